From an optimization exercise on the open Yosys and OpenROAD flow, aimed at small area, a short achievable clock period and few clock cycles; shortcuts taken in it are not production practice. RTL that was checked went through simulation tests only; none was proved equivalent to the original. Order is by start time. A run may have started before the one above it ended, and the first run may already hold edits. The series may have gaps, and a smaller design here may also do less where the tests do not look. No functional check of the RTL was part of runs 6, 7, 16, 17 and 26. Power and IR drop assume default switching activity.

==> design.v <==
package stp_pkg;
  localparam int REQ_W        = 3;
  localparam int VEL_W        = 24;
  localparam int VAL_W        = 32;
  localparam int POS_W        = 32;
  localparam int PERIOD_OUT_W = 24;
  localparam int SPR_W  = 16;
  localparam int MINP_W = 16;
  localparam int PW_W   = 8;
  localparam logic [SPR_W-1:0]  SPR_RST  = 16'd200;
  localparam logic [MINP_W-1:0] MINP_RST = 16'd100;
  localparam logic [PW_W-1:0]   PW_RST   = 8'd2;
  localparam int CFG_DATA_W = 32;
  localparam int CFG_ADDR_W = 4;
  localparam int REG_IDX_W  = 2;
  localparam logic [REG_IDX_W-1:0] REG_SPR  = 2'd0;
  localparam logic [REG_IDX_W-1:0] REG_MINP = 2'd1;
  localparam logic [REG_IDX_W-1:0] REG_PW   = 2'd2;
  localparam int PERIOD_BITS_DEF = 24;
  localparam int DEN_W           = SPR_W + VEL_W;
  localparam int DVS_W           = DEN_W + 1;
  localparam logic [DEN_W-1:0] TWO_TICKS_Q16 = 40'd131072000000;
  localparam int ENTRY_W     = 3 + 1 + VEL_W + VAL_W;
  localparam int QUEUE_DEPTH = 2;
  localparam logic [REQ_W-1:0] REQ_TICK    = 3'd0;
  localparam logic [REQ_W-1:0] REQ_VEL     = 3'd1;
  localparam logic [REQ_W-1:0] REQ_MOVE_AB = 3'd2;
  localparam logic [REQ_W-1:0] REQ_MOVE_RL = 3'd3;
  localparam logic [REQ_W-1:0] REQ_ENABLE  = 3'd4;
  localparam logic [REQ_W-1:0] REQ_DISABLE = 3'd5;
  typedef logic [2:0] cmd_t;
  localparam cmd_t CMD_NOP      = 3'd0;
  localparam cmd_t CMD_TICK     = 3'd1;
  localparam cmd_t CMD_RUN      = 3'd2;
  localparam cmd_t CMD_HALT     = 3'd3;
  localparam cmd_t CMD_MOVE_ABS = 3'd4;
  localparam cmd_t CMD_MOVE_REL = 3'd5;
  localparam cmd_t CMD_ENABLE   = 3'd6;
  localparam cmd_t CMD_DISABLE  = 3'd7;
  typedef struct packed {
    cmd_t             cmd;
    logic             fwd;
    logic [VEL_W-1:0] mag;
    logic [VAL_W-1:0] value;
  } q_entry_t;
  typedef struct packed {
    logic [SPR_W-1:0]  spr;
    logic [MINP_W-1:0] min_period;
    logic [PW_W-1:0]   pulse_width;
  } cfg_t;
endpackage
module stepper_step_pulse_generator #(
  parameter int PERIOD_BITS = 24
) (
  input  logic        clk,
  input  logic        rst_n,
  input  logic        in_valid,
  output logic        in_ready,
  input  logic [2:0]  in_req_type,
  input  logic [23:0] in_velocity,
  input  logic [31:0] in_step_value,
  output logic        out_valid,
  input  logic        out_ready,
  output logic        out_step_level,
  output logic        out_dir_level,
  output logic        out_enable_n,
  output logic [31:0] out_position,
  output logic        out_is_moving,
  output logic [23:0] out_period_out,
  input  logic        psel,
  input  logic        penable,
  input  logic        pwrite,
  input  logic [3:0]  paddr,
  input  logic [31:0] pwdata,
  output logic [31:0] prdata,
  output logic        pready
);
  localparam logic [37:0] FOUR_N = 38'h3D09000000;   
  localparam logic [37:0] K_RST  = 38'd1310720000;    
  logic [15:0] spr_r, minp_r;
  logic [7:0]  pw_r;
  logic        spr_wr;
  logic [37:0] k_r;
  logic        kbusy_r;
  logic [23:0] r_r;
  logic [25:0] q_r;
  logic [5:0]  it_r;
  logic        ftest_r, fslow_r, frun_r, ffin_r, fdone_r, ovf_r;
  logic [31:0] pos_r, tgt_r;
  logic        seek_r, dir_r, moving_r, en_n_r, step_r;
  logic [23:0] period_r, rem_r;
  logic [7:0]  pulse_r;
  logic        out_valid_r;
  assign pready = !kbusy_r || (it_r == 6'd22) || (it_r == 6'd6);
  assign spr_wr = psel && !penable && pwrite && (paddr[3:2] == 2'd0);
  always_ff @(posedge clk) begin
    if (!rst_n) begin
      spr_r  <= 16'd200;
      minp_r <= 16'd100;
      pw_r   <= 8'd2;
    end else begin
      if (spr_wr) spr_r <= pwdata[15:0];
      if (psel && penable && pwrite) begin
        case (paddr[3:2])
          2'd1: minp_r <= pwdata[15:0];
          2'd2: pw_r   <= pwdata[7:0];
          default: ;
        endcase
      end
    end
  end
  always_comb begin
    case (paddr[3:2])
      2'd0:    prdata = {16'd0, spr_r};
      2'd1:    prdata = {16'd0, minp_r};
      2'd2:    prdata = {24'd0, pw_r};
      default: prdata = 32'd0;
    endcase
  end
  logic [5:0]  a_r, b_r;        
  logic        sv_r, tld_r;     
  logic [2:0]  sc_r;            
  logic        srun_r;          
  logic        sfwd_r;          
  logic [23:0] sm_r;            
  logic [31:0] sval_r;
  logic in_tick, tick_in, cmd_in, accept, out_free, exec_tick, exec_cmd;
  logic vneg, vzero, s_move, s_rel, run_move, s_ready, f_start;
  assign in_tick   = (in_req_type == 3'd0);
  assign in_ready  = in_tick ? (sv_r ? (b_r != 6'd63) : (a_r != 6'd63)) : !sv_r;
  assign accept    = in_valid && in_ready;
  assign tick_in   = accept && in_tick;
  assign cmd_in    = accept && !in_tick;
  assign vneg      = in_velocity[23];
  assign vzero     = (in_velocity == 24'd0);
  assign s_move    = (sc_r[2:1] == 2'b01);
  assign s_rel     = sc_r[0];
  assign run_move  = s_move && srun_r;
  assign s_ready   = !srun_r || (fdone_r && (tld_r || !run_move));
  assign out_free  = !out_valid_r || out_ready;
  assign exec_tick = out_free && (a_r != 6'd0);
  assign exec_cmd  = out_free && (a_r == 6'd0) && sv_r && s_ready;
  assign f_start   = sv_r && srun_r && !kbusy_r && !ftest_r && !fslow_r && !frun_r && !ffin_r
                     && !fdone_r;
  always_ff @(posedge clk) begin
    if (!rst_n) begin
      a_r  <= '0;
      b_r  <= '0;
      sv_r <= 1'b0;
    end else begin
      if (exec_cmd) begin
        a_r  <= b_r + {5'd0, tick_in};
        b_r  <= '0;
        sv_r <= 1'b0;
      end else begin
        a_r  <= a_r - {5'd0, exec_tick} + {5'd0, tick_in && !sv_r};
        b_r  <= b_r + {5'd0, tick_in && sv_r};
        if (cmd_in) sv_r <= 1'b1;
      end
    end
  end
  always_ff @(posedge clk) begin
    if (cmd_in) begin
      sc_r   <= in_req_type;
      srun_r <= (in_req_type == 3'd1) ? !vzero
              : (in_req_type[2:1] == 2'b01) ? (!vneg && !vzero) : 1'b0;
      sfwd_r <= !vneg;
      sm_r   <= in_velocity ^ {24{!vneg}};
      sval_r <= in_step_value;
    end
  end
  logic [24:0] t_in, b_op;
  logic        cin, qbit, dbit, fast;
  logic [25:0] diff;
  always_comb begin
    if (f_start)                          t_in = {1'b0, k_r[32:9]};         
    else if (fslow_r)                     t_in = {12'd0, k_r[37:25]};       
    else if (kbusy_r && it_r == 6'd37)    t_in = 25'd1;                     
    else                                  t_in = {r_r, dbit};
  end
  assign dbit = kbusy_r ? FOUR_N[it_r] : k_r[it_r];
  assign b_op = kbusy_r ? {9'h1FF, ~spr_r} : {1'b1, sm_r};
  assign cin  = kbusy_r || sfwd_r;
  assign diff = {1'b0, t_in} + {b_op[24], b_op} + {25'd0, cin};
  assign qbit = !diff[25];
  assign fast = (k_r[37:33] == 5'd0) && !qbit;
  logic [24:0] q_rnd;
  logic [15:0] lo;
  logic        sat;
  logic [23:0] newp;
  assign q_rnd = {1'b0, q_r[25:2]} + {24'd0, q_r[1]};
  assign sat   = q_rnd[24] || ovf_r || (spr_r == 16'd0);
  assign lo    = (minp_r == 16'd0) ? 16'd1 : minp_r;
  assign newp  = sat ? 24'hFFFFFF : (q_rnd[23:0] < {8'd0, lo}) ? {8'd0, lo} : q_rnd[23:0];
  always_ff @(posedge clk) begin
    if (!rst_n) begin
      kbusy_r <= 1'b0;
      ftest_r <= 1'b0;
      fslow_r <= 1'b0;
      frun_r  <= 1'b0;
      ffin_r  <= 1'b0;
      fdone_r <= 1'b0;
      k_r     <= K_RST;
    end else begin
      if (spr_wr) begin
        kbusy_r <= 1'b1;
        it_r    <= 6'd37;
      end else if (kbusy_r) begin
        r_r  <= qbit ? diff[23:0] : t_in[23:0];
        k_r  <= {k_r[36:0], qbit};
        it_r <= it_r - 6'd1;
        if (it_r == 6'd0) kbusy_r <= 1'b0;
      end else if (f_start) begin
        q_r     <= '0;
        ovf_r   <= 1'b0;
        r_r     <= t_in[23:0];
        it_r    <= 6'd8;
        frun_r  <= fast;
        fslow_r <= !fast;
      end else if (fslow_r || frun_r) begin
        r_r     <= qbit ? diff[23:0] : t_in[23:0];
        q_r     <= {q_r[24:0], qbit};
        ovf_r   <= ovf_r | (qbit & diff[24]);
        it_r    <= fslow_r ? 6'd24 : it_r - 6'd1;
        fslow_r <= 1'b0;
        frun_r  <= fslow_r || (it_r != 6'd0);
        ffin_r  <= frun_r && (it_r == 6'd0);
      end else if (ffin_r) begin
        q_r[23:0] <= newp;
        ffin_r    <= 1'b0;
        fdone_r   <= 1'b1;
      end else if (exec_cmd) begin
        fdone_r <= 1'b0;
      end
    end
  end
  logic [31:0] target;
  logic        eq, gt, sdir;
  logic [7:0]  pulse_dec;
  assign target    = s_rel ? pos_r + sval_r : sval_r;
  assign eq        = (pos_r == tgt_r);
  assign gt        = $signed(tgt_r) > $signed(pos_r);
  assign sdir      = seek_r ? gt : dir_r;
  assign pulse_dec = pulse_r - 8'd1;
  always_ff @(posedge clk) begin
    if (!rst_n) begin
      pos_r       <= '0;
      tgt_r       <= '0;
      tld_r       <= 1'b0;
      seek_r      <= 1'b0;
      dir_r       <= 1'b0;
      moving_r    <= 1'b0;
      en_n_r      <= 1'b1;
      period_r    <= '0;
      pulse_r     <= '0;
      step_r      <= 1'b0;
      out_valid_r <= 1'b0;
    end else begin
      out_valid_r <= exec_tick || exec_cmd || (out_valid_r && !out_ready);
      if (sv_r && run_move && a_r == 6'd0 && !tld_r) begin
        tgt_r <= target;
        tld_r <= 1'b1;
      end
      if (exec_tick) begin
        if (pulse_r != 8'd0) begin
          pulse_r <= pulse_dec;
          if (pulse_dec == 8'd0) step_r <= 1'b0;
        end
        if (moving_r) begin
          if (rem_r != 24'd1) begin
            rem_r <= rem_r - 24'd1;
          end else begin
            rem_r <= period_r;
            if (seek_r && eq) begin
              moving_r <= 1'b0;
              period_r <= '0;
            end else begin
              dir_r   <= sdir;
              step_r  <= 1'b1;
              pulse_r <= (pw_r == 8'd0) ? 8'd1 : pw_r;
              pos_r   <= sdir ? pos_r + 32'd1 : pos_r - 32'd1;
            end
          end
        end
      end
      if (exec_cmd) begin
        tld_r <= 1'b0;
        case (sc_r)
          3'd1, 3'd2, 3'd3: begin
            if (!srun_r || (run_move && eq)) begin
              moving_r <= 1'b0;
              period_r <= '0;
              tgt_r    <= pos_r;
              seek_r   <= 1'b1;
            end else begin
              seek_r   <= run_move;
              dir_r    <= run_move ? gt : sfwd_r;
              moving_r <= 1'b1;
              period_r <= q_r[23:0];
              if (q_r[23:0] != period_r) rem_r <= q_r[23:0];
            end
          end
          3'd4: en_n_r <= 1'b0;
          3'd5: begin
            moving_r <= 1'b0;
            period_r <= '0;
            en_n_r   <= 1'b1;
          end
          default: ;
        endcase
      end
    end
  end
  assign out_valid      = out_valid_r;
  assign out_step_level = step_r;
  assign out_dir_level  = dir_r;
  assign out_enable_n   = en_n_r;
  assign out_position   = pos_r;
  assign out_is_moving  = moving_r;
  assign out_period_out = period_r;
endmodule
==> run.sh <==
#!/bin/bash
# synth_recipe.tcl (not shown) runs the flow's synth.tcl, then flattens the netlist and writes it again
# the make line also repeats each setting of config.mk as NAME=value (left out here)
make -C /OpenROAD-flow-scripts/flow DESIGN_CONFIG=/design/flow/config.mk WORK_HOME=/design/flow/orfs CLKGATE_MAP_FILE= SYNTH_SCRIPT=/design/flow/synth_recipe.tcl finish
==> config.mk <==
export PLATFORM = sky130hd
export DESIGN_NAME = stepper_step_pulse_generator
export DESIGN_NICKNAME = stepper_step_pulse_generator
export VERILOG_FILES = /design/flow/design.v
export SDC_FILE = /design/flow/constraint.sdc
export NUM_CORES = 4
export LEC_CHECK = 0
export CAP_MARGIN = 20
export CORE_MARGIN = 2
export CORE_UTILIZATION = 40
export SLEW_MARGIN = 20
==> constraint.sdc <==
create_clock -name core_clock -period 9.0 [get_ports {clk}]
set_input_delay 1.8000 -clock core_clock [delete_from_list [all_inputs] [get_ports {clk}]]
set_output_delay 1.8000 -clock core_clock [all_outputs]
set_load 0.01 [all_outputs]
==> metrics.md, run 1 <==
| Metric | Value |
|---|---|
| Dominant synthesized flop cell | dfxtp_1 |
| I/O Buffers | approximately 160 |
| Htree depth | 2 |
| Synth async-reset ratio | 0% |
| Syn Std Cell Area | around 22000 sq um |
| Peak supply drop | 0.000137 V |
| CP endpoint kind | flip-flop |
| Most common cell after layout, fill and taps aside | nand2_1 |
| Yosys reg bits | between 300 and 400 |
| Max-slew headroom | between 20% and 30% |
| Fraction of power consumed by sequential logic | 39.1% |
| Die Wd | about 240 microns |
| RSZ-0062 raised after global routing | false |
| # hold bufs at CTS | 0 |
| Post-synthesis compound-gate area fraction | 19.7% |
| CP Data Arrival Time | 6.62 ns |
| GPL Wtd Cong | 0.936 |
| Die ar. | approximately 57000 sq um |
| Clk slew on worst S/H paths | 0.06 ns |
| CP cell instances | ha_1, and4b_1, nand3b_1, nor2b_1, o211ai_1, a31oi_1, fa_1, fa_1, nor2b_1, o21ai_0, a21oi_1, o221ai_1, a211oi_1, a41o_1, a211oi_1, o31ai_1, a31oi_1, a21oi_1 |
| Post-synthesis adder-cell area fraction | ~7.4% |
| Hold violation count in the final report | 0 |
| Top post-synthesis cells by area | edfxtp_1, dfxtp_1, ha_1 |
| Maximum fanout along the worst path | 17 |
| Design Area, Final | 25800 sq um |
| Post-synth EDFFs | roughly 140 |
| Hold endpoint | k_r[3] |
| Final Power | 4.67 mW |
| CP max stage delay | 0.91 ns |
| CP Data Required Time | around 9.4 ns |
| Worst r2r path cells | 18 |
| Worst r2r dst | ovf_r |
| First-pass GRT wire length | 108000 microns |
| Hold crit path type | flip-flop to flip-flop |
| Yosys warnings | 1 |
| Sequential fraction of the synthesis area | 37.0% |
| Iter 0 DRT Violations | ~1600 |
| Largest net degree at the start of global routing | around 120 |
| Detailed Place HPWL | 50000 microns |
| Kind of critical path | flip-flop to flip-flop |
| Post-cts sizing count | 0 |
| MaxCap Viol Count | 0 |
| Area growth syn-to-layout | 16.5% |
| Vias in the first global route | 19429 |
| DRT antenna net count | 0 |
| Clock buffer depth | 3 |
| Dominant cell type by area after synthesis | edfxtp_1 |
| Clock power frac | 37.6% |
| Initial core utilization | between 40% and 50% |
| Cells after synthesis | 2695 |
| Critical path's top delay family | compound AO/OA/AOI/OAI gates |
| Power Dens Cells | 181 nW/um^2 |
| Share of post-route cells with drive strength above 1 | 5.63% |
| Final setup viols | 0 |
| Overflow after GRT | 0 |
| Status | complete, no violations |
| Fin Clk Skew | 0.0160 ns |
| Most frequent cells in the layout | nand2_1, a21oi_1, nor2_1, dfxtp_1, o21ai_0 |
| I/O pins | approximately 200 |
| Leak pwr | 9.69 nW |
| Gate power share | 23.3% |
| Crit share post-route | 69.5% |
| CORE AREA | 55000 sq um |
| # DRC | 0 |
| WL per Instance | 19.4 microns |
| Internal power | 3.24 mW |
| HP Start | k_r[2] |
| Average cell area after synthesis | 8.23 sq um |
| Vias | 20505 |
| Reg2Reg Setup Slack | 2.75 ns |
| Clock Tree Root | clkbuf_16 |
| Buf/Inv on CP | 0 |
| Number of library cell types mapped by synthesis | 84 |
| Row cnt | 86 |
| Final WL | 68900 microns |
| Initial DRT Pass Iterations | 5 |
| CTS buffer count | 42 |
| Worst-Margin Slew | 1.07 ns |
| Clock latency at the later pin of the worst-skew pair | approximately 0.58 ns |
| Hold path cells | 2 |
| Slowest CP cell | edfxtp_1 |
| Final net count | between 3000 and 4000 |
| Via density per instance | 5.77 |
| Critical path launch point type | flip-flop |
| Die height | 239 microns |
| CTS tree | done |
| XOR/XNOR Fraction of Synth Area | 5.65% |
| Slew Limit Fails | 0 |
| Final worst path period need | 6.25 ns |
| NetSw | roughly 1.4 mW |
| Simple-gate area share of the yosys netlist | approximately a fifth |
| Layout fillers | around 5300 |
| Post-CTS setup buffers | 0 |
| Dpl cell area | around 24000 sq um |
| Max Fclk | 160 MHz |
| Mux contribution to synthesized area | 4.58% |
| Post-Route Setup TNS | 0 ns |
| Net Sw Frac | 30.6% |
| Reg2reg start | it_r[0] |
| Top-area cell type share of the netlist area | 19.1% |
| Non-Filler Instances | 3554 |
| Largest family of logic cells by synthesized area | simple AND/OR/NAND/NOR gates |
| Placed Cells | 3475 |
| Total clock sinks | 340 |
| GRT Util Overall | 23.8% |
| Initial antenna violation count | 4 |
[worst register-to-register path: cells and delay by family (launching register included)]
kind	cells	cell delay, ns
flip-flops	1	0.91
AO/OA/AOI/OAI	11	2.83
adder cells (fa/ha/maj)	3	1.18
AND/OR/NAND/NOR	4	1.13
[cell families after synthesis]
family	after synthesis
flip-flops	340
XOR/XNOR	143
buffers and inverters	292
multiplexers	90
other	2
AO/OA/AOI/OAI	733
AND/OR/NAND/NOR	966
adder cells (fa/ha/maj)	129
[final cells by class]
type | count | area [sq um] | area share (%)
clock inverter | 14 | 124 | 0.479
antenna | 1 | 2.50 | 0.00968
timing repair buffer | 195 | 1860 | 7.21
inverter | 114 | 433 | 1.68
tap | 748 | 936 | 3.62
sequential | 340 | 8220 | 31.8
multi-input combinational | 2078 | 13000 | 50.2
clock buffer | 64 | 1300 | 5.03
[registers in the layout, summed over array words and instances, names as in the netlist, 23 cells and up]
| signal | count |
|---|---|
| period_r | 24 |
| k_r | 38 |
| q_r | 26 |
| tgt_r | 32 |
| sval_r | 32 |
| rem_r | 24 |
| pos_r | 32 |
| r_r | 24 |
| sm_r | 23 |
[how the worst max path moves through the flow]
stage	from	to	slack [ns]	cells past startpoint
after global placement	it_r[1]	r_r[9]	2.79	21
after global routing	it_r[0]	ovf_r	2.19	18
final	it_r[0]	ovf_r	2.75	18
after detailed placement	it_r[1]	r_r[9]	2.80	21
after floorplan	in_req_type[0]	sc_r[0]	2.13	2
after CTS	it_r[0]	ovf_r	2.75	18
[stage by stage]
step	hold WS (ns)	setup WS (ns)	utilization (%)
floorplan	0.442	2.13	-
global placement	0.452	2.79	44.4
detailed placement	0.460	2.80	44.4
CTS	0.478	2.75	47.0
global route	0.491	2.19	47.0
finish	0.473	2.75	47.0
[synthesized netlist by cell type, types with 5 or more instances]
| cell type | count |
|---|---|
| a31oi_1 | 35 |
| o211ai_1 | 21 |
| nor2b_1 | 17 |
| xor2_1 | 41 |
| xnor2_1 | 102 |
| o31a_1 | 5 |
| nand3_1 | 80 |
| mux2_2 | 12 |
| o21a_1 | 18 |
| o221ai_1 | 11 |
| buf_4 | 16 |
| o22ai_1 | 10 |
| ha_1 | 125 |
| mux2i_1 | 70 |
| a41oi_1 | 9 |
| clkbuf_1 | 145 |
| a22oi_1 | 29 |
| nand2_1 | 337 |
| or4_1 | 10 |
| o21ai_0 | 163 |
| nor3_1 | 68 |
| a211o_1 | 7 |
| dfxtp_1 | 199 |
| and3_1 | 22 |
| a21o_1 | 23 |
| a211oi_1 | 38 |
| or2_2 | 14 |
| nor3b_1 | 8 |
| a21oi_1 | 306 |
| and2_1 | 11 |
| nand4_1 | 32 |
| nor4_1 | 42 |
| mux4_2 | 8 |
| or3_1 | 39 |
| nor2_1 | 242 |
| and4_1 | 7 |
| o21bai_1 | 10 |
| nand2b_1 | 15 |
| edfxtp_1 | 141 |
| buf_1 | 12 |
| inv_1 | 113 |
[power by group through the flow]
stage | registers (mW) | logic (mW) | clock network, mW
2_1_floorplan | 1.81 | 0.811 | 0
3_3_place_gp | 1.85 | 1.06 | 0
3_5_place_dp | 1.86 | 1.07 | 0
4_1_cts | 1.82 | 1.08 | 1.80
5_1_grt | 1.84 | 1.22 | 1.85
6_report | 1.82 | 1.09 | 1.76
[layer usage]
| metal | track usage [%] | share of wire [%] |
|---|---|---|
| met5 | 0 | 0.046 |
| met4 | 8.13 | 3.3 |
| met3 | 3.56 | 6.8 |
| met2 | 37.9 | 45 |
| met1 | 32.9 | 45 |
Testbench counts, summed over its fixed seeds: cycles 21,800.
==> run 2, diff against run 1 <==
--- a/design.v
+++ b/design.v
@@ -85,7 +85,8 @@
   logic [23:0] r_r;
   logic [25:0] q_r;
   logic [5:0]  it_r;
-  logic        ftest_r, fslow_r, frun_r, ffin_r, fdone_r, ovf_r;
+  logic        kfirst;
+  logic        fslow_r, frun_r, ffin_r, fdone_r, ovf_r, dbit_r;
   logic [31:0] pos_r, tgt_r;
   logic        seek_r, dir_r, moving_r, en_n_r, step_r;
   logic [23:0] period_r, rem_r;
@@ -109,8 +110,10 @@
       end
     end
   end
+  logic [1:0] rsel_r;
+  always_ff @(posedge clk) if (psel && !penable) rsel_r <= paddr[3:2];
   always_comb begin
-    case (paddr[3:2])
+    case (rsel_r)
       2'd0:    prdata = {16'd0, spr_r};
       2'd1:    prdata = {16'd0, minp_r};
       2'd2:    prdata = {24'd0, pw_r};
@@ -140,7 +143,7 @@
   assign out_free  = !out_valid_r || out_ready;
   assign exec_tick = out_free && (a_r != 6'd0);
   assign exec_cmd  = out_free && (a_r == 6'd0) && sv_r && s_ready;
-  assign f_start   = sv_r && srun_r && !kbusy_r && !ftest_r && !fslow_r && !frun_r && !ffin_r
+  assign f_start   = sv_r && srun_r && !kbusy_r && !fslow_r && !frun_r && !ffin_r
                      && !fdone_r;
   always_ff @(posedge clk) begin
     if (!rst_n) begin
@@ -175,15 +178,23 @@
   always_comb begin
     if (f_start)                          t_in = {1'b0, k_r[32:9]};         
     else if (fslow_r)                     t_in = {12'd0, k_r[37:25]};       
-    else if (kbusy_r && it_r == 6'd37)    t_in = 25'd1;                     
-    else                                  t_in = {r_r, dbit};
+    else if (kfirst)                      t_in = 25'd1;                     
+    else                                  t_in = {r_r, dbit_r};
   end
-  assign dbit = kbusy_r ? FOUR_N[it_r] : k_r[it_r];
+  logic [5:0] it_nx;
+  assign dbit = kbusy_r ? FOUR_N[it_nx] : k_r[it_nx];
   assign b_op = kbusy_r ? {9'h1FF, ~spr_r} : {1'b1, sm_r};
   assign cin  = kbusy_r || sfwd_r;
   assign diff = {1'b0, t_in} + {b_op[24], b_op} + {25'd0, cin};
   assign qbit = !diff[25];
   assign fast = (k_r[37:33] == 5'd0) && !qbit;
+  always_comb begin
+    if (spr_wr)                          it_nx = 6'd37;
+    else if (kbusy_r)                    it_nx = it_r - 6'd1;
+    else if (f_start)                    it_nx = fast ? 6'd8 : 6'd25;
+    else if (fslow_r || frun_r)          it_nx = it_r - 6'd1;
+    else                                 it_nx = it_r;
+  end
   logic [24:0] q_rnd;
   logic [15:0] lo;
   logic        sat;
@@ -195,33 +206,33 @@
   always_ff @(posedge clk) begin
     if (!rst_n) begin
       kbusy_r <= 1'b0;
-      ftest_r <= 1'b0;
+      kfirst  <= 1'b0;
       fslow_r <= 1'b0;
       frun_r  <= 1'b0;
       ffin_r  <= 1'b0;
       fdone_r <= 1'b0;
       k_r     <= K_RST;
     end else begin
+      dbit_r <= dbit;
+      it_r   <= it_nx;
       if (spr_wr) begin
         kbusy_r <= 1'b1;
-        it_r    <= 6'd37;
+        kfirst  <= 1'b1;
       end else if (kbusy_r) begin
+        kfirst <= 1'b0;
         r_r  <= qbit ? diff[23:0] : t_in[23:0];
         k_r  <= {k_r[36:0], qbit};
-        it_r <= it_r - 6'd1;
         if (it_r == 6'd0) kbusy_r <= 1'b0;
       end else if (f_start) begin
         q_r     <= '0;
         ovf_r   <= 1'b0;
         r_r     <= t_in[23:0];
-        it_r    <= 6'd8;
         frun_r  <= fast;
         fslow_r <= !fast;
       end else if (fslow_r || frun_r) begin
         r_r     <= qbit ? diff[23:0] : t_in[23:0];
         q_r     <= {q_r[24:0], qbit};
         ovf_r   <= ovf_r | (qbit & diff[24]);
-        it_r    <= fslow_r ? 6'd24 : it_r - 6'd1;
         fslow_r <= 1'b0;
         frun_r  <= fslow_r || (it_r != 6'd0);
         ffin_r  <= frun_r && (it_r == 6'd0);
@@ -234,13 +245,14 @@
       end
     end
   end
-  logic [31:0] target;
-  logic        eq, gt, sdir;
+  logic [31:0] sum, target;
+  logic        ld_tgt, eq, gt;
   logic [7:0]  pulse_dec;
-  assign target    = s_rel ? pos_r + sval_r : sval_r;
+  assign ld_tgt    = sv_r && run_move && (a_r == 6'd0) && !tld_r;
+  assign sum       = pos_r + (ld_tgt ? sval_r : {{31{!dir_r}}, 1'b1});
+  assign target    = s_rel ? sum : sval_r;
   assign eq        = (pos_r == tgt_r);
   assign gt        = $signed(tgt_r) > $signed(pos_r);
-  assign sdir      = seek_r ? gt : dir_r;
   assign pulse_dec = pulse_r - 8'd1;
   always_ff @(posedge clk) begin
     if (!rst_n) begin
@@ -257,7 +269,7 @@
       out_valid_r <= 1'b0;
     end else begin
       out_valid_r <= exec_tick || exec_cmd || (out_valid_r && !out_ready);
-      if (sv_r && run_move && a_r == 6'd0 && !tld_r) begin
+      if (ld_tgt) begin
         tgt_r <= target;
         tld_r <= 1'b1;
       end
@@ -275,10 +287,9 @@
               moving_r <= 1'b0;
               period_r <= '0;
             end else begin
-              dir_r   <= sdir;
               step_r  <= 1'b1;
               pulse_r <= (pw_r == 8'd0) ? 8'd1 : pw_r;
-              pos_r   <= sdir ? pos_r + 32'd1 : pos_r - 32'd1;
+              pos_r   <= sum;
             end
           end
         end
==> metrics.md, run 2 <==
| Metric | Value |
|---|---|
| Status | complete, no violations |
| Hold Slack | 0.490 ns (+0.0167 ns) |
| Multi-input gate area | 12400 sq um (-4.5%) |
| Iter 0 DRT Violations | 1450 (-9.1%) |
| Worst path most repeated cell | a21oi_1 |
| CP max stage delay | 0.76 ns (-0.15 ns) |
| Hold crit path type | flip-flop to flip-flop |
| Slowest CP cell | and3_2 |
| # hold bufs at CTS | 0 (unchanged) |
| Net Sw Frac | 31.1% (+0.48 points) |
| Non-Filler Instances | 3357 (-5.5%) |
| Share of post-route cells with drive strength above 1 | 6.21% (+0.57 points) |
| Post-synth EDFFs | 144 (+2.1%) |
| Post-CTS setup buffers | 0 (unchanged) |
| Row cnt | 85 (-1.2%) |
| Area growth syn-to-layout | 16.9% |
| Final WL | 67800 microns (-1.6%) |
| Slew Limit Fails | 0 (unchanged) |
| Post-synthesis adder-cell area fraction | 7.52% (+0.11 points) |
| Largest family of logic cells by synthesized area | compound AO/OA/AOI/OAI gates |
| Die height | 237 microns (-1.1%) |
| Kind of critical path | flip-flop to flip-flop |
| Simple-gate area share of the yosys netlist | 17.2% (-3.1 points) |
| Dpl ws | 3.14 ns (+0.344 ns) |
| CP Data Required Time | 9.50 ns (+0.13 ns) |
| Initial DRT Pass Iterations | 8 (+3) |
| WL per Instance | 20.2 microns (+4.2%) |
| Clock buffer depth | 3 (unchanged) |
| Post-Route Setup TNS | 0 ns (unchanged) |
| Power Dens Cells | 192 nW/um^2 (+6.1%) |
| Max-slew headroom | 21.1% (-7.5 points) |
| RSZ-0062 raised after global routing | false |
| Die Wd | 237 microns (-1.1%) |
| Layout fillers | 5099 (-3.7%) |
| CTS buffer count | 43 (+2.4%) |
| Yosys reg bits | 344 (+1.2%) |
| Post-synth top cells | nand2_1, a21oi_1, nor2_1 |
| Initial antenna violation count | 9 (+5) |
| First-pass GRT wire length | 105000 microns (-2.7%) |
| CTS tree | done |
| Top-area cell type share of the netlist area | 19.9% (+0.85 points) |
| Fraction of power consumed by sequential logic | 38.3% (-0.8 points) |
| Most common cell after layout, fill and taps aside | nand2_1 |
| DRT antenna net count | 0 (unchanged) |
| I/O Buffers | 162 (unchanged) |
| Crit share post-route | 64.4% (-5.0 points) |
| Sequential fraction of the synthesis area | 38.4% (+1.4 points) |
| Flip-flop count of the largest register after layout | 38 (unchanged) |
| FF/Latch Area | 8330 sq um (+1.3%) |
| Dominant synthesized flop cell | dfxtp_1 |
| Peak supply drop | 0.000150 V (+8.9%) |
| Via density per instance | 5.82 (+0.79%) |
| XOR/XNOR Fraction of Synth Area | 5.49% (-0.15 points) |
| Gate power share | 24.5% (+1.2 points) |
| Post-cts sizing count | 0 (unchanged) |
| Fin Clk Skew | 0.0202 ns (+0.00415 ns) |
| Htree depth | 2 (unchanged) |
| CP cell instances | inv_1, ha_1, nand2_1, nor3_1, and3_2, nor2_2, buf_4, a21o_1, ha_1, a211oi_1, o2111ai_1, a311oi_1, a21oi_1, o41ai_1, o21ai_0, nand4_1, a21boi_0, a21oi_1, nand2_1, a21oi_1 |
| Final net count | 2855 (-4.9%) |
| Clock Tree Root | clkbuf_16 |
| Clock power frac | 37.3% (-0.3 points) |
| Average cell area after synthesis | 8.54 sq um (+3.8%) |
| MaxCap Viol Count | 0 (unchanged) |
| Clk slew on worst S/H paths | 0.06 ns (about the same) |
| Most frequent cell after synthesis | nand2_1 |
| Internal power | 3.35 mW (+3.4%) |
| Synth async-reset ratio | 0% (unchanged) |
| CORE AREA | 53700 sq um (-2.3%) |
| Post-synthesis compound-gate area fraction | 22.5% (+2.8 points) |
| Vias in the first global route | 18696 (-3.8%) |
| CP Data Arrival Time | 6.30 ns (-0.32 ns) |
| Final worst path period need | 5.80 ns (-0.451 ns) |
| Max Fclk | 172 MHz (+7.8%) |
| I/O pins | 197 (unchanged) |
| Total clock sinks | 344 (+1.2%) |
| GPL Wtd Cong | 0.906 (-3.3%) |
| Hold violation count in the final report | 0 (unchanged) |
| Detailed Place HPWL | 48300 microns (-3.2%) |
| Leak pwr | 9.74 nW (+0.52%) |
| # DRC | 0 (unchanged) |
| Mux contribution to synthesized area | 3.62% (-0.96 points) |
| Critical path launch point type | flip-flop |
| Placed Cells | 3276 (-5.7%) |
| NetSw | 1.51 mW (+5.7%) |
| Setup WS post-layout | 3.20 ns (+0.451 ns) |
| Most frequent cells in the layout | nand2_1, a21oi_1, nor2_1, dfxtp_1, clkdlybuf4s50_1 |
| Vias | 19521 (-4.8%) |
| Yosys warnings | 1 (unchanged) |
| CP endpoint kind | flip-flop |
| Largest net degree at the start of global routing | 62 (-47%) |
| Final setup viols | 0 (unchanged) |
| GRT Util Overall | 23.7% (-0.16 points) |
| Dominant cell type by area after synthesis | edfxtp_1 |
| Clock latency at the later pin of the worst-skew pair | 0.58 ns (about the same) |
| Overflow after GRT | 0 (unchanged) |
| Die ar. | 56100 sq um (-2.2%) |
| Top post-synthesis cells by area | edfxtp_1, dfxtp_1, ha_1 |
| Maximum fanout along the worst path | 33 (+16) |
| Top reg by flops | k_r |
| Cells after synthesis | 2539 (-5.8%) |
| Initial core utilization | 40.4% (about the same) |
| Worst-Margin Slew | 1.18 ns (+0.109 ns) |
| Syn Std Cell Area | 21700 sq um (-2.3%) |
| Number of library cell types mapped by synthesis | 85 (+1.2%) |
-- run 2: cell types whose count changed after synthesis, sizes merged, moves of 22 or more --
cell and change:
nand2 -44, a22o +31, nand3 -22, a21oi -56
or3 -27, a21o +48
-- run 2: worst max-delay path, delay by kind of cell (launching register included) --
kind            cells  cell delay (ns)
compound gates     10             2.90
buf+inv             2             0.36
flops               1             0.32
simple gates        6             1.69
fa+ha+maj           2             0.43
-- run 2: worst paths after layout --
kind | startpoint | endpoint | slack, ns | cells past startpoint
worst max-delay path | a_r[2] | pos_r[29] | 3.20 | 20
worst min-delay path | spr_r[0] | spr_r[0] | 0.49 | 2
worst max register to register | a_r[2] | pos_r[29] | 3.20 | 20
worst min register to register | spr_r[0] | spr_r[0] | 0.49 | 2
-- run 2: logic make-up (layout without fill, tap and decap cells) --
| logic type | count (synthesis) | count (layout) |
|---|---|---|
| xor+xnor | 136 | 136 |
| mux | 77 | 77 |
| other cells | 2 | 19 |
| buf+inv | 278 | 383 |
| flops | 344 | 344 |
| simple gates | 809 | 809 |
| fa+ha+maj | 128 | 128 |
| compound gates | 765 | 765 |
-- run 2: per-stage QoR --
step | instance area, sq um | power [mW] | utilization, %
detailed placement | 23900 | 3.07 | 44.4
global route | 25400 | 5.11 | 47.2
floorplan | 21700 | 2.74 | -
global placement | 23800 | 3.03 | 44.4
finish | 25400 | 4.86 | 47.2
CTS | 25400 | 4.88 | 47.2
-- run 2: area by class of cell --
class                   instances  share of cell area, %
diodes                          2                 0.0197
clock buffers                  58                   5.12
clock inverters                21                  0.775
inverters                     109                   1.62
multi-input cells            1932                   48.8
flip-flops and latches        344                   32.8
well taps                     696                   3.43
repair buffers                195                   7.35
-- run 2: power groups by stage --
stage	clock network, mW	registers, mW	logic, mW
2_1_floorplan	0	1.85	0.895
3_3_place_gp	0	1.89	1.14
3_5_place_dp	0	1.89	1.17
4_1_cts	1.84	1.86	1.18
5_1_grt	1.91	1.87	1.33
6_report	1.81	1.86	1.19
-- run 2: routing by layer --
metal | vias to the layer above | wire length (microns) | track usage (%)
met5 | - | 92 | 0
met4 | 14 | 1350 | 5.70
met3 | 102 | 5390 | 5.30
met2 | 657 | 31500 | 39.2
met1 | 9381 | 29500 | 31.3
li1 | 9367 | - | -
Testbench counts for the RTL of run 2, summed over its fixed seeds: cycles 21,800.
==> run 3, diff against run 2 <==
--- a/config.mk
+++ b/config.mk
@@ -5,6 +5,7 @@
 export SDC_FILE = /design/flow/constraint.sdc
 export NUM_CORES = 4
 export LEC_CHECK = 0
+export ABC_CLOCK_PERIOD_IN_PS = 5000
 export CAP_MARGIN = 20
 export CORE_MARGIN = 2
 export CORE_UTILIZATION = 40
==> metrics.md, run 3 <==
| Metric | Value |
|---|---|
| Crit share post-route | 64.4% (unchanged) |
| CORE AREA | 53700 sq um (unchanged) |
| Max-slew headroom | 21.1% (unchanged) |
| Share of post-route cells with drive strength above 1 | 6.21% (unchanged) |
| Initial antenna violation count | 9 (unchanged) |
| Die ar. | 56100 sq um (unchanged) |
| Overflow after GRT | 0 (unchanged) |
| Die height | 237 microns (unchanged) |
| # DRC | 0 (unchanged) |
| Final net count | 2855 (unchanged) |
| Initial core utilization | 40.4% (unchanged) |
| Leak pwr | 9.74 nW (unchanged) |
| Gate power share | 24.5% (about the same) |
| Post-synth EDFFs | 144 (unchanged) |
| Met3 usage in global routing | 5.30% (unchanged) |
| Vias in the first global route | 18696 (unchanged) |
| Status | complete, no violations |
| Vias | 19521 (unchanged) |
| I/O pins | 197 (unchanged) |
| CP max stage delay | 0.76 ns (about the same) |
| GRT met2 Usage | 39.2% (unchanged) |
| Mux contribution to synthesized area | 3.62% (unchanged) |
| Power Dens Cells | 192 nW/um^2 (unchanged) |
| Met1 usage | 31.3% (unchanged) |
| Fin Clk Skew | 0.0202 ns (unchanged) |
| Slowest CP cell | and3_2 |
| Final WL | 67800 microns (unchanged) |
| Most frequent cell after synthesis | nand2_1 |
| RSZ-0062 raised after global routing | false |
| Dominant synthesized flop cell | dfxtp_1 |
| Post-CTS setup buffers | 0 (unchanged) |
| MaxCap Viol Count | 0 (unchanged) |
| CP Data Arrival Time | 6.30 ns (about the same) |
| CP Data Required Time | 9.50 ns (about the same) |
| Most common cell after layout, fill and taps aside | nand2_1 |
| Post-synth top cells | nand2_1, a21oi_1, nor2_1 |
| Total clock sinks | 344 (unchanged) |
| Simple-gate area share of the yosys netlist | 17.2% (unchanged) |
| Detailed Place HPWL | 48300 microns (unchanged) |
| Hold crit path type | flip-flop to flip-flop |
| Hold violation count in the final report | 0 (unchanged) |
| Final Power | 4.86 mW (unchanged) |
| GR peak layer | met2 |
| Sequential fraction of the synthesis area | 38.4% (unchanged) |
| Post-synthesis adder-cell area fraction | 7.52% (unchanged) |
| Clk slew on worst S/H paths | 0.06 ns (about the same) |
| Area growth syn-to-layout | 16.9% (unchanged) |
| Clock latency at the later pin of the worst-skew pair | 0.58 ns (about the same) |
| Post-cts sizing count | 0 (unchanged) |
| Clock buffer depth | 3 (unchanged) |
| Final core occ | 47.2% (unchanged) |
| Kind of critical path | flip-flop to flip-flop |
| WL per Instance | 20.2 microns (unchanged) |
| CP cell instances | inv_1, ha_1, nand2_1, nor3_1, and3_2, nor2_2, buf_4, a21o_1, ha_1, a211oi_1, o2111ai_1, a311oi_1, a21oi_1, o41ai_1, o21ai_0, nand4_1, a21boi_0, a21oi_1, nand2_1, a21oi_1 |
| Net Sw Frac | 31.1% (unchanged) |
| Clock Tree Root | clkbuf_16 |
| XOR/XNOR Fraction of Synth Area | 5.49% (unchanged) |
| Iter 0 DRT Violations | 1450 (unchanged) |
| Final worst path period need | 5.80 ns (unchanged) |
| Post-synthesis compound-gate area fraction | 22.5% (unchanged) |
| Final setup viols | 0 (unchanged) |
| Yosys reg bits | 344 (unchanged) |
| Maximum fanout along the worst path | 33 (unchanged) |
| Top post-synthesis cells by area | edfxtp_1, dfxtp_1, ha_1 |
| Max Fclk | 172 MHz (unchanged) |
| Dominant cell type by area after synthesis | edfxtp_1 |
| Largest family of logic cells by synthesized area | compound AO/OA/AOI/OAI gates |
| Post-Route Setup TNS | 0 ns (unchanged) |
| Via density per instance | 5.82 (unchanged) |
| Top reg by flops | k_r |
| Internal power | 3.35 mW (unchanged) |
| Yosys warnings | 1 (unchanged) |
| GPL Wtd Cong | 0.906 (unchanged) |
| Worst-Margin Slew | 1.18 ns (unchanged) |
| Average cell area after synthesis | 8.54 sq um (unchanged) |
| Synth async-reset ratio | 0% (unchanged) |
| Htree depth | 2 (unchanged) |
| Row cnt | 85 (unchanged) |
| Die Wd | 237 microns (unchanged) |
| First-pass GRT wire length | 105000 microns (unchanged) |
| Slew Limit Fails | 0 (unchanged) |
| CP endpoint kind | flip-flop |
| Top-area cell type share of the netlist area | 19.9% (unchanged) |
| GRT Util Overall | 23.7% (unchanged) |
| NetSw | 1.51 mW (unchanged) |
| Cells after synthesis | 2539 (unchanged) |
| Flip-flop count of the largest register after layout | 38 (unchanged) |
| Initial DRT Pass Iterations | 8 (unchanged) |
| Syn Std Cell Area | 21700 sq um (unchanged) |
| # hold bufs at CTS | 0 (unchanged) |
| CTS buffer count | 43 (unchanged) |
| Number of library cell types mapped by synthesis | 85 (unchanged) |
| Worst path most repeated cell | a21oi_1 |
| CTS tree | done |
| I/O Buffers | 162 (unchanged) |
| Most frequent cells in the layout | nand2_1, a21oi_1, nor2_1, dfxtp_1, clkdlybuf4s50_1 |
| Critical path launch point type | flip-flop |
| Fraction of power consumed by sequential logic | 38.3% (about the same) |
| Clock power frac | 37.3% (about the same) |
| Largest net degree at the start of global routing | 62 (unchanged) |
| Peak supply drop | 0.000150 V (unchanged) |
| DRT antenna net count | 0 (unchanged) |
-- run 3: cell counts after synthesis --
Identical to the previous run, type by type.
-- run 3: kinds of logic after synthesis --
logic type      count (synthesis)
simple gates                  809
other cells                     2
flops                         344
mux                            77
compound gates                765
fa+ha+maj                     128
xor+xnor                      136
buf+inv                       278
-- run 3: metrics by stage --
step | hold slack (ns) | setup WS, ns | area, sq um | cells
after floorplan | 0.441 | 2.13 | 21700 | 2554
after global placement | 0.468 | 3.14 | 23800 | 3276
after detailed placement | 0.479 | 3.14 | 23900 | 3276
after CTS | 0.490 | 3.14 | 25400 | 3355
after global routing | 0.518 | 2.61 | 25400 | 3355
final | 0.490 | 3.20 | 25400 | 3357
-- run 3: routing by layer --
metal,vias to the layer above,routed length [microns]
li1,9367,-
met3,102,5390
met5,-,92
met1,9381,29500
met2,657,31500
met4,14,1350
-- run 3: critical path: cells and delay by family (launching register included) --
kind	cells	cell delay (ns)
buffers and inverters	2	0.36
DFF	1	0.32
adders and majority gates	2	0.43
AOI/OAI and AO/OA	10	2.90
and+or+nand+nor	6	1.69
-- run 3: final cells by class --
class,instances,area [sq um]
sequential,344,8330
tap,696,871
fill,5099,28400
antenna,2,5.00
timing repair buffer,195,1860
clock buffer,58,1300
multi-input combinational,1932,12400
clock inverter,21,196
inverter,109,412
-- run 3: final timing paths --
kind                             endpoint  depth (start not counted)  slack (ns)      from
worst max-delay path            pos_r[29]                         20        3.20    a_r[2]
worst min-delay path             spr_r[0]                          2        0.49  spr_r[0]
worst max register to register  pos_r[29]                         20        3.20    a_r[2]
worst min register to register   spr_r[0]                          2        0.49  spr_r[0]
-- run 3: power by group through the flow --
stage	combinational (mW)	sequential [mW]	clock, mW
2_1_floorplan	0.895	1.85	0
3_3_place_gp	1.14	1.89	0
5_1_grt	1.33	1.87	1.91
4_1_cts	1.18	1.86	1.84
6_report	1.19	1.86	1.81
3_5_place_dp	1.17	1.89	0
==> run 4, diff against run 3 <==
--- a/config.mk
+++ b/config.mk
@@ -5,8 +5,8 @@
 export SDC_FILE = /design/flow/constraint.sdc
 export NUM_CORES = 4
 export LEC_CHECK = 0
-export ABC_CLOCK_PERIOD_IN_PS = 5000
 export CAP_MARGIN = 20
 export CORE_MARGIN = 2
 export CORE_UTILIZATION = 40
+export SETUP_SLACK_MARGIN = 4.5
 export SLEW_MARGIN = 20
==> metrics.md, run 4 <==
| Metric | Value |
|---|---|
| GRT Util Overall | 24.2% (+0.54 points) |
| Buf/Inv on CP | 2 (unchanged) |
| Design Area, Final | 26100 sq um (+3.0%) |
| Final net count | 2903 (+1.7%) |
| Yosys reg bits | 344 (unchanged) |
| Kind of critical path | primary input to primary output |
| Worst-Margin Slew | 1.11 ns (-0.0671 ns) |
| Dominant synthesized flop cell | dfxtp_1 |
| Critical path's top delay family | simple AND/OR/NAND/NOR gates |
| Max Fclk | 221 MHz (+28%) |
| Fin Clk Skew | 0.0344 ns (+0.0142 ns) |
| Most common cell after layout, fill and taps aside | nand2_1 |
| Clock latency at the later pin of the worst-skew pair | 0.59 ns (about the same) |
| Via density per instance | 5.85 (+0.55%) |
| Met3 usage in global routing | 5.05% (-0.26 points) |
| Most frequent cells in the layout | nand2_1, a21oi_1, nor2_1, dfxtp_1, clkdlybuf4s50_1 |
| CP Data Required Time | 7.20 ns (-2.30 ns) |
| Met1 usage | 31.9% (+0.61 points) |
| Maximum fanout along the worst path | 3 (-91%) |
| Htree depth | 2 (unchanged) |
| Final core occ | 48.6% (+1.4 points) |
| Leak pwr | 10.0 nW (+3.1%) |
| Peak supply drop | 0.000150 V (+0.52%) |
| I/O pins | 197 (unchanged) |
| Row cnt | 85 (unchanged) |
| Setup WS post-layout | 4.48 ns (+1.28 ns) |
| Number of library cell types mapped by synthesis | 85 (unchanged) |
| Critical path launch point type | primary input |
| Final Power | 4.82 mW (-0.95%) |
| I/O Buffers | 162 (unchanged) |
| Synth async-reset ratio | 0% (unchanged) |
| Yosys warnings | 1 (unchanged) |
| Status | complete, no violations |
| Worst r2r path cells | 17 (-15%) |
| Hold endpoint | k_r[0] |
| Share of post-route cells with drive strength above 1 | 9.61% (+3.4 points) |
| RSZ-0062 raised after global routing | true |
| CP Data Arrival Time | 2.72 ns (-3.58 ns) |
| Top reg by flops | k_r |
| CP endpoint kind | primary output |
| Detailed Place HPWL | 48500 microns (+0.36%) |
| GR peak layer | met2 |
| Dpl ws | 3.05 ns (-0.0893 ns) |
| Post-synth EDFFs | 144 (unchanged) |
| Top-area cell type share of the netlist area | 19.9% (unchanged) |
| Slowest CP cell | nor3_4 |
| # DRC | 0 (unchanged) |
| Top post-synthesis cells by area | edfxtp_1, dfxtp_1, ha_1 |
| Dominant cell type by area after synthesis | edfxtp_1 |
| HP Start | k_r[0] |
| Reg2Reg Setup Slack | 4.50 ns (+1.30 ns) |
| MaxCap Viol Count | 0 (unchanged) |
| Most frequent cell after synthesis | nand2_1 |
| Initial antenna violation count | 10 (+1) |
| Cells after synthesis | 2539 (unchanged) |
| Die Wd | 237 microns (unchanged) |
| Layout fillers | 5044 (-1.1%) |
| Initial DRT Pass Iterations | 8 (unchanged) |
| Clock Tree Root | clkbuf_16 |
| DRT antenna net count | 0 (unchanged) |
| Area growth syn-to-layout | 20.5% |
| CORE AREA | 53700 sq um (unchanged) |
| Max-slew headroom | 25.6% (+4.5 points) |
| Final setup viols | 0 (unchanged) |
| Worst r2r dst | dbit_r |
| # hold bufs at CTS | 0 (unchanged) |
| Overflow after GRT | 0 (unchanged) |
| Reg2reg start | srun_r |
| Clk slew on worst S/H paths | 0.06 ns (about the same) |
| Hold path cells | 2 (unchanged) |
| Total clock sinks | 344 (unchanged) |
| Power Dens Cells | 184 nW/um^2 (-3.9%) |
| CTS buffer count | 41 (-4.7%) |
| Hold crit path type | flip-flop to flip-flop |
| GPL Wtd Cong | 0.903 (-0.30%) |
| Sequential fraction of the synthesis area | 38.4% (unchanged) |
| Clock buffer depth | 3 (unchanged) |
| Vias | 19898 (+1.9%) |
| CTS tree | done |
| Die height | 237 microns (unchanged) |
| Average cell area after synthesis | 8.54 sq um (unchanged) |
| Syn Std Cell Area | 21700 sq um (unchanged) |
| Largest net degree at the start of global routing | 62 (unchanged) |
| Crit path depth | 6 (-70%) |
| Hold violation count in the final report | 0 (unchanged) |
| Initial core utilization | 40.4% (unchanged) |
| Post-Route Setup TNS | 0 ns (unchanged) |
| Vias in the first global route | 19012 (+1.7%) |
| Iter 0 DRT Violations | 1797 (+24%) |
| CP cell instances | buf_8, nor3_4, nand4_1, nor3_2, a21oi_2, buf_2 |
| WL per Instance | 20.5 microns (+1.5%) |
| Die ar. | 56100 sq um (unchanged) |
| GRT met2 Usage | 39.2% (about the same) |
| Final WL | 69800 microns (+2.9%) |
| Final worst path period need | 4.52 ns (-1.28 ns) |
| Post-synth top cells | nand2_1, a21oi_1, nor2_1 |
| Slew Limit Fails | 0 (unchanged) |
| Crit share post-route | 50.2% (-14 points) |
| Dpl cell area | 23900 sq um (about the same) |
| CP max stage delay | 0.26 ns (-0.50 ns) |
| Flip-flop count of the largest register after layout | 38 (unchanged) |
| First-pass GRT wire length | 108000 microns (+2.1%) |
run 4: cell types whose count changed in the layout (fill, tap and decap cells not counted), sizes merged, moves of 2 or more:
cell,change
buf,+48
clkbuf,+4
clkdlybuf4s50,-4
inv,-4
bufinv,-2
run 4: area by class of cell:
| type | instances | area [sq um] | area share (%) |
|---|---|---|---|
| clock buffer | 60 | 1240 | 4.76 |
| tap | 696 | 871 | 3.33 |
| antenna | 2 | 5.00 | 0.0192 |
| timing repair buffer | 242 | 2350 | 9.01 |
| multi-input combinational | 1935 | 12800 | 49.0 |
| clock inverter | 15 | 109 | 0.417 |
| sequential | 344 | 8340 | 31.9 |
| inverter | 109 | 415 | 1.59 |
run 4: routing by layer:
metal	routed length (microns)	part of all wire [%]
met1	30200	43
met2	32100	46
met3	5280	7.6
met4	2160	3.1
met5	81	0.12
run 4: report_power, final:
group	switching, mW	total (mW)	internal (mW)
Clock	0.687	1.68	0.990
Sequential	0.101	1.86	1.76
Combinational	0.743	1.28	0.534
run 4: metrics by stage:
stage	hold WS (ns)	std cells
2_1_floorplan	0.441	2554
3_3_place_gp	0.466	3275
3_5_place_dp	0.478	3275
4_1_cts	0.490	3374
5_1_grt	0.508	3401
6_report	0.486	3403
run 4: kinds of logic (layout without fill, tap and decap cells):
kind of cell	Yosys count	count (layout)	share of synthesized area [%]
and+or+nand+nor	809	811	17.2
AOI/OAI and AO/OA	765	766	22.5
DFF	344	344	38.4
buffers and inverters	278	426	5.19
xor gates and xnor gates	136	136	5.49
adders and majority gates	128	128	7.52
muxes	77	77	3.62
other	2	19	0.0346
run 4: worst max-delay path by stage:
stage / start / end / slack [ns]
3_3_place_gp: in_req_type[0] / in_ready / 3.06
3_5_place_dp: in_req_type[0] / in_ready / 3.05
6_report: in_req_type[1] / in_ready / 4.48
5_1_grt: srun_r / dbit_r / 4.35
2_1_floorplan: sc_r[2] / tgt_r[22] / 4.51
4_1_cts: in_req_type[2] / in_ready / 4.28
run 4: repair_timing:
item                                   in CTS  in global routing
setup buffers                              21                 24
gates resized for setup                    73                 57
setup endpoints to repair                  98                 58
endpoints found under the hold margin       0                  0
cloned                                      3                  3
pin swaps                                  24                 25
run 4: worst reg2reg max path, stage by stage, from the launching register on:
cell	delay, ns
edfxtp_1	0.44
buf_4	0.17
and4bb_4	0.33
nand2_8	0.14
nor2_1	0.28
a21oi_1	0.12
ha_1	0.39
a21oi_2	0.21
o21ai_0	0.13
a221oi_1	0.30
o211ai_1	0.21
o21a_4	0.29
o31a_4	0.39
nor3_4	0.18
mux2_1	0.35
a22oi_1	0.18
nand4_1	0.11
nand4_1	0.13
==> run 5, diff against run 4 <==
--- a/config.mk
+++ b/config.mk
@@ -8,5 +8,5 @@
 export CAP_MARGIN = 20
 export CORE_MARGIN = 2
 export CORE_UTILIZATION = 40
-export SETUP_SLACK_MARGIN = 4.5
+export SETUP_SLACK_MARGIN = 3.5
 export SLEW_MARGIN = 20
==> metrics.md, run 5 <==
| Metric | Value |
|---|---|
| CTS tree | done |
| Syn Std Cell Area | 21700 sq um (unchanged) |
| Post-synth EDFFs | 144 (unchanged) |
| Initial core utilization | 40.4% (unchanged) |
| Hold crit path type | flip-flop to flip-flop |
| I/O Buffers | 162 (unchanged) |
| CP Data Arrival Time | 3.60 ns (+0.88 ns) |
| GPL Wtd Cong | 0.880 (-2.6%) |
| Power Dens Cells | 190 nW/um^2 (+3.0%) |
| Via density per instance | 5.78 (-1.2%) |
| Max-slew headroom | 29.1% (+3.5 points) |
| Hold path cells | 2 (unchanged) |
| Kind of critical path | primary input to primary output |
| Largest net degree at the start of global routing | 112 (+81%) |
| Die ar. | 56100 sq um (unchanged) |
| CP endpoint kind | primary output |
| Most common cell after layout, fill and taps aside | nand2_1 |
| Maximum fanout along the worst path | 4 (+1) |
| RSZ-0062 raised after global routing | true |
| Total clock sinks | 344 (unchanged) |
| Initial DRT Pass Iterations | 5 (-3) |
| Critical path launch point type | primary input |
| Die height | 237 microns (unchanged) |
| Worst r2r path cells | 18 (+1) |
| Fin Clk Skew | 0.0258 ns (-0.00862 ns) |
| # hold bufs at CTS | 0 (unchanged) |
| Dominant synthesized flop cell | dfxtp_1 |
| Top reg by flops | k_r |
| Crit share post-route | 60.1% (+9.8 points) |
| Slew Limit Fails | 0 (unchanged) |
| Hold violation count in the final report | 0 (unchanged) |
| MaxCap Viol Count | 0 (unchanged) |
| Synth async-reset ratio | 0% (unchanged) |
| Vias in the first global route | 18823 (-0.99%) |
| Detailed Place HPWL | 48000 microns (-1.1%) |
| Iter 0 DRT Violations | 1435 (-20%) |
| Top-area cell type share of the netlist area | 19.9% (unchanged) |
| Vias | 19415 (-2.4%) |
| Leak pwr | 9.75 nW (-2.9%) |
| Setup WS post-layout | 3.60 ns (-0.884 ns) |
| Final setup viols | 0 (unchanged) |
| Overflow after GRT | 0 (unchanged) |
| Clock latency at the later pin of the worst-skew pair | 0.58 ns (about the same) |
| Worst r2r dst | dbit_r |
| Peak supply drop | 0.000117 V (-22%) |
| Post-synth top cells | nand2_1, a21oi_1, nor2_1 |
| Die Wd | 237 microns (unchanged) |
| I/O pins | 197 (unchanged) |
| Clk slew on worst S/H paths | 0.05 ns (about the same) |
| Htree depth | 2 (unchanged) |
| Clock Tree Root | clkbuf_16 |
| Reg2Reg Setup Slack | 3.83 ns (-0.67 ns) |
| CTS buffer count | 42 (+2.4%) |
| HP Start | spr_r[0] |
| Final Power | 4.83 mW (+0.29%) |
| Post-Route Setup TNS | 0 ns (unchanged) |
| Dominant cell type by area after synthesis | edfxtp_1 |
| GRT Util Overall | 23.7% (-0.50 points) |
| Sequential fraction of the synthesis area | 38.4% (unchanged) |
| CP Data Required Time | 7.20 ns (about the same) |
| # DRC | 0 (unchanged) |
| Yosys reg bits | 344 (unchanged) |
| CORE AREA | 53700 sq um (unchanged) |
| Worst-Margin Slew | 1.06 ns (-0.0515 ns) |
| Final net count | 2858 (-1.6%) |
| Top post-synthesis cells by area | edfxtp_1, dfxtp_1, ha_1 |
| Row cnt | 85 (unchanged) |
| Reg2reg start | srun_r |
| WL per Instance | 20.2 microns (-1.7%) |
| Area growth syn-to-layout | 17.3% |
| Average cell area after synthesis | 8.54 sq um (unchanged) |
| Yosys warnings | 1 (unchanged) |
| Initial antenna violation count | 8 (-2) |
| First-pass GRT wire length | 106000 microns (-1.5%) |
| Most frequent cell after synthesis | nand2_1 |
| Clock buffer depth | 3 (unchanged) |
| Final worst path period need | 5.40 ns (+0.884 ns) |
| Flip-flop count of the largest register after layout | 38 (unchanged) |
| Max Fclk | 185 MHz (-16%) |
| Dpl ws | 2.98 ns (-0.0751 ns) |
| Cells after synthesis | 2539 (unchanged) |
| Status | complete, no violations |
| Number of library cell types mapped by synthesis | 85 (unchanged) |
| Most frequent cells in the layout | nand2_1, a21oi_1, nor2_1, dfxtp_1, clkdlybuf4s50_1 |
| DRT antenna net count | 0 (unchanged) |
| Hold endpoint | spr_r[0] |
| Final WL | 67800 microns (-2.9%) |
| Share of post-route cells with drive strength above 1 | 6.57% (-3.0 points) |
## run 5: metrics by stage
step           cells  util [%]  hold slack, ns  cell area [sq um]
2_1_floorplan   2554         -           0.441              21700
3_3_place_gp    3273      44.4           0.466              23800
3_5_place_dp    3274      44.4           0.469              23900
4_1_cts         3352      47.2           0.484              25300
5_1_grt         3358      47.3           0.509              25400
6_report        3361      47.3           0.485              25400
## run 5: how the worst max path moves through the flow
stage,startpoint,slack (ns),endpoint,cells past startpoint
floorplan,a_r[2],4.24,tgt_r[22],22
global placement,in_req_type[1],3.03,in_ready,5
detailed placement,in_req_type[1],2.98,in_ready,5
CTS,in_req_type[1],3.42,in_ready,5
global route,sc_r[2],3.48,tgt_r[27],18
finish,in_req_type[0],3.60,in_ready,5
## run 5: layer usage
metal,global-route usage [%],part of all wire [%]
met3,5.88,7.7
met2,39.0,46
met5,0,0.087
met1,31.3,44
met4,5.50,1.9
## run 5: cell type report
class	instances	area [sq um]
antenna	3	7.51
clock buffer	58	1240
clock inverter	20	196
fill	5075	28300
inverter	109	412
multi-input combinational	1933	12500
sequential	344	8330
tap	696	871
timing repair buffer	198	1910
## run 5: what timing repair did
item / 4_1_cts / 5_1_grt
setup buffers: 0 / 5
endpoints found under the hold margin: 0 / 0
setup endpoints to repair: 14 / 27
gates resized for setup: 5 / 11
gates cloned: 0 / 1
pin swaps: 0 / 3
## run 5: kinds of logic (layout without fill, tap and decap cells)
family | Yosys count | in the layout | synth area share [%]
and+or+nand+nor | 809 | 810 | 17.2
AOI/OAI and AO/OA | 765 | 765 | 22.5
DFF | 344 | 344 | 38.4
buffers and inverters | 278 | 385 | 5.19
xor gates and xnor gates | 136 | 136 | 5.49
adders and majority gates | 128 | 128 | 7.52
muxes | 77 | 77 | 3.62
other | 2 | 20 | 0.0346
## run 5: report_power, final
group	internal (mW)	total, mW	leakage (nW)	switching (mW)
sequential	1.76	1.86	2.97	0.102
clock	1.06	1.76	0.717	0.708
combinational	0.493	1.20	6.06	0.710
## run 5: critical path: stages
cell	delay [ns]
clkdlybuf4s50_1	0.51
nor3_4	0.35
o21ai_0	0.17
a21oi_2	0.20
clkdlybuf4s50_1	0.56
==> run 6, diff against run 5 <==
--- a/design.v
+++ b/design.v
@@ -75,15 +75,15 @@
   output logic [31:0] prdata,
   output logic        pready
 );
-  localparam logic [37:0] FOUR_N = 38'h3D09000000;   
-  localparam logic [37:0] K_RST  = 38'd1310720000;    
+  localparam logic [36:0] TWO_N = 37'h1E84800000;   
+  localparam logic [36:0] K_RST = 37'd655360000;     
   logic [15:0] spr_r, minp_r;
   logic [7:0]  pw_r;
   logic        spr_wr;
-  logic [37:0] k_r;
+  logic [36:0] k_r;
   logic        kbusy_r;
   logic [23:0] r_r;
-  logic [25:0] q_r;
+  logic [24:0] q_r;
   logic [5:0]  it_r;
   logic        kfirst;
   logic        fslow_r, frun_r, ffin_r, fdone_r, ovf_r, dbit_r;
@@ -92,7 +92,7 @@
   logic [23:0] period_r, rem_r;
   logic [7:0]  pulse_r;
   logic        out_valid_r;
-  assign pready = !kbusy_r || (it_r == 6'd22) || (it_r == 6'd6);
+  assign pready = !kbusy_r || (it_r == 6'd21) || (it_r == 6'd5);
   assign spr_wr = psel && !penable && pwrite && (paddr[3:2] == 2'd0);
   always_ff @(posedge clk) begin
     if (!rst_n) begin
@@ -176,22 +176,22 @@
   logic        cin, qbit, dbit, fast;
   logic [25:0] diff;
   always_comb begin
-    if (f_start)                          t_in = {1'b0, k_r[32:9]};         
-    else if (fslow_r)                     t_in = {12'd0, k_r[37:25]};       
+    if (f_start)                          t_in = {1'b0, k_r[31:8]};         
+    else if (fslow_r)                     t_in = {12'd0, k_r[36:24]};       
     else if (kfirst)                      t_in = 25'd1;                     
     else                                  t_in = {r_r, dbit_r};
   end
   logic [5:0] it_nx;
-  assign dbit = kbusy_r ? FOUR_N[it_nx] : k_r[it_nx];
+  assign dbit = kbusy_r ? TWO_N[it_nx] : k_r[it_nx];
   assign b_op = kbusy_r ? {9'h1FF, ~spr_r} : {1'b1, sm_r};
   assign cin  = kbusy_r || sfwd_r;
   assign diff = {1'b0, t_in} + {b_op[24], b_op} + {25'd0, cin};
   assign qbit = !diff[25];
-  assign fast = (k_r[37:33] == 5'd0) && !qbit;
+  assign fast = (k_r[36:32] == 5'd0) && !qbit;
   always_comb begin
-    if (spr_wr)                          it_nx = 6'd37;
+    if (spr_wr)                          it_nx = 6'd36;
     else if (kbusy_r)                    it_nx = it_r - 6'd1;
-    else if (f_start)                    it_nx = fast ? 6'd8 : 6'd25;
+    else if (f_start)                    it_nx = fast ? 6'd7 : 6'd24;
     else if (fslow_r || frun_r)          it_nx = it_r - 6'd1;
     else                                 it_nx = it_r;
   end
@@ -199,7 +199,7 @@
   logic [15:0] lo;
   logic        sat;
   logic [23:0] newp;
-  assign q_rnd = {1'b0, q_r[25:2]} + {24'd0, q_r[1]};
+  assign q_rnd = {1'b0, q_r[24:1]} + {24'd0, q_r[0]};
   assign sat   = q_rnd[24] || ovf_r || (spr_r == 16'd0);
   assign lo    = (minp_r == 16'd0) ? 16'd1 : minp_r;
   assign newp  = sat ? 24'hFFFFFF : (q_rnd[23:0] < {8'd0, lo}) ? {8'd0, lo} : q_rnd[23:0];
@@ -221,7 +221,7 @@
       end else if (kbusy_r) begin
         kfirst <= 1'b0;
         r_r  <= qbit ? diff[23:0] : t_in[23:0];
-        k_r  <= {k_r[36:0], qbit};
+        k_r  <= {k_r[35:0], qbit};
         if (it_r == 6'd0) kbusy_r <= 1'b0;
       end else if (f_start) begin
         q_r     <= '0;
@@ -231,7 +231,7 @@
         fslow_r <= !fast;
       end else if (fslow_r || frun_r) begin
         r_r     <= qbit ? diff[23:0] : t_in[23:0];
-        q_r     <= {q_r[24:0], qbit};
+        q_r     <= {q_r[23:0], qbit};
         ovf_r   <= ovf_r | (qbit & diff[24]);
         fslow_r <= 1'b0;
         frun_r  <= fslow_r || (it_r != 6'd0);
--- a/config.mk
+++ b/config.mk
@@ -8,5 +8,5 @@
 export CAP_MARGIN = 20
 export CORE_MARGIN = 2
 export CORE_UTILIZATION = 40
-export SETUP_SLACK_MARGIN = 3.5
+export SETUP_SLACK_MARGIN = 4.5
 export SLEW_MARGIN = 20
==> metrics.md, run 6 <==
| Metric | Value |
|---|---|
| Dpl ws | 3.01 ns (+0.0339 ns) |
| MaxCap Viol Count | 0 (unchanged) |
| Vias in the first global route | 18668 (-0.82%) |
| I/O Buffers | 162 (unchanged) |
| CTS buffer count | 43 (+2.4%) |
| DRT antenna net count | 0 (unchanged) |
| Top reg by flops | k_r |
| Hold crit path type | flip-flop to flip-flop |
| # hold bufs at CTS | 0 (unchanged) |
| Row cnt | 85 (unchanged) |
| Area growth syn-to-layout | 22.1% |
| Final net count | 2908 (+1.7%) |
| Post-synth top cells | nand2_1, a21oi_1, nor2_1 |
| Worst r2r path cells | 20 (+2) |
| CTS tree | done |
| Setup WS post-layout | 4.55 ns (+0.959 ns) |
| Top post-synthesis cells by area | edfxtp_1, dfxtp_1, ha_1 |
| Most frequent cells in the layout | nand2_1, a21oi_1, nor2_1, dfxtp_1, clkdlybuf4s50_1 |
| Initial core utilization | 40.3% (-0.10 points) |
| # DRC | 0 (unchanged) |
| Dominant synthesized flop cell | dfxtp_1 |
| Final setup viols | 0 (unchanged) |
| Clk slew on worst S/H paths | 0.06 ns (about the same) |
| Slew Limit Fails | 0 (unchanged) |
| Crit share post-route | 49.4% (-11 points) |
| Final worst path period need | 4.45 ns (-0.959 ns) |
| Max Fclk | 225 MHz (+22%) |
| Layout fillers | 5082 (+0.14%) |
| Fin Clk Skew | 0.0190 ns (-0.00675 ns) |
| Number of library cell types mapped by synthesis | 93 (+9.4%) |
| Slowest CP cell | nor3_4 |
| Max-slew headroom | 25.8% (-3.3 points) |
| Die ar. | 55700 sq um (-0.63%) |
| Initial DRT Pass Iterations | 5 (unchanged) |
| Yosys reg bits | 342 (-0.58%) |
| Share of post-route cells with drive strength above 1 | 11.3% (+4.7 points) |
| Hold path cells | 2 (unchanged) |
| Largest net degree at the start of global routing | 72 (-36%) |
| Yosys warnings | 1 (unchanged) |
| Most frequent cell after synthesis | nand2_1 |
| Peak supply drop | 0.000138 V (+18%) |
| Synth async-reset ratio | 0% (unchanged) |
| I/O pins | 197 (unchanged) |
| Clock latency at the later pin of the worst-skew pair | 0.59 ns (about the same) |
| Status | complete, no violations |
| Final WL | 68900 microns (+1.6%) |
| Cells after synthesis | 2519 (-0.79%) |
| Initial antenna violation count | 8 (unchanged) |
| Final Power | 4.94 mW (+2.2%) |
| Worst-Margin Slew | 1.11 ns (+0.0473 ns) |
| CP max stage delay | 0.22 ns (-0.34 ns) |
| CP Data Arrival Time | 2.65 ns (-0.95 ns) |
| RSZ-0062 raised after global routing | true |
| First-pass GRT wire length | 105000 microns (-1.3%) |
| Most common cell after layout, fill and taps aside | nand2_1 |
| Total clock sinks | 342 (-0.58%) |
| Post-Route Setup TNS | 0 ns (unchanged) |
| Syn Std Cell Area | 21500 sq um (-0.65%) |
| Die Wd | 236 microns (-0.32%) |
| CP endpoint kind | primary output |
| Htree depth | 2 (unchanged) |
| Vias | 19649 (+1.2%) |
| GPL Wtd Cong | 0.922 (+4.8%) |
| Iter 0 DRT Violations | 1674 (+17%) |
| Clock buffer depth | 3 (unchanged) |
| CP cell instances | buf_6, nor3_4, nand4_1, nor3_2, a21oi_2, buf_2 |
| Via density per instance | 5.76 (-0.28%) |
| Die height | 236 microns (-0.32%) |
| Buf/Inv on CP | 2 (unchanged) |
| Maximum fanout along the worst path | 4 (unchanged) |
| Top-area cell type share of the netlist area | 19.9% (about the same) |
| Crit path depth | 6 (+1) |
| Overflow after GRT | 0 (unchanged) |
| Power Dens Cells | 188 nW/um^2 (-1.2%) |
| Critical path's top delay family | simple AND/OR/NAND/NOR gates |
| Dominant cell type by area after synthesis | edfxtp_1 |
| GRT Util Overall | 23.6% (-0.11 points) |
| Hold violation count in the final report | 0 (unchanged) |
| Detailed Place HPWL | 47900 microns (-0.22%) |
| CORE AREA | 53500 sq um (-0.40%) |
| Sequential fraction of the synthesis area | 38.4% (about the same) |
| Leak pwr | 10.2 nW (+4.4%) |
| Clock Tree Root | clkbuf_16 |
| WL per Instance | 20.2 microns (+0.11%) |
| CP Data Required Time | 7.20 ns (about the same) |
| Critical path launch point type | primary input |
| Average cell area after synthesis | 8.55 sq um (+0.14%) |
| Flip-flop count of the largest register after layout | 37 (-2.6%) |
| Post-synth EDFFs | 143 (-0.69%) |
| Kind of critical path | primary input to primary output |
-- run 6: changes by cell type after synthesis, moves of 9 or more --
cell / previous run / this run
a21oi_1: 249 / 227
nand3_1: 58 / 76
o21ai_0: 142 / 157
o211ai_1: 26 / 13
a21o_1: 71 / 81
nor2_1: 228 / 218
a31oi_1: 28 / 19
buf_2: 8 / 17
clkbuf_1: 132 / 123
nand2b_1: 10 / 19
-- run 6: routing by layer --
layer	global-route usage, %	routed length, microns	vias to the layer above
li1	-	-	9399
met1	31.2	30100	9474
met2	37.7	31700	646
met3	5.48	4950	120
met4	8.40	2040	10
met5	0	64	-
-- run 6: per-stage QoR --
stage | cells | area, sq um | util [%] | hold slack (ns)
floorplan | 2534 | 21600 | - | 0.441
global placement | 3256 | 23700 | 44.3 | 0.466
detailed placement | 3256 | 23700 | 44.3 | 0.464
CTS | 3369 | 25600 | 47.9 | 0.491
global route | 3411 | 26300 | 49.2 | 0.515
finish | 3411 | 26300 | 49.2 | 0.490
-- run 6: final timing paths --
path / to / slack [ns] / from
max: in_ready / 4.55 / in_req_type[1]
min: minp_r[0] / 0.49 / minp_r[0]
max reg2reg: ovf_r / 4.60 / kbusy_r
min reg2reg: minp_r[0] / 0.49 / minp_r[0]
-- run 6: layout make-up --
type / count / area [sq um] / share of cell area (%)
multi-input combinational: 1916 / 12700 / 48.3
sequential: 342 / 8290 / 31.5
timing repair buffer: 267 / 2590 / 9.85
clock buffer: 65 / 1280 / 4.88
tap: 696 / 871 / 3.31
inverter: 109 / 424 / 1.61
clock inverter: 15 / 135 / 0.514
antenna: 1 / 2.50 / 0.00951
-- run 6: worst reg2reg max path, delay by kind of cell, from the launching register on --
family / cells / cell delay, ns
AO/OA/AOI/OAI: 11 / 2.00
adder cells (fa/ha/maj): 2 / 0.78
AND/OR/NAND/NOR: 4 / 0.49
flip-flops: 1 / 0.35
multiplexers: 1 / 0.34
buffers and inverters: 2 / 0.30
-- run 6: timing repair --
item	CTS	global route
setup buffers	31	36
pin swaps	20	47
setup endpoints to repair	111	72
gates cloned	2	5
resized for setup	80	74
-- run 6: logic make-up (layout without fill, tap and decap cells) --
family	after synthesis	count (layout)	share of synthesized area [%]
fa+ha+maj	127	127	7.52
compound gates	722	722	21.4
buf+inv	279	456	5.35
other cells	2	18	0.0349
xor+xnor	137	137	5.57
mux	83	83	3.93
simple gates	827	830	17.8
flops	342	342	38.4
-- run 6: power by group --
| group | switching, mW | total (mW) | internal, mW |
|---|---|---|---|
| combinational | 0.752 | 1.33 | 0.579 |
| clock | 0.704 | 1.75 | 1.04 |
| sequential | 0.108 | 1.86 | 1.75 |
==> run 7, diff against run 6 <==
--- a/config.mk
+++ b/config.mk
@@ -8,5 +8,5 @@
 export CAP_MARGIN = 20
 export CORE_MARGIN = 2
 export CORE_UTILIZATION = 40
-export SETUP_SLACK_MARGIN = 4.5
+export SETUP_SLACK_MARGIN = 5.0
 export SLEW_MARGIN = 20
==> metrics.md, run 7 <==
| Metric | Value |
|---|---|
| Internal power | 3.57 mW (+5.8%) |
| MaxCap Viol Count | 0 (unchanged) |
| Yosys warnings | 1 (unchanged) |
| Dominant cell type by area after synthesis | edfxtp_1 |
| Worst r2r path cells | 21 (+5.0%) |
| Max Fclk | 223 MHz (-0.93%) |
| Dpl cell area | 23900 sq um (+0.79%) |
| Status | complete, no violations |
| Post-synth top cells | nand2_1, a21oi_1, nor2_1 |
| Final net count | 2987 (+2.7%) |
| Vias in the first global route | 19532 (+4.6%) |
| Clock latency at the later pin of the worst-skew pair | 0.59 ns (about the same) |
| Htree depth | 2 (unchanged) |
| ANT cells | 0 (-1) |
| Worst r2r dst | dbit_r |
| Most frequent cell after synthesis | nand2_1 |
| Most frequent cells in the layout | nand2_1, nor2_1, a21oi_1, dfxtp_1, clkdlybuf4s50_1 |
| Initial DRT Pass Iterations | 6 (+1) |
| GPL Wtd Cong | 0.934 (+1.3%) |
| CTS tree | done |
| Clock Tree Root | clkbuf_16 |
| Fin Clk Skew | 0.0308 ns (+0.0118 ns) |
| Layout fillers | 4828 (-5.0%) |
| Net Sw Frac | 31.5% (-0.18 points) |
| RSZ-0062 raised after global routing | true |
| CORE AREA | 53500 sq um (unchanged) |
| Die Wd | 236 microns (unchanged) |
| Number of library cell types mapped by synthesis | 93 (unchanged) |
| # hold bufs at CTS | 0 (unchanged) |
| Met2 WL | 35400 microns (+12%) |
| CTS buffer count | 43 (unchanged) |
| Post-Route Setup TNS | 0 ns (unchanged) |
| Gate power share | 29.3% (+2.3 points) |
| Vias | 20316 (+3.4%) |
| Fraction of power consumed by sequential logic | 35.5% (-2.1 points) |
| Crit share post-route | 49.9% (+0.46 points) |
| Detailed Place HPWL | 48200 microns (+0.68%) |
| Slew Limit Fails | 0 (unchanged) |
| Clk slew on worst S/H paths | 0.06 ns (about the same) |
| DR top layer | met5 |
| Max-slew headroom | 24.1% (-1.7 points) |
| Overflow after GRT | 0 (unchanged) |
| WL per Instance | 20.9 microns (+3.4%) |
| Met1 wire length | 30000 microns (-0.25%) |
| Met3 Routed Length | 4940 microns (-0.18%) |
| CP cell instances | buf_6, nor3_4, nand4_1, nor3_2, a21oi_2, buf_4 |
| Clock buffer depth | 3 (unchanged) |
| GRT Util Overall | 25.0% (+1.4 points) |
| Synth async-reset ratio | 0% (unchanged) |
| Die height | 236 microns (unchanged) |
| Reg2Reg Setup Slack | 4.65 ns (+0.05 ns) |
| Kind of critical path | primary input to primary output |
| Critical path's top delay family | simple AND/OR/NAND/NOR gates |
| Worst-Margin Slew | 1.13 ns (+0.0256 ns) |
| Cells after synthesis | 2519 (unchanged) |
| Maximum fanout along the worst path | 3 (-1) |
| Power Dens Cells | 187 nW/um^2 (-0.55%) |
| Post-synth EDFFs | 143 (unchanged) |
| Yosys reg bits | 342 (unchanged) |
| Final WL | 72800 microns (+5.8%) |
| DRT antenna net count | 0 (unchanged) |
| Total clock sinks | 342 (unchanged) |
| CP Data Required Time | 7.20 ns (about the same) |
| Initial core utilization | 40.3% (unchanged) |
| FF/Latch Area | 8300 sq um (about the same) |
| # DRC | 0 (unchanged) |
| Multi-input gate area | 13500 sq um (+6.0%) |
| Area growth syn-to-layout | 29.6% |
| I/O Buffers | 162 (unchanged) |
| HP Start | minp_r[0] |
| Slowest CP cell | nor3_4 |
| Sequential fraction of the synthesis area | 38.4% (unchanged) |
| Hold violation count in the final report | 0 (unchanged) |
| Largest net degree at the start of global routing | 89 (+24%) |
| Share of post-route cells with drive strength above 1 | 17.9% (+6.6 points) |
| Dominant synthesized flop cell | dfxtp_1 |
| Top reg by flops | k_r |
| Flip-flop count of the largest register after layout | 37 (unchanged) |
| Top post-synthesis cells by area | edfxtp_1, dfxtp_1, ha_1 |
| Critical path launch point type | primary input |
| Peak supply drop | 0.000138 V (-0.23%) |
| CP max stage delay | 0.22 ns (about the same) |
| Clock power frac | 35.3% (about the same) |
| Hold endpoint | minp_r[0] |
| Top-area cell type share of the netlist area | 19.9% (unchanged) |
| Final setup viols | 0 (unchanged) |
| Iter 0 DRT Violations | 1565 (-6.5%) |
| Design Area, Final | 27900 sq um (+6.1%) |
| CP Data Arrival Time | 2.69 ns (+0.04 ns) |
| Via density per instance | 5.82 (+1.1%) |
| Row cnt | 85 (unchanged) |
| First-pass GRT wire length | 111000 microns (+5.6%) |
| Initial antenna violation count | 6 (-2) |
| CP endpoint kind | primary output |
| Average cell area after synthesis | 8.55 sq um (unchanged) |
| I/O pins | 197 (unchanged) |
| Reg2reg start | kbusy_r |
| Die ar. | 55700 sq um (unchanged) |
| Final worst path period need | 4.49 ns (+0.0416 ns) |
| Most common cell after layout, fill and taps aside | nand2_1 |
| Buf/Inv on CP | 2 (unchanged) |
| NetSw | 1.64 mW (+4.9%) |
| Leak pwr | 10.9 nW (+6.9%) |
| Syn Std Cell Area | 21500 sq um (unchanged) |
| Hold crit path type | flip-flop to flip-flop |
| Hold path cells | 2 (unchanged) |
## run 7: final cells by class
cell class,count,area share (%)
clock buffers,68,4.89
clock inverters,12,0.533
inverters,109,1.51
multi-input cells,1921,48.3
flip-flops and latches,342,29.7
well taps,696,3.12
repair buffers,341,12.0
## run 7: power by group through the flow
stage	Sequential, mW	Combinational [mW]	Clock (mW)
floorplan	1.83	0.945	0
global placement	1.88	1.18	0
detailed placement	1.88	1.21	0
CTS	1.85	1.35	1.86
global route	1.86	1.67	1.93
finish	1.85	1.52	1.84
## run 7: cell families after synthesis
logic type                 Yosys count  share of synthesized area [%]
muxes                               83                           3.93
xor gates and xnor gates           137                           5.57
adders and majority gates          127                           7.52
and+or+nand+nor                    827                           17.8
other                                2                         0.0349
DFF                                342                           38.4
AOI/OAI and AO/OA                  722                           21.4
buffers and inverters              279                           5.35
## run 7: metrics by stage
stage / worst slack (ns) / util, % / std cells / hold slack [ns] / power, mW
floorplan: 4.83 / - / 2534 / 0.441 / 2.78
global placement: 3.22 / 44.6 / 3255 / 0.455 / 3.06
detailed placement: 3.17 / 44.6 / 3255 / 0.460 / 3.09
CTS: 4.50 / 49.9 / 3425 / 0.473 / 5.06
global route: 4.43 / 52.2 / 3489 / 0.504 / 5.46
finish: 4.51 / 52.2 / 3489 / 0.479 / 5.21
## run 7: worst min-delay path, stage by stage (launching register included)
cell and delay [ns]:
dfxtp_1 0.32, nand2_1 0.06, a21oi_1 0.05
## run 7: layer usage
| metal | vias up | track usage [%] |
|---|---|---|
| met1 | 9817 | 31.4 |
| met3 | 160 | 4.24 |
| met4 | 12 | 8.78 |
| met5 | - | 0 |
| met2 | 758 | 43.0 |
| li1 | 9569 | - |
## run 7: how the worst max path moves through the flow
stage	slack, ns	end	startpoint	cells after the start
3_3_place_gp	3.22	dbit_r	fslow_r	18
2_1_floorplan	4.83	in_ready	in_req_type[2]	4
3_5_place_dp	3.17	dbit_r	fslow_r	18
4_1_cts	4.50	in_ready	in_req_type[1]	6
6_report	4.51	in_ready	in_req_type[2]	6
5_1_grt	4.43	in_ready	in_req_type[1]	6
## run 7: repair_timing
item | 4_1_cts | 5_1_grt
setup buffers | 75 | 61
gates resized for setup | 155 | 148
gates cloned | 15 | 3
pin swaps | 61 | 91
endpoints found under the setup margin | 189 | 161
==> run 8, diff against run 7 <==
--- a/design.v
+++ b/design.v
@@ -128,9 +128,12 @@
   logic [23:0] sm_r;            
   logic [31:0] sval_r;
   logic in_tick, tick_in, cmd_in, accept, out_free, exec_tick, exec_cmd;
-  logic vneg, vzero, s_move, s_rel, run_move, s_ready, f_start;
+  logic vneg, vzero, run_in, s_move, s_rel, run_move, s_ready, f_start;
+  logic tick_ok_r, azero_r, pend_r;
+  logic [5:0] a_nx, b_nx;
+  logic       sv_nx;
   assign in_tick   = (in_req_type == 3'd0);
-  assign in_ready  = in_tick ? (sv_r ? (b_r != 6'd63) : (a_r != 6'd63)) : !sv_r;
+  assign in_ready  = in_tick ? tick_ok_r : !sv_r;
   assign accept    = in_valid && in_ready;
   assign tick_in   = accept && in_tick;
   assign cmd_in    = accept && !in_tick;
@@ -141,32 +144,46 @@
   assign run_move  = s_move && srun_r;
   assign s_ready   = !srun_r || (fdone_r && (tld_r || !run_move));
   assign out_free  = !out_valid_r || out_ready;
-  assign exec_tick = out_free && (a_r != 6'd0);
-  assign exec_cmd  = out_free && (a_r == 6'd0) && sv_r && s_ready;
-  assign f_start   = sv_r && srun_r && !kbusy_r && !fslow_r && !frun_r && !ffin_r
-                     && !fdone_r;
+  assign exec_tick = out_free && !azero_r;
+  assign exec_cmd  = out_free && azero_r && sv_r && s_ready;
+  assign run_in    = (in_req_type == 3'd1) ? !vzero
+                   : (in_req_type[2:1] == 2'b01) ? (!vneg && !vzero) : 1'b0;
+  always_comb begin
+    if (exec_cmd) begin
+      a_nx  = b_r + {5'd0, tick_in};
+      b_nx  = '0;
+      sv_nx = 1'b0;
+    end else begin
+      a_nx  = a_r - {5'd0, exec_tick} + {5'd0, tick_in && !sv_r};
+      b_nx  = b_r + {5'd0, tick_in && sv_r};
+      sv_nx = sv_r || cmd_in;
+    end
+  end
+  logic go_nx;
+  assign go_nx = (cmd_in ? run_in : pend_r) && !(kbusy_r && it_r != 6'd0) && !spr_wr;
   always_ff @(posedge clk) begin
     if (!rst_n) begin
-      a_r  <= '0;
-      b_r  <= '0;
-      sv_r <= 1'b0;
+      a_r       <= '0;
+      b_r       <= '0;
+      sv_r      <= 1'b0;
+      azero_r   <= 1'b1;
+      tick_ok_r <= 1'b1;
+      pend_r    <= 1'b0;
+      f_start   <= 1'b0;
     end else begin
-      if (exec_cmd) begin
-        a_r  <= b_r + {5'd0, tick_in};
-        b_r  <= '0;
-        sv_r <= 1'b0;
-      end else begin
-        a_r  <= a_r - {5'd0, exec_tick} + {5'd0, tick_in && !sv_r};
-        b_r  <= b_r + {5'd0, tick_in && sv_r};
-        if (cmd_in) sv_r <= 1'b1;
-      end
+      a_r       <= a_nx;
+      b_r       <= b_nx;
+      sv_r      <= sv_nx;
+      azero_r   <= (a_nx == 6'd0);
+      tick_ok_r <= sv_nx ? (b_nx != 6'd63) : (a_nx != 6'd63);
+      pend_r    <= (cmd_in ? run_in : pend_r) && !go_nx;
+      f_start   <= go_nx;
     end
   end
   always_ff @(posedge clk) begin
     if (cmd_in) begin
       sc_r   <= in_req_type;
-      srun_r <= (in_req_type == 3'd1) ? !vzero
-              : (in_req_type[2:1] == 2'b01) ? (!vneg && !vzero) : 1'b0;
+      srun_r <= run_in;
       sfwd_r <= !vneg;
       sm_r   <= in_velocity ^ {24{!vneg}};
       sval_r <= in_step_value;
@@ -191,8 +208,9 @@
   always_comb begin
     if (spr_wr)                          it_nx = 6'd36;
     else if (kbusy_r)                    it_nx = it_r - 6'd1;
-    else if (f_start)                    it_nx = fast ? 6'd7 : 6'd24;
-    else if (fslow_r || frun_r)          it_nx = it_r - 6'd1;
+    else if (f_start)                    it_nx = 6'd7;
+    else if (fslow_r)                    it_nx = 6'd23;
+    else if (frun_r)                     it_nx = it_r - 6'd1;
     else                                 it_nx = it_r;
   end
   logic [24:0] q_rnd;
@@ -248,8 +266,8 @@
   logic [31:0] sum, target;
   logic        ld_tgt, eq, gt;
   logic [7:0]  pulse_dec;
-  assign ld_tgt    = sv_r && run_move && (a_r == 6'd0) && !tld_r;
-  assign sum       = pos_r + (ld_tgt ? sval_r : {{31{!dir_r}}, 1'b1});
+  assign ld_tgt    = sv_r && run_move && azero_r && !tld_r;
+  assign sum       = pos_r + (azero_r ? sval_r : {{31{!dir_r}}, 1'b1});
   assign target    = s_rel ? sum : sval_r;
   assign eq        = (pos_r == tgt_r);
   assign gt        = $signed(tgt_r) > $signed(pos_r);
--- a/config.mk
+++ b/config.mk
@@ -8,5 +8,5 @@
 export CAP_MARGIN = 20
 export CORE_MARGIN = 2
 export CORE_UTILIZATION = 40
-export SETUP_SLACK_MARGIN = 5.0
+export SETUP_SLACK_MARGIN = 4.0
 export SLEW_MARGIN = 20
==> metrics.md, run 8 <==
| Metric | Value |
|---|---|
| Setup crit end | in_ready |
| Area growth syn-to-layout | 15.4% |
| WL per Instance | 19.8 microns (-5.1%) |
| Final Power | 4.73 mW (-9.3%) |
| Final net count | 2961 (-0.87%) |
| DRT antenna net count | 0 (unchanged) |
| Final setup viols | 0 (unchanged) |
| Iter 0 DRT Violations | 1718 (+9.8%) |
| Layout fillers | 5329 (+10%) |
| I/O pins | 197 (unchanged) |
| Detailed Place HPWL | 49900 microns (+3.5%) |
| Vias in the first global route | 19148 (-2.0%) |
| Total clock sinks | 346 (+1.2%) |
| Peak supply drop | 0.000132 V (-4.0%) |
| Vias | 20100 (-1.1%) |
| MaxCap Viol Count | 0 (unchanged) |
| Final worst path period need | 4.83 ns (+0.343 ns) |
| Htree depth | 2 (unchanged) |
| Fin Clk Skew | 0.0195 ns (-0.0113 ns) |
| Crit share post-route | 53.7% (+3.8 points) |
| Post-synth top cells | nand2_1, a21oi_1, nor2_1 |
| Initial antenna violation count | 4 (-2) |
| CP endpoint kind | primary output |
| Worst r2r path cells | 15 (-29%) |
| Initial DRT Pass Iterations | 5 (-1) |
| Cells after synthesis | 2664 (+5.8%) |
| Clock power frac | 35.6% (+0.3 points) |
| Worst-Margin Slew | 1.11 ns (-0.0235 ns) |
| Dpl cell area | 24400 sq um (+2.2%) |
| Post-Route Setup TNS | 0 ns (unchanged) |
| Reg2Reg Setup Slack | 4.40 ns (-0.25 ns) |
| HP Start | k_r[1] |
| Share of post-route cells with drive strength above 1 | 5.65% (-12 points) |
| CORE AREA | 55200 sq um (+3.2%) |
| Maximum fanout along the worst path | 4 (+1) |
| Internal power | 3.25 mW (-9.1%) |
| Design Area, Final | 25800 sq um (-7.6%) |
| Final WL | 69600 microns (-4.5%) |
| Dominant synthesized flop cell | dfxtp_1 |
| Die ar. | 57800 sq um (+3.7%) |
| Placed Cells | 3434 (+5.5%) |
| Row cnt | 86 (+1.2%) |
| Synth async-reset ratio | 0% (unchanged) |
| Die Wd | 240 microns (+1.8%) |
| Reg2reg start | q_r[0] |
| Clock buffer depth | 3 (unchanged) |
| Largest net degree at the start of global routing | 89 (unchanged) |
| Sequential fraction of the synthesis area | 37.4% (-1.0 points) |
| CP Launch Point | in_req_type[2] |
| CTS buffer count | 41 (-4.7%) |
| CP Data Arrival Time | 3.03 ns (+0.34 ns) |
| GPL Wtd Cong | 0.897 (-4.0%) |
| Clk slew on worst S/H paths | 0.06 ns (about the same) |
| Top post-synthesis cells by area | edfxtp_1, dfxtp_1, ha_1 |
| # DRC | 0 (unchanged) |
| Via density per instance | 5.72 (-1.7%) |
| Net Sw Frac | 31.3% (-0.19 points) |
| Yosys warnings | 1 (unchanged) |
| I/O Buffers | 162 (unchanged) |
| Initial core utilization | 40.5% (+0.21 points) |
| Yosys reg bits | 346 (+1.2%) |
| Max-slew headroom | 26.0% (+1.9 points) |
| Average cell area after synthesis | 8.39 sq um (-1.9%) |
| Flip-flop count of the largest register after layout | 37 (unchanged) |
| First-pass GRT wire length | 109000 microns (-1.5%) |
| Post-synth EDFFs | 143 (unchanged) |
| # hold bufs at CTS | 0 (unchanged) |
| Dominant cell type by area after synthesis | edfxtp_1 |
| Clock Tree Root | clkbuf_16 |
| Power Dens Cells | 183 nW/um^2 (-1.8%) |
| RSZ-0062 raised after global routing | false |
| Syn Std Cell Area | 22300 sq um (+3.7%) |
| Die height | 240 microns (+1.8%) |
| Most frequent cells in the layout | nand2_1, a21oi_1, nor2_1, dfxtp_1, clkdlybuf4s50_1 |
| CTS tree | done |
| Slew Limit Fails | 0 (unchanged) |
| Max Fclk | 207 MHz (-7.1%) |
| Overflow after GRT | 0 (unchanged) |
| Hold violation count in the final report | 0 (unchanged) |
| Gate power share | 25.7% (-3.6 points) |
| Kind of critical path | primary input to primary output |
| CP Data Required Time | 7.20 ns (about the same) |
| Non-Filler Instances | 3512 (+0.66%) |
| Most frequent cell after synthesis | nand2_1 |
| Leak pwr | 9.93 nW (-8.7%) |
| Number of library cell types mapped by synthesis | 88 (-5.4%) |
| Top-area cell type share of the netlist area | 19.2% (-0.72 points) |
| GRT Util Overall | 23.9% (-1.1 points) |
| Top reg by flops | k_r |
| Hold crit path type | flip-flop to flip-flop |
| Status | complete, no violations |
| Clock latency at the later pin of the worst-skew pair | 0.57 ns (-0.02 ns) |
| Critical path launch point type | primary input |
| Fraction of power consumed by sequential logic | 38.7% (+3.2 points) |
| Worst r2r dst | q_r[14] |
| NetSw | 1.48 mW (-9.9%) |
| Most common cell after layout, fill and taps aside | nand2_1 |
==> run 8: cell count changes after synthesis, moves of 8 or more <==
cell	previous run	this run
nand2_1	301	350
mux2_2	8	18
a22o_1	28	5
o211ai_1	13	30
mux2i_1	73	82
o22ai_1	16	8
nor2b_1	8	23
o21ai_0	157	102
a21oi_1	227	284
and3_1	17	29
o21ai_1	2	40
==> run 8: stage by stage <==
stage / utilization (%) / hold WS [ns] / setup slack (ns)
CTS: 46.7 / 0.468 / 4.09
finish: 46.7 / 0.466 / 4.17
detailed placement: 44.2 / 0.459 / 3.64
floorplan: - / 0.441 / 4.42
global route: 46.7 / 0.496 / 4.08
global placement: 44.2 / 0.454 / 3.61
==> run 8: cells by family (layout without fill, tap and decap cells) <==
family                   count (synthesis)  after routing  synth area share (%)
multiplexers                           101            101                  4.63
XOR/XNOR                               135            135                  5.29
adder cells (fa/ha/maj)                129            129                  7.36
buffers and inverters                  300            384                  5.82
flip-flops                             346            346                  37.4
other                                    2             18                0.0336
AO/OA/AOI/OAI                          751            751                  20.7
AND/OR/NAND/NOR                        900            900                  18.8
==> run 8: cell type report <==
class	instances	area, sq um	area share, %
inverter	115	434	1.68
antenna	1	2.50	0.00970
clock buffer	67	1270	4.91
clock inverter	9	78.8	0.306
timing repair buffer	193	1850	7.18
multi-input combinational	2033	12900	49.9
sequential	346	8360	32.4
tap	748	936	3.63
==> run 8: worst min-delay path by stage <==
| stage | cells after the start | end | slack, ns |
|---|---|---|---|
| detailed placement | 2 | k_r[7] | 0.46 |
| CTS | 2 | k_r[7] | 0.47 |
| floorplan | 2 | tld_r | 0.44 |
| global placement | 2 | k_r[2] | 0.45 |
| global route | 2 | k_r[6] | 0.50 |
| finish | 2 | k_r[2] | 0.47 |
==> run 8: power groups by stage <==
stage | clock (mW) | combinational, mW | sequential (mW)
after CTS | 1.71 | 1.20 | 1.83
after global placement | 0 | 1.17 | 1.86
after detailed placement | 0 | 1.19 | 1.86
final | 1.68 | 1.21 | 1.83
after floorplan | 0 | 0.914 | 1.82
after global routing | 1.79 | 1.34 | 1.84
==> run 8: critical path: stages <==
cell and delay (ns):
clkdlybuf4s50_1 0.49, nor3_4 0.30, nand2_1 0.08, o21ai_0 0.07, dlygate4sd2_1 0.30
==> run 8: what timing repair did <==
action	in CTS	in global routing
setup endpoints to repair	3	17
gates resized for setup	4	1
pin swaps	1	1
setup buffers	0	1
==> run 8: layer usage <==
metal / GRT usage (%) / wire length (microns)
met5: 0 / 52
met3: 4.16 / 4370
met4: 6.14 / 1510
met2: 38.0 / 31600
met1: 33.4 / 32000
Testbench counts for the RTL of run 8, summed over its fixed seeds: cycles 21,557.
==> run 9, diff against run 8 <==
--- a/config.mk
+++ b/config.mk
@@ -8,5 +8,5 @@
 export CAP_MARGIN = 20
 export CORE_MARGIN = 2
 export CORE_UTILIZATION = 40
-export SETUP_SLACK_MARGIN = 4.0
+export SETUP_SLACK_MARGIN = 4.5
 export SLEW_MARGIN = 20
==> metrics.md, run 9 <==
| Metric | Value |
|---|---|
| Die height | 240 microns (unchanged) |
| GPL Wtd Cong | 0.901 (+0.38%) |
| Clock buffer depth | 3 (unchanged) |
| Hold endpoint | k_r[1] |
| Most frequent cell after synthesis | nand2_1 |
| Post-synth top cells | nand2_1, a21oi_1, nor2_1 |
| Crit share post-route | 48.8% (-4.8 points) |
| Detailed Place HPWL | 49900 microns (about the same) |
| Leak pwr | 10.0 nW (+0.93%) |
| Largest net degree at the start of global routing | 73 (-18%) |
| Worst r2r path cells | 13 (-2) |
| Hold violation count in the final report | 0 (unchanged) |
| Cells after synthesis | 2664 (unchanged) |
| CP Launch Point | psel |
| Internal power | 3.25 mW (about the same) |
| Overflow after GRT | 0 (unchanged) |
| I/O Buffers | 162 (unchanged) |
| Final setup viols | 0 (unchanged) |
| Row cnt | 86 (unchanged) |
| Slew Limit Fails | 0 (unchanged) |
| Area growth syn-to-layout | 16.2% |
| Final WL | 69400 microns (-0.29%) |
| Met1 usage | 32.0% (-1.4 points) |
| Final net count | 2977 (+0.54%) |
| Multi-input gate area | 12900 sq um (+0.31%) |
| Reg2reg start | azero_r |
| CTS tree | done |
| Hold path cells | 2 (unchanged) |
| Dominant synthesized flop cell | dfxtp_1 |
| Hold crit path type | flip-flop to flip-flop |
| Sequential fraction of the synthesis area | 37.4% (unchanged) |
| Worst r2r dst | tgt_r[28] |
| Vias in the first global route | 19241 (+0.49%) |
| Worst path most repeated cell | a21oi_1 |
| Critical path launch point type | primary input |
| Initial DRT Pass Iterations | 5 (unchanged) |
| CP max stage delay | 0.64 ns (+0.15 ns) |
| Most common cell after layout, fill and taps aside | nand2_1 |
| Slowest CP cell | clkdlybuf4s50_1 |
| Top-area cell type share of the netlist area | 19.2% (unchanged) |
| Initial antenna violation count | 3 (-1) |
| # DRC | 0 (unchanged) |
| Fraction of power consumed by sequential logic | 38.5% (-0.2 points) |
| Initial core utilization | 40.5% (unchanged) |
| Fin Clk Skew | 0.0239 ns (+0.00434 ns) |
| Dominant cell type by area after synthesis | edfxtp_1 |
| Layout fillers | 5328 (-0.019%) |
| Die ar. | 57800 sq um (unchanged) |
| CORE AREA | 55200 sq um (unchanged) |
| CP Data Arrival Time | 4.71 ns (+1.68 ns) |
| DRT antenna net count | 0 (unchanged) |
| RSZ-0062 raised after global routing | false |
| Flip-flop count of the largest register after layout | 37 (unchanged) |
| Hold Slack | 0.469 ns (+0.00342 ns) |
| Die Wd | 240 microns (unchanged) |
| GRT Util Overall | 23.7% (-0.17 points) |
| Status | complete, no violations |
| Net Sw Frac | 31.6% (+0.27 points) |
| Vias | 20065 (-0.17%) |
| Total clock sinks | 346 (unchanged) |
| Yosys warnings | 1 (unchanged) |
| Top post-synthesis cells by area | edfxtp_1, dfxtp_1, ha_1 |
| Htree depth | 2 (unchanged) |
| Post-synth EDFFs | 143 (unchanged) |
| CP endpoint kind | flip-flop |
| Clock latency at the later pin of the worst-skew pair | 0.58 ns (about the same) |
| Yosys reg bits | 346 (unchanged) |
| Gate power share | 25.7% (about the same) |
| Average cell area after synthesis | 8.39 sq um (unchanged) |
| CP Data Required Time | 9.32 ns (+2.12 ns) |
| Clk slew on worst S/H paths | 0.06 ns (about the same) |
| Clock Tree Root | clkbuf_16 |
| I/O pins | 197 (unchanged) |
| Most frequent cells in the layout | nand2_1, a21oi_1, nor2_1, dfxtp_1, clkdlybuf4s50_1 |
| Syn Std Cell Area | 22300 sq um (unchanged) |
| GRT met2 Usage | 37.9% (-0.096 points) |
| Synth async-reset ratio | 0% (unchanged) |
| NetSw | 1.50 mW (+1.2%) |
| Max Fclk | 228 MHz (+9.9%) |
| Met3 usage in global routing | 4.41% (+0.25 points) |
| FF/Latch Area | 8360 sq um (about the same) |
| Max-slew headroom | 32.0% (+6.0 points) |
| Worst-Margin Slew | 1.02 ns (-0.0930 ns) |
| Final worst path period need | 4.39 ns (-0.436 ns) |
| Iter 0 DRT Violations | 1570 (-8.6%) |
| Share of post-route cells with drive strength above 1 | 6.51% (+0.86 points) |
| Post-Route Setup TNS | 0 ns (unchanged) |
| Maximum fanout along the worst path | 39 (+35) |
| CP cell instances | clkdlybuf4s50_1, nand2_1, or4_4, and2_1, buf_4, a21oi_1, nor4_1, a221o_1, a22o_1, a21oi_1, o21ai_1 |
| Via density per instance | 5.69 (-0.66%) |
| Kind of critical path | primary input to flip-flop |
| HP Start | k_r[0] |
| WL per Instance | 19.7 microns (-0.77%) |
| First-pass GRT wire length | 108000 microns (-0.64%) |
| GR peak layer | met2 |
| CTS buffer count | 42 (+2.4%) |
| Peak supply drop | 0.000142 V (+7.2%) |
| Clock power frac | 35.8% (+0.2 points) |
| Number of library cell types mapped by synthesis | 88 (unchanged) |
| Power Dens Cells | 183 nW/um^2 (-0.30%) |
| Reg2Reg Setup Slack | 4.75 ns (+0.35 ns) |
| MaxCap Viol Count | 0 (unchanged) |
| Top reg by flops | k_r |
## run 9: cell counts after synthesis
No cell type changed its count.
## run 9: per-layer routing
metal / wire (microns) / vias up
met2: 31600 / 663
met3: 4940 / 118
met4: 2130 / 4
met1: 30600 / 9555
li1: - / 9725
met5: 29 / -
## run 9: cell type report
type	count	share of cell area [%]
Sequential cell	346	32.2
Antenna cell	1	0.00964
Clock inverter	14	0.357
Clock buffer	64	4.92
Timing Repair Buffer	207	7.55
Tap cell	748	3.60
Inverter	115	1.67
Multi-Input combinational cell	2034	49.7
## run 9: metrics by stage
step | worst slack [ns] | instances | area, sq um | total power [mW] | utilization (%)
final | 4.61 | 3529 | 26000 | 4.74 | 47.0
after global placement | 3.76 | 3438 | 24400 | 3.02 | 44.3
after detailed placement | 3.72 | 3438 | 24400 | 3.05 | 44.3
after floorplan | 4.52 | 2679 | 22400 | 2.74 | -
after global routing | 4.50 | 3529 | 26000 | 4.98 | 47.0
after CTS | 4.52 | 3524 | 25900 | 4.76 | 46.9
## run 9: critical path, delay by kind of cell
kind / cells / cell delay (ns)
simple gates: 4 / 1.05
buf+inv: 2 / 0.89
compound gates: 5 / 0.95
## run 9: what timing repair did
item                                    in CTS  in global routing
pin swaps                                    2                  0
hold buffers                                 0                  0
resized for setup                           12                 16
setup buffers                                8                  3
hold endpoints to repair                     0                  0
endpoints found under the setup margin      44                 54
cloned                                       0                  1
## run 9: worst max path at each step
| stage | endpoint | depth (start not counted) |
|---|---|---|
| final | dbit_r | 11 |
| after global placement | dbit_r | 10 |
| after CTS | in_ready | 5 |
| after floorplan | azero_r | 15 |
| after global routing | q_r[10] | 15 |
| after detailed placement | dbit_r | 10 |
## run 9: power groups by stage
| stage | sequential, mW | clock [mW] | combinational, mW |
|---|---|---|---|
| 2_1_floorplan | 1.82 | 0 | 0.915 |
| 3_3_place_gp | 1.86 | 0 | 1.16 |
| 3_5_place_dp | 1.86 | 0 | 1.19 |
| 4_1_cts | 1.83 | 1.73 | 1.21 |
| 5_1_grt | 1.84 | 1.79 | 1.36 |
| 6_report | 1.83 | 1.70 | 1.22 |
## run 9: cell families (layout without fill, tap and decap cells)
kind of cell	Yosys count	in the layout	synth area share [%]
AO/OA/AOI/OAI	751	752	20.7
adder cells (fa/ha/maj)	129	129	7.36
other	2	18	0.0336
flip-flops	346	346	37.4
multiplexers	101	101	4.63
AND/OR/NAND/NOR	900	900	18.8
XOR/XNOR	135	135	5.29
buffers and inverters	300	400	5.82
==> run 10, diff against run 9 <==
--- a/config.mk
+++ b/config.mk
@@ -7,6 +7,6 @@
 export LEC_CHECK = 0
 export CAP_MARGIN = 20
 export CORE_MARGIN = 2
-export CORE_UTILIZATION = 40
+export CORE_UTILIZATION = 65
 export SETUP_SLACK_MARGIN = 4.5
 export SLEW_MARGIN = 20
==> metrics.md, run 10 <==
| Metric | Value |
|---|---|
| Die height | 189 microns (-21%) |
| RSZ-0062 raised after global routing | false |
| Flip-flop count of the largest register after layout | 37 (unchanged) |
| Initial core utilization | 66.3% (+26 points) |
| Peak supply drop | 0.000220 V (+55%) |
| Yosys reg bits | 346 (unchanged) |
| Dominant cell type by area after synthesis | edfxtp_1 |
| DRT antenna net count | 0 (unchanged) |
| Setup crit end | in_ready |
| WL per Instance | 20.6 microns (+4.6%) |
| Htree depth | 2 (unchanged) |
| Dpl cell area | 24000 sq um (-1.7%) |
| CTS buffer count | 39 (-7.1%) |
| Clock latency at the later pin of the worst-skew pair | 0.55 ns (-0.03 ns) |
| Design Area, Final | 25400 sq um (-2.2%) |
| Via density per instance | 6.49 (+14%) |
| Syn Std Cell Area | 22300 sq um (unchanged) |
| Final worst path period need | 4.41 ns (+0.0150 ns) |
| I/O pins | 197 (unchanged) |
| Final setup viols | 0 (unchanged) |
| Yosys warnings | 1 (unchanged) |
| Largest net degree at the start of global routing | 79 (+8.2%) |
| Net Sw Frac | 31.6% (+0.035 points) |
| Total clock sinks | 346 (unchanged) |
| GPL Wtd Cong | 0.965 (+7.1%) |
| Worst r2r dst | tgt_r[28] |
| CORE AREA | 33700 sq um (-39%) |
| Reg2reg start | azero_r |
| Cells after synthesis | 2664 (unchanged) |
| Internal power | 3.15 mW (-3.0%) |
| Top-area cell type share of the netlist area | 19.2% (unchanged) |
| Most frequent cell after synthesis | nand2_1 |
| Area growth syn-to-layout | 13.6% |
| Slew Limit Fails | 0 (unchanged) |
| Dominant synthesized flop cell | dfxtp_1 |
| Power Dens Cells | 181 nW/um^2 (-0.76%) |
| First-pass GRT wire length | 104000 microns (-3.6%) |
| Vias | 20825 (+3.8%) |
| Worst r2r path cells | 14 (+1) |
| Hold crit path type | flip-flop to flip-flop |
| Final net count | 2961 (-0.54%) |
| CTS tree | done |
| Clk slew on worst S/H paths | 0.06 ns (about the same) |
| CP Data Required Time | 7.20 ns (-2.12 ns) |
| Number of library cell types mapped by synthesis | 88 (unchanged) |
| MaxCap Viol Count | 0 (unchanged) |
| Iter 0 DRT Violations | 2271 (+45%) |
| GRT Util Overall | 36.1% (+12 points) |
| Vias in the first global route | 19541 (+1.6%) |
| Clock Tree Root | clkbuf_16 |
| Fraction of power consumed by sequential logic | 39.7% (+1.2 points) |
| Final WL | 66000 microns (-4.9%) |
| Share of post-route cells with drive strength above 1 | 6.20% (-0.32 points) |
| Row cnt | 67 (-22%) |
| Die ar. | 35900 sq um (-38%) |
| Maximum fanout along the worst path | 4 (-90%) |
| Sequential fraction of the synthesis area | 37.4% (unchanged) |
| CP Launch Point | in_req_type[1] |
| Initial DRT Pass Iterations | 6 (+1) |
| I/O Buffers | 162 (unchanged) |
| NetSw | 1.45 mW (-2.9%) |
| Leak pwr | 9.91 nW (-1.0%) |
| Initial antenna violation count | 4 (+1) |
| CP Data Arrival Time | 2.61 ns (-2.10 ns) |
| Max Fclk | 227 MHz (-0.34%) |
| Post-synth top cells | nand2_1, a21oi_1, nor2_1 |
| Gate power share | 26.8% (+1.1 points) |
| Top reg by flops | k_r |
| Status | complete, no violations |
| Most common cell after layout, fill and taps aside | nand2_1 |
| Fin Clk Skew | 0.0261 ns (+0.00223 ns) |
| Crit share post-route | 49.0% (+0.17 points) |
| Top post-synthesis cells by area | edfxtp_1, dfxtp_1, ha_1 |
| # DRC | 0 (unchanged) |
| Worst-Margin Slew | 1.03 ns (+0.0130 ns) |
| Post-Route Setup TNS | 0 ns (unchanged) |
| Most frequent cells in the layout | nand2_1, a21oi_1, nor2_1, dfxtp_1, clkdlybuf4s50_1 |
| Overflow after GRT | 0 (unchanged) |
| Reg2Reg Setup Slack | 4.71 ns (-0.04 ns) |
| Clock power frac | 33.5% (-2.3 points) |
| Max-slew headroom | 31.0% (-0.98 points) |
| Average cell area after synthesis | 8.39 sq um (unchanged) |
| # hold bufs at CTS | 0 (unchanged) |
| Critical path launch point type | primary input |
| Post-synth EDFFs | 143 (unchanged) |
| Kind of critical path | primary input to primary output |
| Clock buffer depth | 3 (unchanged) |
| Hold violation count in the final report | 0 (unchanged) |
| Synth async-reset ratio | 0% (unchanged) |
| Detailed Place HPWL | 46800 microns (-6.3%) |
| CP endpoint kind | primary output |
| Die Wd | 189 microns (-21%) |
-- run 10: cell types whose count changed in the layout (fill, tap and decap cells not counted), moves of 2 or more --
cell	delta
buf_4	-12
clkinv_2	+7
clkbuf_16	-4
and3_1	-3
clkbuf_1	-3
and3_2	+2
clkinv_1	-2
clkinv_4	-2
nand2b_1	+2
nand2b_2	-2
-- run 10: cell families after synthesis --
family / share of synthesized area (%)
mux: 4.63
buf+inv: 5.82
flops: 37.4
other cells: 0.0336
fa+ha+maj: 7.36
compound gates: 20.7
simple gates: 18.8
xor+xnor: 5.29
-- run 10: cell type report --
type	count	area (sq um)
Multi-Input combinational cell	2033	12900
Timing Repair Buffer	195	1880
Antenna cell	2	5.00
Inverter	115	434
Clock inverter	15	73.8
Clock buffer	56	1150
Tap cell	448	561
Fill cell	2569	8310
Sequential cell	346	8370
-- run 10: power groups by stage --
stage                     logic [mW]  registers, mW  clock network (mW)
final                           1.23           1.83                1.54
after CTS                       1.20           1.82                1.55
after global routing            1.36           1.83                1.60
after floorplan                0.915           1.82                   0
after detailed placement        1.18           1.86                   0
after global placement          1.14           1.86                   0
-- run 10: worst min-delay path by stage --
stage | startpoint | end | slack, ns | cells past startpoint
after global routing | ffin_r | ffin_r | 0.50 | 2
after global placement | k_r[2] | k_r[3] | 0.45 | 2
after floorplan | tld_r | tld_r | 0.44 | 2
final | k_r[1] | k_r[2] | 0.48 | 2
after CTS | k_r[2] | k_r[2] | 0.47 | 2
after detailed placement | k_r[2] | k_r[2] | 0.46 | 2
-- run 10: per-layer routing --
metal | vias up | GRT usage, % | part of all wire (%)
met5 | - | 0 | 0.061
met4 | 4 | 13.3 | 3.7
met3 | 172 | 5.65 | 9.4
met2 | 1166 | 58.7 | 46
met1 | 9800 | 48.7 | 41
li1 | 9683 | - | -
-- run 10: metrics by stage --
step / utilization [%] / setup WS [ns] / total power, mW / hold WS [ns] / cells
finish: 75.3 / 4.59 / 4.60 / 0.476 / 3210
floorplan: - / 4.52 / 2.74 / 0.441 / 2679
detailed placement: 71.3 / 3.73 / 3.04 / 0.462 / 3133
global placement: 71.3 / 3.77 / 3.00 / 0.452 / 3133
CTS: 75.1 / 4.52 / 4.57 / 0.470 / 3208
global route: 75.3 / 4.49 / 4.80 / 0.500 / 3209
-- run 10: what timing repair did --
action	4_1_cts	5_1_grt
setup endpoints to repair	29	78
gates resized for setup	11	22
pin swaps	1	1
setup buffers	4	0
-- run 10: worst max-delay path, cell delays in order --
cell and delay [ns]:
dlygate4sd2_1 0.29, nor3_4 0.23, nand2_1 0.07, o21ai_0 0.07, buf_2 0.15
==> run 11, diff against run 10 <==
--- a/design.v
+++ b/design.v
@@ -85,8 +85,7 @@
   logic [23:0] r_r;
   logic [24:0] q_r;
   logic [5:0]  it_r;
-  logic        kfirst;
-  logic        fslow_r, frun_r, ffin_r, fdone_r, ovf_r, dbit_r;
+  logic        frun_r, ffin_r, fdone_r, ovf_r, dbit_r;
   logic [31:0] pos_r, tgt_r;
   logic        seek_r, dir_r, moving_r, en_n_r, step_r;
   logic [23:0] period_r, rem_r;
@@ -110,16 +109,12 @@
       end
     end
   end
-  logic [1:0] rsel_r;
-  always_ff @(posedge clk) if (psel && !penable) rsel_r <= paddr[3:2];
-  always_comb begin
-    case (rsel_r)
-      2'd0:    prdata = {16'd0, spr_r};
-      2'd1:    prdata = {16'd0, minp_r};
-      2'd2:    prdata = {24'd0, pw_r};
-      default: prdata = 32'd0;
-    endcase
-  end
+  logic [2:0] rsel_r;
+  always_ff @(posedge clk)
+    if (psel && !penable)
+      rsel_r <= {paddr[3:2] == 2'd2, paddr[3:2] == 2'd1, paddr[3:2] == 2'd0};
+  assign prdata = {16'd0, ({16{rsel_r[0]}} & spr_r) | ({16{rsel_r[1]}} & minp_r)
+                          | ({16{rsel_r[2]}} & {8'd0, pw_r})};
   logic [5:0]  a_r, b_r;        
   logic        sv_r, tld_r;     
   logic [2:0]  sc_r;            
@@ -190,16 +185,13 @@
     end
   end
   logic [24:0] t_in, b_op;
-  logic        cin, qbit, dbit, fast;
+  logic        cin, qbit, dbit_f, fast, ph_top, ph_mid;
   logic [25:0] diff;
-  always_comb begin
-    if (f_start)                          t_in = {1'b0, k_r[31:8]};         
-    else if (fslow_r)                     t_in = {12'd0, k_r[36:24]};       
-    else if (kfirst)                      t_in = 25'd1;                     
-    else                                  t_in = {r_r, dbit_r};
-  end
-  logic [5:0] it_nx;
-  assign dbit = kbusy_r ? TWO_N[it_nx] : k_r[it_nx];
+  logic [5:0]  it_nx;
+  assign ph_top = (it_r == 6'd24);
+  assign ph_mid = (it_r >= 6'd8);
+  assign dbit_f = ph_top ? k_r[24] : ph_mid ? k_r[23] : k_r[7];
+  assign t_in   = f_start ? {1'b0, k_r[31:8]} : {r_r, kbusy_r ? dbit_r : dbit_f};
   assign b_op = kbusy_r ? {9'h1FF, ~spr_r} : {1'b1, sm_r};
   assign cin  = kbusy_r || sfwd_r;
   assign diff = {1'b0, t_in} + {b_op[24], b_op} + {25'd0, cin};
@@ -208,8 +200,7 @@
   always_comb begin
     if (spr_wr)                          it_nx = 6'd36;
     else if (kbusy_r)                    it_nx = it_r - 6'd1;
-    else if (f_start)                    it_nx = 6'd7;
-    else if (fslow_r)                    it_nx = 6'd23;
+    else if (f_start)                    it_nx = fast ? 6'd7 : 6'd24;
     else if (frun_r)                     it_nx = it_r - 6'd1;
     else                                 it_nx = it_r;
   end
@@ -224,36 +215,34 @@
   always_ff @(posedge clk) begin
     if (!rst_n) begin
       kbusy_r <= 1'b0;
-      kfirst  <= 1'b0;
-      fslow_r <= 1'b0;
       frun_r  <= 1'b0;
       ffin_r  <= 1'b0;
       fdone_r <= 1'b0;
       k_r     <= K_RST;
     end else begin
-      dbit_r <= dbit;
+      dbit_r <= TWO_N[it_nx];
       it_r   <= it_nx;
       if (spr_wr) begin
         kbusy_r <= 1'b1;
-        kfirst  <= 1'b1;
+        r_r     <= '0;
       end else if (kbusy_r) begin
-        kfirst <= 1'b0;
         r_r  <= qbit ? diff[23:0] : t_in[23:0];
         k_r  <= {k_r[35:0], qbit};
         if (it_r == 6'd0) kbusy_r <= 1'b0;
       end else if (f_start) begin
-        q_r     <= '0;
-        ovf_r   <= 1'b0;
-        r_r     <= t_in[23:0];
-        frun_r  <= fast;
-        fslow_r <= !fast;
-      end else if (fslow_r || frun_r) begin
-        r_r     <= qbit ? diff[23:0] : t_in[23:0];
-        q_r     <= {q_r[23:0], qbit};
-        ovf_r   <= ovf_r | (qbit & diff[24]);
-        fslow_r <= 1'b0;
-        frun_r  <= fslow_r || (it_r != 6'd0);
-        ffin_r  <= frun_r && (it_r == 6'd0);
+        q_r    <= '0;
+        ovf_r  <= 1'b0;
+        r_r    <= fast ? t_in[23:0] : {12'd0, k_r[36:25]};
+        frun_r <= 1'b1;
+      end else if (frun_r) begin
+        r_r    <= qbit ? diff[23:0] : t_in[23:0];
+        q_r    <= {q_r[23:0], qbit};
+        ovf_r  <= ovf_r | (qbit & diff[24]);
+        frun_r <= (it_r != 6'd0);
+        ffin_r <= (it_r == 6'd0);
+        if (ph_top) ;
+        else if (ph_mid) k_r[23:8]  <= {k_r[22:8], k_r[23]};
+        else             k_r[7:0]   <= {k_r[6:0], k_r[7]};
       end else if (ffin_r) begin
         q_r[23:0] <= newp;
         ffin_r    <= 1'b0;
--- a/config.mk
+++ b/config.mk
@@ -7,6 +7,6 @@
 export LEC_CHECK = 0
 export CAP_MARGIN = 20
 export CORE_MARGIN = 2
-export CORE_UTILIZATION = 65
+export CORE_UTILIZATION = 40
 export SETUP_SLACK_MARGIN = 4.5
 export SLEW_MARGIN = 20
==> metrics.md, run 11 <==
| Metric | Value |
|---|---|
| Final core occ | 47.4% (-28 points) |
| Row cnt | 85 (+27%) |
| Overflow after GRT | 0 (unchanged) |
| CORE AREA | 53600 sq um (+59%) |
| Share of post-route cells with drive strength above 1 | 7.78% (+1.6 points) |
| Die height | 237 microns (+25%) |
| CP max stage delay | 0.30 ns (about the same) |
| Post-synth top cells | nand2_1, a21oi_1, dfxtp_1 |
| Area growth syn-to-layout | 17.4% |
| Critical path's top delay family | buffers and inverters |
| Largest net degree at the start of global routing | 84 (+6.3%) |
| MaxCap Viol Count | 0 (unchanged) |
| Reg2Reg Setup Slack | 4.68 ns (-0.03 ns) |
| Status | complete, no violations |
| Met3 Routed Length | 4310 microns (-31%) |
| Fin Clk Skew | 0.0217 ns (-0.00447 ns) |
| I/O pins | 197 (unchanged) |
| Average cell area after synthesis | 8.63 sq um (+2.9%) |
| Final setup viols | 0 (unchanged) |
| Vias in the first global route | 18515 (-5.3%) |
| Hold violation count in the final report | 0 (unchanged) |
| Power Dens Cells | 179 nW/um^2 (-1.3%) |
| Flip-flop count of the largest register after layout | 37 (unchanged) |
| Met2 WL | 30100 microns (-1.0%) |
| Number of library cell types mapped by synthesis | 80 (-9.1%) |
| Sequential fraction of the synthesis area | 38.6% (+1.2 points) |
| Dominant synthesized flop cell | dfxtp_1 |
| Vias | 19264 (-7.5%) |
| I/O Buffers | 162 (unchanged) |
| Final worst path period need | 4.43 ns (+0.0247 ns) |
| Most common cell after layout, fill and taps aside | nand2_1 |
| Iter 0 DRT Violations | 1532 (-33%) |
| Max Fclk | 226 MHz (-0.56%) |
| Slowest CP cell | dlygate4sd2_1 |
| # hold bufs at CTS | 0 (unchanged) |
| Leak pwr | 9.63 nW (-2.8%) |
| Peak supply drop | 0.000124 V (-44%) |
| Via density per instance | 5.78 (-11%) |
| Top post-synthesis cells by area | edfxtp_1, dfxtp_1, ha_1 |
| Dpl cell area | 23700 sq um (-1.2%) |
| Internal power | 3.17 mW (+0.84%) |
| CTS buffer count | 41 (+5.1%) |
| HP Start | k_r[0] |
| Clock power frac | 36.9% (+3.4 points) |
| Syn Std Cell Area | 21600 sq um (-3.2%) |
| CP endpoint kind | primary output |
| Worst-Margin Slew | 1.15 ns (+0.116 ns) |
| GRT Util Overall | 23.0% (-13 points) |
| Hold endpoint | k_r[0] |
| Kind of critical path | primary input to primary output |
| DR top layer | met5 |
| Detailed Place HPWL | 45800 microns (-2.1%) |
| DRT antenna net count | 0 (unchanged) |
| Clock latency at the later pin of the worst-skew pair | 0.57 ns (+0.02 ns) |
| Worst r2r path cells | 19 (+5) |
| Hold crit path type | flip-flop to flip-flop |
| RSZ-0062 raised after global routing | true |
| Net Sw Frac | 30.2% (-1.4 points) |
| Max-slew headroom | 23.6% (-7.4 points) |
| Most frequent cell after synthesis | nand2_1 |
| Gate power share | 23.3% (-3.5 points) |
| # DRC | 0 (unchanged) |
| CTS tree | done |
| First-pass GRT wire length | 103000 microns (-1.0%) |
| Clk slew on worst S/H paths | 0.06 ns (about the same) |
| Initial DRT Pass Iterations | 6 (unchanged) |
| Post-Route Setup TNS | 0 ns (unchanged) |
| Design Area, Final | 25400 sq um (about the same) |
| Top-area cell type share of the netlist area | 20.0% (+0.77 points) |
| Top reg by flops | k_r |
| Final WL | 66000 microns (unchanged) |
| Buf/Inv on CP | 2 (unchanged) |
| Reg2reg start | it_r[0] |
| ANT cells | 0 (-2) |
| Final net count | 2829 (-4.5%) |
| Crit share post-route | 49.3% (+0.27 points) |
| Critical path launch point type | primary input |
| Met1 wire length | 29300 microns (+9.3%) |
| Clock buffer depth | 3 (unchanged) |
| Initial antenna violation count | 4 (unchanged) |
| Worst r2r dst | dbit_r |
| Clock Tree Root | clkbuf_16 |
| Initial core utilization | 40.4% (-26 points) |
| Total clock sinks | 345 (-0.29%) |
| Die Wd | 237 microns (+25%) |
| Hold path cells | 2 (unchanged) |
| NetSw | 1.37 mW (-5.7%) |
| WL per Instance | 19.8 microns (-3.6%) |
| Htree depth | 2 (unchanged) |
| Yosys warnings | 1 (unchanged) |
| Yosys reg bits | 345 (-0.29%) |
| Post-synth EDFFs | 144 (+0.70%) |
| Die ar. | 56000 sq um (+56%) |
| Synth async-reset ratio | 0% (unchanged) |
| CP Data Arrival Time | 2.63 ns (+0.02 ns) |
| CP Data Required Time | 7.20 ns (about the same) |
| Most frequent cells in the layout | nand2_1, a21oi_1, dfxtp_1, nor2_1, clkdlybuf4s50_1 |
| Maximum fanout along the worst path | 3 (-1) |
| Cells after synthesis | 2506 (-5.9%) |
| Fraction of power consumed by sequential logic | 39.8% (about the same) |
| GPL Wtd Cong | 0.928 (-3.8%) |
| CP cell instances | dlygate4sd2_1, nor3_4, nand2_1, o21ai_1, buf_2 |
| Dominant cell type by area after synthesis | edfxtp_1 |
| Slew Limit Fails | 0 (unchanged) |
run 11: changes by cell type after synthesis, moves of 9 or more:
| cell | change |
|---|---|
| o21ai_1 | -37 |
| nand3_1 | -9 |
| a211oi_1 | +10 |
| a22oi_1 | -17 |
| nor2_1 | -22 |
| mux2i_1 | -11 |
| mux2_2 | +9 |
| nand2_1 | -57 |
| o22ai_1 | +12 |
| a21oi_1 | -62 |
| o21ai_0 | +44 |
run 11: worst max path at each step:
stage / start / end / depth (start not counted)
global placement: kbusy_r / r_r[14] / 15
detailed placement: kbusy_r / r_r[14] / 15
finish: in_req_type[2] / in_ready / 5
CTS: it_r[1] / r_r[14] / 17
floorplan: out_ready / tick_ok_r / 16
global route: it_r[0] / r_r[4] / 18
run 11: logic make-up after synthesis:
group / count (synthesis) / share of synthesized area (%)
DFF: 345 / 38.6
buffers and inverters: 284 / 5.37
adders and majority gates: 126 / 7.43
xor gates and xnor gates: 126 / 5.10
and+or+nand+nor: 800 / 17.4
muxes: 98 / 4.69
AOI/OAI and AO/OA: 725 / 21.4
other: 2 / 0.0347
run 11: tightest hold or removal path, cell delays in order, from the launching register on:
cell and delay, ns:
dfxtp_1 0.29, inv_1 0.06, a221oi_1 0.07
run 11: layout make-up:
type | count | area (sq um)
clock inverter | 16 | 133
timing repair buffer | 204 | 1940
multi-input combinational | 1893 | 12400
clock buffer | 60 | 1210
inverter | 116 | 449
fill | 5149 | 28200
sequential | 345 | 8350
tap | 696 | 871
run 11: power groups by stage:
stage                     clock [mW]  sequential [mW]  combinational (mW)
after floorplan                    0             1.80               0.782
after global placement             0             1.84               0.981
after detailed placement           0             1.84                1.00
after CTS                       1.71             1.81                1.03
after global routing            1.77             1.82                1.17
final                           1.68             1.81                1.06
run 11: stage by stage:
step / hold WS (ns) / instances / setup slack [ns] / power [mW]
floorplan: 0.444 / 2521 / 4.50 / 2.58
detailed placement: 0.472 / 3239 / 3.15 / 2.84
CTS: 0.481 / 3323 / 4.47 / 4.55
finish: 0.479 / 3330 / 4.57 / 4.55
global route: 0.506 / 3330 / 4.47 / 4.76
global placement: 0.465 / 3239 / 3.23 / 2.82
run 11: timing repair:
action	4_1_cts	5_1_grt
hold endpoints to repair	0	0
endpoints found under the setup margin	40	34
gates cloned	1	0
setup buffers	7	7
resized for setup	37	16
pin swaps	6	10
run 11: layer usage:
layer / vias up / global-route usage, %
li1: 9266 / -
met1: 9237 / 30.7
met2: 618 / 37.6
met3: 135 / 3.81
met4: 8 / 8.34
met5: - / 0
Testbench counts for the RTL of run 11, summed over its fixed seeds: cycles 21,557.
==> run 12, diff against run 11 <==
--- a/design.v
+++ b/design.v
@@ -91,7 +91,8 @@
   logic [23:0] period_r, rem_r;
   logic [7:0]  pulse_r;
   logic        out_valid_r;
-  assign pready = !kbusy_r || (it_r == 6'd21) || (it_r == 6'd5);
+  logic pready_r;
+  assign pready = pready_r;
   assign spr_wr = psel && !penable && pwrite && (paddr[3:2] == 2'd0);
   always_ff @(posedge clk) begin
     if (!rst_n) begin
@@ -170,7 +171,7 @@
       b_r       <= b_nx;
       sv_r      <= sv_nx;
       azero_r   <= (a_nx == 6'd0);
-      tick_ok_r <= sv_nx ? (b_nx != 6'd63) : (a_nx != 6'd63);
+      tick_ok_r <= (a_r < 6'd62) && (b_r < 6'd62);
       pend_r    <= (cmd_in ? run_in : pend_r) && !go_nx;
       f_start   <= go_nx;
     end
@@ -186,10 +187,9 @@
   end
   logic [24:0] t_in, b_op;
   logic        cin, qbit, dbit_f, fast, ph_top, ph_mid;
+  logic [5:0]  itk_nx;
   logic [25:0] diff;
   logic [5:0]  it_nx;
-  assign ph_top = (it_r == 6'd24);
-  assign ph_mid = (it_r >= 6'd8);
   assign dbit_f = ph_top ? k_r[24] : ph_mid ? k_r[23] : k_r[7];
   assign t_in   = f_start ? {1'b0, k_r[31:8]} : {r_r, kbusy_r ? dbit_r : dbit_f};
   assign b_op = kbusy_r ? {9'h1FF, ~spr_r} : {1'b1, sm_r};
@@ -197,6 +197,7 @@
   assign diff = {1'b0, t_in} + {b_op[24], b_op} + {25'd0, cin};
   assign qbit = !diff[25];
   assign fast = (k_r[36:32] == 5'd0) && !qbit;
+  assign itk_nx = spr_wr ? 6'd36 : it_r - 6'd1;
   always_comb begin
     if (spr_wr)                          it_nx = 6'd36;
     else if (kbusy_r)                    it_nx = it_r - 6'd1;
@@ -219,9 +220,13 @@
       ffin_r  <= 1'b0;
       fdone_r <= 1'b0;
       k_r     <= K_RST;
+      pready_r <= 1'b1;
     end else begin
-      dbit_r <= TWO_N[it_nx];
+      pready_r <= !(spr_wr || (kbusy_r && it_r != 6'd0)) || (itk_nx == 6'd21) || (itk_nx == 6'd5);
+      dbit_r <= TWO_N[itk_nx];
       it_r   <= it_nx;
+      ph_top <= (it_nx == 6'd24);
+      ph_mid <= (it_nx >= 6'd8);
       if (spr_wr) begin
         kbusy_r <= 1'b1;
         r_r     <= '0;
==> metrics.md, run 12 <==
| Metric | Value |
|---|---|
| NetSw | 1.39 mW (+1.1%) |
| Hold violation count in the final report | 0 (unchanged) |
| Final core occ | 47.2% (-0.23 points) |
| Synth async-reset ratio | 0% (unchanged) |
| Top reg by flops | k_r |
| Cells after synthesis | 2510 (+0.16%) |
| Slew Limit Fails | 0 (unchanged) |
| Status | complete, no violations |
| Initial antenna violation count | 4 (unchanged) |
| Flip-flop count of the largest register after layout | 37 (unchanged) |
| Dominant cell type by area after synthesis | edfxtp_1 |
| Critical path launch point type | primary input |
| Area growth syn-to-layout | 16.1% |
| Overflow after GRT | 0 (unchanged) |
| Clk slew on worst S/H paths | 0.05 ns (about the same) |
| Final setup viols | 0 (unchanged) |
| # hold bufs at CTS | 0 (unchanged) |
| Net Sw Frac | 29.7% (-0.47 points) |
| Clock power frac | 39.3% (+2.4 points) |
| Peak supply drop | 0.000127 V (+2.8%) |
| Yosys reg bits | 348 (+0.87%) |
| Syn Std Cell Area | 21900 sq um (+1.4%) |
| Vias | 19243 (-0.11%) |
| Hold crit path type | flip-flop to flip-flop |
| Fraction of power consumed by sequential logic | 39.0% (-0.8 points) |
| Clock Tree Root | clkbuf_16 |
| Fin Clk Skew | 0.0343 ns (+0.0126 ns) |
| Most frequent cell after synthesis | nand2_1 |
| Post-synth top cells | nand2_1, a21oi_1, nor2_1 |
| MaxCap Viol Count | 0 (unchanged) |
| Top post-synthesis cells by area | edfxtp_1, dfxtp_1, ha_1 |
| Kind of critical path | primary input to primary output |
| DRT antenna net count | 0 (unchanged) |
| Yosys warnings | 1 (unchanged) |
| Largest net degree at the start of global routing | 66 (-21%) |
| CP max stage delay | 0.21 ns (-0.09 ns) |
| Htree depth | 2 (unchanged) |
| Worst-Margin Slew | 1.19 ns (+0.0468 ns) |
| Most frequent cells in the layout | nand2_1, a21oi_1, nor2_1, dfxtp_1, clkdlybuf4s50_1 |
| Most common cell after layout, fill and taps aside | nand2_1 |
| Top-area cell type share of the netlist area | 20.0% (about the same) |
| WL per Instance | 20.1 microns (+1.2%) |
| CP Launch Point | in_req_type[0] |
| Clock buffer depth | 3 (unchanged) |
| CTS buffer count | 43 (+4.9%) |
| CORE AREA | 54000 sq um (+0.79%) |
| ANT cells | 0 (unchanged) |
| I/O Buffers | 162 (unchanged) |
| Post-Route Setup TNS | 0 ns (unchanged) |
| Design Area, Final | 25500 sq um (+0.31%) |
| Share of post-route cells with drive strength above 1 | 7.29% (-0.49 points) |
| Buf/Inv on CP | 3 (+1) |
| Vias in the first global route | 18472 (-0.23%) |
| Final worst path period need | 4.41 ns (-0.0208 ns) |
| RSZ-0062 raised after global routing | false |
| Power Dens Cells | 183 nW/um^2 (+2.4%) |
| CTS tree | done |
| Slowest CP cell | clkdlybuf4s15_1 |
| CP Data Required Time | 7.20 ns (about the same) |
| Dpl cell area | 23900 sq um (+0.46%) |
| Layout fillers | 5252 (+2.0%) |
| Detailed Place HPWL | 47000 microns (+2.5%) |
| Final Power | 4.67 mW (+2.7%) |
| CP endpoint kind | primary output |
| Critical path's top delay family | buffers and inverters |
| Reg2reg start | azero_r |
| Max-slew headroom | 20.2% (-3.5 points) |
| Final WL | 66800 microns (+1.2%) |
| Initial core utilization | 40.6% (+0.25 points) |
| I/O pins | 197 (unchanged) |
| Final net count | 2825 (-0.14%) |
| HP Start | k_r[36] |
| Via density per instance | 5.78 (about the same) |
| # DRC | 0 (unchanged) |
| Gate power share | 21.7% (-1.6 points) |
| Die height | 238 microns (+0.69%) |
| Post-synth EDFFs | 146 (+1.4%) |
| Total clock sinks | 348 (+0.87%) |
| Average cell area after synthesis | 8.74 sq um (+1.3%) |
| Max Fclk | 227 MHz (+0.47%) |
| Multi-input gate area | 12300 sq um (-1.2%) |
| Crit share post-route | 49.0% (-0.23 points) |
| GPL Wtd Cong | 0.924 (-0.44%) |
| Row cnt | 85 (unchanged) |
| CP Data Arrival Time | 2.61 ns (-0.02 ns) |
| Clock latency at the later pin of the worst-skew pair | 0.59 ns (+0.02 ns) |
| Die Wd | 238 microns (+0.69%) |
| Initial DRT Pass Iterations | 6 (unchanged) |
| Die ar. | 56700 sq um (+1.4%) |
| FF/Latch Area | 8430 sq um (+0.96%) |
| First-pass GRT wire length | 104000 microns (+1.0%) |
| CP cell instances | clkdlybuf4s15_1, nor3_2, buf_6, nand2_1, o21ai_2, buf_2 |
| Number of library cell types mapped by synthesis | 90 (+13%) |
| Maximum fanout along the worst path | 4 (+1) |
| Internal power | 3.28 mW (+3.4%) |
| Iter 0 DRT Violations | 1632 (+6.5%) |
| GRT Util Overall | 23.1% (+0.080 points) |
| Dominant synthesized flop cell | dfxtp_1 |
| Hold Slack | 0.467 ns (-0.0116 ns) |
| Leak pwr | 9.80 nW (+1.7%) |
| Sequential fraction of the synthesis area | 38.4% (-0.17 points) |
-- run 12: cells by family (layout without fill, tap and decap cells) --
kind of cell | Yosys count | count (layout) | share of synthesized area, %
simple gates | 787 | 787 | 17.0
flops | 348 | 348 | 38.4
mux | 98 | 98 | 4.67
other cells | 2 | 17 | 0.0342
xor+xnor | 137 | 137 | 5.47
fa+ha+maj | 126 | 126 | 7.32
buf+inv | 298 | 404 | 6.39
compound gates | 714 | 715 | 20.7
-- run 12: path summary, 6_finish.rpt --
path	depth (start not counted)	endpoint	slack [ns]
setup reg to reg	16	tgt_r[26]	4.76
hold reg to reg	2	k_r[36]	0.47
hold / removal	2	k_r[36]	0.47
setup / recovery	6	in_ready	4.59
-- run 12: cell type report --
| class | instances | area share [%] |
|---|---|---|
| inverters | 126 | 1.88 |
| repair buffers | 198 | 7.46 |
| clock buffers | 57 | 4.68 |
| well taps | 696 | 3.42 |
| multi-input cells | 1880 | 48.3 |
| clock inverters | 23 | 1.20 |
| flip-flops and latches | 348 | 33.1 |
-- run 12: power groups by stage --
stage,Combinational (mW),Clock (mW),Sequential [mW]
2_1_floorplan,0.770,0,1.81
3_3_place_gp,0.968,0,1.85
3_5_place_dp,0.986,0,1.86
4_1_cts,0.998,1.87,1.82
5_1_grt,1.13,1.93,1.83
6_report,1.01,1.84,1.82
-- run 12: routing by layer --
layer / vias to the layer above / part of all wire, % / track usage [%] / routed length [microns]
li1: 9261 / - / - / -
met1: 9191 / 44 / 30.3 / 29600
met2: 639 / 46 / 38.1 / 30900
met3: 144 / 5.8 / 3.59 / 3840
met4: 8 / 3.6 / 9.19 / 2420
met5: - / 0.064 / 0 / 43
-- run 12: repair_timing --
| item | 4_1_cts | 5_1_grt |
|---|---|---|
| gates cloned | 1 | 0 |
| setup buffers | 2 | 4 |
| resized for setup | 16 | 19 |
| setup endpoints to repair | 55 | 58 |
| endpoints found under the hold margin | 0 | 0 |
| pin swaps | 3 | 2 |
-- run 12: stage by stage --
stage | cells | worst slack [ns]
global placement | 3241 | 3.41
detailed placement | 3241 | 3.35
floorplan | 2525 | 4.59
finish | 3328 | 4.59
CTS | 3324 | 4.40
global route | 3328 | 4.51
-- run 12: worst register-to-register path, cell delays in order, from the launching register on --
cell	delay, ns
dfxtp_1	0.30
buf_4	0.27
nor2_2	0.14
buf_4	0.38
a21o_1	0.19
inv_1	0.07
fa_1	0.43
nor2b_1	0.13
o21a_1	0.14
o21ai_0	0.16
a211o_1	0.36
a21oi_1	0.34
o221ai_1	0.25
o21bai_1	0.25
xor2_1	0.26
a21boi_0	0.12
a2111oi_0	0.35
Testbench counts for the RTL of run 12, summed over its fixed seeds: cycles 21,557.
==> run 13, diff against run 12 <==
--- a/config.mk
+++ b/config.mk
@@ -8,5 +8,5 @@
 export CAP_MARGIN = 20
 export CORE_MARGIN = 2
 export CORE_UTILIZATION = 40
-export SETUP_SLACK_MARGIN = 4.5
+export SETUP_SLACK_MARGIN = 4.8
 export SLEW_MARGIN = 20
==> metrics.md, run 13 <==
| Metric | Value |
|---|---|
| Flip-flop count of the largest register after layout | 37 (unchanged) |
| Average cell area after synthesis | 8.74 sq um (unchanged) |
| CP endpoint kind | primary output |
| Peak supply drop | 0.000128 V (+0.85%) |
| Final worst path period need | 4.18 ns (-0.231 ns) |
| Die Wd | 238 microns (unchanged) |
| I/O Buffers | 162 (unchanged) |
| Initial antenna violation count | 0 (-4) |
| Final net count | 2835 (+0.35%) |
| Status | complete, no violations |
| First-pass GRT wire length | 104000 microns (-0.31%) |
| NetSw | 1.39 mW (about the same) |
| Detailed Place HPWL | 46200 microns (-1.6%) |
| Area growth syn-to-layout | 16.6% |
| Via density per instance | 5.79 (+0.10%) |
| ANT cells | 0 (unchanged) |
| Total clock sinks | 348 (unchanged) |
| Fin Clk Skew | 0.0205 ns (-0.0138 ns) |
| Critical path's top delay family | simple AND/OR/NAND/NOR gates |
| CP Data Required Time | 7.20 ns (about the same) |
| Row cnt | 85 (unchanged) |
| # hold bufs at CTS | 0 (unchanged) |
| Layout fillers | 5152 (-1.9%) |
| Sequential fraction of the synthesis area | 38.4% (unchanged) |
| Largest family of logic cells by synthesized area | compound AO/OA/AOI/OAI gates |
| Yosys warnings | 1 (unchanged) |
| Clock latency at the later pin of the worst-skew pair | 0.58 ns (about the same) |
| Top post-synthesis cells by area | edfxtp_1, dfxtp_1, ha_1 |
| GRT met2 Usage | 37.6% (-0.55 points) |
| Met3 usage in global routing | 3.11% (-0.47 points) |
| Vias in the first global route | 18712 (+1.3%) |
| Initial DRT Pass Iterations | 6 (unchanged) |
| Top-area cell type share of the netlist area | 20.0% (unchanged) |
| Hold violation count in the final report | 0 (unchanged) |
| Leak pwr | 9.86 nW (+0.65%) |
| CORE AREA | 54000 sq um (unchanged) |
| CTS buffer count | 43 (unchanged) |
| CP Data Arrival Time | 2.38 ns (-0.23 ns) |
| Buf/Inv on CP | 2 (-1) |
| Dominant cell type by area after synthesis | edfxtp_1 |
| Dominant synthesized flop cell | dfxtp_1 |
| Power Dens Cells | 180 nW/um^2 (-2.0%) |
| Most frequent cells in the layout | nand2_1, a21oi_1, nor2_1, dfxtp_1, clkdlybuf4s50_1 |
| Final setup viols | 0 (unchanged) |
| Post-synth EDFFs | 146 (unchanged) |
| Critical path launch point type | primary input |
| Non-Filler Instances | 3335 (+0.21%) |
| Die height | 238 microns (unchanged) |
| GRT Util Overall | 22.8% (-0.27 points) |
| Clk slew on worst S/H paths | 0.06 ns (about the same) |
| XOR/XNOR Fraction of Synth Area | 5.47% (unchanged) |
| GR peak layer | met2 |
| Net Sw Frac | 30.2% (+0.50 points) |
| Maximum fanout along the worst path | 3 (-1) |
| Most frequent cell after synthesis | nand2_1 |
| MaxCap Viol Count | 0 (unchanged) |
| Post-Route Setup TNS | 0 ns (unchanged) |
| Iter 0 DRT Violations | 1675 (+2.6%) |
| Met1 usage | 30.8% (+0.56 points) |
| I/O pins | 197 (unchanged) |
| DRT antenna net count | 0 (unchanged) |
| Htree depth | 2 (unchanged) |
| Clock Tree Root | clkbuf_16 |
| Fraction of power consumed by sequential logic | 39.6% (+0.6 points) |
| Synth async-reset ratio | 0% (unchanged) |
| Yosys reg bits | 348 (unchanged) |
| Die ar. | 56700 sq um (unchanged) |
| CP max stage delay | 0.20 ns (about the same) |
| Placed Cells | 3239 (-0.062%) |
| CTS tree | done |
| Vias | 19303 (+0.31%) |
| Worst-Margin Slew | 1.02 ns (-0.172 ns) |
| Most common cell after layout, fill and taps aside | nand2_1 |
| Number of library cell types mapped by synthesis | 90 (unchanged) |
| CP cell instances | buf_8, nor3_4, nand2_1, o21ai_1, buf_2 |
| Mux contribution to synthesized area | 4.67% (unchanged) |
| GPL Wtd Cong | 0.911 (-1.4%) |
| Gate power share | 22.6% (+0.9 points) |
| Final core occ | 47.3% (+0.19 points) |
| RSZ-0062 raised after global routing | true |
| Post-synthesis compound-gate area fraction | 20.7% (unchanged) |
| Clock power frac | 37.7% (-1.6 points) |
| WL per Instance | 19.8 microns (-1.2%) |
| Post-synthesis adder-cell area fraction | 7.32% (unchanged) |
| Overflow after GRT | 0 (unchanged) |
| Share of post-route cells with drive strength above 1 | 8.11% (+0.81 points) |
| Slew Limit Fails | 0 (unchanged) |
| Largest net degree at the start of global routing | 82 (+24%) |
| Top reg by flops | k_r |
| Cells after synthesis | 2510 (unchanged) |
| Kind of critical path | primary input to primary output |
| Clock buffer depth | 3 (unchanged) |
| Max Fclk | 239 MHz (+5.5%) |
| Simple-gate area share of the yosys netlist | 17.0% (unchanged) |
| Initial core utilization | 40.6% (unchanged) |
| Crit share post-route | 46.5% (-2.6 points) |
| Final Power | 4.59 mW (-1.6%) |
| Slowest CP cell | nor3_4 |
| Max-slew headroom | 31.6% (+11 points) |
| Final WL | 66100 microns (-0.96%) |
| Internal power | 3.21 mW (-2.3%) |
| Syn Std Cell Area | 21900 sq um (unchanged) |
| Hold crit path type | flip-flop to flip-flop |
| Post-synth top cells | nand2_1, a21oi_1, nor2_1 |
| # DRC | 0 (unchanged) |
==> run 13: cell counts after synthesis <==
No cell type changed its count.
==> run 13: worst reg2reg max path: stages (launching register included) <==
cell and delay (ns):
edfxtp_1 0.55, and4_4 0.31, nand4_4 0.15, nor2_4 0.17
nand3_1 0.12, xnor2_1 0.24, ha_1 0.28, a21oi_1 0.15
nor2b_1 0.06, o21ai_0 0.23, o21ai_0 0.14, nor3_1 0.18
o211ai_1 0.11, or4_4 0.60, mux2i_1 0.28, a221oi_1 0.11
==> run 13: per-layer routing <==
metal	up-vias	routed length, microns
met5	-	0
met4	0	1840
met3	116	3940
met2	584	31000
met1	9340	29300
li1	9263	-
==> run 13: layout make-up <==
cell class	count	area, sq um	share of cell area, %
clock buffers	58	1240	4.83
multi-input cells	1879	12400	48.4
well taps	696	871	3.40
repair buffers	209	2020	7.88
inverters	126	483	1.89
clock inverters	19	155	0.607
flip-flops and latches	348	8430	32.9
==> run 13: path summary, 6_finish.rpt <==
kind | start | to | slack, ns | depth (start not counted)
worst min-delay path | minp_r[0] | minp_r[0] | 0.48 | 2
worst max-delay path | in_req_type[0] | in_ready | 4.82 | 5
worst max register to register | q_r[4] | q_r[6] | 5.02 | 15
worst min register to register | minp_r[0] | minp_r[0] | 0.48 | 2
==> run 13: what timing repair did <==
item / in CTS / in global routing
pin swaps: 4 / 8
endpoints found under the setup margin: 77 / 74
resized for setup: 27 / 40
setup buffers: 8 / 10
==> run 13: per-stage QoR <==
stage / worst slack (ns) / cell area, sq um / hold WS [ns]
4_1_cts: 4.57 / 25400 / 0.479
3_3_place_gp: 3.83 / 23900 / 0.458
3_5_place_dp: 3.83 / 23900 / 0.470
2_1_floorplan: 4.82 / 22000 / 0.441
6_report: 4.82 / 25600 / 0.479
5_1_grt: 4.74 / 25600 / 0.505
==> run 13: power by group through the flow <==
stage	Clock, mW	Sequential, mW	Combinational (mW)
after floorplan	0	1.81	0.772
after global placement	0	1.85	0.970
after detailed placement	0	1.86	0.992
after CTS	1.78	1.82	1.01
after global routing	1.84	1.83	1.16
final	1.73	1.82	1.04
==> run 13: kinds of logic after synthesis <==
family                   count (synthesis)
multiplexers                            98
AO/OA/AOI/OAI                          714
AND/OR/NAND/NOR                        787
other                                    2
flip-flops                             348
XOR/XNOR                               137
adder cells (fa/ha/maj)                126
buffers and inverters                  298
==> run 14, diff against run 13 <==
--- a/config.mk
+++ b/config.mk
@@ -8,5 +8,5 @@
 export CAP_MARGIN = 20
 export CORE_MARGIN = 2
 export CORE_UTILIZATION = 40
-export SETUP_SLACK_MARGIN = 4.8
+export SETUP_SLACK_MARGIN = 5.0
 export SLEW_MARGIN = 20
==> metrics.md, run 14 <==
| Metric | Value |
|---|---|
| Status | complete, no violations |
| Initial DRT Pass Iterations | 8 (+2) |
| Dominant cell type by area after synthesis | edfxtp_1 |
| Max-slew headroom | 30.6% (-0.99 points) |
| Largest net degree at the start of global routing | 70 (-15%) |
| Vias in the first global route | 18841 (+0.69%) |
| CTS tree | done |
| Yosys warnings | 1 (unchanged) |
| Critical path launch point type | primary input |
| Final setup viols | 0 (unchanged) |
| Clk slew on worst S/H paths | 0.06 ns (about the same) |
| Htree depth | 2 (unchanged) |
| RSZ-0062 raised after global routing | true |
| Yosys reg bits | 348 (unchanged) |
| Most frequent cell after synthesis | nand2_1 |
| Fin Clk Skew | 0.0236 ns (+0.00314 ns) |
| Slew Limit Fails | 0 (unchanged) |
| DRT antenna net count | 0 (unchanged) |
| Final Power | 4.67 mW (+1.6%) |
| Most frequent cells in the layout | nand2_1, a21oi_1, nor2_1, dfxtp_1, clkdlybuf4s50_1 |
| NetSw | 1.43 mW (+3.0%) |
| Clock power frac | 37.3% (-0.4 points) |
| Internal power | 3.24 mW (+0.94%) |
| Row cnt | 85 (unchanged) |
| Sequential fraction of the synthesis area | 38.4% (unchanged) |
| MaxCap Viol Count | 0 (unchanged) |
| Dpl ws | 3.36 ns (-0.465 ns) |
| Post-synth EDFFs | 146 (unchanged) |
| Layout fillers | 5139 (-0.25%) |
| WL per Instance | 20.4 microns (+3.1%) |
| Post-Route Setup TNS | 0 ns (unchanged) |
| Final WL | 68700 microns (+3.9%) |
| Crit share post-route | 47.8% (+1.3 points) |
| Multi-input gate area | 12600 sq um (+2.0%) |
| Cells after synthesis | 2510 (unchanged) |
| Share of post-route cells with drive strength above 1 | 10.8% (+2.7 points) |
| Synth async-reset ratio | 0% (unchanged) |
| Average cell area after synthesis | 8.74 sq um (unchanged) |
| GRT Util Overall | 23.5% (+0.73 points) |
| Maximum fanout along the worst path | 3 (unchanged) |
| Hold crit path type | flip-flop to flip-flop |
| Dominant synthesized flop cell | dfxtp_1 |
| Area growth syn-to-layout | 18.9% |
| Detailed Place HPWL | 47300 microns (+2.3%) |
| Gate power share | 23.6% (+1.0 points) |
| Kind of critical path | primary input to primary output |
| Total clock sinks | 348 (unchanged) |
| CP Data Required Time | 7.20 ns (about the same) |
| First-pass GRT wire length | 106000 microns (+2.2%) |
| Die height | 238 microns (unchanged) |
| Clock Tree Root | clkbuf_16 |
| I/O pins | 197 (unchanged) |
| Net Sw Frac | 30.6% (+0.42 points) |
| Fraction of power consumed by sequential logic | 39.0% (-0.6 points) |
| Hold Slack | 0.477 ns (-0.00211 ns) |
| Die Wd | 238 microns (unchanged) |
| Iter 0 DRT Violations | 1603 (-4.3%) |
| Initial core utilization | 40.6% (unchanged) |
| I/O Buffers | 162 (unchanged) |
| Most common cell after layout, fill and taps aside | nand2_1 |
| CP Launch Point | in_req_type[2] |
| CORE AREA | 54000 sq um (unchanged) |
| Top post-synthesis cells by area | edfxtp_1, dfxtp_1, ha_1 |
| CP Data Arrival Time | 2.50 ns (+0.12 ns) |
| Power Dens Cells | 179 nW/um^2 (-0.39%) |
| CP endpoint kind | primary output |
| HP Start | k_r[36] |
| Clock buffer depth | 3 (unchanged) |
| Final worst path period need | 4.30 ns (+0.117 ns) |
| Top-area cell type share of the netlist area | 20.0% (unchanged) |
| Final net count | 2859 (+0.85%) |
| Worst r2r path cells | 15 (unchanged) |
| Leak pwr | 10.0 nW (+1.8%) |
| Number of library cell types mapped by synthesis | 90 (unchanged) |
| GPL Wtd Cong | 0.953 (+4.6%) |
| Worst r2r dst | q_r[9] |
| Die ar. | 56700 sq um (unchanged) |
| Hold violation count in the final report | 0 (unchanged) |
| Setup crit end | in_ready |
| Clock latency at the later pin of the worst-skew pair | 0.59 ns (about the same) |
| Worst-Margin Slew | 1.04 ns (+0.0187 ns) |
| Via density per instance | 5.84 (+0.81%) |
| Overflow after GRT | 0 (unchanged) |
| Max Fclk | 233 MHz (-2.7%) |
| Reg2reg start | q_r[1] |
| Peak supply drop | 0.000116 V (-9.6%) |
| Setup WS post-layout | 4.70 ns (-0.117 ns) |
| Reg2Reg Setup Slack | 5.14 ns (+0.12 ns) |
| Top reg by flops | k_r |
| # DRC | 0 (unchanged) |
| Vias | 19612 (+1.6%) |
| Initial antenna violation count | 3 (+3) |
| Syn Std Cell Area | 21900 sq um (unchanged) |
| # hold bufs at CTS | 0 (unchanged) |
| CTS buffer count | 42 (-2.3%) |
| Final core occ | 48.3% (+0.92 points) |
| Post-synth top cells | nand2_1, a21oi_1, nor2_1 |
| Flip-flop count of the largest register after layout | 37 (unchanged) |
| FF/Latch Area | 8430 sq um (about the same) |
-- run 14: cell counts after synthesis --
No cell type changed its count.
-- run 14: worst min-delay path by stage --
stage              end  depth (start not counted)  slack [ns]
2_1_floorplan    tld_r                          2        0.44
3_3_place_gp   k_r[36]                          2        0.45
3_5_place_dp   k_r[36]                          2        0.47
4_1_cts        k_r[36]                          2        0.48
5_1_grt        k_r[36]                          2        0.50
6_report       k_r[36]                          2        0.48
-- run 14: critical path, stage by stage --
cell     delay [ns]
buf_8          0.10
nor3_4         0.21
buf_12         0.16
nand2_4        0.04
o21ai_2        0.05
buf_2          0.14
-- run 14: layer usage --
layer | global-route usage, % | up-vias | wire length, microns | share of wire [%]
li1 | - | 9330 | - | -
met5 | 0 | - | 27 | 0.039
met3 | 4.03 | 113 | 4950 | 7.2
met2 | 39.9 | 668 | 32400 | 47
met1 | 30.5 | 9497 | 29200 | 42
met4 | 7.42 | 4 | 2120 | 3.1
-- run 14: area by class of cell --
type,count,share of cell area (%)
antenna,1,0.00960
clock buffer,61,4.70
clock inverter,16,0.662
inverter,126,1.89
multi-input combinational,1883,48.5
sequential,348,32.3
tap,696,3.34
timing repair buffer,229,8.57
timing repair inverter,1,0.0192
-- run 14: repair_timing --
item | 4_1_cts | 5_1_grt
endpoints found under the hold margin | 0 | 0
cloned | 4 | 2
pin swaps | 15 | 20
setup buffers | 17 | 19
setup endpoints to repair | 131 | 118
gates resized for setup | 67 | 74
-- run 14: metrics by stage --
| step | cells | area (sq um) |
|---|---|---|
| final | 3361 | 26100 |
| after global placement | 3241 | 23900 |
| after CTS | 3339 | 25600 |
| after global routing | 3360 | 26100 |
| after floorplan | 2525 | 22100 |
| after detailed placement | 3241 | 23900 |
-- run 14: power groups by stage --
stage               sequential, mW  combinational [mW]  clock (mW)
detailed placement            1.86               0.998           0
finish                        1.82                1.10        1.74
global route                  1.83                1.22        1.84
global placement              1.85               0.980           0
CTS                           1.82                1.04        1.78
floorplan                     1.81               0.778           0
-- run 14: logic make-up after synthesis --
group / count (synthesis) / synth area share (%)
buffers and inverters: 298 / 6.39
multiplexers: 98 / 4.67
other: 2 / 0.0342
AO/OA/AOI/OAI: 714 / 20.7
XOR/XNOR: 137 / 5.47
adder cells (fa/ha/maj): 126 / 7.32
AND/OR/NAND/NOR: 787 / 17.0
flip-flops: 348 / 38.4
==> run 15, diff against run 14 <==
--- a/config.mk
+++ b/config.mk
@@ -7,6 +7,6 @@
 export LEC_CHECK = 0
 export CAP_MARGIN = 20
 export CORE_MARGIN = 2
-export CORE_UTILIZATION = 40
+export CORE_UTILIZATION = 65
 export SETUP_SLACK_MARGIN = 5.0
 export SLEW_MARGIN = 20
==> metrics.md, run 15 <==
| Metric | Value |
|---|---|
| Status | complete, no violations |
| Hold crit path type | flip-flop to flip-flop |
| Via density per instance | 6.51 (+12%) |
| I/O Buffers | 162 (unchanged) |
| First-pass GRT wire length | 103000 microns (-3.1%) |
| Max-slew headroom | 31.2% (+0.67 points) |
| GRT Util Overall | 36.4% (+13 points) |
| MaxCap Viol Count | 0 (unchanged) |
| Sequential fraction of the synthesis area | 38.4% (unchanged) |
| Area growth syn-to-layout | 16.6% |
| Initial DRT Pass Iterations | 6 (-2) |
| WL per Instance | 21.4 microns (+4.7%) |
| CP cell instances | buf_12, nor3_4, nand2_1, o21ai_1, buf_2 |
| Final net count | 2853 (-0.21%) |
| CP endpoint kind | primary output |
| Post-synth EDFFs | 146 (unchanged) |
| Clock latency at the later pin of the worst-skew pair | 0.55 ns (-0.04 ns) |
| Syn Std Cell Area | 21900 sq um (unchanged) |
| Most common cell after layout, fill and taps aside | nand2_1 |
| Initial core utilization | 65.8% (+25 points) |
| Largest net degree at the start of global routing | 86 (+23%) |
| Crit share post-route | 47.8% (about the same) |
| Number of library cell types mapped by synthesis | 90 (unchanged) |
| CORE AREA | 33400 sq um (-38%) |
| FF/Latch Area | 8430 sq um (about the same) |
| Detailed Place HPWL | 45400 microns (-4.0%) |
| Iter 0 DRT Violations | 2091 (+30%) |
| CP Data Required Time | 7.20 ns (about the same) |
| # DRC | 0 (unchanged) |
| CTS tree | done |
| Post-synth top cells | nand2_1, a21oi_1, nor2_1 |
| Peak supply drop | 0.000207 V (+78%) |
| Worst-Margin Slew | 1.03 ns (-0.0101 ns) |
| Die height | 188 microns (-21%) |
| Synth async-reset ratio | 0% (unchanged) |
| CP max stage delay | 0.28 ns (+0.07 ns) |
| Htree depth | 2 (unchanged) |
| Final Power | 4.59 mW (-1.6%) |
| Row cnt | 67 (-21%) |
| CTS buffer count | 40 (-4.8%) |
| Hold violation count in the final report | 0 (unchanged) |
| Initial antenna violation count | 6 (+3) |
| Max Fclk | 233 MHz (about the same) |
| Final setup viols | 0 (unchanged) |
| Flip-flop count of the largest register after layout | 37 (unchanged) |
| RSZ-0062 raised after global routing | true |
| Multi-input gate area | 12500 sq um (-1.3%) |
| Vias in the first global route | 19047 (+1.1%) |
| DRT antenna net count | 0 (unchanged) |
| Slowest CP cell | nor3_4 |
| Vias | 20229 (+3.1%) |
| Final WL | 66500 microns (-3.1%) |
| Kind of critical path | primary input to primary output |
| Total clock sinks | 348 (unchanged) |
| Clock Tree Root | clkbuf_16 |
| Clock buffer depth | 3 (unchanged) |
| I/O pins | 197 (unchanged) |
| Share of post-route cells with drive strength above 1 | 9.67% (-1.1 points) |
| GPL Wtd Cong | 0.956 (+0.34%) |
| Dominant cell type by area after synthesis | edfxtp_1 |
| Fin Clk Skew | 0.0140 ns (-0.00963 ns) |
| Slew Limit Fails | 0 (unchanged) |
| Most frequent cells in the layout | nand2_1, a21oi_1, nor2_1, dfxtp_1, clkdlybuf4s50_1 |
| Overflow after GRT | 0 (unchanged) |
| Clk slew on worst S/H paths | 0.06 ns (about the same) |
| CP Data Arrival Time | 2.50 ns (about the same) |
| Most frequent cell after synthesis | nand2_1 |
| Die Wd | 188 microns (-21%) |
| Final worst path period need | 4.30 ns (+0.000220 ns) |
| Die ar. | 35200 sq um (-38%) |
| Maximum fanout along the worst path | 4 (+1) |
| Post-Route Setup TNS | 0 ns (unchanged) |
| Critical path launch point type | primary input |
| Dominant synthesized flop cell | dfxtp_1 |
| Top-area cell type share of the netlist area | 20.0% (unchanged) |
| Top reg by flops | k_r |
| Leak pwr | 10.0 nW (-0.27%) |
| Power Dens Cells | 179 nW/um^2 (+0.29%) |
| Top post-synthesis cells by area | edfxtp_1, dfxtp_1, ha_1 |
| Yosys reg bits | 348 (unchanged) |
| Yosys warnings | 1 (unchanged) |
| Cells after synthesis | 2510 (unchanged) |
| Average cell area after synthesis | 8.74 sq um (unchanged) |
| Layout fillers | 2422 (-53%) |
-- run 15: path summary, 6_finish.rpt --
path | end | cells past startpoint | startpoint | slack [ns]
worst max-delay path | in_ready | 5 | in_req_type[1] | 4.70
worst max register to register | q_r[12] | 16 | q_r[0] | 5.10
worst min register to register | minp_r[0] | 2 | minp_r[0] | 0.47
worst min-delay path | minp_r[0] | 2 | minp_r[0] | 0.47
-- run 15: worst max-delay path, delay by kind of cell --
| family | cells | cell delay (ns) |
|---|---|---|
| AND/OR/NAND/NOR | 2 | 0.37 |
| buffers and inverters | 2 | 0.25 |
| AO/OA/AOI/OAI | 1 | 0.08 |
-- run 15: per-layer routing --
layer / vias to the layer above / share of wire [%] / GRT usage (%)
li1: 9306 / - / -
met1: 9687 / 40 / 48.5
met2: 1041 / 45 / 58.1
met3: 189 / 10 / 8.24
met4: 6 / 3.9 / 13.4
met5: - / 0.078 / 0
-- run 15: repair_timing --
action,4_1_cts,5_1_grt
hold buffers,0,0
resized for setup,57,55
setup endpoints to repair,122,82
pin swaps,7,14
cloned,1,3
setup buffers,15,23
-- run 15: cell type report --
| cell class | count | share of cell area (%) |
|---|---|---|
| multi-input combinational | 1880 | 48.8 |
| sequential | 348 | 33.0 |
| timing repair buffer | 228 | 8.86 |
| clock buffer | 52 | 4.45 |
| tap | 448 | 2.19 |
| inverter | 126 | 1.90 |
| clock inverter | 22 | 0.846 |
| antenna | 3 | 0.0293 |
| timing repair inverter | 1 | 0.0196 |
-- run 15: cell families (layout without fill, tap and decap cells) --
logic type,Yosys count,in the layout,synth area share [%]
buf+inv,298,429,6.39
flops,348,348,38.4
other cells,2,20,0.0342
simple gates,787,788,17.0
mux,98,98,4.67
xor+xnor,137,137,5.47
compound gates,714,714,20.7
fa+ha+maj,126,126,7.32
-- run 15: through the flow --
stage / cells / area [sq um] / worst slack (ns) / hold slack [ns] / utilization [%]
5_1_grt: 3105 / 25600 / 4.64 / 0.512 / 76.7
3_3_place_gp: 2988 / 23500 / 3.61 / 0.462 / 70.5
2_1_floorplan: 2525 / 22100 / 4.84 / 0.441 / -
6_report: 3108 / 25600 / 4.70 / 0.475 / 76.7
4_1_cts: 3079 / 25100 / 4.69 / 0.475 / 75.3
3_5_place_dp: 2989 / 23500 / 3.54 / 0.465 / 70.6
-- run 15: report_power, final --
part	total, mW	switching, mW	internal (mW)
clock	1.69	0.682	1.01
combinational	1.07	0.612	0.460
sequential	1.83	0.0839	1.74
total	4.59	1.38	3.21
==> run 16, diff against run 15 <==
--- a/design.v
+++ b/design.v
@@ -79,7 +79,7 @@
   localparam logic [36:0] K_RST = 37'd655360000;     
   logic [15:0] spr_r, minp_r;
   logic [7:0]  pw_r;
-  logic        spr_wr;
+  logic        spr_wr, kst_r;
   logic [36:0] k_r;
   logic        kbusy_r;
   logic [23:0] r_r;
@@ -156,7 +156,7 @@
     end
   end
   logic go_nx;
-  assign go_nx = (cmd_in ? run_in : pend_r) && !(kbusy_r && it_r != 6'd0) && !spr_wr;
+  assign go_nx = (cmd_in ? run_in : pend_r) && !(kbusy_r && it_r != 6'd0) && !kst_r;
   always_ff @(posedge clk) begin
     if (!rst_n) begin
       a_r       <= '0;
@@ -197,9 +197,9 @@
   assign diff = {1'b0, t_in} + {b_op[24], b_op} + {25'd0, cin};
   assign qbit = !diff[25];
   assign fast = (k_r[36:32] == 5'd0) && !qbit;
-  assign itk_nx = spr_wr ? 6'd36 : it_r - 6'd1;
+  assign itk_nx = kst_r ? 6'd36 : it_r - 6'd1;
   always_comb begin
-    if (spr_wr)                          it_nx = 6'd36;
+    if (kst_r)                           it_nx = 6'd36;
     else if (kbusy_r)                    it_nx = it_r - 6'd1;
     else if (f_start)                    it_nx = fast ? 6'd7 : 6'd24;
     else if (frun_r)                     it_nx = it_r - 6'd1;
@@ -221,13 +221,16 @@
       fdone_r <= 1'b0;
       k_r     <= K_RST;
       pready_r <= 1'b1;
+      kst_r    <= 1'b0;
     end else begin
-      pready_r <= !(spr_wr || (kbusy_r && it_r != 6'd0)) || (itk_nx == 6'd21) || (itk_nx == 6'd5);
+      kst_r    <= spr_wr;
+      pready_r <= !(spr_wr || kst_r || (kbusy_r && it_r != 6'd0)) || (itk_nx == 6'd22)
+                  || (itk_nx == 6'd6);
       dbit_r <= TWO_N[itk_nx];
       it_r   <= it_nx;
       ph_top <= (it_nx == 6'd24);
       ph_mid <= (it_nx >= 6'd8);
-      if (spr_wr) begin
+      if (kst_r) begin
         kbusy_r <= 1'b1;
         r_r     <= '0;
       end else if (kbusy_r) begin
--- a/config.mk
+++ b/config.mk
@@ -8,5 +8,5 @@
 export CAP_MARGIN = 20
 export CORE_MARGIN = 2
 export CORE_UTILIZATION = 65
-export SETUP_SLACK_MARGIN = 5.0
+export SETUP_SLACK_MARGIN = 4.8
 export SLEW_MARGIN = 20
==> metrics.md, run 16 <==
| Metric | Value |
|---|---|
| Clock Tree Root | clkbuf_16 |
| Die ar. | 35800 sq um (+1.7%) |
| Placed Cells | 3066 (+2.6%) |
| Leak pwr | 9.92 nW (-0.90%) |
| Most frequent cell after synthesis | nand2_1 |
| Reg2reg start | ph_mid |
| Hold crit path type | flip-flop to flip-flop |
| Vias | 20880 (+3.2%) |
| Design Area, Final | 25800 sq um (+0.82%) |
| Post-synth top cells | nand2_1, dfxtp_1, nor2_1 |
| Worst-Margin Slew | 1.14 ns (+0.113 ns) |
| Top reg by flops | k_r |
| Synth async-reset ratio | 0% (unchanged) |
| CP endpoint kind | primary output |
| Average cell area after synthesis | 8.68 sq um (-0.76%) |
| # hold bufs at CTS | 0 (unchanged) |
| Syn Std Cell Area | 22300 sq um (+1.7%) |
| Initial core utilization | 66.2% (+0.45 points) |
| Dominant cell type by area after synthesis | edfxtp_1 |
| Largest net degree at the start of global routing | 76 (-12%) |
| GRT Util Overall | 36.2% (-0.14 points) |
| Power Dens Cells | 173 nW/um^2 (-3.3%) |
| Met1 wire length | 26300 microns (-1.7%) |
| CP Launch Point | in_req_type[0] |
| Row cnt | 67 (unchanged) |
| Buf/Inv on CP | 3 (+1) |
| First-pass GRT wire length | 104000 microns (+1.5%) |
| Yosys reg bits | 349 (+0.29%) |
| Top post-synthesis cells by area | edfxtp_1, dfxtp_1, ha_1 |
| HP Start | k_r[0] |
| Clock buffer depth | 3 (unchanged) |
| # DRC | 0 (unchanged) |
| Max-slew headroom | 23.6% (-7.7 points) |
| Iter 0 DRT Violations | 2083 (-0.38%) |
| CORE AREA | 33700 sq um (+1.0%) |
| Dpl ws | 3.56 ns (+0.0129 ns) |
| Multi-input gate area | 13000 sq um (+4.0%) |
| Post-synth EDFFs | 146 (unchanged) |
| Die Wd | 189 microns (+0.83%) |
| CP Data Required Time | 7.20 ns (about the same) |
| Number of library cell types mapped by synthesis | 85 (-5.6%) |
| CP max stage delay | 0.17 ns (-0.11 ns) |
| Crit share post-route | 47.4% (-0.37 points) |
| CTS tree | done |
| Post-Route Setup TNS | 0 ns (unchanged) |
| DRT antenna net count | 0 (unchanged) |
| Maximum fanout along the worst path | 3 (-1) |
| Flip-flop count of the largest register after layout | 37 (unchanged) |
| Internal power | 3.12 mW (-3.0%) |
| Fin Clk Skew | 0.0197 ns (+0.00573 ns) |
| Final Power | 4.47 mW (-2.5%) |
| NetSw | 1.36 mW (-1.4%) |
| GPL Wtd Cong | 0.989 (+3.4%) |
| Final WL | 67200 microns (+0.99%) |
| I/O pins | 197 (unchanged) |
| Hold Slack | 0.491 ns (+0.0160 ns) |
| CP Data Arrival Time | 2.47 ns (-0.03 ns) |
| Dominant synthesized flop cell | dfxtp_1 |
| Kind of critical path | primary input to primary output |
| Htree depth | 2 (unchanged) |
| RSZ-0062 raised after global routing | true |
| I/O Buffers | 162 (unchanged) |
| Final core occ | 76.5% (-0.14 points) |
| Area growth syn-to-layout | 15.6% |
| CP cell instances | buf_8, nor3_4, buf_6, nand2_2, o21ai_2, buf_2 |
| Met3 Routed Length | 6840 microns (-1.3%) |
| Setup WS post-layout | 4.73 ns (+0.0329 ns) |
| Fraction of power consumed by sequential logic | 40.8% (+1.0 points) |
| Max Fclk | 234 MHz (+0.77%) |
| Top-area cell type share of the netlist area | 19.6% (-0.33 points) |
| Critical path's top delay family | buffers and inverters |
| Status | complete, no violations |
| Yosys warnings | 1 (unchanged) |
| Non-Filler Instances | 3167 (+1.9%) |
| FF/Latch Area | 8450 sq um (+0.27%) |
| Final worst path period need | 4.27 ns (-0.0329 ns) |
| Clk slew on worst S/H paths | 0.06 ns (about the same) |
| Cells after synthesis | 2572 (+2.5%) |
| Net Sw Frac | 30.3% (+0.34 points) |
| Sequential fraction of the synthesis area | 37.9% (-0.55 points) |
| Via density per instance | 6.59 (+1.3%) |
| Hold violation count in the final report | 0 (unchanged) |
| Most common cell after layout, fill and taps aside | nand2_1 |
| Most frequent cells in the layout | nand2_1, dfxtp_1, nor2_1, a21oi_1, clkdlybuf4s50_1 |
| CTS buffer count | 40 (unchanged) |
| Die height | 189 microns (+0.83%) |
| Total clock sinks | 349 (+0.29%) |
| MaxCap Viol Count | 0 (unchanged) |
| Peak supply drop | 0.000162 V (-22%) |
| Slowest CP cell | nor3_4 |
| Initial antenna violation count | 5 (-1) |
| Dpl cell area | 24200 sq um (+2.7%) |
| Met2 WL | 31100 microns (+2.7%) |
| Vias in the first global route | 19713 (+3.5%) |
| Initial DRT Pass Iterations | 8 (+2) |
| Critical path launch point type | primary input |
| Share of post-route cells with drive strength above 1 | 8.14% (-1.5 points) |
| Clock power frac | 35.1% (-1.7 points) |
| Final setup viols | 0 (unchanged) |
| Layout fillers | 2452 (+1.2%) |
| Slew Limit Fails | 0 (unchanged) |
| Final net count | 2914 (+2.1%) |
| Gate power share | 24.1% (+0.7 points) |
| Overflow after GRT | 0 (unchanged) |
| DR top layer | met5 |
| WL per Instance | 21.2 microns (-0.89%) |
| Clock latency at the later pin of the worst-skew pair | 0.55 ns (about the same) |
| Detailed Place HPWL | 45900 microns (+1.2%) |
run 16: cell types whose count changed after synthesis, moves of 11 or more:
cell,delta
a22oi_1,+11
nand2_1,+28
nor3_1,+16
nor2_1,-19
xor2_1,-16
a21oi_1,-59
mux2i_1,+23
nand3_1,+20
run 16: logic make-up (layout without fill, tap and decap cells):
logic type                 Yosys count  after routing  share of synthesized area (%)
buffers and inverters              295            421                           5.34
DFF                                349            349                           37.9
muxes                              113            113                           5.22
and+or+nand+nor                    859            860                           18.5
adders and majority gates          126            126                           7.20
xor gates and xnor gates           131            131                           5.14
AOI/OAI and AO/OA                  697            699                           20.7
other                                2             20                         0.0337
run 16: area by class of cell:
class | instances | area share, %
Antenna cell | 3 | 0.0291
Clock buffer | 63 | 4.65
Clock inverter | 9 | 0.170
Inverter | 134 | 1.97
Multi-Input combinational cell | 1946 | 50.3
Sequential cell | 349 | 32.8
Tap cell | 448 | 2.17
Timing Repair Buffer | 213 | 7.88
Timing Repair inverter | 2 | 0.0582
run 16: worst register-to-register path, cell delays in order (launching register included):
cell and delay [ns]:
edfxtp_1 0.45, mux2i_1 0.18, nor2_1 0.06, a21oi_1 0.13, nor2_1 0.05, a21oi_1 0.17, o21ai_2 0.10, fa_1 0.49
inv_1 0.09, fa_1 0.21, nor2b_1 0.10, o31ai_4 0.29, a2111oi_2 0.15, nor3_1 0.41, o21ai_1 0.20, a211oi_1 0.28
o21ai_0 0.17, a32o_1 0.27
run 16: final timing paths:
path              depth (start not counted)        to  slack [ns]
setup / recovery                          6  in_ready        4.73
hold / removal                            2    k_r[0]        0.49
setup reg to reg                         17     ovf_r        4.93
hold reg to reg                           2    k_r[0]        0.49
run 16: power groups by stage:
stage,logic [mW],registers [mW],clock network [mW]
3_3_place_gp,0.971,1.85,0
4_1_cts,1.03,1.82,1.58
2_1_floorplan,0.770,1.82,0
6_report,1.08,1.83,1.57
5_1_grt,1.18,1.83,1.64
3_5_place_dp,1.00,1.86,0
run 16: repair_timing:
| action | in CTS | in global routing |
|---|---|---|
| resized for setup | 28 | 40 |
| endpoints found under the setup margin | 46 | 60 |
| pin swaps | 3 | 7 |
| setup buffers | 10 | 10 |
| gates cloned | 3 | 3 |
run 16: per-layer routing:
| layer | track usage, % | up-vias |
|---|---|---|
| met5 | 0 | - |
| met2 | 59.4 | 1248 |
| met1 | 46.9 | 9786 |
| li1 | - | 9638 |
| met4 | 15.8 | 2 |
| met3 | 6.93 | 206 |
==> run 17, diff against run 16 <==
--- a/config.mk
+++ b/config.mk
@@ -7,6 +7,6 @@
 export LEC_CHECK = 0
 export CAP_MARGIN = 20
 export CORE_MARGIN = 2
-export CORE_UTILIZATION = 65
+export CORE_UTILIZATION = 40
 export SETUP_SLACK_MARGIN = 4.8
 export SLEW_MARGIN = 20
==> metrics.md, run 17 <==
| Metric | Value |
|---|---|
| Htree depth | 2 (unchanged) |
| Setup WS post-layout | 4.81 ns (+0.0750 ns) |
| Initial core utilization | 40.5% (-26 points) |
| Total clock sinks | 349 (unchanged) |
| Average cell area after synthesis | 8.68 sq um (unchanged) |
| Peak supply drop | 0.000126 V (-22%) |
| Status | complete, no violations |
| Slowest CP cell | nor3_4 |
| Hold violation count in the final report | 0 (unchanged) |
| DRT antenna net count | 0 (unchanged) |
| Worst-Margin Slew | 1.10 ns (-0.0387 ns) |
| CP max stage delay | 0.20 ns (+0.03 ns) |
| Final worst path period need | 4.19 ns (-0.0750 ns) |
| Dominant cell type by area after synthesis | edfxtp_1 |
| Placed Cells | 3370 (+9.9%) |
| Area growth syn-to-layout | 17.7% |
| Clk slew on worst S/H paths | 0.05 ns (about the same) |
| Post-synth top cells | nand2_1, dfxtp_1, nor2_1 |
| GPL Wtd Cong | 0.945 (-4.4%) |
| Via density per instance | 5.82 (-12%) |
| Final WL | 71700 microns (+6.7%) |
| CP Launch Point | in_req_type[2] |
| CTS tree | done |
| Reg2Reg Setup Slack | 4.89 ns (-0.04 ns) |
| Synth async-reset ratio | 0% (unchanged) |
| CP Data Required Time | 7.20 ns (about the same) |
| Leak pwr | 9.97 nW (+0.45%) |
| Iter 0 DRT Violations | 1736 (-17%) |
| Vias in the first global route | 19059 (-3.3%) |
| Most frequent cell after synthesis | nand2_1 |
| CORE AREA | 55100 sq um (+63%) |
| Most frequent cells in the layout | nand2_1, dfxtp_1, nor2_1, a21oi_1, clkdlybuf4s50_1 |
| Hold crit path type | flip-flop to flip-flop |
| GRT Util Overall | 24.5% (-12 points) |
| Yosys warnings | 1 (unchanged) |
| Buf/Inv on CP | 2 (-1) |
| Syn Std Cell Area | 22300 sq um (unchanged) |
| CP cell instances | buf_8, nor3_4, nand2_1, o21ai_1, buf_2 |
| Top-area cell type share of the netlist area | 19.6% (unchanged) |
| Share of post-route cells with drive strength above 1 | 8.18% (+0.046 points) |
| Detailed Place HPWL | 52200 microns (+14%) |
| Vias | 20177 (-3.4%) |
| Hold endpoint | k_r[0] |
| Slew Limit Fails | 0 (unchanged) |
| Crit share post-route | 46.6% (-0.83 points) |
| Initial antenna violation count | 8 (+3) |
| Cells after synthesis | 2572 (unchanged) |
| HP Start | k_r[0] |
| MaxCap Viol Count | 0 (unchanged) |
| Layout fillers | 5355 (+120%) |
| Dpl ws | 3.49 ns (-0.0656 ns) |
| Clock buffer depth | 3 (unchanged) |
| Final setup viols | 0 (unchanged) |
| Non-Filler Instances | 3464 (+9.4%) |
| Final net count | 2907 (-0.24%) |
| Largest net degree at the start of global routing | 68 (-11%) |
| Maximum fanout along the worst path | 3 (unchanged) |
| Worst r2r path cells | 12 (-5) |
| Dominant synthesized flop cell | dfxtp_1 |
| Row cnt | 86 (+28%) |
| Fin Clk Skew | 0.0256 ns (+0.00586 ns) |
| Flip-flop count of the largest register after layout | 37 (unchanged) |
| Top post-synthesis cells by area | edfxtp_1, dfxtp_1, ha_1 |
| Post-synth EDFFs | 146 (unchanged) |
| Die height | 240 microns (+27%) |
| Power Dens Cells | 176 nW/um^2 (+1.6%) |
| Reg2reg start | f_start |
| Multi-input gate area | 13000 sq um (about the same) |
| RSZ-0062 raised after global routing | true |
| # hold bufs at CTS | 0 (unchanged) |
| Kind of critical path | primary input to primary output |
| Critical path's top delay family | simple AND/OR/NAND/NOR gates |
| WL per Instance | 20.7 microns (-2.4%) |
| Clock latency at the later pin of the worst-skew pair | 0.58 ns (+0.03 ns) |
| Number of library cell types mapped by synthesis | 85 (unchanged) |
| Yosys reg bits | 349 (unchanged) |
| CTS buffer count | 43 (+7.5%) |
| # DRC | 0 (unchanged) |
| Clock Tree Root | clkbuf_16 |
| Die Wd | 240 microns (+27%) |
| FF/Latch Area | 8450 sq um (unchanged) |
| Hold path cells | 2 (unchanged) |
| Initial DRT Pass Iterations | 8 (unchanged) |
| Sequential fraction of the synthesis area | 37.9% (unchanged) |
| I/O Buffers | 162 (unchanged) |
| Overflow after GRT | 0 (unchanged) |
| CP endpoint kind | primary output |
| Max-slew headroom | 26.3% (+2.7 points) |
| Post-Route Setup TNS | 0 ns (unchanged) |
| Worst r2r dst | r_r[20] |
| Most common cell after layout, fill and taps aside | nand2_1 |
| Max Fclk | 239 MHz (+1.8%) |
| CP Data Arrival Time | 2.39 ns (-0.08 ns) |
| Die ar. | 57700 sq um (+61%) |
| Top reg by flops | k_r |
| Critical path launch point type | primary input |
| I/O pins | 197 (unchanged) |
| First-pass GRT wire length | 110000 microns (+5.6%) |
-- run 17: cell counts after synthesis --
No cell type changed its count.
-- run 17: cells by family (layout without fill, tap and decap cells) --
| logic type | after synthesis | after routing | share of synthesized area, % |
|---|---|---|---|
| adder cells (fa/ha/maj) | 126 | 126 | 7.20 |
| other | 2 | 20 | 0.0337 |
| flip-flops | 349 | 349 | 37.9 |
| XOR/XNOR | 131 | 131 | 5.14 |
| AO/OA/AOI/OAI | 697 | 697 | 20.7 |
| multiplexers | 113 | 113 | 5.22 |
| AND/OR/NAND/NOR | 859 | 859 | 18.5 |
| buffers and inverters | 295 | 421 | 5.34 |
-- run 17: stage by stage --
step	cell area [sq um]	power [mW]	hold slack [ns]	utilization [%]
2_1_floorplan	22400	2.59	0.436	-
5_1_grt	26300	4.84	0.512	47.7
6_report	26300	4.63	0.478	47.7
3_5_place_dp	24600	2.88	0.477	44.6
4_1_cts	26100	4.63	0.491	47.3
3_3_place_gp	24600	2.87	0.456	44.6
-- run 17: final cells by class --
class / count / area share [%]
Antenna cell: 3 / 0.0286
Clock buffer: 67 / 5.02
Clock inverter: 12 / 0.334
Inverter: 134 / 1.93
Multi-Input combinational cell: 1943 / 49.4
Sequential cell: 349 / 32.2
Tap cell: 748 / 3.56
Timing Repair Buffer: 208 / 7.55
-- run 17: worst reg2reg max path, stage by stage, from the launching register on --
cell     delay, ns
dfxtp_4       0.55
buf_8         0.31
mux2_2        0.45
ha_1          0.40
and4_1        0.26
nand3_1       0.20
or3_1         0.40
o22a_1        0.29
a21oi_4       0.22
buf_4         0.24
nor2_4        0.10
and3_1        0.18
a211o_1       0.26
-- run 17: how the worst max path moves through the flow --
stage                     to  slack, ns  cells after the start
finish              in_ready       4.81                      5
global route        in_ready       4.75                      5
CTS                    ovf_r       4.67                     17
detailed placement     ovf_r       3.49                     13
global placement       ovf_r       3.70                     13
floorplan            azero_r       4.82                     14
-- run 17: layer usage --
layer | part of all wire [%] | vias up | GRT usage [%]
li1 | - | 9652 | -
met1 | 45 | 9658 | 33.4
met2 | 45 | 723 | 38.6
met3 | 7.4 | 134 | 5.01
met4 | 3.3 | 10 | 8.17
met5 | 0.079 | - | 0
-- run 17: timing repair --
item	in CTS	in global routing
setup buffers	3	9
pin swaps	3	7
resized for setup	38	24
setup endpoints to repair	51	56
-- run 17: power by group --
group          switching, mW  internal [mW]  total [mW]  leakage [nW]
logic                  0.618          0.447        1.07          6.26
registers             0.0738           1.75        1.82          3.01
clock network          0.706           1.03        1.74         0.698
total                   1.40           3.23        4.63          9.97
==> run 18, diff against run 17 <==
--- a/design.v
+++ b/design.v
@@ -79,7 +79,7 @@
   localparam logic [36:0] K_RST = 37'd655360000;     
   logic [15:0] spr_r, minp_r;
   logic [7:0]  pw_r;
-  logic        spr_wr, kst_r;
+  logic        spr_wr;
   logic [36:0] k_r;
   logic        kbusy_r;
   logic [23:0] r_r;
@@ -156,7 +156,7 @@
     end
   end
   logic go_nx;
-  assign go_nx = (cmd_in ? run_in : pend_r) && !(kbusy_r && it_r != 6'd0) && !kst_r;
+  assign go_nx = (cmd_in ? run_in : pend_r) && !(kbusy_r && it_r != 6'd0) && !spr_wr;
   always_ff @(posedge clk) begin
     if (!rst_n) begin
       a_r       <= '0;
@@ -197,9 +197,9 @@
   assign diff = {1'b0, t_in} + {b_op[24], b_op} + {25'd0, cin};
   assign qbit = !diff[25];
   assign fast = (k_r[36:32] == 5'd0) && !qbit;
-  assign itk_nx = kst_r ? 6'd36 : it_r - 6'd1;
+  assign itk_nx = spr_wr ? 6'd36 : it_r - 6'd1;
   always_comb begin
-    if (kst_r)                           it_nx = 6'd36;
+    if (spr_wr)                          it_nx = 6'd36;
     else if (kbusy_r)                    it_nx = it_r - 6'd1;
     else if (f_start)                    it_nx = fast ? 6'd7 : 6'd24;
     else if (frun_r)                     it_nx = it_r - 6'd1;
@@ -221,16 +221,13 @@
       fdone_r <= 1'b0;
       k_r     <= K_RST;
       pready_r <= 1'b1;
-      kst_r    <= 1'b0;
     end else begin
-      kst_r    <= spr_wr;
-      pready_r <= !(spr_wr || kst_r || (kbusy_r && it_r != 6'd0)) || (itk_nx == 6'd22)
-                  || (itk_nx == 6'd6);
+      pready_r <= !(spr_wr || (kbusy_r && it_r != 6'd0)) || (itk_nx == 6'd21) || (itk_nx == 6'd5);
       dbit_r <= TWO_N[itk_nx];
       it_r   <= it_nx;
       ph_top <= (it_nx == 6'd24);
       ph_mid <= (it_nx >= 6'd8);
-      if (kst_r) begin
+      if (spr_wr) begin
         kbusy_r <= 1'b1;
         r_r     <= '0;
       end else if (kbusy_r) begin
--- a/config.mk
+++ b/config.mk
@@ -8,5 +8,7 @@
 export CAP_MARGIN = 20
 export CORE_MARGIN = 2
 export CORE_UTILIZATION = 40
+export CTS_BUF_LIST = sky130_fd_sc_hd__clkbuf_8
+export CTS_CLUSTER_SIZE = 30
 export SETUP_SLACK_MARGIN = 4.8
 export SLEW_MARGIN = 20
==> metrics.md, run 18 <==
| Metric | Value |
|---|---|
| Status | complete, no violations |
| CP endpoint kind | primary output |
| Critical path's top delay family | simple AND/OR/NAND/NOR gates |
| MaxCap Viol Count | 0 (unchanged) |
| Vias in the first global route | 18857 (-1.1%) |
| Most common cell after layout, fill and taps aside | nand2_1 |
| Maximum fanout along the worst path | 3 (unchanged) |
| Setup WS post-layout | 4.80 ns (-0.00575 ns) |
| Met1 wire length | 29500 microns (-7.5%) |
| Initial core utilization | 40.6% (+0.11 points) |
| Final net count | 2859 (-1.7%) |
| Critical path launch point type | primary input |
| Leak pwr | 10.0 nW (+0.60%) |
| Slew Limit Fails | 0 (unchanged) |
| Average cell area after synthesis | 8.74 sq um (+0.76%) |
| Hold violation count in the final report | 0 (unchanged) |
| Final worst path period need | 4.20 ns (+0.00575 ns) |
| Hold crit path type | flip-flop to flip-flop |
| Peak supply drop | 0.000105 V (-17%) |
| Hold Slack | 0.482 ns (+0.00393 ns) |
| First-pass GRT wire length | 104000 microns (-5.5%) |
| Dpl ws | 3.83 ns (+0.335 ns) |
| DR top layer | met4 |
| Final setup viols | 0 (unchanged) |
| Buf/Inv on CP | 2 (unchanged) |
| CP cell instances | buf_8, nor3_4, nand2_1, o21ai_1, buf_2 |
| Dominant cell type by area after synthesis | edfxtp_1 |
| Final WL | 66500 microns (-7.3%) |
| Row cnt | 85 (-1.2%) |
| # DRC | 0 (unchanged) |
| CP Data Required Time | 7.20 ns (about the same) |
| Die height | 238 microns (-0.82%) |
| I/O pins | 197 (unchanged) |
| Clock Tree Root | clkbuf_8 |
| Yosys warnings | 1 (unchanged) |
| GPL Wtd Cong | 0.911 (-3.6%) |
| Yosys reg bits | 348 (-0.29%) |
| Power Dens Cells | 177 nW/um^2 (+0.49%) |
| Clock latency at the later pin of the worst-skew pair | 0.65 ns (+0.07 ns) |
| Syn Std Cell Area | 21900 sq um (-1.7%) |
| Max Fclk | 238 MHz (-0.14%) |
| GRT Util Overall | 23.0% (-1.5 points) |
| Via density per instance | 5.74 (-1.5%) |
| Detailed Place HPWL | 46200 microns (-12%) |
| CP Data Arrival Time | 2.40 ns (about the same) |
| Htree depth | 3 (+1) |
| Die ar. | 56700 sq um (-1.6%) |
| CP max stage delay | 0.20 ns (about the same) |
| Post-synth top cells | nand2_1, a21oi_1, nor2_1 |
| Cells after synthesis | 2510 (-2.4%) |
| Top-area cell type share of the netlist area | 20.0% (+0.33 points) |
| DRT antenna net count | 0 (unchanged) |
| Fin Clk Skew | 0.0524 ns (+0.0268 ns) |
| Largest net degree at the start of global routing | 82 (+21%) |
| Synth async-reset ratio | 0% (unchanged) |
| Placed Cells | 3239 (-3.9%) |
| Slowest CP cell | nor3_4 |
| Post-Route Setup TNS | 0 ns (unchanged) |
| CORE AREA | 54000 sq um (-1.9%) |
| I/O Buffers | 162 (unchanged) |
| Kind of critical path | primary input to primary output |
| Die Wd | 238 microns (-0.82%) |
| Crit share post-route | 46.6% (+0.064 points) |
| CTS tree | done |
| Worst-Margin Slew | 1.05 ns (-0.0561 ns) |
| Non-Filler Instances | 3381 (-2.4%) |
| Iter 0 DRT Violations | 1532 (-12%) |
| Post-synth EDFFs | 146 (unchanged) |
| Initial DRT Pass Iterations | 6 (-2) |
| Top reg by flops | k_r |
| Met3 Routed Length | 4410 microns (-17%) |
| CTS buffer count | 67 (+56%) |
| RSZ-0062 raised after global routing | true |
| Met2 WL | 30900 microns (-3.5%) |
| Top post-synthesis cells by area | edfxtp_1, dfxtp_1, ha_1 |
| Dominant synthesized flop cell | dfxtp_1 |
| Area growth syn-to-layout | 16.6% |
| Initial antenna violation count | 1 (-7) |
| Clock buffer depth | 3 (unchanged) |
| Sequential fraction of the synthesis area | 38.4% (+0.55 points) |
| Total clock sinks | 348 (-0.29%) |
| Max-slew headroom | 29.5% (+3.3 points) |
| Clk slew on worst S/H paths | 0.06 ns (about the same) |
| Number of library cell types mapped by synthesis | 90 (+5.9%) |
| Overflow after GRT | 0 (unchanged) |
| Most frequent cells in the layout | nand2_1, a21oi_1, nor2_1, dfxtp_1, clkdlybuf4s50_1 |
| Flip-flop count of the largest register after layout | 37 (unchanged) |
| WL per Instance | 19.7 microns (-5.0%) |
| Share of post-route cells with drive strength above 1 | 8.87% (+0.68 points) |
| Vias | 19393 (-3.9%) |
| Most frequent cell after synthesis | nand2_1 |
run 18: through the flow:
stage          util, %  total power [mW]  cell area, sq um
3_5_place_dp      44.2              2.85             23900
5_1_grt           47.4              4.77             25600
4_1_cts           47.0              4.55             25400
6_report          47.4              4.53             25600
3_3_place_gp      44.2              2.82             23900
2_1_floorplan        -              2.59             22000
run 18: cells by family after synthesis:
kind of cell / after synthesis / synth area share (%)
AND/OR/NAND/NOR: 787 / 17.0
multiplexers: 98 / 4.67
adder cells (fa/ha/maj): 126 / 7.32
flip-flops: 348 / 38.4
buffers and inverters: 298 / 6.39
other: 2 / 0.0342
AO/OA/AOI/OAI: 714 / 20.7
XOR/XNOR: 137 / 5.47
run 18: final cells by class:
type / count / area (sq um)
fill: 5176 / 28400
multi-input combinational: 1879 / 12400
sequential: 348 / 8430
timing repair buffer: 209 / 2020
clock buffer: 84 / 1160
tap: 696 / 871
inverter: 126 / 483
clock inverter: 38 / 258
antenna: 1 / 2.50
run 18: routing by layer:
layer,up-vias,track usage [%]
met5,-,0
met4,0,8.26
met3,104,3.70
met2,651,37.5
met1,9311,30.8
li1,9327,-
run 18: worst paths after layout:
| kind | from | to | slack, ns | depth (start not counted) |
|---|---|---|---|---|
| max | in_req_type[0] | in_ready | 4.80 | 5 |
| min | minp_r[0] | minp_r[0] | 0.48 | 2 |
| max reg2reg | dir_r | tgt_r[26] | 5.00 | 15 |
| min reg2reg | minp_r[0] | minp_r[0] | 0.48 | 2 |
run 18: worst register-to-register path, delay by kind of cell (launching register included):
kind                       cells  cell delay, ns
AOI/OAI and AO/OA              9            2.21
adders and majority gates      1            0.44
buffers and inverters          2            0.38
DFF                            1            0.33
and+or+nand+nor                2            0.26
xor gates and xnor gates       1            0.22
run 18: power by group:
group | internal [mW] | switching, mW
Clock | 0.952 | 0.721
Combinational | 0.442 | 0.594
Sequential | 1.74 | 0.0783
Total | 3.14 | 1.39
run 18: what timing repair did:
item | in CTS | in global routing
setup buffers | 9 | 9
setup endpoints to repair | 80 | 92
gates cloned | 0 | 0
hold buffers | 0 | 0
pin swaps | 3 | 11
gates resized for setup | 26 | 38
Testbench counts for the RTL of run 18, summed over its fixed seeds: cycles 21,557.
==> run 19, diff against run 18 <==
==> flow/run.sh (new file) <==
#!/bin/bash
# The standard layout (standard.sh), with the port buffers that buffer_ports
# inserts on every input and output made the platform's smallest buffer,
# sky130_fd_sc_hd__buf_1, instead of its default choice (clkdlybuf4s50_1).
# Timing repair still resizes any port buffer on a critical path.
set -euo pipefail
export BUFFER_PORTS_ARGS="-buffer_cell sky130_fd_sc_hd__buf_1"
bash standard.sh > standard.log 2>&1
==> standard.sh (new file) <==
#!/bin/bash
# synth_recipe.tcl (not shown) runs the flow's synth.tcl, then flattens the netlist and writes it again
# the make line also repeats each setting of config.mk as NAME=value (left out here)
make -C /OpenROAD-flow-scripts/flow DESIGN_CONFIG=/design/flow/config.mk WORK_HOME=/design/flow/orfs CLKGATE_MAP_FILE= SYNTH_SCRIPT=/design/flow/synth_recipe.tcl "${@:-finish}"
--- a/config.mk
+++ b/config.mk
@@ -8,7 +8,5 @@
 export CAP_MARGIN = 20
 export CORE_MARGIN = 2
 export CORE_UTILIZATION = 40
-export CTS_BUF_LIST = sky130_fd_sc_hd__clkbuf_8
-export CTS_CLUSTER_SIZE = 30
 export SETUP_SLACK_MARGIN = 4.8
 export SLEW_MARGIN = 20
removed: run.sh
==> metrics.md, run 19 <==
| Metric | Value |
|---|---|
| CP cell instances | buf_8, nor3_4, buf_4, o21ai_2, buf_2 |
| Average cell area after synthesis | 8.74 sq um (unchanged) |
| Clock Tree Root | clkbuf_16 |
| Total clock sinks | 348 (unchanged) |
| Number of library cell types mapped by synthesis | 90 (unchanged) |
| Clk slew on worst S/H paths | 0.05 ns (about the same) |
| Vias in the first global route | 18431 (-2.3%) |
| GPL Wtd Cong | 0.925 (+1.5%) |
| Most frequent cells in the layout | nand2_1, a21oi_1, nor2_1, dfxtp_1, buf_1 |
| Post-synth top cells | nand2_1, a21oi_1, nor2_1 |
| Hold crit path type | flip-flop to flip-flop |
| CP max stage delay | 0.22 ns (+0.02 ns) |
| Top reg by flops | k_r |
| I/O pins | 197 (unchanged) |
| Yosys reg bits | 348 (unchanged) |
| Flip-flop count of the largest register after layout | 37 (unchanged) |
| Peak supply drop | 0.000154 V (+47%) |
| Die height | 238 microns (unchanged) |
| Area growth syn-to-layout | 12.3% |
| Syn Std Cell Area | 21900 sq um (unchanged) |
| Non-Filler Instances | 3333 (-1.4%) |
| Dominant synthesized flop cell | dfxtp_1 |
| Buf/Inv on CP | 3 (+1) |
| Iter 0 DRT Violations | 1377 (-10%) |
| Crit share post-route | 47.5% (+0.88 points) |
| Maximum fanout along the worst path | 3 (unchanged) |
| Post-synth EDFFs | 146 (unchanged) |
| Power Dens Cells | 190 nW/um^2 (+7.5%) |
| Kind of critical path | primary input to primary output |
| Critical path launch point type | primary input |
| First-pass GRT wire length | 102000 microns (-1.8%) |
| Detailed Place HPWL | 46100 microns (about the same) |
| CP Data Required Time | 7.20 ns (about the same) |
| Slew Limit Fails | 0 (unchanged) |
| Initial antenna violation count | 0 (-1) |
| Die Wd | 238 microns (unchanged) |
| CP endpoint kind | primary output |
| Overflow after GRT | 0 (unchanged) |
| Row cnt | 85 (unchanged) |
| WL per Instance | 19.6 microns (-0.49%) |
| Most common cell after layout, fill and taps aside | nand2_1 |
| Max-slew headroom | 27.9% (-1.6 points) |
| CP Data Arrival Time | 2.48 ns (+0.08 ns) |
| Placed Cells | 3240 (+0.031%) |
| Sequential fraction of the synthesis area | 38.4% (unchanged) |
| Top post-synthesis cells by area | edfxtp_1, dfxtp_1, ha_1 |
| HP Start | step_r |
| Clock buffer depth | 3 (unchanged) |
| Cells after synthesis | 2510 (unchanged) |
| ANT cells | 0 (-1) |
| GRT Util Overall | 22.5% (-0.51 points) |
| Leak pwr | 9.48 nW (-5.5%) |
| RSZ-0062 raised after global routing | true |
| Final worst path period need | 4.28 ns (+0.0793 ns) |
| Slowest CP cell | nor3_4 |
| I/O Buffers | 162 (unchanged) |
| Share of post-route cells with drive strength above 1 | 7.89% (-0.98 points) |
| CTS tree | done |
| CP Launch Point | in_req_type[2] |
| Most frequent cell after synthesis | nand2_1 |
| DRT antenna net count | 0 (unchanged) |
| Hold violation count in the final report | 0 (unchanged) |
| CORE AREA | 54000 sq um (unchanged) |
| Largest net degree at the start of global routing | 66 (-20%) |
| Reg2reg start | ph_mid |
| Initial core utilization | 40.6% (unchanged) |
| Yosys warnings | 1 (unchanged) |
| Synth async-reset ratio | 0% (unchanged) |
| Status | complete, no violations |
| Critical path's top delay family | buffers and inverters |
| Fin Clk Skew | 0.0262 ns (-0.0262 ns) |
| Dominant cell type by area after synthesis | edfxtp_1 |
| Top-area cell type share of the netlist area | 20.0% (unchanged) |
| Worst-Margin Slew | 1.07 ns (+0.0275 ns) |
| Die ar. | 56700 sq um (unchanged) |
| Vias | 19150 (-1.3%) |
| Final setup viols | 0 (unchanged) |
| CTS buffer count | 43 (-36%) |
| Final net count | 2831 (-0.98%) |
| Post-Route Setup TNS | 0 ns (unchanged) |
| Max Fclk | 234 MHz (-1.9%) |
| MaxCap Viol Count | 0 (unchanged) |
| Via density per instance | 5.75 (+0.17%) |
| Htree depth | 2 (-1) |
| Final WL | 65200 microns (-1.9%) |
| Clock latency at the later pin of the worst-skew pair | 0.58 ns (-0.07 ns) |
| # DRC | 0 (unchanged) |
| Initial DRT Pass Iterations | 6 (unchanged) |
## run 19: metrics by stage
stage | power [mW] | worst slack, ns | hold WS (ns) | instance area [sq um] | utilization, %
after floorplan | 2.59 | 4.82 | 0.441 | 22000 | -
after global placement | 2.80 | 3.63 | 0.461 | 22900 | 42.3
after detailed placement | 2.82 | 3.60 | 0.472 | 22900 | 42.3
after CTS | 4.70 | 4.64 | 0.483 | 24500 | 45.3
after global routing | 4.92 | 4.70 | 0.511 | 24600 | 45.6
final | 4.69 | 4.72 | 0.480 | 24600 | 45.6
## run 19: area by class of cell
| class | instances | area (sq um) |
|---|---|---|
| Tap cell | 696 | 871 |
| Clock inverter | 24 | 280 |
| Clock buffer | 55 | 1240 |
| Multi-Input combinational cell | 1879 | 12400 |
| Sequential cell | 348 | 8430 |
| Timing Repair Buffer | 205 | 998 |
| Inverter | 126 | 478 |
| Fill cell | 5212 | 29400 |
## run 19: cells by family (layout without fill, tap and decap cells)
family | count (synthesis) | after routing | share of synthesized area, %
simple gates | 787 | 787 | 17.0
compound gates | 714 | 714 | 20.7
flops | 348 | 348 | 38.4
buf+inv | 298 | 410 | 6.39
xor+xnor | 137 | 137 | 5.47
fa+ha+maj | 126 | 126 | 7.32
mux | 98 | 98 | 4.67
other cells | 2 | 17 | 0.0342
## run 19: path summary, 6_finish.rpt
| path | slack, ns | end | cells past startpoint |
|---|---|---|---|
| max | 4.72 | in_ready | 5 |
| min | 0.48 | step_r | 2 |
| max reg2reg | 4.99 | r_r[22] | 19 |
| min reg2reg | 0.48 | step_r | 2 |
## run 19: routing by layer
metal	vias to the layer above	wire length (microns)	track usage, %
met5	-	0	0
met2	632	30700	37.5
met4	0	1360	6.52
met3	89	3950	3.12
met1	9177	29200	30.4
li1	9252	-	-
## run 19: tightest hold or removal path, delay by kind of cell, from the launching register on
family	cells	cell delay [ns]
DFF	1	0.30
AOI/OAI and AO/OA	2	0.13
## run 19: report_power, final
part | switching (mW) | internal, mW | total [mW]
clock | 0.726 | 1.14 | 1.87
sequential | 0.0808 | 1.74 | 1.82
combinational | 0.586 | 0.412 | 0.998
## run 19: what timing repair did
item                       CTS  global route
hold buffers                 0             0
gates cloned                 0             0
setup endpoints to repair   75            57
setup buffers                2            11
gates resized for setup     26            20
pin swaps                    3             4
==> run 20, diff against run 19 <==
==> run.sh (new file) <==
#!/bin/bash
# synth_recipe.tcl (not shown) runs the flow's synth.tcl, then flattens the netlist and writes it again
# the make line also repeats each setting of config.mk as NAME=value (left out here)
make -C /OpenROAD-flow-scripts/flow DESIGN_CONFIG=/design/flow/config.mk WORK_HOME=/design/flow/orfs CLKGATE_MAP_FILE= SYNTH_SCRIPT=/design/flow/synth_recipe.tcl finish
--- a/config.mk
+++ b/config.mk
@@ -8,5 +8,7 @@
 export CAP_MARGIN = 20
 export CORE_MARGIN = 2
 export CORE_UTILIZATION = 40
+export CTS_CLUSTER_DIAMETER = 120
+export CTS_CLUSTER_SIZE = 25
 export SETUP_SLACK_MARGIN = 4.8
 export SLEW_MARGIN = 20
removed: flow/run.sh
removed: standard.sh
==> metrics.md, run 20 <==
| Metric | Value |
|---|---|
| Area growth syn-to-layout | 12.5% |
| CTS tree | done |
| Yosys warnings | 1 (unchanged) |
| Clock Tree Root | clkbuf_16 |
| Power Dens Cells | 153 nW/um^2 (-20%) |
| CORE AREA | 54000 sq um (unchanged) |
| Hold endpoint | minp_r[0] |
| Status | complete, no violations |
| Number of library cell types mapped by synthesis | 90 (unchanged) |
| I/O pins | 197 (unchanged) |
| Initial DRT Pass Iterations | 7 (+1) |
| Worst r2r path cells | 15 (-4) |
| CP Data Arrival Time | 2.38 ns (-0.10 ns) |
| Kind of critical path | primary input to primary output |
| GPL Wtd Cong | 0.911 (-1.5%) |
| Via density per instance | 5.78 (+0.61%) |
| I/O Buffers | 162 (unchanged) |
| ANT cells | 0 (unchanged) |
| Fin Clk Skew | 0.0157 ns (-0.0105 ns) |
| Critical path's top delay family | simple AND/OR/NAND/NOR gates |
| Max Fclk | 239 MHz (+2.3%) |
| Final setup viols | 0 (unchanged) |
| Yosys reg bits | 348 (unchanged) |
| Final worst path period need | 4.18 ns (-0.0950 ns) |
| Top-area cell type share of the netlist area | 20.0% (unchanged) |
| Final Power | 3.77 mW (-20%) |
| Synth async-reset ratio | 0% (unchanged) |
| Largest net degree at the start of global routing | 82 (+24%) |
| CP endpoint kind | primary output |
| Sequential fraction of the synthesis area | 38.4% (unchanged) |
| DRT antenna net count | 0 (unchanged) |
| Critical path launch point type | primary input |
| Total clock sinks | 348 (unchanged) |
| Die Wd | 238 microns (unchanged) |
| Setup WS post-layout | 4.82 ns (+0.0950 ns) |
| Post-Route Setup TNS | 0 ns (unchanged) |
| Initial antenna violation count | 0 (unchanged) |
| Crit share post-route | 46.5% (-1.1 points) |
| Vias in the first global route | 18318 (-0.61%) |
| Most frequent cells in the layout | nand2_1, a21oi_1, nor2_1, dfxtp_1, clkdlybuf4s50_1 |
| HP Start | minp_r[0] |
| Top reg by flops | k_r |
| Hold violation count in the final report | 0 (unchanged) |
| Worst r2r dst | tgt_r[26] |
| Hold Slack | 0.492 ns (+0.0122 ns) |
| Maximum fanout along the worst path | 3 (unchanged) |
| Max-slew headroom | 29.9% (+2.0 points) |
| Post-synth top cells | nand2_1, a21oi_1, nor2_1 |
| Reg2Reg Setup Slack | 4.96 ns (-0.03 ns) |
| Iter 0 DRT Violations | 1611 (+17%) |
| Leak pwr | 9.41 nW (-0.74%) |
| Dpl ws | 3.83 ns (+0.226 ns) |
| Peak supply drop | 0.000107 V (-30%) |
| Die height | 238 microns (unchanged) |
| RSZ-0062 raised after global routing | true |
| Most frequent cell after synthesis | nand2_1 |
| Reg2reg start | dir_r |
| MaxCap Viol Count | 0 (unchanged) |
| # hold bufs at CTS | 0 (unchanged) |
| Final WL | 65600 microns (+0.55%) |
| Overflow after GRT | 0 (unchanged) |
| Dominant synthesized flop cell | dfxtp_1 |
| Buf/Inv on CP | 2 (-1) |
| Row cnt | 85 (unchanged) |
| # DRC | 0 (unchanged) |
| WL per Instance | 19.9 microns (+1.9%) |
| Slew Limit Fails | 0 (unchanged) |
| CP cell instances | buf_8, nor3_4, nand2_1, o21ai_1, buf_2 |
| Die ar. | 56700 sq um (unchanged) |
| Initial core utilization | 40.6% (unchanged) |
| Hold crit path type | flip-flop to flip-flop |
| Clock buffer depth | 3 (unchanged) |
| Slowest CP cell | nor3_4 |
| CP Data Required Time | 7.20 ns (about the same) |
| Most common cell after layout, fill and taps aside | nand2_1 |
| Average cell area after synthesis | 8.74 sq um (unchanged) |
| CP Launch Point | in_req_type[0] |
| Dominant cell type by area after synthesis | edfxtp_1 |
| Post-synth EDFFs | 146 (unchanged) |
| CP max stage delay | 0.20 ns (-0.02 ns) |
| Cells after synthesis | 2510 (unchanged) |
| Hold path cells | 2 (unchanged) |
| Top post-synthesis cells by area | edfxtp_1, dfxtp_1, ha_1 |
| Detailed Place HPWL | 46200 microns (about the same) |
| Worst-Margin Slew | 1.04 ns (-0.0302 ns) |
| Clk slew on worst S/H paths | 0.11 ns (+0.06 ns) |
| Htree depth | 1 (-1) |
| First-pass GRT wire length | 102000 microns (about the same) |
| Flip-flop count of the largest register after layout | 37 (unchanged) |
| Syn Std Cell Area | 21900 sq um (unchanged) |
| CTS buffer count | 17 (-60%) |
| Clock latency at the later pin of the worst-skew pair | 0.55 ns (-0.03 ns) |
| GRT Util Overall | 22.3% (-0.19 points) |
| Share of post-route cells with drive strength above 1 | 6.44% (-1.4 points) |
| Vias | 19019 (-0.68%) |
| Final net count | 2812 (-0.67%) |
[run 20: repair_timing]
action / in CTS / in global routing
gates resized for setup: 30 / 35
cloned: 0 / 1
pin swaps: 4 / 11
endpoints found under the setup margin: 77 / 81
setup buffers: 2 / 18
[run 20: cell families (layout without fill, tap and decap cells)]
family	Yosys count	after routing	share of synthesized area (%)
AO/OA/AOI/OAI	714	714	20.7
XOR/XNOR	137	137	5.47
adder cells (fa/ha/maj)	126	126	7.32
buffers and inverters	298	366	6.39
flip-flops	348	348	38.4
multiplexers	98	98	4.67
other	2	17	0.0342
AND/OR/NAND/NOR	787	788	17.0
[run 20: area by class of cell]
cell class | instances | area [sq um]
clock buffers | 29 | 470
repair buffers | 211 | 2040
well taps | 696 | 871
flip-flops and latches | 348 | 8430
multi-input cells | 1880 | 12400
inverters | 126 | 483
fillers | 5241 | 29300
[run 20: worst max path at each step]
| stage | endpoint | slack [ns] | cells after the start |
|---|---|---|---|
| CTS | in_ready | 4.57 | 5 |
| global route | in_ready | 4.74 | 5 |
| finish | in_ready | 4.82 | 5 |
| detailed placement | in_ready | 3.83 | 5 |
| global placement | in_ready | 3.83 | 5 |
| floorplan | azero_r | 4.82 | 16 |
[run 20: worst reg2reg max path, stage by stage (launching register included)]
cell and delay [ns]:
dfxtp_1 0.35, nor2_2 0.12, buf_6 0.32, a21o_1 0.16, inv_1 0.06, fa_1 0.44
nor2b_1 0.13, o21a_1 0.14, o21ai_0 0.16, a211o_1 0.36, a21oi_1 0.34, o221ai_1 0.25
o21bai_1 0.30, xor2_1 0.22, a21boi_0 0.10, a2111oi_0 0.45
[run 20: metal layers]
layer	global-route usage, %	vias to the layer above	wire [microns]
met4	5.59	0	1420
met3	2.45	69	3420
li1	-	9185	-
met2	37.1	555	30800
met1	30.9	9210	30000
met5	0	-	0
[run 20: stage by stage]
stage	std cells	instance area [sq um]	utilization, %
2_1_floorplan	2525	22000	-
3_3_place_gp	3239	23900	44.2
3_5_place_dp	3239	23900	44.2
4_1_cts	3270	24400	45.2
5_1_grt	3290	24700	45.7
6_report	3290	24700	45.7
[run 20: power by group]
group / internal, mW / total [mW] / switching [mW]
clock network: 0.363 / 0.902 / 0.539
logic: 0.448 / 1.05 / 0.602
registers: 1.74 / 1.82 / 0.0778
total: 2.55 / 3.77 / 1.22
==> run 21, diff against run 20 <==
==> flow/run.sh (new file) <==
#!/bin/bash
# The standard layout (standard.sh), with the port buffers that buffer_ports
# inserts on every input and output made the platform's two-strength buffer,
# sky130_fd_sc_hd__buf_2, instead of its default choice (clkdlybuf4s50_1).
# Timing repair still resizes any port buffer on a critical path.
set -euo pipefail
export BUFFER_PORTS_ARGS="-buffer_cell sky130_fd_sc_hd__buf_2"
bash standard.sh > standard.log 2>&1
==> standard.sh (new file) <==
#!/bin/bash
# synth_recipe.tcl (not shown) runs the flow's synth.tcl, then flattens the netlist and writes it again
# the make line also repeats each setting of config.mk as NAME=value (left out here)
make -C /OpenROAD-flow-scripts/flow DESIGN_CONFIG=/design/flow/config.mk WORK_HOME=/design/flow/orfs CLKGATE_MAP_FILE= SYNTH_SCRIPT=/design/flow/synth_recipe.tcl "${@:-finish}"
--- a/config.mk
+++ b/config.mk
@@ -8,7 +8,5 @@
 export CAP_MARGIN = 20
 export CORE_MARGIN = 2
 export CORE_UTILIZATION = 40
-export CTS_CLUSTER_DIAMETER = 120
-export CTS_CLUSTER_SIZE = 25
 export SETUP_SLACK_MARGIN = 4.8
 export SLEW_MARGIN = 20
removed: run.sh
==> metrics.md, run 21 <==
| Metric | Value |
|---|---|
| Final core occ | 45.8% (+0.14 points) |
| CP Data Arrival Time | 2.46 ns (+0.08 ns) |
| Worst r2r path cells | 15 (unchanged) |
| First-pass GRT wire length | 103000 microns (+0.68%) |
| Gate power share | 21.9% (-5.9 points) |
| Total clock sinks | 348 (unchanged) |
| Final WL | 65700 microns (+0.16%) |
| Fin Clk Skew | 0.0358 ns (+0.0201 ns) |
| Most common cell after layout, fill and taps aside | nand2_1 |
| CORE AREA | 54000 sq um (unchanged) |
| GRT Util Overall | 22.7% (+0.42 points) |
| Vias in the first global route | 18304 (-0.076%) |
| Dominant synthesized flop cell | dfxtp_1 |
| DRT antenna net count | 0 (unchanged) |
| Initial antenna violation count | 0 (unchanged) |
| Die Wd | 238 microns (unchanged) |
| Die height | 238 microns (unchanged) |
| Hold Slack | 0.474 ns (-0.0177 ns) |
| WL per Instance | 19.7 microns (-1.2%) |
| Design Area, Final | 24800 sq um (+0.31%) |
| Crit share post-route | 47.3% (+0.83 points) |
| Leak pwr | 9.97 nW (+5.9%) |
| Hold path cells | 2 (unchanged) |
| Setup WS post-layout | 4.74 ns (-0.0743 ns) |
| Net Sw Frac | 30.4% (-1.9 points) |
| I/O pins | 197 (unchanged) |
| Row cnt | 85 (unchanged) |
| Most frequent cells in the layout | nand2_1, a21oi_1, nor2_1, dfxtp_1, buf_2 |
| Peak supply drop | 0.000143 V (+33%) |
| Dominant cell type by area after synthesis | edfxtp_1 |
| Maximum fanout along the worst path | 3 (unchanged) |
| Die ar. | 56700 sq um (unchanged) |
| Sequential fraction of the synthesis area | 38.4% (unchanged) |
| Detailed Place HPWL | 46200 microns (about the same) |
| Met3 usage in global routing | 3.16% (+0.71 points) |
| Max-slew headroom | 27.4% (-2.5 points) |
| NetSw | 1.39 mW (+14%) |
| Internal power | 3.18 mW (+25%) |
| Flip-flop count of the largest register after layout | 37 (unchanged) |
| CP endpoint kind | primary output |
| Vias | 19270 (+1.3%) |
| GR peak layer | met2 |
| Dpl cell area | 23100 sq um (-3.3%) |
| Max Fclk | 235 MHz (-1.7%) |
| Hold crit path type | flip-flop to flip-flop |
| CTS tree | done |
| Number of library cell types mapped by synthesis | 90 (unchanged) |
| Clock power frac | 38.2% (+14 points) |
| Clock latency at the later pin of the worst-skew pair | 0.59 ns (+0.04 ns) |
| Overflow after GRT | 0 (unchanged) |
| Cells after synthesis | 2510 (unchanged) |
| CP Data Required Time | 7.20 ns (about the same) |
| Top post-synthesis cells by area | edfxtp_1, dfxtp_1, ha_1 |
| Met1 usage | 30.6% (-0.27 points) |
| Kind of critical path | primary input to primary output |
| Post-synth top cells | nand2_1, a21oi_1, nor2_1 |
| Yosys warnings | 1 (unchanged) |
| Initial core utilization | 40.6% (unchanged) |
| Yosys reg bits | 348 (unchanged) |
| Clk slew on worst S/H paths | 0.05 ns (-0.06 ns) |
| GPL Wtd Cong | 0.926 (+1.7%) |
| # hold bufs at CTS | 0 (unchanged) |
| Worst-Margin Slew | 1.09 ns (+0.0413 ns) |
| MaxCap Viol Count | 0 (unchanged) |
| Largest net degree at the start of global routing | 76 (-7.3%) |
| Syn Std Cell Area | 21900 sq um (unchanged) |
| Area growth syn-to-layout | 12.9% |
| Most frequent cell after synthesis | nand2_1 |
| I/O Buffers | 162 (unchanged) |
| GRT met2 Usage | 37.9% (+0.80 points) |
| Iter 0 DRT Violations | 1619 (+0.50%) |
| Final net count | 2832 (+0.71%) |
| Final setup viols | 0 (unchanged) |
| Top-area cell type share of the netlist area | 20.0% (unchanged) |
| Clock Tree Root | clkbuf_16 |
| Htree depth | 2 (+1) |
| Share of post-route cells with drive strength above 1 | 14.0% (+7.6 points) |
| RSZ-0062 raised after global routing | true |
| Clock buffer depth | 3 (unchanged) |
| Hold violation count in the final report | 0 (unchanged) |
| ANT cells | 0 (unchanged) |
| Average cell area after synthesis | 8.74 sq um (unchanged) |
| CTS buffer count | 44 (+27) |
| Slew Limit Fails | 0 (unchanged) |
| Fraction of power consumed by sequential logic | 39.9% (-8.3 points) |
| Final worst path period need | 4.26 ns (+0.0743 ns) |
| Synth async-reset ratio | 0% (unchanged) |
| Dpl ws | 3.77 ns (-0.0543 ns) |
| Initial DRT Pass Iterations | 8 (+1) |
| Critical path launch point type | primary input |
| # DRC | 0 (unchanged) |
| Post-synth EDFFs | 146 (unchanged) |
| Top reg by flops | k_r |
| Power Dens Cells | 185 nW/um^2 (+21%) |
| Post-Route Setup TNS | 0 ns (unchanged) |
| Status | complete, no violations |
| Via density per instance | 5.78 (about the same) |
run 21: area by class of cell:
type | instances | area (sq um)
multi-input combinational | 1879 | 12400
inverter | 126 | 478
clock buffer | 56 | 1190
fill | 5185 | 29300
clock inverter | 25 | 223
sequential | 348 | 8430
timing repair buffer | 205 | 1190
tap | 696 | 871
run 21: final timing paths:
| check | startpoint | to | slack [ns] |
|---|---|---|---|
| worst max-delay path | in_req_type[2] | in_ready | 4.74 |
| worst min-delay path | tld_r | tld_r | 0.47 |
| worst max register to register | azero_r | pos_r[30] | 4.97 |
| worst min register to register | tld_r | tld_r | 0.47 |
run 21: cell families (layout without fill, tap and decap cells):
group / after synthesis / after routing / synth area share (%)
AOI/OAI and AO/OA: 714 / 714 / 20.7
xor gates and xnor gates: 137 / 137 / 5.47
adders and majority gates: 126 / 126 / 7.32
buffers and inverters: 298 / 412 / 6.39
DFF: 348 / 348 / 38.4
muxes: 98 / 98 / 4.67
other: 2 / 17 / 0.0342
and+or+nand+nor: 787 / 787 / 17.0
run 21: per-layer routing:
metal / up-vias / part of all wire (%)
li1: 9263 / -
met1: 9260 / 45
met2: 642 / 47
met3: 105 / 6.1
met4: 0 / 2.4
met5: - / 0
run 21: stage by stage:
stage	power (mW)	instances
after floorplan	2.59	2525
after global placement	2.80	3240
after detailed placement	2.83	3240
after CTS	4.59	3326
after global routing	4.80	3335
final	4.57	3335
run 21: repair_timing:
| item | in CTS | in global routing |
|---|---|---|
| pin swaps | 4 | 5 |
| setup endpoints to repair | 79 | 65 |
| setup buffers | 5 | 9 |
| gates resized for setup | 23 | 30 |
| endpoints found under the hold margin | 0 | 0 |
run 21: power groups by stage:
stage	sequential, mW	combinational [mW]	clock (mW)
final	1.83	1.00	1.75
after detailed placement	1.86	0.969	0
after global placement	1.86	0.949	0
after global routing	1.84	1.12	1.84
after floorplan	1.81	0.772	0
after CTS	1.83	0.984	1.78
run 21: worst max-delay path: stages:
cell     delay (ns)
buf_8          0.10
nor3_4         0.22
nand2_1        0.09
o21ai_2        0.08
buf_2          0.16
==> run 22, diff against run 21 <==
==> run.sh (new file) <==
#!/bin/bash
# synth_recipe.tcl (not shown) runs the flow's synth.tcl, then flattens the netlist and writes it again
# the make line also repeats each setting of config.mk as NAME=value (left out here)
make -C /OpenROAD-flow-scripts/flow DESIGN_CONFIG=/design/flow/config.mk WORK_HOME=/design/flow/orfs CLKGATE_MAP_FILE= SYNTH_SCRIPT=/design/flow/synth_recipe.tcl finish
--- a/config.mk
+++ b/config.mk
@@ -8,5 +8,7 @@
 export CAP_MARGIN = 20
 export CORE_MARGIN = 2
 export CORE_UTILIZATION = 40
-export SETUP_SLACK_MARGIN = 4.8
+export CTS_CLUSTER_DIAMETER = 100
+export CTS_CLUSTER_SIZE = 20
+export SETUP_SLACK_MARGIN = 4.9
 export SLEW_MARGIN = 20
removed: flow/run.sh
removed: standard.sh
==> metrics.md, run 22 <==
| Metric | Value |
|---|---|
| Status | complete, no violations |
| Clock buffer depth | 3 (unchanged) |
| Syn Std Cell Area | 21900 sq um (unchanged) |
| Worst r2r dst | pos_r[21] |
| Row cnt | 85 (unchanged) |
| Final Power | 3.90 mW (-15%) |
| Number of library cell types mapped by synthesis | 90 (unchanged) |
| Yosys warnings | 1 (unchanged) |
| Hold path cells | 2 (unchanged) |
| DRT antenna net count | 0 (unchanged) |
| Top post-synthesis cells by area | edfxtp_1, dfxtp_1, ha_1 |
| Crit share post-route | 47.6% (+0.29 points) |
| # hold bufs at CTS | 0 (unchanged) |
| Top reg by flops | k_r |
| Max-slew headroom | 31.6% (+4.2 points) |
| WL per Instance | 20.3 microns (+3.1%) |
| Average cell area after synthesis | 8.74 sq um (unchanged) |
| Multi-input gate area | 12500 sq um (+1.1%) |
| First-pass GRT wire length | 103000 microns (+0.35%) |
| Hold endpoint | minp_r[0] |
| Area growth syn-to-layout | 14.3% |
| Iter 0 DRT Violations | 1653 (+2.1%) |
| Total clock sinks | 348 (unchanged) |
| Yosys reg bits | 348 (unchanged) |
| Most frequent cells in the layout | nand2_1, a21oi_1, nor2_1, dfxtp_1, clkdlybuf4s50_1 |
| Die Wd | 238 microns (unchanged) |
| Sequential fraction of the synthesis area | 38.4% (unchanged) |
| Final WL | 67200 microns (+2.4%) |
| Die height | 238 microns (unchanged) |
| I/O pins | 197 (unchanged) |
| Synth async-reset ratio | 0% (unchanged) |
| # DRC | 0 (unchanged) |
| CP endpoint kind | primary output |
| Maximum fanout along the worst path | 4 (+1) |
| Max Fclk | 234 MHz (-0.61%) |
| MaxCap Viol Count | 0 (unchanged) |
| HP Start | minp_r[0] |
| Initial core utilization | 40.6% (unchanged) |
| Largest net degree at the start of global routing | 145 (+91%) |
| Vias in the first global route | 18145 (-0.87%) |
| Peak supply drop | 0.000118 V (-18%) |
| Post-synth top cells | nand2_1, a21oi_1, nor2_1 |
| GPL Wtd Cong | 0.944 (+1.9%) |
| Post-Route Setup TNS | 0 ns (unchanged) |
| Top-area cell type share of the netlist area | 20.0% (unchanged) |
| ANT cells | 0 (unchanged) |
| Layout fillers | 5208 (+0.44%) |
| Reg2Reg Setup Slack | 5.03 ns (+0.06 ns) |
| Final worst path period need | 4.28 ns (+0.0262 ns) |
| Slew Limit Fails | 0 (unchanged) |
| Clk slew on worst S/H paths | 0.09 ns (+0.04 ns) |
| Initial antenna violation count | 1 (+1) |
| GRT Util Overall | 22.7% (about the same) |
| Most frequent cell after synthesis | nand2_1 |
| CTS buffer count | 21 (-52%) |
| CP Data Arrival Time | 2.48 ns (+0.02 ns) |
| Most common cell after layout, fill and taps aside | nand2_1 |
| Flip-flop count of the largest register after layout | 37 (unchanged) |
| Detailed Place HPWL | 46300 microns (+0.30%) |
| Via density per instance | 5.79 (+0.21%) |
| Power Dens Cells | 156 nW/um^2 (-16%) |
| Die ar. | 56700 sq um (unchanged) |
| Clock latency at the later pin of the worst-skew pair | 0.57 ns (-0.02 ns) |
| CTS tree | done |
| Reg2reg start | rem_r[14] |
| Dominant synthesized flop cell | dfxtp_1 |
| Hold violation count in the final report | 0 (unchanged) |
| Clock Tree Root | clkbuf_16 |
| Post-synth EDFFs | 146 (unchanged) |
| FF/Latch Area | 8430 sq um (about the same) |
| CP Data Required Time | 7.20 ns (about the same) |
| Leak pwr | 9.61 nW (-3.6%) |
| Worst-Margin Slew | 1.02 ns (-0.0701 ns) |
| I/O Buffers | 162 (unchanged) |
| Htree depth | 1 (-1) |
| Critical path launch point type | primary input |
| Vias | 19177 (-0.48%) |
| RSZ-0062 raised after global routing | true |
| Hold Slack | 0.492 ns (+0.0173 ns) |
| Hold crit path type | flip-flop to flip-flop |
| Share of post-route cells with drive strength above 1 | 7.87% (-6.1 points) |
| Final setup viols | 0 (unchanged) |
| Dpl cell area | 23900 sq um (+3.5%) |
| Kind of critical path | primary input to primary output |
| Cells after synthesis | 2510 (unchanged) |
| Overflow after GRT | 0 (unchanged) |
| Dominant cell type by area after synthesis | edfxtp_1 |
| Initial DRT Pass Iterations | 6 (-2) |
| Fin Clk Skew | 0.0279 ns (-0.00790 ns) |
| Final net count | 2830 (-0.071%) |
| CORE AREA | 54000 sq um (unchanged) |
| Design Area, Final | 25100 sq um (+1.3%) |
| Worst r2r path cells | 7 (-8) |
==> run 22: area by class of cell <==
type                       count  area share, %
multi-input combinational   1882           49.9
sequential                   348           33.6
timing repair buffer         222           8.62
tap                          696           3.47
clock buffer                  35           2.39
inverter                     126           1.97
clock inverter                 2         0.0598
timing repair inverter         1         0.0199
==> run 22: timing repair <==
item                                    CTS  global route
pin swaps                                 6            17
gates resized for setup                  55            45
endpoints found under the setup margin   91            83
cloned                                    1             3
setup buffers                            11            24
==> run 22: worst max-delay path by stage <==
stage	cells after the start	slack, ns	start	endpoint
global route	5	4.63	in_req_type[2]	in_ready
floorplan	4	4.84	in_req_type[1]	f_start
detailed placement	10	3.43	out_ready	rem_r[8]
CTS	5	4.62	in_req_type[2]	in_ready
global placement	10	3.54	out_ready	rem_r[18]
finish	5	4.72	in_req_type[1]	in_ready
==> run 22: power breakdown <==
| group | switching, mW | leakage, nW | internal, mW |
|---|---|---|---|
| Combinational | 0.600 | 6.31 | 0.452 |
| Sequential | 0.0791 | 3.00 | 1.74 |
| Clock | 0.570 | 0.295 | 0.461 |
| Total | 1.25 | 9.61 | 2.65 |
==> run 22: per-stage QoR <==
stage          setup slack [ns]  utilization [%]  std cells
6_report                   4.72             46.4       3312
4_1_cts                    4.62             45.7       3284
5_1_grt                    4.63             46.4       3312
3_3_place_gp               3.54             44.2       3235
3_5_place_dp               3.43             44.2       3235
2_1_floorplan              4.84                -       2525
==> run 22: critical path: stages <==
cell	delay, ns
buf_8	0.10
nor3_4	0.27
nand2_1	0.08
o21ai_1	0.07
buf_2	0.16
==> run 22: cells by family after synthesis <==
group           Yosys count  share of synthesized area, %
flops                   348                          38.4
mux                      98                          4.67
other cells               2                        0.0342
fa+ha+maj               126                          7.32
compound gates          714                          20.7
simple gates            787                          17.0
buf+inv                 298                          6.39
xor+xnor                137                          5.47
==> run 22: per-layer routing <==
metal | wire length, microns | global-route usage [%] | vias to the layer above | share of wire [%]
met5 | 11 | 0 | - | 0.016
met4 | 1290 | 5.36 | 2 | 1.9
met3 | 3960 | 2.78 | 70 | 5.9
met2 | 31600 | 38.1 | 588 | 47
met1 | 30400 | 31.2 | 9285 | 45
li1 | - | - | 9232 | -
==> run 23, diff against run 22 <==
--- a/config.mk
+++ b/config.mk
@@ -10,5 +10,5 @@
 export CORE_UTILIZATION = 40
 export CTS_CLUSTER_DIAMETER = 100
 export CTS_CLUSTER_SIZE = 20
-export SETUP_SLACK_MARGIN = 4.9
+export SETUP_SLACK_MARGIN = 4.6
 export SLEW_MARGIN = 20
==> metrics.md, run 23 <==
| Metric | Value |
|---|---|
| Post-Route Setup TNS | 0 ns (unchanged) |
| GRT Util Overall | 22.8% (+0.12 points) |
| Synth async-reset ratio | 0% (unchanged) |
| Die ar. | 56700 sq um (unchanged) |
| Final core occ | 45.6% (-0.82 points) |
| Overflow after GRT | 0 (unchanged) |
| Max Fclk | 228 MHz (-2.2%) |
| WL per Instance | 20.3 microns (about the same) |
| Most frequent cells in the layout | nand2_1, a21oi_1, nor2_1, dfxtp_1, clkdlybuf4s50_1 |
| Most frequent cell after synthesis | nand2_1 |
| Final net count | 2804 (-0.92%) |
| Final worst path period need | 4.38 ns (+0.0978 ns) |
| Post-synth EDFFs | 146 (unchanged) |
| Total clock sinks | 348 (unchanged) |
| Fraction of power consumed by sequential logic | 47.2% (+0.6 points) |
| Sequential fraction of the synthesis area | 38.4% (unchanged) |
| Most common cell after layout, fill and taps aside | nand2_1 |
| CP endpoint kind | primary output |
| Placed Cells | 3238 (+0.093%) |
| Yosys warnings | 1 (unchanged) |
| Max-slew headroom | 29.7% (-1.9 points) |
| NetSw | 1.23 mW (-1.5%) |
| Met2 WL | 30600 microns (-3.0%) |
| Vias | 19145 (-0.17%) |
| Initial antenna violation count | 3 (+2) |
| Htree depth | 1 (unchanged) |
| Met1 wire length | 29900 microns (-1.5%) |
| Initial DRT Pass Iterations | 5 (-1) |
| CTS tree | done |
| Power Dens Cells | 156 nW/um^2 (+0.57%) |
| Maximum fanout along the worst path | 4 (unchanged) |
| Flip-flop count of the largest register after layout | 37 (unchanged) |
| Crit share post-route | 48.7% (+1.1 points) |
| Leak pwr | 9.39 nW (-2.3%) |
| First-pass GRT wire length | 104000 microns (+0.49%) |
| Peak supply drop | 0.000114 V (-3.4%) |
| Initial core utilization | 40.6% (unchanged) |
| Fin Clk Skew | 0.0204 ns (-0.00755 ns) |
| Hold crit path type | flip-flop to flip-flop |
| Kind of critical path | primary input to primary output |
| DRT antenna net count | 0 (unchanged) |
| Dominant synthesized flop cell | dfxtp_1 |
| Layout fillers | 5313 (+2.0%) |
| CP Data Arrival Time | 2.58 ns (+0.10 ns) |
| I/O Buffers | 162 (unchanged) |
| Status | complete, no violations |
| Design Area, Final | 24600 sq um (-1.8%) |
| # hold bufs at CTS | 0 (unchanged) |
| Dominant cell type by area after synthesis | edfxtp_1 |
| Die height | 238 microns (unchanged) |
| Clock buffer depth | 3 (unchanged) |
| Post-synth top cells | nand2_1, a21oi_1, nor2_1 |
| CP cell instances | buf_4, nor3_4, nand2_1, o21ai_2, buf_2 |
| FF/Latch Area | 8430 sq um (about the same) |
| Hold violation count in the final report | 0 (unchanged) |
| Worst-Margin Slew | 1.05 ns (+0.0354 ns) |
| Iter 0 DRT Violations | 1530 (-7.4%) |
| Yosys reg bits | 348 (unchanged) |
| GPL Wtd Cong | 0.898 (-4.9%) |
| Slew Limit Fails | 0 (unchanged) |
| Area growth syn-to-layout | 12.3% |
| RSZ-0062 raised after global routing | false |
| Row cnt | 85 (unchanged) |
| Die Wd | 238 microns (unchanged) |
| Number of library cell types mapped by synthesis | 90 (unchanged) |
| Met3 Routed Length | 3980 microns (+0.66%) |
| Net Sw Frac | 31.9% (-0.085 points) |
| # DRC | 0 (unchanged) |
| Clk slew on worst S/H paths | 0.09 ns (about the same) |
| Final WL | 66700 microns (-0.79%) |
| Largest net degree at the start of global routing | 68 (-53%) |
| Vias in the first global route | 18402 (+1.4%) |
| Internal power | 2.63 mW (-1.1%) |
| Final setup viols | 0 (unchanged) |
| Clock Tree Root | clkbuf_16 |
| CORE AREA | 54000 sq um (unchanged) |
| Top post-synthesis cells by area | edfxtp_1, dfxtp_1, ha_1 |
| Clock power frac | 26.4% (about the same) |
| Gate power share | 26.3% (-0.7 points) |
| Multi-input gate area | 12400 sq um (-1.2%) |
| Dpl cell area | 23900 sq um (about the same) |
| Non-Filler Instances | 3288 (-0.72%) |
| Detailed Place HPWL | 47200 microns (+1.8%) |
| Cells after synthesis | 2510 (unchanged) |
| Top reg by flops | k_r |
| CTS buffer count | 21 (unchanged) |
| DR top layer | met5 |
| I/O pins | 197 (unchanged) |
| Syn Std Cell Area | 21900 sq um (unchanged) |
| CP max stage delay | 0.31 ns (+0.04 ns) |
| Clock latency at the later pin of the worst-skew pair | 0.56 ns (about the same) |
| Top-area cell type share of the netlist area | 20.0% (unchanged) |
| Final Power | 3.86 mW (-1.2%) |
| Critical path launch point type | primary input |
| MaxCap Viol Count | 0 (unchanged) |
| Share of post-route cells with drive strength above 1 | 6.10% (-1.8 points) |
| Via density per instance | 5.82 (+0.56%) |
| Average cell area after synthesis | 8.74 sq um (unchanged) |
| CP Data Required Time | 7.20 ns (about the same) |
| Slowest CP cell | nor3_4 |
[run 23: cell count changes in the layout (fill, tap and decap cells not counted), sizes merged]
cell / before / now
dlygate4sd2: 1 / 0
diode: 0 / 2
buf: 65 / 41
dlymetal6s2s: 5 / 0
or4: 13 / 12
a21oi: 238 / 237
clkdlybuf4s50: 151 / 157
[run 23: path summary, 6_finish.rpt]
| path | startpoint | end | slack [ns] | cells after the start |
|---|---|---|---|---|
| worst max-delay path | in_req_type[1] | in_ready | 4.62 | 5 |
| worst max register to register | kbusy_r | r_r[16] | 4.84 | 17 |
| worst min register to register | tld_r | tld_r | 0.49 | 2 |
| worst min-delay path | tld_r | tld_r | 0.49 | 2 |
[run 23: cell families after synthesis]
kind of cell | after synthesis | synth area share (%)
and+or+nand+nor | 787 | 17.0
adders and majority gates | 126 | 7.32
muxes | 98 | 4.67
AOI/OAI and AO/OA | 714 | 20.7
other | 2 | 0.0342
DFF | 348 | 38.4
xor gates and xnor gates | 137 | 5.47
buffers and inverters | 298 | 6.39
[run 23: power groups by stage]
stage	combinational, mW	clock [mW]	sequential (mW)
after floorplan	0.770	0	1.81
after global placement	0.978	0	1.85
after detailed placement	0.993	0	1.86
after CTS	1.01	1.05	1.82
after global routing	1.14	1.11	1.83
final	1.02	1.02	1.82
[run 23: layout make-up]
type                       instances  share of cell area (%)
clock buffer                      35                    2.39
timing repair inverter             1                  0.0203
sequential                       348                    34.2
tap                              696                    3.53
clock inverter                     2                  0.0457
timing repair buffer             198                    7.68
inverter                         126                    1.97
multi-input combinational       1880                    50.1
antenna                            2                  0.0203
[run 23: per-layer routing]
| layer | global-route usage, % | vias to the layer above |
|---|---|---|
| met5 | 0 | - |
| met4 | 7.50 | 4 |
| met3 | 3.49 | 117 |
| met2 | 37.7 | 604 |
| met1 | 30.6 | 9246 |
| li1 | - | 9174 |
[run 23: repair_timing]
item | CTS | global route
pin swaps | 4 | 8
cloned | 2 | 0
gates resized for setup | 29 | 21
setup buffers | 2 | 7
setup endpoints to repair | 63 | 51
[run 23: through the flow]
step                      setup WS, ns  hold WS, ns
final                             4.62        0.485
after floorplan                   4.60        0.441
after global placement            3.32        0.454
after detailed placement          3.26        0.469
after CTS                         4.48        0.490
after global routing              4.60        0.515
[run 23: critical path, delay by kind of cell]
kind | cells | cell delay [ns]
simple gates | 2 | 0.42
buf+inv | 2 | 0.28
compound gates | 1 | 0.07
==> run 24, diff against run 23 <==
==> flow/run.sh (new file) <==
#!/bin/bash
# The standard layout (standard.sh), with the port buffers that buffer_ports
# inserts on every input and output made the platform's smallest buffer,
# sky130_fd_sc_hd__buf_1, instead of its default choice (clkdlybuf4s50_1).
# Timing repair still resizes any port buffer on a critical path.
set -euo pipefail
export BUFFER_PORTS_ARGS="-buffer_cell sky130_fd_sc_hd__buf_1"
bash standard.sh > standard.log 2>&1
==> standard.sh (new file) <==
#!/bin/bash
# synth_recipe.tcl (not shown) runs the flow's synth.tcl, then flattens the netlist and writes it again
# the make line also repeats each setting of config.mk as NAME=value (left out here)
make -C /OpenROAD-flow-scripts/flow DESIGN_CONFIG=/design/flow/config.mk WORK_HOME=/design/flow/orfs CLKGATE_MAP_FILE= SYNTH_SCRIPT=/design/flow/synth_recipe.tcl "${@:-finish}"
--- a/config.mk
+++ b/config.mk
@@ -10,5 +10,5 @@
 export CORE_UTILIZATION = 40
 export CTS_CLUSTER_DIAMETER = 100
 export CTS_CLUSTER_SIZE = 20
-export SETUP_SLACK_MARGIN = 4.6
+export SETUP_SLACK_MARGIN = 4.8
 export SLEW_MARGIN = 20
removed: run.sh
==> metrics.md, run 24 <==
| Metric | Value |
|---|---|
| Most frequent cell after synthesis | nand2_1 |
| Crit share post-route | 47.5% (-1.1 points) |
| Syn Std Cell Area | 21900 sq um (unchanged) |
| Placed Cells | 3240 (+0.062%) |
| Worst-Margin Slew | 1.06 ns (+0.00773 ns) |
| Kind of critical path | primary input to primary output |
| Initial DRT Pass Iterations | 6 (+1) |
| Most frequent cells in the layout | nand2_1, a21oi_1, nor2_1, dfxtp_1, buf_1 |
| Non-Filler Instances | 3297 (+0.27%) |
| Number of library cell types mapped by synthesis | 90 (unchanged) |
| Post-Route Setup TNS | 0 ns (unchanged) |
| Clock Tree Root | clkbuf_16 |
| Sequential fraction of the synthesis area | 38.4% (unchanged) |
| Maximum fanout along the worst path | 3 (-1) |
| Dpl ws | 3.60 ns (+0.339 ns) |
| Clk slew on worst S/H paths | 0.09 ns (about the same) |
| Die height | 238 microns (unchanged) |
| Hold violation count in the final report | 0 (unchanged) |
| Dominant cell type by area after synthesis | edfxtp_1 |
| Power Dens Cells | 165 nW/um^2 (+5.7%) |
| Peak supply drop | 0.000129 V (+14%) |
| Clock buffer depth | 3 (unchanged) |
| I/O Buffers | 162 (unchanged) |
| Die ar. | 56700 sq um (unchanged) |
| Post-synth EDFFs | 146 (unchanged) |
| Leak pwr | 9.09 nW (-3.1%) |
| Total clock sinks | 348 (unchanged) |
| GPL Wtd Cong | 0.925 (+3.1%) |
| Share of post-route cells with drive strength above 1 | 6.84% (+0.74 points) |
| Htree depth | 1 (unchanged) |
| Top-area cell type share of the netlist area | 20.0% (unchanged) |
| Area growth syn-to-layout | 8.87% |
| Mux contribution to synthesized area | 4.67% (unchanged) |
| # DRC | 0 (unchanged) |
| Row cnt | 85 (unchanged) |
| Average cell area after synthesis | 8.74 sq um (unchanged) |
| Simple-gate area share of the yosys netlist | 17.0% (unchanged) |
| GRT Util Overall | 22.1% (-0.70 points) |
| Most common cell after layout, fill and taps aside | nand2_1 |
| CTS buffer count | 23 (+9.5%) |
| Setup WS post-layout | 4.72 ns (+0.103 ns) |
| Via density per instance | 5.80 (-0.44%) |
| Final worst path period need | 4.28 ns (-0.103 ns) |
| Post-synth top cells | nand2_1, a21oi_1, nor2_1 |
| CORE AREA | 54000 sq um (unchanged) |
| Hold crit path type | flip-flop to flip-flop |
| Overflow after GRT | 0 (unchanged) |
| Slew Limit Fails | 0 (unchanged) |
| Initial antenna violation count | 0 (-3) |
| RSZ-0062 raised after global routing | true |
| Top reg by flops | k_r |
| ANT cells | 0 (-2) |
| DRT antenna net count | 0 (unchanged) |
| Detailed Place HPWL | 46100 microns (-2.1%) |
| WL per Instance | 19.7 microns (-2.9%) |
| Clock latency at the later pin of the worst-skew pair | 0.59 ns (+0.03 ns) |
| CP endpoint kind | primary output |
| CP Data Required Time | 7.20 ns (about the same) |
| Largest family of logic cells by synthesized area | compound AO/OA/AOI/OAI gates |
| First-pass GRT wire length | 101000 microns (-2.4%) |
| Status | complete, no violations |
| Dominant synthesized flop cell | dfxtp_1 |
| XOR/XNOR Fraction of Synth Area | 5.47% (unchanged) |
| Max-slew headroom | 28.9% (-0.78 points) |
| Final core occ | 44.2% (-1.4 points) |
| Flip-flop count of the largest register after layout | 37 (unchanged) |
| Final setup viols | 0 (unchanged) |
| Final WL | 65000 microns (-2.6%) |
| I/O pins | 197 (unchanged) |
| Synth async-reset ratio | 0% (unchanged) |
| CP Data Arrival Time | 2.48 ns (-0.10 ns) |
| Cells after synthesis | 2510 (unchanged) |
| Critical path launch point type | primary input |
| Final Power | 3.95 mW (+2.4%) |
| Yosys warnings | 1 (unchanged) |
| Post-synthesis compound-gate area fraction | 20.7% (unchanged) |
| Post-synthesis adder-cell area fraction | 7.32% (unchanged) |
| Max Fclk | 234 MHz (+2.4%) |
| Largest net degree at the start of global routing | 66 (-2.9%) |
| Vias | 19112 (-0.17%) |
| Fin Clk Skew | 0.0361 ns (+0.0157 ns) |
| Top post-synthesis cells by area | edfxtp_1, dfxtp_1, ha_1 |
| Initial core utilization | 40.6% (unchanged) |
| CTS tree | done |
| Iter 0 DRT Violations | 1498 (-2.1%) |
| Vias in the first global route | 18159 (-1.3%) |
| Die Wd | 238 microns (unchanged) |
| Final net count | 2812 (+0.29%) |
| MaxCap Viol Count | 0 (unchanged) |
| Yosys reg bits | 348 (unchanged) |
==> run 24: cell counts after synthesis <==
No cell type changed its count.
==> run 24: layout make-up <==
type | instances | area, sq um
Fill cell | 5279 | 30100
Tap cell | 696 | 871
Multi-Input combinational cell | 1880 | 12400
Clock buffer | 34 | 649
Inverter | 126 | 478
Sequential cell | 348 | 8430
Clock inverter | 8 | 67.6
Timing Repair Buffer | 205 | 1010
==> run 24: what timing repair did <==
| item | 4_1_cts | 5_1_grt |
|---|---|---|
| setup buffers | 3 | 10 |
| resized for setup | 26 | 28 |
| gates cloned | 0 | 1 |
| endpoints found under the setup margin | 75 | 55 |
| hold buffers | 0 | 0 |
| pin swaps | 3 | 7 |
==> run 24: path summary, 6_finish.rpt <==
kind | start | to | slack, ns | depth (start not counted)
setup reg to reg | q_r[0] | q_r[6] | 5.00 | 15
hold / removal | k_r[4] | k_r[5] | 0.47 | 2
setup / recovery | in_req_type[2] | in_ready | 4.72 | 5
hold reg to reg | k_r[4] | k_r[5] | 0.47 | 2
==> run 24: worst max-delay path: stages <==
cell and delay [ns]:
buf_8 0.11, nor3_4 0.24, buf_6 0.14, o21ai_4 0.05, buf_6 0.13
==> run 24: kinds of logic (layout without fill, tap and decap cells) <==
kind of cell             after synthesis  in the layout
buffers and inverters                298            373
adder cells (fa/ha/maj)              126            126
XOR/XNOR                             137            137
AND/OR/NAND/NOR                      787            788
AO/OA/AOI/OAI                        714            714
other                                  2             17
multiplexers                          98             98
flip-flops                           348            348
==> run 24: metrics by stage <==
step / cell area [sq um] / hold slack [ns]
finish: 23900 / 0.474
global route: 23900 / 0.518
CTS: 23700 / 0.487
detailed placement: 22900 / 0.472
global placement: 22900 / 0.461
floorplan: 22000 / 0.441
==> run 24: routing by layer <==
metal  vias up  track usage (%)  share of wire [%]
met4         0             5.02                1.9
li1       9184                -                  -
met3        75             2.65                5.7
met5         -                0                  0
met1      9237             30.2                 45
met2       616             37.4                 47
==> run 24: power breakdown <==
group	total, mW	internal, mW	switching [mW]
registers	1.82	1.74	0.0809
clock network	1.13	0.515	0.611
logic	1.00	0.414	0.589
==> run 25, diff against run 24 <==
==> run.sh (new file) <==
#!/bin/bash
# synth_recipe.tcl (not shown) runs the flow's synth.tcl, then flattens the netlist and writes it again
# the make line also repeats each setting of config.mk as NAME=value (left out here)
make -C /OpenROAD-flow-scripts/flow DESIGN_CONFIG=/design/flow/config.mk WORK_HOME=/design/flow/orfs CLKGATE_MAP_FILE= SYNTH_SCRIPT=/design/flow/synth_recipe.tcl finish
removed: flow/run.sh
removed: standard.sh
==> metrics.md, run 25 <==
| Metric | Value |
|---|---|
| Status | complete, no violations |
| Dpl ws | 3.83 ns (+0.226 ns) |
| Syn Std Cell Area | 21900 sq um (unchanged) |
| Via density per instance | 5.80 (about the same) |
| Htree depth | 1 (unchanged) |
| Power Dens Cells | 156 nW/um^2 (-5.6%) |
| CP endpoint kind | primary output |
| Dominant synthesized flop cell | dfxtp_1 |
| Slew Limit Fails | 0 (unchanged) |
| Hold crit path type | flip-flop to flip-flop |
| Row cnt | 85 (unchanged) |
| Post-synth top cells | nand2_1, a21oi_1, nor2_1 |
| Leak pwr | 9.46 nW (+4.1%) |
| GPL Wtd Cong | 0.911 (-1.5%) |
| Die height | 238 microns (unchanged) |
| Vias | 19120 (+0.042%) |
| Die ar. | 56700 sq um (unchanged) |
| CP cell instances | buf_8, nor3_4, nand2_1, o21ai_1, buf_2 |
| Final setup viols | 0 (unchanged) |
| Peak supply drop | 0.000111 V (-14%) |
| Kind of critical path | primary input to primary output |
| Critical path launch point type | primary input |
| RSZ-0062 raised after global routing | true |
| I/O Buffers | 162 (unchanged) |
| Final WL | 65500 microns (+0.84%) |
| Clock buffer depth | 3 (unchanged) |
| Top reg by flops | k_r |
| Placed Cells | 3239 (-0.031%) |
| Layout fillers | 5215 (-1.2%) |
| Max-slew headroom | 27.0% (-1.9 points) |
| Flip-flop count of the largest register after layout | 37 (unchanged) |
| Hold Slack | 0.484 ns (+0.00964 ns) |
| Final worst path period need | 4.18 ns (-0.0933 ns) |
| Buf/Inv on CP | 2 (-1) |
| CP Data Arrival Time | 2.38 ns (-0.10 ns) |
| Cells after synthesis | 2510 (unchanged) |
| MaxCap Viol Count | 0 (unchanged) |
| Yosys warnings | 1 (unchanged) |
| # DRC | 0 (unchanged) |
| Detailed Place HPWL | 46200 microns (about the same) |
| Share of post-route cells with drive strength above 1 | 6.58% (-0.27 points) |
| CORE AREA | 54000 sq um (unchanged) |
| Most frequent cells in the layout | nand2_1, a21oi_1, nor2_1, dfxtp_1, clkdlybuf4s50_1 |
| Hold violation count in the final report | 0 (unchanged) |
| Top post-synthesis cells by area | edfxtp_1, dfxtp_1, ha_1 |
| Non-Filler Instances | 3296 (-0.030%) |
| Top-area cell type share of the netlist area | 20.0% (unchanged) |
| CP max stage delay | 0.20 ns (-0.04 ns) |
| Vias in the first global route | 18408 (+1.4%) |
| GRT Util Overall | 22.4% (+0.23 points) |
| Final net count | 2814 (+0.071%) |
| Area growth syn-to-layout | 13.0% |
| Setup WS post-layout | 4.82 ns (+0.0933 ns) |
| Post-synth EDFFs | 146 (unchanged) |
| Most common cell after layout, fill and taps aside | nand2_1 |
| Initial core utilization | 40.6% (unchanged) |
| Initial antenna violation count | 0 (unchanged) |
| Fin Clk Skew | 0.0194 ns (-0.0167 ns) |
| Slowest CP cell | nor3_4 |
| Clk slew on worst S/H paths | 0.09 ns (about the same) |
| Post-Route Setup TNS | 0 ns (unchanged) |
| Crit share post-route | 46.5% (-1.0 points) |
| Number of library cell types mapped by synthesis | 90 (unchanged) |
| Critical path's top delay family | simple AND/OR/NAND/NOR gates |
| Initial DRT Pass Iterations | 8 (+2) |
| Total clock sinks | 348 (unchanged) |
| Sequential fraction of the synthesis area | 38.4% (unchanged) |
| Clock Tree Root | clkbuf_16 |
| Most frequent cell after synthesis | nand2_1 |
| Max Fclk | 239 MHz (+2.2%) |
| Overflow after GRT | 0 (unchanged) |
| Yosys reg bits | 348 (unchanged) |
| Average cell area after synthesis | 8.74 sq um (unchanged) |
| I/O pins | 197 (unchanged) |
| ANT cells | 0 (unchanged) |
| Worst-Margin Slew | 1.08 ns (+0.0252 ns) |
| WL per Instance | 19.9 microns (+0.87%) |
| CTS tree | done |
| Synth async-reset ratio | 0% (unchanged) |
| Clock latency at the later pin of the worst-skew pair | 0.56 ns (-0.03 ns) |
| CP Data Required Time | 7.20 ns (about the same) |
| Maximum fanout along the worst path | 3 (unchanged) |
| Iter 0 DRT Violations | 1664 (+11%) |
| Die Wd | 238 microns (unchanged) |
| Dominant cell type by area after synthesis | edfxtp_1 |
| CTS buffer count | 21 (-8.7%) |
| Largest net degree at the start of global routing | 82 (+24%) |
| First-pass GRT wire length | 103000 microns (+1.0%) |
| DRT antenna net count | 0 (unchanged) |
[run 25: layer usage]
layer	track usage, %	wire, microns
met1	30.8	29800
met3	2.21	3430
met4	6.16	1520
met5	0	0
met2	37.3	30700
[run 25: path summary, 6_finish.rpt]
path                  start         to  slack, ns  cells past startpoint
min               minp_r[0]  minp_r[0]       0.48                      2
min reg2reg       minp_r[0]  minp_r[0]       0.48                      2
max          in_req_type[0]   in_ready       4.82                      5
max reg2reg           dir_r  tgt_r[26]       4.94                     15
[run 25: timing repair]
action,CTS,global route
pin swaps,5,11
gates resized for setup,28,36
setup buffers,2,16
hold buffers,0,0
gates cloned,0,1
setup endpoints to repair,78,80
[run 25: through the flow]
stage | utilization [%] | cell area (sq um) | power, mW
floorplan | - | 22000 | 2.59
global placement | 44.2 | 23900 | 2.82
detailed placement | 44.2 | 23900 | 2.85
CTS | 45.4 | 24500 | 3.87
global route | 45.9 | 24800 | 4.08
finish | 45.9 | 24800 | 3.87
[run 25: layout make-up]
| class | count | area (sq um) | share of cell area (%) |
|---|---|---|---|
| clock buffers | 34 | 574 | 2.32 |
| clock inverters | 3 | 18.8 | 0.0757 |
| inverters | 126 | 483 | 1.95 |
| multi-input cells | 1880 | 12400 | 50.0 |
| flip-flops and latches | 348 | 8430 | 34.0 |
| well taps | 696 | 871 | 3.51 |
| repair buffers | 209 | 2030 | 8.18 |
[run 25: report_power, final]
group	total (mW)	switching, mW	leakage (nW)	internal (mW)
logic	1.05	0.599	6.17	0.447
clock network	1.01	0.562	0.286	0.443
registers	1.82	0.0792	3.00	1.74
total	3.87	1.24	9.46	2.63
[run 25: tightest hold or removal path, cell delays in order (launching register included)]
cell	delay, ns
dfxtp_1	0.33
nand2_1	0.06
a21oi_1	0.06
[run 25: cell families after synthesis]
logic type,Yosys count,share of synthesized area [%]
simple gates,787,17.0
xor+xnor,137,5.47
flops,348,38.4
fa+ha+maj,126,7.32
mux,98,4.67
other cells,2,0.0342
compound gates,714,20.7
buf+inv,298,6.39
==> run 26, diff against run 25 <==
--- a/design.v
+++ b/design.v
@@ -79,7 +79,7 @@
   localparam logic [36:0] K_RST = 37'd655360000;     
   logic [15:0] spr_r, minp_r;
   logic [7:0]  pw_r;
-  logic        spr_wr;
+  logic        spr_wr, kst_r;
   logic [36:0] k_r;
   logic        kbusy_r;
   logic [23:0] r_r;
@@ -156,7 +156,7 @@
     end
   end
   logic go_nx;
-  assign go_nx = (cmd_in ? run_in : pend_r) && !(kbusy_r && it_r != 6'd0) && !spr_wr;
+  assign go_nx = (cmd_in ? run_in : pend_r) && !(kbusy_r && it_r != 6'd0) && !kst_r;
   always_ff @(posedge clk) begin
     if (!rst_n) begin
       a_r       <= '0;
@@ -197,9 +197,9 @@
   assign diff = {1'b0, t_in} + {b_op[24], b_op} + {25'd0, cin};
   assign qbit = !diff[25];
   assign fast = (k_r[36:32] == 5'd0) && !qbit;
-  assign itk_nx = spr_wr ? 6'd36 : it_r - 6'd1;
+  assign itk_nx = kst_r ? 6'd36 : it_r - 6'd1;
   always_comb begin
-    if (spr_wr)                          it_nx = 6'd36;
+    if (kst_r)                           it_nx = 6'd36;
     else if (kbusy_r)                    it_nx = it_r - 6'd1;
     else if (f_start)                    it_nx = fast ? 6'd7 : 6'd24;
     else if (frun_r)                     it_nx = it_r - 6'd1;
@@ -221,13 +221,16 @@
       fdone_r <= 1'b0;
       k_r     <= K_RST;
       pready_r <= 1'b1;
+      kst_r    <= 1'b0;
     end else begin
-      pready_r <= !(spr_wr || (kbusy_r && it_r != 6'd0)) || (itk_nx == 6'd21) || (itk_nx == 6'd5);
+      kst_r    <= spr_wr;
+      pready_r <= !(spr_wr || kst_r || (kbusy_r && it_r != 6'd0)) || (itk_nx == 6'd22)
+                  || (itk_nx == 6'd6);
       dbit_r <= TWO_N[itk_nx];
       it_r   <= it_nx;
       ph_top <= (it_nx == 6'd24);
       ph_mid <= (it_nx >= 6'd8);
-      if (spr_wr) begin
+      if (kst_r) begin
         kbusy_r <= 1'b1;
         r_r     <= '0;
       end else if (kbusy_r) begin
==> flow/run.sh (new file) <==
#!/bin/bash
# The standard layout (standard.sh), with the port buffers that buffer_ports
# inserts on every input and output made the platform's smallest buffer,
# sky130_fd_sc_hd__buf_1, instead of its default choice (clkdlybuf4s50_1).
# Timing repair still resizes any port buffer on a critical path.
set -euo pipefail
export BUFFER_PORTS_ARGS="-buffer_cell sky130_fd_sc_hd__buf_1"
bash standard.sh > standard.log 2>&1
==> standard.sh (new file) <==
#!/bin/bash
# synth_recipe.tcl (not shown) runs the flow's synth.tcl, then flattens the netlist and writes it again
# the make line also repeats each setting of config.mk as NAME=value (left out here)
make -C /OpenROAD-flow-scripts/flow DESIGN_CONFIG=/design/flow/config.mk WORK_HOME=/design/flow/orfs CLKGATE_MAP_FILE= SYNTH_SCRIPT=/design/flow/synth_recipe.tcl "${@:-finish}"
removed: run.sh
==> metrics.md, run 26 <==
| Metric | Value |
|---|---|
| Status | complete, no violations |
| Yosys reg bits | 349 (+0.29%) |
| CP endpoint kind | primary output |
| Hold endpoint | k_r[0] |
| Net Sw Frac | 32.4% (+0.32 points) |
| Detailed Place HPWL | 50600 microns (+9.5%) |
| Final Power | 3.96 mW (+2.4%) |
| Average cell area after synthesis | 8.68 sq um (-0.76%) |
| MaxCap Viol Count | 0 (unchanged) |
| Clock Tree Root | clkbuf_16 |
| HP Start | k_r[0] |
| Syn Std Cell Area | 22300 sq um (+1.7%) |
| Dpl cell area | 23600 sq um (-1.2%) |
| CP Data Arrival Time | 2.45 ns (+0.07 ns) |
| Reg2reg start | azero_r |
| RSZ-0062 raised after global routing | true |
| Hold violation count in the final report | 0 (unchanged) |
| Hold path cells | 2 (unchanged) |
| Share of post-route cells with drive strength above 1 | 6.73% (+0.15 points) |
| Peak supply drop | 0.000156 V (+40%) |
| GPL Wtd Cong | 0.952 (+4.5%) |
| Area growth syn-to-layout | 10.2% |
| I/O pins | 197 (unchanged) |
| Row cnt | 86 (+1.2%) |
| Reg2Reg Setup Slack | 4.95 ns (about the same) |
| Vias | 20160 (+5.4%) |
| Hold Slack | 0.478 ns (-0.00606 ns) |
| Initial core utilization | 40.5% (-0.11 points) |
| Most frequent cell after synthesis | nand2_1 |
| DRT antenna net count | 0 (unchanged) |
| Cells after synthesis | 2572 (+2.5%) |
| NetSw | 1.28 mW (+3.4%) |
| Flip-flop count of the largest register after layout | 37 (unchanged) |
| Most frequent cells in the layout | nand2_1, dfxtp_1, nor2_1, a21oi_1, buf_1 |
| CTS tree | done |
| Synth async-reset ratio | 0% (unchanged) |
| Final WL | 69400 microns (+5.8%) |
| Most common cell after layout, fill and taps aside | nand2_1 |
| Fraction of power consumed by sequential logic | 45.9% (-1.1 points) |
| Die height | 240 microns (+0.83%) |
| Crit share post-route | 47.3% (+0.79 points) |
| Max-slew headroom | 32.1% (+5.0 points) |
| CTS buffer count | 23 (+9.5%) |
| # DRC | 0 (unchanged) |
| Die Wd | 240 microns (+0.83%) |
| Vias in the first global route | 18914 (+2.7%) |
| WL per Instance | 20.2 microns (+1.6%) |
| Slew Limit Fails | 0 (unchanged) |
| Clock buffer depth | 3 (unchanged) |
| Worst r2r path cells | 13 (-2) |
| Multi-input gate area | 12900 sq um (+4.4%) |
| Number of library cell types mapped by synthesis | 85 (-5.6%) |
| Critical path launch point type | primary input |
| Layout fillers | 5479 (+5.1%) |
| Worst r2r dst | tgt_r[30] |
| CP Data Required Time | 7.20 ns (about the same) |
| Clk slew on worst S/H paths | 0.09 ns (about the same) |
| CP Launch Point | in_req_type[0] |
| Post-synth EDFFs | 146 (unchanged) |
| Initial antenna violation count | 13 (+13) |
| FF/Latch Area | 8450 sq um (+0.28%) |
| Leak pwr | 9.22 nW (-2.6%) |
| Overflow after GRT | 0 (unchanged) |
| Largest net degree at the start of global routing | 73 (-11%) |
| Design Area, Final | 24600 sq um (-0.86%) |
| Via density per instance | 5.87 (+1.2%) |
| Dominant cell type by area after synthesis | edfxtp_1 |
| Internal power | 2.68 mW (+1.9%) |
| Final net count | 2888 (+2.6%) |
| Top reg by flops | k_r |
| Final setup viols | 0 (unchanged) |
| Clock power frac | 28.3% (+2.3 points) |
| Maximum fanout along the worst path | 3 (unchanged) |
| Hold crit path type | flip-flop to flip-flop |
| Iter 0 DRT Violations | 1833 (+10%) |
| Top-area cell type share of the netlist area | 19.6% (-0.33 points) |
| Worst-Margin Slew | 1.01 ns (-0.0695 ns) |
| Die ar. | 57700 sq um (+1.7%) |
| Gate power share | 25.8% (-1.2 points) |
| Dominant synthesized flop cell | dfxtp_1 |
| Htree depth | 1 (unchanged) |
| Sequential fraction of the synthesis area | 37.9% (-0.55 points) |
| GRT Util Overall | 23.4% (+1.1 points) |
| Final worst path period need | 4.25 ns (+0.0711 ns) |
| Post-synth top cells | nand2_1, dfxtp_1, nor2_1 |
| Power Dens Cells | 161 nW/um^2 (+3.3%) |
| Top post-synthesis cells by area | edfxtp_1, dfxtp_1, ha_1 |
| Initial DRT Pass Iterations | 7 (-1) |
| I/O Buffers | 162 (unchanged) |
| Clock latency at the later pin of the worst-skew pair | 0.58 ns (+0.02 ns) |
| Fin Clk Skew | 0.0316 ns (+0.0122 ns) |
| CORE AREA | 55100 sq um (+2.0%) |
| Yosys warnings | 1 (unchanged) |
| First-pass GRT wire length | 107000 microns (+4.7%) |
| Total clock sinks | 349 (+0.29%) |
| Post-Route Setup TNS | 0 ns (unchanged) |
| Kind of critical path | primary input to primary output |
| Max Fclk | 235 MHz (-1.7%) |
## run 26: changes by cell type after synthesis, sizes merged, moves of 16 or more
cell	previous run	this run
nor3	48	65
a221oi	7	27
xor2	45	29
nand3	56	76
mux2i	63	86
a21oi	237	177
nand2	266	295
nor2	215	194
## run 26: critical path, stage by stage
cell	delay, ns
buf_8	0.10
nor3_4	0.21
nand2_1	0.10
o21ai_2	0.08
buf_2	0.16
## run 26: how the worst max path moves through the flow
stage                     endpoint  slack [ns]  depth (start not counted)
after CTS                 in_ready        4.75                          5
after floorplan            azero_r        4.82                         14
after global routing      in_ready        4.73                          5
final                     in_ready        4.75                          5
after detailed placement    r_r[9]        3.62                         12
after global placement      r_r[9]        3.67                         12
## run 26: area by class of cell
class	instances	area share (%)
multi-input combinational	1944	52.6
inverter	134	2.06
tap	748	3.81
timing repair buffer	208	4.17
antenna	9	0.0916
sequential	349	34.4
clock buffer	34	2.51
clock inverter	7	0.356
## run 26: cell families (layout without fill, tap and decap cells)
group                    Yosys count  count (layout)  synth area share [%]
AO/OA/AOI/OAI                    697             697                  20.7
XOR/XNOR                         131             131                  5.14
adder cells (fa/ha/maj)          126             126                  7.20
buffers and inverters            295             383                  5.34
flip-flops                       349             349                  37.9
multiplexers                     113             113                  5.22
other                              2              26                0.0337
AND/OR/NAND/NOR                  859             860                  18.5
## run 26: power groups by stage
stage	sequential, mW	clock (mW)	combinational [mW]
global placement	1.85	0	0.961
finish	1.82	1.12	1.02
CTS	1.82	1.14	0.999
detailed placement	1.85	0	0.984
floorplan	1.82	0	0.770
global route	1.83	1.19	1.14
## run 26: layer usage
layer	vias up	wire length, microns	GRT usage [%]	part of all wire, %
met2	824	31000	37.0	45
met4	8	2260	8.17	3.3
met1	9640	30300	32.0	44
met5	-	43	0	0.062
li1	9576	-	-	-
met3	112	5740	4.27	8.3
## run 26: repair_timing
item / in CTS / in global routing
gates resized for setup: 26 / 19
pin swaps: 3 / 3
cloned: 0 / 1
setup buffers: 4 / 7
endpoints found under the setup margin: 35 / 62
hold buffers: 0 / 0
## run 26: through the flow
step                utilization (%)  setup slack [ns]  std cells
floorplan                         -              4.82       2587
global placement               42.8              3.67       3369
detailed placement             42.8              3.62       3371
CTS                            44.3              4.75       3416
global route                   44.6              4.73       3431
finish                         44.6              4.75       3433
==> run 27, diff against run 26 <==
--- a/design.v
+++ b/design.v
@@ -116,7 +116,7 @@
       rsel_r <= {paddr[3:2] == 2'd2, paddr[3:2] == 2'd1, paddr[3:2] == 2'd0};
   assign prdata = {16'd0, ({16{rsel_r[0]}} & spr_r) | ({16{rsel_r[1]}} & minp_r)
                           | ({16{rsel_r[2]}} & {8'd0, pw_r})};
-  logic [5:0]  a_r, b_r;        
+  logic [3:0]  a_r, b_r;        
   logic        sv_r, tld_r;     
   logic [2:0]  sc_r;            
   logic        srun_r;          
@@ -126,7 +126,7 @@
   logic in_tick, tick_in, cmd_in, accept, out_free, exec_tick, exec_cmd;
   logic vneg, vzero, run_in, s_move, s_rel, run_move, s_ready, f_start;
   logic tick_ok_r, azero_r, pend_r;
-  logic [5:0] a_nx, b_nx;
+  logic [3:0] a_nx, b_nx;
   logic       sv_nx;
   assign in_tick   = (in_req_type == 3'd0);
   assign in_ready  = in_tick ? tick_ok_r : !sv_r;
@@ -146,12 +146,12 @@
                    : (in_req_type[2:1] == 2'b01) ? (!vneg && !vzero) : 1'b0;
   always_comb begin
     if (exec_cmd) begin
-      a_nx  = b_r + {5'd0, tick_in};
+      a_nx  = b_r + {3'd0, tick_in};
       b_nx  = '0;
       sv_nx = 1'b0;
     end else begin
-      a_nx  = a_r - {5'd0, exec_tick} + {5'd0, tick_in && !sv_r};
-      b_nx  = b_r + {5'd0, tick_in && sv_r};
+      a_nx  = a_r - {3'd0, exec_tick} + {3'd0, tick_in && !sv_r};
+      b_nx  = b_r + {3'd0, tick_in && sv_r};
       sv_nx = sv_r || cmd_in;
     end
   end
@@ -170,8 +170,8 @@
       a_r       <= a_nx;
       b_r       <= b_nx;
       sv_r      <= sv_nx;
-      azero_r   <= (a_nx == 6'd0);
-      tick_ok_r <= (a_r < 6'd62) && (b_r < 6'd62);
+      azero_r   <= (a_nx == 4'd0);
+      tick_ok_r <= (a_r < 4'd14) && (b_r < 4'd14);
       pend_r    <= (cmd_in ? run_in : pend_r) && !go_nx;
       f_start   <= go_nx;
     end
@@ -264,10 +264,11 @@
   logic        ld_tgt, eq, gt;
   logic [7:0]  pulse_dec;
   assign ld_tgt    = sv_r && run_move && azero_r && !tld_r;
-  assign sum       = pos_r + (azero_r ? sval_r : {{31{!dir_r}}, 1'b1});
+  assign sum       = pos_r + (!azero_r ? {{31{!dir_r}}, 1'b1} : tld_r ? ~tgt_r : sval_r)
+                     + {31'd0, azero_r && tld_r};
   assign target    = s_rel ? sum : sval_r;
   assign eq        = (pos_r == tgt_r);
-  assign gt        = $signed(tgt_r) > $signed(pos_r);
+  assign gt        = sum[31] ^ ((pos_r[31] != tgt_r[31]) && (sum[31] != pos_r[31]));
   assign pulse_dec = pulse_r - 8'd1;
   always_ff @(posedge clk) begin
     if (!rst_n) begin
==> metrics.md, run 27 <==
| Metric | Value |
|---|---|
| Status | complete, no violations |
| Initial DRT Pass Iterations | 6 (-1) |
| Most frequent cells in the layout | nand2_1, nor2_1, a21oi_1, dfxtp_1, buf_1 |
| Slew Limit Fails | 0 (unchanged) |
| Slowest CP cell | o21ai_2 |
| Clk slew on worst S/H paths | 0.08 ns (about the same) |
| Layout fillers | 5211 (-4.9%) |
| Initial core utilization | 40.6% (+0.14 points) |
| CP cell instances | buf_2, nor3_4, buf_4, o21ai_2, buf_2 |
| Overflow after GRT | 0 (unchanged) |
| CP Data Arrival Time | 2.49 ns (+0.04 ns) |
| Peak supply drop | 0.000153 V (-1.7%) |
| Hold crit path type | flip-flop to flip-flop |
| Share of post-route cells with drive strength above 1 | 7.08% (+0.35 points) |
| Dpl ws | 3.53 ns (-0.0851 ns) |
| Dominant synthesized flop cell | dfxtp_1 |
| Syn Std Cell Area | 21400 sq um (-3.9%) |
| Synth async-reset ratio | 0% (unchanged) |
| Via density per instance | 5.89 (+0.24%) |
| Critical path launch point type | primary input |
| Worst r2r path cells | 18 (+5) |
| ANT cells | 0 (-9) |
| Final Power | 4.06 mW (+2.5%) |
| Clock latency at the later pin of the worst-skew pair | 0.56 ns (-0.02 ns) |
| Sequential fraction of the synthesis area | 39.0% (+1.2 points) |
| Kind of critical path | primary input to primary output |
| First-pass GRT wire length | 103000 microns (-4.2%) |
| CP max stage delay | 0.19 ns (-0.02 ns) |
| Vias in the first global route | 18123 (-4.2%) |
| Final net count | 2764 (-4.3%) |
| Flip-flop count of the largest register after layout | 37 (unchanged) |
| Dpl cell area | 22400 sq um (-5.0%) |
| Design Area, Final | 23500 sq um (-4.3%) |
| Htree depth | 1 (unchanged) |
| FF/Latch Area | 8370 sq um (-0.92%) |
| # DRC | 0 (unchanged) |
| I/O pins | 197 (unchanged) |
| I/O Buffers | 162 (unchanged) |
| Post-Route Setup TNS | 0 ns (unchanged) |
| Top reg by flops | k_r |
| Detailed Place HPWL | 46400 microns (-8.2%) |
| Max Fclk | 233 MHz (-0.83%) |
| Area growth syn-to-layout | 9.69% |
| Vias | 19267 (-4.4%) |
| Reg2Reg Setup Slack | 4.96 ns (about the same) |
| CP Launch Point | in_req_type[1] |
| Top-area cell type share of the netlist area | 20.4% (+0.80 points) |
| Clock Tree Root | clkbuf_16 |
| Dominant cell type by area after synthesis | edfxtp_1 |
| Crit share post-route | 47.7% (+0.40 points) |
| Die ar. | 55500 sq um (-3.8%) |
| Worst path most repeated cell | buf_2 |
| Final worst path period need | 4.29 ns (+0.0358 ns) |
| CTS tree | done |
| Final core occ | 44.6% (about the same) |
| Worst-Margin Slew | 1.07 ns (+0.0567 ns) |
| DRT antenna net count | 0 (unchanged) |
| Yosys reg bits | 345 (-1.1%) |
| Power Dens Cells | 173 nW/um^2 (+7.2%) |
| GPL Wtd Cong | 0.908 (-4.6%) |
| Average cell area after synthesis | 8.60 sq um (-0.82%) |
| Post-synth EDFFs | 146 (unchanged) |
| Largest net degree at the start of global routing | 76 (+4.1%) |
| Yosys warnings | 1 (unchanged) |
| Multi-input gate area | 12200 sq um (-5.6%) |
| Fin Clk Skew | 0.0185 ns (-0.0131 ns) |
| Die height | 236 microns (-1.9%) |
| Max-slew headroom | 28.3% (-3.8 points) |
| Setup WS post-layout | 4.71 ns (-0.0358 ns) |
| Final WL | 66500 microns (-4.1%) |
| CP endpoint kind | primary output |
| CORE AREA | 52800 sq um (-4.2%) |
| Reg2reg start | ph_mid |
| Hold violation count in the final report | 0 (unchanged) |
| Die Wd | 236 microns (-1.9%) |
| RSZ-0062 raised after global routing | true |
| Total clock sinks | 345 (-1.1%) |
| CP Data Required Time | 7.20 ns (about the same) |
| Setup crit end | in_ready |
| Non-Filler Instances | 3273 (-4.7%) |
| Cells after synthesis | 2492 (-3.1%) |
| MaxCap Viol Count | 0 (unchanged) |
| CTS buffer count | 21 (-8.7%) |
| Number of library cell types mapped by synthesis | 92 (+8.2%) |
| Most common cell after layout, fill and taps aside | nand2_1 |
| Iter 0 DRT Violations | 1774 (-3.2%) |
| Post-synth top cells | nand2_1, nor2_1, a21oi_1 |
| Final setup viols | 0 (unchanged) |
| Leak pwr | 8.67 nW (-5.9%) |
| Placed Cells | 3206 (-4.9%) |
| Top post-synthesis cells by area | edfxtp_1, dfxtp_1, nand2_1 |
| GRT Util Overall | 22.9% (-0.49 points) |
| Clock buffer depth | 3 (unchanged) |
| Row cnt | 84 (-2.3%) |
| WL per Instance | 20.3 microns (+0.54%) |
| Maximum fanout along the worst path | 4 (+1) |
| Most frequent cell after synthesis | nand2_1 |
| Hold Slack | 0.476 ns (-0.00184 ns) |
| Initial antenna violation count | 1 (-12) |
| Worst r2r dst | ovf_r |
-- run 27: changes by cell type in the layout (fill, tap and decap cells not counted), sizes merged, moves of 12 or more --
cell,delta
nand2,+31
xor2,+14
xnor2,+12
inv,-33
ha,-36
nor2,+48
a21oi,+34
a21o,-18
and3,-13
o22ai,+16
o21ai,-43
nor3,-25
nand3,-29
-- run 27: worst min-delay path by stage --
stage                   end    start  cells after the start  slack [ns]
global route        k_r[19]  k_r[18]                      2        0.51
finish               k_r[9]   k_r[8]                      2        0.48
global placement    k_r[18]  k_r[18]                      2        0.46
CTS                 k_r[19]  k_r[18]                      2        0.47
floorplan           k_r[19]  k_r[18]                      2        0.44
detailed placement   en_n_r   en_n_r                      2        0.46
-- run 27: cell families (layout without fill, tap and decap cells) --
family / count (synthesis) / count (layout) / synth area share, %
other: 2 / 17 / 0.0350
and+or+nand+nor: 846 / 847 / 18.1
xor gates and xnor gates: 157 / 157 / 6.41
buffers and inverters: 274 / 349 / 5.38
AOI/OAI and AO/OA: 663 / 665 / 20.1
DFF: 345 / 345 / 39.0
muxes: 114 / 114 / 5.47
adders and majority gates: 91 / 91 / 5.49
-- run 27: layout make-up --
type / instances / share of cell area [%]
inverters: 101 / 1.63
well taps: 688 / 3.66
flip-flops and latches: 345 / 35.6
multi-input cells: 1891 / 51.9
clock buffers: 35 / 2.63
clock inverters: 2 / 0.101
repair buffers: 211 / 4.45
-- run 27: metal layers --
layer,global-route usage (%),routed length (microns)
met1,32.8,30700
met2,36.6,29800
met3,2.60,4120
met4,6.25,1840
met5,0,0
-- run 27: repair_timing --
item / 4_1_cts / 5_1_grt
pin swaps: 3 / 7
cloned: 2 / 1
setup buffers: 4 / 23
endpoints found under the setup margin: 141 / 73
gates resized for setup: 42 / 23
hold buffers: 0 / 0
-- run 27: power breakdown --
part | switching, mW | total [mW] | internal [mW]
clock | 0.560 | 1.05 | 0.489
sequential | 0.0798 | 1.81 | 1.73
combinational | 0.737 | 1.21 | 0.472
-- run 27: critical path, delay by kind of cell --
family	cells	cell delay, ns
and+or+nand+nor	1	0.05
buffers and inverters	3	0.44
AOI/OAI and AO/OA	1	0.19
Testbench counts for the RTL of run 27, summed over its fixed seeds: cycles 21,559.
==> run 28, diff against run 27 <==
--- a/config.mk
+++ b/config.mk
@@ -12,3 +12,4 @@
 export CTS_CLUSTER_SIZE = 20
 export SETUP_SLACK_MARGIN = 4.8
 export SLEW_MARGIN = 20
+export TNS_END_PERCENT = 10
==> metrics.md, run 28 <==
| Metric | Value |
|---|---|
| Most frequent cells in the layout | nand2_1, nor2_1, a21oi_1, dfxtp_1, buf_1 |
| Most frequent cell after synthesis | nand2_1 |
| RSZ-0062 raised after global routing | true |
| Clk slew on worst S/H paths | 0.08 ns (about the same) |
| Max Fclk | 227 MHz (-2.7%) |
| First-pass GRT wire length | 102000 microns (-0.33%) |
| Clock Tree Root | clkbuf_16 |
| Slew Limit Fails | 0 (unchanged) |
| Post-Route Setup TNS | 0 ns (unchanged) |
| CP Data Required Time | 7.20 ns (about the same) |
| Number of library cell types mapped by synthesis | 92 (unchanged) |
| Internal power | 2.68 mW (-0.40%) |
| Largest net degree at the start of global routing | 76 (unchanged) |
| WL per Instance | 20.3 microns (about the same) |
| # hold bufs at CTS | 0 (unchanged) |
| Final worst path period need | 4.41 ns (+0.119 ns) |
| Reg2reg start | azero_r |
| Clock power frac | 25.9% (about the same) |
| Status | complete, no violations |
| CP Launch Point | in_req_type[1] |
| Maximum fanout along the worst path | 4 (unchanged) |
| Top reg by flops | k_r |
| GPL Wtd Cong | 0.908 (unchanged) |
| Leak pwr | 8.53 nW (-1.6%) |
| Final WL | 66000 microns (-0.72%) |
| Detailed Place HPWL | 46400 microns (unchanged) |
| Most common cell after layout, fill and taps aside | nand2_1 |
| Clock buffer depth | 3 (unchanged) |
| Worst-Margin Slew | 1.06 ns (-0.0132 ns) |
| Die Wd | 236 microns (unchanged) |
| Syn Std Cell Area | 21400 sq um (unchanged) |
| CTS tree | done |
| CP cell instances | buf_1, nor3_4, o21ai_0, buf_1 |
| NetSw | 1.37 mW (-0.56%) |
| Hold violation count in the final report | 0 (unchanged) |
| Vias | 19254 (-0.067%) |
| Average cell area after synthesis | 8.60 sq um (unchanged) |
| HP Start | k_r[8] |
| MaxCap Viol Count | 0 (unchanged) |
| Cells after synthesis | 2492 (unchanged) |
| Final net count | 2742 (-0.80%) |
| CP max stage delay | 0.31 ns (+0.12 ns) |
| Vias in the first global route | 18073 (-0.28%) |
| CTS buffer count | 21 (unchanged) |
| Sequential fraction of the synthesis area | 39.0% (unchanged) |
| CP Data Arrival Time | 2.61 ns (+0.12 ns) |
| Initial DRT Pass Iterations | 6 (unchanged) |
| Hold crit path type | flip-flop to flip-flop |
| Share of post-route cells with drive strength above 1 | 5.85% (-1.2 points) |
| Fraction of power consumed by sequential logic | 44.7% (+0.2 points) |
| Die ar. | 55500 sq um (unchanged) |
| Crit share post-route | 49.0% (+1.3 points) |
| Setup WS post-layout | 4.59 ns (-0.119 ns) |
| Via density per instance | 5.92 (+0.58%) |
| Total clock sinks | 345 (unchanged) |
| Final setup viols | 0 (unchanged) |
| Slowest CP cell | o21ai_0 |
| Top post-synthesis cells by area | edfxtp_1, dfxtp_1, nand2_1 |
| Peak supply drop | 0.000166 V (+8.7%) |
| DRT antenna net count | 0 (unchanged) |
| Initial core utilization | 40.6% (unchanged) |
| Dominant cell type by area after synthesis | edfxtp_1 |
| Kind of critical path | primary input to primary output |
| Row cnt | 84 (unchanged) |
| Design Area, Final | 23300 sq um (-1.1%) |
| Overflow after GRT | 0 (unchanged) |
| Yosys warnings | 1 (unchanged) |
| Area growth syn-to-layout | 8.54% |
| Clock latency at the later pin of the worst-skew pair | 0.56 ns (about the same) |
| Dominant synthesized flop cell | dfxtp_1 |
| CP endpoint kind | primary output |
| Flip-flop count of the largest register after layout | 37 (unchanged) |
| Die height | 236 microns (unchanged) |
| Post-synth top cells | nand2_1, nor2_1, a21oi_1 |
| I/O Buffers | 162 (unchanged) |
| Top-area cell type share of the netlist area | 20.4% (unchanged) |
| Critical path launch point type | primary input |
| Dpl ws | 3.53 ns (unchanged) |
| Gate power share | 29.5% (-0.2 points) |
| Initial antenna violation count | 1 (unchanged) |
| Final Power | 4.05 mW (-0.46%) |
| Power Dens Cells | 174 nW/um^2 (+0.60%) |
| Multi-input gate area | 12200 sq um (-0.45%) |
| # DRC | 0 (unchanged) |
| Final core occ | 44.1% (-0.47 points) |
| Net Sw Frac | 33.8% (-0.036 points) |
| Yosys reg bits | 345 (unchanged) |
| Layout fillers | 5241 (+0.58%) |
| Worst path most repeated cell | buf_1 |
| Post-synth EDFFs | 146 (unchanged) |
| FF/Latch Area | 8370 sq um (unchanged) |
| Synth async-reset ratio | 0% (unchanged) |
| GRT Util Overall | 22.8% (-0.082 points) |
| Htree depth | 1 (unchanged) |
| Max-slew headroom | 29.2% (+0.88 points) |
| Dpl cell area | 22400 sq um (unchanged) |
| CORE AREA | 52800 sq um (unchanged) |
| I/O pins | 197 (unchanged) |
| Iter 0 DRT Violations | 1740 (-1.9%) |
| Fin Clk Skew | 0.0191 ns (+0.000641 ns) |
-- run 28: path summary, 6_finish.rpt --
kind / to / slack (ns) / depth (start not counted)
worst max-delay path: in_ready / 4.59 / 4
worst min-delay path: k_r[9] / 0.47 / 2
worst max register to register: tgt_r[27] / 4.78 / 13
worst min register to register: k_r[9] / 0.47 / 2
-- run 28: final cells by class --
class / instances / area share, %
flip-flops and latches: 345 / 36.0
repair buffers: 190 / 3.66
multi-input cells: 1890 / 52.2
clock buffers: 35 / 2.66
clock inverters: 2 / 0.102
diodes: 1 / 0.0108
well taps: 688 / 3.70
inverters: 101 / 1.65
-- run 28: repair_timing --
item / 4_1_cts / 5_1_grt
cloned: 1 / 1
endpoints found under the setup margin: 141 / 129
gates resized for setup: 20 / 18
setup buffers: 3 / 3
pin swaps: 2 / 1
-- run 28: critical path: cells and delay by family --
family                 cells  cell delay [ns]
buffers and inverters      2             0.43
and+or+nand+nor            1             0.06
AOI/OAI and AO/OA          1             0.31
-- run 28: power by group through the flow --
stage	Clock, mW	Combinational (mW)	Sequential (mW)
global route	1.12	1.33	1.82
CTS	1.07	1.18	1.80
detailed placement	0	1.16	1.84
global placement	0	1.14	1.84
floorplan	0	0.918	1.81
finish	1.05	1.19	1.81
-- run 28: per-stage QoR --
stage / std cells / hold slack, ns
6_report: 3252 / 0.474
2_1_floorplan: 2507 / 0.442
3_3_place_gp: 3206 / 0.460
4_1_cts: 3247 / 0.470
5_1_grt: 3251 / 0.506
3_5_place_dp: 3206 / 0.464
-- run 28: per-layer routing --
layer | GRT usage [%] | part of all wire [%] | vias up
li1 | - | - | 9087
met1 | 32.5 | 46 | 9383
met2 | 36.6 | 45 | 696
met3 | 2.66 | 6.1 | 88
met4 | 6.12 | 2.5 | 0
met5 | 0 | 0 | -
-- run 28: logic make-up after synthesis --
logic type	after synthesis	synth area share, %
adders and majority gates	91	5.49
muxes	114	5.47
DFF	345	39.0
xor gates and xnor gates	157	6.41
buffers and inverters	274	5.38
and+or+nand+nor	846	18.1
other	2	0.0350
AOI/OAI and AO/OA	663	20.1
==> run 29, diff against run 28 <==
--- a/config.mk
+++ b/config.mk
@@ -5,11 +5,10 @@
 export SDC_FILE = /design/flow/constraint.sdc
 export NUM_CORES = 4
 export LEC_CHECK = 0
-export CAP_MARGIN = 20
+export CAP_MARGIN = 5
 export CORE_MARGIN = 2
 export CORE_UTILIZATION = 40
 export CTS_CLUSTER_DIAMETER = 100
 export CTS_CLUSTER_SIZE = 20
 export SETUP_SLACK_MARGIN = 4.8
-export SLEW_MARGIN = 20
-export TNS_END_PERCENT = 10
+export SLEW_MARGIN = 5
==> metrics.md, run 29 <==
| Metric | Value |
|---|---|
| Slew Limit Fails | 0 (unchanged) |
| Fraction of power consumed by sequential logic | 44.5% (-0.2 points) |
| GPL Wtd Cong | 0.908 (unchanged) |
| Synth async-reset ratio | 0% (unchanged) |
| Leak pwr | 8.69 nW (+1.9%) |
| Final Power | 4.06 mW (+0.42%) |
| CP Data Arrival Time | 2.46 ns (-0.15 ns) |
| Layout fillers | 5218 (-0.44%) |
| Peak supply drop | 0.000117 V (-29%) |
| CTS buffer count | 21 (unchanged) |
| Final worst path period need | 4.26 ns (-0.149 ns) |
| Die Wd | 236 microns (unchanged) |
| Internal power | 2.68 mW (about the same) |
| Kind of critical path | primary input to primary output |
| Clock power frac | 25.7% (-0.2 points) |
| Initial DRT Pass Iterations | 8 (+2) |
| Post-synth EDFFs | 146 (unchanged) |
| Initial antenna violation count | 1 (unchanged) |
| RSZ-0062 raised after global routing | true |
| Largest net degree at the start of global routing | 76 (unchanged) |
| FF/Latch Area | 8370 sq um (about the same) |
| CP Data Required Time | 7.20 ns (about the same) |
| Post-Route Setup TNS | 0 ns (unchanged) |
| Average cell area after synthesis | 8.60 sq um (unchanged) |
| Syn Std Cell Area | 21400 sq um (unchanged) |
| CP endpoint kind | primary output |
| Clock Tree Root | clkbuf_16 |
| Status | complete, no violations |
| GRT Util Overall | 23.1% (+0.23 points) |
| First-pass GRT wire length | 104000 microns (+1.3%) |
| Most common cell after layout, fill and taps aside | nand2_1 |
| Max Fclk | 235 MHz (+3.5%) |
| WL per Instance | 20.3 microns (about the same) |
| Power Dens Cells | 172 nW/um^2 (-0.92%) |
| Dominant synthesized flop cell | dfxtp_1 |
| Htree depth | 1 (unchanged) |
| Final net count | 2767 (+0.91%) |
| NetSw | 1.38 mW (+1.1%) |
| Die ar. | 55500 sq um (unchanged) |
| Top-area cell type share of the netlist area | 20.4% (unchanged) |
| Top post-synthesis cells by area | edfxtp_1, dfxtp_1, nand2_1 |
| Setup WS post-layout | 4.74 ns (+0.149 ns) |
| Maximum fanout along the worst path | 3 (-1) |
| # hold bufs at CTS | 0 (unchanged) |
| # DRC | 0 (unchanged) |
| Iter 0 DRT Violations | 1756 (+0.92%) |
| Dpl cell area | 22400 sq um (about the same) |
| DRT antenna net count | 0 (unchanged) |
| I/O pins | 197 (unchanged) |
| CTS tree | done |
| Crit share post-route | 47.3% (-1.7 points) |
| Top reg by flops | k_r |
| Critical path launch point type | primary input |
| I/O Buffers | 162 (unchanged) |
| Final WL | 66600 microns (+0.83%) |
| Clock buffer depth | 3 (unchanged) |
| Max-slew headroom | 21.1% (-8.1 points) |
| Vias in the first global route | 18171 (+0.54%) |
| Initial core utilization | 40.6% (unchanged) |
| Row cnt | 84 (unchanged) |
| Reg2Reg Setup Slack | 4.91 ns (+0.13 ns) |
| Worst-Margin Slew | 1.18 ns (+0.122 ns) |
| Post-synth top cells | nand2_1, nor2_1, a21oi_1 |
| Total clock sinks | 345 (unchanged) |
| Design Area, Final | 23600 sq um (+1.4%) |
| Clk slew on worst S/H paths | 0.08 ns (about the same) |
| Dpl ws | 3.59 ns (+0.0581 ns) |
| Flip-flop count of the largest register after layout | 37 (unchanged) |
| Dominant cell type by area after synthesis | edfxtp_1 |
| Hold crit path type | flip-flop to flip-flop |
| Detailed Place HPWL | 46400 microns (about the same) |
| Number of library cell types mapped by synthesis | 92 (unchanged) |
| Overflow after GRT | 0 (unchanged) |
| Multi-input gate area | 12200 sq um (+0.72%) |
| Hold violation count in the final report | 0 (unchanged) |
| Area growth syn-to-layout | 10.0% |
| Fin Clk Skew | 0.0231 ns (+0.00394 ns) |
| Final setup viols | 0 (unchanged) |
| ANT cells | 0 (-1) |
| Yosys reg bits | 345 (unchanged) |
| Most frequent cell after synthesis | nand2_1 |
| Share of post-route cells with drive strength above 1 | 7.19% (+1.3 points) |
| MaxCap Viol Count | 0 (unchanged) |
| Gate power share | 29.8% (+0.3 points) |
| Via density per instance | 5.90 (-0.43%) |
| Sequential fraction of the synthesis area | 39.0% (unchanged) |
| Yosys warnings | 1 (unchanged) |
| Clock latency at the later pin of the worst-skew pair | 0.55 ns (about the same) |
| CORE AREA | 52800 sq um (unchanged) |
| Die height | 236 microns (unchanged) |
| Cells after synthesis | 2492 (unchanged) |
| Vias | 19313 (+0.31%) |
| Most frequent cells in the layout | nand2_1, nor2_1, a21oi_1, dfxtp_1, buf_1 |
| Net Sw Frac | 34.1% (+0.22 points) |
==> run 29: cell type report <==
| type | count | share of cell area, % |
|---|---|---|
| Multi-Input combinational cell | 1891 | 51.9 |
| Inverter | 101 | 1.63 |
| Sequential cell | 345 | 35.5 |
| Timing Repair Buffer | 214 | 4.62 |
| Clock buffer | 35 | 2.58 |
| Clock inverter | 2 | 0.111 |
| Tap cell | 688 | 3.65 |
==> run 29: logic make-up (layout without fill, tap and decap cells) <==
family / Yosys count / count (layout) / synth area share (%)
simple gates: 846 / 847 / 18.1
fa+ha+maj: 91 / 91 / 5.49
mux: 114 / 114 / 5.47
buf+inv: 274 / 352 / 5.38
other cells: 2 / 17 / 0.0350
xor+xnor: 157 / 157 / 6.41
compound gates: 663 / 665 / 20.1
flops: 345 / 345 / 39.0
==> run 29: metrics by stage <==
stage	std cells	hold WS [ns]	utilization (%)
after floorplan	2507	0.442	-
after global placement	3206	0.460	42.5
after detailed placement	3206	0.469	42.5
after CTS	3249	0.475	44.0
after global routing	3276	0.501	44.7
final	3276	0.472	44.7
==> run 29: final timing paths <==
path | from | to | depth (start not counted)
worst min-delay path | k_r[8] | k_r[9] | 2
worst max register to register | q_r[1] | q_r[0] | 16
worst max-delay path | in_req_type[0] | in_ready | 5
worst min register to register | k_r[8] | k_r[9] | 2
==> run 29: critical path, cell delays in order <==
cell and delay, ns:
buf_8 0.10, nor3_4 0.22, nand2_1 0.09, o21ai_2 0.09, buf_2 0.16
==> run 29: timing repair <==
| item | CTS | global route |
|---|---|---|
| setup endpoints to repair | 142 | 89 |
| cloned | 2 | 2 |
| pin swaps | 3 | 5 |
| resized for setup | 41 | 29 |
| setup buffers | 4 | 25 |
==> run 29: power by group through the flow <==
| stage | clock [mW] | sequential [mW] | combinational [mW] |
|---|---|---|---|
| after floorplan | 0 | 1.81 | 0.918 |
| after global placement | 0 | 1.84 | 1.14 |
| after detailed placement | 0 | 1.84 | 1.16 |
| after CTS | 1.06 | 1.80 | 1.18 |
| after global routing | 1.12 | 1.82 | 1.35 |
| final | 1.04 | 1.81 | 1.21 |
==> run 29: routing by layer <==
layer	part of all wire (%)	routed length, microns	global-route usage (%)	vias to the layer above
met5	0.018	12	0	-
met4	2.6	1710	5.87	2
met3	6.6	4420	2.81	107
met2	45	30100	37.1	699
met1	45	30300	32.8	9365
li1	-	-	-	9140
==> run 30, diff against run 29 <==
--- a/design.v
+++ b/design.v
@@ -264,11 +264,10 @@
   logic        ld_tgt, eq, gt;
   logic [7:0]  pulse_dec;
   assign ld_tgt    = sv_r && run_move && azero_r && !tld_r;
-  assign sum       = pos_r + (!azero_r ? {{31{!dir_r}}, 1'b1} : tld_r ? ~tgt_r : sval_r)
-                     + {31'd0, azero_r && tld_r};
+  assign sum       = pos_r + (azero_r ? sval_r : {{31{!dir_r}}, 1'b1});
   assign target    = s_rel ? sum : sval_r;
   assign eq        = (pos_r == tgt_r);
-  assign gt        = sum[31] ^ ((pos_r[31] != tgt_r[31]) && (sum[31] != pos_r[31]));
+  assign gt        = $signed(tgt_r) > $signed(pos_r);
   assign pulse_dec = pulse_r - 8'd1;
   always_ff @(posedge clk) begin
     if (!rst_n) begin
--- a/config.mk
+++ b/config.mk
@@ -5,10 +5,10 @@
 export SDC_FILE = /design/flow/constraint.sdc
 export NUM_CORES = 4
 export LEC_CHECK = 0
-export CAP_MARGIN = 5
+export CAP_MARGIN = 20
 export CORE_MARGIN = 2
 export CORE_UTILIZATION = 40
 export CTS_CLUSTER_DIAMETER = 100
 export CTS_CLUSTER_SIZE = 20
 export SETUP_SLACK_MARGIN = 4.8
-export SLEW_MARGIN = 5
+export SLEW_MARGIN = 20
==> metrics.md, run 30 <==
| Metric | Value |
|---|---|
| GPL Wtd Cong | 0.930 (+2.4%) |
| Critical path launch point type | primary input |
| Buf/Inv on CP | 2 (unchanged) |
| Dominant synthesized flop cell | dfxtp_1 |
| Peak supply drop | 0.000187 V (+59%) |
| Die height | 235 microns (-0.16%) |
| Initial DRT Pass Iterations | 8 (unchanged) |
| CP Launch Point | in_req_type[0] |
| Clock buffer depth | 3 (unchanged) |
| I/O Buffers | 162 (unchanged) |
| Max Fclk | 234 MHz (-0.42%) |
| Slew Limit Fails | 0 (unchanged) |
| Syn Std Cell Area | 21400 sq um (-0.32%) |
| Hold violation count in the final report | 0 (unchanged) |
| Top reg by flops | k_r |
| Detailed Place HPWL | 46400 microns (-0.16%) |
| Final net count | 2786 (+0.69%) |
| Die ar. | 55300 sq um (-0.31%) |
| Synth async-reset ratio | 0% (unchanged) |
| Vias in the first global route | 18140 (-0.17%) |
| Clock latency at the later pin of the worst-skew pair | 0.57 ns (+0.02 ns) |
| FF/Latch Area | 8370 sq um (about the same) |
| Post-Route Setup TNS | 0 ns (unchanged) |
| Worst r2r path cells | 12 (-4) |
| Most common cell after layout, fill and taps aside | nand2_1 |
| Post-synth top cells | nand2_1, nor2_1, a21oi_1 |
| Hold path cells | 2 (unchanged) |
| Kind of critical path | primary input to primary output |
| CP endpoint kind | primary output |
| MaxCap Viol Count | 0 (unchanged) |
| Final worst path period need | 4.28 ns (+0.0179 ns) |
| Initial core utilization | 40.6% (-0.050 points) |
| Final WL | 64400 microns (-3.2%) |
| Slowest CP cell | nor3_4 |
| Share of post-route cells with drive strength above 1 | 7.30% (+0.11 points) |
| GRT Util Overall | 22.4% (-0.65 points) |
| Layout fillers | 5140 (-1.5%) |
| Row cnt | 84 (unchanged) |
| Flip-flop count of the largest register after layout | 37 (unchanged) |
| Via density per instance | 5.77 (-2.2%) |
| Die Wd | 235 microns (-0.16%) |
| Hold endpoint | seek_r |
| Most frequent cell after synthesis | nand2_1 |
| Largest net degree at the start of global routing | 64 (-16%) |
| Top-area cell type share of the netlist area | 20.5% (+0.066 points) |
| Htree depth | 1 (unchanged) |
| Area growth syn-to-layout | 10.2% |
| First-pass GRT wire length | 101000 microns (-2.7%) |
| DRT antenna net count | 0 (unchanged) |
| Power Dens Cells | 174 nW/um^2 (+1.2%) |
| Fin Clk Skew | 0.0244 ns (+0.00128 ns) |
| HP Start | seek_r |
| Multi-input gate area | 12100 sq um (-1.6%) |
| Dpl ws | 4.04 ns (+0.454 ns) |
| Clk slew on worst S/H paths | 0.09 ns (about the same) |
| Status | complete, no violations |
| Most frequent cells in the layout | nand2_1, nor2_1, a21oi_1, dfxtp_1, buf_1 |
| Reg2reg start | f_start |
| Worst-Margin Slew | 0.965 ns (-0.216 ns) |
| WL per Instance | 19.7 microns (-3.0%) |
| CTS tree | done |
| Worst r2r dst | ph_mid |
| Sequential fraction of the synthesis area | 39.2% (+0.13 points) |
| Average cell area after synthesis | 8.65 sq um (+0.57%) |
| Vias | 18840 (-2.4%) |
| Iter 0 DRT Violations | 1453 (-17%) |
| Number of library cell types mapped by synthesis | 83 (-9.8%) |
| Dominant cell type by area after synthesis | edfxtp_1 |
| Leak pwr | 8.67 nW (-0.24%) |
| Top post-synthesis cells by area | edfxtp_1, dfxtp_1, ha_1 |
| Crit share post-route | 47.5% (+0.20 points) |
| CORE AREA | 52700 sq um (-0.20%) |
| Design Area, Final | 23500 sq um (-0.18%) |
| CP Data Required Time | 7.20 ns (about the same) |
| Yosys reg bits | 345 (unchanged) |
| Yosys warnings | 1 (unchanged) |
| Dpl cell area | 22500 sq um (+0.38%) |
| Overflow after GRT | 0 (unchanged) |
| Maximum fanout along the worst path | 3 (unchanged) |
| Clock Tree Root | clkbuf_16 |
| CP cell instances | buf_8, nor3_4, nand2_1, o21ai_2, buf_2 |
| Cells after synthesis | 2470 (-0.88%) |
| Critical path's top delay family | simple AND/OR/NAND/NOR gates |
| Hold crit path type | flip-flop to flip-flop |
| Reg2Reg Setup Slack | 4.94 ns (+0.03 ns) |
| Total clock sinks | 345 (unchanged) |
| Initial antenna violation count | 12 (+11) |
| I/O pins | 197 (unchanged) |
| Setup WS post-layout | 4.72 ns (-0.0179 ns) |
| Final setup viols | 0 (unchanged) |
| CP Data Arrival Time | 2.48 ns (+0.02 ns) |
| Post-synth EDFFs | 146 (unchanged) |
| RSZ-0062 raised after global routing | true |
| # DRC | 0 (unchanged) |
| CP max stage delay | 0.22 ns (about the same) |
| CTS buffer count | 22 (+4.8%) |
| Max-slew headroom | 35.5% (+14 points) |
| # hold bufs at CTS | 0 (unchanged) |
-- run 30: worst register-to-register path, cell delays in order (launching register included) --
cell and delay, ns:
dfxtp_2 0.43, buf_16 0.23, mux2_2 0.42, ha_1 0.40, a211o_1 0.33, a21oi_1 0.21, a2bb2oi_1 0.18, nand4_1 0.19
o221a_2 0.32, or3_4 0.45, nor2_1 0.12, a221oi_1 0.09, or3_1 0.43
-- run 30: area by class of cell --
cell class / count / share of cell area [%]
repair inverters: 1 / 0.0319
diodes: 4 / 0.0425
clock inverters: 4 / 0.149
well taps: 688 / 3.66
inverters: 128 / 2.07
repair buffers: 208 / 4.50
flip-flops and latches: 345 / 35.6
multi-input cells: 1854 / 51.2
clock buffers: 35 / 2.82
-- run 30: per-stage QoR --
stage	hold WS [ns]	std cells	total power, mW	util (%)
2_1_floorplan	0.433	2485	2.72	-
4_1_cts	0.470	3250	4.11	44.3
5_1_grt	0.511	3265	4.33	44.7
3_5_place_dp	0.455	3206	3.00	42.7
3_3_place_gp	0.454	3206	2.97	42.7
6_report	0.476	3267	4.10	44.7
-- run 30: what timing repair did --
item,4_1_cts,5_1_grt
cloned,1,1
setup buffers,4,11
pin swaps,2,1
endpoints found under the setup margin,64,59
gates resized for setup,31,19
-- run 30: kinds of logic (layout without fill, tap and decap cells) --
family                     Yosys count  after routing  share of synthesized area, %
AOI/OAI and AO/OA                  677            677                          20.9
xor gates and xnor gates           131            131                          5.37
adders and majority gates          124            124                          7.40
buffers and inverters              286            376                          5.43
DFF                                345            345                          39.2
muxes                               80             80                          3.92
other                                2             21                        0.0351
and+or+nand+nor                    825            825                          17.8
-- run 30: power by group --
group / switching [mW] / leakage, nW / internal (mW)
Clock: 0.585 / 0.342 / 0.517
Sequential: 0.0748 / 2.98 / 1.73
Combinational: 0.714 / 5.35 / 0.480
-- run 30: worst max-delay path by stage --
stage	end	slack (ns)	depth (start not counted)
after floorplan	in_ready	4.76	2
after global placement	period_r[17]	4.11	8
after detailed placement	period_r[20]	4.04	8
after CTS	in_ready	4.71	5
after global routing	in_ready	4.70	5
final	in_ready	4.72	5
-- run 30: per-layer routing --
| metal | global-route usage [%] | up-vias | part of all wire (%) | wire [microns] |
|---|---|---|---|---|
| met1 | 28.4 | 9054 | 42 | 27200 |
| met2 | 38.3 | 585 | 47 | 30600 |
| met4 | 7.38 | 18 | 3.6 | 2300 |
| met3 | 4.27 | 122 | 6.6 | 4240 |
| li1 | - | 9061 | - | - |
| met5 | 0 | - | 0.16 | 106 |
Testbench counts for the RTL of run 30, summed over its fixed seeds: cycles 21,559.
==> run 31, diff against run 30 <==
--- a/design.v
+++ b/design.v
@@ -264,10 +264,11 @@
   logic        ld_tgt, eq, gt;
   logic [7:0]  pulse_dec;
   assign ld_tgt    = sv_r && run_move && azero_r && !tld_r;
-  assign sum       = pos_r + (azero_r ? sval_r : {{31{!dir_r}}, 1'b1});
+  assign sum       = pos_r + (!azero_r ? {{31{!dir_r}}, 1'b1} : tld_r ? ~tgt_r : sval_r)
+                     + {31'd0, azero_r && tld_r};
   assign target    = s_rel ? sum : sval_r;
   assign eq        = (pos_r == tgt_r);
-  assign gt        = $signed(tgt_r) > $signed(pos_r);
+  assign gt        = sum[31] ^ ((pos_r[31] != tgt_r[31]) && (sum[31] != pos_r[31]));
   assign pulse_dec = pulse_r - 8'd1;
   always_ff @(posedge clk) begin
     if (!rst_n) begin
--- a/config.mk
+++ b/config.mk
@@ -5,10 +5,11 @@
 export SDC_FILE = /design/flow/constraint.sdc
 export NUM_CORES = 4
 export LEC_CHECK = 0
-export CAP_MARGIN = 20
+export ABC_CLOCK_PERIOD_IN_PS = 3000
+export CAP_MARGIN = 5
 export CORE_MARGIN = 2
 export CORE_UTILIZATION = 40
 export CTS_CLUSTER_DIAMETER = 100
 export CTS_CLUSTER_SIZE = 20
 export SETUP_SLACK_MARGIN = 4.8
-export SLEW_MARGIN = 20
+export SLEW_MARGIN = 5
==> metrics.md, run 31 <==
| Metric | Value |
|---|---|
| Fin Clk Skew | 0.0231 ns (-0.00128 ns) |
| Crit share post-route | 47.3% (-0.20 points) |
| Die ar. | 55500 sq um (+0.31%) |
| Leak pwr | 8.69 nW (+0.24%) |
| Largest net degree at the start of global routing | 76 (+19%) |
| Most frequent cell after synthesis | nand2_1 |
| Yosys reg bits | 345 (unchanged) |
| Hold path cells | 2 (unchanged) |
| Hold Slack | 0.472 ns (-0.00389 ns) |
| Htree depth | 1 (unchanged) |
| Maximum fanout along the worst path | 3 (unchanged) |
| Final net count | 2767 (-0.68%) |
| Row cnt | 84 (unchanged) |
| Final Power | 4.06 mW (-0.98%) |
| Initial antenna violation count | 1 (-11) |
| Detailed Place HPWL | 46400 microns (+0.16%) |
| Most common cell after layout, fill and taps aside | nand2_1 |
| Top reg by flops | k_r |
| Hold crit path type | flip-flop to flip-flop |
| Critical path launch point type | primary input |
| CTS tree | done |
| Dpl cell area | 22400 sq um (-0.38%) |
| Kind of critical path | primary input to primary output |
| Clock buffer depth | 3 (unchanged) |
| NetSw | 1.38 mW (+0.72%) |
| Number of library cell types mapped by synthesis | 92 (+11%) |
| Gate power share | 29.8% (+0.7 points) |
| I/O Buffers | 162 (unchanged) |
| # hold bufs at CTS | 0 (unchanged) |
| Most frequent cells in the layout | nand2_1, nor2_1, a21oi_1, dfxtp_1, buf_1 |
| Die height | 236 microns (+0.16%) |
| Final WL | 66600 microns (+3.3%) |
| Yosys warnings | 1 (unchanged) |
| Top post-synthesis cells by area | edfxtp_1, dfxtp_1, nand2_1 |
| GRT Util Overall | 23.1% (+0.65 points) |
| Worst-Margin Slew | 1.18 ns (+0.216 ns) |
| MaxCap Viol Count | 0 (unchanged) |
| Post-Route Setup TNS | 0 ns (unchanged) |
| Overflow after GRT | 0 (unchanged) |
| Area growth syn-to-layout | 10.0% |
| Final core occ | 44.7% (about the same) |
| DRT antenna net count | 0 (unchanged) |
| Net Sw Frac | 34.1% (+0.58 points) |
| CORE AREA | 52800 sq um (+0.20%) |
| Post-synth top cells | nand2_1, nor2_1, a21oi_1 |
| Dominant synthesized flop cell | dfxtp_1 |
| Max-slew headroom | 21.1% (-14 points) |
| Flip-flop count of the largest register after layout | 37 (unchanged) |
| Design Area, Final | 23600 sq um (+0.18%) |
| CP endpoint kind | primary output |
| Syn Std Cell Area | 21400 sq um (+0.32%) |
| Clock Tree Root | clkbuf_16 |
| Internal power | 2.68 mW (-1.8%) |
| ANT cells | 0 (-4) |
| Total clock sinks | 345 (unchanged) |
| CP Data Arrival Time | 2.46 ns (-0.02 ns) |
| Fraction of power consumed by sequential logic | 44.5% (+0.5 points) |
| Initial DRT Pass Iterations | 8 (unchanged) |
| Post-synth EDFFs | 146 (unchanged) |
| Power Dens Cells | 172 nW/um^2 (-1.2%) |
| Vias in the first global route | 18171 (+0.17%) |
| Cells after synthesis | 2492 (+0.89%) |
| I/O pins | 197 (unchanged) |
| CTS buffer count | 21 (-4.5%) |
| Dominant cell type by area after synthesis | edfxtp_1 |
| Status | complete, no violations |
| Clock power frac | 25.7% (-1.2 points) |
| Top-area cell type share of the netlist area | 20.4% (-0.066 points) |
| Average cell area after synthesis | 8.60 sq um (-0.56%) |
| Clock latency at the later pin of the worst-skew pair | 0.55 ns (-0.02 ns) |
| Worst r2r path cells | 16 (+4) |
| Slew Limit Fails | 0 (unchanged) |
| Peak supply drop | 0.000117 V (-37%) |
| Sequential fraction of the synthesis area | 39.0% (-0.13 points) |
| First-pass GRT wire length | 104000 microns (+2.8%) |
| Hold violation count in the final report | 0 (unchanged) |
| Clk slew on worst S/H paths | 0.08 ns (about the same) |
| GPL Wtd Cong | 0.908 (-2.4%) |
| Iter 0 DRT Violations | 1756 (+21%) |
| # DRC | 0 (unchanged) |
| Synth async-reset ratio | 0% (unchanged) |
| Final setup viols | 0 (unchanged) |
| Max Fclk | 235 MHz (+0.42%) |
| CP Data Required Time | 7.20 ns (about the same) |
| Initial core utilization | 40.6% (+0.050 points) |
| Via density per instance | 5.90 (+2.2%) |
| Die Wd | 236 microns (+0.16%) |
| WL per Instance | 20.3 microns (+3.0%) |
| Share of post-route cells with drive strength above 1 | 7.19% (-0.11 points) |
| Final worst path period need | 4.26 ns (-0.0179 ns) |
| RSZ-0062 raised after global routing | true |
| Vias | 19313 (+2.5%) |
[run 31: cell types whose count changed after synthesis, sizes merged, moves of 10 or more]
cell and delta:
a211oi -18, o22ai +28, xnor2 +22, nor2 +23, o211ai +21, a22oi +10, nor3 -18, inv -28
o21ai -15, a21o -18, ha -34, mux2i +38
[run 31: cell families after synthesis]
logic type,synth area share (%)
other cells,0.0350
fa+ha+maj,5.49
compound gates,20.1
flops,39.0
xor+xnor,6.41
buf+inv,5.38
simple gates,18.1
mux,5.47
[run 31: critical path, cell delays in order]
cell	delay [ns]
buf_8	0.10
nor3_4	0.22
nand2_1	0.09
o21ai_2	0.09
buf_2	0.16
[run 31: final timing paths]
path                   end  slack [ns]            from
hold reg to reg     k_r[9]        0.47          k_r[8]
setup reg to reg    q_r[0]        4.91          q_r[1]
hold / removal      k_r[9]        0.47          k_r[8]
setup / recovery  in_ready        4.74  in_req_type[0]
[run 31: power by group through the flow]
| stage | clock (mW) | combinational, mW | sequential (mW) |
|---|---|---|---|
| 6_report | 1.04 | 1.21 | 1.81 |
| 2_1_floorplan | 0 | 0.918 | 1.81 |
| 4_1_cts | 1.06 | 1.18 | 1.80 |
| 5_1_grt | 1.12 | 1.35 | 1.82 |
| 3_3_place_gp | 0 | 1.14 | 1.84 |
| 3_5_place_dp | 0 | 1.16 | 1.84 |
[run 31: layout make-up]
| type | count | area, sq um |
|---|---|---|
| Clock buffer | 35 | 609 |
| Clock inverter | 2 | 26.3 |
| Fill cell | 5218 | 29200 |
| Inverter | 101 | 384 |
| Multi-Input combinational cell | 1891 | 12200 |
| Sequential cell | 345 | 8370 |
| Tap cell | 688 | 861 |
| Timing Repair Buffer | 214 | 1090 |
[run 31: per-layer routing]
| layer | track usage, % | share of wire [%] | up-vias |
|---|---|---|---|
| met4 | 5.87 | 2.6 | 2 |
| met3 | 2.81 | 6.6 | 107 |
| met1 | 32.8 | 45 | 9365 |
| met5 | 0 | 0.018 | - |
| met2 | 37.1 | 45 | 699 |
| li1 | - | - | 9140 |
[run 31: timing repair]
item	CTS	global route
resized for setup	41	29
pin swaps	3	5
cloned	2	2
endpoints found under the setup margin	142	89
setup buffers	4	25
[run 31: metrics by stage]
| step | setup WS [ns] | instances |
|---|---|---|
| after global routing | 4.71 | 3276 |
| after detailed placement | 3.59 | 3206 |
| after CTS | 4.75 | 3249 |
| after global placement | 3.58 | 3206 |
| after floorplan | 4.82 | 2507 |
| final | 4.74 | 3276 |
Testbench counts for the RTL of run 31, summed over its fixed seeds: cycles 21,559.
==> run 32, diff against run 31 <==
--- a/config.mk
+++ b/config.mk
@@ -5,11 +5,10 @@
 export SDC_FILE = /design/flow/constraint.sdc
 export NUM_CORES = 4
 export LEC_CHECK = 0
-export ABC_CLOCK_PERIOD_IN_PS = 3000
 export CAP_MARGIN = 5
 export CORE_MARGIN = 2
 export CORE_UTILIZATION = 40
 export CTS_CLUSTER_DIAMETER = 100
 export CTS_CLUSTER_SIZE = 20
-export SETUP_SLACK_MARGIN = 4.8
+export SETUP_SLACK_MARGIN = 4.9
 export SLEW_MARGIN = 5
==> metrics.md, run 32 <==
| Metric | Value |
|---|---|
| Status | complete, no violations |
| Slew Limit Fails | 0 (unchanged) |
| Max Fclk | 232 MHz (-1.0%) |
| Top-area cell type share of the netlist area | 20.4% (unchanged) |
| Final setup viols | 0 (unchanged) |
| CP max stage delay | 0.25 ns (+0.03 ns) |
| Largest net degree at the start of global routing | 88 (+16%) |
| Number of library cell types mapped by synthesis | 92 (unchanged) |
| Internal power | 2.65 mW (-0.98%) |
| Sequential fraction of the synthesis area | 39.0% (unchanged) |
| Vias | 19328 (+0.078%) |
| DRT antenna net count | 0 (unchanged) |
| ANT cells | 0 (unchanged) |
| First-pass GRT wire length | 104000 microns (about the same) |
| Initial DRT Pass Iterations | 5 (-3) |
| CTS buffer count | 21 (unchanged) |
| Final net count | 2767 (unchanged) |
| Area growth syn-to-layout | 10.0% (unchanged) |
| Share of post-route cells with drive strength above 1 | 7.53% (+0.35 points) |
| Clock buffer depth | 3 (unchanged) |
| Flip-flop count of the largest register after layout | 37 (unchanged) |
| Post-synth top cells | nand2_1, nor2_1, a21oi_1 |
| CP Data Arrival Time | 2.50 ns (+0.04 ns) |
| RSZ-0062 raised after global routing | true |
| Die Wd | 236 microns (unchanged) |
| Post-Route Setup TNS | 0 ns (unchanged) |
| CORE AREA | 52800 sq um (unchanged) |
| Die height | 236 microns (unchanged) |
| Clock power frac | 25.0% (-0.7 points) |
| Average cell area after synthesis | 8.60 sq um (unchanged) |
| Detailed Place HPWL | 46400 microns (about the same) |
| Final core occ | 44.7% (unchanged) |
| Total clock sinks | 345 (unchanged) |
| MaxCap Viol Count | 0 (unchanged) |
| Most frequent cells in the layout | nand2_1, nor2_1, a21oi_1, dfxtp_1, buf_1 |
| # DRC | 0 (unchanged) |
| Synth async-reset ratio | 0% (unchanged) |
| Slowest CP cell | nor3_4 |
| NetSw | 1.38 mW (about the same) |
| Most common cell after layout, fill and taps aside | nand2_1 |
| Critical path's top delay family | simple AND/OR/NAND/NOR gates |
| Dominant cell type by area after synthesis | edfxtp_1 |
| Hold violation count in the final report | 0 (unchanged) |
| Overflow after GRT | 0 (unchanged) |
| I/O Buffers | 162 (unchanged) |
| Gate power share | 30.3% (+0.5 points) |
| Clock latency at the later pin of the worst-skew pair | 0.57 ns (+0.02 ns) |
| Fraction of power consumed by sequential logic | 44.7% (+0.2 points) |
| Critical path launch point type | primary input |
| Leak pwr | 8.67 nW (-0.29%) |
| CP cell instances | buf_8, nor3_4, nand2_1, o21ai_2, buf_2 |
| Clk slew on worst S/H paths | 0.09 ns (about the same) |
| GPL Wtd Cong | 0.909 (about the same) |
| Top post-synthesis cells by area | edfxtp_1, dfxtp_1, nand2_1 |
| Kind of critical path | primary input to primary output |
| Clock Tree Root | clkbuf_16 |
| CP endpoint kind | primary output |
| I/O pins | 197 (unchanged) |
| Yosys warnings | 1 (unchanged) |
| Hold Slack | 0.478 ns (+0.00627 ns) |
| Power Dens Cells | 171 nW/um^2 (-0.62%) |
| Hold crit path type | flip-flop to flip-flop |
| Post-synth EDFFs | 146 (unchanged) |
| Iter 0 DRT Violations | 1753 (-0.17%) |
| GRT Util Overall | 23.0% (-0.044 points) |
| Cells after synthesis | 2492 (unchanged) |
| Net Sw Frac | 34.3% (+0.24 points) |
| Yosys reg bits | 345 (unchanged) |
| Die ar. | 55500 sq um (unchanged) |
| Via density per instance | 5.90 (about the same) |
| Initial antenna violation count | 5 (+4) |
| CTS tree | done |
| Fin Clk Skew | 0.0244 ns (+0.00132 ns) |
| Maximum fanout along the worst path | 3 (unchanged) |
| Dominant synthesized flop cell | dfxtp_1 |
| Worst-Margin Slew | 1.16 ns (-0.0187 ns) |
| Top reg by flops | k_r |
| Most frequent cell after synthesis | nand2_1 |
| Layout fillers | 5295 (+1.5%) |
| Htree depth | 1 (unchanged) |
| Crit share post-route | 47.8% (+0.48 points) |
| Syn Std Cell Area | 21400 sq um (unchanged) |
| Final worst path period need | 4.30 ns (+0.0434 ns) |
| WL per Instance | 20.3 microns (about the same) |
| Buf/Inv on CP | 2 (unchanged) |
| CP Data Required Time | 7.20 ns (about the same) |
| Max-slew headroom | 22.3% (+1.2 points) |
| Vias in the first global route | 18358 (+1.0%) |
| Final WL | 66600 microns (about the same) |
| Row cnt | 84 (unchanged) |
| Initial core utilization | 40.6% (unchanged) |
| Peak supply drop | 0.000142 V (+21%) |
==> run 32: cell counts after synthesis <==
No cell type changed its count.
==> run 32: cell type report <==
class                      count  area [sq um]  share of cell area [%]
tap                          688           861                    3.65
timing repair buffer         215          1110                    4.72
sequential                   345          8370                    35.5
clock inverter                 4          27.5                   0.117
clock buffer                  33           574                    2.43
inverter                     101           393                    1.67
multi-input combinational   1890         12200                    51.9
==> run 32: path summary, 6_finish.rpt <==
| kind | start | to | slack [ns] | cells after the start |
|---|---|---|---|---|
| hold reg to reg | k_r[22] | k_r[23] | 0.48 | 2 |
| hold / removal | k_r[22] | k_r[23] | 0.48 | 2 |
| setup / recovery | in_req_type[0] | in_ready | 4.70 | 5 |
| setup reg to reg | q_r[1] | q_r[4] | 4.99 | 16 |
==> run 32: power groups by stage <==
stage	Clock, mW	Combinational [mW]	Sequential (mW)
floorplan	0	0.918	1.81
global placement	0	1.14	1.84
detailed placement	0	1.16	1.84
CTS	1.04	1.18	1.80
global route	1.09	1.37	1.81
finish	1.01	1.22	1.80
==> run 32: layer usage <==
metal  wire length, microns  up-vias  GRT usage [%]
met1                  30000     9396           32.4
met5                     26        -              0
met3                   4420       91           3.19
met4                   1580        4           5.37
li1                       -     9134              -
met2                  30500      703           37.4
==> run 32: cell families (layout without fill, tap and decap cells) <==
logic type,count (synthesis),in the layout,share of synthesized area (%)
flops,345,345,39.0
simple gates,846,846,18.1
other cells,2,17,0.0350
xor+xnor,157,157,6.41
fa+ha+maj,91,91,5.49
mux,114,114,5.47
compound gates,663,665,20.1
buf+inv,274,353,5.38
==> run 32: repair_timing <==
item                                    CTS  global route
setup buffers                             8            22
hold buffers                              0             0
pin swaps                                 4             6
cloned                                    2             0
resized for setup                        50            29
endpoints found under the setup margin  135           115
==> run 32: worst min-delay path: cells and delay by family, from the launching register on <==
| family | cells | cell delay, ns |
|---|---|---|
| AOI/OAI and AO/OA | 1 | 0.05 |
| DFF | 1 | 0.34 |
| and+or+nand+nor | 1 | 0.06 |
==> run 32: metrics by stage <==
| step | cells | worst slack (ns) | power (mW) | area [sq um] |
|---|---|---|---|---|
| after floorplan | 2507 | 4.82 | 2.73 | 21500 |
| after global placement | 3207 | 3.65 | 2.97 | 22400 |
| after detailed placement | 3207 | 3.64 | 3.00 | 22400 |
| after CTS | 3254 | 4.71 | 4.02 | 23300 |
| after global routing | 3276 | 4.66 | 4.27 | 23600 |
| final | 3276 | 4.70 | 4.04 | 23600 |
==> run 33, diff against run 32 <==
--- a/config.mk
+++ b/config.mk
@@ -8,7 +8,7 @@
 export CAP_MARGIN = 5
 export CORE_MARGIN = 2
 export CORE_UTILIZATION = 40
-export CTS_CLUSTER_DIAMETER = 100
-export CTS_CLUSTER_SIZE = 20
-export SETUP_SLACK_MARGIN = 4.9
+export CTS_CLUSTER_DIAMETER = 80
+export CTS_CLUSTER_SIZE = 16
+export SETUP_SLACK_MARGIN = 4.8
 export SLEW_MARGIN = 5
==> metrics.md, run 33 <==
| Metric | Value |
|---|---|
| Iter 0 DRT Violations | 1765 (+0.68%) |
| CP endpoint kind | primary output |
| Internal power | 2.88 mW (+8.7%) |
| Top-area cell type share of the netlist area | 20.4% (unchanged) |
| Clock buffer depth | 3 (unchanged) |
| Critical path launch point type | primary input |
| Gate power share | 27.9% (-2.4 points) |
| Synth async-reset ratio | 0% (unchanged) |
| Hold path cells | 2 (unchanged) |
| Number of library cell types mapped by synthesis | 92 (unchanged) |
| I/O Buffers | 162 (unchanged) |
| Slew Limit Fails | 0 (unchanged) |
| Dpl cell area | 22400 sq um (about the same) |
| Placed Cells | 3206 (-0.031%) |
| Dominant cell type by area after synthesis | edfxtp_1 |
| Power Dens Cells | 182 nW/um^2 (+6.1%) |
| Initial DRT Pass Iterations | 9 (+4) |
| Sequential fraction of the synthesis area | 39.0% (unchanged) |
| Net Sw Frac | 33.6% (-0.69 points) |
| Initial core utilization | 40.6% (unchanged) |
| CP Data Arrival Time | 2.46 ns (-0.04 ns) |
| Buf/Inv on CP | 2 (unchanged) |
| Kind of critical path | primary input to primary output |
| Average cell area after synthesis | 8.60 sq um (unchanged) |
| Final core occ | 45.3% (+0.64 points) |
| Final WL | 66700 microns (+0.21%) |
| Fin Clk Skew | 0.0322 ns (+0.00780 ns) |
| Max-slew headroom | 20.5% (-1.9 points) |
| WL per Instance | 20.2 microns (-0.33%) |
| Post-synth EDFFs | 146 (unchanged) |
| Non-Filler Instances | 3294 (+0.55%) |
| # hold bufs at CTS | 0 (unchanged) |
| Final Power | 4.34 mW (+7.6%) |
| Hold crit path type | flip-flop to flip-flop |
| HP Start | k_r[8] |
| Crit share post-route | 47.4% (-0.43 points) |
| Leak pwr | 8.86 nW (+2.2%) |
| Setup WS post-layout | 4.74 ns (+0.0384 ns) |
| Clock latency at the later pin of the worst-skew pair | 0.60 ns (+0.03 ns) |
| Fraction of power consumed by sequential logic | 41.6% (-3.1 points) |
| Total clock sinks | 345 (unchanged) |
| Hold endpoint | k_r[9] |
| First-pass GRT wire length | 104000 microns (+0.27%) |
| Vias in the first global route | 18215 (-0.78%) |
| Yosys warnings | 1 (unchanged) |
| Overflow after GRT | 0 (unchanged) |
| Flip-flop count of the largest register after layout | 37 (unchanged) |
| Slowest CP cell | nor3_4 |
| Worst-Margin Slew | 1.19 ns (+0.0279 ns) |
| Die Wd | 236 microns (unchanged) |
| CP Data Required Time | 7.20 ns (about the same) |
| Most common cell after layout, fill and taps aside | nand2_1 |
| Clock power frac | 30.5% (+5.5 points) |
| GRT Util Overall | 23.2% (+0.16 points) |
| Area growth syn-to-layout | 11.6% |
| RSZ-0062 raised after global routing | true |
| Hold Slack | 0.469 ns (-0.00864 ns) |
| DRT antenna net count | 0 (unchanged) |
| CP cell instances | buf_8, nor3_4, nand2_1, o21ai_2, buf_2 |
| Reg2reg start | q_r[1] |
| Syn Std Cell Area | 21400 sq um (unchanged) |
| CTS buffer count | 29 (+38%) |
| Peak supply drop | 0.000166 V (+17%) |
| Share of post-route cells with drive strength above 1 | 7.79% (+0.26 points) |
| # DRC | 0 (unchanged) |
| I/O pins | 197 (unchanged) |
| Via density per instance | 5.88 (-0.28%) |
| Initial antenna violation count | 1 (-4) |
| Critical path's top delay family | simple AND/OR/NAND/NOR gates |
| GPL Wtd Cong | 0.908 (about the same) |
| Htree depth | 1 (unchanged) |
| Status | complete, no violations |
| CTS tree | done |
| Dominant synthesized flop cell | dfxtp_1 |
| Detailed Place HPWL | 46400 microns (about the same) |
| Vias | 19380 (+0.27%) |
| Clock Tree Root | clkbuf_16 |
| Die height | 236 microns (unchanged) |
| Dpl ws | 3.59 ns (-0.0564 ns) |
| Row cnt | 84 (unchanged) |
| Most frequent cells in the layout | nand2_1, nor2_1, a21oi_1, dfxtp_1, buf_1 |
| Cells after synthesis | 2492 (unchanged) |
| Top reg by flops | k_r |
| Largest net degree at the start of global routing | 76 (-14%) |
| Top post-synthesis cells by area | edfxtp_1, dfxtp_1, nand2_1 |
| Design Area, Final | 23900 sq um (+1.4%) |
| Yosys reg bits | 345 (unchanged) |
| Maximum fanout along the worst path | 3 (unchanged) |
| Worst r2r dst | q_r[0] |
| CP max stage delay | 0.22 ns (-0.03 ns) |
| Post-Route Setup TNS | 0 ns (unchanged) |
| NetSw | 1.46 mW (+5.4%) |
| Die ar. | 55500 sq um (unchanged) |
| Worst r2r path cells | 18 (+2) |
| Clk slew on worst S/H paths | 0.07 ns (-0.02 ns) |
| Most frequent cell after synthesis | nand2_1 |
| MaxCap Viol Count | 0 (unchanged) |
| Final net count | 2776 (+0.33%) |
| Layout fillers | 5191 (-2.0%) |
| Reg2Reg Setup Slack | 4.97 ns (-0.02 ns) |
| Max Fclk | 234 MHz (+0.90%) |
| Hold violation count in the final report | 0 (unchanged) |
| Final worst path period need | 4.26 ns (-0.0384 ns) |
| Post-synth top cells | nand2_1, nor2_1, a21oi_1 |
| CORE AREA | 52800 sq um (unchanged) |
| Final setup viols | 0 (unchanged) |
## run 33: changes by cell type in the layout (fill, tap and decap cells not counted), moves of 3 or more
cell | previous run | this run
clkbuf_16 | 21 | 32
buf_12 | 5 | 2
a21oi_1 | 204 | 207
inv_4 | 0 | 3
a21oi_2 | 7 | 3
buf_6 | 2 | 7
## run 33: kinds of logic (layout without fill, tap and decap cells)
group / count (synthesis) / in the layout / share of synthesized area (%)
muxes: 114 / 114 / 5.47
other: 2 / 18 / 0.0350
buffers and inverters: 274 / 369 / 5.38
xor gates and xnor gates: 157 / 157 / 6.41
and+or+nand+nor: 846 / 847 / 18.1
AOI/OAI and AO/OA: 663 / 665 / 20.1
adders and majority gates: 91 / 91 / 5.49
DFF: 345 / 345 / 39.0
## run 33: per-layer routing
| layer | share of wire, % | GRT usage [%] | up-vias |
|---|---|---|---|
| met2 | 45 | 37.4 | 705 |
| met3 | 6.5 | 2.97 | 123 |
| met1 | 45 | 32.8 | 9404 |
| met4 | 2.9 | 5.69 | 0 |
| li1 | - | - | 9148 |
| met5 | 0 | 0 | - |
## run 33: worst max-delay path by stage
stage,startpoint,endpoint,cells after the start
final,in_req_type[0],in_ready,5
after global routing,in_req_type[0],in_ready,5
after CTS,in_req_type[0],in_ready,5
after detailed placement,kbusy_r,r_r[18],13
after global placement,kbusy_r,r_r[18],13
after floorplan,in_req_type[1],f_start,4
## run 33: worst min-delay path, delay by kind of cell, from the launching register on
kind | cells | cell delay (ns)
flip-flops | 1 | 0.32
AO/OA/AOI/OAI | 1 | 0.05
AND/OR/NAND/NOR | 1 | 0.05
## run 33: final cells by class
type,count,area (sq um),share of cell area [%]
Tap cell,688,861,3.60
Multi-Input combinational cell,1891,12300,51.2
Timing Repair Buffer,215,1100,4.59
Antenna cell,1,2.50,0.0105
Inverter,101,384,1.61
Sequential cell,345,8370,35.0
Clock inverter,10,113,0.471
Clock buffer,43,841,3.51
## run 33: power by group through the flow
| stage | Clock [mW] | Combinational [mW] | Sequential (mW) |
|---|---|---|---|
| floorplan | 0 | 0.918 | 1.81 |
| global placement | 0 | 1.14 | 1.84 |
| detailed placement | 0 | 1.16 | 1.84 |
| CTS | 1.35 | 1.18 | 1.80 |
| global route | 1.40 | 1.35 | 1.82 |
| finish | 1.32 | 1.21 | 1.81 |
## run 33: what timing repair did
action	CTS	global route
endpoints found under the setup margin	142	90
endpoints found under the hold margin	0	0
resized for setup	41	29
pin swaps	3	5
gates cloned	2	2
setup buffers	4	26
==> run 34, diff against run 33 <==
--- a/config.mk
+++ b/config.mk
@@ -8,7 +8,7 @@
 export CAP_MARGIN = 5
 export CORE_MARGIN = 2
 export CORE_UTILIZATION = 40
-export CTS_CLUSTER_DIAMETER = 80
-export CTS_CLUSTER_SIZE = 16
-export SETUP_SLACK_MARGIN = 4.8
+export CTS_CLUSTER_DIAMETER = 100
+export CTS_CLUSTER_SIZE = 20
+export SETUP_SLACK_MARGIN = 4.7
 export SLEW_MARGIN = 5
==> metrics.md, run 34 <==
| Metric | Value |
|---|---|
| Worst-Margin Slew | 1.19 ns (-0.00355 ns) |
| Initial core utilization | 40.6% (unchanged) |
| CP Launch Point | in_req_type[1] |
| Final net count | 2754 (-0.79%) |
| Post-Route Setup TNS | 0 ns (unchanged) |
| First-pass GRT wire length | 104000 microns (-0.12%) |
| Post-synth top cells | nand2_1, nor2_1, a21oi_1 |
| Overflow after GRT | 0 (unchanged) |
| Slew Limit Fails | 0 (unchanged) |
| Dpl cell area | 22400 sq um (about the same) |
| WL per Instance | 20.3 microns (+0.31%) |
| Dominant cell type by area after synthesis | edfxtp_1 |
| Hold Slack | 0.481 ns (+0.0120 ns) |
| Non-Filler Instances | 3262 (-0.97%) |
| Reg2Reg Setup Slack | 4.87 ns (-0.10 ns) |
| Largest net degree at the start of global routing | 85 (+12%) |
| Fraction of power consumed by sequential logic | 44.9% (+3.3 points) |
| NetSw | 1.38 mW (-5.6%) |
| Gate power share | 30.0% (+2.1 points) |
| Hold crit path type | flip-flop to flip-flop |
| Peak supply drop | 0.000131 V (-21%) |
| ANT cells | 0 (-1) |
| Clock latency at the later pin of the worst-skew pair | 0.55 ns (-0.05 ns) |
| Cells after synthesis | 2492 (unchanged) |
| Worst r2r dst | q_r[0] |
| Synth async-reset ratio | 0% (unchanged) |
| Die height | 236 microns (unchanged) |
| Worst r2r path cells | 16 (-2) |
| Crit share post-route | 47.4% (about the same) |
| Syn Std Cell Area | 21400 sq um (unchanged) |
| Final Power | 4.03 mW (-7.3%) |
| Top post-synthesis cells by area | edfxtp_1, dfxtp_1, nand2_1 |
| Final WL | 66300 microns (-0.67%) |
| Via density per instance | 5.89 (+0.18%) |
| Most common cell after layout, fill and taps aside | nand2_1 |
| Setup crit end | in_ready |
| Critical path launch point type | primary input |
| MaxCap Viol Count | 0 (unchanged) |
| Top-area cell type share of the netlist area | 20.4% (unchanged) |
| Leak pwr | 8.60 nW (-3.0%) |
| Max-slew headroom | 20.7% (+0.24 points) |
| Maximum fanout along the worst path | 4 (+1) |
| Yosys reg bits | 345 (unchanged) |
| Flip-flop count of the largest register after layout | 37 (unchanged) |
| Design Area, Final | 23400 sq um (-2.2%) |
| Layout fillers | 5264 (+1.4%) |
| Detailed Place HPWL | 46300 microns (-0.39%) |
| Total clock sinks | 345 (unchanged) |
| Yosys warnings | 1 (unchanged) |
| Initial antenna violation count | 1 (unchanged) |
| GPL Wtd Cong | 0.927 (+2.0%) |
| CP Data Arrival Time | 2.46 ns (about the same) |
| CP Data Required Time | 7.20 ns (about the same) |
| Fin Clk Skew | 0.0194 ns (-0.0128 ns) |
| CORE AREA | 52800 sq um (unchanged) |
| Final worst path period need | 4.26 ns (+0.000180 ns) |
| Most frequent cell after synthesis | nand2_1 |
| Initial DRT Pass Iterations | 9 (unchanged) |
| Clock buffer depth | 3 (unchanged) |
| Vias in the first global route | 18029 (-1.0%) |
| Hold violation count in the final report | 0 (unchanged) |
| Net Sw Frac | 34.2% (+0.60 points) |
| Power Dens Cells | 172 nW/um^2 (-5.2%) |
| Row cnt | 84 (unchanged) |
| Clk slew on worst S/H paths | 0.09 ns (+0.02 ns) |
| Average cell area after synthesis | 8.60 sq um (unchanged) |
| DRT antenna net count | 0 (unchanged) |
| # DRC | 0 (unchanged) |
| # hold bufs at CTS | 0 (unchanged) |
| Dominant synthesized flop cell | dfxtp_1 |
| Top reg by flops | k_r |
| Status | complete, no violations |
| Post-synth EDFFs | 146 (unchanged) |
| Die ar. | 55500 sq um (unchanged) |
| Iter 0 DRT Violations | 1679 (-4.9%) |
| Max Fclk | 234 MHz (about the same) |
| I/O Buffers | 162 (unchanged) |
| CTS tree | done |
| GRT Util Overall | 23.1% (-0.040 points) |
| Final setup viols | 0 (unchanged) |
| Number of library cell types mapped by synthesis | 92 (unchanged) |
| Sequential fraction of the synthesis area | 39.0% (unchanged) |
| Share of post-route cells with drive strength above 1 | 6.45% (-1.3 points) |
| Vias | 19226 (-0.79%) |
| CTS buffer count | 21 (-28%) |
| I/O pins | 197 (unchanged) |
| Htree depth | 1 (unchanged) |
| Area growth syn-to-layout | 9.10% |
| Placed Cells | 3207 (+0.031%) |
| Clock Tree Root | clkbuf_16 |
| RSZ-0062 raised after global routing | true |
| Clock power frac | 25.1% (-5.4 points) |
| Most frequent cells in the layout | nand2_1, nor2_1, a21oi_1, dfxtp_1, buf_1 |
| Reg2reg start | q_r[1] |
| Die Wd | 236 microns (unchanged) |
| Internal power | 2.65 mW (-8.1%) |
| CP endpoint kind | primary output |
| Kind of critical path | primary input to primary output |
| HP Start | k_r[8] |
run 34: cell counts after synthesis:
Identical to the previous run, type by type.
run 34: timing repair:
item                       4_1_cts  5_1_grt
cloned                           1        1
setup endpoints to repair      131       99
resized for setup               31       30
setup buffers                    6       11
pin swaps                        3        4
run 34: final cells by class:
class / instances / area [sq um] / share of cell area [%]
clock buffers: 35 / 588 / 2.51
clock inverters: 1 / 16.3 / 0.0695
inverters: 101 / 389 / 1.66
multi-input cells: 1890 / 12200 / 52.1
flip-flops and latches: 345 / 8370 / 35.8
well taps: 688 / 861 / 3.68
repair buffers: 202 / 983 / 4.20
run 34: power groups by stage:
stage | clock network, mW | logic, mW | registers, mW
after global routing | 1.09 | 1.35 | 1.82
final | 1.01 | 1.21 | 1.81
after detailed placement | 0 | 1.16 | 1.84
after CTS | 1.04 | 1.18 | 1.81
after floorplan | 0 | 0.918 | 1.81
after global placement | 0 | 1.13 | 1.84
run 34: logic make-up (layout without fill, tap and decap cells):
group                    after synthesis  in the layout  synth area share [%]
XOR/XNOR                             157            157                  6.41
adder cells (fa/ha/maj)               91             91                  5.49
AO/OA/AOI/OAI                        663            664                  20.1
AND/OR/NAND/NOR                      846            847                  18.1
buffers and inverters                274            339                  5.38
multiplexers                         114            114                  5.47
flip-flops                           345            345                  39.0
other                                  2             17                0.0350
run 34: critical path, cell delays in order:
cell and delay (ns):
buf_8 0.10, nor3_4 0.24, nand2_1 0.09, o21ai_2 0.08, buf_2 0.16
run 34: worst min-delay path by stage:
stage | to | slack [ns] | cells past startpoint
after floorplan | k_r[19] | 0.44 | 2
after global placement | k_r[9] | 0.46 | 2
after detailed placement | en_n_r | 0.47 | 2
after CTS | k_r[9] | 0.49 | 2
after global routing | k_r[19] | 0.50 | 2
final | k_r[9] | 0.48 | 2
run 34: through the flow:
| stage | worst slack [ns] | util, % |
|---|---|---|
| 6_report | 4.74 | 44.3 |
| 4_1_cts | 4.71 | 43.9 |
| 2_1_floorplan | 4.76 | - |
| 3_3_place_gp | 3.27 | 42.5 |
| 3_5_place_dp | 3.21 | 42.5 |
| 5_1_grt | 4.66 | 44.3 |
run 34: metal layers:
layer | up-vias | track usage (%) | share of wire [%]
li1 | 9094 | - | -
met1 | 9365 | 33.5 | 46
met5 | - | 0 | 0
met2 | 679 | 37.0 | 45
met4 | 0 | 5.19 | 2.5
met3 | 88 | 2.65 | 6.4
==> run 35, diff against run 34 <==
--- a/config.mk
+++ b/config.mk
@@ -8,6 +8,7 @@
 export CAP_MARGIN = 5
 export CORE_MARGIN = 2
 export CORE_UTILIZATION = 40
+export CTS_BUF_LIST = sky130_fd_sc_hd__clkbuf_8 sky130_fd_sc_hd__clkbuf_16
 export CTS_CLUSTER_DIAMETER = 100
 export CTS_CLUSTER_SIZE = 20
 export SETUP_SLACK_MARGIN = 4.7
==> metrics.md, run 35 <==
| Metric | Value |
|---|---|
| Slew Limit Fails | 0 (unchanged) |
| Kind of critical path | primary input to primary output |
| Dpl ws | 3.21 ns (unchanged) |
| CP Data Required Time | 7.20 ns (about the same) |
| DRT antenna net count | 0 (unchanged) |
| I/O Buffers | 162 (unchanged) |
| Most common cell after layout, fill and taps aside | nand2_1 |
| Sequential fraction of the synthesis area | 39.0% (unchanged) |
| GRT Util Overall | 23.1% (about the same) |
| Overflow after GRT | 0 (unchanged) |
| Final net count | 2754 (unchanged) |
| Top-area cell type share of the netlist area | 20.4% (unchanged) |
| CTS tree | done |
| Via density per instance | 5.89 (-0.15%) |
| # hold bufs at CTS | 0 (unchanged) |
| Row cnt | 84 (unchanged) |
| ANT cells | 0 (unchanged) |
| Area growth syn-to-layout | 9.10% (unchanged) |
| Yosys warnings | 1 (unchanged) |
| Reg2reg start | f_start |
| Maximum fanout along the worst path | 4 (unchanged) |
| Die height | 236 microns (unchanged) |
| Post-synth top cells | nand2_1, nor2_1, a21oi_1 |
| Post-synth EDFFs | 146 (unchanged) |
| Final worst path period need | 4.26 ns (+0.0000100 ns) |
| Average cell area after synthesis | 8.60 sq um (unchanged) |
| CORE AREA | 52800 sq um (unchanged) |
| Worst-Margin Slew | 1.18 ns (-0.00575 ns) |
| Leak pwr | 8.65 nW (+0.63%) |
| NetSw | 1.38 mW (+0.25%) |
| Fin Clk Skew | 0.0226 ns (+0.00316 ns) |
| Iter 0 DRT Violations | 1695 (+0.95%) |
| Number of library cell types mapped by synthesis | 92 (unchanged) |
| Total clock sinks | 345 (unchanged) |
| Top reg by flops | k_r |
| Peak supply drop | 0.000130 V (-0.51%) |
| HP Start | k_r[8] |
| CP endpoint kind | primary output |
| Clock power frac | 24.9% (-0.2 points) |
| Hold endpoint | k_r[9] |
| Largest net degree at the start of global routing | 85 (unchanged) |
| I/O pins | 197 (unchanged) |
| Most frequent cells in the layout | nand2_1, nor2_1, a21oi_1, dfxtp_1, buf_1 |
| # DRC | 0 (unchanged) |
| CTS buffer count | 21 (unchanged) |
| Worst r2r path cells | 11 (-5) |
| Post-Route Setup TNS | 0 ns (unchanged) |
| Worst r2r dst | ph_mid |
| Critical path launch point type | primary input |
| First-pass GRT wire length | 104000 microns (about the same) |
| Dominant cell type by area after synthesis | edfxtp_1 |
| GPL Wtd Cong | 0.927 (unchanged) |
| Crit share post-route | 47.4% (about the same) |
| WL per Instance | 20.3 microns (about the same) |
| RSZ-0062 raised after global routing | true |
| Final WL | 66200 microns (about the same) |
| MaxCap Viol Count | 0 (unchanged) |
| Dominant synthesized flop cell | dfxtp_1 |
| Status | complete, no violations |
| Setup WS post-layout | 4.74 ns (-0.0000100 ns) |
| Die ar. | 55500 sq um (unchanged) |
| Fraction of power consumed by sequential logic | 45.0% (about the same) |
| Power Dens Cells | 172 nW/um^2 (-0.27%) |
| Share of post-route cells with drive strength above 1 | 6.45% (unchanged) |
| Synth async-reset ratio | 0% (unchanged) |
| Internal power | 2.64 mW (-0.55%) |
| Clock latency at the later pin of the worst-skew pair | 0.55 ns (about the same) |
| Detailed Place HPWL | 46300 microns (unchanged) |
| Reg2Reg Setup Slack | 4.89 ns (+0.02 ns) |
| Initial antenna violation count | 1 (unchanged) |
| Initial core utilization | 40.6% (unchanged) |
| Syn Std Cell Area | 21400 sq um (unchanged) |
| Cells after synthesis | 2492 (unchanged) |
| Htree depth | 1 (unchanged) |
| Vias | 19197 (-0.15%) |
| Clock Tree Root | clkbuf_16 |
| Vias in the first global route | 18028 (-0.0055%) |
| Top post-synthesis cells by area | edfxtp_1, dfxtp_1, nand2_1 |
| Gate power share | 30.1% (about the same) |
| Max Fclk | 234 MHz (about the same) |
| Most frequent cell after synthesis | nand2_1 |
| Initial DRT Pass Iterations | 8 (-1) |
| Flip-flop count of the largest register after layout | 37 (unchanged) |
| Final setup viols | 0 (unchanged) |
| Net Sw Frac | 34.4% (+0.18 points) |
| Clk slew on worst S/H paths | 0.09 ns (about the same) |
| Clock buffer depth | 3 (unchanged) |
| Max-slew headroom | 21.1% (+0.38 points) |
| Yosys reg bits | 345 (unchanged) |
| Hold crit path type | flip-flop to flip-flop |
| Die Wd | 236 microns (unchanged) |
| Hold violation count in the final report | 0 (unchanged) |
| Hold path cells | 2 (unchanged) |
| Final Power | 4.02 mW (-0.27%) |
| CP Data Arrival Time | 2.46 ns (about the same) |
-- run 35: cell counts after synthesis --
No cell type changed its count.
-- run 35: repair_timing --
| item | in CTS | in global routing |
|---|---|---|
| setup buffers | 6 | 11 |
| gates cloned | 1 | 1 |
| pin swaps | 3 | 4 |
| endpoints found under the setup margin | 131 | 99 |
| gates resized for setup | 31 | 30 |
-- run 35: routing by layer --
layer | vias up | global-route usage [%] | part of all wire, %
met5 | - | 0 | 0
met4 | 0 | 5.19 | 2.5
met3 | 90 | 2.65 | 6.5
met2 | 709 | 37.0 | 45
met1 | 9307 | 33.5 | 46
li1 | 9091 | - | -
-- run 35: area by class of cell --
class,instances,area [sq um]
flip-flops and latches,345,8370
inverters,101,389
well taps,688,861
clock buffers,22,539
clock inverters,14,65.1
repair buffers,202,983
fillers,5264,29400
multi-input cells,1890,12200
-- run 35: worst max-delay path by stage --
stage | from | endpoint | slack [ns] | cells after the start
after floorplan | in_req_type[0] | in_ready | 4.76 | 2
after global placement | kbusy_r | r_r[17] | 3.27 | 14
after detailed placement | kbusy_r | r_r[17] | 3.21 | 14
after CTS | in_req_type[1] | in_ready | 4.71 | 5
after global routing | q_r[1] | q_r[5] | 4.66 | 17
final | in_req_type[1] | in_ready | 4.74 | 5
-- run 35: through the flow --
stage	area (sq um)	utilization, %	std cells	hold slack (ns)
finish	23400	44.3	3262	0.480
detailed placement	22400	42.5	3207	0.471
CTS	23200	43.9	3250	0.486
global placement	22400	42.5	3207	0.458
floorplan	21500	-	2507	0.442
global route	23400	44.3	3262	0.497
-- run 35: critical path, stage by stage --
cell and delay, ns:
buf_8 0.10, nor3_4 0.24, nand2_1 0.09, o21ai_2 0.08, buf_2 0.16
-- run 35: cell families (layout without fill, tap and decap cells) --
logic type,after synthesis,in the layout,synth area share [%]
mux,114,114,5.47
other cells,2,17,0.0350
xor+xnor,157,157,6.41
flops,345,345,39.0
compound gates,663,664,20.1
fa+ha+maj,91,91,5.49
buf+inv,274,339,5.38
simple gates,846,847,18.1
-- run 35: power by group through the flow --
| stage | clock network (mW) | registers (mW) | logic, mW |
|---|---|---|---|
| after floorplan | 0 | 1.81 | 0.918 |
| after global placement | 0 | 1.84 | 1.13 |
| after detailed placement | 0 | 1.84 | 1.16 |
| after CTS | 1.02 | 1.81 | 1.18 |
| after global routing | 1.08 | 1.82 | 1.35 |
| final | 0.999 | 1.81 | 1.21 |
==> run 36, diff against run 35 <==
--- a/config.mk
+++ b/config.mk
@@ -8,8 +8,8 @@
 export CAP_MARGIN = 5
 export CORE_MARGIN = 2
 export CORE_UTILIZATION = 40
-export CTS_BUF_LIST = sky130_fd_sc_hd__clkbuf_8 sky130_fd_sc_hd__clkbuf_16
 export CTS_CLUSTER_DIAMETER = 100
 export CTS_CLUSTER_SIZE = 20
+export PLACE_DENSITY = 0.75
 export SETUP_SLACK_MARGIN = 4.7
 export SLEW_MARGIN = 5
==> metrics.md, run 36 <==
| Metric | Value |
|---|---|
| Post-Route Setup TNS | 0 ns (unchanged) |
| Initial antenna violation count | 8 (+7) |
| Design Area, Final | 23500 sq um (+0.32%) |
| Hold violation count in the final report | 0 (unchanged) |
| Initial DRT Pass Iterations | 7 (-1) |
| Syn Std Cell Area | 21400 sq um (unchanged) |
| Layout fillers | 5183 (-1.5%) |
| Die height | 236 microns (unchanged) |
| Synth async-reset ratio | 0% (unchanged) |
| Final WL | 63400 microns (-4.3%) |
| Top-area cell type share of the netlist area | 20.4% (unchanged) |
| I/O Buffers | 162 (unchanged) |
| Status | complete, no violations |
| Critical path's top delay family | simple AND/OR/NAND/NOR gates |
| Sequential fraction of the synthesis area | 39.0% (unchanged) |
| Yosys warnings | 1 (unchanged) |
| Via density per instance | 5.87 (-0.34%) |
| Row cnt | 84 (unchanged) |
| Iter 0 DRT Violations | 2088 (+23%) |
| MaxCap Viol Count | 0 (unchanged) |
| Final setup viols | 0 (unchanged) |
| WL per Instance | 19.4 microns (-4.6%) |
| CP max stage delay | 0.21 ns (-0.03 ns) |
| RSZ-0062 raised after global routing | true |
| Post-synth EDFFs | 146 (unchanged) |
| # hold bufs at CTS | 0 (unchanged) |
| Max-slew headroom | 20.3% (-0.79 points) |
| Total clock sinks | 345 (unchanged) |
| CORE AREA | 52800 sq um (unchanged) |
| Htree depth | 1 (unchanged) |
| # DRC | 0 (unchanged) |
| Internal power | 2.70 mW (+2.6%) |
| CP cell instances | buf_2, nor3_4, nand2_1, o21ai_2, buf_2 |
| Gate power share | 29.0% (-1.1 points) |
| Worst r2r dst | ph_mid |
| Hold Slack | 0.478 ns (-0.00249 ns) |
| CP Data Required Time | 7.20 ns (about the same) |
| I/O pins | 197 (unchanged) |
| Die Wd | 236 microns (unchanged) |
| Peak supply drop | 0.000177 V (+36%) |
| Most common cell after layout, fill and taps aside | nand2_1 |
| Average cell area after synthesis | 8.60 sq um (unchanged) |
| Post-synth top cells | nand2_1, nor2_1, a21oi_1 |
| Dpl cell area | 22400 sq um (+0.11%) |
| Reg2Reg Setup Slack | 4.75 ns (-0.14 ns) |
| Top reg by flops | k_r |
| Worst-Margin Slew | 1.19 ns (+0.0104 ns) |
| Fraction of power consumed by sequential logic | 44.0% (-1.0 points) |
| NetSw | 1.40 mW (+1.2%) |
| Flip-flop count of the largest register after layout | 37 (unchanged) |
| Hold endpoint | k_r[9] |
| Slowest CP cell | nor3_4 |
| Dominant synthesized flop cell | dfxtp_1 |
| Final net count | 2759 (+0.18%) |
| Slew Limit Fails | 0 (unchanged) |
| GRT Util Overall | 21.7% (-1.4 points) |
| Hold path cells | 2 (unchanged) |
| Die ar. | 55500 sq um (unchanged) |
| Cells after synthesis | 2492 (unchanged) |
| First-pass GRT wire length | 98000 microns (-5.8%) |
| Max Fclk | 235 MHz (about the same) |
| CTS buffer count | 23 (+9.5%) |
| Area growth syn-to-layout | 9.45% |
| Initial core utilization | 40.6% (unchanged) |
| Worst path most repeated cell | buf_2 |
| Largest net degree at the start of global routing | 89 (+4.7%) |
| Worst r2r path cells | 12 (+1) |
| Most frequent cells in the layout | nand2_1, nor2_1, a21oi_1, dfxtp_1, buf_1 |
| Final worst path period need | 4.26 ns (-0.00255 ns) |
| Maximum fanout along the worst path | 3 (-1) |
| Critical path launch point type | primary input |
| Clk slew on worst S/H paths | 0.08 ns (about the same) |
| Dominant cell type by area after synthesis | edfxtp_1 |
| Leak pwr | 8.65 nW (about the same) |
| Hold crit path type | flip-flop to flip-flop |
| Kind of critical path | primary input to primary output |
| CTS tree | done |
| Overflow after GRT | 0 (unchanged) |
| Vias in the first global route | 17308 (-4.0%) |
| Clock buffer depth | 3 (unchanged) |
| Crit share post-route | 47.4% (about the same) |
| Net Sw Frac | 34.1% (-0.32 points) |
| CP endpoint kind | primary output |
| HP Start | k_r[8] |
| CP Data Arrival Time | 2.46 ns (about the same) |
| Clock latency at the later pin of the worst-skew pair | 0.59 ns (+0.04 ns) |
| Power Dens Cells | 175 nW/um^2 (+1.8%) |
| Fin Clk Skew | 0.0376 ns (+0.0151 ns) |
| DRT antenna net count | 0 (unchanged) |
| Most frequent cell after synthesis | nand2_1 |
| Clock power frac | 27.0% (+2.1 points) |
| Reg2reg start | f_start |
| Vias | 19191 (-0.031%) |
| Clock Tree Root | clkbuf_16 |
| Yosys reg bits | 345 (unchanged) |
| Buf/Inv on CP | 2 (unchanged) |
| Share of post-route cells with drive strength above 1 | 6.78% (+0.33 points) |
| GPL Wtd Cong | 0.925 (-0.14%) |
| Detailed Place HPWL | 44600 microns (-3.6%) |
| Top post-synthesis cells by area | edfxtp_1, dfxtp_1, nand2_1 |
| Number of library cell types mapped by synthesis | 92 (unchanged) |
-- run 36: cell counts after synthesis --
No cell type changed its count.
-- run 36: how the worst max path moves through the flow --
stage | end | from | slack, ns | cells past startpoint
finish | in_ready | in_req_type[2] | 4.74 | 5
global placement | rem_r[10] | out_ready | 3.81 | 12
detailed placement | rem_r[10] | out_ready | 3.77 | 12
global route | ph_mid | f_start | 4.60 | 12
CTS | ovf_r | ph_mid | 4.71 | 18
floorplan | in_ready | in_req_type[0] | 4.76 | 2
-- run 36: tightest hold or removal path: stages (launching register included) --
cell and delay [ns]:
dfxtp_1 0.33, nand2_1 0.06, a21oi_1 0.05
-- run 36: kinds of logic after synthesis --
kind of cell | share of synthesized area [%]
and+or+nand+nor | 18.1
AOI/OAI and AO/OA | 20.1
DFF | 39.0
buffers and inverters | 5.38
xor gates and xnor gates | 6.41
muxes | 5.47
adders and majority gates | 5.49
other | 0.0350
-- run 36: power groups by stage --
| stage | clock (mW) | combinational [mW] | sequential (mW) |
|---|---|---|---|
| 2_1_floorplan | 0 | 0.918 | 1.81 |
| 3_3_place_gp | 0 | 1.13 | 1.84 |
| 3_5_place_dp | 0 | 1.14 | 1.84 |
| 4_1_cts | 1.13 | 1.16 | 1.80 |
| 5_1_grt | 1.18 | 1.33 | 1.82 |
| 6_report | 1.11 | 1.19 | 1.81 |
-- run 36: cell type report --
| class | instances | area, sq um | share of cell area, % |
|---|---|---|---|
| multi-input cells | 1890 | 12100 | 51.7 |
| flip-flops and latches | 345 | 8370 | 35.7 |
| repair buffers | 205 | 981 | 4.18 |
| well taps | 688 | 861 | 3.67 |
| clock buffers | 35 | 651 | 2.77 |
| inverters | 101 | 389 | 1.66 |
| clock inverters | 6 | 70.1 | 0.299 |
| diodes | 2 | 5.00 | 0.0213 |
-- run 36: per-layer routing --
layer / track usage (%) / share of wire (%)
met1: 30.5 / 44
met4: 5.83 / 2.8
met3: 4.66 / 8.9
met5: 0 / 0.11
met2: 33.8 / 45
-- run 36: through the flow --
step	utilization [%]	setup slack, ns	total power, mW	std cells
after detailed placement	42.5	3.77	2.98	3210
final	44.5	4.74	4.10	3272
after global placement	42.5	3.81	2.97	3210
after floorplan	-	4.76	2.73	2507
after CTS	44.1	4.71	4.09	3256
after global routing	44.5	4.60	4.32	3270
-- run 36: timing repair --
action                     4_1_cts  5_1_grt
setup endpoints to repair       53       61
gates cloned                     1        1
pin swaps                        2        7
resized for setup               25       25
setup buffers                    4       13
==> run 37, diff against run 36 <==
--- a/config.mk
+++ b/config.mk
@@ -10,6 +10,6 @@
 export CORE_UTILIZATION = 40
 export CTS_CLUSTER_DIAMETER = 100
 export CTS_CLUSTER_SIZE = 20
-export PLACE_DENSITY = 0.75
+export PLACE_DENSITY = 0.5
 export SETUP_SLACK_MARGIN = 4.7
 export SLEW_MARGIN = 5
==> metrics.md, run 37 <==
| Metric | Value |
|---|---|
| Status | complete, no violations |
| MaxCap Viol Count | 0 (unchanged) |
| Sequential fraction of the synthesis area | 39.0% (unchanged) |
| Average cell area after synthesis | 8.60 sq um (unchanged) |
| Most common cell after layout, fill and taps aside | nand2_1 |
| Final setup viols | 0 (unchanged) |
| Final Power | 4.15 mW (+1.2%) |
| I/O Buffers | 162 (unchanged) |
| WL per Instance | 21.2 microns (+9.5%) |
| Total clock sinks | 345 (unchanged) |
| Clk slew on worst S/H paths | 0.08 ns (about the same) |
| Die ar. | 55500 sq um (unchanged) |
| Top-area cell type share of the netlist area | 20.4% (unchanged) |
| Dominant synthesized flop cell | dfxtp_1 |
| Final net count | 2758 (-0.036%) |
| Dpl cell area | 22400 sq um (about the same) |
| CP Data Required Time | 7.20 ns (about the same) |
| Number of library cell types mapped by synthesis | 92 (unchanged) |
| Htree depth | 1 (unchanged) |
| Yosys reg bits | 345 (unchanged) |
| Post-synth EDFFs | 146 (unchanged) |
| Die height | 236 microns (unchanged) |
| RSZ-0062 raised after global routing | true |
| Peak supply drop | 0.000125 V (-29%) |
| Vias | 18977 (-1.1%) |
| CTS buffer count | 22 (-4.3%) |
| Initial DRT Pass Iterations | 6 (-1) |
| Max-slew headroom | 24.5% (+4.2 points) |
| CP max stage delay | 0.23 ns (+0.02 ns) |
| Initial antenna violation count | 2 (-6) |
| Clock latency at the later pin of the worst-skew pair | 0.57 ns (-0.02 ns) |
| First-pass GRT wire length | 106000 microns (+8.4%) |
| Final worst path period need | 4.29 ns (+0.0284 ns) |
| CP Data Arrival Time | 2.49 ns (+0.03 ns) |
| Fin Clk Skew | 0.0206 ns (-0.0170 ns) |
| Largest net degree at the start of global routing | 86 (-3.4%) |
| Dpl ws | 3.62 ns (-0.152 ns) |
| Flip-flop count of the largest register after layout | 37 (unchanged) |
| Design Area, Final | 23500 sq um (+0.33%) |
| GRT Util Overall | 24.1% (+2.3 points) |
| # DRC | 0 (unchanged) |
| GPL Wtd Cong | 0.874 (-5.5%) |
| Yosys warnings | 1 (unchanged) |
| Maximum fanout along the worst path | 3 (unchanged) |
| Iter 0 DRT Violations | 1631 (-22%) |
| CORE AREA | 52800 sq um (unchanged) |
| Vias in the first global route | 18068 (+4.4%) |
| Hold crit path type | flip-flop to flip-flop |
| Via density per instance | 5.81 (-0.99%) |
| Most frequent cell after synthesis | nand2_1 |
| Initial core utilization | 40.6% (unchanged) |
| CP endpoint kind | primary output |
| Top post-synthesis cells by area | edfxtp_1, dfxtp_1, nand2_1 |
| Hold violation count in the final report | 0 (unchanged) |
| Slowest CP cell | nor3_4 |
| Most frequent cells in the layout | nand2_1, nor2_1, a21oi_1, dfxtp_1, buf_1 |
| Kind of critical path | primary input to primary output |
| Final WL | 69400 microns (+9.4%) |
| Crit share post-route | 47.7% (+0.32 points) |
| Top reg by flops | k_r |
| CP cell instances | buf_8, nor3_4, buf_6, o21ai_2, buf_2 |
| Slew Limit Fails | 0 (unchanged) |
| Share of post-route cells with drive strength above 1 | 6.86% (+0.083 points) |
| Clock Tree Root | clkbuf_16 |
| Post-Route Setup TNS | 0 ns (unchanged) |
| Buf/Inv on CP | 3 (+1) |
| Worst-Margin Slew | 1.13 ns (-0.0626 ns) |
| Setup WS post-layout | 4.71 ns (-0.0284 ns) |
| Layout fillers | 5268 (+1.6%) |
| Syn Std Cell Area | 21400 sq um (unchanged) |
| Detailed Place HPWL | 48400 microns (+8.4%) |
| DRT antenna net count | 0 (unchanged) |
| CTS tree | done |
| Leak pwr | 8.68 nW (+0.39%) |
| Power Dens Cells | 176 nW/um^2 (+0.84%) |
| Post-synth top cells | nand2_1, nor2_1, a21oi_1 |
| Critical path's top delay family | buffers and inverters |
| ANT cells | 0 (-2) |
| Clock buffer depth | 3 (unchanged) |
| I/O pins | 197 (unchanged) |
| Die Wd | 236 microns (unchanged) |
| Overflow after GRT | 0 (unchanged) |
| Synth async-reset ratio | 0% (unchanged) |
| Area growth syn-to-layout | 9.81% |
| Row cnt | 84 (unchanged) |
| Critical path launch point type | primary input |
| Dominant cell type by area after synthesis | edfxtp_1 |
| Max Fclk | 233 MHz (-0.66%) |
| # hold bufs at CTS | 0 (unchanged) |
| Cells after synthesis | 2492 (unchanged) |
==> run 37: cell types whose count changed in the layout (fill, tap and decap cells not counted), sizes merged <==
cell / change
clkinv: -2
inv: -1
clkbuf: +2
or2: -1
diode: -2
==> run 37: worst min-delay path: stages, from the launching register on <==
cell and delay [ns]:
dfxtp_1 0.33, nand2_1 0.06, a21oi_1 0.05
==> run 37: final cells by class <==
class / count / area [sq um] / share of cell area, %
Clock inverter: 3 / 26.3 / 0.112
Clock buffer: 36 / 697 / 2.96
Tap cell: 688 / 861 / 3.66
Timing Repair Buffer: 206 / 1020 / 4.34
Inverter: 101 / 384 / 1.63
Multi-Input combinational cell: 1889 / 12200 / 51.7
Sequential cell: 345 / 8370 / 35.6
==> run 37: final timing paths <==
| check | cells past startpoint | to | slack, ns | from |
|---|---|---|---|---|
| worst min register to register | 2 | k_r[18] | 0.48 | k_r[18] |
| worst min-delay path | 2 | k_r[18] | 0.48 | k_r[18] |
| worst max-delay path | 5 | in_ready | 4.71 | in_req_type[0] |
| worst max register to register | 10 | ph_mid | 4.85 | f_start |
==> run 37: what timing repair did <==
item / 4_1_cts / 5_1_grt
gates resized for setup: 34 / 29
setup endpoints to repair: 86 / 95
pin swaps: 4 / 3
hold endpoints to repair: 0 / 0
setup buffers: 8 / 12
cloned: 1 / 0
==> run 37: through the flow <==
| step | std cells | util, % | hold WS, ns |
|---|---|---|---|
| 2_1_floorplan | 2507 | - | 0.442 |
| 3_3_place_gp | 3208 | 42.5 | 0.457 |
| 3_5_place_dp | 3208 | 42.5 | 0.466 |
| 4_1_cts | 3256 | 44.2 | 0.478 |
| 5_1_grt | 3268 | 44.6 | 0.494 |
| 6_report | 3268 | 44.6 | 0.478 |
==> run 37: kinds of logic after synthesis <==
logic type	synth area share [%]
flip-flops	39.0
other	0.0350
XOR/XNOR	6.41
multiplexers	5.47
AND/OR/NAND/NOR	18.1
buffers and inverters	5.38
adder cells (fa/ha/maj)	5.49
AO/OA/AOI/OAI	20.1
==> run 37: layer usage <==
layer / up-vias / track usage [%] / wire length, microns
li1: 9116 / - / -
met1: 9181 / 33.6 / 32100
met2: 569 / 38.6 / 31400
met3: 105 / 3.68 / 4110
met4: 6 / 6.77 / 1760
met5: - / 0 / 34
==> run 37: where the power goes <==
group / internal [mW] / switching [mW] / leakage (nW)
Clock: 0.539 / 0.589 / 0.354
Sequential: 1.73 / 0.0787 / 2.98
Combinational: 0.472 / 0.744 / 5.35
Total: 2.74 / 1.41 / 8.68
==> run 38, diff against run 37 <==
--- a/design.v
+++ b/design.v
@@ -317,7 +317,6 @@
             if (!srun_r || (run_move && eq)) begin
               moving_r <= 1'b0;
               period_r <= '0;
-              tgt_r    <= pos_r;
               seek_r   <= 1'b1;
             end else begin
               seek_r   <= run_move;
--- a/config.mk
+++ b/config.mk
@@ -10,6 +10,5 @@
 export CORE_UTILIZATION = 40
 export CTS_CLUSTER_DIAMETER = 100
 export CTS_CLUSTER_SIZE = 20
-export PLACE_DENSITY = 0.5
 export SETUP_SLACK_MARGIN = 4.7
 export SLEW_MARGIN = 5
==> metrics.md, run 38 <==
| Metric | Value |
|---|---|
| Largest net degree at the start of global routing | 84 (-2.3%) |
| Yosys warnings | 1 (unchanged) |
| Synth async-reset ratio | 0% (unchanged) |
| Maximum fanout along the worst path | 6 (+3) |
| Most common cell after layout, fill and taps aside | nand2_1 |
| Crit share post-route | 47.1% (-0.53 points) |
| GR peak layer | met2 |
| # hold bufs at CTS | 0 (unchanged) |
| Largest family of logic cells by synthesized area | compound AO/OA/AOI/OAI gates |
| Share of post-route cells with drive strength above 1 | 7.64% (+0.78 points) |
| Post-synthesis adder-cell area fraction | 5.66% (+0.17 points) |
| MaxCap Viol Count | 0 (unchanged) |
| Placed Cells | 3115 (-2.9%) |
| Clk slew on worst S/H paths | 0.09 ns (about the same) |
| Dominant cell type by area after synthesis | edfxtp_1 |
| Slew Limit Fails | 0 (unchanged) |
| Final net count | 2681 (-2.8%) |
| Average cell area after synthesis | 8.79 sq um (+2.1%) |
| I/O Buffers | 162 (unchanged) |
| XOR/XNOR Fraction of Synth Area | 6.80% (+0.39 points) |
| Row cnt | 83 (-1.2%) |
| Htree depth | 1 (unchanged) |
| Power Dens Cells | 165 nW/um^2 (-6.4%) |
| WL per Instance | 20.3 microns (-4.3%) |
| CP Data Required Time | 9.30 ns (+2.10 ns) |
| CTS tree | done |
| Total clock sinks | 345 (unchanged) |
| Clock buffer depth | 3 (unchanged) |
| Post-synth top cells | nand2_1, a21oi_1, dfxtp_1 |
| Fin Clk Skew | 0.0240 ns (+0.00334 ns) |
| I/O pins | 197 (unchanged) |
| Non-Filler Instances | 3182 (-2.6%) |
| Status | complete, no violations |
| Post-synthesis compound-gate area fraction | 20.7% (+0.58 points) |
| Max Fclk | 236 MHz (+1.1%) |
| Max-slew headroom | 19.8% (-4.7 points) |
| Peak supply drop | 0.000131 V (+4.6%) |
| Clock Tree Root | clkbuf_16 |
| Most frequent cell after synthesis | nand2_1 |
| Vias in the first global route | 17372 (-3.9%) |
| Kind of critical path | flip-flop to flip-flop |
| Final setup viols | 0 (unchanged) |
| GRT met2 Usage | 36.6% (-2.0 points) |
| Post-Route Setup TNS | 0 ns (unchanged) |
| Die height | 233 microns (-1.0%) |
| Top post-synthesis cells by area | edfxtp_1, dfxtp_1, a21oi_1 |
| DRT antenna net count | 0 (unchanged) |
| Number of library cell types mapped by synthesis | 79 (-14%) |
| Post-synth EDFFs | 146 (unchanged) |
| RSZ-0062 raised after global routing | true |
| CTS buffer count | 21 (-4.5%) |
| Final worst path period need | 4.24 ns (-0.0477 ns) |
| Syn Std Cell Area | 21000 sq um (-2.1%) |
| Mux contribution to synthesized area | 5.61% (+0.13 points) |
| Initial DRT Pass Iterations | 6 (unchanged) |
| Worst-Margin Slew | 1.20 ns (+0.0752 ns) |
| Vias | 18511 (-2.5%) |
| Met3 usage in global routing | 3.41% (-0.28 points) |
| CP Data Arrival Time | 4.54 ns (+2.05 ns) |
| Hold crit path type | flip-flop to flip-flop |
| CP endpoint kind | flip-flop |
| Sequential fraction of the synthesis area | 39.8% (+0.82 points) |
| Overflow after GRT | 0 (unchanged) |
| Critical path launch point type | flip-flop |
| Hold violation count in the final report | 0 (unchanged) |
| Iter 0 DRT Violations | 1649 (+1.1%) |
| Top-area cell type share of the netlist area | 20.9% (+0.43 points) |
| GPL Wtd Cong | 0.921 (+5.4%) |
| Top reg by flops | k_r |
| Simple-gate area share of the yosys netlist | 16.4% (-1.8 points) |
| Flip-flop count of the largest register after layout | 37 (unchanged) |
| Dominant synthesized flop cell | dfxtp_1 |
| Yosys reg bits | 345 (unchanged) |
| # DRC | 0 (unchanged) |
| Initial antenna violation count | 0 (-2) |
| Met1 usage | 32.8% (-0.75 points) |
| Die Wd | 233 microns (-1.0%) |
| Initial core utilization | 40.7% (+0.048 points) |
| Leak pwr | 8.92 nW (+2.7%) |
| Detailed Place HPWL | 45600 microns (-5.7%) |
| Area growth syn-to-layout | 10.6% |
| Cells after synthesis | 2390 (-4.1%) |
| Reg2Reg Setup Slack | 4.76 ns (-0.09 ns) |
| Clock latency at the later pin of the worst-skew pair | 0.57 ns (about the same) |
| CORE AREA | 51600 sq um (-2.2%) |
| Most frequent cells in the layout | nand2_1, a21oi_1, dfxtp_1, nor2_1, buf_1 |
| Die ar. | 54300 sq um (-2.0%) |
| First-pass GRT wire length | 99400 microns (-6.5%) |
| GRT Util Overall | 23.1% (-0.96 points) |
| Final WL | 64600 microns (-6.8%) |
| Via density per instance | 5.82 (+0.18%) |
run 38: cell count changes in the layout (fill, tap and decap cells not counted), moves of 23 or more:
cell / change
nand2_1: -34
nor2_1: -71
o211ai_1: -23
o21ai_0: +46
o22ai_1: -25
xnor2_1: -26
xor2_1: +29
run 38: worst paths after layout:
kind                from       to  cells after the start
setup / recovery  q_r[1]  q_r[10]                     18
hold / removal    k_r[0]   k_r[0]                      2
setup reg to reg  q_r[1]  q_r[10]                     18
hold reg to reg   k_r[0]   k_r[0]                      2
run 38: report_power, final:
group	leakage [nW]	switching, mW	internal, mW
Combinational	5.64	0.602	0.389
Clock	0.292	0.575	0.458
Sequential	2.98	0.0801	1.73
Total	8.92	1.26	2.58
run 38: what timing repair did:
action	in CTS	in global routing
pin swaps	4	14
resized for setup	29	40
cloned	0	1
setup endpoints to repair	102	71
setup buffers	7	21
run 38: kinds of logic after synthesis:
group                      Yosys count
AOI/OAI and AO/OA                  673
xor gates and xnor gates           163
adders and majority gates           92
buffers and inverters              262
DFF                                345
muxes                              114
other                                2
and+or+nand+nor                    739
run 38: metal layers:
| layer | up-vias | part of all wire, % |
|---|---|---|
| li1 | 8810 | - |
| met1 | 8978 | 46 |
| met2 | 630 | 45 |
| met3 | 93 | 7.2 |
| met4 | 0 | 2.3 |
| met5 | - | 0 |
run 38: area by class of cell:
type | count | area [sq um]
fill | 5027 | 28400
multi-input combinational | 1798 | 11900
sequential | 345 | 8380
timing repair buffer | 217 | 1070
tap | 680 | 851
clock buffer | 34 | 574
inverter | 104 | 397
clock inverter | 3 | 33.8
antenna | 1 | 2.50
run 38: per-stage QoR:
step | utilization, % | hold slack (ns) | area (sq um) | power [mW] | worst slack [ns]
final | 45.0 | 0.464 | 23200 | 3.83 | 4.76
after detailed placement | 42.8 | 0.450 | 22100 | 2.80 | 3.65
after CTS | 44.3 | 0.462 | 22900 | 3.84 | 4.70
after global placement | 42.8 | 0.449 | 22100 | 2.78 | 3.66
after global routing | 45.0 | 0.493 | 23200 | 4.03 | 4.58
after floorplan | - | 0.431 | 21100 | 2.56 | 4.75
run 38: worst max-delay path: stages, from the launching register on:
cell and delay (ns):
edfxtp_1 0.42, ha_4 0.18, ha_4 0.14, nand3_2 0.11, or3_4 0.47, nor3_4 0.17
xnor2_2 0.16, ha_1 0.28, nand4_1 0.20, nor4b_4 0.11, a221oi_2 0.25, o21ai_1 0.09
nor2_1 0.18, nand4_1 0.17, nor4_4 0.35, buf_6 0.19, buf_4 0.12, mux2i_1 0.28
a221oi_2 0.10
Testbench counts for the RTL of run 38, summed over its fixed seeds: cycles 21,559.
==> run 39, diff against run 38 <==
--- a/config.mk
+++ b/config.mk
@@ -10,5 +10,5 @@
 export CORE_UTILIZATION = 40
 export CTS_CLUSTER_DIAMETER = 100
 export CTS_CLUSTER_SIZE = 20
-export SETUP_SLACK_MARGIN = 4.7
+export SETUP_SLACK_MARGIN = 4.6
 export SLEW_MARGIN = 5
==> metrics.md, run 39 <==
| Metric | Value |
|---|---|
| Vias in the first global route | 17366 (-0.035%) |
| First-pass GRT wire length | 99400 microns (about the same) |
| Fin Clk Skew | 0.0241 ns (+0.000143 ns) |
| Non-Filler Instances | 3173 (-0.28%) |
| Post-Route Setup TNS | 0 ns (unchanged) |
| Top post-synthesis cells by area | edfxtp_1, dfxtp_1, a21oi_1 |
| Critical path launch point type | primary input |
| Die height | 233 microns (unchanged) |
| Clk slew on worst S/H paths | 0.08 ns (about the same) |
| Most frequent cells in the layout | nand2_1, a21oi_1, dfxtp_1, nor2_1, buf_1 |
| Clock latency at the later pin of the worst-skew pair | 0.57 ns (about the same) |
| Yosys warnings | 1 (unchanged) |
| Buf/Inv on CP | 2 (unchanged) |
| Detailed Place HPWL | 45600 microns (unchanged) |
| CP cell instances | buf_1, nor3_4, nand2_1, o21ai_0, buf_1 |
| Largest net degree at the start of global routing | 84 (unchanged) |
| Top-area cell type share of the netlist area | 20.9% (unchanged) |
| Initial core utilization | 40.7% (unchanged) |
| Clock buffer depth | 3 (unchanged) |
| Critical path's top delay family | simple AND/OR/NAND/NOR gates |
| Worst-Margin Slew | 1.22 ns (+0.0130 ns) |
| MaxCap Viol Count | 0 (unchanged) |
| ANT cells | 0 (-1) |
| I/O Buffers | 162 (unchanged) |
| CTS buffer count | 21 (unchanged) |
| CORE AREA | 51600 sq um (unchanged) |
| Final worst path period need | 4.33 ns (+0.0845 ns) |
| CP Launch Point | in_req_type[1] |
| CP max stage delay | 0.25 ns (-0.22 ns) |
| Reg2reg start | q_r[0] |
| Flip-flop count of the largest register after layout | 37 (unchanged) |
| Die Wd | 233 microns (unchanged) |
| GRT Util Overall | 23.1% (unchanged) |
| HP Start | k_r[0] |
| Final setup viols | 0 (unchanged) |
| Slowest CP cell | nor3_4 |
| Yosys reg bits | 345 (unchanged) |
| Number of library cell types mapped by synthesis | 79 (unchanged) |
| Dominant cell type by area after synthesis | edfxtp_1 |
| CP Data Required Time | 7.20 ns (-2.10 ns) |
| Area growth syn-to-layout | 9.79% |
| Share of post-route cells with drive strength above 1 | 6.94% (-0.70 points) |
| Maximum fanout along the worst path | 4 (-2) |
| Peak supply drop | 0.000133 V (+1.7%) |
| CP Data Arrival Time | 2.53 ns (-2.01 ns) |
| # DRC | 0 (unchanged) |
| Row cnt | 83 (unchanged) |
| Dpl cell area | 22100 sq um (unchanged) |
| Hold crit path type | flip-flop to flip-flop |
| Final Power | 3.83 mW (-0.14%) |
| Initial DRT Pass Iterations | 5 (-1) |
| Crit share post-route | 48.1% (+0.94 points) |
| Placed Cells | 3115 (unchanged) |
| Kind of critical path | primary input to primary output |
| Worst path most repeated cell | buf_1 |
| Syn Std Cell Area | 21000 sq um (unchanged) |
| RSZ-0062 raised after global routing | true |
| Layout fillers | 5045 (+0.36%) |
| Most common cell after layout, fill and taps aside | nand2_1 |
| Power Dens Cells | 166 nW/um^2 (+0.60%) |
| Final net count | 2673 (-0.30%) |
| Max-slew headroom | 18.9% (-0.86 points) |
| Total clock sinks | 345 (unchanged) |
| Hold violation count in the final report | 0 (unchanged) |
| Design Area, Final | 23100 sq um (-0.74%) |
| Leak pwr | 8.84 nW (-0.81%) |
| Top reg by flops | k_r |
| Dominant synthesized flop cell | dfxtp_1 |
| Most frequent cell after synthesis | nand2_1 |
| Vias | 18418 (-0.50%) |
| Slew Limit Fails | 0 (unchanged) |
| Die ar. | 54300 sq um (unchanged) |
| # hold bufs at CTS | 0 (unchanged) |
| Hold Slack | 0.464 ns (+0.000202 ns) |
| CP endpoint kind | primary output |
| Clock Tree Root | clkbuf_16 |
| Status | complete, no violations |
| Post-synth top cells | nand2_1, a21oi_1, dfxtp_1 |
| Via density per instance | 5.80 (-0.22%) |
| Synth async-reset ratio | 0% (unchanged) |
| Cells after synthesis | 2390 (unchanged) |
| Htree depth | 1 (unchanged) |
| Average cell area after synthesis | 8.79 sq um (unchanged) |
| Final WL | 64500 microns (-0.28%) |
| I/O pins | 197 (unchanged) |
| Sequential fraction of the synthesis area | 39.8% (unchanged) |
| Initial antenna violation count | 0 (unchanged) |
| DRT antenna net count | 0 (unchanged) |
| GPL Wtd Cong | 0.921 (unchanged) |
| Overflow after GRT | 0 (unchanged) |
| WL per Instance | 20.3 microns (about the same) |
| Max Fclk | 231 MHz (-2.0%) |
| CTS tree | done |
| Iter 0 DRT Violations | 1715 (+4.0%) |
| Post-synth EDFFs | 146 (unchanged) |
==> run 39: what timing repair did <==
| item | CTS | global route |
|---|---|---|
| gates cloned | 0 | 1 |
| resized for setup | 18 | 27 |
| setup endpoints to repair | 54 | 57 |
| pin swaps | 1 | 12 |
| setup buffers | 6 | 14 |
==> run 39: logic make-up after synthesis <==
kind of cell    synth area share, %
fa+ha+maj                      5.66
mux                            5.61
other cells                  0.0358
buf+inv                        5.05
flops                          39.8
simple gates                   16.4
compound gates                 20.7
xor+xnor                       6.80
==> run 39: worst reg2reg max path, delay by kind of cell (launching register included) <==
kind / cells / cell delay (ns)
buf+inv: 2 / 0.31
compound gates: 3 / 0.46
xor+xnor: 1 / 0.19
simple gates: 8 / 1.68
mux: 1 / 0.29
flops: 1 / 0.39
fa+ha+maj: 3 / 0.70
==> run 39: stage by stage <==
stage                     setup WS [ns]  utilization (%)
after detailed placement           3.65             42.8
after CTS                          4.60             44.3
after floorplan                    4.75                -
final                              4.67             44.7
after global placement             3.66             42.8
after global routing               4.54             44.7
==> run 39: final timing paths <==
kind              endpoint  depth (start not counted)  slack [ns]
setup / recovery  in_ready                          5        4.67
hold / removal      k_r[0]                          2        0.46
setup reg to reg    q_r[6]                         18        4.73
hold reg to reg     k_r[0]                          2        0.46
==> run 39: final cells by class <==
type	count	area, sq um	share of cell area [%]
Clock inverter	3	33.8	0.147
Tap cell	680	851	3.69
Multi-Input combinational cell	1798	11800	51.3
Timing Repair Buffer	209	992	4.30
Sequential cell	345	8380	36.3
Clock buffer	34	574	2.49
Inverter	104	393	1.70
==> run 39: metal layers <==
| metal | vias up | global-route usage, % | part of all wire [%] |
|---|---|---|---|
| met5 | - | 0 | 0 |
| met4 | 0 | 6.09 | 2.3 |
| met2 | 634 | 36.6 | 45 |
| met3 | 85 | 3.41 | 6.9 |
| met1 | 8909 | 32.8 | 46 |
| li1 | 8790 | - | - |
==> run 39: power breakdown <==
group / internal, mW / leakage, nW / switching [mW]
combinational: 0.386 / 5.57 / 0.600
sequential: 1.73 / 2.98 / 0.0805
clock: 0.458 / 0.292 / 0.574
total: 2.57 / 8.84 / 1.26
==> run 40, diff against run 39 <==
--- a/config.mk
+++ b/config.mk
@@ -10,5 +10,5 @@
 export CORE_UTILIZATION = 40
 export CTS_CLUSTER_DIAMETER = 100
 export CTS_CLUSTER_SIZE = 20
-export SETUP_SLACK_MARGIN = 4.6
+export SETUP_SLACK_MARGIN = 4.8
 export SLEW_MARGIN = 5
==> metrics.md, run 40 <==
| Metric | Value |
|---|---|
| CP Data Required Time | 7.20 ns (about the same) |
| DRT antenna net count | 0 (unchanged) |
| Post-synth EDFFs | 146 (unchanged) |
| Most common cell after layout, fill and taps aside | nand2_1 |
| Yosys warnings | 1 (unchanged) |
| Max Fclk | 238 MHz (+3.2%) |
| Most frequent cell after synthesis | nand2_1 |
| I/O pins | 197 (unchanged) |
| Row cnt | 83 (unchanged) |
| Die ar. | 54300 sq um (unchanged) |
| Buf/Inv on CP | 2 (unchanged) |
| Detailed Place HPWL | 45400 microns (-0.42%) |
| Top post-synthesis cells by area | edfxtp_1, dfxtp_1, a21oi_1 |
| Sequential fraction of the synthesis area | 39.8% (unchanged) |
| ANT cells | 0 (unchanged) |
| Vias | 18527 (+0.59%) |
| GPL Wtd Cong | 0.901 (-2.2%) |
| Worst-Margin Slew | 1.31 ns (+0.0900 ns) |
| Worst r2r path cells | 17 (-1) |
| Final WL | 64200 microns (-0.35%) |
| Initial DRT Pass Iterations | 5 (unchanged) |
| Final worst path period need | 4.20 ns (-0.132 ns) |
| Vias in the first global route | 17572 (+1.2%) |
| Final Power | 3.82 mW (-0.30%) |
| CORE AREA | 51600 sq um (unchanged) |
| Top-area cell type share of the netlist area | 20.9% (unchanged) |
| Die Wd | 233 microns (unchanged) |
| CP Data Arrival Time | 2.40 ns (-0.13 ns) |
| Syn Std Cell Area | 21000 sq um (unchanged) |
| Post-synth top cells | nand2_1, a21oi_1, dfxtp_1 |
| # DRC | 0 (unchanged) |
| Fin Clk Skew | 0.0229 ns (-0.00117 ns) |
| Number of library cell types mapped by synthesis | 79 (unchanged) |
| Dominant cell type by area after synthesis | edfxtp_1 |
| Overflow after GRT | 0 (unchanged) |
| Hold violation count in the final report | 0 (unchanged) |
| Total clock sinks | 345 (unchanged) |
| Reg2Reg Setup Slack | 4.96 ns (+0.23 ns) |
| Final net count | 2678 (+0.19%) |
| Cells after synthesis | 2390 (unchanged) |
| GRT Util Overall | 23.2% (+0.059 points) |
| Slowest CP cell | nor3_4 |
| Yosys reg bits | 345 (unchanged) |
| RSZ-0062 raised after global routing | true |
| Clk slew on worst S/H paths | 0.08 ns (about the same) |
| I/O Buffers | 162 (unchanged) |
| Leak pwr | 8.92 nW (+0.85%) |
| Slew Limit Fails | 0 (unchanged) |
| Hold crit path type | flip-flop to flip-flop |
| Flip-flop count of the largest register after layout | 37 (unchanged) |
| Post-Route Setup TNS | 0 ns (unchanged) |
| Kind of critical path | primary input to primary output |
| Worst r2r dst | q_r[0] |
| Average cell area after synthesis | 8.79 sq um (unchanged) |
| CTS buffer count | 21 (unchanged) |
| Via density per instance | 5.83 (+0.40%) |
| Initial antenna violation count | 1 (+1) |
| Setup WS post-layout | 4.80 ns (+0.132 ns) |
| WL per Instance | 20.2 microns (-0.54%) |
| CP endpoint kind | primary output |
| Clock buffer depth | 3 (unchanged) |
| Htree depth | 1 (unchanged) |
| Share of post-route cells with drive strength above 1 | 7.68% (+0.74 points) |
| Clock latency at the later pin of the worst-skew pair | 0.57 ns (about the same) |
| Die height | 233 microns (unchanged) |
| Dpl ws | 3.73 ns (+0.0826 ns) |
| CP max stage delay | 0.20 ns (-0.05 ns) |
| Largest net degree at the start of global routing | 94 (+12%) |
| Max-slew headroom | 12.5% (-6.4 points) |
| Most frequent cells in the layout | nand2_1, a21oi_1, dfxtp_1, nor2_1, buf_1 |
| Peak supply drop | 0.000123 V (-7.8%) |
| CP cell instances | buf_8, nor3_4, nand2_1, o21ai_1, buf_2 |
| Top reg by flops | k_r |
| Crit share post-route | 46.6% (-1.5 points) |
| Final setup viols | 0 (unchanged) |
| CTS tree | done |
| Iter 0 DRT Violations | 1617 (-5.7%) |
| MaxCap Viol Count | 0 (unchanged) |
| Setup crit end | in_ready |
| Initial core utilization | 40.7% (unchanged) |
| Clock Tree Root | clkbuf_16 |
| Dominant synthesized flop cell | dfxtp_1 |
| Power Dens Cells | 164 nW/um^2 (-1.2%) |
| First-pass GRT wire length | 100000 microns (+0.80%) |
| Critical path launch point type | primary input |
| Crit path depth | 5 (unchanged) |
| # hold bufs at CTS | 0 (unchanged) |
| Synth async-reset ratio | 0% (unchanged) |
| Critical path's top delay family | simple AND/OR/NAND/NOR gates |
| CP Launch Point | in_req_type[0] |
| Reg2reg start | q_r[0] |
| Area growth syn-to-layout | 10.8% |
| Maximum fanout along the worst path | 3 (-1) |
| Status | complete, no violations |
| Final core occ | 45.1% (+0.40 points) |
==> run 40: cell count changes in the layout (fill, tap and decap cells not counted), moves of 2 or more <==
cell	previous run	this run
mux2i_4	0	2
xnor2_1	89	86
ha_2	2	0
buf_1	161	157
a21oi_2	0	2
buf_6	2	6
o21ai_0	140	137
xnor2_2	2	5
a21oi_1	228	226
dfxtp_2	0	2
ha_4	0	2
buf_12	1	3
o21ai_1	6	8
==> run 40: metal layers <==
metal / global-route usage [%] / up-vias / share of wire, %
met2: 36.9 / 669 / 45
met1: 33.1 / 8969 / 45
met5: 0 / - / 0.020
met3: 2.78 / 78 / 6.9
li1: - / 8809 / -
met4: 6.21 / 2 / 2.4
==> run 40: worst min path at each step <==
stage	slack, ns	endpoint	start	depth (start not counted)
after global routing	0.49	step_r	step_r	2
after floorplan	0.43	k_r[0]	k_r[0]	2
after CTS	0.46	k_r[0]	k_r[0]	2
after global placement	0.45	k_r[0]	k_r[0]	2
after detailed placement	0.45	k_r[0]	k_r[0]	2
final	0.47	k_r[0]	k_r[0]	2
==> run 40: worst register-to-register path, delay by kind of cell, from the launching register on <==
kind	cells	cell delay (ns)
and+or+nand+nor	8	1.57
adders and majority gates	3	0.61
AOI/OAI and AO/OA	3	0.59
DFF	1	0.42
muxes	1	0.34
buffers and inverters	1	0.20
xor gates and xnor gates	1	0.15
==> run 40: stage by stage <==
stage | hold slack (ns) | instances | instance area [sq um]
2_1_floorplan | 0.431 | 2405 | 21100
3_3_place_gp | 0.448 | 3114 | 22100
3_5_place_dp | 0.453 | 3114 | 22100
4_1_cts | 0.464 | 3168 | 23000
5_1_grt | 0.487 | 3179 | 23300
6_report | 0.466 | 3179 | 23300
==> run 40: what timing repair did <==
item	4_1_cts	5_1_grt
gates cloned	1	0
pin swaps	16	15
resized for setup	39	37
setup endpoints to repair	87	48
setup buffers	15	11
==> run 40: cell type report <==
cell class	count	area, sq um
Fill cell	5004	28400
Multi-Input combinational cell	1798	12000
Sequential cell	345	8370
Timing Repair Buffer	214	1080
Tap cell	680	851
Clock buffer	34	574
Inverter	104	393
Clock inverter	4	30.0
==> run 40: cells by family (layout without fill, tap and decap cells) <==
family,Yosys count,count (layout),share of synthesized area [%]
AO/OA/AOI/OAI,673,673,20.7
XOR/XNOR,163,163,6.80
adder cells (fa/ha/maj),92,92,5.66
buffers and inverters,262,356,5.05
flip-flops,345,345,39.8
multiplexers,114,114,5.61
other,2,17,0.0358
AND/OR/NAND/NOR,739,739,16.4
==> run 40: where the power goes <==
part	switching, mW	internal [mW]
combinational	0.599	0.394
sequential	0.0784	1.73
clock	0.570	0.446
total	1.25	2.57
==> run 41, diff against run 40 <==
--- a/config.mk
+++ b/config.mk
@@ -10,5 +10,5 @@
 export CORE_UTILIZATION = 40
 export CTS_CLUSTER_DIAMETER = 100
 export CTS_CLUSTER_SIZE = 20
-export SETUP_SLACK_MARGIN = 4.8
+export SETUP_SLACK_MARGIN = 4.75
 export SLEW_MARGIN = 5
==> metrics.md, run 41 <==
| Metric | Value |
|---|---|
| Status | complete, no violations |
| Top-area cell type share of the netlist area | 20.9% (unchanged) |
| CP max stage delay | 0.21 ns (about the same) |
| Largest family of logic cells by synthesized area | compound AO/OA/AOI/OAI gates |
| Crit path depth | 5 (unchanged) |
| Iter 0 DRT Violations | 1580 (-2.3%) |
| Final WL | 64500 microns (+0.40%) |
| Number of library cell types mapped by synthesis | 79 (unchanged) |
| Final setup viols | 0 (unchanged) |
| Die ar. | 54300 sq um (unchanged) |
| Slew Limit Fails | 0 (unchanged) |
| Flip-flop count of the largest register after layout | 37 (unchanged) |
| Critical path's top delay family | simple AND/OR/NAND/NOR gates |
| Die height | 233 microns (unchanged) |
| Vias | 18494 (-0.18%) |
| Worst-Margin Slew | 1.29 ns (-0.0158 ns) |
| Worst r2r path cells | 13 (-4) |
| Share of post-route cells with drive strength above 1 | 7.71% (+0.031 points) |
| Leak pwr | 8.96 nW (+0.44%) |
| Final net count | 2680 (+0.075%) |
| Final worst path period need | 4.21 ns (+0.0138 ns) |
| CORE AREA | 51600 sq um (unchanged) |
| Dpl ws | 3.75 ns (+0.0179 ns) |
| CP Launch Point | in_req_type[0] |
| Syn Std Cell Area | 21000 sq um (unchanged) |
| Kind of critical path | primary input to primary output |
| Final core occ | 45.2% (+0.13 points) |
| XOR/XNOR Fraction of Synth Area | 6.80% (unchanged) |
| Max Fclk | 238 MHz (-0.33%) |
| CP Data Arrival Time | 2.41 ns (about the same) |
| CTS buffer count | 22 (+4.8%) |
| Overflow after GRT | 0 (unchanged) |
| Total clock sinks | 345 (unchanged) |
| Final Power | 3.90 mW (+2.2%) |
| Yosys reg bits | 345 (unchanged) |
| Maximum fanout along the worst path | 3 (unchanged) |
| HP Start | k_r[0] |
| Dominant synthesized flop cell | dfxtp_1 |
| Setup WS post-layout | 4.79 ns (-0.0138 ns) |
| Clock latency at the later pin of the worst-skew pair | 0.57 ns (about the same) |
| Die Wd | 233 microns (unchanged) |
| First-pass GRT wire length | 99400 microns (-0.82%) |
| Simple-gate area share of the yosys netlist | 16.4% (unchanged) |
| Post-synthesis compound-gate area fraction | 20.7% (unchanged) |
| I/O Buffers | 162 (unchanged) |
| Power Dens Cells | 167 nW/um^2 (+1.9%) |
| Sequential fraction of the synthesis area | 39.8% (unchanged) |
| Setup crit end | in_ready |
| Crit share post-route | 46.8% (+0.15 points) |
| Clk slew on worst S/H paths | 0.08 ns (about the same) |
| # DRC | 0 (unchanged) |
| # hold bufs at CTS | 0 (unchanged) |
| Via density per instance | 5.81 (-0.27%) |
| Area growth syn-to-layout | 11.1% |
| Dominant cell type by area after synthesis | edfxtp_1 |
| Initial core utilization | 40.7% (unchanged) |
| Most common cell after layout, fill and taps aside | nand2_1 |
| Peak supply drop | 0.000129 V (+5.2%) |
| Post-synthesis adder-cell area fraction | 5.66% (unchanged) |
| Cells after synthesis | 2390 (unchanged) |
| Yosys warnings | 1 (unchanged) |
| Htree depth | 1 (unchanged) |
| Fin Clk Skew | 0.0329 ns (+0.00991 ns) |
| I/O pins | 197 (unchanged) |
| Worst r2r dst | r_r[17] |
| WL per Instance | 20.3 microns (+0.30%) |
| Reg2Reg Setup Slack | 4.90 ns (-0.06 ns) |
| Critical path launch point type | primary input |
| CTS tree | done |
| Hold violation count in the final report | 0 (unchanged) |
| Reg2reg start | f_start |
| Average cell area after synthesis | 8.79 sq um (unchanged) |
| CP endpoint kind | primary output |
| Largest net degree at the start of global routing | 66 (-30%) |
| Top post-synthesis cells by area | edfxtp_1, dfxtp_1, a21oi_1 |
| Post-Route Setup TNS | 0 ns (unchanged) |
| Mux contribution to synthesized area | 5.61% (unchanged) |
| CP Data Required Time | 7.20 ns (about the same) |
| CP cell instances | buf_6, nor3_4, nand2_1, o21ai_1, buf_2 |
| Slowest CP cell | nor3_4 |
| Top reg by flops | k_r |
| Clock Tree Root | clkbuf_16 |
| ANT cells | 0 (unchanged) |
| Buf/Inv on CP | 2 (unchanged) |
| DRT antenna net count | 0 (unchanged) |
| RSZ-0062 raised after global routing | true |
| GRT Util Overall | 23.1% (-0.11 points) |
| MaxCap Viol Count | 0 (unchanged) |
| Row cnt | 83 (unchanged) |
| Vias in the first global route | 17451 (-0.69%) |
| Most frequent cell after synthesis | nand2_1 |
| Clock buffer depth | 3 (unchanged) |
| Synth async-reset ratio | 0% (unchanged) |
| GPL Wtd Cong | 0.917 (+1.7%) |
| Initial DRT Pass Iterations | 5 (unchanged) |
| Detailed Place HPWL | 45400 microns (about the same) |
| Post-synth EDFFs | 146 (unchanged) |
| Max-slew headroom | 13.6% (+1.1 points) |
| Hold crit path type | flip-flop to flip-flop |
| Initial antenna violation count | 0 (-1) |
| Most frequent cells in the layout | nand2_1, a21oi_1, dfxtp_1, nor2_1, buf_1 |
| Post-synth top cells | nand2_1, a21oi_1, dfxtp_1 |
## run 41: repair_timing
item,CTS,global route
setup endpoints to repair,66,74
setup buffers,9,18
resized for setup,25,39
gates cloned,1,0
pin swaps,5,10
## run 41: logic make-up (layout without fill, tap and decap cells)
| logic type | Yosys count | in the layout |
|---|---|---|
| other | 2 | 17 |
| xor gates and xnor gates | 163 | 163 |
| DFF | 345 | 345 |
| adders and majority gates | 92 | 92 |
| muxes | 114 | 114 |
| buffers and inverters | 262 | 359 |
| AOI/OAI and AO/OA | 673 | 673 |
| and+or+nand+nor | 739 | 739 |
## run 41: worst min-delay path by stage
stage                         to  slack [ns]  depth (start not counted)
final                     k_r[0]        0.46                          2
after global routing      k_r[0]        0.49                          2
after CTS                 k_r[0]        0.47                          2
after detailed placement  k_r[0]        0.45                          2
after global placement    k_r[0]        0.44                          2
after floorplan           k_r[0]        0.43                          2
## run 41: metrics by stage
stage	cell area, sq um	hold slack, ns	std cells
6_report	23300	0.463	3182
3_3_place_gp	22100	0.444	3114
2_1_floorplan	21100	0.431	2405
5_1_grt	23300	0.488	3182
3_5_place_dp	22100	0.453	3114
4_1_cts	23000	0.470	3164
## run 41: final cells by class
class / count / area (sq um)
repair inverters: 1 / 5.00
fillers: 5041 / 28300
clock inverters: 2 / 31.3
repair buffers: 214 / 1080
well taps: 680 / 851
flip-flops and latches: 345 / 8370
multi-input cells: 1798 / 11900
inverters: 104 / 397
clock buffers: 38 / 674
## run 41: tightest hold or removal path, cell delays in order (launching register included)
cell,delay [ns]
dfxtp_1,0.32
nand2_1,0.05
a21oi_1,0.05
## run 41: power by group
group / leakage (nW) / switching, mW / internal (mW)
registers: 2.98 / 0.0765 / 1.73
logic: 5.64 / 0.592 / 0.393
clock network: 0.339 / 0.587 / 0.523
## run 41: metal layers
layer / wire [microns] / up-vias / global-route usage (%)
li1: - / 8796 / -
met1: 29300 / 8969 / 32.3
met2: 29100 / 646 / 37.0
met3: 4580 / 83 / 3.34
met4: 1490 / 0 / 6.29
met5: 0 / - / 0
==> run 42, diff against run 41 <==
--- a/config.mk
+++ b/config.mk
@@ -10,5 +10,5 @@
 export CORE_UTILIZATION = 40
 export CTS_CLUSTER_DIAMETER = 100
 export CTS_CLUSTER_SIZE = 20
-export SETUP_SLACK_MARGIN = 4.75
+export SETUP_SLACK_MARGIN = 4.85
 export SLEW_MARGIN = 5
==> metrics.md, run 42 <==
| Metric | Value |
|---|---|
| Status | complete, no violations |
| I/O Buffers | 162 (unchanged) |
| Clock buffer depth | 3 (unchanged) |
| Final worst path period need | 4.20 ns (-0.00547 ns) |
| MaxCap Viol Count | 0 (unchanged) |
| Power Dens Cells | 165 nW/um^2 (-1.4%) |
| Largest family of logic cells by synthesized area | compound AO/OA/AOI/OAI gates |
| Setup WS post-layout | 4.80 ns (+0.00547 ns) |
| Final net count | 2699 (+0.71%) |
| Post-synth EDFFs | 146 (unchanged) |
| Area growth syn-to-layout | 13.0% |
| Syn Std Cell Area | 21000 sq um (unchanged) |
| GPL Wtd Cong | 0.923 (+0.71%) |
| Final WL | 65000 microns (+0.73%) |
| Buf/Inv on CP | 2 (unchanged) |
| Via density per instance | 5.85 (+0.73%) |
| Initial DRT Pass Iterations | 7 (+2) |
| Detailed Place HPWL | 45200 microns (-0.47%) |
| ANT cells | 0 (unchanged) |
| Dominant cell type by area after synthesis | edfxtp_1 |
| Final core occ | 46.0% (+0.79 points) |
| First-pass GRT wire length | 99300 microns (-0.12%) |
| XOR/XNOR Fraction of Synth Area | 6.80% (unchanged) |
| Hold path cells | 2 (unchanged) |
| Average cell area after synthesis | 8.79 sq um (unchanged) |
| Maximum fanout along the worst path | 3 (unchanged) |
| Htree depth | 1 (unchanged) |
| Hold violation count in the final report | 0 (unchanged) |
| Yosys reg bits | 345 (unchanged) |
| CP endpoint kind | primary output |
| Top reg by flops | k_r |
| CORE AREA | 51600 sq um (unchanged) |
| CTS buffer count | 22 (unchanged) |
| Most frequent cells in the layout | nand2_1, a21oi_1, dfxtp_1, nor2_1, buf_1 |
| Clock latency at the later pin of the worst-skew pair | 0.57 ns (about the same) |
| Max Fclk | 238 MHz (+0.13%) |
| DRT antenna net count | 0 (unchanged) |
| Max-slew headroom | 15.2% (+1.7 points) |
| GRT Util Overall | 23.0% (-0.093 points) |
| Layout fillers | 4938 (-2.0%) |
| Row cnt | 83 (unchanged) |
| Most common cell after layout, fill and taps aside | nand2_1 |
| I/O pins | 197 (unchanged) |
| CP cell instances | buf_8, nor3_4, nand2_1, o21ai_2, buf_2 |
| Leak pwr | 9.14 nW (+2.0%) |
| Hold crit path type | flip-flop to flip-flop |
| Initial antenna violation count | 0 (unchanged) |
| Post-synthesis compound-gate area fraction | 20.7% (unchanged) |
| # DRC | 0 (unchanged) |
| Dominant synthesized flop cell | dfxtp_1 |
| Critical path's top delay family | simple AND/OR/NAND/NOR gates |
| Total clock sinks | 345 (unchanged) |
| Most frequent cell after synthesis | nand2_1 |
| Slew Limit Fails | 0 (unchanged) |
| Share of post-route cells with drive strength above 1 | 9.12% (+1.4 points) |
| Fin Clk Skew | 0.0317 ns (-0.00117 ns) |
| # hold bufs at CTS | 0 (unchanged) |
| CP Data Required Time | 7.20 ns (about the same) |
| Flip-flop count of the largest register after layout | 37 (unchanged) |
| Initial core utilization | 40.7% (unchanged) |
| Die ar. | 54300 sq um (unchanged) |
| Critical path launch point type | primary input |
| RSZ-0062 raised after global routing | true |
| Peak supply drop | 0.000121 V (-6.1%) |
| Die height | 233 microns (unchanged) |
| Number of library cell types mapped by synthesis | 79 (unchanged) |
| Vias in the first global route | 17547 (+0.55%) |
| Crit share post-route | 46.7% (-0.061 points) |
| Iter 0 DRT Violations | 1733 (+9.7%) |
| Synth async-reset ratio | 0% (unchanged) |
| Mux contribution to synthesized area | 5.61% (unchanged) |
| CP Data Arrival Time | 2.40 ns (about the same) |
| Vias | 18741 (+1.3%) |
| Crit path depth | 5 (unchanged) |
| Slowest CP cell | nor3_4 |
| Overflow after GRT | 0 (unchanged) |
| Cells after synthesis | 2390 (unchanged) |
| Design Area, Final | 23700 sq um (+1.7%) |
| Die Wd | 233 microns (unchanged) |
| Dpl cell area | 22100 sq um (+0.12%) |
| Simple-gate area share of the yosys netlist | 16.4% (unchanged) |
| Post-Route Setup TNS | 0 ns (unchanged) |
| Clock Tree Root | clkbuf_16 |
| Sequential fraction of the synthesis area | 39.8% (unchanged) |
| WL per Instance | 20.3 microns (+0.13%) |
| CTS tree | done |
| Top-area cell type share of the netlist area | 20.9% (unchanged) |
| Largest net degree at the start of global routing | 64 (-3.0%) |
| CP max stage delay | 0.21 ns (about the same) |
| Post-synthesis adder-cell area fraction | 5.66% (unchanged) |
| Post-synth top cells | nand2_1, a21oi_1, dfxtp_1 |
| Dpl ws | 3.72 ns (-0.0246 ns) |
| Top post-synthesis cells by area | edfxtp_1, dfxtp_1, a21oi_1 |
| Yosys warnings | 1 (unchanged) |
| Worst-Margin Slew | 1.27 ns (-0.0248 ns) |
| Kind of critical path | primary input to primary output |
| Clk slew on worst S/H paths | 0.09 ns (about the same) |
| Worst r2r path cells | 18 (+5) |
| Final setup viols | 0 (unchanged) |
==> run 42: cell counts after synthesis <==
Identical to the previous run, type by type.
==> run 42: timing repair <==
item / CTS / global route
setup endpoints to repair: 52 / 80
pin swaps: 13 / 22
gates cloned: 0 / 3
resized for setup: 39 / 66
setup buffers: 12 / 30
==> run 42: tightest hold or removal path, delay by kind of cell (launching register included) <==
kind             cells  cell delay [ns]
AO/OA/AOI/OAI        1             0.05
flip-flops           1             0.32
AND/OR/NAND/NOR      1             0.05
==> run 42: metal layers <==
layer  up-vias  share of wire (%)  global-route usage (%)
met5         -                  0                       0
met4         0                3.0                    7.36
met3       105                7.1                    3.09
met2       699                 45                    36.9
met1      9081                 45                    31.9
li1       8856                  -                       -
==> run 42: cell families after synthesis <==
| logic type | after synthesis |
|---|---|
| fa+ha+maj | 92 |
| buf+inv | 262 |
| xor+xnor | 163 |
| flops | 345 |
| other cells | 2 |
| compound gates | 673 |
| simple gates | 739 |
| mux | 114 |
==> run 42: cell type report <==
| cell class | instances | area, sq um | area share, % |
|---|---|---|---|
| repair buffers | 233 | 1280 | 5.40 |
| multi-input cells | 1799 | 12100 | 51.1 |
| well taps | 680 | 851 | 3.59 |
| inverters | 104 | 393 | 1.66 |
| clock inverters | 3 | 31.3 | 0.132 |
| flip-flops and latches | 345 | 8370 | 35.3 |
| clock buffers | 37 | 671 | 2.83 |
==> run 42: final timing paths <==
kind | slack [ns] | startpoint | endpoint
setup reg to reg | 4.97 | q_r[0] | q_r[6]
setup / recovery | 4.80 | in_req_type[2] | in_ready
hold / removal | 0.46 | k_r[0] | k_r[0]
hold reg to reg | 0.46 | k_r[0] | k_r[0]
==> run 42: stage by stage <==
step / hold slack, ns / total power [mW] / cells
finish: 0.463 / 3.91 / 3201
global route: 0.495 / 4.12 / 3201
floorplan: 0.431 / 2.56 / 2405
global placement: 0.446 / 2.77 / 3116
detailed placement: 0.453 / 2.80 / 3116
CTS: 0.465 / 3.90 / 3168
==> run 42: where the power goes <==
group	internal, mW	switching, mW
clock	0.518	0.580
combinational	0.402	0.603
sequential	1.73	0.0796
==> run 43, diff against run 42 <==
==> run.sh (new file) <==
#!/bin/bash
# synth_recipe.tcl (not shown) runs the flow's synth.tcl, then flattens the netlist and writes it again
# the make line also repeats each setting of config.mk as NAME=value (left out here)
make -C /OpenROAD-flow-scripts/flow DESIGN_CONFIG=/design/flow/config.mk WORK_HOME=/design/flow/orfs CLKGATE_MAP_FILE= SYNTH_SCRIPT=/design/flow/synth_recipe.tcl finish
--- a/config.mk
+++ b/config.mk
@@ -10,5 +10,5 @@
 export CORE_UTILIZATION = 40
 export CTS_CLUSTER_DIAMETER = 100
 export CTS_CLUSTER_SIZE = 20
-export SETUP_SLACK_MARGIN = 4.85
+export SETUP_SLACK_MARGIN = 4.8
 export SLEW_MARGIN = 5
removed: flow/run.sh
removed: standard.sh
==> metrics.md, run 43 <==
| Metric | Value |
|---|---|
| Post-Route Setup TNS | 0 ns (unchanged) |
| Overflow after GRT | 0 (unchanged) |
| Clk slew on worst S/H paths | 0.09 ns (about the same) |
| RSZ-0062 raised after global routing | true |
| Die ar. | 54300 sq um (unchanged) |
| Final core occ | 47.4% (+1.4 points) |
| Most common cell after layout, fill and taps aside | nand2_1 |
| Yosys warnings | 1 (unchanged) |
| Slew Limit Fails | 0 (unchanged) |
| First-pass GRT wire length | 101000 microns (+1.6%) |
| Number of library cell types mapped by synthesis | 79 (unchanged) |
| Dpl ws | 3.70 ns (-0.0200 ns) |
| Via density per instance | 5.78 (-1.3%) |
| Row cnt | 83 (unchanged) |
| Critical path launch point type | primary input |
| Die Wd | 233 microns (unchanged) |
| Synth async-reset ratio | 0% (unchanged) |
| Share of post-route cells with drive strength above 1 | 8.53% (-0.60 points) |
| Hold crit path type | flip-flop to flip-flop |
| Power Dens Cells | 158 nW/um^2 (-4.3%) |
| Leak pwr | 9.40 nW (+2.9%) |
| CP Data Required Time | 7.20 ns (about the same) |
| Clock Tree Root | clkbuf_16 |
| Top-area cell type share of the netlist area | 20.9% (unchanged) |
| Most frequent cell after synthesis | nand2_1 |
| Clock buffer depth | 3 (unchanged) |
| Largest net degree at the start of global routing | 68 (+6.3%) |
| Htree depth | 1 (unchanged) |
| GPL Wtd Cong | 0.908 (-1.7%) |
| Detailed Place HPWL | 45800 microns (+1.4%) |
| I/O Buffers | 162 (unchanged) |
| Top post-synthesis cells by area | edfxtp_1, dfxtp_1, a21oi_1 |
| Max Fclk | 233 MHz (-2.1%) |
| Most frequent cells in the layout | nand2_1, a21oi_1, dfxtp_1, nor2_1, clkdlybuf4s50_1 |
| Initial antenna violation count | 0 (unchanged) |
| Average cell area after synthesis | 8.79 sq um (unchanged) |
| MaxCap Viol Count | 0 (unchanged) |
| Worst-Margin Slew | 1.21 ns (-0.0522 ns) |
| CTS tree | done |
| I/O pins | 197 (unchanged) |
| # hold bufs at CTS | 0 (unchanged) |
| Crit share post-route | 47.7% (+1.0 points) |
| Flip-flop count of the largest register after layout | 37 (unchanged) |
| Final setup viols | 0 (unchanged) |
| Die height | 233 microns (unchanged) |
| Dominant cell type by area after synthesis | edfxtp_1 |
| Final net count | 2678 (-0.78%) |
| Syn Std Cell Area | 21000 sq um (unchanged) |
| DRT antenna net count | 0 (unchanged) |
| WL per Instance | 20.4 microns (+0.49%) |
| Dominant synthesized flop cell | dfxtp_1 |
| Iter 0 DRT Violations | 1549 (-11%) |
| Peak supply drop | 0.000117 V (-3.2%) |
| Final WL | 64800 microns (-0.20%) |
| Vias | 18364 (-2.0%) |
| # DRC | 0 (unchanged) |
| Design Area, Final | 24500 sq um (+3.1%) |
| Post-synth top cells | nand2_1, a21oi_1, dfxtp_1 |
| Fin Clk Skew | 0.0191 ns (-0.0126 ns) |
| Initial DRT Pass Iterations | 5 (-2) |
| CP Data Arrival Time | 2.50 ns (+0.10 ns) |
| Setup WS post-layout | 4.70 ns (-0.0915 ns) |
| Maximum fanout along the worst path | 4 (+1) |
| Dpl cell area | 23100 sq um (+4.5%) |
| Cells after synthesis | 2390 (unchanged) |
| Max-slew headroom | 19.0% (+3.8 points) |
| Status | complete, no violations |
| Vias in the first global route | 17639 (+0.52%) |
| Yosys reg bits | 345 (unchanged) |
| CORE AREA | 51600 sq um (unchanged) |
| CP endpoint kind | primary output |
| GRT Util Overall | 23.3% (+0.35 points) |
| Post-synth EDFFs | 146 (unchanged) |
| Kind of critical path | primary input to primary output |
| Initial core utilization | 40.7% (unchanged) |
| CTS buffer count | 21 (-4.5%) |
| Final worst path period need | 4.30 ns (+0.0915 ns) |
| Area growth syn-to-layout | 16.5% |
| Clock latency at the later pin of the worst-skew pair | 0.56 ns (about the same) |
| Total clock sinks | 345 (unchanged) |
| Sequential fraction of the synthesis area | 39.8% (unchanged) |
| Top reg by flops | k_r |
| Hold violation count in the final report | 0 (unchanged) |
## run 43: changes by cell type in the layout (fill, tap and decap cells not counted), sizes merged, moves of 2 or more
cell / previous run / this run
buf: 230 / 53
clkdlybuf4s50: 0 / 155
clkbuf: 40 / 37
clkinv: 1 / 4
inv: 106 / 103
dlymetal6s2s: 0 / 2
## run 43: kinds of logic after synthesis
family | count (synthesis) | share of synthesized area, %
and+or+nand+nor | 739 | 16.4
AOI/OAI and AO/OA | 673 | 20.7
DFF | 345 | 39.8
buffers and inverters | 262 | 5.05
xor gates and xnor gates | 163 | 6.80
muxes | 114 | 5.61
adders and majority gates | 92 | 5.66
other | 2 | 0.0358
## run 43: stage by stage
| step | hold slack [ns] | power [mW] | std cells |
|---|---|---|---|
| 6_report | 0.459 | 3.86 | 3179 |
| 4_1_cts | 0.462 | 3.86 | 3164 |
| 3_5_place_dp | 0.449 | 2.83 | 3116 |
| 5_1_grt | 0.489 | 4.07 | 3178 |
| 2_1_floorplan | 0.431 | 2.56 | 2405 |
| 3_3_place_gp | 0.446 | 2.82 | 3116 |
## run 43: path summary, 6_finish.rpt
path | end | depth (start not counted) | slack (ns) | startpoint
hold / removal | k_r[0] | 2 | 0.46 | k_r[0]
setup reg to reg | q_r[13] | 18 | 4.89 | q_r[1]
setup / recovery | in_ready | 5 | 4.70 | in_req_type[2]
hold reg to reg | k_r[0] | 2 | 0.46 | k_r[0]
## run 43: final cells by class
type	count	area, sq um
Timing Repair Buffer	214	2070
Inverter	104	397
Sequential cell	345	8370
Antenna cell	1	2.50
Fill cell	4874	27200
Clock inverter	4	20.0
Clock buffer	33	581
Multi-Input combinational cell	1798	12200
Tap cell	680	851
## run 43: power breakdown
part	internal, mW	switching, mW
clock network	0.449	0.566
logic	0.430	0.608
registers	1.73	0.0753
total	2.61	1.25
## run 43: layer usage
layer	share of wire [%]	track usage [%]	wire (microns)
met1	46	33.1	30000
met4	2.2	5.18	1410
met5	0	0	0
met2	45	37.9	29500
met3	6.1	2.77	3940
## run 43: what timing repair did
item / in CTS / in global routing
endpoints found under the setup margin: 141 / 96
gates cloned: 0 / 1
setup buffers: 11 / 13
resized for setup: 27 / 89
pin swaps: 5 / 24
## run 43: worst max-delay path, cell delays in order
cell and delay (ns):
clkbuf_2 0.12, nor3_4 0.27, nand2_1 0.08, o21ai_1 0.08, buf_2 0.15
==> run 44, diff against run 43 <==
==> flow/run.sh (new file) <==
#!/bin/bash
# The standard layout (standard.sh), with the port buffers that buffer_ports
# inserts on every input and output made the platform's smallest buffer,
# sky130_fd_sc_hd__buf_1, instead of its default choice (clkdlybuf4s50_1).
# Timing repair still resizes any port buffer on a critical path.
set -euo pipefail
export BUFFER_PORTS_ARGS="-buffer_cell sky130_fd_sc_hd__buf_1"
bash standard.sh > standard.log 2>&1
==> standard.sh (new file) <==
#!/bin/bash
# synth_recipe.tcl (not shown) runs the flow's synth.tcl, then flattens the netlist and writes it again
# the make line also repeats each setting of config.mk as NAME=value (left out here)
make -C /OpenROAD-flow-scripts/flow DESIGN_CONFIG=/design/flow/config.mk WORK_HOME=/design/flow/orfs CLKGATE_MAP_FILE= SYNTH_SCRIPT=/design/flow/synth_recipe.tcl "${@:-finish}"
--- a/config.mk
+++ b/config.mk
@@ -8,7 +8,7 @@
 export CAP_MARGIN = 5
 export CORE_MARGIN = 2
 export CORE_UTILIZATION = 40
-export CTS_CLUSTER_DIAMETER = 100
-export CTS_CLUSTER_SIZE = 20
+export CTS_CLUSTER_DIAMETER = 110
+export CTS_CLUSTER_SIZE = 24
 export SETUP_SLACK_MARGIN = 4.8
 export SLEW_MARGIN = 5
removed: run.sh
==> metrics.md, run 44 <==
| Metric | Value |
|---|---|
| Status | complete, no violations |
| Sequential fraction of the synthesis area | 39.8% (unchanged) |
| Syn Std Cell Area | 21000 sq um (unchanged) |
| Total clock sinks | 345 (unchanged) |
| ANT cells | 0 (-1) |
| Top reg by flops | k_r |
| GPL Wtd Cong | 0.901 (-0.69%) |
| Cells after synthesis | 2390 (unchanged) |
| Maximum fanout along the worst path | 3 (-1) |
| Area growth syn-to-layout | 11.1% |
| Clock latency at the later pin of the worst-skew pair | 0.56 ns (about the same) |
| Most frequent cell after synthesis | nand2_1 |
| Number of library cell types mapped by synthesis | 79 (unchanged) |
| Leak pwr | 8.96 nW (-4.7%) |
| # hold bufs at CTS | 0 (unchanged) |
| Average cell area after synthesis | 8.79 sq um (unchanged) |
| WL per Instance | 20.2 microns (-0.93%) |
| MaxCap Viol Count | 0 (unchanged) |
| Setup WS post-layout | 4.80 ns (+0.0997 ns) |
| Final worst path period need | 4.20 ns (-0.0997 ns) |
| Htree depth | 1 (unchanged) |
| Power Dens Cells | 161 nW/um^2 (+1.9%) |
| Worst-Margin Slew | 1.29 ns (+0.0763 ns) |
| Die height | 233 microns (unchanged) |
| Top post-synthesis cells by area | edfxtp_1, dfxtp_1, a21oi_1 |
| Layout fillers | 5013 (+2.9%) |
| I/O pins | 197 (unchanged) |
| Dominant synthesized flop cell | dfxtp_1 |
| Crit share post-route | 46.6% (-1.1 points) |
| Hold violation count in the final report | 0 (unchanged) |
| Reg2Reg Setup Slack | 4.92 ns (+0.03 ns) |
| Die Wd | 233 microns (unchanged) |
| Max-slew headroom | 13.6% (-5.4 points) |
| CORE AREA | 51600 sq um (unchanged) |
| Clock Tree Root | clkbuf_16 |
| Dpl ws | 3.73 ns (+0.0267 ns) |
| Initial core utilization | 40.7% (unchanged) |
| Largest net degree at the start of global routing | 94 (+38%) |
| First-pass GRT wire length | 100000 microns (-0.83%) |
| I/O Buffers | 162 (unchanged) |
| CTS tree | done |
| Kind of critical path | primary input to primary output |
| Yosys warnings | 1 (unchanged) |
| Vias | 18543 (+0.97%) |
| Row cnt | 83 (unchanged) |
| Vias in the first global route | 17615 (-0.14%) |
| Slew Limit Fails | 0 (unchanged) |
| Post-synth EDFFs | 146 (unchanged) |
| Final net count | 2680 (+0.075%) |
| CTS buffer count | 18 (-14%) |
| Yosys reg bits | 345 (unchanged) |
| CP endpoint kind | primary output |
| Final setup viols | 0 (unchanged) |
| Dominant cell type by area after synthesis | edfxtp_1 |
| CP Data Arrival Time | 2.40 ns (-0.10 ns) |
| Iter 0 DRT Violations | 1639 (+5.8%) |
| Initial antenna violation count | 1 (+1) |
| Die ar. | 54300 sq um (unchanged) |
| CP cell instances | buf_8, nor3_4, nand2_1, o21ai_1, buf_2 |
| Top-area cell type share of the netlist area | 20.9% (unchanged) |
| Hold crit path type | flip-flop to flip-flop |
| Slowest CP cell | nor3_4 |
| Max Fclk | 238 MHz (+2.4%) |
| Overflow after GRT | 0 (unchanged) |
| RSZ-0062 raised after global routing | true |
| Clk slew on worst S/H paths | 0.10 ns (about the same) |
| Peak supply drop | 0.000121 V (+3.1%) |
| Fin Clk Skew | 0.0392 ns (+0.0202 ns) |
| Buf/Inv on CP | 2 (unchanged) |
| Critical path's top delay family | simple AND/OR/NAND/NOR gates |
| Detailed Place HPWL | 45400 microns (-0.92%) |
| Post-synth top cells | nand2_1, a21oi_1, dfxtp_1 |
| Post-Route Setup TNS | 0 ns (unchanged) |
| Synth async-reset ratio | 0% (unchanged) |
| CP Data Required Time | 7.20 ns (about the same) |
| GRT Util Overall | 23.1% (-0.24 points) |
| CP max stage delay | 0.20 ns (-0.07 ns) |
| Clock buffer depth | 3 (unchanged) |
| # DRC | 0 (unchanged) |
| Most frequent cells in the layout | nand2_1, a21oi_1, dfxtp_1, nor2_1, buf_1 |
| Critical path launch point type | primary input |
| Via density per instance | 5.83 (+1.0%) |
| Share of post-route cells with drive strength above 1 | 8.13% (-0.40 points) |
| Most common cell after layout, fill and taps aside | nand2_1 |
| Final WL | 64200 microns (-0.96%) |
| DRT antenna net count | 0 (unchanged) |
| Flip-flop count of the largest register after layout | 37 (unchanged) |
| Initial DRT Pass Iterations | 5 (unchanged) |
==> run 44: cell types whose count changed in the layout (fill, tap and decap cells not counted), moves of 4 or more <==
cell	previous run	this run
buf_1	0	157
clkdlybuf4s50_1	155	0
clkinv_2	4	0
mux2i_4	11	5
mux2i_1	73	77
buf_4	45	49
==> run 44: worst paths after layout <==
check | startpoint | to | cells after the start
hold reg to reg | k_r[0] | k_r[0] | 2
hold / removal | k_r[0] | k_r[0] | 2
setup reg to reg | q_r[1] | q_r[0] | 17
setup / recovery | in_req_type[0] | in_ready | 5
==> run 44: final cells by class <==
type                    instances  area, sq um  area share (%)
well taps                     680          851            3.65
clock buffers                  30          517            2.21
flip-flops and latches        345         8370            35.9
repair buffers                219         1130            4.85
clock inverters                 2         17.5          0.0751
multi-input cells            1798        12100            51.6
inverters                     104          395            1.69
==> run 44: power by group <==
group	switching (mW)	leakage [nW]	internal (mW)
clock	0.541	0.258	0.403
sequential	0.0788	2.98	1.73
combinational	0.601	5.72	0.396
==> run 44: routing by layer <==
metal	track usage [%]	share of wire, %
met2	36.9	45
met4	6.35	2.7
met1	32.8	45
met5	0	0.020
met3	2.86	6.5
==> run 44: worst min-delay path, cell delays in order, from the launching register on <==
cell and delay, ns:
dfxtp_1 0.33, nand2_1 0.06, a21oi_1 0.05
==> run 44: stage by stage <==
step                std cells  util, %  hold WS, ns  area, sq um  power, mW
finish                   3178     45.2        0.473        23300       3.75
CTS                      3157     44.4        0.467        22900       3.75
global placement         3114     42.8        0.448        22100       2.77
global route             3178     45.2        0.491        23300       3.95
detailed placement       3114     42.8        0.453        22100       2.80
floorplan                2405        -        0.431        21100       2.56
==> run 44: logic make-up after synthesis <==
family,synth area share [%]
mux,5.61
simple gates,16.4
fa+ha+maj,5.66
compound gates,20.7
xor+xnor,6.80
flops,39.8
buf+inv,5.05
other cells,0.0358
==> run 44: timing repair <==
item / CTS / global route
gates resized for setup: 44 / 46
endpoints found under the setup margin: 92 / 61
setup buffers: 11 / 20
pin swaps: 11 / 17
cloned: 0 / 1

-- afterwards: timing with drivers on the ports --
Ports are ideal in the flow. The routed layouts listed here were re-timed in OpenROAD.
Step 1 (the two cells are an assumption about what drives the block):
set clk [get_ports {clk}]
set_driving_cell -lib_cell sky130_fd_sc_hd__clkbuf_16 $clk
set_driving_cell -lib_cell sky130_fd_sc_hd__buf_2 [delete_from_list [all_inputs] $clk]
Step 2 adds t to the input delays and takes it off the output delays; t is the mean of the earliest and latest rising clock arrival at the registers after step 1. Input paths then give back, and output paths get back, about the clock's delay inside the block.
a / b / c = ideal / step 1 / step 2; a / b = the first two.
run	shift t [ns]	setup slack, ns	worst hold slack (ns)	latest minus earliest clock arrival (ns)
run 1	0.633	2.749 / 2.749 / 2.749	0.473 / 0.473 / 0.473	0.017 / 0.017
run 2	0.627	3.201 / 3.179 / 3.179	0.490 / 0.490 / 0.490	0.020 / 0.021
run 3	0.627	3.201 / 3.179 / 3.179	0.490 / 0.490 / 0.490	0.020 / 0.021
run 4	0.627	4.479 / 4.412 / 3.979	0.486 / 0.486 / 0.486	0.035 / 0.034
run 5	0.632	3.595 / 3.568 / 3.568	0.485 / 0.485 / 0.485	0.025 / 0.026
run 6	0.635	4.555 / 4.513 / 4.047	0.490 / 0.490 / 0.490	0.019 / 0.019
run 7	0.633	4.513 / 4.444 / 4.073	0.479 / 0.479 / 0.479	0.031 / 0.031
run 8	0.622	4.170 / 4.144 / 3.743	0.466 / 0.466 / 0.466	0.021 / 0.022
run 9	0.632	4.606 / 4.578 / 4.007	0.469 / 0.469 / 0.469	0.028 / 0.028
run 10	0.593	4.591 / 4.570 / 4.063	0.476 / 0.476 / 0.476	0.026 / 0.027
run 11	0.618	4.566 / 4.549 / 4.077	0.479 / 0.479 / 0.479	0.022 / 0.022
run 12	0.625	4.587 / 4.564 / 4.143	0.467 / 0.467 / 0.467	0.035 / 0.035
run 13	0.621	4.818 / 4.778 / 4.325	0.479 / 0.479 / 0.479	0.021 / 0.021
run 14	0.631	4.701 / 4.664 / 4.449	0.477 / 0.477 / 0.477	0.026 / 0.027
run 15	0.593	4.701 / 4.652 / 4.469	0.475 / 0.475 / 0.475	0.016 / 0.015
run 16	0.593	4.734 / 4.687 / 4.376	0.491 / 0.491 / 0.491	0.020 / 0.019
run 17	0.627	4.809 / 4.770 / 4.370	0.478 / 0.478 / 0.478	0.027 / 0.027
run 18	0.678	4.803 / 4.763 / 4.258	0.482 / 0.482 / 0.482	0.052 / 0.053
run 19	0.623	4.724 / 4.685 / 4.344	0.480 / 0.480 / 0.480	0.027 / 0.027
run 20	0.593	4.819 / 4.779 / 4.394	0.492 / 0.492 / 0.492	0.019 / 0.018
run 21	0.633	4.745 / 4.704 / 4.361	0.474 / 0.474 / 0.474	0.038 / 0.037
run 22	0.609	4.719 / 4.646 / 4.337	0.492 / 0.492 / 0.492	0.029 / 0.029
run 23	0.609	4.621 / 4.557 / 4.210	0.485 / 0.485 / 0.485	0.022 / 0.023
run 24	0.628	4.724 / 4.685 / 4.355	0.474 / 0.474 / 0.474	0.037 / 0.036
run 25	0.605	4.817 / 4.778 / 4.386	0.484 / 0.484 / 0.484	0.021 / 0.021
run 26	0.625	4.746 / 4.707 / 4.454	0.478 / 0.478 / 0.478	0.032 / 0.031
run 27	0.611	4.711 / 4.677 / 4.371	0.476 / 0.476 / 0.476	0.019 / 0.019
run 28	0.611	4.592 / 4.562 / 4.288	0.474 / 0.474 / 0.474	0.019 / 0.019
run 29	0.603	4.740 / 4.702 / 4.375	0.472 / 0.472 / 0.472	0.028 / 0.028
run 30	0.617	4.722 / 4.684 / 4.359	0.476 / 0.476 / 0.476	0.024 / 0.025
run 31	0.603	4.740 / 4.702 / 4.375	0.472 / 0.472 / 0.472	0.028 / 0.028
run 32	0.612	4.697 / 4.658 / 4.497	0.478 / 0.478 / 0.478	0.024 / 0.024
run 33	0.650	4.735 / 4.697 / 4.371	0.469 / 0.469 / 0.469	0.032 / 0.032
run 34	0.600	4.735 / 4.695 / 4.326	0.481 / 0.481 / 0.481	0.020 / 0.020
run 35	0.599	4.735 / 4.695 / 4.324	0.480 / 0.480 / 0.480	0.022 / 0.023
run 36	0.621	4.738 / 4.710 / 4.379	0.478 / 0.478 / 0.478	0.038 / 0.038
run 37	0.615	4.709 / 4.666 / 4.178	0.478 / 0.478 / 0.478	0.021 / 0.021
run 38	0.615	4.757 / 4.737 / 4.302	0.464 / 0.464 / 0.464	0.024 / 0.025
run 39	0.617	4.672 / 4.652 / 4.298	0.464 / 0.464 / 0.464	0.024 / 0.024
run 40	0.619	4.805 / 4.766 / 4.448	0.466 / 0.466 / 0.466	0.026 / 0.026
run 41	0.609	4.791 / 4.759 / 4.532	0.463 / 0.463 / 0.463	0.038 / 0.038
run 42	0.617	4.796 / 4.758 / 4.562	0.463 / 0.463 / 0.463	0.033 / 0.033
run 43	0.607	4.705 / 4.685 / 4.382	0.459 / 0.459 / 0.459	0.019 / 0.019
run 44	0.598	4.805 / 4.766 / 4.410	0.473 / 0.473 / 0.473	0.040 / 0.040
After both steps every run listed still meets setup and hold. The setup slack of run 9, which loses most, moves by -0.028 ns with the drivers and by -0.599 ns with both steps.
